Background: an optimization exercise with open tools, aiming at small area. Do not read the settings as production practice. RTL that was checked went through simulation tests only; none was proved equivalent to the original. The runs stand in the order in which they began. Some may have run side by side, so a run need not build on the results above it, and the first need not be the original design. The series may have gaps, and a smaller design here may also do less where the tests do not look. Function not checked in runs 1, 2, 7, 8, 12, 13, 15 and 30: the RTL went through the layout flow alone. No activity file was given, so power comes from the tool's default toggle rates.

## design/flow/design.v

```verilog
package video_frontend_pkg;
    typedef logic [7:0] pixel_t;
    typedef logic [11:0] hcount_t;
    typedef logic [10:0] vcount_t;
    typedef enum logic {
        CSC_BT601 = 1'b0,
        CSC_BT709 = 1'b1
    } csc_std_e;
endpackage
`timescale 1ns/1ps
module sync_timing_decode (
    input  logic        PCLK_i,
    input  logic        rst_n_i,
    input  logic        hs_i,
    input  logic        vs_i,
    input  logic        hsync_pol_i,
    input  logic        vsync_pol_i,
    input  logic [11:0] h_synclen_i,
    input  logic [11:0] h_backporch_i,
    input  logic [11:0] h_active_i,
    input  logic [10:0] v_synclen_i,
    input  logic [10:0] v_backporch_i,
    input  logic [10:0] v_active_i,
    output logic        hsync_o,
    output logic        vsync_o,
    output logic        de_o,
    output logic [10:0] xpos_o,
    output logic [10:0] ypos_o,
    output logic        frame_change_o,
    output logic [10:0] lines_total_o
);
    logic [11:0] h_cnt;
    logic [10:0] v_cnt;
    logic        hs_np_q;
    logic        vs_np_q;
    logic        vs_pending;
    logic [4:0]  hsync_sr;
    logic [4:0]  vsync_sr;
    logic [4:0]  de_sr;
    logic [10:0] xpos_sr [5];
    logic [10:0] ypos_sr [5];
    wire hs_np       = hs_i ^ ~hsync_pol_i;
    wire vs_np       = vs_i ^ ~vsync_pol_i;
    wire line_start  = hs_np_q & ~hs_np;
    wire vs_fall     = vs_np_q & ~vs_np;
    wire frame_start = line_start & vs_pending;
    wire [11:0] h_inc = h_cnt + 12'd1;
    wire [10:0] v_inc = v_cnt + 11'd1;
    wire [11:0] h_start = h_synclen_i + h_backporch_i;
    wire [12:0] h_diff  = {1'b0, h_cnt} - {1'b0, h_start};
    wire [12:0] h_endc  = {1'b0, h_start} + {1'b0, h_active_i};
    wire        h_in    = ~h_diff[12] & ~h_endc[12] & (h_diff[11:0] < h_active_i);
    wire [10:0] v_start = v_synclen_i + v_backporch_i;
    wire [11:0] v_diff  = {1'b0, v_cnt} - {1'b0, v_start};
    wire [11:0] v_endc  = {1'b0, v_start} + {1'b0, v_active_i};
    wire        v_in    = ~v_diff[11] & ~v_endc[11] & (v_diff[10:0] < v_active_i);
    always_ff @(posedge PCLK_i or negedge rst_n_i) begin
        if (!rst_n_i) begin
            hs_np_q        <= 1'b0;
            vs_np_q        <= 1'b0;
            vs_pending     <= 1'b0;
            h_cnt          <= '0;
            v_cnt          <= '0;
            hsync_sr       <= '1;
            vsync_sr       <= '1;
            de_sr          <= '0;
            frame_change_o <= 1'b0;
            lines_total_o  <= '0;
        end else begin
            hs_np_q        <= hs_np;
            vs_np_q        <= vs_np;
            frame_change_o <= frame_start;
            vs_pending     <= vs_fall | (vs_pending & ~frame_start);
            hsync_sr[4:1]  <= hsync_sr[3:0];
            vsync_sr[4:1]  <= vsync_sr[3:0];
            de_sr          <= {de_sr[3:0], h_in & v_in};
            if (line_start) begin
                h_cnt       <= '0;
                hsync_sr[0] <= 1'b0;
                if (vs_pending) begin
                    v_cnt         <= 11'd1;
                    lines_total_o <= v_cnt;
                    vsync_sr[0]   <= 1'b0;
                end else begin
                    v_cnt <= v_inc;
                    if (v_inc == v_synclen_i)
                        vsync_sr[0] <= 1'b1;
                end
            end else begin
                h_cnt <= h_inc;
                if (h_inc == h_synclen_i)
                    hsync_sr[0] <= 1'b1;
            end
        end
    end
    always_ff @(posedge PCLK_i) begin
        xpos_sr[0] <= h_diff[10:0];
        ypos_sr[0] <= v_diff[10:0];
        for (int i = 1; i < 5; i++) begin
            xpos_sr[i] <= xpos_sr[i-1];
            ypos_sr[i] <= ypos_sr[i-1];
        end
    end
    assign hsync_o = hsync_sr[4];
    assign vsync_o = vsync_sr[4];
    assign de_o    = de_sr[4];
    assign xpos_o  = xpos_sr[4];
    assign ypos_o  = ypos_sr[4];
endmodule
`timescale 1ns/1ps
module csc_comb (
    input  logic [7:0] r,
    input  logic [7:0] y,
    input  logic [7:0] b,
    input  logic       std,
    output logic [7:0] r_o,
    output logic [7:0] g_o,
    output logic [7:0] b_o
);
    wire [23:0] R_sum =
        {2'b0, y, 14'b0}
      + {1'b0, 1'b0, 1'b0, r[7], r[6], r[5], r[4], r[3], r[2], r[1], r[0], 1'b0, 1'b0, 1'b0, 1'b0, 1'b0, 1'b0, 1'b0, 1'b0, 1'b0, 1'b0, 1'b0, 1'b0, 1'b0}
      + {1'b0, 1'b0, r[7], r[6], r[5], r[4], r[3], r[2], r[1], r[0], 1'b0, 1'b0, 1'b0, 1'b0, 1'b0, 1'b0, 1'b0, 1'b0, 1'b0, 1'b0, 1'b0, 1'b0, 1'b0, 1'b0}
      + {1'b0, 1'b0, 1'b0, 1'b0, 1'b0, 1'b0, 1'b0, 1'b0, 1'b0, 1'b0, 1'b0, 1'b0, 1'b0, (~std & r[7]), (~std & r[6]), (~std & r[5]), (std ? r[7] : r[4]), (std ? r[6] : r[3]), 1'b0, 1'b0, 1'b0, 1'b0, 1'b0, 1'b0}
      + {1'b0, 1'b0, 1'b0, 1'b0, 1'b0, 1'b0, 1'b0, 1'b0, 1'b0, 1'b0, (~std & ~r[7]), (~std & ~r[6]), (~std & ~r[5]), (~std & ~r[4]), (std ? ~r[7] : ~r[3]), (std ? ~r[6] : ~r[2]), (std ? ~r[5] : ~r[1]), (std ? ~r[4] : ~r[0]), 1'b0, 1'b0, 1'b0, 1'b0, 1'b0, 1'b0}
      + {1'b0, 1'b0, 1'b0, 1'b0, 1'b0, 1'b0, 1'b0, (~std & ~r[7]), (~std & ~r[6]), (std ? r[7] : ~r[5]), (std ? r[6] : ~r[4]), (std ? r[5] : ~r[3]), (std ? r[4] : ~r[2]), (std ? r[3] : ~r[1]), (std ? r[2] : ~r[0]), (std & r[1]), (std & r[0]), 1'b0, 1'b0, 1'b0, 1'b0, 1'b0, 1'b0, 1'b0}
      + {1'b0, 1'b0, 1'b0, 1'b0, 1'b0, 1'b0, (std ? r[7] : ~r[7]), (std ? r[6] : ~r[6]), (std ? r[5] : ~r[5]), (std ? r[4] : ~r[4]), (std ? r[3] : ~r[3]), (std ? r[2] : ~r[2]), (std ? r[1] : ~r[1]), (std ? r[0] : ~r[0]), 1'b0, 1'b0, 1'b0, 1'b0, 1'b0, 1'b0, 1'b0, 1'b0, 1'b0, 1'b0}
      + (std ? 24'd13483456 : 24'd13427264);
    wire [9:0] R_s = R_sum[23:14];
    wire [11:0] G0_lo =
        {3'b0, {~r[4], ~r[3], ~r[2], ~r[1], ~r[0], 1'b0, 1'b0, 1'b0, 1'b0}}
      + {3'b0, {r[0], 1'b0, 1'b0, 1'b0, 1'b0, 1'b0, 1'b0, 1'b0, 1'b0}}
      + {3'b0, {1'b0, 1'b0, (~std & ~r[7]), (std ? ~r[7] : ~r[6]), (std ? ~r[6] : ~r[5]), (std ? ~r[5] : ~r[4]), (std ? ~r[4] : ~r[3]), (std ? ~r[3] : ~r[2]), (std ? ~r[2] : ~r[1])}}
      + {3'b0, {(~std & ~r[7]), (std ? ~r[7] : ~r[6]), (std ? ~r[6] : ~r[5]), (std ? ~r[5] : ~r[4]), (std ? ~r[4] : ~r[3]), (std ? ~r[3] : ~r[2]), (std ? ~r[2] : ~r[1]), (std ? ~r[1] : ~r[0]), (std & ~r[0])}}
      + {3'b0, {(~std & r[1]), (~std & r[0]), 1'b0, 1'b0, 1'b0, 1'b0, 1'b0, 1'b0, 1'b0}}
      + (std ? 12'd371 : 12'd211);
    wire [11:0] G1_lo =
        {3'b0, {b[1], b[0], 1'b0, 1'b0, 1'b0, 1'b0, 1'b0, 1'b0, 1'b0}}
      + {3'b0, {1'b0, 1'b0, 1'b0, 1'b0, 1'b0, 1'b0, (std & ~b[7]), (std & ~b[6]), (std ? ~b[5] : b[7])}}
      + {3'b0, {(~std & b[4]), (~std & b[3]), (~std & b[2]), (std ? ~b[7] : b[1]), (std ? ~b[6] : b[0]), (std & ~b[5]), (std & ~b[4]), (std & ~b[3]), (std & ~b[2])}}
      + {3'b0, {(std ? ~b[3] : b[3]), (std ? ~b[2] : b[2]), (std ? ~b[1] : b[1]), (std ? ~b[0] : b[0]), 1'b0, 1'b0, 1'b0, 1'b0, 1'b0}}
      + (std ? 12'd510 : 12'd511);
    wire [9:0] G_s = {2'b0, y} - (
          {1'b0, 1'b0, 1'b0, 1'b0, 1'b0, 1'b0, 1'b0, ~r[7], ~r[6], ~r[5]}
        + {1'b0, 1'b0, 1'b0, r[7], r[6], r[5], r[4], r[3], r[2], r[1]}
        + {1'b0, 1'b0, 1'b0, 1'b0, 1'b0, 1'b0, 1'b0, 1'b0, 1'b0, 1'b0}
        + {1'b0, 1'b0, 1'b0, 1'b0, 1'b0, 1'b0, 1'b0, 1'b0, 1'b0, 1'b0}
        + {1'b0, 1'b0, 1'b0, 1'b0, (~std & r[7]), (~std & r[6]), (~std & r[5]), (~std & r[4]), (~std & r[3]), (~std & r[2])}
        + (std ? 10'd955 : 10'd923)
        + {7'b0, G0_lo[11:9]}
        + {1'b0, 1'b0, 1'b0, 1'b0, b[7], b[6], b[5], b[4], b[3], b[2]}
        + {1'b0, 1'b0, 1'b0, 1'b0, 1'b0, 1'b0, 1'b0, 1'b0, 1'b0, 1'b0}
        + {1'b0, 1'b0, 1'b0, 1'b0, 1'b0, 1'b0, 1'b0, (~std & b[7]), (~std & b[6]), (~std & b[5])}
        + {1'b0, 1'b0, 1'b0, 1'b0, 1'b0, 1'b0, (std ? ~b[7] : b[7]), (std ? ~b[6] : b[6]), (std ? ~b[5] : b[5]), (std ? ~b[4] : b[4])}
        + (std ? 10'd983 : 10'd979)
        + {7'b0, G1_lo[11:9]});
    wire [22:0] B_sum =
        {2'b0, y, 13'b0}
      + {1'b0, b[7], b[6], b[5], b[4], b[3], b[2], b[1], b[0], 1'b0, 1'b0, 1'b0, 1'b0, 1'b0, 1'b0, 1'b0, 1'b0, 1'b0, 1'b0, 1'b0, 1'b0, 1'b0, 1'b0}
      + {1'b0, 1'b0, 1'b0, 1'b0, 1'b0, 1'b0, 1'b0, 1'b0, 1'b0, 1'b0, 1'b0, 1'b0, 1'b0, (~std & ~b[7]), (~std & ~b[6]), (std ? b[7] : ~b[5]), (std ? b[6] : ~b[4]), (std ? b[5] : ~b[3]), 1'b0, 1'b0, 1'b0, 1'b0, 1'b0}
      + {1'b0, 1'b0, 1'b0, 1'b0, 1'b0, 1'b0, 1'b0, 1'b0, 1'b0, (~std & b[7]), (std ? ~b[7] : b[6]), (std ? ~b[6] : b[5]), (std ? ~b[5] : b[4]), (std ? ~b[4] : b[3]), (std ? ~b[3] : b[2]), (std ? ~b[2] : b[1]), (std ? ~b[1] : b[0]), (std & ~b[0]), 1'b0, 1'b0, 1'b0, 1'b0, 1'b0}
      + {1'b0, 1'b0, 1'b0, 1'b0, 1'b0, 1'b0, 1'b0, 1'b0, (std ? ~b[7] : b[7]), (std ? ~b[6] : b[6]), (std ? ~b[5] : b[5]), (std ? ~b[4] : b[4]), (std ? ~b[3] : b[3]), (std ? ~b[2] : b[2]), (std ? ~b[1] : b[1]), (std ? ~b[0] : b[0]), 1'b0, 1'b0, 1'b0, 1'b0, 1'b0, 1'b0, 1'b0}
      + {1'b0, 1'b0, 1'b0, 1'b0, (~std & ~b[7]), (std ? ~b[7] : ~b[6]), (std ? ~b[6] : ~b[5]), (std ? ~b[5] : ~b[4]), (std ? ~b[4] : ~b[3]), (std ? ~b[3] : ~b[2]), (std ? ~b[2] : ~b[1]), (std ? ~b[1] : ~b[0]), (std & ~b[0]), 1'b0, 1'b0, 1'b0, 1'b0, 1'b0, 1'b0, 1'b0, 1'b0, 1'b0, 1'b0}
      + (std ? 23'd6140960 : 23'd6006304);
    wire [9:0] B_s = B_sum[22:13];
    function automatic logic [7:0] clamp_sum(input logic [9:0] s);
        if (s[9])
            clamp_sum = 8'h00;
        else if (s[8])
            clamp_sum = 8'hFF;
        else
            clamp_sum = s[7:0];
    endfunction
    assign r_o = clamp_sum(R_s);
    assign g_o = clamp_sum(G_s);
    assign b_o = clamp_sum(B_s);
endmodule
module csc_execute (
    input  logic       PCLK_i,
    input  logic [7:0] r_i,
    input  logic [7:0] g_i,
    input  logic [7:0] b_i,
    input  logic       csc_enable_i,
    input  logic       csc_std_i,
    output logic [7:0] r_o,
    output logic [7:0] g_o,
    output logic [7:0] b_o
);
    logic [7:0]  r_s1, g_s1, b_s1;
    logic        en_s1, std_s1;
    logic [7:0]  r_c, g_c, b_c;
    logic [23:0] px_sr [4];
    csc_comb csc_comb_inst (
        .r(r_s1), .y(g_s1), .b(b_s1), .std(std_s1),
        .r_o(r_c), .g_o(g_c), .b_o(b_c)
    );
    always_ff @(posedge PCLK_i) begin
        {r_s1, g_s1, b_s1, en_s1, std_s1} <= {r_i, g_i, b_i, csc_enable_i, csc_std_i};
        px_sr[0] <= en_s1 ? {r_c, g_c, b_c} : {r_s1, g_s1, b_s1};
        for (int i = 1; i < 4; i++)
            px_sr[i] <= px_sr[i-1];
    end
    assign {r_o, g_o, b_o} = px_sr[3];
endmodule
`timescale 1ns/1ps
module video_frontend (
    input  logic         PCLK_i,
    input  logic         rst_n_i,
    input  logic [7:0]   r_i,
    input  logic [7:0]   g_i,
    input  logic [7:0]   b_i,
    input  logic         hs_i,
    input  logic         vs_i,
    input  logic         hsync_pol_i,
    input  logic         vsync_pol_i,
    input  logic         csc_enable_i,
    input  logic         csc_std_i,
    input  logic [11:0]  h_total_i,
    input  logic [11:0]  h_active_i,
    input  logic [11:0]  h_synclen_i,
    input  logic [11:0]  h_backporch_i,
    input  logic [10:0]  v_active_i,
    input  logic [10:0]  v_synclen_i,
    input  logic [10:0]  v_backporch_i,
    output logic [7:0]   r_o,
    output logic [7:0]   g_o,
    output logic [7:0]   b_o,
    output logic         hsync_o,
    output logic         vsync_o,
    output logic         de_o,
    output logic [10:0]  xpos_o,
    output logic [10:0]  ypos_o,
    output logic [10:0]  lines_total_o,
    output logic         frame_change_o
);
    sync_timing_decode sync_timing_decode_inst (
        .PCLK_i         (PCLK_i),
        .rst_n_i        (rst_n_i),
        .hs_i           (hs_i),
        .vs_i           (vs_i),
        .hsync_pol_i    (hsync_pol_i),
        .vsync_pol_i    (vsync_pol_i),
        .h_synclen_i    (h_synclen_i),
        .h_backporch_i  (h_backporch_i),
        .h_active_i     (h_active_i),
        .v_synclen_i    (v_synclen_i),
        .v_backporch_i  (v_backporch_i),
        .v_active_i     (v_active_i),
        .hsync_o        (hsync_o),
        .vsync_o        (vsync_o),
        .de_o           (de_o),
        .xpos_o         (xpos_o),
        .ypos_o         (ypos_o),
        .frame_change_o (frame_change_o),
        .lines_total_o  (lines_total_o)
    );
    csc_execute csc_execute_inst (
        .PCLK_i       (PCLK_i),
        .r_i          (r_i),
        .g_i          (g_i),
        .b_i          (b_i),
        .csc_enable_i (csc_enable_i),
        .csc_std_i    (csc_std_i),
        .r_o          (r_o),
        .g_o          (g_o),
        .b_o          (b_o)
    );
endmodule
```

## design/flow/run.sh

```bash
#!/bin/bash
# synth_recipe.tcl (not shown) runs the flow's synth.tcl, then flattens the netlist and writes it again
# the make line also repeats each setting of config.mk as NAME=value (left out here)
make -C /OpenROAD-flow-scripts/flow DESIGN_CONFIG=/design/flow/config.mk WORK_HOME=/design/flow/orfs CLKGATE_MAP_FILE= SYNTH_SCRIPT=/design/flow/synth_recipe.tcl finish
```

## design/flow/config.mk

```make
export PLATFORM = sky130hd
export DESIGN_NAME = video_frontend
export DESIGN_NICKNAME = video_frontend
export VERILOG_FILES = /design/flow/design.v
export SDC_FILE = /design/flow/constraint.sdc
export NUM_CORES = 4
export LEC_CHECK = 0
export ABC_AREA = 1
export CAP_MARGIN = 20
export CORE_MARGIN = 2
export CORE_UTILIZATION = 70
export SLEW_MARGIN = 20
```

## design/flow/constraint.sdc

```tcl
create_clock -name core_clock -period 6.0 [get_ports {PCLK_i}]
set_input_delay 1.2000 -clock core_clock [delete_from_list [all_inputs] [get_ports {PCLK_i}]]
set_output_delay 1.2000 -clock core_clock [all_outputs]
set_load 0.01 [all_outputs]
```

==> results.json, run 1 <==
{
  "rr_startpoint": "csc_execute_inst.std_s1",
  "p_int_w": 0.00680,
  "setup_ws_ns": -1.23,
  "slowest_delay_ns": 0.65,
  "cp.depth": 32,
  "cts-root-buf": "clkbuf_16",
  "maxCapViolCount": 0,
  "dp_slack_ns": -0.930,
  "vias": 15800,
  "design.core.area_mm2": 0.0244,
  "yosysTopAreaCell": "dfxtp_1",
  "synthCells": 2043,
  "ioPinCount": 174,
  "period_share_pct": 121,
  "fp-row-count": 57,
  "hold_viol": 0,
  "path_class": "reg2reg",
  "netSwitchingFraction_pct": 43.9,
  "dieArea_mm2": 0.0263,
  "clockPowerShare_pct": 15.2,
  "avgSynthCellArea_um2": 8.56,
  "layout.failed_checks": "setup timing",
  "synth_top_area_share_pct": 26.6,
  "synth_comb_area_leader": "adder cells",
  "r2r.worst_path.cells": 32,
  "firstDrtPassIters": 8,
  "numCtsBuffers": 28,
  "syn-num-nets": 2511,
  "diodes": 0,
  "cpMostUsedCell": "nand2_1",
  "cts_sinks": 285,
  "cp-end-kind": "flop",
  "cts-hold-fix-buffers": 0,
  "crit_family": "adder cells",
  "rsz0062_at_grt": "true",
  "relSlewSlack_pct": 33.7,
  "p_seq_share_pct": 23.2,
  "final_common_cell": "nand2_1",
  "synth.distinct_cells": 43,
  "wire_per_inst_um": 19.8,
  "ys_seq_area_share_pct": 34.2,
  "place_area_mm2": 0.0201,
  "grt_usage_pct": 37.4,
  "synthTopCellsByArea": "dfxtp_1 27%, ha_1 20%, fa_1 9.2%",
  "fin_skew_ns": 0.0202,
  "start_util_pct": 71.7,
  "clk_latency_ns": 0.56,
  "gp_congestion": 0.962,
  "drc": 0,
  "arrival_ns": 7.64,
  "hold_path.class": "reg2reg",
  "grt_max_degree": 54,
  "cts_tree": "built",
  "synthAdderAreaFrac_pct": 28.8,
  "critPathSlowestCell": "fa_1",
  "num-nets-final": 2782,
  "drive_gt1_share_pct": 11.3,
  "wirelength_um": 52800,
  "p_comb_share_pct": 61.6,
  "critPathBufInv": 5,
  "synth_compound_area_share_pct": 8.24,
  "htreeDepth": 1,
  "dieHeight_um": 162,
  "leakage_nw": 10.9,
  "holdPathStages": 0,
  "numPortBuffers": 161,
  "cts_buffer_depth": 3,
  "syn_area_mm2": 0.0175,
  "worstMarginPinSlew_ns": 0.988,
  "design_area_mm2": 0.0216,
  "power_switching_w": 0.00532,
  "setup_viol_count_final": 8,
  "final_util_pct": 88.6,
  "dp_hpwl_um": 34700,
  "start_kind": "flop",
  "grt_pass1_vias": 15900,
  "timing.fmax_mhz": 138,
  "worstPathMaxFanout": 6,
  "area_growth_pct": 23.6,
  "required_ns": 6.41,
  "crit_start": "csc_execute_inst.std_s1",
  "antenna_left": 0,
  "grt_overflow": 0,
  "min_from": "sync_timing_decode_inst.xpos_sr[1][0]",
  "die_w_um": 162,
  "synth-seq-cells": 285,
  "maxSlewViolCount": 0,
  "post-route-min-period_ns": 7.23,
  "synth_warnings": 6,
  "synthMuxAreaShare_pct": 0,
  "final_cell_mix": "401 x nand2_1, 357 x inv_1, 257 x ha_1, 229 x dfxtp_1, 160 x clkdlybuf4s50_1",
  "p_per_area_mw_per_mm2": 561,
  "clk_pin_slew_ns": 0.06,
  "grt_pass1_wl_um": 78000,
  "vias_per_cell": 5.92,
  "drt_iter0_drc": 1347,
  "synthXorXnorAreaFrac_pct": 3.65,
  "status": "complete, but fails checks",
  "ir_worst_vdd_uv": 968,
  "synth-simple-area-share_pct": 16.7,
  "antenna_found_initial": 1
}
-- area by class of cell --
class,count,area (um^2)
clock inverter,11,123
sequential,285,5990
inverter,373,1410
multi-input combinational,1372,10500
timing repair buffer,254,2380
tap,324,405
clock buffer,41,843
fill,1160,2790
-- synthesized netlist by cell type (all sizes together) --
cell type    n
a21oi      124
nor2       113
dfstp       10
clkinv       1
and2         4
a21boi       1
a31oi        1
dfxtp      232
xnor2       36
or2          8
o21bai      14
nor4         3
a21o         5
nand3       85
ha         275
buf          5
a31o         1
nand3b      14
o21ai       80
inv        372
o211ai       4
nand2      429
xor2        36
o22ai        8
clkbuf       8
a211oi       4
nor3        10
o2111ai      5
o31ai        5
o21a         8
fa          80
nand4       19
dfrtp       43
-- state kept, by name, summed over array words and instances (netlist names) --
name                                    cells
csc_execute_inst.r_s1                       8
sync_timing_decode_inst.vs_np_q             1
sync_timing_decode_inst.hsync_sr            5
sync_timing_decode_inst.v_cnt              11
sync_timing_decode_inst.hs_np_q             1
sync_timing_decode_inst.frame_change_o      1
sync_timing_decode_inst.vs_pending          1
sync_timing_decode_inst.ypos_sr            55
sync_timing_decode_inst.de_sr               5
sync_timing_decode_inst.xpos_sr            55
csc_execute_inst.g_s1                       8
csc_execute_inst.en_s1                      1
csc_execute_inst.px_sr                     96
sync_timing_decode_inst.h_cnt              12
csc_execute_inst.b_s1                       8
sync_timing_decode_inst.vsync_sr            5
csc_execute_inst.std_s1                     1
sync_timing_decode_inst.lines_total_o      11
-- through the flow --
step	std cells	hold WS [ns]	power, W	TNS (ns)
after floorplan	2043	0.310	0.00681	-5.37
after global placement	2595	0.310	0.00830	-5.50
after detailed placement	2595	0.312	0.00866	-6.97
after CTS	2655	0.324	0.0110	-5.42
after global routing	2660	0.326	0.0128	-10.81
final	2660	0.319	0.0121	-9.39
-- cells by family after synthesis --
kind of cell	after synthesis
AOI/OAI and AO/OA	260
xor gates and xnor gates	72
adders and majority gates	355
buffers and inverters	386
DFF	285
and+or+nand+nor	685
-- timing repair --
action	in CTS	in global routing
pin swaps	35	19
setup endpoints to repair	8	8
setup buffers	8	5
gates resized for setup	39	57
-- worst reg2reg max path, delay by kind of cell (launching register included) --
kind / cells / cell delay [ns]
adder cells (fa/ha/maj): 10 / 4.42
AND/OR/NAND/NOR: 13 / 1.25
buffers and inverters: 5 / 0.45
flip-flops: 1 / 0.41
XOR/XNOR: 2 / 0.33
AO/OA/AOI/OAI: 2 / 0.25
-- power by group through the flow --
stage | logic, W | clock network [W] | registers (W)
after floorplan | 0.00400 | 0 | 0.00282
after global placement | 0.00552 | 0 | 0.00278
after detailed placement | 0.00584 | 0 | 0.00283
after CTS | 0.00639 | 0.00184 | 0.00281
after global routing | 0.00800 | 0.00192 | 0.00286
final | 0.00746 | 0.00184 | 0.00281
-- routing by layer --
layer | up-vias | track usage, % | wire length (um)
met4 | 2 | 19.3 | 3760
met5 | - | 0 | 12
met3 | 389 | 8.12 | 4920
li1 | 7050 | - | -
met2 | 1074 | 64.5 | 24800
met1 | 7241 | 44.0 | 19300
-- worst paths after layout --
kind / to / slack [ns]
max: csc_execute_inst.px_sr[0][14] / -1.23
min: sync_timing_decode_inst.xpos_sr[2][0] / 0.32
max reg2reg: csc_execute_inst.px_sr[0][14] / -1.23
min reg2reg: sync_timing_decode_inst.xpos_sr[2][0] / 0.32
max in group asynchronous: sync_timing_decode_inst.de_sr[0] / 4.76
min in group asynchronous: sync_timing_decode_inst.h_cnt[6] / 0.78
==> run 2: changes to the inputs <==
--- a/design/flow/config.mk
+++ b/design/flow/config.mk
@@ -6,7 +6,6 @@
 export NUM_CORES = 4
 export LEC_CHECK = 0
-export ABC_AREA = 1
 export CAP_MARGIN = 20
 export CORE_MARGIN = 2
-export CORE_UTILIZATION = 70
+export CORE_UTILIZATION = 40
 export SLEW_MARGIN = 20
==> results.json, run 2 <==
{
  "dp_hpwl_um": 29400,
  "setup_ws_ns": -1.31,
  "cts_buffer_depth": 3,
  "synth-seq-cells": 285,
  "dieArea_mm2": 0.0422,
  "endpoint": "csc_execute_inst.px_sr[0][12]",
  "htreeDepth": 1,
  "r2r.worst_path.cells": 30,
  "yosysMostFrequentCell": "ha_1",
  "drc": 0,
  "worstPathMaxFanout": 6,
  "area_growth_pct": 28.7,
  "fin_skew_ns": 0.0103,
  "stdcell_count": 2445,
  "cts_tree": "built",
  "fp-row-count": 73,
  "setup_viol_count_final": 8,
  "hold_path.class": "reg2reg",
  "antenna_left": 0,
  "ys_seq_area_share_pct": 36.9,
  "diodes": 0,
  "maxSlewViolCount": 0,
  "gp_congestion": 0.883,
  "hold_slack_ns": 0.321,
  "timing.fmax_mhz": 137,
  "start_kind": "flop",
  "final_cell_mix": "271 x ha_1, 231 x inv_1, 230 x dfxtp_1, 160 x clkdlybuf4s50_1, 155 x buf_4",
  "clk_latency_ns": 0.58,
  "grt_overflow": 0,
  "vias_per_cell": 4.74,
  "dieHeight_um": 205,
  "largest_reg_flops": 96,
  "synth_warnings": 6,
  "hold_viol": 0,
  "synth_edf_count": 0,
  "synthArstFlopShare_pct": 18.6,
  "cts_sinks": 285,
  "vias": 11600,
  "p_per_area_mw_per_mm2": 486,
  "rr_startpoint": "csc_execute_inst.std_s1",
  "status": "complete, but fails checks",
  "synth_top_area_share_pct": 28.6,
  "numPortBuffers": 161,
  "dp_slack_ns": -1.47,
  "regMostFlops": "csc_execute_inst.px_sr",
  "place_inst": 2382,
  "arrival_ns": 7.74,
  "synthCells": 1563,
  "syn-num-nets": 2031,
  "critPathSlowestCell": "fa_1",
  "largestRegisters": "csc_execute_inst.px_sr x96, sync_timing_decode_inst.xpos_sr x55, sync_timing_decode_inst.ypos_sr x55",
  "antenna_found_initial": 1,
  "grt_max_degree": 54,
  "maxCapViolCount": 0,
  "worstMarginPinSlew_ns": 0.698,
  "crit_start": "csc_execute_inst.std_s1",
  "relSlewSlack_pct": 53.5,
  "grt_usage_pct": 17.7,
  "clk_pin_slew_ns": 0.06,
  "rsz0062_at_grt": "true",
  "cp-end-kind": "flop",
  "synthTopCellsByArea": "dfxtp_1 29%, ha_1 21%, fa_1 9.9%",
  "num-nets-final": 2365,
  "cts-root-buf": "clkbuf_16",
  "wire_per_inst_um": 14.9,
  "numCtsBuffers": 31,
  "design.core.area_mm2": 0.0399,
  "dominantRegCellSynth": "dfxtp_1",
  "wirelength_um": 36400,
  "drive_gt1_share_pct": 14.9,
  "path_class": "reg2reg",
  "netlist_top_cells_count": "275 x ha_1, 236 x inv_1, 232 x dfxtp_1",
  "required_ns": 6.43,
  "synth.distinct_cells": 68,
  "final_common_cell": "ha_1",
  "syn_area_mm2": 0.0162,
  "nFillCells": 3551,
  "grt_pass1_wl_um": 59100,
  "slowest_delay_ns": 0.55,
  "post-route-min-period_ns": 7.31,
  "leakage_nw": 10.2,
  "cpMostUsedCell": "fa_1",
  "die_w_um": 205,
  "avgSynthCellArea_um2": 10.4,
  "grt_pass1_vias": 12100,
  "rr_endpoint": "csc_execute_inst.px_sr[0][12]",
  "start_util_pct": 40.7,
  "r2r_setup_slack_ns": -1.31,
  "layout.failed_checks": "setup timing",
  "firstDrtPassIters": 7,
  "ioPinCount": 174,
  "yosysTopAreaCell": "dfxtp_1",
  "ir_worst_vdd_uv": 577,
  "drt_iter0_drc": 397,
  "period_share_pct": 122
}
## run 2: changes by cell type after synthesis, moves of 32 or more
cell	change
nand2_1	-357
inv_1	-133
nand3_1	-67
a21oi_1	-49
xnor2_1	+34
nor2_1	-32
## run 2: layout make-up
type / count / area, um^2 / share of cell area (%)
Clock buffer: 41 / 927 / 4.44
Sequential cell: 285 / 5990 / 28.7
Timing Repair Buffer: 321 / 2830 / 13.5
Multi-Input combinational cell: 1022 / 9450 / 45.2
Clock inverter: 15 / 154 / 0.737
Tap cell: 525 / 657 / 3.14
Inverter: 236 / 888 / 4.25
## run 2: through the flow
stage	utilization [%]	total power [W]	area [um^2]	TNS, ns
3_3_place_gp	49.1	0.00773	19600	-10.52
6_report	52.3	0.0102	20900	-10.38
2_1_floorplan	-	0.00614	16300	-10.46
5_1_grt	52.3	0.0111	20900	-12.82
4_1_cts	52.2	0.00996	20800	-10.35
3_5_place_dp	49.1	0.00785	19600	-11.99
## run 2: where the power goes
| part | total, W | switching (W) | internal (W) |
|---|---|---|---|
| sequential | 0.00277 | 0.000202 | 0.00257 |
| combinational | 0.00542 | 0.00272 | 0.00270 |
| clock | 0.00197 | 0.000789 | 0.00118 |
| total | 0.0102 | 0.00371 | 0.00645 |
## run 2: logic make-up (layout without fill, tap and decap cells)
logic type	Yosys count	count (layout)	share of synthesized area, %
AO/OA/AOI/OAI	293	293	11.3
XOR/XNOR	121	121	6.58
multiplexers	18	18	1.20
buffers and inverters	256	613	6.02
adder cells (fa/ha/maj)	355	355	31.1
AND/OR/NAND/NOR	235	235	6.98
flip-flops	285	285	36.9
## run 2: metal layers
layer  up-vias  part of all wire [%]  track usage, %
li1       5910                     -               -
met1      5386                    45            22.0
met2       224                    47            30.8
met3        64                   5.0            3.18
met4         2                   3.2            6.22
met5         -                 0.047               0
## run 2: worst min path at each step
stage,from,to,cells past startpoint
final,csc_execute_inst.px_sr[1][18],csc_execute_inst.px_sr[2][18],0
after global routing,csc_execute_inst.px_sr[0][15],csc_execute_inst.px_sr[1][15],0
after CTS,csc_execute_inst.px_sr[0][15],csc_execute_inst.px_sr[1][15],0
after detailed placement,csc_execute_inst.px_sr[1][18],csc_execute_inst.px_sr[2][18],0
after global placement,sync_timing_decode_inst.xpos_sr[0][0],sync_timing_decode_inst.xpos_sr[1][0],0
after floorplan,csc_execute_inst.px_sr[0][0],csc_execute_inst.px_sr[1][0],0
## run 2: critical path, delay by kind of cell (launching register included)
family / cells / cell delay [ns]
and+or+nand+nor: 4 / 0.73
DFF: 1 / 0.38
adders and majority gates: 10 / 4.08
xor gates and xnor gates: 1 / 0.10
AOI/OAI and AO/OA: 9 / 1.43
buffers and inverters: 6 / 0.43
## run 2: timing repair
action,4_1_cts,5_1_grt
setup buffers,7,1
resized for setup,23,20
setup endpoints to repair,8,9
pin swaps,7,24
hold buffers,0,0
==> run 3: changes to the inputs <==
--- a/design/flow/design.v
+++ b/design/flow/design.v
@@ -109,12 +109,34 @@
 endmodule
 `timescale 1ns/1ps
+module csc_pre (
+    input  logic [7:0]    r,
+    input  logic [7:0]    b,
+    input  logic          std,
+    output logic [2:0] gc
+);
+    wire [11:0] g0_lo =
+        {3'b0, {~r[4], ~r[3], ~r[2], ~r[1], ~r[0], 1'b0, 1'b0, 1'b0, 1'b0}}
+      + {3'b0, {r[0], 1'b0, 1'b0, 1'b0, 1'b0, 1'b0, 1'b0, 1'b0, 1'b0}}
+      + {3'b0, {1'b0, 1'b0, (~std & ~r[7]), (std ? ~r[7] : ~r[6]), (std ? ~r[6] : ~r[5]), (std ? ~r[5] : ~r[4]), (std ? ~r[4] : ~r[3]), (std ? ~r[3] : ~r[2]), (std ? ~r[2] : ~r[1])}}
+      + {3'b0, {(~std & ~r[7]), (std ? ~r[7] : ~r[6]), (std ? ~r[6] : ~r[5]), (std ? ~r[5] : ~r[4]), (std ? ~r[4] : ~r[3]), (std ? ~r[3] : ~r[2]), (std ? ~r[2] : ~r[1]), (std ? ~r[1] : ~r[0]), (std & ~r[0])}}
+      + {3'b0, {(~std & r[1]), (~std & r[0]), 1'b0, 1'b0, 1'b0, 1'b0, 1'b0, 1'b0, 1'b0}}
+      + (std ? 12'd371 : 12'd211);
+    wire [11:0] g1_lo =
+        {3'b0, {b[1], b[0], 1'b0, 1'b0, 1'b0, 1'b0, 1'b0, 1'b0, 1'b0}}
+      + {3'b0, {1'b0, 1'b0, 1'b0, 1'b0, 1'b0, 1'b0, (std & ~b[7]), (std & ~b[6]), (std ? ~b[5] : b[7])}}
+      + {3'b0, {(~std & b[4]), (~std & b[3]), (~std & b[2]), (std ? ~b[7] : b[1]), (std ? ~b[6] : b[0]), (std & ~b[5]), (std & ~b[4]), (std & ~b[3]), (std & ~b[2])}}
+      + {3'b0, {(std ? ~b[3] : b[3]), (std ? ~b[2] : b[2]), (std ? ~b[1] : b[1]), (std ? ~b[0] : b[0]), 1'b0, 1'b0, 1'b0, 1'b0, 1'b0}}
+      + (std ? 12'd510 : 12'd511);
+    assign gc = 3'(g0_lo[11:9]) + 3'(g1_lo[11:9]) - 3'd0;
+endmodule
 module csc_comb (
-    input  logic [7:0] r,
-    input  logic [7:0] y,
-    input  logic [7:0] b,
-    input  logic       std,
-    output logic [7:0] r_o,
-    output logic [7:0] g_o,
-    output logic [7:0] b_o
+    input  logic [7:0]    r,
+    input  logic [7:0]    y,
+    input  logic [7:0]    b,
+    input  logic          std,
+    input  logic [2:0] gc,
+    output logic [7:0]    r_o,
+    output logic [7:0]    g_o,
+    output logic [7:0]    b_o
 );
     wire [23:0] R_sum =
@@ -128,17 +150,4 @@
       + (std ? 24'd13483456 : 24'd13427264);
     wire [9:0] R_s = R_sum[23:14];
-    wire [11:0] G0_lo =
-        {3'b0, {~r[4], ~r[3], ~r[2], ~r[1], ~r[0], 1'b0, 1'b0, 1'b0, 1'b0}}
-      + {3'b0, {r[0], 1'b0, 1'b0, 1'b0, 1'b0, 1'b0, 1'b0, 1'b0, 1'b0}}
-      + {3'b0, {1'b0, 1'b0, (~std & ~r[7]), (std ? ~r[7] : ~r[6]), (std ? ~r[6] : ~r[5]), (std ? ~r[5] : ~r[4]), (std ? ~r[4] : ~r[3]), (std ? ~r[3] : ~r[2]), (std ? ~r[2] : ~r[1])}}
-      + {3'b0, {(~std & ~r[7]), (std ? ~r[7] : ~r[6]), (std ? ~r[6] : ~r[5]), (std ? ~r[5] : ~r[4]), (std ? ~r[4] : ~r[3]), (std ? ~r[3] : ~r[2]), (std ? ~r[2] : ~r[1]), (std ? ~r[1] : ~r[0]), (std & ~r[0])}}
-      + {3'b0, {(~std & r[1]), (~std & r[0]), 1'b0, 1'b0, 1'b0, 1'b0, 1'b0, 1'b0, 1'b0}}
-      + (std ? 12'd371 : 12'd211);
-    wire [11:0] G1_lo =
-        {3'b0, {b[1], b[0], 1'b0, 1'b0, 1'b0, 1'b0, 1'b0, 1'b0, 1'b0}}
-      + {3'b0, {1'b0, 1'b0, 1'b0, 1'b0, 1'b0, 1'b0, (std & ~b[7]), (std & ~b[6]), (std ? ~b[5] : b[7])}}
-      + {3'b0, {(~std & b[4]), (~std & b[3]), (~std & b[2]), (std ? ~b[7] : b[1]), (std ? ~b[6] : b[0]), (std & ~b[5]), (std & ~b[4]), (std & ~b[3]), (std & ~b[2])}}
-      + {3'b0, {(std ? ~b[3] : b[3]), (std ? ~b[2] : b[2]), (std ? ~b[1] : b[1]), (std ? ~b[0] : b[0]), 1'b0, 1'b0, 1'b0, 1'b0, 1'b0}}
-      + (std ? 12'd510 : 12'd511);
     wire [9:0] G_s = {2'b0, y} - (
           {1'b0, 1'b0, 1'b0, 1'b0, 1'b0, 1'b0, 1'b0, ~r[7], ~r[6], ~r[5]}
@@ -147,12 +156,10 @@
         + {1'b0, 1'b0, 1'b0, 1'b0, 1'b0, 1'b0, 1'b0, 1'b0, 1'b0, 1'b0}
         + {1'b0, 1'b0, 1'b0, 1'b0, (~std & r[7]), (~std & r[6]), (~std & r[5]), (~std & r[4]), (~std & r[3]), (~std & r[2])}
-        + (std ? 10'd955 : 10'd923)
-        + {7'b0, G0_lo[11:9]}
         + {1'b0, 1'b0, 1'b0, 1'b0, b[7], b[6], b[5], b[4], b[3], b[2]}
         + {1'b0, 1'b0, 1'b0, 1'b0, 1'b0, 1'b0, 1'b0, 1'b0, 1'b0, 1'b0}
         + {1'b0, 1'b0, 1'b0, 1'b0, 1'b0, 1'b0, 1'b0, (~std & b[7]), (~std & b[6]), (~std & b[5])}
         + {1'b0, 1'b0, 1'b0, 1'b0, 1'b0, 1'b0, (std ? ~b[7] : b[7]), (std ? ~b[6] : b[6]), (std ? ~b[5] : b[5]), (std ? ~b[4] : b[4])}
-        + (std ? 10'd983 : 10'd979)
-        + {7'b0, G1_lo[11:9]});
+        + (std ? 10'd914 : 10'd878)
+        + {7'b0, gc});
     wire [22:0] B_sum =
         {2'b0, y, 13'b0}
@@ -187,14 +194,18 @@
     output logic [7:0] b_o
 );
-    logic [7:0]  r_s1, g_s1, b_s1;
-    logic        en_s1, std_s1;
-    logic [7:0]  r_c, g_c, b_c;
-    logic [23:0] px_sr [4];
+    logic [7:0]    r_s1, g_s1, b_s1;
+    logic          en_s1, std_s1;
+    logic [2:0] gc, gc_s1;
+    logic [7:0]    r_c, g_c, b_c;
+    logic [23:0]   px_sr [4];
+    csc_pre csc_pre_inst (
+        .r(r_i), .b(b_i), .std(csc_std_i), .gc(gc)
+    );
     csc_comb csc_comb_inst (
-        .r(r_s1), .y(g_s1), .b(b_s1), .std(std_s1),
+        .r(r_s1), .y(g_s1), .b(b_s1), .std(std_s1), .gc(gc_s1),
         .r_o(r_c), .g_o(g_c), .b_o(b_c)
     );
     always_ff @(posedge PCLK_i) begin
-        {r_s1, g_s1, b_s1, en_s1, std_s1} <= {r_i, g_i, b_i, csc_enable_i, csc_std_i};
+        {r_s1, g_s1, b_s1, en_s1, std_s1, gc_s1} <= {r_i, g_i, b_i, csc_enable_i, csc_std_i, gc};
         px_sr[0] <= en_s1 ? {r_c, g_c, b_c} : {r_s1, g_s1, b_s1};
         for (int i = 1; i < 4; i++)
--- a/design/flow/config.mk
+++ b/design/flow/config.mk
@@ -8,4 +8,4 @@
 export CAP_MARGIN = 20
 export CORE_MARGIN = 2
-export CORE_UTILIZATION = 40
+export CORE_UTILIZATION = 70
 export SLEW_MARGIN = 20
==> results.json, run 3 <==
{
  "status": "finished clean",
  "clk_latency_ns": 0.56,
  "setup_viol_count_final": 0,
  "leakage_nw": 9.52,
  "wirelength_um": 36600,
  "timing.fmax_mhz": 175,
  "synthTopCellsByArea": "dfxtp_1 29%, ha_1 20%, fa_1 9.5%",
  "final_util_pct": 85.9,
  "largestRegisters": "csc_execute_inst.px_sr x96, sync_timing_decode_inst.xpos_sr x55, sync_timing_decode_inst.ypos_sr x55",
  "required_ns": 6.49,
  "design.core.area_mm2": 0.0228,
  "htreeDepth": 1,
  "yosysTopAreaCell": "dfxtp_1",
  "relSlewSlack_pct": 48.3,
  "synth-seq-cells": 288,
  "final_common_cell": "ha_1",
  "syn_area_mm2": 0.0164,
  "synth.distinct_cells": 73,
  "design_area_mm2": 0.0196,
  "cts-hold-fix-buffers": 0,
  "dieHeight_um": 157,
  "avgSynthCellArea_um2": 10.2,
  "place_inst": 2080,
  "die_w_um": 157,
  "final_cell_mix": "265 x ha_1, 244 x inv_1, 235 x dfxtp_1, 160 x clkdlybuf4s50_1, 100 x nor2_1",
  "maxSlewViolCount": 0,
  "worstPathMaxFanout": 5,
  "grt_max_degree": 54,
  "ir_worst_vdd_uv": 331,
  "grt_usage_pct": 30.5,
  "synth_warnings": 6,
  "dp_hpwl_um": 26700,
  "grt_pass1_wl_um": 60000,
  "p_per_area_mw_per_mm2": 437,
  "cts_tree": "built",
  "hold_slack_ns": 0.321,
  "nFillCells": 1194,
  "ioPinCount": 174,
  "antenna_found_initial": 0,
  "netlist_top_cells_count": "265 x ha_1, 245 x inv_1, 235 x dfxtp_1",
  "firstDrtPassIters": 5,
  "fp-row-count": 55,
  "post-route-min-period_ns": 5.71,
  "place_area_mm2": 0.0185,
  "period_share_pct": 95.2,
  "path_class": "in2reg",
  "rsz0062_at_grt": "false",
  "gp_congestion": 0.886,
  "largest_reg_flops": 96,
  "numPortBuffers": 161,
  "grt_pass1_vias": 12400,
  "multiInputGateArea_mm2": 0.00934,
  "fin_skew_ns": 0.0173,
  "synthCells": 1598,
  "grt_overflow": 0,
  "drive_gt1_share_pct": 7.36,
  "worstMarginPinSlew_ns": 0.776,
  "ys_seq_area_share_pct": 36.9,
  "dieArea_mm2": 0.0246,
  "cts_sinks": 288,
  "cp-end-kind": "flop",
  "num-nets-final": 2255,
  "arrival_ns": 6.21,
  "vias_per_cell": 5.60,
  "cts-root-buf": "clkbuf_16",
  "synth_top_area_share_pct": 28.7,
  "hold_viol": 0,
  "dominantRegCellSynth": "dfxtp_1",
  "synth_edf_count": 0,
  "synthArstFlopShare_pct": 18.4,
  "antenna_left": 0,
  "start_kind": "primary input",
  "area_growth_pct": 19.5,
  "start_util_pct": 71.9,
  "drc": 0,
  "stdcell_count": 2134,
  "numCtsBuffers": 29,
  "regMostFlops": "csc_execute_inst.px_sr",
  "diodes": 0,
  "maxCapViolCount": 0,
  "wire_per_inst_um": 17.2,
  "cts_buffer_depth": 3,
  "yosysMostFrequentCell": "ha_1",
  "register_area_mm2": 0.00604,
  "hold_path.class": "reg2reg",
  "clk_pin_slew_ns": 0.06,
  "syn-num-nets": 2054,
  "drt_iter0_drc": 815,
  "vias": 12000
}
==> run 3: changes by cell type after synthesis, moves of 6 or more <==
cell      change
inv_1         +9
ha_1         -10
o21a_1       +12
nand2b_1     +10
o21ai_0      -19
a21o_1       -13
mux2i_1       +8
o22ai_2       +8
nor2_1       +27
clkbuf_1      +9
a21oi_1      -14
xor2_1        -6
nand2_1       +9
==> run 3: timing repair <==
item,in CTS,in global routing
endpoints found under the setup margin,0,1
setup buffers,0,1
gates resized for setup,0,12
hold endpoints to repair,0,0
==> run 3: critical path, cell delays in order <==
cell             delay, ns
clkdlybuf4s50_1       0.43
ha_1                  0.25
fa_1                  0.41
a21o_1                0.18
a21oi_1               0.20
o21bai_1              0.11
a21oi_2               0.17
o21bai_1              0.09
a21oi_2               0.19
mux2i_1               0.23
nand2_1               0.09
ha_1                  0.33
inv_2                 0.11
nor3_1                0.07
a2111oi_2             0.33
o211ai_1              0.19
ha_1                  0.32
a22oi_1               0.18
o2111ai_1             0.18
a31oi_1               0.21
o211ai_1              0.14
a41oi_1               0.22
o311a_1               0.20
o2111a_1              0.18
==> run 3: path summary, 6_finish.rpt <==
check                                               from                                to  slack [ns]  cells past startpoint
min in group asynchronous                        rst_n_i  sync_timing_decode_inst.h_cnt[4]        0.77                      2
setup reg to reg                csc_execute_inst.b_s1[6]      csc_execute_inst.px_sr[0][9]        0.29                     19
hold / removal             csc_execute_inst.px_sr[1][20]     csc_execute_inst.px_sr[2][20]        0.32                      0
max in group asynchronous                        rst_n_i   sync_timing_decode_inst.vs_np_q        4.73                      2
hold reg to reg            csc_execute_inst.px_sr[1][20]     csc_execute_inst.px_sr[2][20]        0.32                      0
setup / recovery                          v_synclen_i[0]  sync_timing_decode_inst.de_sr[0]        0.29                     24
==> run 3: final cells by class <==
cell class              count  share of cell area [%]
multi-input cells        1042                    47.8
flip-flops and latches    288                    30.9
repair buffers            193                    9.44
inverters                 245                    4.70
clock buffers              40                    4.45
well taps                 313                    2.00
clock inverters            13                   0.742
==> run 3: cells by family after synthesis <==
| kind of cell | after synthesis | synth area share [%] |
|---|---|---|
| compound gates | 275 | 11.1 |
| xor+xnor | 111 | 5.99 |
| fa+ha+maj | 343 | 29.8 |
| buf+inv | 268 | 6.18 |
| flops | 288 | 36.9 |
| mux | 26 | 1.70 |
| simple gates | 287 | 8.31 |
==> run 3: where the power goes <==
| part | total, W | switching (W) | internal (W) |
|---|---|---|---|
| registers | 0.00284 | 0.000251 | 0.00259 |
| logic | 0.00381 | 0.00207 | 0.00174 |
| clock network | 0.00188 | 0.000774 | 0.00111 |
==> run 3: routing by layer <==
layer	part of all wire, %	vias to the layer above	global-route usage, %	routed length (um)
li1	-	5738	-	-
met1	42	5685	39.1	15200
met2	49	447	53.7	18000
met3	6.5	91	4.07	2390
met4	2.7	0	9.31	1000
met5	0	-	0	0
==> run 3: metrics by stage <==
stage / power (W) / setup WS [ns] / TNS (ns)
2_1_floorplan: 0.00532 / 0.235 / 0
3_3_place_gp: 0.00623 / -0.111 / -0.111
3_5_place_dp: 0.00644 / -0.250 / -0.250
4_1_cts: 0.00851 / 0.167 / 0
5_1_grt: 0.00913 / 0.0100 / 0
6_report: 0.00854 / 0.286 / 0
==> run 4: changes to the inputs <==
--- a/design/flow/config.mk
+++ b/design/flow/config.mk
@@ -8,4 +8,4 @@
 export CAP_MARGIN = 20
 export CORE_MARGIN = 2
-export CORE_UTILIZATION = 70
+export CORE_UTILIZATION = 40
 export SLEW_MARGIN = 20
==> results.json, run 4 <==
{
  "synth_warnings": 6,
  "r2r_setup_slack_ns": 0.77,
  "ioPinCount": 174,
  "yosysMostFrequentCell": "ha_1",
  "cts_setup_buffers": 0,
  "dieArea_mm2": 0.0426,
  "clk_pin_slew_ns": 0.06,
  "hold_slack_ns": 0.319,
  "cts-root-buf": "clkbuf_16",
  "grt_max_degree": 54,
  "power_switching_w": 0.00280,
  "drc": 0,
  "htreeDepth": 1,
  "drt_iter0_drc": 461,
  "netlist_top_cells_count": "265 x ha_1, 245 x inv_1, 235 x dfxtp_1",
  "p_seq_share_pct": 34.1,
  "synth-seq-cells": 288,
  "rr_startpoint": "csc_execute_inst.b_s1[6]",
  "ctsResizeCount": 0,
  "yosysTopAreaCell": "dfxtp_1",
  "synthCells": 1598,
  "maxSlewViolCount": 0,
  "start_util_pct": 40.3,
  "crit_start": "h_synclen_i[0]",
  "r2r.worst_path.cells": 19,
  "netSwitchingFraction_pct": 34.2,
  "grt_pass1_vias": 11300,
  "antenna_left": 0,
  "use_met1_pct": 20.9,
  "vias": 11300,
  "register_area_mm2": 0.00604,
  "leakage_nw": 9.54,
  "final_common_cell": "ha_1",
  "cts_buffer_depth": 3,
  "required_ns": 6.50,
  "synth_edf_count": 0,
  "post-route-min-period_ns": 5.58,
  "design.core.area_mm2": 0.0406,
  "synth_top_area_share_pct": 28.7,
  "vias_per_cell": 4.77,
  "cp.depth": 26,
  "grt-busiest-layer": "met2",
  "endpoint": "sync_timing_decode_inst.de_sr[0]",
  "period_share_pct": 93.1,
  "synthArstFlopShare_pct": 18.4,
  "critPathSlowestCell": "clkdlybuf4s50_1",
  "p_comb_share_pct": 43.0,
  "clockPowerShare_pct": 22.9,
  "use_met2_pct": 27.3,
  "setup_viol_count_final": 0,
  "cp-end-kind": "flop",
  "largest_reg_flops": 96,
  "ir_worst_vdd_uv": 273,
  "fin_skew_ns": 0.0105,
  "path_class": "in2reg",
  "wirelength_um": 33400,
  "timing.fmax_mhz": 179,
  "grt_usage_pct": 16.1,
  "regMostFlops": "csc_execute_inst.px_sr",
  "firstDrtPassIters": 5,
  "die_w_um": 206,
  "p_per_area_mw_per_mm2": 412,
  "crit_family": "compound AO/OA/AOI/OAI gates",
  "syn-num-nets": 2054,
  "ys_seq_area_share_pct": 36.9,
  "worstPathMaxFanout": 4,
  "num-nets-final": 2261,
  "cts_tree": "built",
  "status": "finished clean",
  "rsz0062_at_grt": "false",
  "antenna_found_initial": 3,
  "dp_hpwl_um": 27200,
  "rr_endpoint": "csc_execute_inst.px_sr[0][9]",
  "dominantRegCellSynth": "dfxtp_1",
  "nFillCells": 3695,
  "start_kind": "primary input",
  "use_met3_pct": 3.17,
  "avgSynthCellArea_um2": 10.2,
  "numCtsBuffers": 31,
  "grt_pass1_wl_um": 55100,
  "drive_gt1_share_pct": 7.77,
  "syn_area_mm2": 0.0164,
  "hold_viol": 0,
  "critPathBufInv": 2,
  "slowest_delay_ns": 0.48,
  "dp_slack_ns": -0.409,
  "cts_sinks": 288,
  "cts-hold-fix-buffers": 0,
  "multiInputGateArea_mm2": 0.00933,
  "p_int_w": 0.00539,
  "worstMarginPinSlew_ns": 0.658,
  "maxCapViolCount": 0,
  "arrival_ns": 6.09,
  "relSlewSlack_pct": 55.0,
  "gp_congestion": 0.850,
  "hold_path.class": "reg2reg",
  "synthTopCellsByArea": "dfxtp_1 29%, ha_1 20%, fa_1 9.5%",
  "final_cell_mix": "265 x ha_1, 244 x inv_1, 234 x dfxtp_1, 160 x clkdlybuf4s50_1, 100 x nor2_1",
  "fp-row-count": 74,
  "numPortBuffers": 161,
  "dieHeight_um": 206,
  "grt_overflow": 0,
  "wire_per_inst_um": 14.1,
  "clk_latency_ns": 0.57,
  "setup_ws_ns": 0.415,
  "synth.distinct_cells": 73,
  "area_growth_pct": 21.4,
  "largestRegisters": "csc_execute_inst.px_sr x96, sync_timing_decode_inst.xpos_sr x55, sync_timing_decode_inst.ypos_sr x55"
}
[run 4: cell counts after synthesis]
No cell type changed its count.
[run 4: layout make-up]
class,instances,share of cell area [%]
clock inverter,16,0.699
sequential,288,30.4
inverter,245,4.63
multi-input combinational,1042,47.0
antenna,2,0.0252
clock buffer,40,4.49
timing repair buffer,197,9.44
tap,532,3.35
[run 4: power groups by stage]
stage               Combinational [W]  Clock, W  Sequential (W)
floorplan                     0.00248         0         0.00283
global route                  0.00404   0.00202         0.00287
global placement              0.00346         0         0.00283
finish                        0.00352   0.00187         0.00279
CTS                           0.00356   0.00194         0.00280
detailed placement            0.00353         0         0.00284
[run 4: logic make-up after synthesis]
kind of cell / count (synthesis) / share of synthesized area, %
mux: 26 / 1.70
xor+xnor: 111 / 5.99
simple gates: 287 / 8.31
buf+inv: 268 / 6.18
fa+ha+maj: 343 / 29.8
flops: 288 / 36.9
compound gates: 275 / 11.1
[run 4: stage by stage]
stage	setup TNS (ns)	std cells	utilization, %	total power, W	instance area, um^2
after floorplan	0	1598	-	0.00532	16400
after global placement	-0.225	2304	46.3	0.00629	18800
after detailed placement	-0.409	2304	46.3	0.00637	18800
after CTS	0	2360	48.8	0.00830	19900
after global routing	0	2360	48.9	0.00893	19900
final	0	2362	48.9	0.00819	19900
[run 4: how the worst min path moves through the flow]
stage	to	slack (ns)	cells past startpoint	start
final	sync_timing_decode_inst.ypos_sr[3][4]	0.32	0	sync_timing_decode_inst.ypos_sr[2][4]
after global placement	sync_timing_decode_inst.xpos_sr[3][1]	0.31	0	sync_timing_decode_inst.xpos_sr[2][1]
after global routing	sync_timing_decode_inst.xpos_sr[3][6]	0.33	0	sync_timing_decode_inst.xpos_sr[2][6]
after floorplan	csc_execute_inst.px_sr[1][0]	0.31	0	csc_execute_inst.px_sr[0][0]
after CTS	csc_execute_inst.px_sr[2][17]	0.32	0	csc_execute_inst.px_sr[1][17]
after detailed placement	csc_execute_inst.px_sr[1][22]	0.31	0	csc_execute_inst.px_sr[0][22]
[run 4: per-layer routing]
| layer | vias to the layer above | share of wire (%) |
|---|---|---|
| met3 | 56 | 4.9 |
| met2 | 200 | 47 |
| met5 | - | 0.039 |
| li1 | 5761 | - |
| met4 | 2 | 2.0 |
| met1 | 5248 | 46 |
==> run 5: changes to the inputs <==
--- a/design/flow/config.mk
+++ b/design/flow/config.mk
@@ -9,3 +9,4 @@
 export CORE_MARGIN = 2
 export CORE_UTILIZATION = 40
+export CTS_BUF_LIST = sky130_fd_sc_hd__clkbuf_4
 export SLEW_MARGIN = 20
==> results.json, run 5 <==
{
  "status": "finished clean",
  "hold_viol": 0,
  "path_class": "in2reg",
  "setup_viol_count_final": 0,
  "wire_per_inst_um": 13.8,
  "met3_length_um": 1770,
  "start_kind": "primary input",
  "clk_pin_slew_ns": 0.07,
  "num-nets-final": 2306,
  "rsz0062_at_grt": "false",
  "dieArea_mm2": 0.0426,
  "cts_sinks": 288,
  "post-route-min-period_ns": 5.49,
  "critPathSlowestCell": "clkdlybuf4s50_1",
  "antenna_left": 0,
  "netlist_top_cells_count": "265 x ha_1, 245 x inv_1, 235 x dfxtp_1",
  "gp_congestion": 0.850,
  "synth_compound_area_share_pct": 11.1,
  "setup_ws_ns": 0.512,
  "final_cell_mix": "265 x ha_1, 245 x inv_1, 234 x dfxtp_1, 160 x clkdlybuf4s50_1, 106 x clkbuf_4",
  "die_w_um": 206,
  "crit_chain": "clkdlybuf4s50_1 -> ha_1 -> fa_1 -> a21o_1 -> a21oi_1 -> o21bai_1 -> a21oi_1 -> o21bai_1 -> a21oi_1 -> mux2i_1 -> nand2_1 -> ha_1 -> inv_1 -> nor3_1 -> a2111oi_1 -> o211ai_1 -> ha_1 -> a22oi_1 -> o2111ai_1 -> a31oi_1 -> o211ai_1 -> a41oi_1 -> o311a_1 -> o2111a_1",
  "largest_reg_flops": 96,
  "design.core.area_mm2": 0.0406,
  "synthArstFlopShare_pct": 18.4,
  "required_ns": 6.76,
  "fin_skew_ns": 0.0732,
  "synth-simple-area-share_pct": 8.31,
  "final_common_cell": "ha_1",
  "ys_seq_area_share_pct": 36.9,
  "clk_latency_ns": 0.79,
  "leakage_nw": 9.65,
  "syn_area_mm2": 0.0164,
  "yosysMostFrequentCell": "ha_1",
  "drt-met1-wl_um": 15200,
  "fp-row-count": 74,
  "arrival_ns": 6.25,
  "worstMarginPinSlew_ns": 0.662,
  "vias_per_cell": 4.74,
  "period_share_pct": 91.5,
  "synth_comb_area_leader": "adder cells",
  "p_per_area_mw_per_mm2": 409,
  "area_growth_pct": 21.5,
  "topRoutingLayerUsed": "met5",
  "cts_buffer_depth": 3,
  "synthCells": 1598,
  "grt_max_degree": 54,
  "nFillCells": 3735,
  "drive_gt1_share_pct": 11.0,
  "ioPinCount": 174,
  "multiInputGateArea_mm2": 0.00931,
  "htreeDepth": 3,
  "vias": 11600,
  "timing.fmax_mhz": 182,
  "hold_path.class": "reg2reg",
  "drt_iter0_drc": 464,
  "numCtsBuffers": 76,
  "dp_hpwl_um": 27200,
  "slowest_delay_ns": 0.43,
  "synth_warnings": 6,
  "synth-seq-cells": 288,
  "cts-root-buf": "clkbuf_4",
  "cts_tree": "built",
  "grt_usage_pct": 16.6,
  "firstDrtPassIters": 5,
  "yosysTopAreaCell": "dfxtp_1",
  "cp-end-kind": "flop",
  "avgSynthCellArea_um2": 10.2,
  "largestRegisters": "csc_execute_inst.px_sr x96, sync_timing_decode_inst.xpos_sr x55, sync_timing_decode_inst.ypos_sr x55",
  "dieHeight_um": 206,
  "grt_pass1_wl_um": 55800,
  "antenna_found_initial": 5,
  "dominantRegCellSynth": "dfxtp_1",
  "synth_edf_count": 0,
  "synth_top_area_share_pct": 28.7,
  "grt_overflow": 0,
  "cts-hold-fix-buffers": 0,
  "wirelength_um": 33800,
  "worstPathMaxFanout": 5,
  "synth.distinct_cells": 73,
  "finalSetupTns_ns": 0,
  "dp_slack_ns": -0.409,
  "synthAdderAreaFrac_pct": 29.8,
  "numPortBuffers": 161,
  "syn-num-nets": 2054,
  "drc": 0,
  "regMostFlops": "csc_execute_inst.px_sr",
  "maxCapViolCount": 0,
  "relSlewSlack_pct": 54.8,
  "synthMuxAreaShare_pct": 1.70,
  "register_area_mm2": 0.00604,
  "start_util_pct": 40.3,
  "grt_pass1_vias": 11800,
  "synthXorXnorAreaFrac_pct": 5.99,
  "route.met2.wl_um": 16100,
  "synthTopCellsByArea": "dfxtp_1 29%, ha_1 20%, fa_1 9.5%",
  "ir_worst_vdd_uv": 245,
  "maxSlewViolCount": 0
}
-- run 5: cell counts after synthesis --
Identical to the previous run, type by type.
-- run 5: path summary, 6_finish.rpt --
| kind | cells past startpoint | slack [ns] | end | from |
|---|---|---|---|---|
| setup / recovery | 24 | 0.51 | sync_timing_decode_inst.de_sr[0] | v_synclen_i[0] |
| hold / removal | 0 | 0.28 | sync_timing_decode_inst.ypos_sr[1][6] | sync_timing_decode_inst.ypos_sr[0][6] |
| setup reg to reg | 19 | 0.74 | csc_execute_inst.px_sr[0][9] | csc_execute_inst.b_s1[6] |
| hold reg to reg | 0 | 0.28 | sync_timing_decode_inst.ypos_sr[1][6] | sync_timing_decode_inst.ypos_sr[0][6] |
| max in group asynchronous | 2 | 4.97 | sync_timing_decode_inst.v_cnt[0] | rst_n_i |
| min in group asynchronous | 2 | 0.49 | sync_timing_decode_inst.h_cnt[7] | rst_n_i |
-- run 5: area by class of cell --
| cell class | instances | area share [%] |
|---|---|---|
| clock inverters | 27 | 1.25 |
| inverters | 245 | 4.63 |
| multi-input cells | 1042 | 46.9 |
| flip-flops and latches | 288 | 30.4 |
| clock buffers | 106 | 4.00 |
| repair buffers | 197 | 9.44 |
| diodes | 5 | 0.0629 |
| well taps | 532 | 3.35 |
-- run 5: critical path: cells and delay by family --
family	cells	cell delay, ns
muxes	1	0.24
and+or+nand+nor	2	0.14
adders and majority gates	4	1.28
AOI/OAI and AO/OA	15	2.83
buffers and inverters	2	0.56
-- run 5: power by group --
part / internal [W] / switching [W] / leakage, nW
clock: 0.00100 / 0.000810 / 0.620
combinational: 0.00170 / 0.00182 / 6.36
sequential: 0.00259 / 0.000205 / 2.66
-- run 5: logic make-up after synthesis --
family                   after synthesis
buffers and inverters                268
adder cells (fa/ha/maj)              343
AO/OA/AOI/OAI                        275
XOR/XNOR                             111
AND/OR/NAND/NOR                      287
multiplexers                          26
flip-flops                           288
-- run 5: metal layers --
metal / track usage, % / vias up
li1: - / 5906
met1: 20.5 / 5386
met2: 27.4 / 217
met3: 4.60 / 55
met4: 6.58 / 2
met5: 0 / -
-- run 5: metrics by stage --
| step | power, W | utilization (%) | cell area [um^2] | hold slack, ns | instances |
|---|---|---|---|---|---|
| floorplan | 0.00532 | - | 16400 | 0.310 | 1598 |
| global placement | 0.00629 | 46.3 | 18800 | 0.310 | 2304 |
| detailed placement | 0.00637 | 46.3 | 18800 | 0.312 | 2304 |
| CTS | 0.00826 | 48.9 | 19900 | 0.271 | 2437 |
| global route | 0.00890 | 48.9 | 19900 | 0.317 | 2440 |
| finish | 0.00812 | 48.9 | 19900 | 0.282 | 2442 |
-- run 5: repair_timing --
| action | in CTS | in global routing |
|---|---|---|
| setup buffers | 0 | 0 |
| endpoints found under the setup margin | 0 | 1 |
| resized for setup | 0 | 1 |
==> run 6: changes to the inputs <==
==> design/flow/flow/run.sh (new file) <==
#!/bin/bash
# The standard layout (standard.sh: standard synthesis, floorplan, power grid,
# placement, CTS, routing) with two changes: the port buffers are the smallest buffer
# cell, and clock tree synthesis inserts no dummy loads.
set -euo pipefail
bash standard.sh \
  "BUFFER_PORTS_ARGS=-buffer_cell sky130_fd_sc_hd__buf_1" \
  "CTS_ARGS=-sink_clustering_enable -repair_clock_nets -dont_use_dummy_load" \
  finish > make.log 2>&1
==> design/flow/standard.sh (new file) <==
#!/bin/bash
# synth_recipe.tcl (not shown) runs the flow's synth.tcl, then flattens the netlist and writes it again
# the make line also repeats each setting of config.mk as NAME=value (left out here)
make -C /OpenROAD-flow-scripts/flow DESIGN_CONFIG=/design/flow/config.mk WORK_HOME=/design/flow/orfs CLKGATE_MAP_FILE= SYNTH_SCRIPT=/design/flow/synth_recipe.tcl "${@:-finish}"
--- a/design/flow/config.mk
+++ b/design/flow/config.mk
@@ -9,4 +9,3 @@
 export CORE_MARGIN = 2
 export CORE_UTILIZATION = 40
-export CTS_BUF_LIST = sky130_fd_sc_hd__clkbuf_4
 export SLEW_MARGIN = 20
removed: design/flow/run.sh
==> results.json, run 6 <==
{
  "synth-seq-cells": 288,
  "avgSynthCellArea_um2": 10.2,
  "status": "finished clean",
  "cts_setup_buffers": 0,
  "cp-end-kind": "flop",
  "cts-root-buf": "clkbuf_16",
  "htreeDepth": 1,
  "synthCells": 1598,
  "gp_congestion": 0.864,
  "syn_area_mm2": 0.0164,
  "synth_comb_area_leader": "adder cells",
  "r2r.worst_path.cells": 18,
  "cts_sinks": 288,
  "dieHeight_um": 206,
  "antenna_left": 0,
  "final_cell_mix": "265 x ha_1, 245 x inv_1, 234 x dfxtp_1, 160 x buf_1, 100 x nor2_1",
  "hold_path.class": "reg2reg",
  "grt_usage_pct": 15.9,
  "ir_worst_vdd_uv": 314,
  "worstPathMaxFanout": 6,
  "hold_slack_ns": 0.307,
  "register_area_mm2": 0.00604,
  "netlist_top_cells_count": "265 x ha_1, 245 x inv_1, 235 x dfxtp_1",
  "synthMuxAreaShare_pct": 1.70,
  "timing.fmax_mhz": 183,
  "synth_top_area_share_pct": 28.7,
  "synthAdderAreaFrac_pct": 29.8,
  "post-route-min-period_ns": 5.45,
  "rr_endpoint": "csc_execute_inst.px_sr[0][9]",
  "largest_reg_flops": 96,
  "syn-num-nets": 2054,
  "drive_gt1_share_pct": 4.90,
  "antenna_found_initial": 3,
  "clk_pin_slew_ns": 0.06,
  "firstDrtPassIters": 5,
  "holdPathStages": 0,
  "setup_viol_count_final": 0,
  "rsz0062_at_grt": "false",
  "cts_tree": "built",
  "vias": 11200,
  "vias_per_cell": 4.83,
  "design.core.area_mm2": 0.0406,
  "synthXorXnorAreaFrac_pct": 5.99,
  "rr_startpoint": "csc_execute_inst.std_s1",
  "numCtsBuffers": 30,
  "period_share_pct": 90.9,
  "yosysTopAreaCell": "dfxtp_1",
  "relSlewSlack_pct": 49.6,
  "synthTopCellsByArea": "dfxtp_1 29%, ha_1 20%, fa_1 9.5%",
  "maxCapViolCount": 0,
  "grt_overflow": 0,
  "stdcell_count": 2310,
  "yosysMostFrequentCell": "ha_1",
  "dominantRegCellSynth": "dfxtp_1",
  "synth_compound_area_share_pct": 11.1,
  "die_w_um": 206,
  "start_util_pct": 40.3,
  "maxSlewViolCount": 0,
  "arrival_ns": 5.95,
  "fin_skew_ns": 0.0172,
  "ioPinCount": 174,
  "dp_hpwl_um": 27100,
  "synth_warnings": 6,
  "place_inst": 2277,
  "cts_buffer_depth": 3,
  "drc": 0,
  "synthArstFlopShare_pct": 18.4,
  "synth-simple-area-share_pct": 8.31,
  "leakage_nw": 8.84,
  "path_class": "in2reg",
  "r2r_setup_slack_ns": 0.66,
  "final_util_pct": 45.2,
  "critPathSlowestCell": "fa_1",
  "wire_per_inst_um": 14.4,
  "final_common_cell": "ha_1",
  "clk_latency_ns": 0.56,
  "regMostFlops": "csc_execute_inst.px_sr",
  "required_ns": 6.50,
  "start_kind": "primary input",
  "drt_iter0_drc": 415,
  "grt_pass1_wl_um": 54500,
  "min_from": "sync_timing_decode_inst.ypos_sr[0][8]",
  "dieArea_mm2": 0.0426,
  "hold_path_end": "sync_timing_decode_inst.ypos_sr[1][8]",
  "grt_max_degree": 54,
  "multiInputGateArea_mm2": 0.00931,
  "area_growth_pct": 12.3,
  "num-nets-final": 2233,
  "p_per_area_mw_per_mm2": 414,
  "largestRegisters": "csc_execute_inst.px_sr x96, sync_timing_decode_inst.xpos_sr x55, sync_timing_decode_inst.ypos_sr x55",
  "crit_chain": "buf_1 -> ha_1 -> fa_1 -> a21o_1 -> a21oi_1 -> o21bai_1 -> a21oi_1 -> o21bai_1 -> a21oi_1 -> mux2i_1 -> nand2_1 -> ha_1 -> inv_1 -> nor3_1 -> a2111oi_1 -> o211ai_1 -> ha_1 -> a22oi_1 -> o2111ai_1 -> a31oi_1 -> o211ai_1 -> a41oi_1 -> o311a_1 -> o2111a_1",
  "hold_viol": 0,
  "nFillCells": 3875,
  "synth.distinct_cells": 73,
  "fp-row-count": 74,
  "wirelength_um": 33400,
  "ys_seq_area_share_pct": 36.9,
  "grt_pass1_vias": 11100,
  "worstMarginPinSlew_ns": 0.757,
  "slowest_delay_ns": 0.42,
  "synth_edf_count": 0,
  "numPortBuffers": 161
}
==> run 6: cell counts after synthesis <==
No cell type changed its count.
==> run 6: what timing repair did <==
action	CTS	global route
gates resized for setup	0	1
endpoints found under the setup margin	0	1
hold buffers	0	0
==> run 6: power breakdown <==
part,leakage [nW],total (W),switching (W),internal [W]
Combinational,5.81,0.00328,0.00182,0.00146
Clock,0.370,0.00153,0.000661,0.000866
Sequential,2.66,0.00280,0.000215,0.00259
Total,8.84,0.00761,0.00270,0.00491
==> run 6: through the flow <==
step / worst slack (ns) / setup TNS, ns / area (um^2) / power (W)
2_1_floorplan: 0.235 / 0 / 16400 / 0.00532
3_3_place_gp: 0.0886 / 0 / 17600 / 0.00603
3_5_place_dp: -0.0659 / -0.0659 / 17600 / 0.00614
4_1_cts: 0.493 / 0 / 18400 / 0.00772
5_1_grt: 0.0987 / 0 / 18400 / 0.00831
6_report: 0.546 / 0 / 18400 / 0.00761
==> run 6: cell type report <==
type / instances / area share (%)
diodes: 3 / 0.0409
clock buffers: 30 / 4.09
inverters: 245 / 5.00
multi-input cells: 1042 / 50.7
flip-flops and latches: 288 / 32.9
well taps: 532 / 3.62
repair buffers: 170 / 3.66
==> run 6: critical path, delay by kind of cell <==
kind | cells | cell delay [ns]
compound gates | 15 | 2.79
fa+ha+maj | 4 | 1.30
mux | 1 | 0.26
buf+inv | 2 | 0.25
simple gates | 2 | 0.16
==> run 6: per-layer routing <==
metal | GRT usage, % | vias up | wire length (um)
met4 | 4.74 | 0 | 756
met1 | 20.6 | 5215 | 15300
li1 | - | 5678 | -
met2 | 27.1 | 207 | 15600
met5 | 0 | - | 0
met3 | 2.87 | 52 | 1740
==> run 6: logic make-up after synthesis <==
group | Yosys count
fa+ha+maj | 343
simple gates | 287
xor+xnor | 111
flops | 288
compound gates | 275
buf+inv | 268
mux | 26
==> run 6: worst max path at each step <==
stage                                 start                               end  slack, ns  cells after the start
floorplan           csc_execute_inst.std_s1      csc_execute_inst.px_sr[0][9]       0.23                     20
global placement             v_synclen_i[0]  sync_timing_decode_inst.de_sr[0]       0.09                     24
detailed placement           v_synclen_i[0]  sync_timing_decode_inst.de_sr[0]      -0.07                     24
CTS                          v_synclen_i[0]  sync_timing_decode_inst.de_sr[0]       0.49                     24
global route                 v_synclen_i[0]  sync_timing_decode_inst.de_sr[0]        0.1                     24
finish                       v_synclen_i[0]  sync_timing_decode_inst.de_sr[0]       0.55                     24
==> run 7: changes to the inputs <==
--- a/design/flow/design.v
+++ b/design/flow/design.v
@@ -115,17 +115,60 @@
     output logic [2:0] gc
 );
-    wire [11:0] g0_lo =
-        {3'b0, {~r[4], ~r[3], ~r[2], ~r[1], ~r[0], 1'b0, 1'b0, 1'b0, 1'b0}}
-      + {3'b0, {r[0], 1'b0, 1'b0, 1'b0, 1'b0, 1'b0, 1'b0, 1'b0, 1'b0}}
-      + {3'b0, {1'b0, 1'b0, (~std & ~r[7]), (std ? ~r[7] : ~r[6]), (std ? ~r[6] : ~r[5]), (std ? ~r[5] : ~r[4]), (std ? ~r[4] : ~r[3]), (std ? ~r[3] : ~r[2]), (std ? ~r[2] : ~r[1])}}
-      + {3'b0, {(~std & ~r[7]), (std ? ~r[7] : ~r[6]), (std ? ~r[6] : ~r[5]), (std ? ~r[5] : ~r[4]), (std ? ~r[4] : ~r[3]), (std ? ~r[3] : ~r[2]), (std ? ~r[2] : ~r[1]), (std ? ~r[1] : ~r[0]), (std & ~r[0])}}
-      + {3'b0, {(~std & r[1]), (~std & r[0]), 1'b0, 1'b0, 1'b0, 1'b0, 1'b0, 1'b0, 1'b0}}
-      + (std ? 12'd371 : 12'd211);
-    wire [11:0] g1_lo =
-        {3'b0, {b[1], b[0], 1'b0, 1'b0, 1'b0, 1'b0, 1'b0, 1'b0, 1'b0}}
-      + {3'b0, {1'b0, 1'b0, 1'b0, 1'b0, 1'b0, 1'b0, (std & ~b[7]), (std & ~b[6]), (std ? ~b[5] : b[7])}}
-      + {3'b0, {(~std & b[4]), (~std & b[3]), (~std & b[2]), (std ? ~b[7] : b[1]), (std ? ~b[6] : b[0]), (std & ~b[5]), (std & ~b[4]), (std & ~b[3]), (std & ~b[2])}}
-      + {3'b0, {(std ? ~b[3] : b[3]), (std ? ~b[2] : b[2]), (std ? ~b[1] : b[1]), (std ? ~b[0] : b[0]), 1'b0, 1'b0, 1'b0, 1'b0, 1'b0}}
-      + (std ? 12'd510 : 12'd511);
+    wire g0_lo_w0 = (std ? ~r[2] : ~r[1]) ^ (std & ~r[0]) ^ 1'b1;
+    wire g0_lo_w1 = ((std ? ~r[2] : ~r[1]) & (std & ~r[0])) | (1'b1 & ((std ? ~r[2] : ~r[1]) ^ (std & ~r[0])));
+    wire g0_lo_w2 = (std ? ~r[3] : ~r[2]) ^ (std ? ~r[1] : ~r[0]) ^ 1'b1;
+    wire g0_lo_w3 = ((std ? ~r[3] : ~r[2]) & (std ? ~r[1] : ~r[0])) | (1'b1 & ((std ? ~r[3] : ~r[2]) ^ (std ? ~r[1] : ~r[0])));
+    wire g0_lo_w4 = (std ? ~r[4] : ~r[3]) ^ (std ? ~r[2] : ~r[1]) ^ g0_lo_w3;
+    wire g0_lo_w5 = ((std ? ~r[4] : ~r[3]) & (std ? ~r[2] : ~r[1])) | (g0_lo_w3 & ((std ? ~r[4] : ~r[3]) ^ (std ? ~r[2] : ~r[1])));
+    wire g0_lo_w6 = (std ? ~r[5] : ~r[4]) ^ (std ? ~r[3] : ~r[2]) ^ g0_lo_w5;
+    wire g0_lo_w7 = ((std ? ~r[5] : ~r[4]) & (std ? ~r[3] : ~r[2])) | (g0_lo_w5 & ((std ? ~r[5] : ~r[4]) ^ (std ? ~r[3] : ~r[2])));
+    wire g0_lo_w8 = ~r[0] ^ (std ? ~r[6] : ~r[5]) ^ (std ? ~r[4] : ~r[3]);
+    wire g0_lo_w9 = (~r[0] & (std ? ~r[6] : ~r[5])) | ((std ? ~r[4] : ~r[3]) & (~r[0] ^ (std ? ~r[6] : ~r[5])));
+    wire g0_lo_w10 = 1'b1 ^ g0_lo_w7 ^ g0_lo_w8;
+    wire g0_lo_w11 = (1'b1 & g0_lo_w7) | (g0_lo_w8 & (1'b1 ^ g0_lo_w7));
+    wire g0_lo_w12 = ~r[1] ^ (std ? ~r[7] : ~r[6]) ^ (std ? ~r[5] : ~r[4]);
+    wire g0_lo_w13 = (~r[1] & (std ? ~r[7] : ~r[6])) | ((std ? ~r[5] : ~r[4]) & (~r[1] ^ (std ? ~r[7] : ~r[6])));
+    wire g0_lo_w14 = std ^ g0_lo_w9 ^ g0_lo_w11;
+    wire g0_lo_w15 = (std & g0_lo_w9) | (g0_lo_w11 & (std ^ g0_lo_w9));
+    wire g0_lo_w16 = ~r[2] ^ (~std & ~r[7]) ^ (std ? ~r[6] : ~r[5]);
+    wire g0_lo_w17 = (~r[2] & (~std & ~r[7])) | ((std ? ~r[6] : ~r[5]) & (~r[2] ^ (~std & ~r[7])));
+    wire g0_lo_w18 = 1'b1 ^ g0_lo_w13 ^ g0_lo_w15;
+    wire g0_lo_w19 = (1'b1 & g0_lo_w13) | (g0_lo_w15 & (1'b1 ^ g0_lo_w13));
+    wire g0_lo_w20 = ~r[3] ^ (std ? ~r[7] : ~r[6]) ^ (~std & r[0]);
+    wire g0_lo_w21 = (~r[3] & (std ? ~r[7] : ~r[6])) | ((~std & r[0]) & (~r[3] ^ (std ? ~r[7] : ~r[6])));
+    wire g0_lo_w22 = ~std ^ g0_lo_w17 ^ g0_lo_w19;
+    wire g0_lo_w23 = (~std & g0_lo_w17) | (g0_lo_w19 & (~std ^ g0_lo_w17));
+    wire g0_lo_w24 = ~r[4] ^ r[0] ^ (~std & ~r[7]);
+    wire g0_lo_w25 = (~r[4] & r[0]) | ((~std & ~r[7]) & (~r[4] ^ r[0]));
+    wire g0_lo_w26 = (~std & r[1]) ^ std ^ g0_lo_w21;
+    wire g0_lo_w27 = ((~std & r[1]) & std) | (g0_lo_w21 & ((~std & r[1]) ^ std));
+    wire g0_lo_w28 = g0_lo_w23 ^ g0_lo_w24 ^ g0_lo_w26;
+    wire g0_lo_w29 = (g0_lo_w23 & g0_lo_w24) | (g0_lo_w26 & (g0_lo_w23 ^ g0_lo_w24));
+    wire g0_lo_w30 = g0_lo_w25 ^ g0_lo_w27 ^ g0_lo_w29;
+    wire g0_lo_w31 = (g0_lo_w25 & g0_lo_w27) | (g0_lo_w29 & (g0_lo_w25 ^ g0_lo_w27));
+    wire [11:0] g0_lo = {1'b0, g0_lo_w31, g0_lo_w30, g0_lo_w28, g0_lo_w20, g0_lo_w16, g0_lo_w12, g0_lo_w10, g0_lo_w6, g0_lo_w4, g0_lo_w1, g0_lo_w0} + {1'b0, 1'b0, 1'b0, 1'b0, g0_lo_w22, g0_lo_w18, g0_lo_w14, 1'b0, 1'b0, 1'b0, g0_lo_w2, 1'b0};
+    wire g1_lo_w0 = (std ? ~b[5] : b[7]) ^ (std & ~b[2]) ^ ~std;
+    wire g1_lo_w1 = ((std ? ~b[5] : b[7]) & (std & ~b[2])) | (~std & ((std ? ~b[5] : b[7]) ^ (std & ~b[2])));
+    wire g1_lo_w2 = (std & ~b[6]) ^ (std & ~b[3]) ^ 1'b1;
+    wire g1_lo_w3 = ((std & ~b[6]) & (std & ~b[3])) | (1'b1 & ((std & ~b[6]) ^ (std & ~b[3])));
+    wire g1_lo_w4 = (std & ~b[7]) ^ (std & ~b[4]) ^ 1'b1;
+    wire g1_lo_w5 = ((std & ~b[7]) & (std & ~b[4])) | (1'b1 & ((std & ~b[7]) ^ (std & ~b[4])));
+    wire g1_lo_w6 = (std & ~b[5]) ^ 1'b1 ^ g1_lo_w5;
+    wire g1_lo_w7 = ((std & ~b[5]) & 1'b1) | (g1_lo_w5 & ((std & ~b[5]) ^ 1'b1));
+    wire g1_lo_w8 = (std ? ~b[6] : b[0]) ^ 1'b1 ^ g1_lo_w7;
+    wire g1_lo_w9 = ((std ? ~b[6] : b[0]) & 1'b1) | (g1_lo_w7 & ((std ? ~b[6] : b[0]) ^ 1'b1));
+    wire g1_lo_w10 = (std ? ~b[7] : b[1]) ^ (std ? ~b[0] : b[0]) ^ 1'b1;
+    wire g1_lo_w11 = ((std ? ~b[7] : b[1]) & (std ? ~b[0] : b[0])) | (1'b1 & ((std ? ~b[7] : b[1]) ^ (std ? ~b[0] : b[0])));
+    wire g1_lo_w12 = (~std & b[2]) ^ (std ? ~b[1] : b[1]) ^ 1'b1;
+    wire g1_lo_w13 = ((~std & b[2]) & (std ? ~b[1] : b[1])) | (1'b1 & ((~std & b[2]) ^ (std ? ~b[1] : b[1])));
+    wire g1_lo_w14 = b[0] ^ (~std & b[3]) ^ (std ? ~b[2] : b[2]);
+    wire g1_lo_w15 = (b[0] & (~std & b[3])) | ((std ? ~b[2] : b[2]) & (b[0] ^ (~std & b[3])));
+    wire g1_lo_w16 = 1'b1 ^ g1_lo_w13 ^ g1_lo_w14;
+    wire g1_lo_w17 = (1'b1 & g1_lo_w13) | (g1_lo_w14 & (1'b1 ^ g1_lo_w13));
+    wire g1_lo_w18 = b[1] ^ (~std & b[4]) ^ (std ? ~b[3] : b[3]);
+    wire g1_lo_w19 = (b[1] & (~std & b[4])) | ((std ? ~b[3] : b[3]) & (b[1] ^ (~std & b[4])));
+    wire g1_lo_w20 = 1'b1 ^ g1_lo_w15 ^ g1_lo_w17;
+    wire g1_lo_w21 = (1'b1 & g1_lo_w15) | (g1_lo_w17 & (1'b1 ^ g1_lo_w15));
+    wire [11:0] g1_lo = {1'b0, 1'b0, g1_lo_w19, g1_lo_w18, g1_lo_w16, g1_lo_w11, g1_lo_w9, g1_lo_w8, g1_lo_w6, g1_lo_w3, g1_lo_w1, g1_lo_w0} + {1'b0, 1'b0, g1_lo_w21, g1_lo_w20, 1'b0, g1_lo_w12, g1_lo_w10, 1'b0, 1'b0, g1_lo_w4, g1_lo_w2, 1'b0};
     assign gc = 3'(g0_lo[11:9]) + 3'(g1_lo[11:9]) - 3'd0;
 endmodule
@@ -140,34 +183,235 @@
     output logic [7:0]    b_o
 );
-    wire [23:0] R_sum =
-        {2'b0, y, 14'b0}
-      + {1'b0, 1'b0, 1'b0, r[7], r[6], r[5], r[4], r[3], r[2], r[1], r[0], 1'b0, 1'b0, 1'b0, 1'b0, 1'b0, 1'b0, 1'b0, 1'b0, 1'b0, 1'b0, 1'b0, 1'b0, 1'b0}
-      + {1'b0, 1'b0, r[7], r[6], r[5], r[4], r[3], r[2], r[1], r[0], 1'b0, 1'b0, 1'b0, 1'b0, 1'b0, 1'b0, 1'b0, 1'b0, 1'b0, 1'b0, 1'b0, 1'b0, 1'b0, 1'b0}
-      + {1'b0, 1'b0, 1'b0, 1'b0, 1'b0, 1'b0, 1'b0, 1'b0, 1'b0, 1'b0, 1'b0, 1'b0, 1'b0, (~std & r[7]), (~std & r[6]), (~std & r[5]), (std ? r[7] : r[4]), (std ? r[6] : r[3]), 1'b0, 1'b0, 1'b0, 1'b0, 1'b0, 1'b0}
-      + {1'b0, 1'b0, 1'b0, 1'b0, 1'b0, 1'b0, 1'b0, 1'b0, 1'b0, 1'b0, (~std & ~r[7]), (~std & ~r[6]), (~std & ~r[5]), (~std & ~r[4]), (std ? ~r[7] : ~r[3]), (std ? ~r[6] : ~r[2]), (std ? ~r[5] : ~r[1]), (std ? ~r[4] : ~r[0]), 1'b0, 1'b0, 1'b0, 1'b0, 1'b0, 1'b0}
-      + {1'b0, 1'b0, 1'b0, 1'b0, 1'b0, 1'b0, 1'b0, (~std & ~r[7]), (~std & ~r[6]), (std ? r[7] : ~r[5]), (std ? r[6] : ~r[4]), (std ? r[5] : ~r[3]), (std ? r[4] : ~r[2]), (std ? r[3] : ~r[1]), (std ? r[2] : ~r[0]), (std & r[1]), (std & r[0]), 1'b0, 1'b0, 1'b0, 1'b0, 1'b0, 1'b0, 1'b0}
-      + {1'b0, 1'b0, 1'b0, 1'b0, 1'b0, 1'b0, (std ? r[7] : ~r[7]), (std ? r[6] : ~r[6]), (std ? r[5] : ~r[5]), (std ? r[4] : ~r[4]), (std ? r[3] : ~r[3]), (std ? r[2] : ~r[2]), (std ? r[1] : ~r[1]), (std ? r[0] : ~r[0]), 1'b0, 1'b0, 1'b0, 1'b0, 1'b0, 1'b0, 1'b0, 1'b0, 1'b0, 1'b0}
-      + (std ? 24'd13483456 : 24'd13427264);
+    wire R_sum_w0 = (std ? r[6] : r[3]) ^ (std ? ~r[4] : ~r[0]) ^ 1'b1;
+    wire R_sum_w1 = ((std ? r[6] : r[3]) & (std ? ~r[4] : ~r[0])) | (1'b1 & ((std ? r[6] : r[3]) ^ (std ? ~r[4] : ~r[0])));
+    wire R_sum_w2 = (std ? r[7] : r[4]) ^ (std ? ~r[5] : ~r[1]) ^ (std & r[0]);
+    wire R_sum_w3 = ((std ? r[7] : r[4]) & (std ? ~r[5] : ~r[1])) | ((std & r[0]) & ((std ? r[7] : r[4]) ^ (std ? ~r[5] : ~r[1])));
+    wire R_sum_w4 = std ^ R_sum_w1 ^ R_sum_w2;
+    wire R_sum_w5 = (std & R_sum_w1) | (R_sum_w2 & (std ^ R_sum_w1));
+    wire R_sum_w6 = (~std & r[5]) ^ (std ? ~r[6] : ~r[2]) ^ (std & r[1]);
+    wire R_sum_w7 = ((~std & r[5]) & (std ? ~r[6] : ~r[2])) | ((std & r[1]) & ((~std & r[5]) ^ (std ? ~r[6] : ~r[2])));
+    wire R_sum_w8 = std ^ R_sum_w3 ^ R_sum_w5;
+    wire R_sum_w9 = (std & R_sum_w3) | (R_sum_w5 & (std ^ R_sum_w3));
+    wire R_sum_w10 = (~std & r[6]) ^ (std ? ~r[7] : ~r[3]) ^ (std ? r[2] : ~r[0]);
+    wire R_sum_w11 = ((~std & r[6]) & (std ? ~r[7] : ~r[3])) | ((std ? r[2] : ~r[0]) & ((~std & r[6]) ^ (std ? ~r[7] : ~r[3])));
+    wire R_sum_w12 = ~std ^ R_sum_w7 ^ R_sum_w9;
+    wire R_sum_w13 = (~std & R_sum_w7) | (R_sum_w9 & (~std ^ R_sum_w7));
+    wire R_sum_w14 = (~std & r[7]) ^ (~std & ~r[4]) ^ (std ? r[3] : ~r[1]);
+    wire R_sum_w15 = ((~std & r[7]) & (~std & ~r[4])) | ((std ? r[3] : ~r[1]) & ((~std & r[7]) ^ (~std & ~r[4])));
+    wire R_sum_w16 = (std ? r[0] : ~r[0]) ^ std ^ R_sum_w11;
+    wire R_sum_w17 = ((std ? r[0] : ~r[0]) & std) | (R_sum_w11 & ((std ? r[0] : ~r[0]) ^ std));
+    wire R_sum_w18 = R_sum_w13 ^ R_sum_w14 ^ R_sum_w16;
+    wire R_sum_w19 = (R_sum_w13 & R_sum_w14) | (R_sum_w16 & (R_sum_w13 ^ R_sum_w14));
+    wire R_sum_w20 = (~std & ~r[5]) ^ (std ? r[4] : ~r[2]) ^ (std ? r[1] : ~r[1]);
+    wire R_sum_w21 = ((~std & ~r[5]) & (std ? r[4] : ~r[2])) | ((std ? r[1] : ~r[1]) & ((~std & ~r[5]) ^ (std ? r[4] : ~r[2])));
+    wire R_sum_w22 = std ^ R_sum_w15 ^ R_sum_w17;
+    wire R_sum_w23 = (std & R_sum_w15) | (R_sum_w17 & (std ^ R_sum_w15));
+    wire R_sum_w24 = R_sum_w19 ^ R_sum_w20 ^ R_sum_w22;
+    wire R_sum_w25 = (R_sum_w19 & R_sum_w20) | (R_sum_w22 & (R_sum_w19 ^ R_sum_w20));
+    wire R_sum_w26 = (~std & ~r[6]) ^ (std ? r[5] : ~r[3]) ^ (std ? r[2] : ~r[2]);
+    wire R_sum_w27 = ((~std & ~r[6]) & (std ? r[5] : ~r[3])) | ((std ? r[2] : ~r[2]) & ((~std & ~r[6]) ^ (std ? r[5] : ~r[3])));
+    wire R_sum_w28 = std ^ R_sum_w21 ^ R_sum_w23;
+    wire R_sum_w29 = (std & R_sum_w21) | (R_sum_w23 & (std ^ R_sum_w21));
+    wire R_sum_w30 = R_sum_w25 ^ R_sum_w26 ^ R_sum_w28;
+    wire R_sum_w31 = (R_sum_w25 & R_sum_w26) | (R_sum_w28 & (R_sum_w25 ^ R_sum_w26));
+    wire R_sum_w32 = r[0] ^ (~std & ~r[7]) ^ (std ? r[6] : ~r[4]);
+    wire R_sum_w33 = (r[0] & (~std & ~r[7])) | ((std ? r[6] : ~r[4]) & (r[0] ^ (~std & ~r[7])));
+    wire R_sum_w34 = (std ? r[3] : ~r[3]) ^ 1'b1 ^ R_sum_w27;
+    wire R_sum_w35 = ((std ? r[3] : ~r[3]) & 1'b1) | (R_sum_w27 & ((std ? r[3] : ~r[3]) ^ 1'b1));
+    wire R_sum_w36 = R_sum_w29 ^ R_sum_w31 ^ R_sum_w32;
+    wire R_sum_w37 = (R_sum_w29 & R_sum_w31) | (R_sum_w32 & (R_sum_w29 ^ R_sum_w31));
+    wire R_sum_w38 = y[0] ^ r[1] ^ r[0];
+    wire R_sum_w39 = (y[0] & r[1]) | (r[0] & (y[0] ^ r[1]));
+    wire R_sum_w40 = (std ? r[7] : ~r[5]) ^ (std ? r[4] : ~r[4]) ^ ~std;
+    wire R_sum_w41 = ((std ? r[7] : ~r[5]) & (std ? r[4] : ~r[4])) | (~std & ((std ? r[7] : ~r[5]) ^ (std ? r[4] : ~r[4])));
+    wire R_sum_w42 = R_sum_w33 ^ R_sum_w35 ^ R_sum_w37;
+    wire R_sum_w43 = (R_sum_w33 & R_sum_w35) | (R_sum_w37 & (R_sum_w33 ^ R_sum_w35));
+    wire R_sum_w44 = R_sum_w38 ^ R_sum_w40 ^ R_sum_w42;
+    wire R_sum_w45 = (R_sum_w38 & R_sum_w40) | (R_sum_w42 & (R_sum_w38 ^ R_sum_w40));
+    wire R_sum_w46 = y[1] ^ r[2] ^ r[1];
+    wire R_sum_w47 = (y[1] & r[2]) | (r[1] & (y[1] ^ r[2]));
+    wire R_sum_w48 = (~std & ~r[6]) ^ (std ? r[5] : ~r[5]) ^ 1'b1;
+    wire R_sum_w49 = ((~std & ~r[6]) & (std ? r[5] : ~r[5])) | (1'b1 & ((~std & ~r[6]) ^ (std ? r[5] : ~r[5])));
+    wire R_sum_w50 = R_sum_w39 ^ R_sum_w41 ^ R_sum_w43;
+    wire R_sum_w51 = (R_sum_w39 & R_sum_w41) | (R_sum_w43 & (R_sum_w39 ^ R_sum_w41));
+    wire R_sum_w52 = R_sum_w45 ^ R_sum_w46 ^ R_sum_w48;
+    wire R_sum_w53 = (R_sum_w45 & R_sum_w46) | (R_sum_w48 & (R_sum_w45 ^ R_sum_w46));
+    wire R_sum_w54 = y[2] ^ r[3] ^ r[2];
+    wire R_sum_w55 = (y[2] & r[3]) | (r[2] & (y[2] ^ r[3]));
+    wire R_sum_w56 = (~std & ~r[7]) ^ (std ? r[6] : ~r[6]) ^ std;
+    wire R_sum_w57 = ((~std & ~r[7]) & (std ? r[6] : ~r[6])) | (std & ((~std & ~r[7]) ^ (std ? r[6] : ~r[6])));
+    wire R_sum_w58 = R_sum_w47 ^ R_sum_w49 ^ R_sum_w51;
+    wire R_sum_w59 = (R_sum_w47 & R_sum_w49) | (R_sum_w51 & (R_sum_w47 ^ R_sum_w49));
+    wire R_sum_w60 = R_sum_w53 ^ R_sum_w54 ^ R_sum_w56;
+    wire R_sum_w61 = (R_sum_w53 & R_sum_w54) | (R_sum_w56 & (R_sum_w53 ^ R_sum_w54));
+    wire R_sum_w62 = y[3] ^ r[4] ^ r[3];
+    wire R_sum_w63 = (y[3] & r[4]) | (r[3] & (y[3] ^ r[4]));
+    wire R_sum_w64 = (std ? r[7] : ~r[7]) ^ R_sum_w55 ^ R_sum_w57;
+    wire R_sum_w65 = ((std ? r[7] : ~r[7]) & R_sum_w55) | (R_sum_w57 & ((std ? r[7] : ~r[7]) ^ R_sum_w55));
+    wire R_sum_w66 = R_sum_w59 ^ R_sum_w61 ^ R_sum_w62;
+    wire R_sum_w67 = (R_sum_w59 & R_sum_w61) | (R_sum_w62 & (R_sum_w59 ^ R_sum_w61));
+    wire R_sum_w68 = y[4] ^ r[5] ^ r[4];
+    wire R_sum_w69 = (y[4] & r[5]) | (r[4] & (y[4] ^ r[5]));
+    wire R_sum_w70 = 1'b1 ^ R_sum_w63 ^ R_sum_w65;
+    wire R_sum_w71 = (1'b1 & R_sum_w63) | (R_sum_w65 & (1'b1 ^ R_sum_w63));
+    wire R_sum_w72 = R_sum_w67 ^ R_sum_w68 ^ R_sum_w70;
+    wire R_sum_w73 = (R_sum_w67 & R_sum_w68) | (R_sum_w70 & (R_sum_w67 ^ R_sum_w68));
+    wire R_sum_w74 = y[5] ^ r[6] ^ r[5];
+    wire R_sum_w75 = (y[5] & r[6]) | (r[5] & (y[5] ^ r[6]));
+    wire R_sum_w76 = 1'b1 ^ R_sum_w69 ^ R_sum_w71;
+    wire R_sum_w77 = (1'b1 & R_sum_w69) | (R_sum_w71 & (1'b1 ^ R_sum_w69));
+    wire R_sum_w78 = R_sum_w73 ^ R_sum_w74 ^ R_sum_w76;
+    wire R_sum_w79 = (R_sum_w73 & R_sum_w74) | (R_sum_w76 & (R_sum_w73 ^ R_sum_w74));
+    wire R_sum_w80 = y[6] ^ r[7] ^ r[6];
+    wire R_sum_w81 = (y[6] & r[7]) | (r[6] & (y[6] ^ r[7]));
+    wire R_sum_w82 = R_sum_w75 ^ R_sum_w77 ^ R_sum_w79;
+    wire R_sum_w83 = (R_sum_w75 & R_sum_w77) | (R_sum_w79 & (R_sum_w75 ^ R_sum_w77));
+    wire R_sum_w84 = y[7] ^ r[7] ^ R_sum_w81;
+    wire R_sum_w85 = (y[7] & r[7]) | (R_sum_w81 & (y[7] ^ r[7]));
+    wire [23:0] R_sum = {1'b1, 1'b1, R_sum_w83, R_sum_w80, R_sum_w78, R_sum_w72, R_sum_w64, R_sum_w58, R_sum_w50, R_sum_w44, R_sum_w34, R_sum_w30, R_sum_w24, R_sum_w18, R_sum_w10, R_sum_w6, R_sum_w4, R_sum_w0, 1'b0, 1'b0, 1'b0, 1'b0, 1'b0, 1'b0} + {1'b0, R_sum_w85, R_sum_w84, R_sum_w82, 1'b0, 1'b0, R_sum_w66, R_sum_w60, R_sum_w52, 1'b0, R_sum_w36, 1'b0, 1'b0, 1'b0, R_sum_w12, R_sum_w8, 1'b0, 1'b0, 1'b0, 1'b0, 1'b0, 1'b0, 1'b0, 1'b0};
     wire [9:0] R_s = R_sum[23:14];
-    wire [9:0] G_s = {2'b0, y} - (
-          {1'b0, 1'b0, 1'b0, 1'b0, 1'b0, 1'b0, 1'b0, ~r[7], ~r[6], ~r[5]}
-        + {1'b0, 1'b0, 1'b0, r[7], r[6], r[5], r[4], r[3], r[2], r[1]}
-        + {1'b0, 1'b0, 1'b0, 1'b0, 1'b0, 1'b0, 1'b0, 1'b0, 1'b0, 1'b0}
-        + {1'b0, 1'b0, 1'b0, 1'b0, 1'b0, 1'b0, 1'b0, 1'b0, 1'b0, 1'b0}
-        + {1'b0, 1'b0, 1'b0, 1'b0, (~std & r[7]), (~std & r[6]), (~std & r[5]), (~std & r[4]), (~std & r[3]), (~std & r[2])}
-        + {1'b0, 1'b0, 1'b0, 1'b0, b[7], b[6], b[5], b[4], b[3], b[2]}
-        + {1'b0, 1'b0, 1'b0, 1'b0, 1'b0, 1'b0, 1'b0, 1'b0, 1'b0, 1'b0}
-        + {1'b0, 1'b0, 1'b0, 1'b0, 1'b0, 1'b0, 1'b0, (~std & b[7]), (~std & b[6]), (~std & b[5])}
-        + {1'b0, 1'b0, 1'b0, 1'b0, 1'b0, 1'b0, (std ? ~b[7] : b[7]), (std ? ~b[6] : b[6]), (std ? ~b[5] : b[5]), (std ? ~b[4] : b[4])}
-        + (std ? 10'd914 : 10'd878)
-        + {7'b0, gc});
-    wire [22:0] B_sum =
-        {2'b0, y, 13'b0}
-      + {1'b0, b[7], b[6], b[5], b[4], b[3], b[2], b[1], b[0], 1'b0, 1'b0, 1'b0, 1'b0, 1'b0, 1'b0, 1'b0, 1'b0, 1'b0, 1'b0, 1'b0, 1'b0, 1'b0, 1'b0}
-      + {1'b0, 1'b0, 1'b0, 1'b0, 1'b0, 1'b0, 1'b0, 1'b0, 1'b0, 1'b0, 1'b0, 1'b0, 1'b0, (~std & ~b[7]), (~std & ~b[6]), (std ? b[7] : ~b[5]), (std ? b[6] : ~b[4]), (std ? b[5] : ~b[3]), 1'b0, 1'b0, 1'b0, 1'b0, 1'b0}
-      + {1'b0, 1'b0, 1'b0, 1'b0, 1'b0, 1'b0, 1'b0, 1'b0, 1'b0, (~std & b[7]), (std ? ~b[7] : b[6]), (std ? ~b[6] : b[5]), (std ? ~b[5] : b[4]), (std ? ~b[4] : b[3]), (std ? ~b[3] : b[2]), (std ? ~b[2] : b[1]), (std ? ~b[1] : b[0]), (std & ~b[0]), 1'b0, 1'b0, 1'b0, 1'b0, 1'b0}
-      + {1'b0, 1'b0, 1'b0, 1'b0, 1'b0, 1'b0, 1'b0, 1'b0, (std ? ~b[7] : b[7]), (std ? ~b[6] : b[6]), (std ? ~b[5] : b[5]), (std ? ~b[4] : b[4]), (std ? ~b[3] : b[3]), (std ? ~b[2] : b[2]), (std ? ~b[1] : b[1]), (std ? ~b[0] : b[0]), 1'b0, 1'b0, 1'b0, 1'b0, 1'b0, 1'b0, 1'b0}
-      + {1'b0, 1'b0, 1'b0, 1'b0, (~std & ~b[7]), (std ? ~b[7] : ~b[6]), (std ? ~b[6] : ~b[5]), (std ? ~b[5] : ~b[4]), (std ? ~b[4] : ~b[3]), (std ? ~b[3] : ~b[2]), (std ? ~b[2] : ~b[1]), (std ? ~b[1] : ~b[0]), (std & ~b[0]), 1'b0, 1'b0, 1'b0, 1'b0, 1'b0, 1'b0, 1'b0, 1'b0, 1'b0, 1'b0}
-      + (std ? 23'd6140960 : 23'd6006304);
+    wire G_sum_w0 = y[0] ^ r[5] ^ ~r[1];
+    wire G_sum_w1 = (y[0] & r[5]) | (~r[1] & (y[0] ^ r[5]));
+    wire G_sum_w2 = (~std & ~r[2]) ^ ~b[2] ^ (~std & ~b[5]);
+    wire G_sum_w3 = ((~std & ~r[2]) & ~b[2]) | ((~std & ~b[5]) & ((~std & ~r[2]) ^ ~b[2]));
+    wire G_sum_w4 = (std ? b[4] : ~b[4]) ^ ~gc[0] ^ 1'b1;
+    wire G_sum_w5 = ((std ? b[4] : ~b[4]) & ~gc[0]) | (1'b1 & ((std ? b[4] : ~b[4]) ^ ~gc[0]));
+    wire G_sum_w6 = G_sum_w0 ^ G_sum_w2 ^ G_sum_w4;
+    wire G_sum_w7 = (G_sum_w0 & G_sum_w2) | (G_sum_w4 & (G_sum_w0 ^ G_sum_w2));
+    wire G_sum_w8 = y[1] ^ r[6] ^ ~r[2];
+    wire G_sum_w9 = (y[1] & r[6]) | (~r[2] & (y[1] ^ r[6]));
+    wire G_sum_w10 = (~std & ~r[3]) ^ ~b[3] ^ (~std & ~b[6]);
+    wire G_sum_w11 = ((~std & ~r[3]) & ~b[3]) | ((~std & ~b[6]) & ((~std & ~r[3]) ^ ~b[3]));
+    wire G_sum_w12 = (std ? b[5] : ~b[5]) ^ ~gc[1] ^ std;
+    wire G_sum_w13 = ((std ? b[5] : ~b[5]) & ~gc[1]) | (std & ((std ? b[5] : ~b[5]) ^ ~gc[1]));
+    wire G_sum_w14 = G_sum_w1 ^ G_sum_w3 ^ G_sum_w5;
+    wire G_sum_w15 = (G_sum_w1 & G_sum_w3) | (G_sum_w5 & (G_sum_w1 ^ G_sum_w3));
+    wire G_sum_w16 = G_sum_w7 ^ G_sum_w8 ^ G_sum_w10;
+    wire G_sum_w17 = (G_sum_w7 & G_sum_w8) | (G_sum_w10 & (G_sum_w7 ^ G_sum_w8));
+    wire G_sum_w18 = G_sum_w12 ^ G_sum_w14 ^ G_sum_w16;
+    wire G_sum_w19 = (G_sum_w12 & G_sum_w14) | (G_sum_w16 & (G_sum_w12 ^ G_sum_w14));
+    wire G_sum_w20 = y[2] ^ r[7] ^ ~r[3];
+    wire G_sum_w21 = (y[2] & r[7]) | (~r[3] & (y[2] ^ r[7]));
+    wire G_sum_w22 = (~std & ~r[4]) ^ ~b[4] ^ (~std & ~b[7]);
+    wire G_sum_w23 = ((~std & ~r[4]) & ~b[4]) | ((~std & ~b[7]) & ((~std & ~r[4]) ^ ~b[4]));
+    wire G_sum_w24 = (std ? b[6] : ~b[6]) ^ ~gc[2] ^ G_sum_w9;
+    wire G_sum_w25 = ((std ? b[6] : ~b[6]) & ~gc[2]) | (G_sum_w9 & ((std ? b[6] : ~b[6]) ^ ~gc[2]));
+    wire G_sum_w26 = G_sum_w11 ^ G_sum_w13 ^ G_sum_w15;
+    wire G_sum_w27 = (G_sum_w11 & G_sum_w13) | (G_sum_w15 & (G_sum_w11 ^ G_sum_w13));
+    wire G_sum_w28 = G_sum_w17 ^ G_sum_w19 ^ G_sum_w20;
+    wire G_sum_w29 = (G_sum_w17 & G_sum_w19) | (G_sum_w20 & (G_sum_w17 ^ G_sum_w19));
+    wire G_sum_w30 = G_sum_w22 ^ G_sum_w24 ^ G_sum_w26;
+    wire G_sum_w31 = (G_sum_w22 & G_sum_w24) | (G_sum_w26 & (G_sum_w22 ^ G_sum_w24));
+    wire G_sum_w32 = y[3] ^ ~r[4] ^ (~std & ~r[5]);
+    wire G_sum_w33 = (y[3] & ~r[4]) | ((~std & ~r[5]) & (y[3] ^ ~r[4]));
+    wire G_sum_w34 = ~b[5] ^ (std ? b[7] : ~b[7]) ^ G_sum_w21;
+    wire G_sum_w35 = (~b[5] & (std ? b[7] : ~b[7])) | (G_sum_w21 & (~b[5] ^ (std ? b[7] : ~b[7])));
+    wire G_sum_w36 = G_sum_w23 ^ G_sum_w25 ^ G_sum_w27;
+    wire G_sum_w37 = (G_sum_w23 & G_sum_w25) | (G_sum_w27 & (G_sum_w23 ^ G_sum_w25));
+    wire G_sum_w38 = G_sum_w29 ^ G_sum_w31 ^ G_sum_w32;
+    wire G_sum_w39 = (G_sum_w29 & G_sum_w31) | (G_sum_w32 & (G_sum_w29 ^ G_sum_w31));
+    wire G_sum_w40 = G_sum_w34 ^ G_sum_w36 ^ G_sum_w38;
+    wire G_sum_w41 = (G_sum_w34 & G_sum_w36) | (G_sum_w38 & (G_sum_w34 ^ G_sum_w36));
+    wire G_sum_w42 = y[4] ^ ~r[5] ^ (~std & ~r[6]);
+    wire G_sum_w43 = (y[4] & ~r[5]) | ((~std & ~r[6]) & (y[4] ^ ~r[5]));
+    wire G_sum_w44 = ~b[6] ^ 1'b1 ^ G_sum_w33;
+    wire G_sum_w45 = (~b[6] & 1'b1) | (G_sum_w33 & (~b[6] ^ 1'b1));
+    wire G_sum_w46 = G_sum_w35 ^ G_sum_w37 ^ G_sum_w39;
+    wire G_sum_w47 = (G_sum_w35 & G_sum_w37) | (G_sum_w39 & (G_sum_w35 ^ G_sum_w37));
+    wire G_sum_w48 = G_sum_w41 ^ G_sum_w42 ^ G_sum_w44;
+    wire G_sum_w49 = (G_sum_w41 & G_sum_w42) | (G_sum_w44 & (G_sum_w41 ^ G_sum_w42));
+    wire G_sum_w50 = y[5] ^ ~r[6] ^ (~std & ~r[7]);
+    wire G_sum_w51 = (y[5] & ~r[6]) | ((~std & ~r[7]) & (y[5] ^ ~r[6]));
+    wire G_sum_w52 = ~b[7] ^ ~std ^ G_sum_w43;
+    wire G_sum_w53 = (~b[7] & ~std) | (G_sum_w43 & (~b[7] ^ ~std));
+    wire G_sum_w54 = G_sum_w45 ^ G_sum_w47 ^ G_sum_w49;
+    wire G_sum_w55 = (G_sum_w45 & G_sum_w47) | (G_sum_w49 & (G_sum_w45 ^ G_sum_w47));
+    wire G_sum_w56 = G_sum_w50 ^ G_sum_w52 ^ G_sum_w54;
+    wire G_sum_w57 = (G_sum_w50 & G_sum_w52) | (G_sum_w54 & (G_sum_w50 ^ G_sum_w52));
+    wire G_sum_w58 = y[6] ^ ~r[7] ^ ~std;
+    wire G_sum_w59 = (y[6] & ~r[7]) | (~std & (y[6] ^ ~r[7]));
+    wire G_sum_w60 = G_sum_w51 ^ G_sum_w53 ^ G_sum_w55;
+    wire G_sum_w61 = (G_sum_w51 & G_sum_w53) | (G_sum_w55 & (G_sum_w51 ^ G_sum_w53));
+    wire G_sum_w62 = G_sum_w57 ^ G_sum_w58 ^ G_sum_w60;
+    wire G_sum_w63 = (G_sum_w57 & G_sum_w58) | (G_sum_w60 & (G_sum_w57 ^ G_sum_w58));
+    wire G_sum_w64 = y[7] ^ std ^ G_sum_w59;
+    wire G_sum_w65 = (y[7] & std) | (G_sum_w59 & (y[7] ^ std));
+    wire G_sum_w66 = G_sum_w61 ^ G_sum_w63 ^ G_sum_w64;
+    wire G_sum_w67 = (G_sum_w61 & G_sum_w63) | (G_sum_w64 & (G_sum_w61 ^ G_sum_w63));
+    wire G_sum_w68 = 1'b1 ^ G_sum_w65 ^ G_sum_w67;
+    wire G_sum_w69 = (1'b1 & G_sum_w65) | (G_sum_w67 & (1'b1 ^ G_sum_w65));
+    wire [9:0] G_sum = {1'b1, G_sum_w68, G_sum_w66, G_sum_w62, G_sum_w56, G_sum_w46, G_sum_w40, G_sum_w28, G_sum_w18, G_sum_w6} + {G_sum_w69, 1'b0, 1'b0, 1'b0, 1'b0, G_sum_w48, 1'b0, G_sum_w30, 1'b0, 1'b0};
+    wire [9:0] G_s = G_sum;
+    wire B_sum_w0 = (std ? b[5] : ~b[3]) ^ (std & ~b[0]) ^ 1'b1;
+    wire B_sum_w1 = ((std ? b[5] : ~b[3]) & (std & ~b[0])) | (1'b1 & ((std ? b[5] : ~b[3]) ^ (std & ~b[0])));
+    wire B_sum_w2 = (std ? b[6] : ~b[4]) ^ (std ? ~b[1] : b[0]) ^ B_sum_w1;
+    wire B_sum_w3 = ((std ? b[6] : ~b[4]) & (std ? ~b[1] : b[0])) | (B_sum_w1 & ((std ? b[6] : ~b[4]) ^ (std ? ~b[1] : b[0])));
+    wire B_sum_w4 = (std ? b[7] : ~b[5]) ^ (std ? ~b[2] : b[1]) ^ (std ? ~b[0] : b[0]);
+    wire B_sum_w5 = ((std ? b[7] : ~b[5]) & (std ? ~b[2] : b[1])) | ((std ? ~b[0] : b[0]) & ((std ? b[7] : ~b[5]) ^ (std ? ~b[2] : b[1])));
+    wire B_sum_w6 = (~std & ~b[6]) ^ (std ? ~b[3] : b[2]) ^ (std ? ~b[1] : b[1]);
+    wire B_sum_w7 = ((~std & ~b[6]) & (std ? ~b[3] : b[2])) | ((std ? ~b[1] : b[1]) & ((~std & ~b[6]) ^ (std ? ~b[3] : b[2])));
+    wire B_sum_w8 = (~std & ~b[7]) ^ (std ? ~b[4] : b[3]) ^ (std ? ~b[2] : b[2]);
+    wire B_sum_w9 = ((~std & ~b[7]) & (std ? ~b[4] : b[3])) | ((std ? ~b[2] : b[2]) & ((~std & ~b[7]) ^ (std ? ~b[4] : b[3])));
+    wire B_sum_w10 = ~std ^ B_sum_w7 ^ B_sum_w8;
+    wire B_sum_w11 = (~std & B_sum_w7) | (B_sum_w8 & (~std ^ B_sum_w7));
+    wire B_sum_w12 = (std ? ~b[5] : b[4]) ^ (std ? ~b[3] : b[3]) ^ (std & ~b[0]);
+    wire B_sum_w13 = ((std ? ~b[5] : b[4]) & (std ? ~b[3] : b[3])) | ((std & ~b[0]) & ((std ? ~b[5] : b[4]) ^ (std ? ~b[3] : b[3])));
+    wire B_sum_w14 = 1'b1 ^ B_sum_w9 ^ B_sum_w11;
+    wire B_sum_w15 = (1'b1 & B_sum_w9) | (B_sum_w11 & (1'b1 ^ B_sum_w9));
+    wire B_sum_w16 = (std ? ~b[6] : b[5]) ^ (std ? ~b[4] : b[4]) ^ (std ? ~b[1] : ~b[0]);
+    wire B_sum_w17 = ((std ? ~b[6] : b[5]) & (std ? ~b[4] : b[4])) | ((std ? ~b[1] : ~b[0]) & ((std ? ~b[6] : b[5]) ^ (std ? ~b[4] : b[4])));
+    wire B_sum_w18 = B_sum_w13 ^ B_sum_w15 ^ B_sum_w16;
+    wire B_sum_w19 = (B_sum_w13 & B_sum_w15) | (B_sum_w16 & (B_sum_w13 ^ B_sum_w15));
+    wire B_sum_w20 = (std ? ~b[7] : b[6]) ^ (std ? ~b[5] : b[5]) ^ (std ? ~b[2] : ~b[1]);
+    wire B_sum_w21 = ((std ? ~b[7] : b[6]) & (std ? ~b[5] : b[5])) | ((std ? ~b[2] : ~b[1]) & ((std ? ~b[7] : b[6]) ^ (std ? ~b[5] : b[5])));
+    wire B_sum_w22 = std ^ B_sum_w17 ^ B_sum_w19;
+    wire B_sum_w23 = (std & B_sum_w17) | (B_sum_w19 & (std ^ B_sum_w17));
+    wire B_sum_w24 = y[0] ^ (~std & b[7]) ^ (std ? ~b[6] : b[6]);
+    wire B_sum_w25 = (y[0] & (~std & b[7])) | ((std ? ~b[6] : b[6]) & (y[0] ^ (~std & b[7])));
+    wire B_sum_w26 = (std ? ~b[3] : ~b[2]) ^ 1'b1 ^ B_sum_w21;
+    wire B_sum_w27 = ((std ? ~b[3] : ~b[2]) & 1'b1) | (B_sum_w21 & ((std ? ~b[3] : ~b[2]) ^ 1'b1));
+    wire B_sum_w28 = B_sum_w23 ^ B_sum_w24 ^ B_sum_w26;
+    wire B_sum_w29 = (B_sum_w23 & B_sum_w24) | (B_sum_w26 & (B_sum_w23 ^ B_sum_w24));
+    wire B_sum_w30 = y[1] ^ b[0] ^ (std ? ~b[7] : b[7]);
+    wire B_sum_w31 = (y[1] & b[0]) | ((std ? ~b[7] : b[7]) & (y[1] ^ b[0]));
+    wire B_sum_w32 = (std ? ~b[4] : ~b[3]) ^ B_sum_w25 ^ B_sum_w27;
+    wire B_sum_w33 = ((std ? ~b[4] : ~b[3]) & B_sum_w25) | (B_sum_w27 & ((std ? ~b[4] : ~b[3]) ^ B_sum_w25));
+    wire B_sum_w34 = B_sum_w29 ^ B_sum_w30 ^ B_sum_w32;
+    wire B_sum_w35 = (B_sum_w29 & B_sum_w30) | (B_sum_w32 & (B_sum_w29 ^ B_sum_w30));
+    wire B_sum_w36 = y[2] ^ b[1] ^ (std ? ~b[5] : ~b[4]);
+    wire B_sum_w37 = (y[2] & b[1]) | ((std ? ~b[5] : ~b[4]) & (y[2] ^ b[1]));
+    wire B_sum_w38 = 1'b1 ^ B_sum_w31 ^ B_sum_w33;
+    wire B_sum_w39 = (1'b1 & B_sum_w31) | (B_sum_w33 & (1'b1 ^ B_sum_w31));
+    wire B_sum_w40 = B_sum_w35 ^ B_sum_w36 ^ B_sum_w38;
+    wire B_sum_w41 = (B_sum_w35 & B_sum_w36) | (B_sum_w38 & (B_sum_w35 ^ B_sum_w36));
+    wire B_sum_w42 = y[3] ^ b[2] ^ (std ? ~b[6] : ~b[5]);
+    wire B_sum_w43 = (y[3] & b[2]) | ((std ? ~b[6] : ~b[5]) & (y[3] ^ b[2]));
+    wire B_sum_w44 = 1'b1 ^ B_sum_w37 ^ B_sum_w39;
+    wire B_sum_w45 = (1'b1 & B_sum_w37) | (B_sum_w39 & (1'b1 ^ B_sum_w37));
+    wire B_sum_w46 = B_sum_w41 ^ B_sum_w42 ^ B_sum_w44;
+    wire B_sum_w47 = (B_sum_w41 & B_sum_w42) | (B_sum_w44 & (B_sum_w41 ^ B_sum_w42));
+    wire B_sum_w48 = y[4] ^ b[3] ^ (std ? ~b[7] : ~b[6]);
+    wire B_sum_w49 = (y[4] & b[3]) | ((std ? ~b[7] : ~b[6]) & (y[4] ^ b[3]));
+    wire B_sum_w50 = ~std ^ B_sum_w43 ^ B_sum_w45;
+    wire B_sum_w51 = (~std & B_sum_w43) | (B_sum_w45 & (~std ^ B_sum_w43));
+    wire B_sum_w52 = B_sum_w47 ^ B_sum_w48 ^ B_sum_w50;
+    wire B_sum_w53 = (B_sum_w47 & B_sum_w48) | (B_sum_w50 & (B_sum_w47 ^ B_sum_w48));
+    wire B_sum_w54 = y[5] ^ b[4] ^ (~std & ~b[7]);
+    wire B_sum_w55 = (y[5] & b[4]) | ((~std & ~b[7]) & (y[5] ^ b[4]));
+    wire B_sum_w56 = std ^ B_sum_w49 ^ B_sum_w51;
+    wire B_sum_w57 = (std & B_sum_w49) | (B_sum_w51 & (std ^ B_sum_w49));
+    wire B_sum_w58 = B_sum_w53 ^ B_sum_w54 ^ B_sum_w56;
+    wire B_sum_w59 = (B_sum_w53 & B_sum_w54) | (B_sum_w56 & (B_sum_w53 ^ B_sum_w54));
+    wire B_sum_w60 = y[6] ^ b[5] ^ 1'b1;
+    wire B_sum_w61 = (y[6] & b[5]) | (1'b1 & (y[6] ^ b[5]));
+    wire B_sum_w62 = B_sum_w55 ^ B_sum_w57 ^ B_sum_w59;
+    wire B_sum_w63 = (B_sum_w55 & B_sum_w57) | (B_sum_w59 & (B_sum_w55 ^ B_sum_w57));
+    wire B_sum_w64 = y[7] ^ b[6] ^ 1'b1;
+    wire B_sum_w65 = (y[7] & b[6]) | (1'b1 & (y[7] ^ b[6]));
+    wire B_sum_w66 = B_sum_w61 ^ B_sum_w63 ^ B_sum_w64;
+    wire B_sum_w67 = (B_sum_w61 & B_sum_w63) | (B_sum_w64 & (B_sum_w61 ^ B_sum_w63));
+    wire B_sum_w68 = b[7] ^ B_sum_w65 ^ B_sum_w67;
+    wire B_sum_w69 = (b[7] & B_sum_w65) | (B_sum_w67 & (b[7] ^ B_sum_w65));
+    wire [22:0] B_sum = {1'b1, B_sum_w68, B_sum_w66, B_sum_w60, B_sum_w58, B_sum_w52, B_sum_w46, B_sum_w40, B_sum_w34, B_sum_w28, B_sum_w20, B_sum_w18, B_sum_w12, B_sum_w10, B_sum_w5, B_sum_w3, B_sum_w2, B_sum_w0, 1'b0, 1'b0, 1'b0, 1'b0, 1'b0} + {B_sum_w69, 1'b0, 1'b0, B_sum_w62, 1'b0, 1'b0, 1'b0, 1'b0, 1'b0, 1'b0, B_sum_w22, 1'b0, B_sum_w14, 1'b0, B_sum_w6, B_sum_w4, 1'b0, 1'b0, 1'b0, 1'b0, 1'b0, 1'b0, 1'b0};
     wire [9:0] B_s = B_sum[22:13];
     function automatic logic [7:0] clamp_sum(input logic [9:0] s);
==> design/flow/flow/run.sh (replaced) <==
#!/bin/bash
# The standard layout (standard.sh: standard synthesis, floorplan, power grid,
# placement, CTS, routing) with two changes: the port buffers are the smallest buffer
# cell, and clock tree synthesis uses its own buffer list and sink clusters, without
# dummy loads. Each tool's output is in orfs/logs, make's in make.log.
set -euo pipefail
bash standard.sh \
  "BUFFER_PORTS_ARGS=-buffer_cell sky130_fd_sc_hd__buf_1" \
  "CTS_ARGS=-sink_clustering_enable -repair_clock_nets -dont_use_dummy_load -buf_list sky130_fd_sc_hd__clkbuf_16 -sink_clustering_size 30 -sink_clustering_max_diameter 80" \
  finish > make.log 2>&1
==> results.json, run 7 <==
{
  "dieHeight_um": 199,
  "leakage_nw": 8.42,
  "ioPinCount": 174,
  "grt_overflow": 0,
  "start_kind": "flop",
  "num-nets-final": 2109,
  "p_per_area_mw_per_mm2": 394,
  "maxSlewViolCount": 0,
  "hold_path_end": "sync_timing_decode_inst.xpos_sr[4][6]",
  "cpMostUsedCell": "fa_2",
  "drt_iter0_drc": 321,
  "numCtsBuffers": 17,
  "crit_family": "adder cells",
  "setup_ws_ns": -1.33,
  "grt_usage_pct": 16.7,
  "htreeDepth": 1,
  "synth-seq-cells": 288,
  "clk_pin_slew_ns": 0.10,
  "start_util_pct": 40.6,
  "dp_hpwl_um": 26400,
  "finalSetupTns_ns": -25.57,
  "firstDrtPassIters": 7,
  "wirelength_um": 32400,
  "min_from": "sync_timing_decode_inst.xpos_sr[3][6]",
  "worstMarginPinSlew_ns": 0.902,
  "gp_congestion": 0.865,
  "rr_endpoint": "csc_execute_inst.px_sr[0][16]",
  "cts-hold-fix-buffers": 0,
  "cp-end-kind": "flop",
  "timing.fmax_mhz": 136,
  "cts_sinks": 288,
  "layout.failed_checks": "setup timing",
  "fp-row-count": 71,
  "r2r.worst_path.cells": 33,
  "largestRegisters": "csc_execute_inst.px_sr x96, sync_timing_decode_inst.xpos_sr x55, sync_timing_decode_inst.ypos_sr x55",
  "syn-num-nets": 1822,
  "drive_gt1_share_pct": 16.6,
  "area_growth_pct": 20.0,
  "netlist_top_cells_count": "238 x inv_1, 235 x dfxtp_1, 159 x ha_1",
  "numPortBuffers": 161,
  "dieArea_mm2": 0.0398,
  "post-route-min-period_ns": 7.33,
  "critPathSlowestCell": "fa_2",
  "synth_warnings": 6,
  "critPathBufInv": 9,
  "arrival_ns": 7.68,
  "synth.distinct_cells": 75,
  "wire_per_inst_um": 14.5,
  "syn_area_mm2": 0.0153,
  "die_w_um": 199,
  "drc": 0,
  "maxCapViolCount": 0,
  "slowest_delay_ns": 0.55,
  "vias_per_cell": 4.71,
  "relSlewSlack_pct": 39.5,
  "r2r_setup_slack_ns": -1.33,
  "rsz0062_at_grt": "true",
  "regMostFlops": "csc_execute_inst.px_sr",
  "holdPathStages": 0,
  "cts_buffer_depth": 3,
  "nFillCells": 3544,
  "period_share_pct": 122,
  "antenna_left": 0,
  "antenna_found_initial": 3,
  "ys_seq_area_share_pct": 39.6,
  "final_common_cell": "dfxtp_1",
  "synthTopCellsByArea": "dfxtp_1 31%, fa_1 14%, ha_1 13%",
  "p_total_w": 0.00722,
  "yosysMostFrequentCell": "inv_1",
  "worstPathMaxFanout": 7,
  "synthCells": 1440,
  "design.core.area_mm2": 0.0377,
  "final_cell_mix": "234 x dfxtp_1, 221 x inv_1, 160 x buf_1, 153 x ha_1, 117 x buf_4",
  "grt_pass1_vias": 10800,
  "clk_latency_ns": 0.53,
  "hold_path.class": "reg2reg",
  "grt_pass1_wl_um": 53400,
  "synth_top_area_share_pct": 30.8,
  "fin_skew_ns": 0.0391,
  "rr_startpoint": "csc_execute_inst.std_s1",
  "grt_max_degree": 54,
  "status": "complete, but fails checks",
  "cts-root-buf": "clkbuf_16",
  "synthArstFlopShare_pct": 18.4,
  "hold_viol": 0,
  "path_class": "reg2reg",
  "yosysTopAreaCell": "dfxtp_1",
  "required_ns": 6.35,
  "ir_worst_vdd_uv": 237,
  "cts_tree": "built",
  "largest_reg_flops": 96,
  "dominantRegCellSynth": "dfxtp_1",
  "avgSynthCellArea_um2": 10.6,
  "vias": 10500,
  "synth_edf_count": 0,
  "setup_viol_count_final": 24
}
-- run 7: cell count changes after synthesis, sizes merged, moves of 8 or more --
cell | previous run | this run
a31oi | 4 | 12
nand2 | 69 | 61
fa | 78 | 110
o21a | 22 | 7
ha | 265 | 159
nand2b | 18 | 8
and3 | 5 | 14
nor2 | 100 | 65
-- run 7: logic make-up after synthesis --
group	share of synthesized area, %
AOI/OAI and AO/OA	10.6
buffers and inverters	6.33
DFF	39.6
adders and majority gates	27.4
and+or+nand+nor	8.24
xor gates and xnor gates	6.25
muxes	1.59
-- run 7: worst max-delay path by stage --
| stage | startpoint | endpoint | depth (start not counted) |
|---|---|---|---|
| final | csc_execute_inst.std_s1 | csc_execute_inst.px_sr[0][16] | 33 |
| after global placement | csc_execute_inst.std_s1 | csc_execute_inst.px_sr[0][22] | 33 |
| after global routing | csc_execute_inst.std_s1 | csc_execute_inst.px_sr[0][20] | 33 |
| after floorplan | csc_execute_inst.std_s1 | csc_execute_inst.px_sr[0][16] | 34 |
| after CTS | csc_execute_inst.std_s1 | csc_execute_inst.px_sr[0][21] | 33 |
| after detailed placement | csc_execute_inst.std_s1 | csc_execute_inst.px_sr[0][16] | 34 |
-- run 7: timing repair --
item	in CTS	in global routing
resized for setup	28	49
setup buffers	6	3
setup endpoints to repair	24	25
pin swaps	25	11
cloned	1	0
-- run 7: worst reg2reg max path: cells and delay by family (launching register included) --
family,cells,cell delay (ns)
AO/OA/AOI/OAI,6,0.91
adder cells (fa/ha/maj),16,5.21
buffers and inverters,9,0.48
flip-flops,1,0.40
AND/OR/NAND/NOR,2,0.20
-- run 7: area by class of cell --
type                    count  area [um^2]  share of cell area, %
diodes                      2         5.00                 0.0273
clock buffers              17          425                   2.32
inverters                 239          905                   4.93
multi-input cells         895         8690                   47.4
flip-flops and latches    288         6050                   33.0
well taps                 511          639                   3.49
repair buffers            286         1630                   8.88
-- run 7: stage by stage --
stage	worst slack (ns)	utilization [%]	instances	instance area (um^2)	hold slack (ns)
3_3_place_gp	-1.29	46.4	2209	17500	0.310
5_1_grt	-1.60	48.7	2237	18300	0.292
6_report	-1.33	48.7	2238	18300	0.290
3_5_place_dp	-1.48	46.4	2209	17500	0.312
4_1_cts	-1.38	48.0	2233	18100	0.290
2_1_floorplan	-1.30	-	1440	15500	0.310
-- run 7: metal layers --
| layer | routed length (um) | global-route usage, % |
|---|---|---|
| met1 | 14400 | 21.6 |
| met3 | 1460 | 3.02 |
| met4 | 879 | 4.53 |
| met2 | 15600 | 28.9 |
| met5 | 11 | 0 |
-- run 7: power breakdown --
group	internal (W)	switching [W]	total, W
clock network	0.000506	0.000580	0.00109
registers	0.00262	0.000212	0.00283
logic	0.00155	0.00175	0.00330
==> run 8: changes to the inputs <==
--- a/design/flow/flow/run.sh
+++ b/design/flow/flow/run.sh
@@ -7,4 +7,4 @@
 bash standard.sh \
   "BUFFER_PORTS_ARGS=-buffer_cell sky130_fd_sc_hd__buf_1" \
-  "CTS_ARGS=-sink_clustering_enable -repair_clock_nets -dont_use_dummy_load -buf_list sky130_fd_sc_hd__clkbuf_16 -sink_clustering_size 30 -sink_clustering_max_diameter 80" \
+  "CTS_ARGS=-sink_clustering_enable -repair_clock_nets -dont_use_dummy_load -buf_list sky130_fd_sc_hd__clkbuf_8 -sink_clustering_size 16 -sink_clustering_max_diameter 60" \
   finish > make.log 2>&1
==> results.json, run 8 <==
{
  "synthMuxAreaShare_pct": 1.59,
  "start_util_pct": 40.6,
  "wire_per_inst_um": 14.4,
  "worstPathMaxFanout": 7,
  "yosysTopAreaCell": "dfxtp_1",
  "synthCells": 1440,
  "netlist_top_cells_count": "238 x inv_1, 235 x dfxtp_1, 159 x ha_1",
  "ioPinCount": 174,
  "syn_area_mm2": 0.0153,
  "htreeDepth": 1,
  "maxCapViolCount": 0,
  "period_share_pct": 122,
  "maxSlewViolCount": 0,
  "ys_seq_area_share_pct": 39.6,
  "cts-root-buf": "clkbuf_8",
  "critPathBufInv": 9,
  "final_cell_mix": "234 x dfxtp_1, 222 x inv_1, 160 x buf_1, 153 x ha_1, 116 x buf_4",
  "area_growth_pct": 19.1,
  "path_class": "reg2reg",
  "slowest_delay_ns": 0.54,
  "synth-seq-cells": 288,
  "leakage_nw": 8.38,
  "hold_path.class": "reg2reg",
  "grt_overflow": 0,
  "timing.fmax_mhz": 136,
  "avgSynthCellArea_um2": 10.6,
  "num-nets-final": 2116,
  "numCtsBuffers": 26,
  "synth.distinct_cells": 75,
  "synth_warnings": 6,
  "p_per_area_mw_per_mm2": 388,
  "synthAdderAreaFrac_pct": 27.4,
  "synth_edf_count": 0,
  "grt_usage_pct": 16.9,
  "drc": 0,
  "status": "complete, but fails checks",
  "synthXorXnorAreaFrac_pct": 6.25,
  "setup_viol_count_final": 24,
  "cts-hold-fix-buffers": 0,
  "synth_comb_area_leader": "adder cells",
  "cpMostUsedCell": "fa_2",
  "drive_gt1_share_pct": 16.7,
  "clockPowerShare_pct": 13.7,
  "regMostFlops": "csc_execute_inst.px_sr",
  "dieArea_mm2": 0.0398,
  "gp_congestion": 0.865,
  "yosysMostFrequentCell": "inv_1",
  "hold_slack_ns": 0.293,
  "design.core.area_mm2": 0.0377,
  "power_switching_w": 0.00252,
  "p_int_w": 0.00454,
  "dominantRegCellSynth": "dfxtp_1",
  "netSwitchingFraction_pct": 35.8,
  "grt_max_degree": 54,
  "cp-end-kind": "flop",
  "p_seq_share_pct": 40.1,
  "synth_top_area_share_pct": 30.8,
  "layout.failed_checks": "setup timing",
  "clk_pin_slew_ns": 0.08,
  "firstDrtPassIters": 4,
  "synth-simple-area-share_pct": 8.24,
  "crit_family": "adder cells",
  "hold_viol": 0,
  "largest_reg_flops": 96,
  "dieHeight_um": 199,
  "grt_pass1_vias": 10900,
  "grt_pass1_wl_um": 53600,
  "vias": 10600,
  "setup_ws_ns": -1.34,
  "fin_skew_ns": 0.0451,
  "drt_iter0_drc": 361,
  "arrival_ns": 7.77,
  "worstMarginPinSlew_ns": 0.788,
  "cts_sinks": 288,
  "final_util_pct": 48.3,
  "rsz0062_at_grt": "true",
  "post-route-min-period_ns": 7.34,
  "dp_hpwl_um": 26400,
  "numPortBuffers": 161,
  "cts_tree": "built",
  "synthTopCellsByArea": "dfxtp_1 31%, fa_1 14%, ha_1 13%",
  "final_common_cell": "dfxtp_1",
  "antenna_left": 0,
  "synth_compound_area_share_pct": 10.6,
  "fp-row-count": 71,
  "p_total_w": 0.00706,
  "synthArstFlopShare_pct": 18.4,
  "die_w_um": 199,
  "vias_per_cell": 4.71,
  "dp_slack_ns": -1.48,
  "cts_buffer_depth": 3,
  "start_kind": "flop",
  "wirelength_um": 32400,
  "ir_worst_vdd_uv": 224,
  "p_comb_share_pct": 46.2,
  "clk_latency_ns": 0.59,
  "antenna_found_initial": 3,
  "relSlewSlack_pct": 47.2,
  "critPathSlowestCell": "fa_2",
  "syn-num-nets": 1822,
  "largestRegisters": "csc_execute_inst.px_sr x96, sync_timing_decode_inst.xpos_sr x55, sync_timing_decode_inst.ypos_sr x55",
  "required_ns": 6.44
}
run 8: cell type report:
type / instances / area, um^2
Antenna cell: 2 / 5.00
Fill cell: 3574 / 19500
Inverter: 239 / 905
Clock buffer: 26 / 358
Sequential cell: 288 / 6050
Timing Repair Buffer: 284 / 1600
Tap cell: 511 / 639
Multi-Input combinational cell: 895 / 8640
run 8: power by group through the flow:
stage	combinational (W)	clock (W)	sequential, W
4_1_cts	0.00316	0.00103	0.00284
5_1_grt	0.00373	0.00110	0.00291
2_1_floorplan	0.00206	0	0.00289
3_3_place_gp	0.00301	0	0.00286
3_5_place_dp	0.00308	0	0.00289
6_report	0.00326	0.000964	0.00283
run 8: cell families (layout without fill, tap and decap cells):
family / count (synthesis) / after routing
AND/OR/NAND/NOR: 248 / 248
adder cells (fa/ha/maj): 269 / 269
AO/OA/AOI/OAI: 246 / 246
multiplexers: 23 / 23
buffers and inverters: 257 / 549
XOR/XNOR: 109 / 109
flip-flops: 288 / 288
other: 0 / 2
run 8: worst paths after layout:
path	startpoint	to	slack, ns	depth (start not counted)
hold / removal	sync_timing_decode_inst.ypos_sr[0][4]	sync_timing_decode_inst.ypos_sr[1][4]	0.29	0
max in group asynchronous	rst_n_i	sync_timing_decode_inst.lines_total_o[2]	4.72	2
setup reg to reg	csc_execute_inst.std_s1	csc_execute_inst.px_sr[0][16]	-1.34	33
setup / recovery	csc_execute_inst.std_s1	csc_execute_inst.px_sr[0][16]	-1.34	33
hold reg to reg	sync_timing_decode_inst.ypos_sr[0][4]	sync_timing_decode_inst.ypos_sr[1][4]	0.29	0
min in group asynchronous	rst_n_i	sync_timing_decode_inst.h_cnt[2]	0.75	2
run 8: what timing repair did:
action,CTS,global route
setup buffers,6,1
pin swaps,24,9
gates cloned,1,0
endpoints found under the setup margin,24,25
gates resized for setup,28,39
run 8: stage by stage:
stage	TNS [ns]	cell area (um^2)	std cells
finish	-24.43	18200	2245
global route	-29.81	18200	2244
CTS	-24.17	18000	2242
detailed placement	-29.30	17500	2209
global placement	-26.69	17500	2209
floorplan	-23.28	15500	1440
run 8: layer usage:
metal / share of wire (%) / up-vias / GRT usage (%)
met5: 0.034 / - / 0
li1: - / 5338 / -
met2: 48 / 192 / 28.9
met4: 2.6 / 2 / 4.91
met3: 4.7 / 50 / 3.09
met1: 45 / 4993 / 21.7
==> run 9: changes to the inputs <==
--- a/design/flow/design.v
+++ b/design/flow/design.v
@@ -125,27 +125,27 @@
     wire g0_lo_w8 = ~r[0] ^ (std ? ~r[6] : ~r[5]) ^ (std ? ~r[4] : ~r[3]);
     wire g0_lo_w9 = (~r[0] & (std ? ~r[6] : ~r[5])) | ((std ? ~r[4] : ~r[3]) & (~r[0] ^ (std ? ~r[6] : ~r[5])));
-    wire g0_lo_w10 = 1'b1 ^ g0_lo_w7 ^ g0_lo_w8;
-    wire g0_lo_w11 = (1'b1 & g0_lo_w7) | (g0_lo_w8 & (1'b1 ^ g0_lo_w7));
+    wire g0_lo_w10 = 1'b1 ^ g0_lo_w8 ^ g0_lo_w7;
+    wire g0_lo_w11 = (1'b1 & g0_lo_w8) | (g0_lo_w7 & (1'b1 ^ g0_lo_w8));
     wire g0_lo_w12 = ~r[1] ^ (std ? ~r[7] : ~r[6]) ^ (std ? ~r[5] : ~r[4]);
     wire g0_lo_w13 = (~r[1] & (std ? ~r[7] : ~r[6])) | ((std ? ~r[5] : ~r[4]) & (~r[1] ^ (std ? ~r[7] : ~r[6])));
-    wire g0_lo_w14 = std ^ g0_lo_w9 ^ g0_lo_w11;
-    wire g0_lo_w15 = (std & g0_lo_w9) | (g0_lo_w11 & (std ^ g0_lo_w9));
+    wire g0_lo_w14 = std ^ g0_lo_w9 ^ g0_lo_w12;
+    wire g0_lo_w15 = (std & g0_lo_w9) | (g0_lo_w12 & (std ^ g0_lo_w9));
     wire g0_lo_w16 = ~r[2] ^ (~std & ~r[7]) ^ (std ? ~r[6] : ~r[5]);
     wire g0_lo_w17 = (~r[2] & (~std & ~r[7])) | ((std ? ~r[6] : ~r[5]) & (~r[2] ^ (~std & ~r[7])));
-    wire g0_lo_w18 = 1'b1 ^ g0_lo_w13 ^ g0_lo_w15;
-    wire g0_lo_w19 = (1'b1 & g0_lo_w13) | (g0_lo_w15 & (1'b1 ^ g0_lo_w13));
+    wire g0_lo_w18 = 1'b1 ^ g0_lo_w13 ^ g0_lo_w16;
+    wire g0_lo_w19 = (1'b1 & g0_lo_w13) | (g0_lo_w16 & (1'b1 ^ g0_lo_w13));
     wire g0_lo_w20 = ~r[3] ^ (std ? ~r[7] : ~r[6]) ^ (~std & r[0]);
     wire g0_lo_w21 = (~r[3] & (std ? ~r[7] : ~r[6])) | ((~std & r[0]) & (~r[3] ^ (std ? ~r[7] : ~r[6])));
-    wire g0_lo_w22 = ~std ^ g0_lo_w17 ^ g0_lo_w19;
-    wire g0_lo_w23 = (~std & g0_lo_w17) | (g0_lo_w19 & (~std ^ g0_lo_w17));
+    wire g0_lo_w22 = ~std ^ g0_lo_w17 ^ g0_lo_w20;
+    wire g0_lo_w23 = (~std & g0_lo_w17) | (g0_lo_w20 & (~std ^ g0_lo_w17));
     wire g0_lo_w24 = ~r[4] ^ r[0] ^ (~std & ~r[7]);
     wire g0_lo_w25 = (~r[4] & r[0]) | ((~std & ~r[7]) & (~r[4] ^ r[0]));
     wire g0_lo_w26 = (~std & r[1]) ^ std ^ g0_lo_w21;
     wire g0_lo_w27 = ((~std & r[1]) & std) | (g0_lo_w21 & ((~std & r[1]) ^ std));
-    wire g0_lo_w28 = g0_lo_w23 ^ g0_lo_w24 ^ g0_lo_w26;
-    wire g0_lo_w29 = (g0_lo_w23 & g0_lo_w24) | (g0_lo_w26 & (g0_lo_w23 ^ g0_lo_w24));
+    wire g0_lo_w28 = g0_lo_w24 ^ g0_lo_w23 ^ g0_lo_w26;
+    wire g0_lo_w29 = (g0_lo_w24 & g0_lo_w23) | (g0_lo_w26 & (g0_lo_w24 ^ g0_lo_w23));
     wire g0_lo_w30 = g0_lo_w25 ^ g0_lo_w27 ^ g0_lo_w29;
     wire g0_lo_w31 = (g0_lo_w25 & g0_lo_w27) | (g0_lo_w29 & (g0_lo_w25 ^ g0_lo_w27));
-    wire [11:0] g0_lo = {1'b0, g0_lo_w31, g0_lo_w30, g0_lo_w28, g0_lo_w20, g0_lo_w16, g0_lo_w12, g0_lo_w10, g0_lo_w6, g0_lo_w4, g0_lo_w1, g0_lo_w0} + {1'b0, 1'b0, 1'b0, 1'b0, g0_lo_w22, g0_lo_w18, g0_lo_w14, 1'b0, 1'b0, 1'b0, g0_lo_w2, 1'b0};
+    wire [11:0] g0_lo = {1'b0, g0_lo_w31, g0_lo_w30, g0_lo_w28, g0_lo_w19, g0_lo_w15, g0_lo_w14, g0_lo_w10, g0_lo_w6, g0_lo_w4, g0_lo_w1, g0_lo_w0} + {1'b0, 1'b0, 1'b0, 1'b0, g0_lo_w22, g0_lo_w18, g0_lo_w11, 1'b0, 1'b0, 1'b0, g0_lo_w2, 1'b0};
     wire g1_lo_w0 = (std ? ~b[5] : b[7]) ^ (std & ~b[2]) ^ ~std;
     wire g1_lo_w1 = ((std ? ~b[5] : b[7]) & (std & ~b[2])) | (~std & ((std ? ~b[5] : b[7]) ^ (std & ~b[2])));
@@ -168,7 +168,7 @@
     wire g1_lo_w18 = b[1] ^ (~std & b[4]) ^ (std ? ~b[3] : b[3]);
     wire g1_lo_w19 = (b[1] & (~std & b[4])) | ((std ? ~b[3] : b[3]) & (b[1] ^ (~std & b[4])));
-    wire g1_lo_w20 = 1'b1 ^ g1_lo_w15 ^ g1_lo_w17;
-    wire g1_lo_w21 = (1'b1 & g1_lo_w15) | (g1_lo_w17 & (1'b1 ^ g1_lo_w15));
-    wire [11:0] g1_lo = {1'b0, 1'b0, g1_lo_w19, g1_lo_w18, g1_lo_w16, g1_lo_w11, g1_lo_w9, g1_lo_w8, g1_lo_w6, g1_lo_w3, g1_lo_w1, g1_lo_w0} + {1'b0, 1'b0, g1_lo_w21, g1_lo_w20, 1'b0, g1_lo_w12, g1_lo_w10, 1'b0, 1'b0, g1_lo_w4, g1_lo_w2, 1'b0};
+    wire g1_lo_w20 = 1'b1 ^ g1_lo_w15 ^ g1_lo_w18;
+    wire g1_lo_w21 = (1'b1 & g1_lo_w15) | (g1_lo_w18 & (1'b1 ^ g1_lo_w15));
+    wire [11:0] g1_lo = {1'b0, 1'b0, g1_lo_w19, g1_lo_w17, g1_lo_w16, g1_lo_w11, g1_lo_w10, g1_lo_w8, g1_lo_w6, g1_lo_w3, g1_lo_w1, g1_lo_w0} + {1'b0, 1'b0, g1_lo_w21, g1_lo_w20, 1'b0, g1_lo_w12, g1_lo_w9, 1'b0, 1'b0, g1_lo_w4, g1_lo_w2, 1'b0};
     assign gc = 3'(g0_lo[11:9]) + 3'(g1_lo[11:9]) - 3'd0;
 endmodule
@@ -191,83 +191,83 @@
     wire R_sum_w6 = (~std & r[5]) ^ (std ? ~r[6] : ~r[2]) ^ (std & r[1]);
     wire R_sum_w7 = ((~std & r[5]) & (std ? ~r[6] : ~r[2])) | ((std & r[1]) & ((~std & r[5]) ^ (std ? ~r[6] : ~r[2])));
-    wire R_sum_w8 = std ^ R_sum_w3 ^ R_sum_w5;
-    wire R_sum_w9 = (std & R_sum_w3) | (R_sum_w5 & (std ^ R_sum_w3));
+    wire R_sum_w8 = std ^ R_sum_w3 ^ R_sum_w6;
+    wire R_sum_w9 = (std & R_sum_w3) | (R_sum_w6 & (std ^ R_sum_w3));
     wire R_sum_w10 = (~std & r[6]) ^ (std ? ~r[7] : ~r[3]) ^ (std ? r[2] : ~r[0]);
     wire R_sum_w11 = ((~std & r[6]) & (std ? ~r[7] : ~r[3])) | ((std ? r[2] : ~r[0]) & ((~std & r[6]) ^ (std ? ~r[7] : ~r[3])));
-    wire R_sum_w12 = ~std ^ R_sum_w7 ^ R_sum_w9;
-    wire R_sum_w13 = (~std & R_sum_w7) | (R_sum_w9 & (~std ^ R_sum_w7));
+    wire R_sum_w12 = ~std ^ R_sum_w7 ^ R_sum_w10;
+    wire R_sum_w13 = (~std & R_sum_w7) | (R_sum_w10 & (~std ^ R_sum_w7));
     wire R_sum_w14 = (~std & r[7]) ^ (~std & ~r[4]) ^ (std ? r[3] : ~r[1]);
     wire R_sum_w15 = ((~std & r[7]) & (~std & ~r[4])) | ((std ? r[3] : ~r[1]) & ((~std & r[7]) ^ (~std & ~r[4])));
     wire R_sum_w16 = (std ? r[0] : ~r[0]) ^ std ^ R_sum_w11;
     wire R_sum_w17 = ((std ? r[0] : ~r[0]) & std) | (R_sum_w11 & ((std ? r[0] : ~r[0]) ^ std));
-    wire R_sum_w18 = R_sum_w13 ^ R_sum_w14 ^ R_sum_w16;
-    wire R_sum_w19 = (R_sum_w13 & R_sum_w14) | (R_sum_w16 & (R_sum_w13 ^ R_sum_w14));
+    wire R_sum_w18 = R_sum_w14 ^ R_sum_w13 ^ R_sum_w16;
+    wire R_sum_w19 = (R_sum_w14 & R_sum_w13) | (R_sum_w16 & (R_sum_w14 ^ R_sum_w13));
     wire R_sum_w20 = (~std & ~r[5]) ^ (std ? r[4] : ~r[2]) ^ (std ? r[1] : ~r[1]);
     wire R_sum_w21 = ((~std & ~r[5]) & (std ? r[4] : ~r[2])) | ((std ? r[1] : ~r[1]) & ((~std & ~r[5]) ^ (std ? r[4] : ~r[2])));
-    wire R_sum_w22 = std ^ R_sum_w15 ^ R_sum_w17;
-    wire R_sum_w23 = (std & R_sum_w15) | (R_sum_w17 & (std ^ R_sum_w15));
-    wire R_sum_w24 = R_sum_w19 ^ R_sum_w20 ^ R_sum_w22;
-    wire R_sum_w25 = (R_sum_w19 & R_sum_w20) | (R_sum_w22 & (R_sum_w19 ^ R_sum_w20));
+    wire R_sum_w22 = std ^ R_sum_w15 ^ R_sum_w20;
+    wire R_sum_w23 = (std & R_sum_w15) | (R_sum_w20 & (std ^ R_sum_w15));
+    wire R_sum_w24 = R_sum_w17 ^ R_sum_w22 ^ R_sum_w19;
+    wire R_sum_w25 = (R_sum_w17 & R_sum_w22) | (R_sum_w19 & (R_sum_w17 ^ R_sum_w22));
     wire R_sum_w26 = (~std & ~r[6]) ^ (std ? r[5] : ~r[3]) ^ (std ? r[2] : ~r[2]);
     wire R_sum_w27 = ((~std & ~r[6]) & (std ? r[5] : ~r[3])) | ((std ? r[2] : ~r[2]) & ((~std & ~r[6]) ^ (std ? r[5] : ~r[3])));
-    wire R_sum_w28 = std ^ R_sum_w21 ^ R_sum_w23;
-    wire R_sum_w29 = (std & R_sum_w21) | (R_sum_w23 & (std ^ R_sum_w21));
-    wire R_sum_w30 = R_sum_w25 ^ R_sum_w26 ^ R_sum_w28;
-    wire R_sum_w31 = (R_sum_w25 & R_sum_w26) | (R_sum_w28 & (R_sum_w25 ^ R_sum_w26));
+    wire R_sum_w28 = std ^ R_sum_w21 ^ R_sum_w26;
+    wire R_sum_w29 = (std & R_sum_w21) | (R_sum_w26 & (std ^ R_sum_w21));
+    wire R_sum_w30 = R_sum_w23 ^ R_sum_w28 ^ R_sum_w25;
+    wire R_sum_w31 = (R_sum_w23 & R_sum_w28) | (R_sum_w25 & (R_sum_w23 ^ R_sum_w28));
     wire R_sum_w32 = r[0] ^ (~std & ~r[7]) ^ (std ? r[6] : ~r[4]);
     wire R_sum_w33 = (r[0] & (~std & ~r[7])) | ((std ? r[6] : ~r[4]) & (r[0] ^ (~std & ~r[7])));
     wire R_sum_w34 = (std ? r[3] : ~r[3]) ^ 1'b1 ^ R_sum_w27;
     wire R_sum_w35 = ((std ? r[3] : ~r[3]) & 1'b1) | (R_sum_w27 & ((std ? r[3] : ~r[3]) ^ 1'b1));
-    wire R_sum_w36 = R_sum_w29 ^ R_sum_w31 ^ R_sum_w32;
-    wire R_sum_w37 = (R_sum_w29 & R_sum_w31) | (R_sum_w32 & (R_sum_w29 ^ R_sum_w31));
+    wire R_sum_w36 = R_sum_w32 ^ R_sum_w29 ^ R_sum_w34;
+    wire R_sum_w37 = (R_sum_w32 & R_sum_w29) | (R_sum_w34 & (R_sum_w32 ^ R_sum_w29));
     wire R_sum_w38 = y[0] ^ r[1] ^ r[0];
     wire R_sum_w39 = (y[0] & r[1]) | (r[0] & (y[0] ^ r[1]));
     wire R_sum_w40 = (std ? r[7] : ~r[5]) ^ (std ? r[4] : ~r[4]) ^ ~std;
     wire R_sum_w41 = ((std ? r[7] : ~r[5]) & (std ? r[4] : ~r[4])) | (~std & ((std ? r[7] : ~r[5]) ^ (std ? r[4] : ~r[4])));
-    wire R_sum_w42 = R_sum_w33 ^ R_sum_w35 ^ R_sum_w37;
-    wire R_sum_w43 = (R_sum_w33 & R_sum_w35) | (R_sum_w37 & (R_sum_w33 ^ R_sum_w35));
-    wire R_sum_w44 = R_sum_w38 ^ R_sum_w40 ^ R_sum_w42;
-    wire R_sum_w45 = (R_sum_w38 & R_sum_w40) | (R_sum_w42 & (R_sum_w38 ^ R_sum_w40));
+    wire R_sum_w42 = R_sum_w33 ^ R_sum_w38 ^ R_sum_w40;
+    wire R_sum_w43 = (R_sum_w33 & R_sum_w38) | (R_sum_w40 & (R_sum_w33 ^ R_sum_w38));
+    wire R_sum_w44 = R_sum_w35 ^ R_sum_w42 ^ R_sum_w37;
+    wire R_sum_w45 = (R_sum_w35 & R_sum_w42) | (R_sum_w37 & (R_sum_w35 ^ R_sum_w42));
     wire R_sum_w46 = y[1] ^ r[2] ^ r[1];
     wire R_sum_w47 = (y[1] & r[2]) | (r[1] & (y[1] ^ r[2]));
     wire R_sum_w48 = (~std & ~r[6]) ^ (std ? r[5] : ~r[5]) ^ 1'b1;
     wire R_sum_w49 = ((~std & ~r[6]) & (std ? r[5] : ~r[5])) | (1'b1 & ((~std & ~r[6]) ^ (std ? r[5] : ~r[5])));
-    wire R_sum_w50 = R_sum_w39 ^ R_sum_w41 ^ R_sum_w43;
-    wire R_sum_w51 = (R_sum_w39 & R_sum_w41) | (R_sum_w43 & (R_sum_w39 ^ R_sum_w41));
-    wire R_sum_w52 = R_sum_w45 ^ R_sum_w46 ^ R_sum_w48;
-    wire R_sum_w53 = (R_sum_w45 & R_sum_w46) | (R_sum_w48 & (R_sum_w45 ^ R_sum_w46));
+    wire R_sum_w50 = R_sum_w39 ^ R_sum_w41 ^ R_sum_w46;
+    wire R_sum_w51 = (R_sum_w39 & R_sum_w41) | (R_sum_w46 & (R_sum_w39 ^ R_sum_w41));
+    wire R_sum_w52 = R_sum_w48 ^ R_sum_w43 ^ R_sum_w50;
+    wire R_sum_w53 = (R_sum_w48 & R_sum_w43) | (R_sum_w50 & (R_sum_w48 ^ R_sum_w43));
     wire R_sum_w54 = y[2] ^ r[3] ^ r[2];
     wire R_sum_w55 = (y[2] & r[3]) | (r[2] & (y[2] ^ r[3]));
     wire R_sum_w56 = (~std & ~r[7]) ^ (std ? r[6] : ~r[6]) ^ std;
     wire R_sum_w57 = ((~std & ~r[7]) & (std ? r[6] : ~r[6])) | (std & ((~std & ~r[7]) ^ (std ? r[6] : ~r[6])));
-    wire R_sum_w58 = R_sum_w47 ^ R_sum_w49 ^ R_sum_w51;
-    wire R_sum_w59 = (R_sum_w47 & R_sum_w49) | (R_sum_w51 & (R_sum_w47 ^ R_sum_w49));
-    wire R_sum_w60 = R_sum_w53 ^ R_sum_w54 ^ R_sum_w56;
-    wire R_sum_w61 = (R_sum_w53 & R_sum_w54) | (R_sum_w56 & (R_sum_w53 ^ R_sum_w54));
+    wire R_sum_w58 = R_sum_w47 ^ R_sum_w49 ^ R_sum_w54;
+    wire R_sum_w59 = (R_sum_w47 & R_sum_w49) | (R_sum_w54 & (R_sum_w47 ^ R_sum_w49));
+    wire R_sum_w60 = R_sum_w56 ^ R_sum_w51 ^ R_sum_w58;
+    wire R_sum_w61 = (R_sum_w56 & R_sum_w51) | (R_sum_w58 & (R_sum_w56 ^ R_sum_w51));
     wire R_sum_w62 = y[3] ^ r[4] ^ r[3];
     wire R_sum_w63 = (y[3] & r[4]) | (r[3] & (y[3] ^ r[4]));
     wire R_sum_w64 = (std ? r[7] : ~r[7]) ^ R_sum_w55 ^ R_sum_w57;
     wire R_sum_w65 = ((std ? r[7] : ~r[7]) & R_sum_w55) | (R_sum_w57 & ((std ? r[7] : ~r[7]) ^ R_sum_w55));
-    wire R_sum_w66 = R_sum_w59 ^ R_sum_w61 ^ R_sum_w62;
-    wire R_sum_w67 = (R_sum_w59 & R_sum_w61) | (R_sum_w62 & (R_sum_w59 ^ R_sum_w61));
+    wire R_sum_w66 = R_sum_w62 ^ R_sum_w59 ^ R_sum_w64;
+    wire R_sum_w67 = (R_sum_w62 & R_sum_w59) | (R_sum_w64 & (R_sum_w62 ^ R_sum_w59));
     wire R_sum_w68 = y[4] ^ r[5] ^ r[4];
     wire R_sum_w69 = (y[4] & r[5]) | (r[4] & (y[4] ^ r[5]));
-    wire R_sum_w70 = 1'b1 ^ R_sum_w63 ^ R_sum_w65;
-    wire R_sum_w71 = (1'b1 & R_sum_w63) | (R_sum_w65 & (1'b1 ^ R_sum_w63));
-    wire R_sum_w72 = R_sum_w67 ^ R_sum_w68 ^ R_sum_w70;
-    wire R_sum_w73 = (R_sum_w67 & R_sum_w68) | (R_sum_w70 & (R_sum_w67 ^ R_sum_w68));
+    wire R_sum_w70 = 1'b1 ^ R_sum_w63 ^ R_sum_w68;
+    wire R_sum_w71 = (1'b1 & R_sum_w63) | (R_sum_w68 & (1'b1 ^ R_sum_w63));
+    wire R_sum_w72 = R_sum_w65 ^ R_sum_w70 ^ R_sum_w67;
+    wire R_sum_w73 = (R_sum_w65 & R_sum_w70) | (R_sum_w67 & (R_sum_w65 ^ R_sum_w70));
     wire R_sum_w74 = y[5] ^ r[6] ^ r[5];
     wire R_sum_w75 = (y[5] & r[6]) | (r[5] & (y[5] ^ r[6]));
-    wire R_sum_w76 = 1'b1 ^ R_sum_w69 ^ R_sum_w71;
-    wire R_sum_w77 = (1'b1 & R_sum_w69) | (R_sum_w71 & (1'b1 ^ R_sum_w69));
-    wire R_sum_w78 = R_sum_w73 ^ R_sum_w74 ^ R_sum_w76;
-    wire R_sum_w79 = (R_sum_w73 & R_sum_w74) | (R_sum_w76 & (R_sum_w73 ^ R_sum_w74));
+    wire R_sum_w76 = 1'b1 ^ R_sum_w69 ^ R_sum_w74;
+    wire R_sum_w77 = (1'b1 & R_sum_w69) | (R_sum_w74 & (1'b1 ^ R_sum_w69));
+    wire R_sum_w78 = R_sum_w71 ^ R_sum_w76 ^ R_sum_w73;
+    wire R_sum_w79 = (R_sum_w71 & R_sum_w76) | (R_sum_w73 & (R_sum_w71 ^ R_sum_w76));
     wire R_sum_w80 = y[6] ^ r[7] ^ r[6];
     wire R_sum_w81 = (y[6] & r[7]) | (r[6] & (y[6] ^ r[7]));
-    wire R_sum_w82 = R_sum_w75 ^ R_sum_w77 ^ R_sum_w79;
-    wire R_sum_w83 = (R_sum_w75 & R_sum_w77) | (R_sum_w79 & (R_sum_w75 ^ R_sum_w77));
+    wire R_sum_w82 = R_sum_w75 ^ R_sum_w80 ^ R_sum_w77;
+    wire R_sum_w83 = (R_sum_w75 & R_sum_w80) | (R_sum_w77 & (R_sum_w75 ^ R_sum_w80));
     wire R_sum_w84 = y[7] ^ r[7] ^ R_sum_w81;
     wire R_sum_w85 = (y[7] & r[7]) | (R_sum_w81 & (y[7] ^ r[7]));
-    wire [23:0] R_sum = {1'b1, 1'b1, R_sum_w83, R_sum_w80, R_sum_w78, R_sum_w72, R_sum_w64, R_sum_w58, R_sum_w50, R_sum_w44, R_sum_w34, R_sum_w30, R_sum_w24, R_sum_w18, R_sum_w10, R_sum_w6, R_sum_w4, R_sum_w0, 1'b0, 1'b0, 1'b0, 1'b0, 1'b0, 1'b0} + {1'b0, R_sum_w85, R_sum_w84, R_sum_w82, 1'b0, 1'b0, R_sum_w66, R_sum_w60, R_sum_w52, 1'b0, R_sum_w36, 1'b0, 1'b0, 1'b0, R_sum_w12, R_sum_w8, 1'b0, 1'b0, 1'b0, 1'b0, 1'b0, 1'b0, 1'b0, 1'b0};
+    wire [23:0] R_sum = {1'b1, 1'b1, R_sum_w84, R_sum_w82, R_sum_w78, R_sum_w72, R_sum_w61, R_sum_w53, R_sum_w52, R_sum_w44, R_sum_w36, R_sum_w30, R_sum_w24, R_sum_w18, R_sum_w9, R_sum_w5, R_sum_w4, R_sum_w0, 1'b0, 1'b0, 1'b0, 1'b0, 1'b0, 1'b0} + {1'b0, R_sum_w85, R_sum_w83, R_sum_w79, 1'b0, 1'b0, R_sum_w66, R_sum_w60, R_sum_w45, 1'b0, R_sum_w31, 1'b0, 1'b0, 1'b0, R_sum_w12, R_sum_w8, 1'b0, 1'b0, 1'b0, 1'b0, 1'b0, 1'b0, 1'b0, 1'b0};
     wire [9:0] R_s = R_sum[23:14];
     wire G_sum_w0 = y[0] ^ r[5] ^ ~r[1];
@@ -287,8 +287,8 @@
     wire G_sum_w14 = G_sum_w1 ^ G_sum_w3 ^ G_sum_w5;
     wire G_sum_w15 = (G_sum_w1 & G_sum_w3) | (G_sum_w5 & (G_sum_w1 ^ G_sum_w3));
-    wire G_sum_w16 = G_sum_w7 ^ G_sum_w8 ^ G_sum_w10;
-    wire G_sum_w17 = (G_sum_w7 & G_sum_w8) | (G_sum_w10 & (G_sum_w7 ^ G_sum_w8));
-    wire G_sum_w18 = G_sum_w12 ^ G_sum_w14 ^ G_sum_w16;
-    wire G_sum_w19 = (G_sum_w12 & G_sum_w14) | (G_sum_w16 & (G_sum_w12 ^ G_sum_w14));
+    wire G_sum_w16 = G_sum_w8 ^ G_sum_w10 ^ G_sum_w12;
+    wire G_sum_w17 = (G_sum_w8 & G_sum_w10) | (G_sum_w12 & (G_sum_w8 ^ G_sum_w10));
+    wire G_sum_w18 = G_sum_w7 ^ G_sum_w14 ^ G_sum_w16;
+    wire G_sum_w19 = (G_sum_w7 & G_sum_w14) | (G_sum_w16 & (G_sum_w7 ^ G_sum_w14));
     wire G_sum_w20 = y[2] ^ r[7] ^ ~r[3];
     wire G_sum_w21 = (y[2] & r[7]) | (~r[3] & (y[2] ^ r[7]));
@@ -297,49 +297,49 @@
     wire G_sum_w24 = (std ? b[6] : ~b[6]) ^ ~gc[2] ^ G_sum_w9;
     wire G_sum_w25 = ((std ? b[6] : ~b[6]) & ~gc[2]) | (G_sum_w9 & ((std ? b[6] : ~b[6]) ^ ~gc[2]));
-    wire G_sum_w26 = G_sum_w11 ^ G_sum_w13 ^ G_sum_w15;
-    wire G_sum_w27 = (G_sum_w11 & G_sum_w13) | (G_sum_w15 & (G_sum_w11 ^ G_sum_w13));
-    wire G_sum_w28 = G_sum_w17 ^ G_sum_w19 ^ G_sum_w20;
-    wire G_sum_w29 = (G_sum_w17 & G_sum_w19) | (G_sum_w20 & (G_sum_w17 ^ G_sum_w19));
-    wire G_sum_w30 = G_sum_w22 ^ G_sum_w24 ^ G_sum_w26;
-    wire G_sum_w31 = (G_sum_w22 & G_sum_w24) | (G_sum_w26 & (G_sum_w22 ^ G_sum_w24));
+    wire G_sum_w26 = G_sum_w11 ^ G_sum_w13 ^ G_sum_w20;
+    wire G_sum_w27 = (G_sum_w11 & G_sum_w13) | (G_sum_w20 & (G_sum_w11 ^ G_sum_w13));
+    wire G_sum_w28 = G_sum_w22 ^ G_sum_w15 ^ G_sum_w17;
+    wire G_sum_w29 = (G_sum_w22 & G_sum_w15) | (G_sum_w17 & (G_sum_w22 ^ G_sum_w15));
+    wire G_sum_w30 = G_sum_w24 ^ G_sum_w26 ^ G_sum_w19;
+    wire G_sum_w31 = (G_sum_w24 & G_sum_w26) | (G_sum_w19 & (G_sum_w24 ^ G_sum_w26));
     wire G_sum_w32 = y[3] ^ ~r[4] ^ (~std & ~r[5]);
     wire G_sum_w33 = (y[3] & ~r[4]) | ((~std & ~r[5]) & (y[3] ^ ~r[4]));
     wire G_sum_w34 = ~b[5] ^ (std ? b[7] : ~b[7]) ^ G_sum_w21;
     wire G_sum_w35 = (~b[5] & (std ? b[7] : ~b[7])) | (G_sum_w21 & (~b[5] ^ (std ? b[7] : ~b[7])));
-    wire G_sum_w36 = G_sum_w23 ^ G_sum_w25 ^ G_sum_w27;
-    wire G_sum_w37 = (G_sum_w23 & G_sum_w25) | (G_sum_w27 & (G_sum_w23 ^ G_sum_w25));
-    wire G_sum_w38 = G_sum_w29 ^ G_sum_w31 ^ G_sum_w32;
-    wire G_sum_w39 = (G_sum_w29 & G_sum_w31) | (G_sum_w32 & (G_sum_w29 ^ G_sum_w31));
-    wire G_sum_w40 = G_sum_w34 ^ G_sum_w36 ^ G_sum_w38;
-    wire G_sum_w41 = (G_sum_w34 & G_sum_w36) | (G_sum_w38 & (G_sum_w34 ^ G_sum_w36));
+    wire G_sum_w36 = G_sum_w23 ^ G_sum_w32 ^ G_sum_w25;
+    wire G_sum_w37 = (G_sum_w23 & G_sum_w32) | (G_sum_w25 & (G_sum_w23 ^ G_sum_w32));
+    wire G_sum_w38 = G_sum_w27 ^ G_sum_w34 ^ G_sum_w29;
+    wire G_sum_w39 = (G_sum_w27 & G_sum_w34) | (G_sum_w29 & (G_sum_w27 ^ G_sum_w34));
+    wire G_sum_w40 = G_sum_w36 ^ G_sum_w31 ^ G_sum_w38;
+    wire G_sum_w41 = (G_sum_w36 & G_sum_w31) | (G_sum_w38 & (G_sum_w36 ^ G_sum_w31));
     wire G_sum_w42 = y[4] ^ ~r[5] ^ (~std & ~r[6]);
     wire G_sum_w43 = (y[4] & ~r[5]) | ((~std & ~r[6]) & (y[4] ^ ~r[5]));
     wire G_sum_w44 = ~b[6] ^ 1'b1 ^ G_sum_w33;
     wire G_sum_w45 = (~b[6] & 1'b1) | (G_sum_w33 & (~b[6] ^ 1'b1));
-    wire G_sum_w46 = G_sum_w35 ^ G_sum_w37 ^ G_sum_w39;
-    wire G_sum_w47 = (G_sum_w35 & G_sum_w37) | (G_sum_w39 & (G_sum_w35 ^ G_sum_w37));
-    wire G_sum_w48 = G_sum_w41 ^ G_sum_w42 ^ G_sum_w44;
-    wire G_sum_w49 = (G_sum_w41 & G_sum_w42) | (G_sum_w44 & (G_sum_w41 ^ G_sum_w42));
+    wire G_sum_w46 = G_sum_w42 ^ G_sum_w35 ^ G_sum_w44;
+    wire G_sum_w47 = (G_sum_w42 & G_sum_w35) | (G_sum_w44 & (G_sum_w42 ^ G_sum_w35));
+    wire G_sum_w48 = G_sum_w37 ^ G_sum_w46 ^ G_sum_w39;
+    wire G_sum_w49 = (G_sum_w37 & G_sum_w46) | (G_sum_w39 & (G_sum_w37 ^ G_sum_w46));
     wire G_sum_w50 = y[5] ^ ~r[6] ^ (~std & ~r[7]);
     wire G_sum_w51 = (y[5] & ~r[6]) | ((~std & ~r[7]) & (y[5] ^ ~r[6]));
     wire G_sum_w52 = ~b[7] ^ ~std ^ G_sum_w43;
     wire G_sum_w53 = (~b[7] & ~std) | (G_sum_w43 & (~b[7] ^ ~std));
-    wire G_sum_w54 = G_sum_w45 ^ G_sum_w47 ^ G_sum_w49;
-    wire G_sum_w55 = (G_sum_w45 & G_sum_w47) | (G_sum_w49 & (G_sum_w45 ^ G_sum_w47));
-    wire G_sum_w56 = G_sum_w50 ^ G_sum_w52 ^ G_sum_w54;
-    wire G_sum_w57 = (G_sum_w50 & G_sum_w52) | (G_sum_w54 & (G_sum_w50 ^ G_sum_w52));
+    wire G_sum_w54 = G_sum_w50 ^ G_sum_w45 ^ G_sum_w52;
+    wire G_sum_w55 = (G_sum_w50 & G_sum_w45) | (G_sum_w52 & (G_sum_w50 ^ G_sum_w45));
+    wire G_sum_w56 = G_sum_w47 ^ G_sum_w54 ^ G_sum_w49;
+    wire G_sum_w57 = (G_sum_w47 & G_sum_w54) | (G_sum_w49 & (G_sum_w47 ^ G_sum_w54));
     wire G_sum_w58 = y[6] ^ ~r[7] ^ ~std;
     wire G_sum_w59 = (y[6] & ~r[7]) | (~std & (y[6] ^ ~r[7]));
-    wire G_sum_w60 = G_sum_w51 ^ G_sum_w53 ^ G_sum_w55;
-    wire G_sum_w61 = (G_sum_w51 & G_sum_w53) | (G_sum_w55 & (G_sum_w51 ^ G_sum_w53));
-    wire G_sum_w62 = G_sum_w57 ^ G_sum_w58 ^ G_sum_w60;
-    wire G_sum_w63 = (G_sum_w57 & G_sum_w58) | (G_sum_w60 & (G_sum_w57 ^ G_sum_w58));
+    wire G_sum_w60 = G_sum_w51 ^ G_sum_w58 ^ G_sum_w53;
+    wire G_sum_w61 = (G_sum_w51 & G_sum_w58) | (G_sum_w53 & (G_sum_w51 ^ G_sum_w58));
+    wire G_sum_w62 = G_sum_w55 ^ G_sum_w60 ^ G_sum_w57;
+    wire G_sum_w63 = (G_sum_w55 & G_sum_w60) | (G_sum_w57 & (G_sum_w55 ^ G_sum_w60));
     wire G_sum_w64 = y[7] ^ std ^ G_sum_w59;
     wire G_sum_w65 = (y[7] & std) | (G_sum_w59 & (y[7] ^ std));
-    wire G_sum_w66 = G_sum_w61 ^ G_sum_w63 ^ G_sum_w64;
-    wire G_sum_w67 = (G_sum_w61 & G_sum_w63) | (G_sum_w64 & (G_sum_w61 ^ G_sum_w63));
+    wire G_sum_w66 = G_sum_w64 ^ G_sum_w61 ^ G_sum_w63;
+    wire G_sum_w67 = (G_sum_w64 & G_sum_w61) | (G_sum_w63 & (G_sum_w64 ^ G_sum_w61));
     wire G_sum_w68 = 1'b1 ^ G_sum_w65 ^ G_sum_w67;
     wire G_sum_w69 = (1'b1 & G_sum_w65) | (G_sum_w67 & (1'b1 ^ G_sum_w65));
-    wire [9:0] G_sum = {1'b1, G_sum_w68, G_sum_w66, G_sum_w62, G_sum_w56, G_sum_w46, G_sum_w40, G_sum_w28, G_sum_w18, G_sum_w6} + {G_sum_w69, 1'b0, 1'b0, 1'b0, 1'b0, G_sum_w48, 1'b0, G_sum_w30, 1'b0, 1'b0};
+    wire [9:0] G_sum = {1'b1, G_sum_w68, G_sum_w66, G_sum_w62, G_sum_w56, G_sum_w41, G_sum_w40, G_sum_w28, G_sum_w18, G_sum_w6} + {G_sum_w69, 1'b0, 1'b0, 1'b0, 1'b0, G_sum_w48, 1'b0, G_sum_w30, 1'b0, 1'b0};
     wire [9:0] G_s = G_sum;
     wire B_sum_w0 = (std ? b[5] : ~b[3]) ^ (std & ~b[0]) ^ 1'b1;
@@ -357,61 +357,61 @@
     wire B_sum_w12 = (std ? ~b[5] : b[4]) ^ (std ? ~b[3] : b[3]) ^ (std & ~b[0]);
     wire B_sum_w13 = ((std ? ~b[5] : b[4]) & (std ? ~b[3] : b[3])) | ((std & ~b[0]) & ((std ? ~b[5] : b[4]) ^ (std ? ~b[3] : b[3])));
-    wire B_sum_w14 = 1'b1 ^ B_sum_w9 ^ B_sum_w11;
-    wire B_sum_w15 = (1'b1 & B_sum_w9) | (B_sum_w11 & (1'b1 ^ B_sum_w9));
+    wire B_sum_w14 = 1'b1 ^ B_sum_w9 ^ B_sum_w12;
+    wire B_sum_w15 = (1'b1 & B_sum_w9) | (B_sum_w12 & (1'b1 ^ B_sum_w9));
     wire B_sum_w16 = (std ? ~b[6] : b[5]) ^ (std ? ~b[4] : b[4]) ^ (std ? ~b[1] : ~b[0]);
     wire B_sum_w17 = ((std ? ~b[6] : b[5]) & (std ? ~b[4] : b[4])) | ((std ? ~b[1] : ~b[0]) & ((std ? ~b[6] : b[5]) ^ (std ? ~b[4] : b[4])));
-    wire B_sum_w18 = B_sum_w13 ^ B_sum_w15 ^ B_sum_w16;
-    wire B_sum_w19 = (B_sum_w13 & B_sum_w15) | (B_sum_w16 & (B_sum_w13 ^ B_sum_w15));
+    wire B_sum_w18 = B_sum_w13 ^ B_sum_w16 ^ B_sum_w15;
+    wire B_sum_w19 = (B_sum_w13 & B_sum_w16) | (B_sum_w15 & (B_sum_w13 ^ B_sum_w16));
     wire B_sum_w20 = (std ? ~b[7] : b[6]) ^ (std ? ~b[5] : b[5]) ^ (std ? ~b[2] : ~b[1]);
     wire B_sum_w21 = ((std ? ~b[7] : b[6]) & (std ? ~b[5] : b[5])) | ((std ? ~b[2] : ~b[1]) & ((std ? ~b[7] : b[6]) ^ (std ? ~b[5] : b[5])));
-    wire B_sum_w22 = std ^ B_sum_w17 ^ B_sum_w19;
-    wire B_sum_w23 = (std & B_sum_w17) | (B_sum_w19 & (std ^ B_sum_w17));
+    wire B_sum_w22 = std ^ B_sum_w17 ^ B_sum_w20;
+    wire B_sum_w23 = (std & B_sum_w17) | (B_sum_w20 & (std ^ B_sum_w17));
     wire B_sum_w24 = y[0] ^ (~std & b[7]) ^ (std ? ~b[6] : b[6]);
     wire B_sum_w25 = (y[0] & (~std & b[7])) | ((std ? ~b[6] : b[6]) & (y[0] ^ (~std & b[7])));
     wire B_sum_w26 = (std ? ~b[3] : ~b[2]) ^ 1'b1 ^ B_sum_w21;
     wire B_sum_w27 = ((std ? ~b[3] : ~b[2]) & 1'b1) | (B_sum_w21 & ((std ? ~b[3] : ~b[2]) ^ 1'b1));
-    wire B_sum_w28 = B_sum_w23 ^ B_sum_w24 ^ B_sum_w26;
-    wire B_sum_w29 = (B_sum_w23 & B_sum_w24) | (B_sum_w26 & (B_sum_w23 ^ B_sum_w24));
+    wire B_sum_w28 = B_sum_w24 ^ B_sum_w23 ^ B_sum_w26;
+    wire B_sum_w29 = (B_sum_w24 & B_sum_w23) | (B_sum_w26 & (B_sum_w24 ^ B_sum_w23));
     wire B_sum_w30 = y[1] ^ b[0] ^ (std ? ~b[7] : b[7]);
     wire B_sum_w31 = (y[1] & b[0]) | ((std ? ~b[7] : b[7]) & (y[1] ^ b[0]));
-    wire B_sum_w32 = (std ? ~b[4] : ~b[3]) ^ B_sum_w25 ^ B_sum_w27;
-    wire B_sum_w33 = ((std ? ~b[4] : ~b[3]) & B_sum_w25) | (B_sum_w27 & ((std ? ~b[4] : ~b[3]) ^ B_sum_w25));
-    wire B_sum_w34 = B_sum_w29 ^ B_sum_w30 ^ B_sum_w32;
-    wire B_sum_w35 = (B_sum_w29 & B_sum_w30) | (B_sum_w32 & (B_sum_w29 ^ B_sum_w30));
+    wire B_sum_w32 = (std ? ~b[4] : ~b[3]) ^ B_sum_w25 ^ B_sum_w30;
+    wire B_sum_w33 = ((std ? ~b[4] : ~b[3]) & B_sum_w25) | (B_sum_w30 & ((std ? ~b[4] : ~b[3]) ^ B_sum_w25));
+    wire B_sum_w34 = B_sum_w27 ^ B_sum_w32 ^ B_sum_w29;
+    wire B_sum_w35 = (B_sum_w27 & B_sum_w32) | (B_sum_w29 & (B_sum_w27 ^ B_sum_w32));
     wire B_sum_w36 = y[2] ^ b[1] ^ (std ? ~b[5] : ~b[4]);
     wire B_sum_w37 = (y[2] & b[1]) | ((std ? ~b[5] : ~b[4]) & (y[2] ^ b[1]));
-    wire B_sum_w38 = 1'b1 ^ B_sum_w31 ^ B_sum_w33;
-    wire B_sum_w39 = (1'b1 & B_sum_w31) | (B_sum_w33 & (1'b1 ^ B_sum_w31));
-    wire B_sum_w40 = B_sum_w35 ^ B_sum_w36 ^ B_sum_w38;
-    wire B_sum_w41 = (B_sum_w35 & B_sum_w36) | (B_sum_w38 & (B_sum_w35 ^ B_sum_w36));
+    wire B_sum_w38 = 1'b1 ^ B_sum_w31 ^ B_sum_w36;
+    wire B_sum_w39 = (1'b1 & B_sum_w31) | (B_sum_w36 & (1'b1 ^ B_sum_w31));
+    wire B_sum_w40 = B_sum_w33 ^ B_sum_w38 ^ B_sum_w35;
+    wire B_sum_w41 = (B_sum_w33 & B_sum_w38) | (B_sum_w35 & (B_sum_w33 ^ B_sum_w38));
     wire B_sum_w42 = y[3] ^ b[2] ^ (std ? ~b[6] : ~b[5]);
     wire B_sum_w43 = (y[3] & b[2]) | ((std ? ~b[6] : ~b[5]) & (y[3] ^ b[2]));
-    wire B_sum_w44 = 1'b1 ^ B_sum_w37 ^ B_sum_w39;
-    wire B_sum_w45 = (1'b1 & B_sum_w37) | (B_sum_w39 & (1'b1 ^ B_sum_w37));
-    wire B_sum_w46 = B_sum_w41 ^ B_sum_w42 ^ B_sum_w44;
-    wire B_sum_w47 = (B_sum_w41 & B_sum_w42) | (B_sum_w44 & (B_sum_w41 ^ B_sum_w42));
+    wire B_sum_w44 = 1'b1 ^ B_sum_w37 ^ B_sum_w42;
+    wire B_sum_w45 = (1'b1 & B_sum_w37) | (B_sum_w42 & (1'b1 ^ B_sum_w37));
+    wire B_sum_w46 = B_sum_w39 ^ B_sum_w44 ^ B_sum_w41;
+    wire B_sum_w47 = (B_sum_w39 & B_sum_w44) | (B_sum_w41 & (B_sum_w39 ^ B_sum_w44));
     wire B_sum_w48 = y[4] ^ b[3] ^ (std ? ~b[7] : ~b[6]);
     wire B_sum_w49 = (y[4] & b[3]) | ((std ? ~b[7] : ~b[6]) & (y[4] ^ b[3]));
-    wire B_sum_w50 = ~std ^ B_sum_w43 ^ B_sum_w45;
-    wire B_sum_w51 = (~std & B_sum_w43) | (B_sum_w45 & (~std ^ B_sum_w43));
-    wire B_sum_w52 = B_sum_w47 ^ B_sum_w48 ^ B_sum_w50;
-    wire B_sum_w53 = (B_sum_w47 & B_sum_w48) | (B_sum_w50 & (B_sum_w47 ^ B_sum_w48));
+    wire B_sum_w50 = ~std ^ B_sum_w43 ^ B_sum_w48;
+    wire B_sum_w51 = (~std & B_sum_w43) | (B_sum_w48 & (~std ^ B_sum_w43));
+    wire B_sum_w52 = B_sum_w45 ^ B_sum_w50 ^ B_sum_w47;
+    wire B_sum_w53 = (B_sum_w45 & B_sum_w50) | (B_sum_w47 & (B_sum_w45 ^ B_sum_w50));
     wire B_sum_w54 = y[5] ^ b[4] ^ (~std & ~b[7]);
     wire B_sum_w55 = (y[5] & b[4]) | ((~std & ~b[7]) & (y[5] ^ b[4]));
-    wire B_sum_w56 = std ^ B_sum_w49 ^ B_sum_w51;
-    wire B_sum_w57 = (std & B_sum_w49) | (B_sum_w51 & (std ^ B_sum_w49));
-    wire B_sum_w58 = B_sum_w53 ^ B_sum_w54 ^ B_sum_w56;
-    wire B_sum_w59 = (B_sum_w53 & B_sum_w54) | (B_sum_w56 & (B_sum_w53 ^ B_sum_w54));
+    wire B_sum_w56 = std ^ B_sum_w49 ^ B_sum_w54;
+    wire B_sum_w57 = (std & B_sum_w49) | (B_sum_w54 & (std ^ B_sum_w49));
+    wire B_sum_w58 = B_sum_w51 ^ B_sum_w56 ^ B_sum_w53;
+    wire B_sum_w59 = (B_sum_w51 & B_sum_w56) | (B_sum_w53 & (B_sum_w51 ^ B_sum_w56));
     wire B_sum_w60 = y[6] ^ b[5] ^ 1'b1;
     wire B_sum_w61 = (y[6] & b[5]) | (1'b1 & (y[6] ^ b[5]));
-    wire B_sum_w62 = B_sum_w55 ^ B_sum_w57 ^ B_sum_w59;
-    wire B_sum_w63 = (B_sum_w55 & B_sum_w57) | (B_sum_w59 & (B_sum_w55 ^ B_sum_w57));
+    wire B_sum_w62 = B_sum_w55 ^ B_sum_w60 ^ B_sum_w57;
+    wire B_sum_w63 = (B_sum_w55 & B_sum_w60) | (B_sum_w57 & (B_sum_w55 ^ B_sum_w60));
     wire B_sum_w64 = y[7] ^ b[6] ^ 1'b1;
     wire B_sum_w65 = (y[7] & b[6]) | (1'b1 & (y[7] ^ b[6]));
-    wire B_sum_w66 = B_sum_w61 ^ B_sum_w63 ^ B_sum_w64;
-    wire B_sum_w67 = (B_sum_w61 & B_sum_w63) | (B_sum_w64 & (B_sum_w61 ^ B_sum_w63));
+    wire B_sum_w66 = B_sum_w61 ^ B_sum_w64 ^ B_sum_w63;
+    wire B_sum_w67 = (B_sum_w61 & B_sum_w64) | (B_sum_w63 & (B_sum_w61 ^ B_sum_w64));
     wire B_sum_w68 = b[7] ^ B_sum_w65 ^ B_sum_w67;
     wire B_sum_w69 = (b[7] & B_sum_w65) | (B_sum_w67 & (b[7] ^ B_sum_w65));
-    wire [22:0] B_sum = {1'b1, B_sum_w68, B_sum_w66, B_sum_w60, B_sum_w58, B_sum_w52, B_sum_w46, B_sum_w40, B_sum_w34, B_sum_w28, B_sum_w20, B_sum_w18, B_sum_w12, B_sum_w10, B_sum_w5, B_sum_w3, B_sum_w2, B_sum_w0, 1'b0, 1'b0, 1'b0, 1'b0, 1'b0} + {B_sum_w69, 1'b0, 1'b0, B_sum_w62, 1'b0, 1'b0, 1'b0, 1'b0, 1'b0, 1'b0, B_sum_w22, 1'b0, B_sum_w14, 1'b0, B_sum_w6, B_sum_w4, 1'b0, 1'b0, 1'b0, 1'b0, 1'b0, 1'b0, 1'b0};
+    wire [22:0] B_sum = {1'b1, B_sum_w68, B_sum_w66, B_sum_w62, B_sum_w58, B_sum_w52, B_sum_w46, B_sum_w40, B_sum_w34, B_sum_w28, B_sum_w22, B_sum_w18, B_sum_w11, B_sum_w10, B_sum_w5, B_sum_w4, B_sum_w2, B_sum_w0, 1'b0, 1'b0, 1'b0, 1'b0, 1'b0} + {B_sum_w69, 1'b0, 1'b0, B_sum_w59, 1'b0, 1'b0, 1'b0, 1'b0, 1'b0, 1'b0, B_sum_w19, 1'b0, B_sum_w14, 1'b0, B_sum_w6, B_sum_w3, 1'b0, 1'b0, 1'b0, 1'b0, 1'b0, 1'b0, 1'b0};
     wire [9:0] B_s = B_sum[22:13];
     function automatic logic [7:0] clamp_sum(input logic [9:0] s);
--- a/design/flow/flow/run.sh
+++ b/design/flow/flow/run.sh
@@ -7,4 +7,4 @@
 bash standard.sh \
   "BUFFER_PORTS_ARGS=-buffer_cell sky130_fd_sc_hd__buf_1" \
-  "CTS_ARGS=-sink_clustering_enable -repair_clock_nets -dont_use_dummy_load -buf_list sky130_fd_sc_hd__clkbuf_8 -sink_clustering_size 16 -sink_clustering_max_diameter 60" \
+  "CTS_ARGS=-sink_clustering_enable -repair_clock_nets -dont_use_dummy_load -buf_list sky130_fd_sc_hd__clkbuf_16 -sink_clustering_size 30 -sink_clustering_max_diameter 80" \
   finish > make.log 2>&1
==> results.json, run 9 <==
{
  "status": "finished clean",
  "r2r.worst_path.cells": 20,
  "drc": 0,
  "numCtsBuffers": 20,
  "vias": 10500,
  "area_growth_pct": 15.9,
  "syn_area_mm2": 0.0153,
  "p_total_w": 0.00667,
  "endpoint": "sync_timing_decode_inst.de_sr[0]",
  "cts_buffer_depth": 3,
  "regMostFlops": "csc_execute_inst.px_sr",
  "fin_skew_ns": 0.0595,
  "grt_max_degree": 54,
  "dieArea_mm2": 0.0398,
  "num-nets-final": 2081,
  "die_w_um": 200,
  "gp_congestion": 0.846,
  "register_area_mm2": 0.00604,
  "stdcell_count": 2209,
  "rsz0062_at_grt": "true",
  "place_inst": 2184,
  "cp-end-kind": "flop",
  "drive_gt1_share_pct": 9.84,
  "p_comb_share_pct": 40.5,
  "maxCapViolCount": 0,
  "synthTopCellsByArea": "dfxtp_1 31%, fa_1 14%, ha_1 13%",
  "multiInputGateArea_mm2": 0.00839,
  "p_per_area_mw_per_mm2": 376,
  "crit_chain": "buf_1 -> ha_1 -> fa_2 -> a21o_1 -> a21oi_2 -> o21bai_2 -> a2111oi_2 -> buf_4 -> o31ai_1 -> a21oi_1 -> xnor2_1 -> ha_1 -> inv_1 -> or4_1 -> nand4b_1 -> ha_1 -> and3_1 -> a221o_1 -> or4_4 -> a31oi_4 -> o211ai_1 -> nor4b_1",
  "required_ns": 6.39,
  "avgSynthCellArea_um2": 10.5,
  "dp_slack_ns": -0.501,
  "worstPathMaxFanout": 3,
  "ir_worst_vdd_uv": 188,
  "netSwitchingFraction_pct": 34.1,
  "cpMostUsedCell": "ha_1",
  "dieHeight_um": 200,
  "critPathBufInv": 3,
  "rr_endpoint": "csc_execute_inst.px_sr[0][4]",
  "synth-seq-cells": 288,
  "arrival_ns": 6.14,
  "hold_viol": 0,
  "setup_ws_ns": 0.255,
  "timing.fmax_mhz": 174,
  "ys_seq_area_share_pct": 39.5,
  "p_seq_share_pct": 41.6,
  "start_util_pct": 40.6,
  "nFillCells": 3634,
  "power_switching_w": 0.00227,
  "slowest_delay_ns": 0.54,
  "grt_pass1_vias": 10800,
  "crit_family": "simple AND/OR/NAND/NOR gates",
  "dp_hpwl_um": 26000,
  "leakage_nw": 8.19,
  "post-route-min-period_ns": 5.75,
  "antenna_found_initial": 3,
  "hold_path.class": "reg2reg",
  "ioPinCount": 174,
  "drt_iter0_drc": 383,
  "design.core.area_mm2": 0.0377,
  "path_class": "in2reg",
  "final_common_cell": "dfxtp_1",
  "start_kind": "primary input",
  "cts_tree": "built",
  "fp-row-count": 71,
  "maxSlewViolCount": 0,
  "cp.depth": 22,
  "htreeDepth": 1,
  "grt_pass1_wl_um": 52400,
  "period_share_pct": 95.8,
  "relSlewSlack_pct": 52.8,
  "clk_pin_slew_ns": 0.09,
  "yosysMostFrequentCell": "dfxtp_1",
  "synth_edf_count": 0,
  "synth_warnings": 6,
  "synthCells": 1451,
  "r2r_setup_slack_ns": 0.42,
  "final_cell_mix": "234 x dfxtp_1, 233 x inv_1, 158 x buf_1, 157 x ha_1, 108 x fa_1",
  "finalSetupTns_ns": 0,
  "crit_start": "v_synclen_i[0]",
  "clk_latency_ns": 0.54,
  "firstDrtPassIters": 5,
  "synth_top_area_share_pct": 30.8,
  "grt_usage_pct": 16.5,
  "dominantRegCellSynth": "dfxtp_1",
  "p_int_w": 0.00439,
  "grt_overflow": 0,
  "synth.distinct_cells": 72,
  "clockPowerShare_pct": 17.8,
  "rr_startpoint": "csc_execute_inst.std_s1",
  "numPortBuffers": 161,
  "synthArstFlopShare_pct": 18.4,
  "wire_per_inst_um": 14.4,
  "syn-num-nets": 1833,
  "yosysTopAreaCell": "dfxtp_1",
  "netlist_top_cells_count": "235 x dfxtp_1, 233 x inv_1, 159 x ha_1",
  "critPathSlowestCell": "or4_4",
  "largest_reg_flops": 96,
  "final_util_pct": 47.1,
  "cts-root-buf": "clkbuf_16",
  "vias_per_cell": 4.76,
  "largestRegisters": "csc_execute_inst.px_sr x96, sync_timing_decode_inst.xpos_sr x55, sync_timing_decode_inst.ypos_sr x55",
  "worstMarginPinSlew_ns": 0.706,
  "antenna_left": 0,
  "setup_viol_count_final": 0,
  "cts_sinks": 288,
  "wirelength_um": 31900
}
[run 9: area by class of cell]
type | count | area share (%)
Antenna cell | 1 | 0.0141
Multi-Input combinational cell | 908 | 47.3
Inverter | 235 | 4.98
Clock buffer | 20 | 2.82
Timing Repair Buffer | 246 | 7.14
Tap cell | 511 | 3.61
Sequential cell | 288 | 34.1
[run 9: how the worst min path moves through the flow]
stage                                                       end                                   from  slack (ns)  cells past startpoint
after floorplan                    csc_execute_inst.px_sr[1][0]           csc_execute_inst.px_sr[0][0]        0.31                      0
after global placement    sync_timing_decode_inst.xpos_sr[3][1]  sync_timing_decode_inst.xpos_sr[2][1]        0.31                      0
after detailed placement          csc_execute_inst.px_sr[1][14]          csc_execute_inst.px_sr[0][14]        0.31                      0
after CTS                          csc_execute_inst.px_sr[1][4]           csc_execute_inst.px_sr[0][4]        0.27                      0
after global routing               csc_execute_inst.px_sr[1][4]           csc_execute_inst.px_sr[0][4]        0.27                      0
final                              csc_execute_inst.px_sr[1][4]           csc_execute_inst.px_sr[0][4]        0.28                      0
[run 9: repair_timing]
item	in CTS	in global routing
setup buffers	0	4
cloned	0	0
pin swaps	1	22
gates resized for setup	0	31
endpoints found under the setup margin	1	1
hold buffers	0	0
[run 9: per-layer routing]
layer | wire (um) | global-route usage (%) | vias up
li1 | - | - | 5264
met1 | 14200 | 21.0 | 4993
met2 | 15200 | 28.2 | 205
met3 | 1810 | 3.71 | 51
met4 | 685 | 4.31 | 4
met5 | 27 | 0 | -
[run 9: metrics by stage]
step                      hold WS, ns  cell area, um^2
after detailed placement        0.312            17100
after global routing            0.270            17700
after global placement          0.310            17100
after floorplan                 0.310            15300
final                           0.277            17700
after CTS                       0.273            17600
[run 9: logic make-up (layout without fill, tap and decap cells)]
logic type / after synthesis / count (layout) / synth area share, %
AOI/OAI and AO/OA: 240 / 240 / 10.2
xor gates and xnor gates: 111 / 111 / 6.36
adders and majority gates: 270 / 270 / 27.5
buffers and inverters: 255 / 501 / 6.27
DFF: 288 / 288 / 39.5
muxes: 22 / 22 / 1.56
other: 0 / 1 / 0
and+or+nand+nor: 265 / 265 / 8.65
[run 9: power by group through the flow]
stage / Clock (W) / Sequential [W] / Combinational (W)
after floorplan: 0 / 0.00284 / 0.00186
after global placement: 0 / 0.00281 / 0.00260
after detailed placement: 0 / 0.00283 / 0.00268
after CTS: 0.00125 / 0.00279 / 0.00270
after global routing: 0.00132 / 0.00285 / 0.00310
final: 0.00119 / 0.00278 / 0.00270
==> run 10: changes to the inputs <==
--- a/design/flow/flow/run.sh
+++ b/design/flow/flow/run.sh
@@ -7,4 +7,4 @@
 bash standard.sh \
   "BUFFER_PORTS_ARGS=-buffer_cell sky130_fd_sc_hd__buf_1" \
-  "CTS_ARGS=-sink_clustering_enable -repair_clock_nets -dont_use_dummy_load -buf_list sky130_fd_sc_hd__clkbuf_16 -sink_clustering_size 30 -sink_clustering_max_diameter 80" \
+  "CTS_ARGS=-sink_clustering_enable -repair_clock_nets -dont_use_dummy_load -buf_list sky130_fd_sc_hd__clkbuf_8 -sink_clustering_size 16 -sink_clustering_max_diameter 60" \
   finish > make.log 2>&1
==> results.json, run 10 <==
{
  "clockPowerShare_pct": 15.8,
  "cts_tree": "built",
  "grt_overflow": 0,
  "status": "finished clean",
  "start_util_pct": 40.6,
  "hold_path.class": "reg2reg",
  "register_area_mm2": 0.00604,
  "netSwitchingFraction_pct": 34.8,
  "wire_per_inst_um": 14.4,
  "syn_area_mm2": 0.0153,
  "antenna_found_initial": 3,
  "dominantRegCellSynth": "dfxtp_1",
  "path_class": "in2reg",
  "multiInputGateArea_mm2": 0.00837,
  "finalSetupTns_ns": 0,
  "arrival_ns": 6.19,
  "cts-hold-fix-buffers": 0,
  "synthTopCellsByArea": "dfxtp_1 31%, fa_1 14%, ha_1 13%",
  "p_per_area_mw_per_mm2": 369,
  "ys_seq_area_share_pct": 39.5,
  "regMostFlops": "csc_execute_inst.px_sr",
  "drc": 0,
  "die_w_um": 200,
  "place_inst": 2184,
  "num-nets-final": 2088,
  "setup_viol_count_final": 0,
  "p_comb_share_pct": 41.4,
  "worstPathMaxFanout": 3,
  "cts_sinks": 288,
  "maxCapViolCount": 0,
  "gp_congestion": 0.846,
  "relSlewSlack_pct": 51.6,
  "synth_edf_count": 0,
  "synth_top_area_share_pct": 30.8,
  "numCtsBuffers": 30,
  "htreeDepth": 1,
  "synthCells": 1451,
  "wirelength_um": 31900,
  "grt_pass1_wl_um": 52300,
  "design_area_mm2": 0.0176,
  "synth.distinct_cells": 72,
  "final_common_cell": "dfxtp_1",
  "p_seq_share_pct": 42.8,
  "yosysMostFrequentCell": "dfxtp_1",
  "netlist_top_cells_count": "235 x dfxtp_1, 233 x inv_1, 159 x ha_1",
  "final_cell_mix": "234 x dfxtp_1, 233 x inv_1, 160 x buf_1, 157 x ha_1, 108 x fa_1",
  "vias_per_cell": 4.75,
  "avgSynthCellArea_um2": 10.5,
  "synth_warnings": 6,
  "hold_slack_ns": 0.268,
  "place_area_mm2": 0.0171,
  "vias": 10500,
  "period_share_pct": 95.4,
  "synth-seq-cells": 288,
  "rsz0062_at_grt": "false",
  "drive_gt1_share_pct": 9.92,
  "fp-row-count": 71,
  "cts_buffer_depth": 3,
  "drt_iter0_drc": 350,
  "dp_slack_ns": -0.501,
  "area_growth_pct": 14.9,
  "numPortBuffers": 161,
  "dp_hpwl_um": 26000,
  "fin_skew_ns": 0.0651,
  "clk_pin_slew_ns": 0.08,
  "grt_pass1_vias": 10900,
  "firstDrtPassIters": 5,
  "nFillCells": 3647,
  "maxSlewViolCount": 0,
  "dieHeight_um": 200,
  "grt_usage_pct": 16.5,
  "start_kind": "primary input",
  "ioPinCount": 174,
  "clk_latency_ns": 0.62,
  "design.core.area_mm2": 0.0377,
  "post-route-min-period_ns": 5.72,
  "setup_ws_ns": 0.278,
  "stdcell_count": 2216,
  "ir_worst_vdd_uv": 167,
  "cts-root-buf": "clkbuf_8",
  "synthArstFlopShare_pct": 18.4,
  "grt_max_degree": 54,
  "antenna_left": 0,
  "power_switching_w": 0.00226,
  "required_ns": 6.47,
  "syn-num-nets": 1833,
  "largest_reg_flops": 96,
  "largestRegisters": "csc_execute_inst.px_sr x96, sync_timing_decode_inst.xpos_sr x55, sync_timing_decode_inst.ypos_sr x55",
  "hold_viol": 0,
  "cp-end-kind": "flop",
  "p_int_w": 0.00423,
  "timing.fmax_mhz": 175,
  "worstMarginPinSlew_ns": 0.726,
  "leakage_nw": 8.12,
  "yosysTopAreaCell": "dfxtp_1",
  "dieArea_mm2": 0.0398
}
==> run 10: per-layer routing <==
metal  up-vias  routed length (um)  GRT usage, %
li1       5272                   -             -
met1      4971               14200          20.9
met2       220               15100          28.1
met3        56                1900          3.66
met4         4                 688          4.86
met5         -                  27             0
==> run 10: cell type report <==
cell class	count	area share, %
clock buffer	30	2.35
antenna	1	0.0142
inverter	235	5.02
multi-input combinational	908	47.6
timing repair buffer	243	6.95
tap	511	3.64
sequential	288	34.4
==> run 10: path summary, 6_finish.rpt <==
check,from,end,slack (ns),cells past startpoint
setup / recovery,v_synclen_i[0],sync_timing_decode_inst.de_sr[0],0.28,22
max in group asynchronous,rst_n_i,sync_timing_decode_inst.v_cnt[2],4.76,2
min in group asynchronous,rst_n_i,sync_timing_decode_inst.lines_total_o[4],0.76,2
hold reg to reg,csc_execute_inst.px_sr[0][5],csc_execute_inst.px_sr[1][5],0.27,0
hold / removal,csc_execute_inst.px_sr[0][5],csc_execute_inst.px_sr[1][5],0.27,0
setup reg to reg,csc_execute_inst.std_s1,csc_execute_inst.px_sr[0][5],0.38,20
==> run 10: repair_timing <==
item	in CTS	in global routing
setup buffers	0	1
gates resized for setup	0	17
endpoints found under the setup margin	0	1
==> run 10: cells by family after synthesis <==
| kind of cell | count (synthesis) | synth area share [%] |
|---|---|---|
| multiplexers | 22 | 1.56 |
| buffers and inverters | 255 | 6.27 |
| XOR/XNOR | 111 | 6.36 |
| AO/OA/AOI/OAI | 240 | 10.2 |
| adder cells (fa/ha/maj) | 270 | 27.5 |
| flip-flops | 288 | 39.5 |
| AND/OR/NAND/NOR | 265 | 8.65 |
==> run 10: through the flow <==
step	total power (W)	utilization, %
2_1_floorplan	0.00470	-
3_3_place_gp	0.00542	45.3
3_5_place_dp	0.00551	45.3
4_1_cts	0.00658	46.4
5_1_grt	0.00710	46.7
6_report	0.00649	46.7
==> run 10: power by group through the flow <==
stage | Sequential [W] | Clock [W] | Combinational (W)
final | 0.00278 | 0.00103 | 0.00269
after floorplan | 0.00284 | 0 | 0.00186
after global routing | 0.00285 | 0.00117 | 0.00309
after detailed placement | 0.00283 | 0 | 0.00268
after global placement | 0.00281 | 0 | 0.00260
after CTS | 0.00279 | 0.00110 | 0.00270
==> run 10: worst max-delay path, cell delays in order <==
cell       delay, ns
buf_1           0.09
ha_1            0.23
fa_2            0.36
a21o_1          0.20
a21oi_2         0.17
o21bai_1        0.12
a2111oi_2       0.32
buf_4           0.17
o31ai_1         0.07
a21oi_1         0.23
xnor2_1         0.10
ha_1            0.32
inv_1           0.05
or4_1           0.49
nand4b_1        0.15
ha_1            0.27
and3_1          0.21
a221o_1         0.29
or4_4           0.54
a31oi_4         0.16
o211ai_1        0.11
nor4b_1         0.32
==> run 11: changes to the inputs <==
--- a/design/flow/config.mk
+++ b/design/flow/config.mk
@@ -9,3 +9,4 @@
 export CORE_MARGIN = 2
 export CORE_UTILIZATION = 40
+export GPL_TIMING_DRIVEN = 0
 export SLEW_MARGIN = 20
==> results.json, run 11 <==
{
  "period_share_pct": 98.1,
  "maxSlewViolCount": 0,
  "avgSynthCellArea_um2": 10.5,
  "wire_per_inst_um": 14.9,
  "die_w_um": 200,
  "rr_endpoint": "csc_execute_inst.px_sr[0][1]",
  "grt_overflow": 0,
  "crit_family": "compound AO/OA/AOI/OAI gates",
  "dieArea_mm2": 0.0398,
  "crit_start": "h_synclen_i[0]",
  "dp_hpwl_um": 26300,
  "diodes": 0,
  "hold_viol": 0,
  "clk_latency_ns": 0.60,
  "arrival_ns": 6.37,
  "largestRegisters": "csc_execute_inst.px_sr x96, sync_timing_decode_inst.xpos_sr x55, sync_timing_decode_inst.ypos_sr x55",
  "ioPinCount": 174,
  "hold_path.class": "reg2reg",
  "maxCapViolCount": 0,
  "design.core.area_mm2": 0.0377,
  "dominantRegCellSynth": "dfxtp_1",
  "num-nets-final": 2033,
  "dieHeight_um": 200,
  "setup_viol_count_final": 0,
  "required_ns": 6.48,
  "final_util_pct": 45.6,
  "synthCells": 1451,
  "synth-seq-cells": 288,
  "r2r.worst_path.cells": 20,
  "gp_congestion": 0.847,
  "cp-end-kind": "flop",
  "final_common_cell": "dfxtp_1",
  "grt_pass1_vias": 10600,
  "antenna_found_initial": 4,
  "multiInputGateArea_mm2": 0.00839,
  "antenna_left": 0,
  "r2r_setup_slack_ns": 0.24,
  "synth_top_area_share_pct": 30.8,
  "start_util_pct": 40.6,
  "synth_warnings": 6,
  "vias": 10400,
  "worstPathMaxFanout": 3,
  "firstDrtPassIters": 7,
  "cts-root-buf": "clkbuf_8",
  "leakage_nw": 7.82,
  "synthTopCellsByArea": "dfxtp_1 31%, fa_1 14%, ha_1 13%",
  "critPathBufInv": 1,
  "synth.distinct_cells": 72,
  "setup_ws_ns": 0.111,
  "drt_iter0_drc": 363,
  "htreeDepth": 1,
  "numPortBuffers": 161,
  "numCtsBuffers": 27,
  "timing.fmax_mhz": 170,
  "grt_usage_pct": 16.4,
  "netlist_top_cells_count": "235 x dfxtp_1, 233 x inv_1, 159 x ha_1",
  "yosysMostFrequentCell": "dfxtp_1",
  "relSlewSlack_pct": 55.5,
  "start_kind": "primary input",
  "status": "finished clean",
  "cp.depth": 23,
  "post-route-min-period_ns": 5.89,
  "grt_pass1_wl_um": 51500,
  "cts_sinks": 288,
  "slowest_delay_ns": 0.49,
  "synth_edf_count": 0,
  "ir_worst_vdd_uv": 165,
  "ys_seq_area_share_pct": 39.5,
  "syn-num-nets": 1833,
  "drc": 0,
  "yosysTopAreaCell": "dfxtp_1",
  "clk_pin_slew_ns": 0.08,
  "wirelength_um": 32200,
  "crit_chain": "buf_1 -> ha_2 -> fa_2 -> a21o_1 -> a21oi_2 -> o21bai_2 -> a2111oi_4 -> o31ai_1 -> a21oi_1 -> xor2_1 -> ha_2 -> nor2_1 -> mux2_2 -> a311oi_2 -> o211ai_1 -> ha_1 -> and3_1 -> and2_1 -> a22o_1 -> or4_1 -> a31oi_2 -> o211ai_1 -> nor4b_2",
  "path_class": "in2reg",
  "vias_per_cell": 4.79,
  "final_cell_mix": "233 x dfxtp_1, 232 x inv_1, 160 x buf_1, 156 x ha_1, 109 x fa_1",
  "rr_startpoint": "csc_execute_inst.std_s1",
  "cts-hold-fix-buffers": 0,
  "area_growth_pct": 12.2,
  "critPathSlowestCell": "or4_1",
  "synthArstFlopShare_pct": 18.4,
  "syn_area_mm2": 0.0153,
  "p_per_area_mw_per_mm2": 371,
  "worstMarginPinSlew_ns": 0.665,
  "nFillCells": 3611,
  "fin_skew_ns": 0.0528,
  "p_total_w": 0.00637,
  "grt_max_degree": 30,
  "cts_buffer_depth": 3,
  "register_area_mm2": 0.00605,
  "drive_gt1_share_pct": 6.37,
  "cts_tree": "built",
  "endpoint": "sync_timing_decode_inst.de_sr[0]",
  "regMostFlops": "csc_execute_inst.px_sr",
  "dp_slack_ns": -1.01,
  "largest_reg_flops": 96,
  "fp-row-count": 71
}
## run 11: cell count changes in the layout (fill, tap and decap cells not counted), sizes merged
| cell | delta |
|---|---|
| clkinv | -1 |
| inv | +1 |
| buf | -69 |
| clkbuf | +14 |
| diode | -1 |
## run 11: worst reg2reg max path, stage by stage (launching register included)
cell      delay, ns
dfxtp_4        0.36
buf_4          0.19
buf_2          0.23
nor2_2         0.17
nor2_1         0.07
fa_1           0.55
fa_1           0.20
inv_1          0.07
fa_1           0.41
fa_1           0.40
fa_1           0.41
fa_1           0.40
fa_1           0.41
fa_1           0.39
ha_1           0.33
inv_1          0.08
nor2_4         0.15
o21ai_0        0.13
a311oi_2       0.33
nand2_1        0.17
o22a_1         0.23
## run 11: timing repair
item / CTS / global route
cloned: 0 / 1
gates resized for setup: 11 / 21
setup endpoints to repair: 17 / 8
pin swaps: 5 / 11
hold endpoints to repair: 0 / 0
setup buffers: 6 / 2
## run 11: worst min path at each step
stage,end,slack [ns],cells past startpoint,startpoint
2_1_floorplan,csc_execute_inst.px_sr[1][0],0.31,0,csc_execute_inst.px_sr[0][0]
3_3_place_gp,csc_execute_inst.px_sr[1][19],0.31,0,csc_execute_inst.px_sr[0][19]
3_5_place_dp,csc_execute_inst.px_sr[1][17],0.31,0,csc_execute_inst.px_sr[0][17]
4_1_cts,sync_timing_decode_inst.ypos_sr[1][7],0.30,0,sync_timing_decode_inst.ypos_sr[0][7]
5_1_grt,sync_timing_decode_inst.ypos_sr[1][7],0.30,0,sync_timing_decode_inst.ypos_sr[0][7]
6_report,sync_timing_decode_inst.ypos_sr[1][7],0.30,0,sync_timing_decode_inst.ypos_sr[0][7]
## run 11: area by class of cell
cell class	instances	area share [%]
multi-input cells	908	48.9
flip-flops and latches	288	35.2
inverters	235	5.15
repair buffers	172	4.31
well taps	511	3.73
clock buffers	27	2.17
plain buffers	19	0.540
## run 11: power breakdown
group | total [W] | internal, W | leakage (nW) | switching (W)
combinational | 0.00262 | 0.00114 | 4.96 | 0.00148
clock | 0.000985 | 0.000398 | 0.194 | 0.000587
sequential | 0.00276 | 0.00258 | 2.66 | 0.000181
## run 11: per-layer routing
metal	share of wire (%)	track usage [%]
met1	44	20.4
met2	48	28.3
met3	6.3	3.90
met4	2.3	4.77
met5	0.17	0
## run 11: per-stage QoR
stage	instances	setup TNS [ns]	hold slack (ns)	instance area, um^2
detailed placement	2125	-7.28	0.312	16600
global route	2160	-0.0115	0.305	17200
global placement	2123	-6.99	0.310	16600
CTS	2157	0	0.299	17000
floorplan	1451	0	0.310	15300
finish	2160	0	0.295	17200
## run 11: cell families after synthesis
logic type / count (synthesis) / synth area share (%)
AND/OR/NAND/NOR: 265 / 8.65
buffers and inverters: 255 / 6.27
AO/OA/AOI/OAI: 240 / 10.2
adder cells (fa/ha/maj): 270 / 27.5
multiplexers: 22 / 1.56
flip-flops: 288 / 39.5
XOR/XNOR: 111 / 6.36
==> run 12: changes to the inputs <==
--- a/design/flow/design.v
+++ b/design/flow/design.v
@@ -47,12 +47,30 @@
     wire [11:0] h_inc = h_cnt + 12'd1;
     wire [10:0] v_inc = v_cnt + 11'd1;
+    function automatic logic carry12(input logic [11:0] a, input logic [11:0] b, input logic cin);
+        logic c;
+        c = cin;
+        for (int i = 0; i < 12; i++)
+            c = (a[i] & b[i]) | (c & (a[i] | b[i]));
+        carry12 = c;
+    endfunction
+    function automatic logic [12:0] add12(input logic [11:0] a, input logic [11:0] b, input logic cin);
+        logic c;
+        c = cin;
+        for (int i = 0; i < 12; i++) begin
+            add12[i] = a[i] ^ b[i] ^ c;
+            c = (a[i] & b[i]) | (c & (a[i] ^ b[i]));
+        end
+        add12[12] = c;
+    endfunction
     wire [11:0] h_start = h_synclen_i + h_backporch_i;
-    wire [12:0] h_diff  = {1'b0, h_cnt} - {1'b0, h_start};
+    wire [12:0] h_diff_c = add12(h_cnt, ~h_start, 1'b1);
+    wire [12:0] h_diff  = {~h_diff_c[12], h_diff_c[11:0]};
     wire [12:0] h_endc  = {1'b0, h_start} + {1'b0, h_active_i};
-    wire        h_in    = ~h_diff[12] & ~h_endc[12] & (h_diff[11:0] < h_active_i);
+    wire        h_in    = ~h_diff[12] & ~carry12(h_start, h_active_i, 1'b0) & ~carry12(h_diff[11:0], ~h_active_i, 1'b1);
     wire [10:0] v_start = v_synclen_i + v_backporch_i;
-    wire [11:0] v_diff  = {1'b0, v_cnt} - {1'b0, v_start};
+    wire [12:0] v_diff_c = add12({1'b0, v_cnt}, {1'b1, ~v_start}, 1'b1);
+    wire [11:0] v_diff  = {v_diff_c[11], v_diff_c[10:0]};
     wire [11:0] v_endc  = {1'b0, v_start} + {1'b0, v_active_i};
-    wire        v_in    = ~v_diff[11] & ~v_endc[11] & (v_diff[10:0] < v_active_i);
+    wire        v_in    = ~v_diff[11] & ~carry12({1'b0, v_start}, {1'b0, v_active_i}, 1'b0) & ~carry12({1'b0, v_diff[10:0]}, {1'b1, ~v_active_i}, 1'b1);
     always_ff @(posedge PCLK_i or negedge rst_n_i) begin
         if (!rst_n_i) begin
==> results.json, run 12 <==
{
  "synth.distinct_cells": 69,
  "cts_buffer_depth": 3,
  "period_share_pct": 106,
  "nFillCells": 3358,
  "cts-root-buf": "clkbuf_8",
  "leakage_nw": 7.08,
  "drc": 0,
  "syn-num-nets": 1630,
  "gp_congestion": 0.849,
  "regMostFlops": "csc_execute_inst.px_sr",
  "required_ns": 6.47,
  "grt_max_degree": 32,
  "largestRegisters": "csc_execute_inst.px_sr x96, sync_timing_decode_inst.xpos_sr x55, sync_timing_decode_inst.ypos_sr x55",
  "firstDrtPassIters": 4,
  "stdcell_count": 1945,
  "place_inst": 1915,
  "status": "complete, but fails checks",
  "numCtsBuffers": 27,
  "final_util_pct": 45.1,
  "grt_pass1_wl_um": 46300,
  "worstPathMaxFanout": 3,
  "power_switching_w": 0.00207,
  "register_area_mm2": 0.00605,
  "avgSynthCellArea_um2": 11.0,
  "cts_tree": "built",
  "fp-row-count": 69,
  "clk_latency_ns": 0.57,
  "antenna_left": 0,
  "hold_path.class": "reg2reg",
  "multiInputGateArea_mm2": 0.00733,
  "vias_per_cell": 4.70,
  "vias": 9134,
  "synth-seq-cells": 288,
  "synthTopCellsByArea": "dfxtp_1 33%, fa_1 18%, ha_1 8.4%",
  "cts-hold-fix-buffers": 0,
  "dieArea_mm2": 0.0371,
  "netlist_top_cells_count": "235 x dfxtp_1, 219 x inv_1, 129 x fa_1",
  "antenna_found_initial": 1,
  "layout.failed_checks": "setup timing",
  "ir_worst_vdd_uv": 252,
  "ioPinCount": 174,
  "design.core.area_mm2": 0.0353,
  "area_growth_pct": 11.9,
  "maxCapViolCount": 0,
  "clockPowerShare_pct": 15.9,
  "synthCells": 1292,
  "dp_slack_ns": -1.02,
  "drive_gt1_share_pct": 6.27,
  "cp-end-kind": "flop",
  "rsz0062_at_grt": "true",
  "wirelength_um": 28000,
  "start_kind": "primary input",
  "clk_pin_slew_ns": 0.08,
  "path_class": "in2reg",
  "ys_seq_area_share_pct": 42.5,
  "final_common_cell": "dfxtp_1",
  "grt_overflow": 0,
  "grt_pass1_vias": 9417,
  "worstMarginPinSlew_ns": 0.658,
  "syn_area_mm2": 0.0142,
  "synthArstFlopShare_pct": 18.4,
  "drt_iter0_drc": 346,
  "dp_hpwl_um": 22700,
  "yosysMostFrequentCell": "dfxtp_1",
  "p_seq_share_pct": 45.8,
  "die_w_um": 193,
  "synth_top_area_share_pct": 33.1,
  "relSlewSlack_pct": 56.1,
  "p_per_area_mw_per_mm2": 382,
  "post-route-min-period_ns": 6.38,
  "arrival_ns": 6.85,
  "largest_reg_flops": 96,
  "dominantRegCellSynth": "dfxtp_1",
  "start_util_pct": 40.3,
  "num-nets-final": 1824,
  "maxSlewViolCount": 0,
  "p_int_w": 0.00402,
  "numPortBuffers": 161,
  "wire_per_inst_um": 14.4,
  "synth_edf_count": 0,
  "timing.fmax_mhz": 157,
  "diodes": 0,
  "dieHeight_um": 193,
  "setup_viol_count_final": 1,
  "htreeDepth": 1,
  "setup_ws_ns": -0.379,
  "cts_sinks": 288,
  "fin_skew_ns": 0.0524,
  "netSwitchingFraction_pct": 34.0,
  "synth_warnings": 6,
  "finalSetupTns_ns": -0.379,
  "p_comb_share_pct": 38.3,
  "hold_viol": 0,
  "final_cell_mix": "234 x dfxtp_1, 216 x inv_1, 163 x buf_1, 119 x fa_1, 95 x ha_1",
  "yosysTopAreaCell": "dfxtp_1",
  "grt_usage_pct": 15.8
}
==> run 12: cell count changes after synthesis, sizes merged, moves of 8 or more <==
cell and change:
o21ai -24, ha -63, and3 -12, nand3 -8, inv -13, fa +19, maj3 +8, nor2b -11
nor3 +10, xor2 -8, a21oi -17, nor2 -11, xnor2 -9
==> run 12: final cells by class <==
class	instances	area share (%)
Multi-Input combinational cell	762	46.1
Clock buffer	27	2.34
Tap cell	461	3.62
Timing Repair Buffer	166	4.24
Buffer	20	0.535
Inverter	221	5.21
Sequential cell	288	38.0
==> run 12: routing by layer <==
metal,global-route usage [%],routed length (um),vias to the layer above
met5,0,0,-
met2,27.6,13800,177
li1,-,-,4552
met1,19.9,12200,4360
met3,2.75,1260,45
met4,4.64,701,0
==> run 12: kinds of logic after synthesis <==
logic type      Yosys count  share of synthesized area, %
xor+xnor                 94                          5.79
fa+ha+maj               234                          27.2
mux                      24                          1.83
flops                   288                          42.5
simple gates            214                          7.18
compound gates          196                          9.05
buf+inv                 242                          6.40
==> run 12: what timing repair did <==
| item | CTS | global route |
|---|---|---|
| endpoints found under the setup margin | 25 | 16 |
| gates resized for setup | 20 | 1 |
| setup buffers | 2 | 2 |
| gates cloned | 0 | 0 |
==> run 12: worst max-delay path, cell delays in order <==
cell and delay, ns:
buf_8 0.10, ha_4 0.15, fa_1 0.54, inv_2 0.05, fa_2 0.35, fa_2 0.35
fa_2 0.35, fa_2 0.36, fa_2 0.35, fa_2 0.35, fa_2 0.35, fa_2 0.35
fa_2 0.34, inv_2 0.06, fa_2 0.18, inv_2 0.04, fa_1 0.48, or4_4 0.57
nor3_4 0.12, a211oi_1 0.06, a31oi_1 0.14
==> run 12: power groups by stage <==
stage                     clock network (W)  logic, W  registers [W]
final                              0.000967   0.00233        0.00279
after global routing                0.00110   0.00269        0.00287
after floorplan                           0   0.00166        0.00286
after global placement                    0   0.00226        0.00283
after CTS                           0.00103   0.00235        0.00281
after detailed placement                  0   0.00232        0.00285
==> run 12: worst paths after layout <==
path | startpoint | end | slack [ns] | cells after the start
worst min register to register | sync_timing_decode_inst.ypos_sr[3][3] | sync_timing_decode_inst.ypos_sr[4][3] | 0.27 | 0
min in group asynchronous | rst_n_i | sync_timing_decode_inst.v_cnt[10] | 0.61 | 1
worst max-delay path | h_synclen_i[0] | sync_timing_decode_inst.de_sr[0] | -0.38 | 21
max in group asynchronous | rst_n_i | sync_timing_decode_inst.vsync_sr[1] | 4.75 | 2
worst min-delay path | sync_timing_decode_inst.ypos_sr[3][3] | sync_timing_decode_inst.ypos_sr[4][3] | 0.27 | 0
worst max register to register | csc_execute_inst.std_s1 | csc_execute_inst.px_sr[0][4] | 0.27 | 18
==> run 12: metrics by stage <==
stage          instance area [um^2]  hold WS [ns]  power, W
2_1_floorplan                 14200         0.310   0.00452
3_5_place_dp                  15400         0.312   0.00517
4_1_cts                       15900         0.274   0.00618
5_1_grt                       15900         0.282   0.00665
3_3_place_gp                  15400         0.310   0.00509
6_report                      15900         0.274   0.00609
==> run 13: changes to the inputs <==
--- a/design/flow/design.v
+++ b/design/flow/design.v
@@ -54,4 +54,11 @@
         carry12 = c;
     endfunction
+    function automatic logic carry13(input logic [12:0] a, input logic [12:0] b, input logic cin);
+        logic c;
+        c = cin;
+        for (int i = 0; i < 13; i++)
+            c = (a[i] & b[i]) | (c & (a[i] | b[i]));
+        carry13 = c;
+    endfunction
     function automatic logic [12:0] add12(input logic [11:0] a, input logic [11:0] b, input logic cin);
         logic c;
@@ -67,10 +74,16 @@
     wire [12:0] h_diff  = {~h_diff_c[12], h_diff_c[11:0]};
     wire [12:0] h_endc  = {1'b0, h_start} + {1'b0, h_active_i};
-    wire        h_in    = ~h_diff[12] & ~carry12(h_start, h_active_i, 1'b0) & ~carry12(h_diff[11:0], ~h_active_i, 1'b1);
+    wire [12:0] h_csa_u = {1'b0, h_cnt ^ ~h_start ^ ~h_active_i};
+    wire [12:0] h_csa_v = {(h_cnt & ~h_start) | (~h_active_i & (h_cnt ^ ~h_start)), 1'b1};
+    wire        h_in    = carry12(h_cnt, ~h_start, 1'b1) & ~carry12(h_start, h_active_i, 1'b0)
+                        & ~carry13(h_csa_u, h_csa_v, 1'b1);
     wire [10:0] v_start = v_synclen_i + v_backporch_i;
     wire [12:0] v_diff_c = add12({1'b0, v_cnt}, {1'b1, ~v_start}, 1'b1);
     wire [11:0] v_diff  = {v_diff_c[11], v_diff_c[10:0]};
     wire [11:0] v_endc  = {1'b0, v_start} + {1'b0, v_active_i};
-    wire        v_in    = ~v_diff[11] & ~carry12({1'b0, v_start}, {1'b0, v_active_i}, 1'b0) & ~carry12({1'b0, v_diff[10:0]}, {1'b1, ~v_active_i}, 1'b1);
+    wire [11:0] v_csa_u = {1'b0, v_cnt ^ ~v_start ^ ~v_active_i};
+    wire [11:0] v_csa_v = {(v_cnt & ~v_start) | (~v_active_i & (v_cnt ^ ~v_start)), 1'b1};
+    wire        v_in    = carry12({1'b0, v_cnt}, {1'b1, ~v_start}, 1'b1) & ~carry12({1'b0, v_start}, {1'b0, v_active_i}, 1'b0)
+                        & ~carry12(v_csa_u, v_csa_v, 1'b1);
     always_ff @(posedge PCLK_i or negedge rst_n_i) begin
         if (!rst_n_i) begin
==> results.json, run 13 <==
{
  "place_area_mm2": 0.0168,
  "start_util_pct": 40.3,
  "htreeDepth": 1,
  "stdcell_count": 2139,
  "dominantRegCellSynth": "dfxtp_1",
  "drt-met1-wl_um": 13700,
  "p_per_area_mw_per_mm2": 369,
  "maxCapViolCount": 0,
  "r2r_setup_slack_ns": 0.21,
  "wire_per_inst_um": 15.1,
  "grt_overflow": 0,
  "relSlewSlack_pct": 48.6,
  "vias_per_cell": 4.76,
  "synthArstFlopShare_pct": 18.4,
  "final_cell_mix": "263 x inv_1, 233 x dfxtp_1, 160 x buf_1, 147 x fa_1, 142 x ha_1",
  "ys_seq_area_share_pct": 39.0,
  "maxSlewViolCount": 0,
  "cp-end-kind": "flop",
  "worstMarginPinSlew_ns": 0.767,
  "yosysTopAreaCell": "dfxtp_1",
  "r2r.worst_path.cells": 18,
  "leakage_nw": 7.77,
  "fin_skew_ns": 0.0542,
  "final_common_cell": "inv_1",
  "grt_pass1_wl_um": 52900,
  "path_class": "reg2reg",
  "firstDrtPassIters": 5,
  "cts_sinks": 288,
  "drive_gt1_share_pct": 4.13,
  "hold_slack_ns": 0.278,
  "topRoutingLayerUsed": "met4",
  "place_inst": 2109,
  "post-route-min-period_ns": 5.79,
  "numPortBuffers": 161,
  "wirelength_um": 32200,
  "rsz0062_at_grt": "false",
  "synth_top_area_share_pct": 30.3,
  "hold_viol": 0,
  "fp-row-count": 72,
  "met3_length_um": 1170,
  "period_share_pct": 96.5,
  "numCtsBuffers": 28,
  "largest_reg_flops": 96,
  "p_seq_share_pct": 44.5,
  "synthTopCellsByArea": "dfxtp_1 30%, fa_1 19%, ha_1 11%",
  "avgSynthCellArea_um2": 10.9,
  "min_from": "csc_execute_inst.px_sr[0][3]",
  "design.core.area_mm2": 0.0385,
  "dieArea_mm2": 0.0404,
  "route.met2.wl_um": 16500,
  "largestRegisters": "csc_execute_inst.px_sr x96, sync_timing_decode_inst.xpos_sr x55, sync_timing_decode_inst.ypos_sr x55",
  "arrival_ns": 6.28,
  "setup_viol_count_final": 0,
  "netlist_top_cells_count": "263 x inv_1, 235 x dfxtp_1, 147 x fa_1",
  "start_kind": "flop",
  "grt_usage_pct": 16.3,
  "hold_path.class": "reg2reg",
  "cts-hold-fix-buffers": 0,
  "dp_hpwl_um": 26500,
  "grt_max_degree": 30,
  "grt_pass1_vias": 10500,
  "clk_pin_slew_ns": 0.08,
  "antenna_left": 0,
  "power_switching_w": 0.00226,
  "hold_path_end": "csc_execute_inst.px_sr[1][3]",
  "required_ns": 6.49,
  "vias": 10200,
  "design_area_mm2": 0.0172,
  "dieHeight_um": 201,
  "synth_edf_count": 0,
  "die_w_um": 201,
  "area_growth_pct": 11.1,
  "p_comb_share_pct": 39.7,
  "rr_startpoint": "csc_execute_inst.std_s1",
  "timing.fmax_mhz": 173,
  "rr_endpoint": "csc_execute_inst.px_sr[0][3]",
  "nFillCells": 3691,
  "synth-seq-cells": 288,
  "status": "finished clean",
  "netSwitchingFraction_pct": 35.6,
  "syn_area_mm2": 0.0155,
  "yosysMostFrequentCell": "inv_1",
  "syn-num-nets": 1831,
  "clk_latency_ns": 0.59,
  "num-nets-final": 2025,
  "drc": 0,
  "holdPathStages": 0,
  "clockPowerShare_pct": 15.8,
  "worstPathMaxFanout": 10,
  "drt_iter0_drc": 369,
  "synth.distinct_cells": 73,
  "cts-root-buf": "clkbuf_8",
  "synthCells": 1429,
  "p_total_w": 0.00636,
  "ir_worst_vdd_uv": 175,
  "regMostFlops": "csc_execute_inst.px_sr",
  "ioPinCount": 174,
  "cts_tree": "built",
  "antenna_found_initial": 0,
  "p_int_w": 0.00410,
  "synth_warnings": 6,
  "cts_buffer_depth": 3,
  "diodes": 0,
  "gp_congestion": 0.855
}
[run 13: changes by cell type after synthesis, moves of 12 or more]
| cell | previous run | this run |
|---|---|---|
| fa_1 | 129 | 147 |
| ha_1 | 96 | 142 |
| inv_1 | 219 | 263 |
| mux2_2 | 16 | 1 |
| nor3_1 | 23 | 11 |
| o21ai_0 | 46 | 64 |
[run 13: through the flow]
step                      worst slack [ns]  setup TNS (ns)  util (%)
after floorplan                    0.00130               0         -
after global placement              -0.889          -12.62      43.6
after detailed placement            -0.964          -13.90      43.6
after CTS                           0.0960               0      44.8
after global routing               0.00155               0      44.8
final                                0.208               0      44.8
[run 13: critical path: stages, from the launching register on]
cell and delay (ns):
dfxtp_4 0.33, buf_4 0.11, clkbuf_1 0.37, o21ai_0 0.23, fa_1 0.62, fa_1 0.18, inv_1 0.06, fa_1 0.41
fa_1 0.39, fa_1 0.40, fa_1 0.41, fa_1 0.40, fa_1 0.39, ha_1 0.31, and2_1 0.16, a32o_2 0.33
a21bo_1 0.24, a21oi_4 0.23, a22o_1 0.16
[run 13: logic make-up (layout without fill, tap and decap cells)]
group,Yosys count,after routing,synth area share [%]
DFF,288,288,39.0
AOI/OAI and AO/OA,242,242,10.3
and+or+nand+nor,216,216,6.83
adders and majority gates,292,292,30.6
muxes,10,10,0.654
xor gates and xnor gates,98,98,5.63
buffers and inverters,283,475,6.97
[run 13: area by class of cell]
| class | instances | area (um^2) | share of cell area, % |
|---|---|---|---|
| Buffer | 18 | 104 | 0.603 |
| Clock buffer | 28 | 385 | 2.24 |
| Inverter | 264 | 991 | 5.75 |
| Multi-Input combinational cell | 858 | 8400 | 48.8 |
| Sequential cell | 288 | 6050 | 35.1 |
| Tap cell | 518 | 648 | 3.76 |
| Timing Repair Buffer | 165 | 648 | 3.76 |
[run 13: layer usage]
metal  track usage [%]  vias up
li1                  -     4978
met2              29.7      196
met3              2.27       46
met5                 0        -
met4              4.07        0
met1              20.3     4953
[run 13: repair_timing]
| action | 4_1_cts | 5_1_grt |
|---|---|---|
| endpoints found under the hold margin | 0 | 0 |
| resized for setup | 6 | 2 |
| setup endpoints to repair | 23 | 6 |
| setup buffers | 3 | 0 |
| pin swaps | 0 | 0 |
[run 13: how the worst max path moves through the flow]
stage | startpoint | end | slack (ns)
final | csc_execute_inst.std_s1 | csc_execute_inst.px_sr[0][3] | 0.21
after global routing | csc_execute_inst.r_s1[3] | csc_execute_inst.px_sr[0][13] | 0.002
after CTS | csc_execute_inst.b_s1[5] | csc_execute_inst.px_sr[0][3] | 0.1
after detailed placement | csc_execute_inst.std_s1 | csc_execute_inst.px_sr[0][2] | -0.96
after global placement | csc_execute_inst.std_s1 | csc_execute_inst.px_sr[0][0] | -0.89
after floorplan | csc_execute_inst.std_s1 | csc_execute_inst.px_sr[0][0] | 0.001
[run 13: power groups by stage]
stage / sequential (W) / clock [W] / combinational (W)
3_5_place_dp: 0.00289 / 0 / 0.00254
6_report: 0.00283 / 0.00100 / 0.00253
3_3_place_gp: 0.00288 / 0 / 0.00247
2_1_floorplan: 0.00289 / 0 / 0.00178
4_1_cts: 0.00285 / 0.00107 / 0.00256
5_1_grt: 0.00291 / 0.00114 / 0.00290
==> run 14: changes to the inputs <==
--- a/design/flow/design.v
+++ b/design/flow/design.v
@@ -54,36 +54,12 @@
         carry12 = c;
     endfunction
-    function automatic logic carry13(input logic [12:0] a, input logic [12:0] b, input logic cin);
-        logic c;
-        c = cin;
-        for (int i = 0; i < 13; i++)
-            c = (a[i] & b[i]) | (c & (a[i] | b[i]));
-        carry13 = c;
-    endfunction
-    function automatic logic [12:0] add12(input logic [11:0] a, input logic [11:0] b, input logic cin);
-        logic c;
-        c = cin;
-        for (int i = 0; i < 12; i++) begin
-            add12[i] = a[i] ^ b[i] ^ c;
-            c = (a[i] & b[i]) | (c & (a[i] ^ b[i]));
-        end
-        add12[12] = c;
-    endfunction
     wire [11:0] h_start = h_synclen_i + h_backporch_i;
-    wire [12:0] h_diff_c = add12(h_cnt, ~h_start, 1'b1);
-    wire [12:0] h_diff  = {~h_diff_c[12], h_diff_c[11:0]};
+    wire [12:0] h_diff  = {1'b0, h_cnt} - {1'b0, h_start};
     wire [12:0] h_endc  = {1'b0, h_start} + {1'b0, h_active_i};
-    wire [12:0] h_csa_u = {1'b0, h_cnt ^ ~h_start ^ ~h_active_i};
-    wire [12:0] h_csa_v = {(h_cnt & ~h_start) | (~h_active_i & (h_cnt ^ ~h_start)), 1'b1};
-    wire        h_in    = carry12(h_cnt, ~h_start, 1'b1) & ~carry12(h_start, h_active_i, 1'b0)
-                        & ~carry13(h_csa_u, h_csa_v, 1'b1);
+    wire        h_in    = ~h_diff[12] & ~carry12(h_start, h_active_i, 1'b0) & ~carry12(h_diff[11:0], ~h_active_i, 1'b1);
     wire [10:0] v_start = v_synclen_i + v_backporch_i;
-    wire [12:0] v_diff_c = add12({1'b0, v_cnt}, {1'b1, ~v_start}, 1'b1);
-    wire [11:0] v_diff  = {v_diff_c[11], v_diff_c[10:0]};
+    wire [11:0] v_diff  = {1'b0, v_cnt} - {1'b0, v_start};
     wire [11:0] v_endc  = {1'b0, v_start} + {1'b0, v_active_i};
-    wire [11:0] v_csa_u = {1'b0, v_cnt ^ ~v_start ^ ~v_active_i};
-    wire [11:0] v_csa_v = {(v_cnt & ~v_start) | (~v_active_i & (v_cnt ^ ~v_start)), 1'b1};
-    wire        v_in    = carry12({1'b0, v_cnt}, {1'b1, ~v_start}, 1'b1) & ~carry12({1'b0, v_start}, {1'b0, v_active_i}, 1'b0)
-                        & ~carry12(v_csa_u, v_csa_v, 1'b1);
+    wire        v_in    = ~v_diff[11] & ~carry12({1'b0, v_start}, {1'b0, v_active_i}, 1'b0) & ~carry12({1'b0, v_diff[10:0]}, {1'b1, ~v_active_i}, 1'b1);
     always_ff @(posedge PCLK_i or negedge rst_n_i) begin
         if (!rst_n_i) begin
==> results.json, run 14 <==
{
  "synth_comb_area_leader": "adder cells",
  "vias_per_cell": 4.87,
  "setup_ws_ns": 0.189,
  "vias": 10100,
  "synthCells": 1402,
  "cts_buffer_depth": 3,
  "numCtsBuffers": 27,
  "wirelength_um": 31100,
  "synthArstFlopShare_pct": 18.4,
  "syn-num-nets": 1742,
  "p_per_area_mw_per_mm2": 377,
  "synth.distinct_cells": 84,
  "cts_tree": "built",
  "leakage_nw": 7.46,
  "yosysMostFrequentCell": "dfxtp_1",
  "synthMuxAreaShare_pct": 1.50,
  "antenna_found_initial": 0,
  "gp_congestion": 0.845,
  "synth-simple-area-share_pct": 7.93,
  "grt_max_degree": 33,
  "status": "finished clean",
  "worstPathMaxFanout": 15,
  "grt_usage_pct": 16.2,
  "cts_sinks": 288,
  "htreeDepth": 1,
  "crit_chain": "buf_6 -> clkinvlp_4 -> buf_12 -> ha_1 -> inv_1 -> fa_1 -> fa_1 -> inv_1 -> fa_1 -> fa_1 -> fa_1 -> fa_1 -> fa_1 -> fa_1 -> and4_1 -> a31oi_1 -> or3_1 -> a21oi_4 -> a22o_1",
  "multiInputGateArea_mm2": 0.00795,
  "maxCapViolCount": 0,
  "dieHeight_um": 197,
  "register_area_mm2": 0.00605,
  "worstMarginPinSlew_ns": 0.849,
  "num-nets-final": 1938,
  "synth-seq-cells": 288,
  "synthXorXnorAreaFrac_pct": 6.04,
  "cp-end-kind": "flop",
  "timing.fmax_mhz": 172,
  "maxSlewViolCount": 0,
  "crit_family": "adder cells",
  "clk_pin_slew_ns": 0.09,
  "ioPinCount": 174,
  "wire_per_inst_um": 15.1,
  "numPortBuffers": 160,
  "cpMostUsedCell": "fa_1",
  "regMostFlops": "csc_execute_inst.px_sr",
  "synth_warnings": 6,
  "hold_path.class": "reg2reg",
  "cts-root-buf": "clkbuf_8",
  "final_cell_mix": "234 x dfxtp_1, 221 x inv_1, 160 x buf_1, 117 x ha_1, 110 x fa_1",
  "synth_compound_area_share_pct": 12.8,
  "largest_reg_flops": 96,
  "drt_iter0_drc": 499,
  "critPathSlowestCell": "fa_1",
  "avgSynthCellArea_um2": 10.6,
  "final_common_cell": "dfxtp_1",
  "netlist_top_cells_count": "235 x dfxtp_1, 222 x inv_1, 117 x ha_1",
  "setup_viol_count_final": 0,
  "dp_hpwl_um": 25100,
  "firstDrtPassIters": 5,
  "period_share_pct": 96.8,
  "yosysTopAreaCell": "dfxtp_1",
  "post-route-min-period_ns": 5.81,
  "critPathBufInv": 5,
  "design.core.area_mm2": 0.0367,
  "required_ns": 6.51,
  "grt_pass1_wl_um": 50500,
  "slowest_delay_ns": 0.55,
  "fin_skew_ns": 0.0430,
  "diodes": 0,
  "drive_gt1_share_pct": 5.76,
  "syn_area_mm2": 0.0149,
  "synth_edf_count": 0,
  "finalSetupTns_ns": 0,
  "nFillCells": 3537,
  "synthTopCellsByArea": "dfxtp_1 32%, fa_1 15%, ha_1 9.8%",
  "clk_latency_ns": 0.56,
  "arrival_ns": 6.32,
  "hold_viol": 0,
  "synthAdderAreaFrac_pct": 25.0,
  "dominantRegCellSynth": "dfxtp_1",
  "grt_pass1_vias": 10200,
  "start_kind": "flop",
  "fp-row-count": 70,
  "path_class": "reg2reg",
  "die_w_um": 197,
  "relSlewSlack_pct": 42.6,
  "dieArea_mm2": 0.0389,
  "area_growth_pct": 11.2,
  "synth_top_area_share_pct": 31.5,
  "final_util_pct": 45.2,
  "drc": 0,
  "start_util_pct": 40.7,
  "dp_slack_ns": -0.649,
  "largestRegisters": "csc_execute_inst.px_sr x96, sync_timing_decode_inst.xpos_sr x55, sync_timing_decode_inst.ypos_sr x55",
  "ir_worst_vdd_uv": 217,
  "antenna_left": 0,
  "ys_seq_area_share_pct": 40.5,
  "grt_overflow": 0
}
==> run 14: cell types whose count changed after synthesis, moves of 6 or more <==
| cell | change |
|---|---|
| ha_1 | -25 |
| xnor2_1 | -8 |
| xor2_1 | +13 |
| fa_1 | -37 |
| mux2_2 | +10 |
| o2111ai_1 | +11 |
| nor2_1 | +10 |
| nand4_1 | -6 |
| inv_1 | -41 |
==> run 14: routing by layer <==
metal	share of wire (%)	global-route usage [%]	vias up
met5	0	0	-
met2	44	25.7	217
met4	2.2	4.48	0
li1	-	-	5047
met1	48	22.6	4746
met3	5.4	3.12	42
==> run 14: report_power, final <==
part,internal [W],total (W),switching [W]
Clock,0.000398,0.000967,0.000569
Sequential,0.00256,0.00275,0.000182
Combinational,0.00109,0.00255,0.00145
==> run 14: worst paths after layout <==
check / from / slack [ns] / endpoint / cells past startpoint
min in group asynchronous: rst_n_i / 0.63 / sync_timing_decode_inst.de_sr[2] / 1
min reg2reg: csc_execute_inst.px_sr[0][17] / 0.29 / csc_execute_inst.px_sr[1][17] / 0
max reg2reg: csc_execute_inst.std_s1 / 0.19 / csc_execute_inst.px_sr[0][1] / 19
max: csc_execute_inst.std_s1 / 0.19 / csc_execute_inst.px_sr[0][1] / 19
max in group asynchronous: rst_n_i / 4.66 / sync_timing_decode_inst.vsync_sr[0] / 2
min: csc_execute_inst.px_sr[0][17] / 0.29 / csc_execute_inst.px_sr[1][17] / 0
==> run 14: cell type report <==
class | instances | share of cell area (%)
inverter | 223 | 5.07
clock buffer | 27 | 2.24
multi-input combinational | 867 | 47.9
tap | 468 | 3.53
sequential | 288 | 36.4
buffer | 24 | 0.739
timing repair buffer | 167 | 4.12
==> run 14: kinds of logic after synthesis <==
logic type | after synthesis
flops | 288
simple gates | 239
compound gates | 272
fa+ha+maj | 233
xor+xnor | 102
buf+inv | 247
mux | 21
==> run 14: stage by stage <==
step | cell area (um^2) | cells | power, W | hold WS, ns
2_1_floorplan | 14900 | 1402 | 0.00465 | 0.310
3_3_place_gp | 16100 | 2030 | 0.00525 | 0.310
3_5_place_dp | 16100 | 2031 | 0.00533 | 0.312
4_1_cts | 16500 | 2058 | 0.00634 | 0.292
5_1_grt | 16600 | 2064 | 0.00682 | 0.286
6_report | 16600 | 2064 | 0.00626 | 0.292
==> run 14: repair_timing <==
| item | 4_1_cts | 5_1_grt |
|---|---|---|
| gates resized for setup | 5 | 3 |
| cloned | 0 | 1 |
| setup buffers | 0 | 5 |
| pin swaps | 0 | 2 |
| hold buffers | 0 | 0 |
| endpoints found under the setup margin | 21 | 9 |
==> run 14: worst register-to-register path, cell delays in order (launching register included) <==
cell,delay (ns)
dfxtp_4,0.36
buf_6,0.15
clkinvlp_4,0.16
buf_12,0.19
ha_1,0.32
inv_1,0.07
fa_1,0.55
fa_1,0.18
inv_1,0.06
fa_1,0.43
fa_1,0.40
fa_1,0.41
fa_1,0.40
fa_1,0.39
fa_1,0.50
and4_1,0.25
a31oi_1,0.16
or3_1,0.42
a21oi_4,0.22
a22o_1,0.16
==> run 15: changes to the inputs <==
--- a/design/flow/design.v
+++ b/design/flow/design.v
@@ -54,12 +54,39 @@
         carry12 = c;
     endfunction
+    function automatic logic [13:0] add14(input logic [13:0] a, input logic [13:0] b, input logic cin);
+        logic c;
+        c = cin;
+        for (int i = 0; i < 14; i++) begin
+            add14[i] = a[i] ^ b[i] ^ c;
+            c = (a[i] & b[i]) | (c & (a[i] ^ b[i]));
+        end
+    endfunction
+    function automatic logic [12:0] add12(input logic [11:0] a, input logic [11:0] b, input logic cin);
+        logic c;
+        c = cin;
+        for (int i = 0; i < 12; i++) begin
+            add12[i] = a[i] ^ b[i] ^ c;
+            c = (a[i] & b[i]) | (c & (a[i] ^ b[i]));
+        end
+        add12[12] = c;
+    endfunction
     wire [11:0] h_start = h_synclen_i + h_backporch_i;
-    wire [12:0] h_diff  = {1'b0, h_cnt} - {1'b0, h_start};
-    wire [12:0] h_endc  = {1'b0, h_start} + {1'b0, h_active_i};
-    wire        h_in    = ~h_diff[12] & ~carry12(h_start, h_active_i, 1'b0) & ~carry12(h_diff[11:0], ~h_active_i, 1'b1);
+    wire [11:0] h_nsl   = ~h_synclen_i;
+    wire [11:0] h_nbp   = ~h_backporch_i;
+    wire [13:0] h_t     = add14({2'b0, h_cnt ^ h_nsl ^ h_nbp},
+                                {1'b0, (h_cnt & h_nsl) | (h_nbp & (h_cnt ^ h_nsl)), 1'b1}, 1'b1);
+    wire        h_sc    = carry12(h_synclen_i, h_backporch_i, 1'b0);
+    wire        h_ge    = h_t[13] | (h_sc & h_t[12]);
+    wire [12:0] h_diff  = {~h_ge, h_t[11:0]};
+    wire        h_in    = h_ge & ~carry12(h_start, h_active_i, 1'b0) & ~carry12(h_diff[11:0], ~h_active_i, 1'b1);
     wire [10:0] v_start = v_synclen_i + v_backporch_i;
-    wire [11:0] v_diff  = {1'b0, v_cnt} - {1'b0, v_start};
-    wire [11:0] v_endc  = {1'b0, v_start} + {1'b0, v_active_i};
-    wire        v_in    = ~v_diff[11] & ~carry12({1'b0, v_start}, {1'b0, v_active_i}, 1'b0) & ~carry12({1'b0, v_diff[10:0]}, {1'b1, ~v_active_i}, 1'b1);
+    wire [10:0] v_nsl   = ~v_synclen_i;
+    wire [10:0] v_nbp   = ~v_backporch_i;
+    wire [13:0] v_t     = add14({3'b0, v_cnt ^ v_nsl ^ v_nbp},
+                                {2'b0, (v_cnt & v_nsl) | (v_nbp & (v_cnt ^ v_nsl)), 1'b1}, 1'b1);
+    wire        v_sc    = carry12({1'b1, v_synclen_i}, {1'b0, v_backporch_i}, 1'b0);
+    wire        v_ge    = v_t[12] | (v_sc & v_t[11]);
+    wire [11:0] v_diff  = {~v_ge, v_t[10:0]};
+    wire        v_in    = v_ge & ~carry12({1'b0, v_start}, {1'b0, v_active_i}, 1'b0) & ~carry12({1'b0, v_diff[10:0]}, {1'b1, ~v_active_i}, 1'b1);
     always_ff @(posedge PCLK_i or negedge rst_n_i) begin
         if (!rst_n_i) begin
==> results.json, run 15 <==
{
  "holdPathStages": 0,
  "cts_buffer_depth": 3,
  "r2r_setup_slack_ns": -0.68,
  "vias_per_cell": 4.83,
  "yosysMostFrequentCell": "inv_1",
  "maxSlewViolCount": 0,
  "drt_iter0_drc": 509,
  "diodes": 0,
  "drive_gt1_share_pct": 6.03,
  "cts_sinks": 288,
  "period_share_pct": 115,
  "rsz0062_at_grt": "true",
  "dp_hpwl_um": 25500,
  "hold_viol": 0,
  "wire_per_inst_um": 15.5,
  "place_inst": 2030,
  "min_from": "csc_execute_inst.px_sr[1][20]",
  "dieHeight_um": 197,
  "grt_overflow": 0,
  "layout.failed_checks": "setup timing",
  "p_int_w": 0.00409,
  "synthArstFlopShare_pct": 18.4,
  "hold_path.class": "reg2reg",
  "place_area_mm2": 0.0162,
  "numPortBuffers": 161,
  "hold_path_end": "csc_execute_inst.px_sr[2][20]",
  "cp-end-kind": "flop",
  "status": "complete, but fails checks",
  "antenna_left": 0,
  "dominantRegCellSynth": "dfxtp_1",
  "antenna_found_initial": 0,
  "regMostFlops": "csc_execute_inst.px_sr",
  "syn_area_mm2": 0.0150,
  "ir_worst_vdd_uv": 178,
  "netlist_top_cells_count": "265 x inv_1, 235 x dfxtp_1, 149 x fa_1",
  "synth_warnings": 6,
  "worstMarginPinSlew_ns": 0.626,
  "setup_viol_count_final": 1,
  "ioPinCount": 174,
  "grt_pass1_wl_um": 51500,
  "cts-hold-fix-buffers": 0,
  "r2r.worst_path.cells": 21,
  "largestRegisters": "csc_execute_inst.px_sr x96, sync_timing_decode_inst.xpos_sr x55, sync_timing_decode_inst.ypos_sr x55",
  "clk_latency_ns": 0.59,
  "area_growth_pct": 12.4,
  "final_common_cell": "inv_1",
  "synth.distinct_cells": 71,
  "rr_endpoint": "sync_timing_decode_inst.de_sr[0]",
  "dieArea_mm2": 0.0390,
  "fin_skew_ns": 0.0434,
  "cts_tree": "built",
  "synth_top_area_share_pct": 31.4,
  "p_seq_share_pct": 44.1,
  "synth-seq-cells": 288,
  "num-nets-final": 1958,
  "clockPowerShare_pct": 15.4,
  "synthCells": 1399,
  "die_w_um": 197,
  "netSwitchingFraction_pct": 35.5,
  "stdcell_count": 2060,
  "grt_usage_pct": 16.7,
  "design_area_mm2": 0.0168,
  "path_class": "in2reg",
  "wirelength_um": 31800,
  "ys_seq_area_share_pct": 40.4,
  "clk_pin_slew_ns": 0.08,
  "htreeDepth": 1,
  "power_switching_w": 0.00224,
  "maxCapViolCount": 0,
  "yosysTopAreaCell": "dfxtp_1",
  "relSlewSlack_pct": 57.9,
  "vias": 9951,
  "leakage_nw": 7.43,
  "worstPathMaxFanout": 4,
  "avgSynthCellArea_um2": 10.7,
  "finalSetupTns_ns": -0.889,
  "start_kind": "primary input",
  "syn-num-nets": 1763,
  "setup_ws_ns": -0.889,
  "grt_pass1_vias": 10200,
  "start_util_pct": 40.8,
  "cts-root-buf": "clkbuf_8",
  "gp_congestion": 0.857,
  "design.core.area_mm2": 0.0367,
  "numCtsBuffers": 27,
  "fp-row-count": 70,
  "drc": 0,
  "arrival_ns": 7.40,
  "largest_reg_flops": 96,
  "firstDrtPassIters": 6,
  "grt_max_degree": 31,
  "p_per_area_mw_per_mm2": 376,
  "post-route-min-period_ns": 6.89,
  "hold_slack_ns": 0.283,
  "synth_edf_count": 0,
  "timing.fmax_mhz": 145,
  "rr_startpoint": "sync_timing_decode_inst.h_cnt[1]",
  "final_cell_mix": "264 x inv_1, 234 x dfxtp_1, 156 x buf_1, 135 x fa_1, 99 x ha_1",
  "required_ns": 6.52,
  "p_comb_share_pct": 40.5,
  "synthTopCellsByArea": "dfxtp_1 31%, fa_1 20%, ha_1 8.5%"
}
run 15: cell count changes after synthesis, moves of 7 or more:
cell / delta
o21ai_0: +13
a21oi_1: -16
nand2_1: +7
inv_1: +43
o21bai_1: -8
ha_1: -15
mux2_2: -10
xor2_1: -19
and3_1: -7
a22oi_1: +7
fa_1: +39
run 15: kinds of logic after synthesis:
| family | after synthesis | share of synthesized area [%] |
|---|---|---|
| muxes | 12 | 0.811 |
| and+or+nand+nor | 233 | 7.41 |
| AOI/OAI and AO/OA | 237 | 10.5 |
| buffers and inverters | 292 | 7.35 |
| xor gates and xnor gates | 83 | 4.86 |
| adders and majority gates | 254 | 28.7 |
| DFF | 288 | 40.4 |
run 15: worst max-delay path by stage:
stage | from | to | slack (ns) | cells past startpoint
final | h_synclen_i[1] | sync_timing_decode_inst.de_sr[0] | -0.89 | 21
after global routing | v_synclen_i[1] | sync_timing_decode_inst.de_sr[0] | -0.97 | 24
after CTS | h_synclen_i[1] | sync_timing_decode_inst.de_sr[0] | -0.76 | 21
after detailed placement | h_synclen_i[1] | sync_timing_decode_inst.de_sr[0] | -1.76 | 21
after global placement | h_synclen_i[1] | sync_timing_decode_inst.de_sr[0] | -1.66 | 21
after floorplan | h_synclen_i[1] | sync_timing_decode_inst.de_sr[0] | -0.72 | 23
run 15: critical path: stages:
cell,delay (ns)
buf_8,0.11
fa_1,0.47
ha_2,0.19
fa_2,0.33
fa_2,0.35
fa_2,0.35
fa_2,0.35
fa_2,0.35
fa_2,0.34
fa_2,0.34
fa_2,0.34
fa_2,0.34
fa_2,0.59
a222oi_1,0.15
and3_1,0.23
nor4_4,0.25
o2111ai_2,0.24
a211oi_2,0.42
nand2b_1,0.09
a31oi_1,0.16
a31o_2,0.17
run 15: layout make-up:
class / count / area (um^2)
fillers: 3472 / 19900
flip-flops and latches: 288 / 6050
multi-input cells: 819 / 7990
plain buffers: 25 / 118
well taps: 468 / 586
clock buffers: 27 / 372
repair buffers: 166 / 698
inverters: 267 / 1000
run 15: stage by stage:
stage	setup WS (ns)	power, W	util [%]
finish	-0.889	0.00633	45.8
global route	-0.968	0.00689	45.8
CTS	-0.762	0.00637	45.5
detailed placement	-1.76	0.00533	44.2
global placement	-1.66	0.00525	44.1
floorplan	-0.719	0.00460	-
run 15: timing repair:
action / CTS / global route
setup buffers: 2 / 1
gates resized for setup: 23 / 27
setup endpoints to repair: 25 / 15
pin swaps: 6 / 6
run 15: routing by layer:
metal	up-vias	share of wire [%]	track usage, %
li1	4885	-	-
met1	4754	44	22.0
met2	248	47	27.7
met3	64	5.3	3.04
met4	0	3.5	5.71
met5	-	0	0
run 15: power groups by stage:
stage	Combinational (W)	Clock, W	Sequential [W]
after CTS	0.00253	0.00104	0.00280
after global routing	0.00293	0.00110	0.00286
after detailed placement	0.00248	0	0.00285
after global placement	0.00242	0	0.00283
final	0.00256	0.000975	0.00279
after floorplan	0.00174	0	0.00286
==> run 16: changes to the inputs <==
==> design/flow/design.v: back to that of run 14 <==
--- a/design/flow/flow/run.sh
+++ b/design/flow/flow/run.sh
@@ -7,4 +7,4 @@
 bash standard.sh \
   "BUFFER_PORTS_ARGS=-buffer_cell sky130_fd_sc_hd__buf_1" \
-  "CTS_ARGS=-sink_clustering_enable -repair_clock_nets -dont_use_dummy_load -buf_list sky130_fd_sc_hd__clkbuf_8 -sink_clustering_size 16 -sink_clustering_max_diameter 60" \
+  "CTS_ARGS=-sink_clustering_enable -repair_clock_nets -dont_use_dummy_load -buf_list sky130_fd_sc_hd__clkbuf_8 -sink_clustering_size 22 -sink_clustering_max_diameter 60" \
   finish > make.log 2>&1
==> results.json, run 16 <==
{
  "worstPathMaxFanout": 29,
  "setup_viol_count_final": 0,
  "register_area_mm2": 0.00605,
  "syn-num-nets": 1742,
  "timing.fmax_mhz": 173,
  "relSlewSlack_pct": 42.8,
  "required_ns": 6.51,
  "gp_congestion": 0.845,
  "htreeDepth": 1,
  "status": "finished clean",
  "drt_iter0_drc": 463,
  "area_growth_pct": 10.7,
  "cts-hold-fix-buffers": 0,
  "vias": 9998,
  "synthTopCellsByArea": "dfxtp_1 32%, fa_1 15%, ha_1 9.8%",
  "syn_area_mm2": 0.0149,
  "fin_skew_ns": 0.125,
  "design_area_mm2": 0.0165,
  "cts-root-buf": "clkbuf_8",
  "dominantRegCellSynth": "dfxtp_1",
  "maxCapViolCount": 0,
  "maxSlewViolCount": 0,
  "vias_per_cell": 4.86,
  "die_w_um": 197,
  "final_common_cell": "dfxtp_1",
  "yosysTopAreaCell": "dfxtp_1",
  "cts_tree": "built",
  "synth_edf_count": 0,
  "hold_path.class": "reg2reg",
  "dieArea_mm2": 0.0389,
  "dp_hpwl_um": 25100,
  "wire_per_inst_um": 15.0,
  "leakage_nw": 7.42,
  "p_per_area_mw_per_mm2": 377,
  "avgSynthCellArea_um2": 10.6,
  "start_util_pct": 40.7,
  "synth_top_area_share_pct": 31.5,
  "rr_startpoint": "csc_execute_inst.std_s1",
  "period_share_pct": 96.6,
  "ioPinCount": 174,
  "regMostFlops": "csc_execute_inst.px_sr",
  "synth.distinct_cells": 84,
  "largest_reg_flops": 96,
  "crit_start": "csc_execute_inst.std_s1",
  "drive_gt1_share_pct": 5.41,
  "cts_sinks": 288,
  "clk_pin_slew_ns": 0.12,
  "grt_usage_pct": 16.1,
  "cts_buffer_depth": 3,
  "diodes": 0,
  "synthCells": 1402,
  "grt_overflow": 0,
  "ir_worst_vdd_uv": 278,
  "nFillCells": 3549,
  "antenna_left": 0,
  "worstMarginPinSlew_ns": 0.848,
  "start_kind": "flop",
  "wirelength_um": 31000,
  "yosysMostFrequentCell": "dfxtp_1",
  "final_util_pct": 45.0,
  "netlist_top_cells_count": "235 x dfxtp_1, 222 x inv_1, 117 x ha_1",
  "numCtsBuffers": 25,
  "multiInputGateArea_mm2": 0.00795,
  "grt_max_degree": 33,
  "clk_latency_ns": 0.62,
  "synthArstFlopShare_pct": 18.4,
  "design.core.area_mm2": 0.0367,
  "min_from": "sync_timing_decode_inst.xpos_sr[1][2]",
  "drc": 0,
  "finalSetupTns_ns": 0,
  "path_class": "reg2reg",
  "ys_seq_area_share_pct": 40.5,
  "final_cell_mix": "234 x dfxtp_1, 222 x inv_1, 160 x buf_1, 117 x ha_1, 110 x fa_1",
  "grt_pass1_vias": 10100,
  "dieHeight_um": 197,
  "numPortBuffers": 160,
  "largestRegisters": "csc_execute_inst.px_sr x96, sync_timing_decode_inst.xpos_sr x55, sync_timing_decode_inst.ypos_sr x55",
  "synth_warnings": 6,
  "hold_viol": 0,
  "arrival_ns": 6.30,
  "post-route-min-period_ns": 5.79,
  "fp-row-count": 70,
  "antenna_found_initial": 0,
  "grt_pass1_wl_um": 50400,
  "synth-seq-cells": 288,
  "place_area_mm2": 0.0161,
  "num-nets-final": 1933,
  "cp-end-kind": "flop",
  "firstDrtPassIters": 5
}
-- run 16: layer usage --
layer	vias up	global-route usage [%]	wire length [um]
li1	5039	-	-
met1	4695	22.6	15000
met2	223	25.7	13600
met3	41	3.11	1740
met4	0	4.15	591
met5	-	0	0
-- run 16: cell type report --
cell class,instances,share of cell area [%]
clock buffers,25,2.08
well taps,468,3.54
flip-flops and latches,288,36.6
multi-input cells,867,48.1
repair buffers,164,3.90
inverters,223,5.07
plain buffers,24,0.712
-- run 16: timing repair --
item,CTS,global route
gates resized for setup,5,1
pin swaps,0,2
setup endpoints to repair,17,8
setup buffers,0,3
-- run 16: final timing paths --
check	endpoint	slack (ns)	cells after the start
min in group asynchronous	sync_timing_decode_inst.de_sr[2]	0.58	1
max	csc_execute_inst.px_sr[0][1]	0.21	19
min	sync_timing_decode_inst.xpos_sr[2][2]	0.27	0
max in group asynchronous	sync_timing_decode_inst.vsync_sr[0]	4.72	2
max reg2reg	csc_execute_inst.px_sr[0][1]	0.21	19
min reg2reg	sync_timing_decode_inst.xpos_sr[2][2]	0.27	0
-- run 16: cells by family after synthesis --
group	synth area share, %
flip-flops	40.5
buffers and inverters	6.32
adder cells (fa/ha/maj)	25.0
multiplexers	1.50
AND/OR/NAND/NOR	7.93
AO/OA/AOI/OAI	12.8
XOR/XNOR	6.04
-- run 16: critical path: stages, from the launching register on --
cell	delay [ns]
dfxtp_4	0.36
buf_6	0.14
inv_1	0.12
buf_8	0.22
ha_1	0.34
inv_1	0.07
fa_1	0.55
fa_1	0.18
inv_1	0.06
fa_1	0.43
fa_1	0.40
fa_1	0.41
fa_1	0.40
fa_1	0.39
fa_1	0.50
and4_1	0.25
a31oi_1	0.16
or3_1	0.42
a21oi_4	0.22
a22o_1	0.16
-- run 16: power breakdown --
part	switching (W)	total (W)	internal, W
sequential	0.000182	0.00274	0.00256
clock	0.000572	0.000941	0.000369
combinational	0.00145	0.00254	0.00109
total	0.00220	0.00622	0.00402
-- run 16: through the flow --
step / total power [W] / hold slack [ns] / std cells / setup WS [ns]
final: 0.00622 / 0.274 / 2059 / 0.205
after global routing: 0.00678 / 0.278 / 2059 / -0.0109
after CTS: 0.00630 / 0.278 / 2056 / 0.0407
after detailed placement: 0.00533 / 0.312 / 2031 / -0.649
after global placement: 0.00525 / 0.310 / 2030 / -0.577
after floorplan: 0.00465 / 0.310 / 1402 / 0.128
==> run 17: changes to the inputs <==
--- a/design/flow/flow/run.sh
+++ b/design/flow/flow/run.sh
@@ -7,4 +7,4 @@
 bash standard.sh \
   "BUFFER_PORTS_ARGS=-buffer_cell sky130_fd_sc_hd__buf_1" \
-  "CTS_ARGS=-sink_clustering_enable -repair_clock_nets -dont_use_dummy_load -buf_list sky130_fd_sc_hd__clkbuf_8 -sink_clustering_size 22 -sink_clustering_max_diameter 60" \
+  "CTS_ARGS=-sink_clustering_enable -repair_clock_nets -dont_use_dummy_load -buf_list sky130_fd_sc_hd__clkbuf_4 -sink_clustering_size 10 -sink_clustering_max_diameter 50" \
   finish > make.log 2>&1
==> results.json, run 17 <==
{
  "drt_iter0_drc": 525,
  "dieHeight_um": 197,
  "grt_pass1_vias": 10300,
  "cts_tree": "built",
  "wirelength_um": 31400,
  "r2r.worst_path.cells": 19,
  "r2r_setup_slack_ns": 0.22,
  "crit_family": "adder cells",
  "synth.distinct_cells": 84,
  "synthArstFlopShare_pct": 18.4,
  "post-route-min-period_ns": 5.78,
  "dp_slack_ns": -0.649,
  "synth_top_area_share_pct": 31.5,
  "place_inst": 2031,
  "antenna_left": 0,
  "ioPinCount": 174,
  "cpMostUsedCell": "fa_1",
  "vias": 10100,
  "cts_buffer_depth": 3,
  "fin_skew_ns": 0.0932,
  "final_util_pct": 45.0,
  "wire_per_inst_um": 15.1,
  "clk_latency_ns": 0.71,
  "grt_overflow": 0,
  "hold_viol": 0,
  "path_class": "reg2reg",
  "yosysMostFrequentCell": "dfxtp_1",
  "design.core.area_mm2": 0.0367,
  "multiInputGateArea_mm2": 0.00796,
  "largest_reg_flops": 96,
  "drive_gt1_share_pct": 6.53,
  "regMostFlops": "csc_execute_inst.px_sr",
  "syn_area_mm2": 0.0149,
  "final_cell_mix": "234 x dfxtp_1, 221 x inv_1, 160 x buf_1, 116 x ha_1, 110 x fa_1",
  "p_total_w": 0.00619,
  "drc": 0,
  "leakage_nw": 7.44,
  "cts-root-buf": "clkbuf_4",
  "setup_viol_count_final": 0,
  "maxSlewViolCount": 0,
  "stdcell_count": 2076,
  "start_kind": "flop",
  "area_growth_pct": 10.8,
  "firstDrtPassIters": 4,
  "period_share_pct": 96.4,
  "synth-seq-cells": 288,
  "synthTopCellsByArea": "dfxtp_1 32%, fa_1 15%, ha_1 9.8%",
  "slowest_delay_ns": 0.55,
  "timing.fmax_mhz": 173,
  "status": "finished clean",
  "synth_edf_count": 0,
  "grt_pass1_wl_um": 51000,
  "maxCapViolCount": 0,
  "critPathBufInv": 5,
  "die_w_um": 197,
  "cp.depth": 19,
  "grt_usage_pct": 16.5,
  "dieArea_mm2": 0.0389,
  "yosysTopAreaCell": "dfxtp_1",
  "setup_ws_ns": 0.216,
  "worstMarginPinSlew_ns": 0.848,
  "cts_sinks": 288,
  "dp_hpwl_um": 25100,
  "register_area_mm2": 0.00605,
  "rsz0062_at_grt": "false",
  "grt_max_degree": 33,
  "vias_per_cell": 4.86,
  "gp_congestion": 0.845,
  "hold_path.class": "reg2reg",
  "p_per_area_mw_per_mm2": 374,
  "worstPathMaxFanout": 15,
  "critPathSlowestCell": "fa_1",
  "clk_pin_slew_ns": 0.09,
  "nFillCells": 3561,
  "crit_chain": "buf_6 -> clkinvlp_4 -> buf_12 -> ha_1 -> inv_1 -> fa_1 -> fa_1 -> inv_1 -> fa_1 -> fa_1 -> fa_1 -> fa_1 -> fa_1 -> fa_1 -> and4_1 -> a31oi_1 -> or3_4 -> a21oi_4 -> a22o_1",
  "antenna_found_initial": 1,
  "relSlewSlack_pct": 42.7,
  "final_common_cell": "dfxtp_1",
  "avgSynthCellArea_um2": 10.6,
  "cp-end-kind": "flop",
  "htreeDepth": 2,
  "synth_warnings": 6,
  "fp-row-count": 70,
  "required_ns": 6.60,
  "largestRegisters": "csc_execute_inst.px_sr x96, sync_timing_decode_inst.xpos_sr x55, sync_timing_decode_inst.ypos_sr x55",
  "numCtsBuffers": 40,
  "synthCells": 1402,
  "ys_seq_area_share_pct": 40.5,
  "ir_worst_vdd_uv": 224,
  "arrival_ns": 6.39,
  "syn-num-nets": 1742,
  "finalSetupTns_ns": 0,
  "holdPathStages": 0,
  "dominantRegCellSynth": "dfxtp_1",
  "netlist_top_cells_count": "235 x dfxtp_1, 222 x inv_1, 117 x ha_1",
  "numPortBuffers": 160,
  "start_util_pct": 40.7,
  "cts-hold-fix-buffers": 0,
  "num-nets-final": 1949
}
## run 17: cell counts after synthesis
Identical to the previous run, type by type.
## run 17: cells by family after synthesis
family	count (synthesis)	synth area share, %
compound gates	272	12.8
fa+ha+maj	233	25.0
simple gates	239	7.93
xor+xnor	102	6.04
flops	288	40.5
mux	21	1.50
buf+inv	247	6.32
## run 17: cell type report
| cell class | count | share of cell area, % |
|---|---|---|
| sequential | 288 | 36.6 |
| timing repair buffer | 165 | 4.05 |
| clock buffer | 40 | 1.82 |
| multi-input combinational | 867 | 48.2 |
| inverter | 223 | 5.09 |
| tap | 468 | 3.54 |
| buffer | 24 | 0.742 |
| antenna | 1 | 0.0151 |
## run 17: timing repair
item / in CTS / in global routing
setup buffers: 1 / 2
pin swaps: 0 / 2
resized for setup: 5 / 5
gates cloned: 0 / 1
endpoints found under the setup margin: 21 / 7
## run 17: per-layer routing
layer	GRT usage [%]	routed length, um
met5	0	0
met4	5.90	737
met3	3.65	1770
met2	25.8	14100
met1	22.6	14900
## run 17: final timing paths
| kind | to | from |
|---|---|---|
| min reg2reg | sync_timing_decode_inst.xpos_sr[1][1] | sync_timing_decode_inst.xpos_sr[0][1] |
| max in group asynchronous | sync_timing_decode_inst.vsync_sr[0] | rst_n_i |
| max | csc_execute_inst.px_sr[0][3] | csc_execute_inst.std_s1 |
| min | sync_timing_decode_inst.xpos_sr[1][1] | sync_timing_decode_inst.xpos_sr[0][1] |
| max reg2reg | csc_execute_inst.px_sr[0][3] | csc_execute_inst.std_s1 |
| min in group asynchronous | sync_timing_decode_inst.de_sr[2] | rst_n_i |
## run 17: worst reg2reg max path, delay by kind of cell, from the launching register on
| kind | cells | cell delay, ns |
|---|---|---|
| and+or+nand+nor | 2 | 0.66 |
| AOI/OAI and AO/OA | 3 | 0.54 |
| DFF | 1 | 0.35 |
| adders and majority gates | 9 | 3.58 |
| buffers and inverters | 5 | 0.62 |
## run 17: power by group
| part | internal, W | switching, W | total, W |
|---|---|---|---|
| Sequential | 0.00256 | 0.000183 | 0.00274 |
| Combinational | 0.00110 | 0.00145 | 0.00255 |
| Clock | 0.000306 | 0.000580 | 0.000887 |
| Total | 0.00397 | 0.00222 | 0.00619 |
## run 17: stage by stage
step / hold WS, ns / cell area, um^2
floorplan: 0.310 / 14900
global placement: 0.310 / 16100
detailed placement: 0.312 / 16100
CTS: 0.281 / 16500
global route: 0.274 / 16500
finish: 0.283 / 16500
==> run 18: changes to the inputs <==
--- a/design/flow/design.v
+++ b/design/flow/design.v
@@ -54,10 +54,26 @@
         carry12 = c;
     endfunction
+    function automatic logic [12:0] add12(input logic [11:0] a, input logic [11:0] b, input logic cin);
+        logic [11:0] g, p;
+        logic        c, c1;
+        g = a & b;
+        p = a ^ b;
+        c = cin;
+        for (int j = 0; j < 12; j += 2) begin
+            c1 = g[j] | (p[j] & c);
+            add12[j]   = p[j] ^ c;
+            add12[j+1] = p[j+1] ^ c1;
+            c = g[j+1] | (p[j+1] & g[j]) | (p[j+1] & p[j] & c);
+        end
+        add12[12] = c;
+    endfunction
     wire [11:0] h_start = h_synclen_i + h_backporch_i;
-    wire [12:0] h_diff  = {1'b0, h_cnt} - {1'b0, h_start};
+    wire [12:0] h_diff_c = add12(h_cnt, ~h_start, 1'b1);
+    wire [12:0] h_diff  = {~h_diff_c[12], h_diff_c[11:0]};
     wire [12:0] h_endc  = {1'b0, h_start} + {1'b0, h_active_i};
     wire        h_in    = ~h_diff[12] & ~carry12(h_start, h_active_i, 1'b0) & ~carry12(h_diff[11:0], ~h_active_i, 1'b1);
     wire [10:0] v_start = v_synclen_i + v_backporch_i;
-    wire [11:0] v_diff  = {1'b0, v_cnt} - {1'b0, v_start};
+    wire [12:0] v_diff_c = add12({1'b0, v_cnt}, {1'b1, ~v_start}, 1'b1);
+    wire [11:0] v_diff  = {v_diff_c[11], v_diff_c[10:0]};
     wire [11:0] v_endc  = {1'b0, v_start} + {1'b0, v_active_i};
     wire        v_in    = ~v_diff[11] & ~carry12({1'b0, v_start}, {1'b0, v_active_i}, 1'b0) & ~carry12({1'b0, v_diff[10:0]}, {1'b1, ~v_active_i}, 1'b1);
--- a/design/flow/flow/run.sh
+++ b/design/flow/flow/run.sh
@@ -7,4 +7,4 @@
 bash standard.sh \
   "BUFFER_PORTS_ARGS=-buffer_cell sky130_fd_sc_hd__buf_1" \
-  "CTS_ARGS=-sink_clustering_enable -repair_clock_nets -dont_use_dummy_load -buf_list sky130_fd_sc_hd__clkbuf_4 -sink_clustering_size 10 -sink_clustering_max_diameter 50" \
+  "CTS_ARGS=-sink_clustering_enable -repair_clock_nets -dont_use_dummy_load -buf_list sky130_fd_sc_hd__clkbuf_8 -sink_clustering_size 16 -sink_clustering_max_diameter 60" \
   finish > make.log 2>&1
==> results.json, run 18 <==
{
  "wirelength_um": 29300,
  "synth_warnings": 6,
  "antenna_left": 0,
  "vias_per_cell": 4.82,
  "hold_path.class": "reg2reg",
  "worstPathMaxFanout": 29,
  "path_class": "reg2reg",
  "num-nets-final": 1879,
  "finalSetupTns_ns": 0,
  "dieHeight_um": 194,
  "ioPinCount": 174,
  "antenna_found_initial": 6,
  "rr_startpoint": "csc_execute_inst.std_s1",
  "relSlewSlack_pct": 48.0,
  "dieArea_mm2": 0.0378,
  "regMostFlops": "csc_execute_inst.px_sr",
  "firstDrtPassIters": 24,
  "worstMarginPinSlew_ns": 0.780,
  "hold_viol": 0,
  "cts-hold-fix-buffers": 0,
  "largestRegisters": "csc_execute_inst.px_sr x96, sync_timing_decode_inst.xpos_sr x55, sync_timing_decode_inst.ypos_sr x55",
  "nFillCells": 3336,
  "netlist_top_cells_count": "235 x dfxtp_1, 214 x inv_1, 118 x fa_1, 118 x ha_1",
  "syn-num-nets": 1685,
  "grt_max_degree": 30,
  "final_common_cell": "dfxtp_1",
  "dp_hpwl_um": 23600,
  "yosysTopAreaCell": "dfxtp_1",
  "yosysMostFrequentCell": "dfxtp_1",
  "synth_top_area_share_pct": 32.5,
  "maxCapViolCount": 0,
  "period_share_pct": 95.3,
  "grt_overflow": 0,
  "area_growth_pct": 11.3,
  "start_util_pct": 40.6,
  "synthCells": 1336,
  "vias": 9602,
  "required_ns": 6.48,
  "clk_latency_ns": 0.59,
  "leakage_nw": 7.35,
  "hold_path_end": "csc_execute_inst.px_sr[1][16]",
  "synth.distinct_cells": 70,
  "stdcell_count": 1993,
  "grt_pass1_vias": 9602,
  "holdPathStages": 0,
  "ir_worst_vdd_uv": 167,
  "largest_reg_flops": 96,
  "start_kind": "flop",
  "drc": 0,
  "cts_buffer_depth": 3,
  "cts-root-buf": "clkbuf_8",
  "avgSynthCellArea_um2": 10.8,
  "setup_ws_ns": 0.279,
  "synth_edf_count": 0,
  "clk_pin_slew_ns": 0.08,
  "r2r.worst_path.cells": 19,
  "dp_slack_ns": -0.738,
  "post-route-min-period_ns": 5.72,
  "gp_congestion": 0.837,
  "min_from": "csc_execute_inst.px_sr[0][16]",
  "cp-end-kind": "flop",
  "dominantRegCellSynth": "dfxtp_1",
  "cts_sinks": 288,
  "fp-row-count": 69,
  "rr_endpoint": "csc_execute_inst.px_sr[0][0]",
  "p_per_area_mw_per_mm2": 389,
  "status": "finished clean",
  "grt_pass1_wl_um": 47800,
  "synthTopCellsByArea": "dfxtp_1 32%, fa_1 16%, ha_1 10%",
  "drt_iter0_drc": 336,
  "cts_tree": "built",
  "numCtsBuffers": 27,
  "r2r_setup_slack_ns": 0.28,
  "synthArstFlopShare_pct": 18.4,
  "setup_viol_count_final": 0,
  "final_cell_mix": "234 x dfxtp_1, 214 x inv_1, 163 x buf_1, 118 x fa_1, 118 x ha_1",
  "maxSlewViolCount": 0,
  "timing.fmax_mhz": 175,
  "arrival_ns": 6.20,
  "htreeDepth": 1,
  "syn_area_mm2": 0.0145,
  "fin_skew_ns": 0.0727,
  "wire_per_inst_um": 14.7,
  "synth-seq-cells": 288,
  "drive_gt1_share_pct": 4.84,
  "design.core.area_mm2": 0.0357,
  "place_inst": 1959,
  "ys_seq_area_share_pct": 41.7,
  "numPortBuffers": 161,
  "grt_usage_pct": 15.7,
  "die_w_um": 194
}
-- run 18: kinds of logic after synthesis --
group	synth area share [%]
xor gates and xnor gates	6.28
and+or+nand+nor	7.20
muxes	1.77
DFF	41.7
AOI/OAI and AO/OA	9.92
buffers and inverters	6.30
adders and majority gates	26.8
-- run 18: what timing repair did --
action                                  in CTS  in global routing
pin swaps                                    0                  1
setup buffers                                0                  4
gates resized for setup                      4                  4
endpoints found under the setup margin      24                 11
-- run 18: layout make-up --
class                      count  area, um^2  share of cell area [%]
sequential                   288        6050                    37.5
antenna                        4        10.0                  0.0620
multi-input combinational    807        7560                    46.8
tap                          461         577                    3.57
inverter                     215         807                    5.00
timing repair buffer         166         656                    4.06
buffer                        25         113                   0.698
clock buffer                  27         372                    2.30
-- run 18: per-layer routing --
metal,vias to the layer above,track usage (%),part of all wire (%)
li1,4725,-,-
met3,51,4.04,6.2
met4,6,5.01,2.3
met5,-,0,0.12
met2,246,26.1,47
met1,4574,20.0,45
-- run 18: how the worst max path moves through the flow --
stage,from,to,cells past startpoint
after floorplan,csc_execute_inst.std_s1,csc_execute_inst.px_sr[0][0],20
after global placement,csc_execute_inst.std_s1,csc_execute_inst.px_sr[0][0],20
after detailed placement,csc_execute_inst.std_s1,csc_execute_inst.px_sr[0][0],20
after CTS,csc_execute_inst.std_s1,csc_execute_inst.px_sr[0][0],19
after global routing,csc_execute_inst.std_s1,csc_execute_inst.px_sr[0][1],20
final,csc_execute_inst.std_s1,csc_execute_inst.px_sr[0][0],19
-- run 18: power by group --
group          leakage [nW]  internal, W  switching [W]
Sequential             2.66      0.00261       0.000204
Combinational          4.50      0.00109        0.00140
Clock                 0.194     0.000399       0.000582
-- run 18: metrics by stage --
stage / instance area (um^2) / utilization (%) / power (W) / hold slack, ns
3_3_place_gp: 15700 / 44.0 / 0.00528 / 0.310
6_report: 16100 / 45.3 / 0.00628 / 0.269
5_1_grt: 16100 / 45.2 / 0.00683 / 0.262
4_1_cts: 16100 / 45.1 / 0.00638 / 0.265
3_5_place_dp: 15700 / 44.0 / 0.00535 / 0.312
2_1_floorplan: 14500 / - / 0.00465 / 0.310
-- run 18: worst max-delay path, stage by stage, from the launching register on --
cell      delay, ns
dfxtp_4        0.38
inv_1          0.06
clkbuf_8       0.24
ha_1           0.36
inv_1          0.08
fa_1           0.53
fa_1           0.18
inv_1          0.06
fa_1           0.41
fa_1           0.39
fa_1           0.40
fa_1           0.41
fa_1           0.40
fa_1           0.54
and4_1         0.26
o2111a_1       0.26
o21ai_1        0.11
xnor2_2        0.26
o21ba_2        0.20
o22ai_1        0.11
==> run 19: changes to the inputs <==
==> design/flow/flow/run.sh (replaced) <==
#!/bin/bash
# The standard layout (standard.sh) with three changes:
# - after the standard synthesis, flow/polfix.py rebuilds full adders whose outputs only
#   feed inverters on the complements of their inputs, which drops those inverters
#   (FA(~a,~b,~c) = ~FA(a,b,c)); registers and everything else stay as synthesized;
# - the port buffers are the smallest buffer cell;
# - clock tree synthesis uses clkbuf_8 in clusters of 16 sinks, without dummy loads.
# Logs: make_synth.log, polfix.log, make.log here, each tool's own in orfs/logs.
set -euo pipefail
KNOBS=("BUFFER_PORTS_ARGS=-buffer_cell sky130_fd_sc_hd__buf_1"
       "CTS_ARGS=-sink_clustering_enable -repair_clock_nets -dont_use_dummy_load -buf_list sky130_fd_sc_hd__clkbuf_8 -sink_clustering_size 16 -sink_clustering_max_diameter 60")
bash standard.sh "${KNOBS[@]}" synth > make_synth.log 2>&1
R=orfs/results/sky130hd/video_frontend/base
cp "$R/1_2_yosys.v" "$R/1_2_yosys.std.v"
python3 flow/polfix.py "$R/1_2_yosys.std.v" "$R/1_2_yosys.pol.v" > polfix.log 2>&1
mv "$R/1_2_yosys.pol.v" "$R/1_2_yosys.v"
rm -f "$R/1_synth.odb" "$R/1_synth.sdc"
bash standard.sh "${KNOBS[@]}" finish > make.log 2>&1
==> design/flow/flow/polfix.py (new file) <==
#!/usr/bin/env python3
"""Full-adder output polarity clean-up on a Yosys netlist of sky130 cells.

FA(~a, ~b, ~c) = (~SUM, ~COUT). Where a full adder's outputs feed inverters, the adder is
rebuilt on the complements of its inputs, which removes the output inverters; an input
that is itself an inverter's output is replaced by that inverter's input. A flip is made
only when it removes more inverters than it adds. Inverters left without loads are
deleted. Usage: polfix.py IN.v OUT.v
"""
import re
import sys
from collections import defaultdict

OUTPINS = {'X', 'Y', 'Q', 'Q_N', 'SUM', 'COUT', 'HI', 'LO'}
INV = re.compile(r'sky130_fd_sc_hd__(clk)?inv_\d+$')


def main(src, dst):
    text = open(src).read()
    head_end = text.index('\n  sky130_fd_sc_hd__') if '\n  sky130_fd_sc_hd__' in text else None
    cell_re = re.compile(r'^  (sky130_fd_sc_hd__\w+) (\\\S+ |\S+) \((.*?)\n  \);\n', re.S | re.M)
    cells = {}
    order = []
    for m in cell_re.finditer(text):
        typ, name, body = m.group(1), m.group(2), m.group(3)
        pins = {}
        for pm in re.finditer(r'\.(\w+)\((.*?)\)(?=,?\n)', body + '\n'):
            pins[pm.group(1)] = pm.group(2)
        cells[name] = [typ, pins]
        order.append(name)
    first = cell_re.search(text).start()
    last = list(cell_re.finditer(text))[-1].end()
    head, tail = text[:first], text[last:]
    rest = cell_re.sub('', text[first:last])
    assert rest.strip() == '', 'unparsed text between cells: ' + rest.strip()[:200]
    # ports and anything named outside cells counts as external
    ports = set(re.findall(r'^\s*(?:input|output)\s+(?:\[\d+:\d+\]\s+)?(\S+);', head, re.M))

    def external(net):
        base = net.strip().split('[')[0].lstrip('\\')
        return base in ports or net.strip() in ports

    new_id = [0]

    def fresh():
        new_id[0] += 1
        return f'_pol{new_id[0]}_'

    def build():
        drv, loads = {}, defaultdict(list)
        for n, (t, p) in cells.items():
            for pin, net in p.items():
                if pin in OUTPINS:
                    drv[net] = (n, pin)
                else:
                    loads[net].append((n, pin))
        return drv, loads

    def is_inv(n):
        return n in cells and INV.match(cells[n][0])

    new_wires = []
    changed = True
    flips = 0
    done = set()
    while changed:
        changed = False
        drv, loads = build()
        inv_of = {}   # net -> an existing inverter output carrying ~net
        for n, (t, p) in cells.items():
            if INV.match(t):
                inv_of.setdefault(p['A'], p['Y'])
        for n in list(cells):
            if n in done or n not in cells or cells[n][0] not in ('sky130_fd_sc_hd__fa_1', 'sky130_fd_sc_hd__fa_2', 'sky130_fd_sc_hd__fa_4'):
                continue
            t, p = cells[n]
            gain = 0
            outs = {}
            ok = True
            for o in ('SUM', 'COUT'):
                net = p[o]
                if external(net):
                    ok = False
                    break
                ls = loads.get(net, [])
                invs = [l for l in ls if is_inv(l[0]) and l[1] == 'A']
                direct = [l for l in ls if not (is_inv(l[0]) and l[1] == 'A')]
                outs[o] = (invs, direct)
                gain += len(invs)
                if direct:
                    gain -= 1
            if not ok:
                continue
            ins = {}
            for i in ('A', 'B', 'CIN'):
                net = p[i]
                if net.strip() in ("1'h0", "1'h1", "1'b0", "1'b1"):
                    ins[i] = ('const', None)
                    continue
                d = drv.get(net)
                if d and is_inv(d[0]) and d[1] == 'Y':
                    src = cells[d[0]][1]['A']
                    # inverter freed if the FA is its only load
                    only = len(loads.get(net, [])) == 1
                    ins[i] = ('unwrap', src)
                    if only:
                        gain += 1
                elif net in inv_of:
                    ins[i] = ('reuse', inv_of[net])
                else:
                    ins[i] = ('new', None)
                    gain -= 1
            if gain <= 0:
                continue
            # apply the flip
            for i, (kind, val) in ins.items():
                net = p[i]
                if kind == 'const':
                    p[i] = "1'h1" if net.strip().endswith('0') else "1'h0"
                elif kind in ('unwrap', 'reuse'):
                    p[i] = val
                else:
                    w = fresh()
                    new_wires.append(w)
                    cells[fresh().replace('_pol', '_polinv')] = ['sky130_fd_sc_hd__inv_1', {'A': net, 'Y': w}]
                    p[i] = w
            for o, (invs, direct) in outs.items():
                net = p[o]
                w = fresh()
                new_wires.append(w)
                p[o] = w          # now carries ~old
                for (iname, _) in invs:
                    y = cells[iname][1]['Y']
                    # loads of ~old now read w directly
                    for (ln, lp) in loads.get(y, []):
                        if ln in cells:
                            cells[ln][1][lp] = w
                    if external(y):
                        cells[fresh().replace('_pol', '_polbuf')] = ['sky130_fd_sc_hd__buf_1', {'A': w, 'X': y}]
                    del cells[iname]
                if direct:
                    cells[fresh().replace('_pol', '_polinv')] = ['sky130_fd_sc_hd__inv_1', {'A': w, 'Y': net}]
            flips += 1
            done.add(n)
            changed = True
            break   # rebuild maps
    # remove inverters without loads
    while True:
        drv, loads = build()
        dead = [n for n, (t, p) in cells.items() if INV.match(t) and not loads.get(p['Y']) and not external(p['Y'])]
        if not dead:
            break
        for n in dead:
            del cells[n]
    out = [head.rstrip('\n') + '\n']
    for w in new_wires:
        out.append(f'  wire {w};\n')
    for n, (t, p) in cells.items():
        pins = ',\n'.join(f'    .{k}({v})' for k, v in p.items())
        out.append(f'  {t} {n} (\n{pins}\n  );\n')
    out.append(tail.lstrip('\n') if tail.startswith('\n') else tail)
    open(dst, 'w').write(''.join(out))
    ninv = sum(1 for t, p in cells.values() if INV.match(t))
    print(f'polfix: {flips} full adders flipped, {ninv} inverters left', file=sys.stderr)


if __name__ == '__main__':
    main(sys.argv[1], sys.argv[2])
==> results.json, run 19 <==
{
  "antenna_found_initial": 3,
  "drive_gt1_share_pct": 5.09,
  "final_cell_mix": "234 x dfxtp_1, 179 x inv_1, 162 x buf_1, 118 x fa_1, 118 x ha_1",
  "largest_reg_flops": 96,
  "cts-root-buf": "clkbuf_8",
  "dp_slack_ns": -0.954,
  "numPortBuffers": 161,
  "leakage_nw": 7.20,
  "nFillCells": 3349,
  "grt_pass1_wl_um": 47400,
  "design.core.area_mm2": 0.0355,
  "vias_per_cell": 4.80,
  "vias": 9384,
  "dieHeight_um": 193,
  "synth_warnings": 6,
  "regMostFlops": "csc_execute_inst.px_sr",
  "firstDrtPassIters": 4,
  "rsz0062_at_grt": "false",
  "period_share_pct": 95.6,
  "numCtsBuffers": 26,
  "avgSynthCellArea_um2": 11.0,
  "relSlewSlack_pct": 59.7,
  "crit_start": "csc_execute_inst.std_s1",
  "final_common_cell": "dfxtp_1",
  "post-route-min-period_ns": 5.74,
  "die_w_um": 193,
  "gp_congestion": 0.877,
  "cts-hold-fix-buffers": 0,
  "fin_skew_ns": 0.0431,
  "hold_path.class": "reg2reg",
  "setup_viol_count_final": 0,
  "grt_overflow": 0,
  "setup_ws_ns": 0.263,
  "syn_area_mm2": 0.0144,
  "fp-row-count": 69,
  "start_kind": "flop",
  "arrival_ns": 6.16,
  "grt_usage_pct": 15.4,
  "wirelength_um": 28700,
  "grt_pass1_vias": 9471,
  "ioPinCount": 174,
  "area_growth_pct": 11.4,
  "rr_endpoint": "csc_execute_inst.px_sr[0][3]",
  "cts_buffer_depth": 3,
  "cpMostUsedCell": "fa_1",
  "rr_startpoint": "csc_execute_inst.std_s1",
  "crit_family": "adder cells",
  "ir_worst_vdd_uv": 257,
  "required_ns": 6.43,
  "status": "finished clean",
  "dp_hpwl_um": 23200,
  "start_util_pct": 40.5,
  "cts_tree": "built",
  "r2r_setup_slack_ns": 0.26,
  "syn-num-nets": 1650,
  "min_from": "csc_execute_inst.px_sr[0][9]",
  "hold_slack_ns": 0.290,
  "synthCells": 1301,
  "drt_iter0_drc": 272,
  "num-nets-final": 1844,
  "maxCapViolCount": 0,
  "path_class": "reg2reg",
  "place_area_mm2": 0.0156,
  "critPathBufInv": 5,
  "drc": 0,
  "worstPathMaxFanout": 29,
  "cp.depth": 20,
  "clk_latency_ns": 0.58,
  "hold_viol": 0,
  "endpoint": "csc_execute_inst.px_sr[0][3]",
  "maxSlewViolCount": 0,
  "grt_max_degree": 31,
  "p_per_area_mw_per_mm2": 391,
  "slowest_delay_ns": 0.55,
  "r2r.worst_path.cells": 20,
  "timing.fmax_mhz": 174,
  "htreeDepth": 1,
  "worstMarginPinSlew_ns": 0.601,
  "dieArea_mm2": 0.0374,
  "design_area_mm2": 0.0160,
  "antenna_left": 0,
  "cp-end-kind": "flop",
  "clk_pin_slew_ns": 0.09,
  "critPathSlowestCell": "fa_1",
  "wire_per_inst_um": 14.7,
  "cts_sinks": 288,
  "largestRegisters": "csc_execute_inst.px_sr x96, sync_timing_decode_inst.xpos_sr x55, sync_timing_decode_inst.ypos_sr x55",
  "crit_chain": "inv_1 -> buf_8 -> ha_1 -> inv_1 -> fa_1 -> fa_1 -> inv_1 -> fa_1 -> fa_1 -> fa_1 -> fa_1 -> fa_1 -> fa_1 -> and4_1 -> o2111a_1 -> o21ai_1 -> xnor2_2 -> buf_4 -> a21oi_1 -> o22ai_1"
}
-- run 19: worst register-to-register path, stage by stage, from the launching register on --
cell and delay, ns:
dfxtp_4 0.40, inv_1 0.08, buf_8 0.19, ha_1 0.34
inv_1 0.07, fa_1 0.55, fa_1 0.19, inv_1 0.06
fa_1 0.42, fa_1 0.41, fa_1 0.39, fa_1 0.41
fa_1 0.41, fa_1 0.55, and4_1 0.26, o2111a_1 0.25
o21ai_1 0.11, xnor2_2 0.18, buf_4 0.16, a21oi_1 0.12
o22ai_1 0.08
-- run 19: repair_timing --
action                     in CTS  in global routing
gates resized for setup         6                  6
pin swaps                       1                  0
setup endpoints to repair      24                 14
setup buffers                   2                  3
-- run 19: power breakdown --
| part | internal (W) | leakage (nW) | switching [W] |
|---|---|---|---|
| Combinational | 0.00109 | 4.35 | 0.00139 |
| Clock | 0.000385 | 0.187 | 0.000575 |
| Sequential | 0.00261 | 2.66 | 0.000201 |
| Total | 0.00408 | 7.20 | 0.00216 |
-- run 19: per-layer routing --
layer	track usage (%)	wire length (um)	up-vias
li1	-	-	4661
met1	19.8	12700	4458
met2	25.9	13600	223
met3	3.42	1790	38
met4	4.33	555	4
met5	0	27	-
-- run 19: layout make-up --
cell class,count,area [um^2],share of cell area (%)
Antenna cell,1,2.50,0.0156
Buffer,25,115,0.720
Sequential cell,288,6050,37.8
Inverter,180,676,4.22
Clock buffer,26,358,2.24
Timing Repair Buffer,167,663,4.15
Tap cell,461,577,3.61
Multi-Input combinational cell,807,7560,47.3
-- run 19: worst min path at each step --
stage               slack [ns]                             to  depth (start not counted)
floorplan                 0.31   csc_execute_inst.px_sr[1][0]                          0
global placement          0.31  csc_execute_inst.px_sr[1][13]                          0
detailed placement        0.31  csc_execute_inst.px_sr[2][11]                          0
CTS                       0.29  csc_execute_inst.px_sr[1][21]                          0
global route              0.30  csc_execute_inst.px_sr[1][19]                          0
finish                    0.29   csc_execute_inst.px_sr[1][9]                          0
-- run 19: metrics by stage --
step	TNS, ns	total power, W	utilization (%)	std cells
global placement	-13.12	0.00525	43.8	1923
floorplan	0	0.00465	-	1301
global route	0	0.00681	45.1	1955
detailed placement	-14.51	0.00532	43.9	1924
CTS	0	0.00634	45.0	1951
finish	0	0.00625	45.1	1955
==> run 20: changes to the inputs <==
--- a/design/flow/design.v
+++ b/design/flow/design.v
@@ -170,5 +170,13 @@
     wire g0_lo_w30 = g0_lo_w25 ^ g0_lo_w27 ^ g0_lo_w29;
     wire g0_lo_w31 = (g0_lo_w25 & g0_lo_w27) | (g0_lo_w29 & (g0_lo_w25 ^ g0_lo_w27));
-    wire [11:0] g0_lo = {1'b0, g0_lo_w31, g0_lo_w30, g0_lo_w28, g0_lo_w19, g0_lo_w15, g0_lo_w14, g0_lo_w10, g0_lo_w6, g0_lo_w4, g0_lo_w1, g0_lo_w0} + {1'b0, 1'b0, 1'b0, 1'b0, g0_lo_w22, g0_lo_w18, g0_lo_w11, 1'b0, 1'b0, 1'b0, g0_lo_w2, 1'b0};
+    wire [11:0] g0_lo_a = {1'b0, g0_lo_w31, g0_lo_w30, g0_lo_w28, g0_lo_w19, g0_lo_w15, g0_lo_w14, g0_lo_w10, g0_lo_w6, g0_lo_w4, g0_lo_w1, g0_lo_w0};
+    wire [11:0] g0_lo_b = {1'b0, 1'b0, 1'b0, 1'b0, g0_lo_w22, g0_lo_w18, g0_lo_w11, 1'b0, 1'b0, 1'b0, g0_lo_w2, 1'b0};
+    wire [12:0] g0_lo_c;
+    assign g0_lo_c[0] = 1'b0;
+    wire [11:0] g0_lo;
+    for (genvar i = 0; i < 12; i++) begin : g0_lo_rc
+        assign g0_lo[i] = g0_lo_a[i] ^ g0_lo_b[i] ^ g0_lo_c[i];
+        assign g0_lo_c[i+1] = (g0_lo_a[i] & g0_lo_b[i]) | (g0_lo_c[i] & (g0_lo_a[i] ^ g0_lo_b[i]));
+    end
     wire g1_lo_w0 = (std ? ~b[5] : b[7]) ^ (std & ~b[2]) ^ ~std;
     wire g1_lo_w1 = ((std ? ~b[5] : b[7]) & (std & ~b[2])) | (~std & ((std ? ~b[5] : b[7]) ^ (std & ~b[2])));
@@ -193,5 +201,13 @@
     wire g1_lo_w20 = 1'b1 ^ g1_lo_w15 ^ g1_lo_w18;
     wire g1_lo_w21 = (1'b1 & g1_lo_w15) | (g1_lo_w18 & (1'b1 ^ g1_lo_w15));
-    wire [11:0] g1_lo = {1'b0, 1'b0, g1_lo_w19, g1_lo_w17, g1_lo_w16, g1_lo_w11, g1_lo_w10, g1_lo_w8, g1_lo_w6, g1_lo_w3, g1_lo_w1, g1_lo_w0} + {1'b0, 1'b0, g1_lo_w21, g1_lo_w20, 1'b0, g1_lo_w12, g1_lo_w9, 1'b0, 1'b0, g1_lo_w4, g1_lo_w2, 1'b0};
+    wire [11:0] g1_lo_a = {1'b0, 1'b0, g1_lo_w19, g1_lo_w17, g1_lo_w16, g1_lo_w11, g1_lo_w10, g1_lo_w8, g1_lo_w6, g1_lo_w3, g1_lo_w1, g1_lo_w0};
+    wire [11:0] g1_lo_b = {1'b0, 1'b0, g1_lo_w21, g1_lo_w20, 1'b0, g1_lo_w12, g1_lo_w9, 1'b0, 1'b0, g1_lo_w4, g1_lo_w2, 1'b0};
+    wire [12:0] g1_lo_c;
+    assign g1_lo_c[0] = 1'b0;
+    wire [11:0] g1_lo;
+    for (genvar i = 0; i < 12; i++) begin : g1_lo_rc
+        assign g1_lo[i] = g1_lo_a[i] ^ g1_lo_b[i] ^ g1_lo_c[i];
+        assign g1_lo_c[i+1] = (g1_lo_a[i] & g1_lo_b[i]) | (g1_lo_c[i] & (g1_lo_a[i] ^ g1_lo_b[i]));
+    end
     assign gc = 3'(g0_lo[11:9]) + 3'(g1_lo[11:9]) - 3'd0;
 endmodule
==> results.json, run 20 <==
{
  "status": "finished clean",
  "die_w_um": 193,
  "route.met2.wl_um": 13500,
  "fin_skew_ns": 0.0567,
  "syn_area_mm2": 0.0142,
  "maxSlewViolCount": 0,
  "grt_pass1_vias": 9004,
  "final_cell_mix": "234 x dfxtp_1, 172 x inv_1, 161 x buf_1, 119 x fa_1, 119 x ha_1",
  "met3_length_um": 1690,
  "wire_per_inst_um": 14.5,
  "design.core.area_mm2": 0.0353,
  "cts_sinks": 288,
  "stdcell_count": 1925,
  "wirelength_um": 27900,
  "antenna_found_initial": 1,
  "synth_warnings": 6,
  "arrival_ns": 6.17,
  "maxCapViolCount": 0,
  "area_growth_pct": 11.6,
  "largestRegisters": "csc_execute_inst.px_sr x96, sync_timing_decode_inst.xpos_sr x55, sync_timing_decode_inst.ypos_sr x55",
  "num-nets-final": 1817,
  "hold_path_end": "csc_execute_inst.px_sr[1][3]",
  "start_util_pct": 40.3,
  "rr_endpoint": "csc_execute_inst.px_sr[0][2]",
  "p_total_w": 0.00610,
  "cts_buffer_depth": 3,
  "worstPathMaxFanout": 29,
  "period_share_pct": 94.9,
  "drive_gt1_share_pct": 4.64,
  "design_area_mm2": 0.0159,
  "grt_pass1_wl_um": 45100,
  "final_util_pct": 45.0,
  "hold_slack_ns": 0.270,
  "final_common_cell": "dfxtp_1",
  "vias_per_cell": 4.68,
  "regMostFlops": "csc_execute_inst.px_sr",
  "crit_family": "adder cells",
  "holdPathStages": 0,
  "place_inst": 1895,
  "rsz0062_at_grt": "false",
  "syn-num-nets": 1623,
  "rr_startpoint": "csc_execute_inst.std_s1",
  "largest_reg_flops": 96,
  "worstMarginPinSlew_ns": 0.689,
  "p_per_area_mw_per_mm2": 384,
  "avgSynthCellArea_um2": 11.2,
  "hold_path.class": "reg2reg",
  "gp_congestion": 0.843,
  "cts-root-buf": "clkbuf_8",
  "ir_worst_vdd_uv": 322,
  "topRoutingLayerUsed": "met5",
  "critPathSlowestCell": "fa_1",
  "numCtsBuffers": 28,
  "antenna_left": 0,
  "leakage_nw": 7.19,
  "clk_latency_ns": 0.58,
  "dieArea_mm2": 0.0371,
  "htreeDepth": 1,
  "vias": 9007,
  "start_kind": "flop",
  "path_class": "reg2reg",
  "post-route-min-period_ns": 5.70,
  "diodes": 0,
  "drc": 0,
  "cp-end-kind": "flop",
  "cts_tree": "built",
  "synthCells": 1272,
  "grt_overflow": 0,
  "nFillCells": 3338,
  "r2r_setup_slack_ns": 0.30,
  "multiInputGateArea_mm2": 0.00749,
  "register_area_mm2": 0.00605,
  "firstDrtPassIters": 5,
  "fp-row-count": 69,
  "required_ns": 6.47,
  "crit_start": "csc_execute_inst.std_s1",
  "relSlewSlack_pct": 54.0,
  "min_from": "csc_execute_inst.px_sr[0][3]",
  "dieHeight_um": 193,
  "drt_iter0_drc": 307,
  "numPortBuffers": 161,
  "timing.fmax_mhz": 176,
  "cpMostUsedCell": "fa_1",
  "setup_viol_count_final": 0,
  "drt-met1-wl_um": 12100,
  "place_area_mm2": 0.0154,
  "critPathBufInv": 4,
  "clk_pin_slew_ns": 0.09,
  "ioPinCount": 174,
  "crit_chain": "inv_2 -> buf_12 -> ha_1 -> inv_1 -> fa_1 -> fa_1 -> inv_1 -> fa_1 -> fa_1 -> fa_1 -> fa_1 -> fa_1 -> fa_1 -> ha_1 -> a41oi_2 -> or3_1 -> a21oi_4 -> a22o_1",
  "slowest_delay_ns": 0.53,
  "r2r.worst_path.cells": 18,
  "dp_hpwl_um": 22700,
  "grt_max_degree": 30,
  "hold_viol": 0,
  "grt_usage_pct": 15.4
}
==> run 20: final cells by class <==
type	instances	area share, %
repair buffers	164	4.03
multi-input cells	787	47.1
clock buffers	28	2.42
well taps	461	3.63
plain buffers	20	0.575
inverters	177	4.18
flip-flops and latches	288	38.0
==> run 20: what timing repair did <==
action                                  in CTS  in global routing
gates cloned                                 0                  0
setup buffers                                0                  2
resized for setup                            6                  5
endpoints found under the hold margin        0                  0
endpoints found under the setup margin      24                 19
hold buffers                                 0                  0
pin swaps                                    0                  0
==> run 20: metal layers <==
layer | vias up | track usage (%)
li1 | 4538 | -
met1 | 4227 | 19.4
met2 | 201 | 26.5
met3 | 39 | 3.46
met4 | 2 | 4.52
met5 | - | 0
==> run 20: how the worst max path moves through the flow <==
stage / slack [ns] / end / depth (start not counted)
after floorplan: 0.04 / csc_execute_inst.px_sr[0][0] / 18
after global placement: -0.88 / csc_execute_inst.px_sr[0][0] / 18
after detailed placement: -0.86 / csc_execute_inst.px_sr[0][0] / 18
after CTS: 0.003 / csc_execute_inst.px_sr[0][2] / 18
after global routing: 0.04 / csc_execute_inst.px_sr[0][3] / 19
final: 0.30 / csc_execute_inst.px_sr[0][2] / 18
==> run 20: where the power goes <==
group	total [W]	internal (W)	switching (W)
registers	0.00276	0.00258	0.000186
clock network	0.000992	0.000412	0.000580
logic	0.00234	0.00105	0.00129
total	0.00610	0.00404	0.00206
==> run 20: stage by stage <==
stage | setup TNS, ns | setup slack (ns)
detailed placement | -14.13 | -0.859
floorplan | 0 | 0.0393
finish | 0 | 0.304
CTS | 0 | 0.00282
global route | 0 | 0.0445
global placement | -13.98 | -0.876
==> run 20: worst register-to-register path: stages, from the launching register on <==
cell     delay (ns)
dfxtp_4        0.37
inv_2          0.12
buf_12         0.21
ha_1           0.32
inv_1          0.07
fa_1           0.53
fa_1           0.17
inv_1          0.05
fa_1           0.42
fa_1           0.41
fa_1           0.41
fa_1           0.40
fa_1           0.39
fa_1           0.38
ha_1           0.36
a41oi_2        0.20
or3_1          0.40
a21oi_4        0.25
a22o_1         0.16
==> run 21: changes to the inputs <==
--- a/design/flow/flow/run.sh
+++ b/design/flow/flow/run.sh
@@ -5,9 +5,9 @@
 #   (FA(~a,~b,~c) = ~FA(a,b,c)); registers and everything else stay as synthesized;
 # - the port buffers are the smallest buffer cell;
-# - clock tree synthesis uses clkbuf_8 in clusters of 16 sinks, without dummy loads.
+# - clock tree synthesis uses clkbuf_4 in clusters of 10 sinks, without dummy loads.
 # Logs: make_synth.log, polfix.log, make.log here, each tool's own in orfs/logs.
 set -euo pipefail
 KNOBS=("BUFFER_PORTS_ARGS=-buffer_cell sky130_fd_sc_hd__buf_1"
-       "CTS_ARGS=-sink_clustering_enable -repair_clock_nets -dont_use_dummy_load -buf_list sky130_fd_sc_hd__clkbuf_8 -sink_clustering_size 16 -sink_clustering_max_diameter 60")
+       "CTS_ARGS=-sink_clustering_enable -repair_clock_nets -dont_use_dummy_load -buf_list sky130_fd_sc_hd__clkbuf_4 -sink_clustering_size 10 -sink_clustering_max_diameter 50")
 bash standard.sh "${KNOBS[@]}" synth > make_synth.log 2>&1
 R=orfs/results/sky130hd/video_frontend/base
==> results.json, run 21 <==
{
  "syn_area_mm2": 0.0142,
  "clockPowerShare_pct": 14.9,
  "status": "finished clean",
  "final_cell_mix": "234 x dfxtp_1, 172 x inv_1, 161 x buf_1, 119 x fa_1, 119 x ha_1",
  "critPathSlowestCell": "fa_1",
  "synthCells": 1272,
  "worstPathMaxFanout": 29,
  "antenna_found_initial": 2,
  "setup_viol_count_final": 0,
  "required_ns": 6.56,
  "dieHeight_um": 193,
  "timing.fmax_mhz": 177,
  "dieArea_mm2": 0.0371,
  "leakage_nw": 7.17,
  "htreeDepth": 2,
  "cpMostUsedCell": "fa_1",
  "drt-met1-wl_um": 12100,
  "start_kind": "flop",
  "p_seq_share_pct": 46.1,
  "p_comb_share_pct": 39.0,
  "numCtsBuffers": 40,
  "rsz0062_at_grt": "false",
  "hold_path.class": "reg2reg",
  "design.core.area_mm2": 0.0353,
  "regMostFlops": "csc_execute_inst.px_sr",
  "drive_gt1_share_pct": 5.35,
  "p_total_w": 0.00600,
  "largestRegisters": "csc_execute_inst.px_sr x96, sync_timing_decode_inst.xpos_sr x55, sync_timing_decode_inst.ypos_sr x55",
  "slowest_delay_ns": 0.53,
  "drc": 0,
  "maxSlewViolCount": 0,
  "rr_endpoint": "csc_execute_inst.px_sr[0][2]",
  "power_switching_w": 0.00207,
  "gp_congestion": 0.843,
  "grt_pass1_wl_um": 45400,
  "p_int_w": 0.00393,
  "cp-end-kind": "flop",
  "hold_viol": 0,
  "area_growth_pct": 11.0,
  "post-route-min-period_ns": 5.66,
  "grt_pass1_vias": 9100,
  "hold_path_end": "sync_timing_decode_inst.xpos_sr[4][7]",
  "grt_overflow": 0,
  "fp-row-count": 69,
  "clk_latency_ns": 0.70,
  "largest_reg_flops": 96,
  "r2r.worst_path.cells": 18,
  "start_util_pct": 40.3,
  "num-nets-final": 1829,
  "finalSetupTns_ns": 0,
  "period_share_pct": 94.3,
  "netSwitchingFraction_pct": 34.5,
  "p_per_area_mw_per_mm2": 379,
  "fin_skew_ns": 0.0893,
  "path_class": "reg2reg",
  "crit_chain": "inv_2 -> buf_12 -> ha_1 -> inv_1 -> fa_1 -> fa_1 -> inv_1 -> fa_1 -> fa_1 -> fa_1 -> fa_1 -> fa_1 -> fa_1 -> ha_1 -> a41oi_2 -> or3_1 -> a21oi_4 -> a22o_1",
  "critPathBufInv": 4,
  "die_w_um": 193,
  "avgSynthCellArea_um2": 11.2,
  "cts_tree": "built",
  "antenna_left": 0,
  "final_common_cell": "dfxtp_1",
  "firstDrtPassIters": 5,
  "r2r_setup_slack_ns": 0.34,
  "worstMarginPinSlew_ns": 0.689,
  "holdPathStages": 0,
  "grt_max_degree": 30,
  "rr_startpoint": "csc_execute_inst.std_s1",
  "numPortBuffers": 161,
  "clk_pin_slew_ns": 0.09,
  "place_area_mm2": 0.0154,
  "design_area_mm2": 0.0158,
  "maxCapViolCount": 0,
  "cts_buffer_depth": 3,
  "crit_family": "adder cells",
  "cts-hold-fix-buffers": 0,
  "topRoutingLayerUsed": "met5",
  "wirelength_um": 28000,
  "nFillCells": 3362,
  "vias": 9095,
  "met3_length_um": 1770,
  "vias_per_cell": 4.69,
  "wire_per_inst_um": 14.5,
  "drt_iter0_drc": 314,
  "arrival_ns": 6.22,
  "syn-num-nets": 1623,
  "grt_usage_pct": 15.7,
  "cts_sinks": 288,
  "ir_worst_vdd_uv": 284,
  "relSlewSlack_pct": 54.0,
  "cts-root-buf": "clkbuf_4",
  "min_from": "sync_timing_decode_inst.xpos_sr[3][7]",
  "route.met2.wl_um": 13500,
  "synth_warnings": 6,
  "ioPinCount": 174,
  "dp_hpwl_um": 22700
}
-- run 21: worst max-delay path by stage --
stage                                               end                    start  cells after the start
after floorplan            csc_execute_inst.px_sr[0][0]  csc_execute_inst.std_s1                     18
after global placement     csc_execute_inst.px_sr[0][0]  csc_execute_inst.std_s1                     18
after detailed placement   csc_execute_inst.px_sr[0][0]  csc_execute_inst.std_s1                     18
after CTS                  csc_execute_inst.px_sr[0][2]  csc_execute_inst.std_s1                     18
after global routing      csc_execute_inst.px_sr[0][16]  csc_execute_inst.std_s1                     18
final                      csc_execute_inst.px_sr[0][2]  csc_execute_inst.std_s1                     18
-- run 21: what timing repair did --
action                     in CTS  in global routing
setup buffers                   0                  2
resized for setup               6                  4
setup endpoints to repair      24                 17
-- run 21: layer usage --
layer	track usage (%)	up-vias
met5	0	-
met4	5.31	2
met3	4.27	48
met2	26.6	210
met1	19.2	4250
li1	-	4585
-- run 21: final cells by class --
class                   instances  area (um^2)  area share [%]
clock buffers                  40          300            1.90
plain buffers                  20         91.3           0.578
diodes                          2         5.00          0.0316
inverters                     177          664            4.20
well taps                     461          577            3.65
flip-flops and latches        288         6050            38.2
repair buffers                164          641            4.05
multi-input cells             787         7490            47.4
-- run 21: metrics by stage --
step | worst slack [ns] | cells | util, % | hold WS, ns
global route | 0.0227 | 1939 | 44.8 | 0.307
global placement | -0.876 | 1894 | 43.7 | 0.310
floorplan | 0.0393 | 1272 | - | 0.310
CTS | 0.0146 | 1935 | 44.7 | 0.301
detailed placement | -0.859 | 1895 | 43.8 | 0.312
finish | 0.340 | 1939 | 44.8 | 0.300
-- run 21: power by group through the flow --
stage,Sequential [W],Combinational (W),Clock [W]
6_report,0.00276,0.00234,0.000896
3_5_place_dp,0.00282,0.00234,0
4_1_cts,0.00278,0.00236,0.000956
2_1_floorplan,0.00284,0.00169,0
5_1_grt,0.00284,0.00269,0.00103
3_3_place_gp,0.00280,0.00230,0
==> run 22: changes to the inputs <==
==> design/flow/flow/run.sh (replaced) <==
#!/bin/bash
# The standard layout (standard.sh) with these changes:
# - after the standard synthesis, flow/polfix.py rebuilds full adders whose outputs only
#   feed inverters on the complements of their inputs (FA(~a,~b,~c) = ~FA(a,b,c)), which
#   drops those inverters; then flow/reabc.ys maps the combinational cells other than the
#   adders again with Yosys's default ABC script, and polfix.py runs once more.
#   Registers, their names and cell types stay as the standard synthesis made them;
# - the port buffers are the smallest buffer cell;
# - clock tree synthesis uses clkbuf_4 in clusters of 10 sinks, without dummy loads.
# Logs: make_synth.log, polfix1.log, reabc.log, polfix2.log, make.log here, each
# tool's own in orfs/logs.
set -euo pipefail
KNOBS=("BUFFER_PORTS_ARGS=-buffer_cell sky130_fd_sc_hd__buf_1"
       "CTS_ARGS=-sink_clustering_enable -repair_clock_nets -dont_use_dummy_load -buf_list sky130_fd_sc_hd__clkbuf_4 -sink_clustering_size 10 -sink_clustering_max_diameter 50")
bash standard.sh "${KNOBS[@]}" synth > make_synth.log 2>&1
R=orfs/results/sky130hd/video_frontend/base
L=orfs/logs/sky130hd/video_frontend/base
LIB="$FLOW_HOME/platforms/sky130hd/lib/sky130_fd_sc_hd__tt_025C_1v80.lib"
YOSYS=$(command -v yosys || echo "$FLOW_HOME/../tools/install/yosys/bin/yosys")
DONTUSE=$(grep -o -- '-dont_use [^ ]*' "$L/1_2_yosys.log" | sort -u | tr '\n' ' ')
cp "$R/1_2_yosys.v" "$R/1_2_yosys.std.v"
python3 flow/polfix.py "$R/1_2_yosys.std.v" "$R/1_2_yosys.pol1.v" > polfix1.log 2>&1
sed -e "s|@LIB@|$LIB|g" -e "s|@DONTUSE@|$DONTUSE|" -e "s|@IN@|$R/1_2_yosys.pol1.v|" \
    -e "s|@OUT@|$R/1_2_yosys.reabc.v|" flow/reabc.ys > reabc_run.ys
"$YOSYS" -s reabc_run.ys > reabc.log 2>&1
python3 flow/polfix.py "$R/1_2_yosys.reabc.v" "$R/1_2_yosys.pol2.v" > polfix2.log 2>&1
cp "$R/1_2_yosys.pol2.v" "$R/1_2_yosys.v"
rm -f "$R/1_synth.odb" "$R/1_synth.sdc"
bash standard.sh "${KNOBS[@]}" finish > make.log 2>&1
--- a/design/flow/flow/polfix.py
+++ b/design/flow/flow/polfix.py
@@ -37,13 +37,21 @@
     ports = set(re.findall(r'^\s*(?:input|output)\s+(?:\[\d+:\d+\]\s+)?(\S+);', head, re.M))
 
+    assigns = ' '.join(re.findall(r'^\s*assign\s.*?;', head + tail, re.M | re.S))
+
     def external(net):
         base = net.strip().split('[')[0].lstrip('\\')
-        return base in ports or net.strip() in ports
+        if base in ports or net.strip() in ports:
+            return True
+        return bool(assigns) and net.strip() in assigns
 
     new_id = [0]
 
     def fresh():
-        new_id[0] += 1
-        return f'_pol{new_id[0]}_'
+        while True:
+            new_id[0] += 1
+            name = f'_pol{new_id[0]}_'
+            if name not in text and name.replace('_pol', '_polinv') not in text \
+                    and name.replace('_pol', '_polbuf') not in text:
+                return name
 
     def build():
@@ -64,5 +72,7 @@
     flips = 0
     done = set()
-    while changed:
+    import os
+    maxf = int(os.environ.get('MAXFLIPS', '100000'))
+    while changed and flips < maxf:
         changed = False
         drv, loads = build()
==> design/flow/flow/reabc.ys (new file) <==
# Remaps the standard synthesis's combinational logic with Yosys's default ABC
# script for a liberty. Flip-flops, full and half adders and tie cells stay as they are
# (blackboxes); every other cell is flattened into its function and mapped again.
# run.sh fills in @LIB@, @DONTUSE@, @IN@ and @OUT@.
read_liberty -ignore_miss_func @LIB@
read_verilog @IN@
hierarchy -top video_frontend
blackbox sky130_fd_sc_hd__df* sky130_fd_sc_hd__sdf* sky130_fd_sc_hd__edf* sky130_fd_sc_hd__fa_* sky130_fd_sc_hd__ha_* sky130_fd_sc_hd__conb_*
flatten
opt_clean
rename -hide w:_*.*
opt_clean -purge
abc -liberty @LIB@ @DONTUSE@ -D 6000
opt_clean -purge
splitnets
opt_clean -purge
stat -liberty @LIB@
write_verilog -noattr -nohex -nodec @OUT@
==> results.json, run 22 <==
{
  "wirelength_um": 26600,
  "clk_latency_ns": 0.67,
  "cp-end-kind": "flop",
  "r2r_setup_slack_ns": 0.29,
  "vias_per_cell": 4.76,
  "timing.fmax_mhz": 175,
  "avgSynthCellArea_um2": 11.3,
  "dp_hpwl_um": 20700,
  "worstPathMaxFanout": 25,
  "rsz0062_at_grt": "false",
  "grt_usage_pct": 15.3,
  "grt_max_degree": 31,
  "drive_gt1_share_pct": 4.93,
  "dieArea_mm2": 0.0359,
  "design_area_mm2": 0.0153,
  "start_kind": "flop",
  "drt_iter0_drc": 424,
  "antenna_left": 0,
  "maxCapViolCount": 0,
  "start_util_pct": 40.8,
  "maxSlewViolCount": 0,
  "hold_slack_ns": 0.300,
  "relSlewSlack_pct": 43.8,
  "path_class": "reg2reg",
  "required_ns": 6.54,
  "hold_path.class": "reg2reg",
  "min_from": "csc_execute_inst.px_sr[1][0]",
  "setup_viol_count_final": 0,
  "wire_per_inst_um": 14.2,
  "die_w_um": 189,
  "firstDrtPassIters": 5,
  "final_cell_mix": "230 x dfxtp_1, 160 x buf_1, 151 x clkinv_1, 119 x fa_1, 119 x ha_1",
  "cts_sinks": 288,
  "num-nets-final": 1773,
  "ioPinCount": 174,
  "largest_reg_flops": 96,
  "final_common_cell": "dfxtp_1",
  "cts_tree": "built",
  "p_total_w": 0.00583,
  "design.core.area_mm2": 0.0337,
  "dieHeight_um": 189,
  "cts_buffer_depth": 3,
  "antenna_found_initial": 6,
  "r2r.worst_path.cells": 17,
  "place_area_mm2": 0.0150,
  "holdPathStages": 0,
  "fp-row-count": 67,
  "clk_pin_slew_ns": 0.09,
  "leakage_nw": 6.45,
  "arrival_ns": 6.25,
  "area_growth_pct": 11.6,
  "syn-num-nets": 1568,
  "gp_congestion": 0.848,
  "vias": 8910,
  "numPortBuffers": 161,
  "hold_viol": 0,
  "final_util_pct": 45.5,
  "htreeDepth": 2,
  "largestRegisters": "csc_execute_inst.px_sr x96, sync_timing_decode_inst.xpos_sr x55, sync_timing_decode_inst.ypos_sr x55",
  "ir_worst_vdd_uv": 208,
  "synthCells": 1217,
  "grt_pass1_vias": 9095,
  "period_share_pct": 95.2,
  "finalSetupTns_ns": 0,
  "cts-hold-fix-buffers": 0,
  "drc": 0,
  "syn_area_mm2": 0.0137,
  "grt_overflow": 0,
  "fin_skew_ns": 0.0505,
  "p_per_area_mw_per_mm2": 380,
  "synth_warnings": 6,
  "status": "finished clean",
  "post-route-min-period_ns": 5.71,
  "numCtsBuffers": 37,
  "worstMarginPinSlew_ns": 0.843,
  "cts-root-buf": "clkbuf_4",
  "regMostFlops": "csc_execute_inst.px_sr",
  "rr_endpoint": "csc_execute_inst.px_sr[0][1]",
  "rr_startpoint": "csc_execute_inst.std_s1",
  "hold_path_end": "csc_execute_inst.px_sr[2][0]",
  "grt_pass1_wl_um": 44400
}
## run 22: per-layer routing
layer | routed length [um] | vias to the layer above | global-route usage (%)
li1 | - | 4451 | -
met1 | 12200 | 4197 | 20.2
met2 | 11900 | 210 | 24.3
met3 | 1820 | 48 | 4.32
met4 | 642 | 4 | 5.19
met5 | 24 | - | 0
## run 22: where the power goes
group | internal (W) | switching, W | total [W]
combinational | 0.000989 | 0.00122 | 0.00221
sequential | 0.00256 | 0.000190 | 0.00275
clock | 0.000285 | 0.000582 | 0.000867
## run 22: repair_timing
action,CTS,global route
resized for setup,5,11
setup endpoints to repair,23,22
setup buffers,3,0
## run 22: critical path: stages (launching register included)
cell and delay (ns):
dfxtp_4 0.39, clkinv_8 0.15, ha_1 0.35, clkinv_1 0.10, fa_1 0.53, fa_1 0.17, clkinv_1 0.08, fa_1 0.41
fa_1 0.40, fa_1 0.40, fa_1 0.40, fa_1 0.39, fa_1 0.38, ha_1 0.33, a41oi_2 0.15, or3_4 0.41
mux2_2 0.36, o22ai_1 0.16
## run 22: how the worst max path moves through the flow
| stage | start | endpoint | slack [ns] | cells past startpoint |
|---|---|---|---|---|
| after floorplan | csc_execute_inst.std_s1 | csc_execute_inst.px_sr[0][0] | 0.09 | 17 |
| after global placement | csc_execute_inst.std_s1 | csc_execute_inst.px_sr[0][3] | -0.53 | 17 |
| after detailed placement | csc_execute_inst.std_s1 | csc_execute_inst.px_sr[0][0] | -0.57 | 17 |
| after CTS | csc_execute_inst.std_s1 | csc_execute_inst.px_sr[0][20] | 0.02 | 20 |
| after global routing | csc_execute_inst.r_s1[7] | csc_execute_inst.px_sr[0][18] | 0.03 | 19 |
| final | csc_execute_inst.std_s1 | csc_execute_inst.px_sr[0][1] | 0.29 | 17 |
## run 22: metrics by stage
| stage | cells | setup slack (ns) |
|---|---|---|
| detailed placement | 1828 | -0.567 |
| global placement | 1826 | -0.529 |
| floorplan | 1217 | 0.0926 |
| CTS | 1868 | 0.0152 |
| finish | 1871 | 0.290 |
| global route | 1870 | 0.0274 |
## run 22: final cells by class
cell class	count	area (um^2)
Sequential cell	288	6050
Multi-Input combinational cell	770	7140
Inverter	158	608
Fill cell	3244	18400
Antenna cell	3	7.51
Timing Repair Buffer	166	693
Buffer	1	3.75
Clock buffer	37	278
Tap cell	448	561
==> run 23: changes to the inputs <==
==> design/flow/flow/reabc.ys (replaced) <==
# Remaps the standard synthesis's combinational logic with Yosys's default ABC
# script for a liberty. Flip-flops, full adders and tie cells stay as they are
# (blackboxes); every other cell, half adders included, is flattened into its function and mapped again.
# run.sh fills in @LIB@, @DONTUSE@, @IN@ and @OUT@.
read_liberty -ignore_miss_func @LIB@
read_verilog @IN@
hierarchy -top video_frontend
blackbox sky130_fd_sc_hd__df* sky130_fd_sc_hd__sdf* sky130_fd_sc_hd__edf* sky130_fd_sc_hd__fa_* sky130_fd_sc_hd__conb_*
flatten
opt_clean
rename -hide w:_*.*
opt_clean -purge
abc -liberty @LIB@ @DONTUSE@ -D 6000
opt_clean -purge
splitnets
opt_clean -purge
stat -liberty @LIB@
write_verilog -noattr -nohex -nodec @OUT@
==> results.json, run 23 <==
{
  "largestRegisters": "csc_execute_inst.px_sr x96, sync_timing_decode_inst.xpos_sr x55, sync_timing_decode_inst.ypos_sr x55",
  "die_w_um": 185,
  "ir_worst_vdd_uv": 161,
  "clk_latency_ns": 0.64,
  "final_cell_mix": "231 x dfxtp_1, 160 x buf_1, 121 x nor2_1, 119 x fa_1, 103 x nand2_1",
  "leakage_nw": 5.73,
  "cp-end-kind": "flop",
  "wirelength_um": 26400,
  "syn-num-nets": 1422,
  "cts_buffer_depth": 3,
  "grt_usage_pct": 15.9,
  "cts-root-buf": "clkbuf_4",
  "ioPinCount": 174,
  "timing.fmax_mhz": 175,
  "required_ns": 6.48,
  "setup_ws_ns": 0.295,
  "numCtsBuffers": 40,
  "synthCells": 1190,
  "dieArea_mm2": 0.0341,
  "start_kind": "flop",
  "clockPowerShare_pct": 15.6,
  "gp_congestion": 0.868,
  "rsz0062_at_grt": "false",
  "fp-row-count": 66,
  "worstPathMaxFanout": 16,
  "antenna_found_initial": 1,
  "p_int_w": 0.00376,
  "numPortBuffers": 161,
  "maxCapViolCount": 0,
  "maxSlewViolCount": 0,
  "drc": 0,
  "status": "finished clean",
  "vias_per_cell": 4.80,
  "dp_slack_ns": -0.828,
  "dieHeight_um": 185,
  "num-nets-final": 1628,
  "start_util_pct": 40.3,
  "worstMarginPinSlew_ns": 0.910,
  "clk_pin_slew_ns": 0.09,
  "grt_pass1_vias": 8767,
  "avgSynthCellArea_um2": 11.0,
  "hold_viol": 0,
  "fin_skew_ns": 0.0891,
  "syn_area_mm2": 0.0131,
  "firstDrtPassIters": 6,
  "drive_gt1_share_pct": 4.73,
  "cts-hold-fix-buffers": 0,
  "period_share_pct": 95.1,
  "grt_overflow": 0,
  "post-route-min-period_ns": 5.71,
  "relSlewSlack_pct": 38.8,
  "arrival_ns": 6.18,
  "grt_pass1_wl_um": 43100,
  "area_growth_pct": 11.9,
  "setup_viol_count_final": 0,
  "hold_slack_ns": 0.258,
  "p_seq_share_pct": 48.1,
  "cts_tree": "built",
  "htreeDepth": 2,
  "synth_warnings": 6,
  "final_common_cell": "dfxtp_1",
  "power_switching_w": 0.00189,
  "hold_path.class": "reg2reg",
  "drt_iter0_drc": 366,
  "grt_max_degree": 33,
  "vias": 8821,
  "p_comb_share_pct": 36.3,
  "regMostFlops": "csc_execute_inst.px_sr",
  "p_per_area_mw_per_mm2": 386,
  "design.core.area_mm2": 0.0324,
  "netSwitchingFraction_pct": 33.4,
  "antenna_left": 0,
  "wire_per_inst_um": 14.3,
  "dp_hpwl_um": 20200,
  "cts_sinks": 288,
  "path_class": "reg2reg",
  "largest_reg_flops": 96
}
==> run 23: path summary, 6_finish.rpt <==
| path | from | end | slack, ns | depth (start not counted) |
|---|---|---|---|---|
| worst min-delay path | csc_execute_inst.px_sr[0][3] | csc_execute_inst.px_sr[1][3] | 0.26 | 0 |
| worst max register to register | csc_execute_inst.std_s1 | csc_execute_inst.px_sr[0][6] | 0.29 | 18 |
| max in group asynchronous | rst_n_i | sync_timing_decode_inst.hsync_sr[0] | 4.84 | 2 |
| worst max-delay path | csc_execute_inst.std_s1 | csc_execute_inst.px_sr[0][6] | 0.29 | 18 |
| min in group asynchronous | rst_n_i | sync_timing_decode_inst.lines_total_o[0] | 0.51 | 1 |
| worst min register to register | csc_execute_inst.px_sr[0][3] | csc_execute_inst.px_sr[1][3] | 0.26 | 0 |
==> run 23: worst max-delay path, cell delays in order, from the launching register on <==
cell and delay, ns:
dfxtp_4 0.50, clkinv_4 0.23, nor2_1 0.24, nor2_1 0.09
fa_1 0.52, fa_1 0.17, clkinv_1 0.08, fa_1 0.41
fa_1 0.40, fa_1 0.41, fa_1 0.39, fa_1 0.40
fa_1 0.43, xnor2_1 0.27, a41oi_1 0.22, nor3_2 0.28
nand3_1 0.12, o21a_1 0.24, o2bb2ai_1 0.16
==> run 23: metrics by stage <==
| step | TNS, ns | power [W] | std cells | utilization [%] | instance area (um^2) |
|---|---|---|---|---|---|
| 2_1_floorplan | 0 | 0.00428 | 1190 | - | 13100 |
| 3_3_place_gp | -11.68 | 0.00475 | 1793 | 43.9 | 14200 |
| 3_5_place_dp | -11.99 | 0.00481 | 1794 | 44.0 | 14200 |
| 4_1_cts | 0 | 0.00573 | 1835 | 45.0 | 14600 |
| 5_1_grt | 0 | 0.00615 | 1837 | 45.1 | 14600 |
| 6_report | 0 | 0.00565 | 1837 | 45.1 | 14600 |
==> run 23: timing repair <==
action,CTS,global route
setup buffers,1,1
endpoints found under the setup margin,24,14
gates resized for setup,5,7
==> run 23: layout make-up <==
type | instances | area [um^2]
Clock buffer | 40 | 300
Tap cell | 442 | 553
Sequential cell | 288 | 6050
Buffer | 1 | 3.75
Timing Repair Buffer | 164 | 662
Inverter | 94 | 363
Antenna cell | 1 | 2.50
Multi-Input combinational cell | 807 | 6670
Fill cell | 3108 | 17800
==> run 23: power groups by stage <==
| stage | Clock (W) | Sequential (W) | Combinational, W |
|---|---|---|---|
| floorplan | 0 | 0.00279 | 0.00149 |
| finish | 0.000879 | 0.00272 | 0.00205 |
| global placement | 0 | 0.00275 | 0.00200 |
| CTS | 0.000948 | 0.00272 | 0.00206 |
| global route | 0.00103 | 0.00279 | 0.00234 |
| detailed placement | 0 | 0.00277 | 0.00204 |
==> run 23: per-layer routing <==
layer | vias to the layer above | GRT usage [%] | wire length (um)
li1 | 4386 | - | -
met2 | 184 | 27.4 | 12700
met1 | 4188 | 19.3 | 11500
met3 | 63 | 3.77 | 1390
met5 | - | 0 | 0
met4 | 0 | 5.71 | 761
==> run 24: changes to the inputs <==
--- a/design/flow/flow/run.sh
+++ b/design/flow/flow/run.sh
@@ -4,5 +4,6 @@
 #   feed inverters on the complements of their inputs (FA(~a,~b,~c) = ~FA(a,b,c)), which
 #   drops those inverters; then flow/reabc.ys maps the combinational cells other than the
-#   adders again with Yosys's default ABC script, and polfix.py runs once more.
+#   full adders (half adders included) again with Yosys's default ABC script, and
+#   polfix.py runs once more.
 #   Registers, their names and cell types stay as the standard synthesis made them;
 # - the port buffers are the smallest buffer cell;
==> results.json, run 24 <==
{
  "status": "finished clean",
  "maxSlewViolCount": 0,
  "arrival_ns": 6.18,
  "rsz0062_at_grt": "false",
  "numPortBuffers": 161,
  "fp-row-count": 66,
  "area_growth_pct": 11.9,
  "cts-root-buf": "clkbuf_4",
  "cp-end-kind": "flop",
  "start_kind": "flop",
  "antenna_left": 0,
  "grt_overflow": 0,
  "synth_warnings": 6,
  "dp_hpwl_um": 20200,
  "grt_usage_pct": 15.9,
  "dieArea_mm2": 0.0341,
  "setup_viol_count_final": 0,
  "grt_max_degree": 33,
  "vias_per_cell": 4.80,
  "timing.fmax_mhz": 175,
  "avgSynthCellArea_um2": 11.0,
  "clk_pin_slew_ns": 0.09,
  "hold_viol": 0,
  "syn_area_mm2": 0.0131,
  "grt_pass1_vias": 8767,
  "p_int_w": 0.00376,
  "synthCells": 1190,
  "numCtsBuffers": 40,
  "antenna_found_initial": 1,
  "worstPathMaxFanout": 16,
  "p_total_w": 0.00565,
  "ioPinCount": 174,
  "grt_pass1_wl_um": 43100,
  "num-nets-final": 1628,
  "p_comb_share_pct": 36.3,
  "final_util_pct": 45.1,
  "clockPowerShare_pct": 15.6,
  "worstMarginPinSlew_ns": 0.910,
  "design.core.area_mm2": 0.0324,
  "largestRegisters": "csc_execute_inst.px_sr x96, sync_timing_decode_inst.xpos_sr x55, sync_timing_decode_inst.ypos_sr x55",
  "netSwitchingFraction_pct": 33.4,
  "p_seq_share_pct": 48.1,
  "cts_tree": "built",
  "nFillCells": 3108,
  "ir_worst_vdd_uv": 161,
  "setup_ws_ns": 0.295,
  "start_util_pct": 40.3,
  "leakage_nw": 5.73,
  "largest_reg_flops": 96,
  "fin_skew_ns": 0.0891,
  "post-route-min-period_ns": 5.71,
  "drt_iter0_drc": 366,
  "cts-hold-fix-buffers": 0,
  "required_ns": 6.48,
  "clk_latency_ns": 0.64,
  "maxCapViolCount": 0,
  "wirelength_um": 26400,
  "wire_per_inst_um": 14.3,
  "multiInputGateArea_mm2": 0.00667,
  "power_switching_w": 0.00189,
  "dp_slack_ns": -0.828,
  "hold_path.class": "reg2reg",
  "register_area_mm2": 0.00605,
  "path_class": "reg2reg",
  "p_per_area_mw_per_mm2": 386,
  "drive_gt1_share_pct": 4.73,
  "relSlewSlack_pct": 38.8,
  "period_share_pct": 95.1,
  "final_common_cell": "dfxtp_1",
  "die_w_um": 185,
  "dieHeight_um": 185,
  "cts_sinks": 288,
  "firstDrtPassIters": 6,
  "gp_congestion": 0.868,
  "htreeDepth": 2,
  "final_cell_mix": "231 x dfxtp_1, 160 x buf_1, 121 x nor2_1, 119 x fa_1, 103 x nand2_1",
  "cts_buffer_depth": 3,
  "vias": 8821,
  "drc": 0,
  "syn-num-nets": 1422,
  "regMostFlops": "csc_execute_inst.px_sr"
}
[run 24: cell counts in the layout (fill, tap and decap cells not counted)]
Identical to the previous run, type by type.
[run 24: final cells by class]
cell class	count	area share, %
diodes	1	0.0171
plain buffers	1	0.0257
clock buffers	40	2.06
inverters	94	2.48
multi-input cells	807	45.7
flip-flops and latches	288	41.4
well taps	442	3.79
repair buffers	164	4.53
[run 24: timing repair]
action,CTS,global route
endpoints found under the hold margin,0,0
gates cloned,0,0
pin swaps,0,0
gates resized for setup,5,7
setup endpoints to repair,24,14
setup buffers,1,1
[run 24: stage by stage]
stage / hold slack (ns) / cells / cell area [um^2] / setup TNS (ns)
floorplan: 0.310 / 1190 / 13100 / 0
global placement: 0.310 / 1793 / 14200 / -11.68
detailed placement: 0.312 / 1794 / 14200 / -11.99
CTS: 0.258 / 1835 / 14600 / 0
global route: 0.252 / 1837 / 14600 / 0
finish: 0.258 / 1837 / 14600 / 0
[run 24: worst max-delay path, cell delays in order, from the launching register on]
cell,delay (ns)
dfxtp_4,0.50
clkinv_4,0.23
nor2_1,0.24
nor2_1,0.09
fa_1,0.52
fa_1,0.17
clkinv_1,0.08
fa_1,0.41
fa_1,0.40
fa_1,0.41
fa_1,0.39
fa_1,0.40
fa_1,0.43
xnor2_1,0.27
a41oi_1,0.22
nor3_2,0.28
nand3_1,0.12
o21a_1,0.24
o2bb2ai_1,0.16
[run 24: final timing paths]
kind | startpoint | endpoint | slack, ns | cells past startpoint
max | csc_execute_inst.std_s1 | csc_execute_inst.px_sr[0][6] | 0.29 | 18
min | csc_execute_inst.px_sr[0][3] | csc_execute_inst.px_sr[1][3] | 0.26 | 0
max in group asynchronous | rst_n_i | sync_timing_decode_inst.hsync_sr[0] | 4.84 | 2
max reg2reg | csc_execute_inst.std_s1 | csc_execute_inst.px_sr[0][6] | 0.29 | 18
min reg2reg | csc_execute_inst.px_sr[0][3] | csc_execute_inst.px_sr[1][3] | 0.26 | 0
min in group asynchronous | rst_n_i | sync_timing_decode_inst.lines_total_o[0] | 0.51 | 1
[run 24: per-layer routing]
metal	vias to the layer above	GRT usage [%]	wire [um]
li1	4386	-	-
met2	184	27.4	12700
met5	-	0	0
met3	63	3.77	1390
met4	0	5.71	761
met1	4188	19.3	11500
[run 24: power groups by stage]
stage          clock (W)  sequential (W)  combinational, W
2_1_floorplan          0         0.00279           0.00149
5_1_grt          0.00103         0.00279           0.00234
6_report        0.000879         0.00272           0.00205
4_1_cts         0.000948         0.00272           0.00206
3_5_place_dp           0         0.00277           0.00204
3_3_place_gp           0         0.00275           0.00200
==> run 25: changes to the inputs <==
--- a/design/flow/flow/run.sh
+++ b/design/flow/flow/run.sh
@@ -4,5 +4,5 @@
 #   feed inverters on the complements of their inputs (FA(~a,~b,~c) = ~FA(a,b,c)), which
 #   drops those inverters; then flow/reabc.ys maps the combinational cells other than the
-#   full adders (half adders included) again with Yosys's default ABC script, and
+#   full adders (half adders included) again with ABC (flow/reabc.ys), and
 #   polfix.py runs once more.
 #   Registers, their names and cell types stay as the standard synthesis made them;
==> design/flow/flow/reabc.ys (replaced) <==
# Remaps the standard synthesis's combinational logic with ABC: Yosys's default script
# for a liberty, with more area-recovery rounds in the mapper and a second mapping pass.
# Flip-flops, full adders and tie cells stay as they are (blackboxes); every other cell,
# half adders included, is flattened into its function and mapped again.
# run.sh fills in @LIB@, @DONTUSE@, @IN@ and @OUT@.
read_liberty -ignore_miss_func @LIB@
read_verilog @IN@
hierarchy -top video_frontend
blackbox sky130_fd_sc_hd__df* sky130_fd_sc_hd__sdf* sky130_fd_sc_hd__edf* sky130_fd_sc_hd__fa_* sky130_fd_sc_hd__conb_*
flatten
opt_clean
rename -hide w:_*.*
opt_clean -purge
abc -liberty @LIB@ @DONTUSE@ -script +strash;&get,-n;&fraig,-x;&put;scorr;dc2;dretime;strash;&get,-n;&dch,-f;&nf,-R,1000;&put;strash;&get,-n;&dch,-f;&nf,-R,1000;&put
opt_clean -purge
splitnets
opt_clean -purge
stat -liberty @LIB@
write_verilog -noattr -nohex -nodec @OUT@
==> results.json, run 25 <==
{
  "status": "finished clean",
  "largestRegisters": "csc_execute_inst.px_sr x96, sync_timing_decode_inst.xpos_sr x55, sync_timing_decode_inst.ypos_sr x55",
  "cts-root-buf": "clkbuf_4",
  "maxCapViolCount": 0,
  "vias": 8702,
  "p_int_w": 0.00378,
  "p_seq_share_pct": 48.4,
  "cp-end-kind": "flop",
  "drt_iter0_drc": 391,
  "min_from": "sync_timing_decode_inst.ypos_sr[2][10]",
  "p_comb_share_pct": 36.4,
  "maxSlewViolCount": 0,
  "period_share_pct": 94.0,
  "fp-row-count": 65,
  "crit_start": "h_synclen_i[0]",
  "final_common_cell": "dfxtp_1",
  "timing.fmax_mhz": 177,
  "synthCells": 1176,
  "critPathSlowestCell": "fa_2",
  "numPortBuffers": 161,
  "hold_path.class": "reg2reg",
  "holdPathStages": 0,
  "dp_slack_ns": -0.968,
  "cts_buffer_depth": 3,
  "cts_sinks": 288,
  "clk_pin_slew_ns": 0.10,
  "final_cell_mix": "231 x dfxtp_1, 161 x buf_1, 133 x nor2_1, 118 x fa_1, 83 x nand2_1",
  "relSlewSlack_pct": 26.0,
  "design.core.area_mm2": 0.0316,
  "dieHeight_um": 183,
  "syn-num-nets": 1408,
  "grt_max_degree": 32,
  "die_w_um": 183,
  "grt_overflow": 0,
  "start_util_pct": 40.7,
  "required_ns": 6.50,
  "antenna_found_initial": 2,
  "fin_skew_ns": 0.104,
  "avgSynthCellArea_um2": 10.9,
  "p_per_area_mw_per_mm2": 395,
  "setup_viol_count_final": 0,
  "p_total_w": 0.00568,
  "numCtsBuffers": 39,
  "drive_gt1_share_pct": 5.36,
  "leakage_nw": 5.62,
  "drc": 0,
  "largest_reg_flops": 96,
  "r2r.worst_path.cells": 21,
  "wire_per_inst_um": 14.1,
  "design_area_mm2": 0.0144,
  "nFillCells": 3041,
  "vias_per_cell": 4.88,
  "worstMarginPinSlew_ns": 1.11,
  "grt_pass1_wl_um": 41500,
  "dp_hpwl_um": 19500,
  "area_growth_pct": 12.1,
  "clk_latency_ns": 0.67,
  "firstDrtPassIters": 5,
  "regMostFlops": "csc_execute_inst.px_sr",
  "ir_worst_vdd_uv": 161,
  "antenna_left": 0,
  "crit_chain": "buf_1 -> and2_4 -> fa_2 -> xor2_2 -> o21ai_1 -> maj3_1 -> maj3_1 -> maj3_1 -> maj3_1 -> o21ai_0 -> o211ai_1 -> a21boi_0 -> fa_1 -> nor2_1 -> o32ai_1 -> o22ai_1 -> a21oi_1 -> a211oi_1 -> a211oi_1 -> nor2_1 -> a221oi_2 -> nor4_1",
  "cpMostUsedCell": "maj3_1",
  "wirelength_um": 25200,
  "cts_tree": "built",
  "ioPinCount": 174,
  "hold_viol": 0,
  "worstPathMaxFanout": 4,
  "slowest_delay_ns": 0.58,
  "post-route-min-period_ns": 5.64,
  "cts-hold-fix-buffers": 0,
  "place_area_mm2": 0.0140,
  "htreeDepth": 2,
  "clockPowerShare_pct": 15.2,
  "gp_congestion": 0.832,
  "synth_warnings": 6,
  "netSwitchingFraction_pct": 33.4,
  "grt_usage_pct": 15.4,
  "dieArea_mm2": 0.0335,
  "start_kind": "primary input",
  "power_switching_w": 0.00190,
  "grt_pass1_vias": 8757,
  "num-nets-final": 1615,
  "path_class": "in2reg",
  "syn_area_mm2": 0.0128,
  "setup_ws_ns": 0.358,
  "arrival_ns": 6.14,
  "rr_startpoint": "csc_execute_inst.std_s1",
  "hold_slack_ns": 0.260
}
-- run 25: cell count changes in the layout (fill, tap and decap cells not counted), sizes merged, moves of 7 or more --
cell,previous run,this run
nor2,123,133
maj3,9,17
xnor3,7,0
o21ai,37,57
xor2,42,57
nand2,103,83
-- run 25: critical path, delay by kind of cell --
kind,cells,cell delay (ns)
AO/OA/AOI/OAI,10,1.16
XOR/XNOR,1,0.21
adder cells (fa/ha/maj),6,2.66
buffers and inverters,1,0.12
AND/OR/NAND/NOR,4,0.78
-- run 25: power by group through the flow --
stage	clock network [W]	logic [W]	registers, W
floorplan	0	0.00148	0.00283
global placement	0	0.00200	0.00278
detailed placement	0	0.00204	0.00281
CTS	0.000930	0.00206	0.00276
global route	0.00100	0.00236	0.00281
finish	0.000864	0.00206	0.00275
-- run 25: cell type report --
cell class	instances	area, um^2	share of cell area [%]
multi-input combinational	800	6520	45.3
sequential	288	6050	42.1
timing repair buffer	166	679	4.72
tap	402	503	3.50
inverter	87	335	2.33
clock buffer	39	293	2.03
buffer	1	3.75	0.0261
antenna	1	2.50	0.0174
-- run 25: stage by stage --
stage	utilization (%)	TNS, ns	cells
floorplan	-	0	1176
global placement	44.2	-15.25	1739
detailed placement	44.3	-17.32	1740
CTS	45.4	0	1781
global route	45.6	-0.0347	1784
finish	45.6	0	1784
-- run 25: timing repair --
item,CTS,global route
resized for setup,8,16
endpoints found under the hold margin,0,0
cloned,0,0
setup endpoints to repair,24,15
pin swaps,0,2
setup buffers,2,2
-- run 25: path summary, 6_finish.rpt --
kind / slack (ns) / to
worst max register to register: 0.36 / csc_execute_inst.px_sr[0][20]
worst min-delay path: 0.26 / sync_timing_decode_inst.ypos_sr[3][10]
max in group asynchronous: 4.74 / sync_timing_decode_inst.hsync_sr[0]
min in group asynchronous: 0.53 / sync_timing_decode_inst.lines_total_o[2]
worst max-delay path: 0.36 / sync_timing_decode_inst.de_sr[0]
worst min register to register: 0.26 / sync_timing_decode_inst.ypos_sr[3][10]
-- run 25: routing by layer --
layer  track usage, %  share of wire [%]  up-vias
met2             27.2                 49      243
met4             5.31                2.6        0
met3             3.59                6.7       59
met5                0                  0        -
li1                 -                  -     4307
met1             18.5                 42     4093
==> run 26: changes to the inputs <==
--- a/design/flow/flow/run.sh
+++ b/design/flow/flow/run.sh
@@ -13,5 +13,5 @@
 set -euo pipefail
 KNOBS=("BUFFER_PORTS_ARGS=-buffer_cell sky130_fd_sc_hd__buf_1"
-       "CTS_ARGS=-sink_clustering_enable -repair_clock_nets -dont_use_dummy_load -buf_list sky130_fd_sc_hd__clkbuf_4 -sink_clustering_size 10 -sink_clustering_max_diameter 50")
+       "CTS_ARGS=-sink_clustering_enable -repair_clock_nets -dont_use_dummy_load -buf_list {sky130_fd_sc_hd__clkbuf_2 sky130_fd_sc_hd__clkbuf_4 sky130_fd_sc_hd__clkbuf_8} -sink_clustering_size 12 -sink_clustering_max_diameter 50")
 bash standard.sh "${KNOBS[@]}" synth > make_synth.log 2>&1
 R=orfs/results/sky130hd/video_frontend/base
==> results.json, run 26 <==
{
  "relSlewSlack_pct": 22.4,
  "start_kind": "primary input",
  "critPathSlowestCell": "fa_1",
  "register_area_mm2": 0.00605,
  "nFillCells": 2996,
  "start_util_pct": 40.7,
  "syn_area_mm2": 0.0128,
  "p_total_w": 0.00597,
  "htreeDepth": 2,
  "multiInputGateArea_mm2": 0.00653,
  "rr_endpoint": "csc_execute_inst.px_sr[0][3]",
  "worstMarginPinSlew_ns": 1.16,
  "critPathBufInv": 1,
  "largest_reg_flops": 96,
  "cts-root-buf": "clkbuf_8",
  "antenna_left": 0,
  "ir_worst_vdd_uv": 154,
  "holdPathStages": 0,
  "cts_tree": "built",
  "dieArea_mm2": 0.0335,
  "p_per_area_mw_per_mm2": 409,
  "avgSynthCellArea_um2": 10.9,
  "numPortBuffers": 161,
  "grt_usage_pct": 15.5,
  "post-route-min-period_ns": 5.74,
  "gp_congestion": 0.832,
  "slowest_delay_ns": 0.60,
  "dieHeight_um": 183,
  "cp-end-kind": "flop",
  "ioPinCount": 174,
  "maxSlewViolCount": 0,
  "arrival_ns": 6.13,
  "antenna_found_initial": 1,
  "final_common_cell": "dfxtp_1",
  "drt_iter0_drc": 398,
  "synth_warnings": 6,
  "clk_pin_slew_ns": 0.07,
  "grt_max_degree": 32,
  "timing.fmax_mhz": 174,
  "clk_latency_ns": 0.54,
  "r2r.worst_path.cells": 19,
  "cpMostUsedCell": "maj3_1",
  "dp_slack_ns": -0.968,
  "setup_ws_ns": 0.260,
  "crit_chain": "buf_1 -> and2_4 -> fa_2 -> xor2_2 -> o21ai_1 -> maj3_1 -> maj3_1 -> maj3_1 -> maj3_1 -> o21ai_0 -> o211ai_1 -> a21boi_1 -> fa_1 -> nor2_1 -> o32ai_1 -> o22ai_1 -> a21oi_1 -> a211oi_1 -> a211oi_1 -> nor2_1 -> a221oi_2 -> nor4_2",
  "hold_path.class": "reg2reg",
  "dp_hpwl_um": 19500,
  "num-nets-final": 1613,
  "leakage_nw": 5.71,
  "rsz0062_at_grt": "true",
  "vias_per_cell": 4.85,
  "required_ns": 6.39,
  "path_class": "in2reg",
  "wirelength_um": 25300,
  "cts-hold-fix-buffers": 0,
  "grt_pass1_vias": 8705,
  "firstDrtPassIters": 5,
  "worstPathMaxFanout": 4,
  "grt_pass1_wl_um": 41500,
  "r2r_setup_slack_ns": 0.38,
  "drc": 0,
  "vias": 8639,
  "synthCells": 1176,
  "fp-row-count": 65,
  "final_cell_mix": "233 x dfxtp_1, 161 x buf_1, 133 x nor2_1, 118 x fa_1, 83 x nand2_1",
  "status": "finished clean",
  "largestRegisters": "csc_execute_inst.px_sr x96, sync_timing_decode_inst.xpos_sr x55, sync_timing_decode_inst.ypos_sr x55",
  "drive_gt1_share_pct": 5.15,
  "area_growth_pct": 13.8,
  "period_share_pct": 95.7,
  "cts_buffer_depth": 3,
  "numCtsBuffers": 37,
  "die_w_um": 183,
  "setup_viol_count_final": 0,
  "maxCapViolCount": 0,
  "hold_path_end": "sync_timing_decode_inst.ypos_sr[3][8]",
  "min_from": "sync_timing_decode_inst.ypos_sr[2][8]",
  "crit_family": "adder cells",
  "cts_sinks": 288,
  "rr_startpoint": "csc_execute_inst.std_s1",
  "diodes": 0,
  "design.core.area_mm2": 0.0316,
  "syn-num-nets": 1408,
  "regMostFlops": "csc_execute_inst.px_sr",
  "wire_per_inst_um": 14.2,
  "hold_viol": 0,
  "fin_skew_ns": 0.0600,
  "grt_overflow": 0
}
[run 26: area by class of cell]
type / count / share of cell area, %
inverter: 87 / 2.29
multi-input combinational: 800 / 44.7
timing repair buffer: 166 / 4.65
tap: 402 / 3.44
sequential: 288 / 41.4
buffer: 1 / 0.0257
clock buffer: 37 / 3.48
[run 26: worst max-delay path by stage]
stage / from / to / slack, ns / cells past startpoint
after floorplan: csc_execute_inst.std_s1 / csc_execute_inst.px_sr[0][0] / 0.09 / 18
after global placement: csc_execute_inst.std_s1 / csc_execute_inst.px_sr[0][0] / -0.87 / 18
after detailed placement: csc_execute_inst.std_s1 / csc_execute_inst.px_sr[0][3] / -0.97 / 18
after CTS: csc_execute_inst.r_s1[7] / csc_execute_inst.px_sr[0][18] / 0.06 / 21
after global routing: h_synclen_i[0] / sync_timing_decode_inst.de_sr[0] / -0.07 / 22
final: h_synclen_i[0] / sync_timing_decode_inst.de_sr[0] / 0.26 / 22
[run 26: where the power goes]
group	total [W]	switching, W	internal [W]
Sequential	0.00275	0.000193	0.00256
Combinational	0.00207	0.00114	0.000930
Clock	0.00115	0.000602	0.000545
Total	0.00597	0.00194	0.00403
[run 26: worst reg2reg max path: stages (launching register included)]
cell	delay (ns)
dfxtp_4	0.41
clkinv_4	0.22
nand2_1	0.24
nand2_1	0.21
clkinv_1	0.12
fa_1	0.56
fa_1	0.44
fa_1	0.43
fa_1	0.39
fa_1	0.40
fa_1	0.40
fa_1	0.46
nand2_1	0.14
nand2_1	0.07
a21oi_1	0.28
nor3_2	0.11
nor3b_2	0.24
a31oi_2	0.06
buf_4	0.23
o22ai_1	0.15
[run 26: per-layer routing]
layer / vias up / track usage, % / wire length [um]
met5: - / 0 / 13
met4: 2 / 5.28 / 682
met3: 52 / 3.81 / 1590
met2: 223 / 27.2 / 12400
met1: 4075 / 18.6 / 10700
li1: 4287 / - / -
[run 26: repair_timing]
action,4_1_cts,5_1_grt
setup endpoints to repair,24,15
resized for setup,6,19
pin swaps,0,2
setup buffers,2,2
[run 26: stage by stage]
stage,cell area [um^2],hold slack [ns],utilization [%],setup TNS [ns],cells
4_1_cts,14500,0.261,46.1,0,1779
6_report,14600,0.258,46.3,0,1781
2_1_floorplan,12800,0.310,-,0,1176
3_3_place_gp,13900,0.310,44.2,-15.25,1739
3_5_place_dp,14000,0.312,44.3,-17.32,1740
5_1_grt,14600,0.291,46.3,-0.0781,1781
==> run 27: changes to the inputs <==
--- a/design/flow/flow/run.sh
+++ b/design/flow/flow/run.sh
@@ -8,10 +8,11 @@
 #   Registers, their names and cell types stay as the standard synthesis made them;
 # - the port buffers are the smallest buffer cell;
+# - no timing repair after CTS and no incremental repair in global routing;
 # - clock tree synthesis uses clkbuf_4 in clusters of 10 sinks, without dummy loads.
 # Logs: make_synth.log, polfix1.log, reabc.log, polfix2.log, make.log here, each
 # tool's own in orfs/logs.
 set -euo pipefail
-KNOBS=("BUFFER_PORTS_ARGS=-buffer_cell sky130_fd_sc_hd__buf_1"
-       "CTS_ARGS=-sink_clustering_enable -repair_clock_nets -dont_use_dummy_load -buf_list {sky130_fd_sc_hd__clkbuf_2 sky130_fd_sc_hd__clkbuf_4 sky130_fd_sc_hd__clkbuf_8} -sink_clustering_size 12 -sink_clustering_max_diameter 50")
+KNOBS=("BUFFER_PORTS_ARGS=-buffer_cell sky130_fd_sc_hd__buf_1" "SKIP_CTS_REPAIR_TIMING=1" "SKIP_INCREMENTAL_REPAIR=1"
+       "CTS_ARGS=-sink_clustering_enable -repair_clock_nets -dont_use_dummy_load -buf_list sky130_fd_sc_hd__clkbuf_4 -sink_clustering_size 10 -sink_clustering_max_diameter 50")
 bash standard.sh "${KNOBS[@]}" synth > make_synth.log 2>&1
 R=orfs/results/sky130hd/video_frontend/base
==> results.json, run 27 <==
{
  "layout.failed_checks": "setup timing",
  "largest_reg_flops": 96,
  "critPathSlowestCell": "dfxtp_2",
  "die_w_um": 183,
  "area_growth_pct": 11.1,
  "grt_max_degree": 55,
  "p_per_area_mw_per_mm2": 395,
  "cts_buffer_depth": 3,
  "worstMarginPinSlew_ns": 1.09,
  "cpMostUsedCell": "fa_1",
  "dieHeight_um": 183,
  "setup_viol_count_final": 24,
  "dp_slack_ns": -0.968,
  "start_util_pct": 40.7,
  "final_common_cell": "dfxtp_1",
  "worstPathMaxFanout": 54,
  "synth_warnings": 6,
  "required_ns": 6.45,
  "ir_worst_vdd_uv": 162,
  "stdcell_count": 1780,
  "regMostFlops": "csc_execute_inst.px_sr",
  "post-route-min-period_ns": 7.03,
  "register_area_mm2": 0.00604,
  "final_util_pct": 45.2,
  "status": "complete, but fails checks",
  "firstDrtPassIters": 5,
  "htreeDepth": 2,
  "dp_hpwl_um": 19500,
  "grt_overflow": 0,
  "fp-row-count": 65,
  "vias": 8628,
  "hold_viol": 0,
  "antenna_found_initial": 1,
  "design.core.area_mm2": 0.0316,
  "cts_tree": "built",
  "timing.fmax_mhz": 142,
  "critPathBufInv": 2,
  "drive_gt1_share_pct": 3.85,
  "avgSynthCellArea_um2": 10.9,
  "cts_sinks": 288,
  "num-nets-final": 1611,
  "fin_skew_ns": 0.101,
  "final_cell_mix": "234 x dfxtp_1, 161 x buf_1, 133 x nor2_1, 119 x fa_1, 84 x clkinv_1",
  "clk_latency_ns": 0.67,
  "setup_ws_ns": -1.03,
  "wirelength_um": 24800,
  "numPortBuffers": 161,
  "syn-num-nets": 1408,
  "maxSlewViolCount": 0,
  "multiInputGateArea_mm2": 0.00647,
  "place_inst": 1740,
  "relSlewSlack_pct": 27.4,
  "crit_chain": "clkinv_2 -> nand2_1 -> nand2_1 -> clkinv_1 -> fa_1 -> fa_1 -> fa_1 -> fa_1 -> fa_1 -> fa_1 -> fa_1 -> nand2_1 -> nand2_1 -> a21oi_1 -> nor3_1 -> nor3b_1 -> a31oi_1 -> o22ai_1",
  "start_kind": "flop",
  "cp-end-kind": "flop",
  "grt_pass1_vias": 8677,
  "grt_usage_pct": 15.2,
  "dieArea_mm2": 0.0335,
  "crit_family": "adder cells",
  "grt_pass1_wl_um": 41100,
  "clk_pin_slew_ns": 0.10,
  "gp_congestion": 0.832,
  "arrival_ns": 7.48,
  "path_class": "reg2reg",
  "largestRegisters": "csc_execute_inst.px_sr x96, sync_timing_decode_inst.xpos_sr x55, sync_timing_decode_inst.ypos_sr x55",
  "maxCapViolCount": 0,
  "hold_path.class": "reg2reg",
  "slowest_delay_ns": 1.04,
  "ioPinCount": 174,
  "syn_area_mm2": 0.0128,
  "synthCells": 1176,
  "period_share_pct": 117,
  "vias_per_cell": 4.85,
  "numCtsBuffers": 39,
  "drt_iter0_drc": 417,
  "wire_per_inst_um": 13.9,
  "leakage_nw": 5.57,
  "cts-root-buf": "clkbuf_4",
  "nFillCells": 3061,
  "drc": 0,
  "antenna_left": 0
}
[run 27: cell type report]
cell class / count / share of cell area [%]
sequential: 288 / 42.4
buffer: 1 / 0.0263
antenna: 1 / 0.0175
tap: 402 / 3.53
timing repair buffer: 162 / 4.39
inverter: 87 / 2.30
clock buffer: 39 / 2.05
multi-input combinational: 800 / 45.3
[run 27: final timing paths]
check	start	to	slack, ns	cells after the start
worst min register to register	sync_timing_decode_inst.ypos_sr[2][10]	sync_timing_decode_inst.ypos_sr[3][10]	0.26	0
max in group asynchronous	rst_n_i	sync_timing_decode_inst.hsync_sr[4]	4.75	2
worst max-delay path	csc_execute_inst.std_s1	csc_execute_inst.px_sr[0][3]	-1.03	18
worst min-delay path	sync_timing_decode_inst.ypos_sr[2][10]	sync_timing_decode_inst.ypos_sr[3][10]	0.26	0
min in group asynchronous	rst_n_i	sync_timing_decode_inst.lines_total_o[2]	0.53	1
worst max register to register	csc_execute_inst.std_s1	csc_execute_inst.px_sr[0][3]	-1.03	18
[run 27: power by group]
part	total, W	switching (W)	internal (W)
Sequential	0.00275	0.000196	0.00256
Combinational	0.00202	0.00112	0.000907
Clock	0.000865	0.000565	0.000299
[run 27: layer usage]
| layer | track usage (%) | part of all wire (%) | vias to the layer above |
|---|---|---|---|
| met1 | 18.6 | 42 | 4063 |
| met4 | 4.90 | 2.4 | 0 |
| met2 | 26.8 | 49 | 221 |
| met3 | 3.40 | 6.1 | 51 |
| met5 | 0 | 0 | - |
| li1 | - | - | 4293 |
[run 27: per-stage QoR]
step	instance area (um^2)	power [W]	hold slack, ns	TNS, ns
CTS	14300	0.00574	0.238	-18.24
finish	14300	0.00564	0.261	-18.22
detailed placement	14000	0.00485	0.312	-17.32
global placement	13900	0.00478	0.310	-15.25
floorplan	12800	0.00431	0.310	0
global route	14300	0.00614	0.257	-31.47
==> run 28: changes to the inputs <==
--- a/design/flow/flow/run.sh
+++ b/design/flow/flow/run.sh
@@ -8,10 +8,9 @@
 #   Registers, their names and cell types stay as the standard synthesis made them;
 # - the port buffers are the smallest buffer cell;
-# - no timing repair after CTS and no incremental repair in global routing;
 # - clock tree synthesis uses clkbuf_4 in clusters of 10 sinks, without dummy loads.
 # Logs: make_synth.log, polfix1.log, reabc.log, polfix2.log, make.log here, each
 # tool's own in orfs/logs.
 set -euo pipefail
-KNOBS=("BUFFER_PORTS_ARGS=-buffer_cell sky130_fd_sc_hd__buf_1" "SKIP_CTS_REPAIR_TIMING=1" "SKIP_INCREMENTAL_REPAIR=1"
+KNOBS=("BUFFER_PORTS_ARGS=-buffer_cell sky130_fd_sc_hd__buf_1"
        "CTS_ARGS=-sink_clustering_enable -repair_clock_nets -dont_use_dummy_load -buf_list sky130_fd_sc_hd__clkbuf_4 -sink_clustering_size 10 -sink_clustering_max_diameter 50")
 bash standard.sh "${KNOBS[@]}" synth > make_synth.log 2>&1
--- a/design/flow/config.mk
+++ b/design/flow/config.mk
@@ -8,5 +8,5 @@
 export CAP_MARGIN = 20
 export CORE_MARGIN = 2
-export CORE_UTILIZATION = 40
+export CORE_UTILIZATION = 55
 export GPL_TIMING_DRIVEN = 0
 export SLEW_MARGIN = 20
==> results.json, run 28 <==
{
  "status": "finished clean",
  "p_total_w": 0.00564,
  "slowest_delay_ns": 0.56,
  "fp-row-count": 55,
  "cts_tree": "built",
  "worstPathMaxFanout": 4,
  "hold_viol": 0,
  "hold_path.class": "reg2reg",
  "fin_skew_ns": 0.0553,
  "clk_pin_slew_ns": 0.10,
  "numCtsBuffers": 37,
  "syn-num-nets": 1408,
  "post-route-min-period_ns": 5.66,
  "antenna_left": 0,
  "r2r.worst_path.cells": 19,
  "cp-end-kind": "flop",
  "stdcell_count": 1693,
  "clk_latency_ns": 0.62,
  "start_kind": "primary input",
  "crit_chain": "buf_1 -> and2_0 -> fa_2 -> xor2_2 -> o21ai_0 -> maj3_1 -> maj3_1 -> maj3_1 -> maj3_1 -> o21ai_0 -> o211ai_1 -> a21boi_0 -> fa_1 -> nor2_1 -> o32ai_1 -> o22ai_1 -> a21oi_1 -> a211oi_1 -> a211oi_1 -> nor2_1 -> a221oi_1 -> nor4_1",
  "worstMarginPinSlew_ns": 1.12,
  "numPortBuffers": 161,
  "gp_congestion": 0.838,
  "dieHeight_um": 157,
  "r2r_setup_slack_ns": 0.35,
  "syn_area_mm2": 0.0128,
  "cpMostUsedCell": "maj3_1",
  "drt_iter0_drc": 403,
  "grt_pass1_vias": 8398,
  "num-nets-final": 1613,
  "wirelength_um": 24300,
  "path_class": "in2reg",
  "maxCapViolCount": 0,
  "dp_hpwl_um": 18800,
  "leakage_nw": 5.60,
  "setup_viol_count_final": 0,
  "die_w_um": 157,
  "cts_buffer_depth": 3,
  "holdPathStages": 0,
  "avgSynthCellArea_um2": 10.9,
  "largestRegisters": "csc_execute_inst.px_sr x96, sync_timing_decode_inst.xpos_sr x55, sync_timing_decode_inst.ypos_sr x55",
  "design_area_mm2": 0.0143,
  "place_inst": 1651,
  "grt_overflow": 0,
  "rr_startpoint": "csc_execute_inst.std_s1",
  "cts_sinks": 288,
  "wire_per_inst_um": 14.4,
  "design.core.area_mm2": 0.0228,
  "start_util_pct": 56.4,
  "vias": 8635,
  "grt_usage_pct": 20.7,
  "hold_path_end": "sync_timing_decode_inst.ypos_sr[1][3]",
  "largest_reg_flops": 96,
  "period_share_pct": 94.4,
  "arrival_ns": 6.15,
  "synthCells": 1176,
  "synth_warnings": 6,
  "maxSlewViolCount": 0,
  "timing.fmax_mhz": 177,
  "critPathSlowestCell": "fa_1",
  "final_common_cell": "dfxtp_1",
  "place_area_mm2": 0.0139,
  "ioPinCount": 174,
  "grt_pass1_wl_um": 40200,
  "relSlewSlack_pct": 25.0,
  "regMostFlops": "csc_execute_inst.px_sr",
  "final_cell_mix": "233 x dfxtp_1, 161 x buf_1, 132 x nor2_1, 118 x fa_1, 83 x nand2_1",
  "grt_max_degree": 32,
  "vias_per_cell": 5.10,
  "dieArea_mm2": 0.0246,
  "antenna_found_initial": 1,
  "area_growth_pct": 11.2,
  "required_ns": 6.49,
  "rr_endpoint": "csc_execute_inst.px_sr[0][1]",
  "firstDrtPassIters": 7,
  "finalSetupTns_ns": 0,
  "drive_gt1_share_pct": 5.08,
  "htreeDepth": 2,
  "drc": 0,
  "p_per_area_mw_per_mm2": 395,
  "min_from": "sync_timing_decode_inst.ypos_sr[0][3]",
  "cts-root-buf": "clkbuf_4",
  "ir_worst_vdd_uv": 195
}
## run 28: cell types whose count changed in the layout (fill, tap and decap cells not counted), sizes merged
cell | before | now
clkinvlp | 0 | 2
buf | 163 | 167
clkinv | 85 | 83
clkbuf | 39 | 37
## run 28: repair_timing
action                                  in CTS  in global routing
gates resized for setup                      4                 17
hold buffers                                 0                  0
endpoints found under the setup margin      24                 15
setup buffers                                1                  3
endpoints found under the hold margin        0                  0
## run 28: cell type report
cell class,count,area [um^2]
plain buffers,1,3.75
flip-flops and latches,288,6050
repair buffers,166,683
multi-input cells,800,6520
diodes,1,2.50
inverters,87,339
well taps,313,392
fillers,2002,8510
clock buffers,37,278
## run 28: worst max path at each step
stage	end	from	cells past startpoint
after floorplan	csc_execute_inst.px_sr[0][0]	csc_execute_inst.std_s1	18
after global placement	csc_execute_inst.px_sr[0][0]	csc_execute_inst.std_s1	18
after detailed placement	csc_execute_inst.px_sr[0][0]	csc_execute_inst.std_s1	18
after CTS	csc_execute_inst.px_sr[0][1]	csc_execute_inst.std_s1	18
after global routing	sync_timing_decode_inst.de_sr[0]	h_synclen_i[0]	22
final	sync_timing_decode_inst.de_sr[0]	h_synclen_i[0]	22
## run 28: power breakdown
part           switching [W]  internal [W]  total [W]
combinational        0.00113      0.000921    0.00205
clock               0.000558      0.000285   0.000843
sequential          0.000193       0.00255    0.00275
## run 28: metal layers
layer | part of all wire (%) | track usage [%] | vias up
li1 | - | - | 4297
met1 | 43 | 26.2 | 4084
met2 | 50 | 35.7 | 208
met3 | 5.3 | 4.51 | 46
met4 | 2.1 | 5.99 | 0
met5 | 0 | 0 | -
## run 28: per-stage QoR
step                      hold slack, ns  utilization (%)  setup slack, ns
after global routing               0.335             62.7        -0.000663
after detailed placement           0.312             60.8           -0.958
after CTS                          0.313             62.2           0.0552
final                              0.314             62.7            0.337
after floorplan                    0.310                -           0.0933
after global placement             0.310             60.8           -0.979
## run 28: worst max-delay path, delay by kind of cell
| family | cells | cell delay, ns |
|---|---|---|
| fa+ha+maj | 6 | 2.63 |
| xor+xnor | 1 | 0.24 |
| simple gates | 4 | 0.46 |
| buf+inv | 1 | 0.15 |
| compound gates | 10 | 1.47 |
==> run 29: changes to the inputs <==
--- a/design/flow/config.mk
+++ b/design/flow/config.mk
@@ -8,5 +8,5 @@
 export CAP_MARGIN = 20
 export CORE_MARGIN = 2
-export CORE_UTILIZATION = 55
+export CORE_UTILIZATION = 70
 export GPL_TIMING_DRIVEN = 0
 export SLEW_MARGIN = 20
==> results.json, run 29 <==
{
  "multiInputGateArea_mm2": 0.00653,
  "period_share_pct": 94.5,
  "fin_skew_ns": 0.0552,
  "cp-end-kind": "flop",
  "vias": 8809,
  "grt-busiest-layer": "met2",
  "vias_per_cell": 5.49,
  "hold_path.class": "reg2reg",
  "largestRegisters": "csc_execute_inst.px_sr x96, sync_timing_decode_inst.xpos_sr x55, sync_timing_decode_inst.ypos_sr x55",
  "grt_pass1_wl_um": 41200,
  "drc": 0,
  "gp_congestion": 0.903,
  "setup_viol_count_final": 0,
  "cts_sinks": 288,
  "start_kind": "flop",
  "slowest_delay_ns": 0.49,
  "design_area_mm2": 0.0141,
  "leakage_nw": 5.59,
  "avgSynthCellArea_um2": 10.9,
  "arrival_ns": 6.13,
  "crit_family": "adder cells",
  "syn_area_mm2": 0.0128,
  "worstMarginPinSlew_ns": 1.09,
  "final_cell_mix": "233 x dfxtp_1, 161 x buf_1, 132 x nor2_1, 118 x fa_1, 83 x nand2_1",
  "dieArea_mm2": 0.0194,
  "cts-root-buf": "clkbuf_4",
  "path_class": "reg2reg",
  "nFillCells": 1202,
  "dp_hpwl_um": 18800,
  "setup_ws_ns": 0.330,
  "maxCapViolCount": 0,
  "crit_chain": "clkinvlp_4 -> nor2_1 -> fa_1 -> fa_1 -> fa_1 -> fa_1 -> fa_1 -> o22ai_1 -> o31ai_2 -> and2_0 -> maj3_1 -> and2_0 -> o21ai_1 -> a21oi_2 -> nor2b_1 -> o21ai_1 -> a21oi_2 -> or2_0 -> nor2b_1 -> a21oi_1 -> a21oi_1",
  "fp-row-count": 49,
  "cpMostUsedCell": "fa_1",
  "clk_pin_slew_ns": 0.09,
  "wirelength_um": 24600,
  "critPathBufInv": 1,
  "status": "finished clean",
  "holdPathStages": 0,
  "dieHeight_um": 139,
  "antenna_left": 0,
  "maxSlewViolCount": 0,
  "rr_startpoint": "csc_execute_inst.r_s1[6]",
  "numPortBuffers": 161,
  "largest_reg_flops": 96,
  "hold_viol": 0,
  "start_util_pct": 71.5,
  "required_ns": 6.46,
  "htreeDepth": 2,
  "timing.fmax_mhz": 176,
  "grt_max_degree": 34,
  "grt_pass1_vias": 8912,
  "p_per_area_mw_per_mm2": 402,
  "use_met1_pct": 32.0,
  "drive_gt1_share_pct": 4.72,
  "dp_slack_ns": -0.985,
  "syn-num-nets": 1408,
  "rr_endpoint": "csc_execute_inst.px_sr[0][20]",
  "hold_slack_ns": 0.295,
  "synth_warnings": 6,
  "min_from": "csc_execute_inst.px_sr[0][14]",
  "place_area_mm2": 0.0138,
  "grt_usage_pct": 26.3,
  "wire_per_inst_um": 15.3,
  "register_area_mm2": 0.00605,
  "clk_latency_ns": 0.64,
  "grt_overflow": 0,
  "synthCells": 1176,
  "regMostFlops": "csc_execute_inst.px_sr",
  "die_w_um": 139,
  "final_common_cell": "dfxtp_1",
  "antenna_found_initial": 1,
  "num-nets-final": 1610,
  "ir_worst_vdd_uv": 337,
  "use_met2_pct": 46.0,
  "ioPinCount": 174,
  "firstDrtPassIters": 5,
  "design.core.area_mm2": 0.0180,
  "numCtsBuffers": 36,
  "area_growth_pct": 10.1,
  "r2r.worst_path.cells": 21,
  "cts_buffer_depth": 3,
  "r2r_setup_slack_ns": 0.33,
  "post-route-min-period_ns": 5.67,
  "p_total_w": 0.00568,
  "critPathSlowestCell": "dfxtp_1",
  "cts_tree": "built",
  "worstPathMaxFanout": 6,
  "relSlewSlack_pct": 27.2,
  "drt_iter0_drc": 490,
  "use_met3_pct": 4.96,
  "hold_path_end": "csc_execute_inst.px_sr[1][14]"
}
[run 29: cell types whose count changed in the layout (fill, tap and decap cells not counted), sizes merged]
cell | previous run | this run
clkinv | 83 | 84
buf | 167 | 165
clkinvlp | 2 | 1
clkbuf | 37 | 36
[run 29: worst max path at each step]
stage                     slack [ns]                startpoint                       endpoint  cells after the start
final                           0.33  csc_execute_inst.r_s1[6]  csc_execute_inst.px_sr[0][20]                     21
after detailed placement       -0.98   csc_execute_inst.std_s1   csc_execute_inst.px_sr[0][3]                     18
after CTS                       0.06   csc_execute_inst.std_s1  csc_execute_inst.px_sr[0][20]                     21
after global placement         -0.85   csc_execute_inst.std_s1   csc_execute_inst.px_sr[0][3]                     18
after floorplan                 0.09   csc_execute_inst.std_s1   csc_execute_inst.px_sr[0][0]                     18
after global routing           -0.05  csc_execute_inst.r_s1[6]  csc_execute_inst.px_sr[0][18]                     20
[run 29: final cells by class]
| type | instances | share of cell area [%] |
|---|---|---|
| plain buffers | 1 | 0.0265 |
| well taps | 229 | 2.03 |
| repair buffers | 164 | 4.70 |
| flip-flops and latches | 288 | 42.8 |
| clock buffers | 36 | 1.91 |
| inverters | 87 | 2.38 |
| multi-input cells | 800 | 46.2 |
| diodes | 1 | 0.0177 |
[run 29: per-stage QoR]
stage	instances	utilization (%)	TNS, ns
floorplan	1176	-	0
global placement	1566	76.5	-13.68
detailed placement	1567	76.6	-16.26
CTS	1604	78.3	0
global route	1606	78.7	-0.102
finish	1606	78.7	0
[run 29: per-layer routing]
metal / share of wire [%] / wire (um) / up-vias
met2: 51 / 12400 / 266
met5: 0 / 0 / -
met1: 40 / 9830 / 4170
met3: 5.3 / 1310 / 75
met4: 4.2 / 1030 / 0
li1: - / - / 4298
[run 29: repair_timing]
action,4_1_cts,5_1_grt
pin swaps,0,3
setup buffers,1,1
hold buffers,0,0
gates resized for setup,5,15
setup endpoints to repair,24,16
[run 29: power breakdown]
part           internal, W  switching (W)
registers          0.00256       0.000203
logic             0.000926        0.00116
clock network     0.000278       0.000556
==> run 30: changes to the inputs <==
--- a/design/flow/design.v
+++ b/design/flow/design.v
@@ -55,14 +55,9 @@
     endfunction
     function automatic logic [12:0] add12(input logic [11:0] a, input logic [11:0] b, input logic cin);
-        logic [11:0] g, p;
-        logic        c, c1;
-        g = a & b;
-        p = a ^ b;
+        logic c;
         c = cin;
-        for (int j = 0; j < 12; j += 2) begin
-            c1 = g[j] | (p[j] & c);
-            add12[j]   = p[j] ^ c;
-            add12[j+1] = p[j+1] ^ c1;
-            c = g[j+1] | (p[j+1] & g[j]) | (p[j+1] & p[j] & c);
+        for (int i = 0; i < 12; i++) begin
+            add12[i] = a[i] ^ b[i] ^ c;
+            c = (a[i] & b[i]) | (c & (a[i] ^ b[i]));
         end
         add12[12] = c;
--- a/design/flow/config.mk
+++ b/design/flow/config.mk
@@ -8,5 +8,5 @@
 export CAP_MARGIN = 20
 export CORE_MARGIN = 2
-export CORE_UTILIZATION = 70
+export CORE_UTILIZATION = 40
 export GPL_TIMING_DRIVEN = 0
 export SLEW_MARGIN = 20
==> results.json, run 30 <==
{
  "fin_skew_ns": 0.0970,
  "clk_pin_slew_ns": 0.09,
  "timing.fmax_mhz": 162,
  "grt_overflow": 0,
  "drive_gt1_share_pct": 6.65,
  "grt_pass1_vias": 8460,
  "wirelength_um": 24400,
  "hold_viol": 0,
  "hold_slack_ns": 0.287,
  "design.core.area_mm2": 0.0315,
  "synth_warnings": 6,
  "dp_hpwl_um": 19100,
  "vias_per_cell": 4.74,
  "hold_path_end": "sync_timing_decode_inst.xpos_sr[1][10]",
  "cpMostUsedCell": "fa_2",
  "cts_tree": "built",
  "numPortBuffers": 161,
  "period_share_pct": 103,
  "p_per_area_mw_per_mm2": 394,
  "syn_area_mm2": 0.0127,
  "arrival_ns": 6.69,
  "r2r_setup_slack_ns": 0.34,
  "dieArea_mm2": 0.0333,
  "min_from": "sync_timing_decode_inst.xpos_sr[0][10]",
  "rr_endpoint": "sync_timing_decode_inst.de_sr[0]",
  "rr_startpoint": "sync_timing_decode_inst.v_cnt[0]",
  "stdcell_count": 1772,
  "gp_congestion": 0.873,
  "holdPathStages": 0,
  "place_inst": 1723,
  "maxSlewViolCount": 0,
  "use_met2_pct": 26.6,
  "hold_path.class": "reg2reg",
  "worstMarginPinSlew_ns": 0.981,
  "use_met3_pct": 3.81,
  "cts_buffer_depth": 3,
  "numCtsBuffers": 38,
  "firstDrtPassIters": 4,
  "post-route-min-period_ns": 6.17,
  "clk_latency_ns": 0.63,
  "final_util_pct": 45.6,
  "syn-num-nets": 1402,
  "cts_sinks": 288,
  "antenna_found_initial": 1,
  "relSlewSlack_pct": 34.5,
  "status": "complete, but fails checks",
  "crit_chain": "buf_6 -> and2_4 -> fa_2 -> clkinv_2 -> fa_2 -> fa_2 -> fa_2 -> fa_2 -> fa_2 -> fa_2 -> fa_2 -> fa_2 -> fa_2 -> fa_2 -> fa_1 -> buf_4 -> a2bb2oi_2 -> a221oi_2 -> and4_1",
  "start_util_pct": 40.5,
  "required_ns": 6.53,
  "drt_iter0_drc": 265,
  "critPathSlowestCell": "fa_2",
  "antenna_left": 0,
  "grt-busiest-layer": "met2",
  "vias": 8401,
  "final_common_cell": "dfxtp_1",
  "htreeDepth": 2,
  "start_kind": "primary input",
  "r2r.worst_path.cells": 14,
  "largest_reg_flops": 96,
  "maxCapViolCount": 0,
  "fp-row-count": 65,
  "cts-root-buf": "clkbuf_4",
  "synthCells": 1159,
  "grt_pass1_wl_um": 40500,
  "num-nets-final": 1614,
  "rsz0062_at_grt": "true",
  "cp-end-kind": "flop",
  "grt_max_degree": 34,
  "layout.failed_checks": "setup timing",
  "final_cell_mix": "232 x dfxtp_1, 158 x buf_1, 125 x nor2_1, 115 x fa_1, 95 x nand2_1",
  "drc": 0,
  "use_met1_pct": 18.1,
  "slowest_delay_ns": 0.55,
  "setup_viol_count_final": 1,
  "ir_worst_vdd_uv": 157,
  "path_class": "in2reg",
  "ioPinCount": 174,
  "worstPathMaxFanout": 2,
  "grt_usage_pct": 15.1,
  "dieHeight_um": 182,
  "area_growth_pct": 12.6,
  "regMostFlops": "csc_execute_inst.px_sr",
  "die_w_um": 182,
  "leakage_nw": 5.65,
  "wire_per_inst_um": 13.8,
  "largestRegisters": "csc_execute_inst.px_sr x96, sync_timing_decode_inst.xpos_sr x55, sync_timing_decode_inst.ypos_sr x55",
  "dp_slack_ns": -0.876,
  "setup_ws_ns": -0.167,
  "avgSynthCellArea_um2": 11.0
}
-- run 30: worst max path at each step --
stage	from	end	slack [ns]
after global placement	h_synclen_i[0]	sync_timing_decode_inst.de_sr[0]	-0.85
after CTS	h_backporch_i[0]	sync_timing_decode_inst.de_sr[0]	-0.11
after global routing	h_backporch_i[0]	sync_timing_decode_inst.de_sr[0]	-0.25
after floorplan	h_backporch_i[0]	sync_timing_decode_inst.de_sr[0]	-0.54
final	h_backporch_i[0]	sync_timing_decode_inst.de_sr[0]	-0.17
after detailed placement	h_synclen_i[0]	sync_timing_decode_inst.de_sr[0]	-0.88
-- run 30: area by class of cell --
type	instances	area [um^2]
inverters	99	384
well taps	402	503
clock buffers	38	285
repair buffers	172	733
flip-flops and latches	288	6050
plain buffers	1	3.75
fillers	2978	17100
multi-input cells	771	6390
diodes	1	2.50
-- run 30: stage by stage --
step	total power (W)	cell area (um^2)	TNS (ns)
finish	0.00565	14300	-0.167
CTS	0.00573	14300	-0.110
global route	0.00614	14300	-0.255
detailed placement	0.00484	13900	-8.28
global placement	0.00478	13900	-7.25
floorplan	0.00430	12800	-0.544
-- run 30: timing repair --
action	CTS	global route
hold buffers	0	0
pin swaps	2	0
setup buffers	6	4
endpoints found under the setup margin	16	15
resized for setup	8	12
-- run 30: report_power, final --
group,switching [W],internal [W],total (W)
sequential,0.000197,0.00258,0.00278
combinational,0.00112,0.000894,0.00202
clock,0.000560,0.000292,0.000852
-- run 30: worst max-delay path, delay by kind of cell --
family          cells  cell delay [ns]
buf+inv             3             0.30
simple gates        2             0.34
fa+ha+maj          12             4.51
compound gates      2             0.33
-- run 30: routing by layer --
layer / vias up / share of wire, %
met5: - / 0
met4: 0 / 2.4
met3: 48 / 6.0
met2: 195 / 50
met1: 3957 / 42
li1: 4201 / -

-- static timing again, ports no longer ideal --
The results above use ideal ports. As a check the final layouts listed here were re-extracted and re-timed, cells and wires unchanged. Step 1 sets driving cells, clkbuf_16 on the clock port and buf_2 on the other inputs (assumed; they add their load-dependent delay and slew). Step 2 moves the port delays by t, midway between the first and last clock arrival at a register: inputs arrive t later, outputs are due t later. That takes back most of the time a late clock gives input paths. a / b / c = ideal / step 1 / step 2; a / b = the first two.
| run | t (ns) | setup slack, ns | worst hold slack (ns) | slew at the worst register clock pin (ns) |
|---|---|---|---|---|
| run 1 | 0.601 | -1.232 / -1.232 / -1.232 | 0.319 / 0.319 / 0.319 | 0.07 / 0.07 |
| run 2 | 0.631 | -1.314 / -1.314 / -1.314 | 0.321 / 0.321 / 0.321 | 0.07 / 0.07 |
| run 3 | 0.599 | 0.286 / 0.288 / -0.285 | 0.321 / 0.321 / 0.321 | 0.07 / 0.07 |
| run 4 | 0.623 | 0.415 / 0.451 / -0.172 | 0.319 / 0.319 / 0.319 | 0.07 / 0.07 |
| run 5 | 0.824 | 0.512 / 0.540 / -0.284 | 0.282 / 0.282 / 0.282 | 0.07 / 0.07 |
| run 6 | 0.603 | 0.546 / 0.582 / -0.020 | 0.307 / 0.307 / 0.307 | 0.06 / 0.06 |
| run 7 | 0.553 | -1.330 / -1.330 / -1.330 | 0.290 / 0.290 / 0.290 | 0.10 / 0.10 |
| run 8 | 0.615 | -1.336 / -1.336 / -1.336 | 0.293 / 0.293 / 0.293 | 0.10 / 0.10 |
| run 9 | 0.562 | 0.255 / 0.281 / -0.281 | 0.277 / 0.277 / 0.277 | 0.10 / 0.10 |
| run 10 | 0.633 | 0.278 / 0.305 / -0.329 | 0.268 / 0.268 / 0.268 | 0.09 / 0.09 |
| run 11 | 0.629 | 0.111 / 0.140 / -0.489 | 0.295 / 0.295 / 0.295 | 0.11 / 0.11 |
| run 12 | 0.600 | -0.379 / -0.375 / -0.975 | 0.274 / 0.274 / 0.274 | 0.10 / 0.10 |
| run 13 | 0.616 | 0.208 / 0.208 / -0.188 | 0.278 / 0.278 / 0.278 | 0.10 / 0.10 |
| run 14 | 0.606 | 0.189 / 0.189 / 0.189 | 0.292 / 0.292 / 0.292 | 0.09 / 0.09 |
| run 15 | 0.611 | -0.889 / -0.881 / -1.492 | 0.283 / 0.283 / 0.283 | 0.09 / 0.09 |
| run 16 | 0.614 | 0.205 / 0.205 / 0.205 | 0.274 / 0.274 / 0.274 | 0.12 / 0.12 |
| run 17 | 0.706 | 0.216 / 0.216 / 0.216 | 0.283 / 0.283 / 0.283 | 0.11 / 0.11 |
| run 18 | 0.604 | 0.279 / 0.279 / -0.152 | 0.269 / 0.269 / 0.269 | 0.09 / 0.09 |
| run 19 | 0.609 | 0.263 / 0.263 / -0.202 | 0.290 / 0.290 / 0.290 | 0.09 / 0.09 |
| run 20 | 0.603 | 0.304 / 0.304 / 0.159 | 0.270 / 0.270 / 0.270 | 0.09 / 0.09 |
| run 21 | 0.702 | 0.340 / 0.340 / 0.133 | 0.300 / 0.300 / 0.300 | 0.10 / 0.10 |
| run 22 | 0.688 | 0.290 / 0.290 / 0.290 | 0.300 / 0.300 / 0.300 | 0.10 / 0.10 |
| run 23 | 0.644 | 0.295 / 0.295 / -0.029 | 0.258 / 0.258 / 0.258 | 0.11 / 0.11 |
| run 24 | 0.644 | 0.295 / 0.295 / -0.029 | 0.258 / 0.258 / 0.258 | 0.11 / 0.11 |
| run 25 | 0.648 | 0.358 / 0.362 / -0.263 | 0.260 / 0.260 / 0.260 | 0.11 / 0.11 |
| run 26 | 0.559 | 0.260 / 0.288 / -0.271 | 0.258 / 0.258 / 0.258 | 0.08 / 0.08 |
| run 27 | 0.651 | -1.028 / -1.028 / -1.028 | 0.261 / 0.261 / 0.261 | 0.11 / 0.11 |
| run 28 | 0.645 | 0.337 / 0.351 / -0.289 | 0.314 / 0.314 / 0.314 | 0.11 / 0.11 |
| run 29 | 0.661 | 0.330 / 0.330 / -0.266 | 0.295 / 0.295 / 0.295 | 0.11 / 0.11 |
| run 30 | 0.629 | -0.167 / -0.155 / -0.784 | 0.287 / 0.287 / 0.287 | 0.11 / 0.11 |
Met with ideal ports but missed after step 2: setup timing in 16 of these runs. For run 5, which loses most, drivers alone change the setup slack by +0.028 ns; drivers and shift together by -0.796 ns.
